This is an optimization exercise on Yosys and OpenROAD, whose aim is small area, a short achievable clock period and few clock cycles per item, not a production implementation.
At most, simulation tests tie the RTL to the original design; equivalence was not proved.
Runs are listed by start time; runs that overlapped did not see each other's results, and the first one shown may already differ from the original design.
Not every run is shown, and edits may drop behaviour that the tests do not exercise.
The RTL of runs 4 to 6, 9 to 16, 19, 20 and 23 to 25 was laid out without a check of its function.
Power and IR drop assume default switching activity.

===== flow/run.sh =====
#!/bin/bash
# synth_recipe.tcl (not shown) runs the flow's synth.tcl, then flattens the netlist and writes it again
# the make line also repeats each setting of config.mk as NAME=value (left out here)
make -C /OpenROAD-flow-scripts/flow DESIGN_CONFIG=/design/flow/config.mk WORK_HOME=/design/flow/orfs CLKGATE_MAP_FILE= SYNTH_SCRIPT=/design/flow/synth_recipe.tcl finish

===== flow/config.mk =====
export PLATFORM = sky130hd
export DESIGN_NAME = css_length_to_fixed_px
export DESIGN_NICKNAME = css_length_to_fixed_px
export VERILOG_FILES = /design/flow/design.v
export SDC_FILE = /design/flow/constraint.sdc
export NUM_CORES = 4
export LEC_CHECK = 0
export CAP_MARGIN = 20
export CORE_MARGIN = 2
export CORE_UTILIZATION = 40
export SLEW_MARGIN = 20

===== flow/constraint.sdc =====
create_clock -name core_clock -period 10.0 [get_ports {clk}]
set_input_delay 2.0000 -clock core_clock [delete_from_list [all_inputs] [get_ports {clk}]]
set_output_delay 2.0000 -clock core_clock [all_outputs]
set_load 0.01 [all_outputs]

===== flow/design.v =====
package cltfp_pkg;
  localparam int MANT_W = 40;
  localparam int FC_W   = 3;
  localparam int SCL_W  = 16;
  localparam int DIV_W  = 20;
  localparam logic [7:0] CHR_ZERO  = 8'd48;
  localparam logic [7:0] CHR_NINE  = 8'd57;
  localparam logic [7:0] CHR_DOT   = 8'd46;
  localparam logic [7:0] CHR_SPACE = 8'd32;
  localparam logic [7:0] CHR_E     = 8'd101;
  localparam logic [7:0] CHR_M     = 8'd109;
  localparam logic [MANT_W-1:0] DEFAULT_VALUE = MANT_W'(16);
  localparam logic [SCL_W-1:0]  PX_SCALE      = SCL_W'(256);
  typedef struct packed {
    logic [MANT_W-1:0] mantissa;
    logic [FC_W-1:0]   frac_count;
    logic              digit_seen;
    logic              unit_em;
  } job_t;
endpackage
import cltfp_pkg::*;
module cltfp_front #(
  parameter int FRAC_DIGITS = 4
) (
  input  logic              clk,
  input  logic              rst,
  input  logic              accept,
  input  logic [7:0]        char_code,
  input  logic              is_end,
  output cltfp_pkg::job_t   job,
  output logic              job_push
);
  typedef enum logic [1:0] {SCAN_NUM, SCAN_UNIT, SCAN_DONE} scan_t;
  typedef enum logic [1:0] {NUM_INT, NUM_FRAC, NUM_STOP} num_t;
  typedef enum logic [1:0] {UNIT_NONE, UNIT_E, UNIT_EM, UNIT_OTHER} unit_t;
  scan_t             scan_phase, scan_phase_next;
  num_t              number_phase, number_phase_next;
  unit_t             unit_match, unit_match_next;
  logic              digit_seen, digit_seen_next;
  logic [MANT_W-1:0] mantissa, mantissa_next;
  logic [FC_W-1:0]   frac_count, frac_count_next;
  logic              is_digit;
  logic [MANT_W+3:0] mant_x10;
  logic [MANT_W-1:0] mant_pushed;
  unit_t             unit_stepped;
  always_comb begin
    is_digit = (char_code >= CHR_ZERO) && (char_code <= CHR_NINE);
    mant_x10 = ({4'b0, mantissa} << 3) + ({4'b0, mantissa} << 1)
             + (MANT_W+4)'(char_code[3:0]);
    mant_pushed = (|mant_x10[MANT_W+3:MANT_W]) ? '1 : mant_x10[MANT_W-1:0];
    case (unit_match)
      UNIT_NONE: unit_stepped = (char_code == CHR_E) ? UNIT_E : UNIT_OTHER;
      UNIT_E:    unit_stepped = (char_code == CHR_M) ? UNIT_EM : UNIT_OTHER;
      default:   unit_stepped = UNIT_OTHER;
    endcase
  end
  always_comb begin
    scan_phase_next   = scan_phase;
    number_phase_next = number_phase;
    unit_match_next   = unit_match;
    digit_seen_next   = digit_seen;
    mantissa_next     = mantissa;
    frac_count_next   = frac_count;
    if (accept) begin
      if (is_end) begin
        scan_phase_next   = SCAN_NUM;
        number_phase_next = NUM_INT;
        unit_match_next   = UNIT_NONE;
        digit_seen_next   = 1'b0;
        mantissa_next     = '0;
        frac_count_next   = '0;
      end else begin
        case (scan_phase)
          SCAN_NUM: begin
            if (is_digit) begin
              if (number_phase == NUM_INT) begin
                digit_seen_next = 1'b1;
                mantissa_next   = mant_pushed;
              end else if (number_phase == NUM_FRAC) begin
                digit_seen_next = 1'b1;
                if (frac_count < FC_W'(FRAC_DIGITS)) begin
                  mantissa_next   = mant_pushed;
                  frac_count_next = frac_count + 1'b1;
                end
              end
            end else if (char_code == CHR_DOT) begin
              number_phase_next = (number_phase == NUM_INT) ? NUM_FRAC : NUM_STOP;
            end else if (char_code != CHR_SPACE) begin
              scan_phase_next = SCAN_UNIT;
              unit_match_next = unit_stepped;
            end
          end
          SCAN_UNIT: begin
            if (char_code == CHR_SPACE) begin
              scan_phase_next = SCAN_DONE;
            end else begin
              unit_match_next = unit_stepped;
            end
          end
          default: begin
          end
        endcase
      end
    end
  end
  always_ff @(posedge clk) begin
    if (rst) begin
      scan_phase   <= SCAN_NUM;
      number_phase <= NUM_INT;
      unit_match   <= UNIT_NONE;
      digit_seen   <= 1'b0;
      mantissa     <= '0;
      frac_count   <= '0;
    end else begin
      scan_phase   <= scan_phase_next;
      number_phase <= number_phase_next;
      unit_match   <= unit_match_next;
      digit_seen   <= digit_seen_next;
      mantissa     <= mantissa_next;
      frac_count   <= frac_count_next;
    end
  end
  assign job_push       = accept && is_end;
  assign job.mantissa   = mantissa;
  assign job.frac_count = frac_count;
  assign job.digit_seen = digit_seen;
  assign job.unit_em    = (unit_match == UNIT_EM);
endmodule
import cltfp_pkg::*;
module cltfp_job_queue (
  input  logic             clk,
  input  logic             rst,
  input  logic             push,
  input  cltfp_pkg::job_t  wdata,
  output logic             full,
  input  logic             pop,
  output cltfp_pkg::job_t  rdata,
  output logic             valid
);
  logic [1:0] count;
  cltfp_pkg::job_t       slot0;
  cltfp_pkg::job_t       slot1;
  assign full  = (count == 2'd2);
  assign valid = (count != 2'd0);
  assign rdata = slot0;
  always_ff @(posedge clk) begin
    if (rst) begin
      count <= 2'd0;
    end else begin
      case ({push, pop})
        2'b01: begin
          slot0 <= slot1;
          count <= count - 2'd1;
        end
        2'b10: begin
          if (count == 2'd0) begin
            slot0 <= wdata;
          end else begin
            slot1 <= wdata;
          end
          count <= count + 2'd1;
        end
        2'b11: begin
          if (count == 2'd1) begin
            slot0 <= wdata;
          end else begin
            slot0 <= slot1;
            slot1 <= wdata;
          end
        end
        default: begin
        end
      endcase
    end
  end
endmodule
import cltfp_pkg::*;
module cltfp_scaler (
  input  logic                        clk,
  input  logic                        rst,
  input  logic                        job_valid,
  input  cltfp_pkg::job_t             job,
  output logic                        job_pop,
  input  logic [cltfp_pkg::SCL_W-1:0] em_scale,
  output logic                        res_valid,
  input  logic                        pop,
  output logic [31:0]                 px_value,
  output logic                        invalid
);
  localparam int PROD_W = MANT_W + SCL_W;
  localparam int CNT_W  = $clog2(PROD_W);
  function automatic logic [DIV_W-1:0] pow10(input logic [FC_W-1:0] n);
    case (n)
      3'd0:    pow10 = DIV_W'(1);
      3'd1:    pow10 = DIV_W'(10);
      3'd2:    pow10 = DIV_W'(100);
      3'd3:    pow10 = DIV_W'(1000);
      3'd4:    pow10 = DIV_W'(10000);
      3'd5:    pow10 = DIV_W'(100000);
      3'd6:    pow10 = DIV_W'(1000000);
      default: pow10 = DIV_W'(1);
    endcase
  endfunction
  typedef enum logic [1:0] {ST_IDLE, ST_MUL, ST_DIV, ST_DONE} state_t;
  state_t            state;
  logic [MANT_W-1:0] mult_a;
  logic [SCL_W-1:0]  mult_b;
  logic [FC_W-1:0]   fc;
  logic              sat;
  logic              inv;
  logic [PROD_W-1:0] dividend;
  logic [PROD_W-1:0] quo;
  logic [DIV_W-1:0]  rem;
  logic [DIV_W-1:0]  divisor;
  logic [CNT_W-1:0]  bit_cnt;
  logic [DIV_W:0]    trial;
  logic              ge;
  logic [DIV_W:0]    trial_sub;
  logic              load;
  always_comb begin
    trial     = {rem, dividend[PROD_W-1]};
    ge        = (trial >= {1'b0, divisor});
    trial_sub = trial - {1'b0, divisor};
  end
  assign job_pop = (state == ST_IDLE) && job_valid;
  assign load    = (state == ST_DONE) && (!res_valid || pop);
  always_ff @(posedge clk) begin
    if (rst) begin
      state     <= ST_IDLE;
      res_valid <= 1'b0;
    end else begin
      case (state)
        ST_IDLE: begin
          if (job_valid) begin
            mult_a <= job.digit_seen ? job.mantissa : DEFAULT_VALUE;
            mult_b <= job.unit_em ? em_scale : PX_SCALE;
            fc     <= job.digit_seen ? job.frac_count : '0;
            sat    <= job.digit_seen && (&job.mantissa);
            inv    <= !job.digit_seen;
            state  <= ST_MUL;
          end
        end
        ST_MUL: begin
          dividend <= mult_a * mult_b;
          divisor  <= pow10(fc);
          rem      <= '0;
          quo      <= '0;
          bit_cnt  <= CNT_W'(PROD_W - 1);
          state    <= ST_DIV;
        end
        ST_DIV: begin
          rem      <= ge ? trial_sub[DIV_W-1:0] : trial[DIV_W-1:0];
          quo      <= {quo[PROD_W-2:0], ge};
          dividend <= {dividend[PROD_W-2:0], 1'b0};
          bit_cnt  <= bit_cnt - 1'b1;
          if (bit_cnt == '0) begin
            state <= ST_DONE;
          end
        end
        ST_DONE: begin
          if (load) begin
            state <= ST_IDLE;
          end
        end
        default: begin
          state <= ST_IDLE;
        end
      endcase
      if (load) begin
        px_value  <= (sat || (|quo[PROD_W-1:32])) ? '1 : quo[31:0];
        invalid   <= inv;
        res_valid <= 1'b1;
      end else if (pop) begin
        res_valid <= 1'b0;
      end
    end
  end
endmodule
import cltfp_pkg::*;
module css_length_to_fixed_px #(
  parameter int FRAC_DIGITS = 4
) (
  input  logic        clk,
  input  logic        rst,
  input  logic        push,
  output logic        full,
  input  logic [7:0]  char_code,
  input  logic        is_end,
  output logic        empty,
  input  logic        pop,
  output logic [31:0] px_value,
  output logic        invalid,
  input  logic        em_to_px_we,
  input  logic [15:0] em_to_px
);
  logic [SCL_W-1:0] em_scale;
  logic  accept;
  logic  job_push;
  cltfp_pkg::job_t  front_job;
  logic  q_full;
  logic  q_valid;
  cltfp_pkg::job_t  q_job;
  logic  q_pop;
  logic  res_valid;
  assign full   = q_full;
  assign accept = push && !q_full;
  assign empty  = !res_valid;
  always_ff @(posedge clk) begin
    if (rst) begin
      em_scale <= SCL_W'(4096);
    end else if (em_to_px_we) begin
      em_scale <= em_to_px;
    end
  end
  cltfp_front #(
    .FRAC_DIGITS (FRAC_DIGITS)
  ) u_front (
    .clk       (clk),
    .rst       (rst),
    .accept    (accept),
    .char_code (char_code),
    .is_end    (is_end),
    .job       (front_job),
    .job_push  (job_push)
  );
  cltfp_job_queue u_queue (
    .clk   (clk),
    .rst   (rst),
    .push  (job_push),
    .wdata (front_job),
    .full  (q_full),
    .pop   (q_pop),
    .rdata (q_job),
    .valid (q_valid)
  );
  cltfp_scaler u_scaler (
    .clk       (clk),
    .rst       (rst),
    .job_valid (q_valid),
    .job       (q_job),
    .job_pop   (q_pop),
    .em_scale  (em_scale),
    .res_valid (res_valid),
    .pop       (pop),
    .px_value  (px_value),
    .invalid   (invalid)
  );
endmodule

==> results of run 1 <==
==> cell type report <==
class	count	area, µm²	share of cell area, %
inverters	652	2447	5.653
clock inverters	32	254.0	0.5867
flip-flops and latches	407	11510	26.59
well taps	1287	1610	3.720
clock buffers	60	1350	3.119
multi-input cells	2772	25150	58.11
repair buffers	104	963.4	2.225
==> flip-flops by register name (all words and copies together), names as in the netlist, 3 cells and up <==
register            cells
u_scaler.quo           56
u_front.frac_count      3
u_scaler.px_value      32
u_scaler.dividend      56
u_front.mantissa       40
u_scaler.rem           20
em_scale               16
u_scaler.mult_b        16
u_scaler.bit_cnt        6
u_queue.slot0          45
u_scaler.fc             3
u_queue.slot1          45
u_scaler.divisor       14
u_scaler.mult_a        40
==> placed cells by master, fill, tap and decap left out, types with 6 or more instances in the layout <==
cell type                         instances
sky130_fd_sc_hd__o21bai_1                12
sky130_fd_sc_hd__clkdlybuf4s50_1         63
sky130_fd_sc_hd__xor2_1                  42
sky130_fd_sc_hd__o31ai_1                 10
sky130_fd_sc_hd__mux2i_1                 32
sky130_fd_sc_hd__xnor2_1                 52
sky130_fd_sc_hd__a21oi_1                187
sky130_fd_sc_hd__inv_1                  651
sky130_fd_sc_hd__and4_1                   7
sky130_fd_sc_hd__fa_1                   533
sky130_fd_sc_hd__a31oi_1                 38
sky130_fd_sc_hd__nor3_1                  30
sky130_fd_sc_hd__a21boi_0                 6
sky130_fd_sc_hd__clkbuf_16               51
sky130_fd_sc_hd__or2_2                    9
sky130_fd_sc_hd__a211oi_1                19
sky130_fd_sc_hd__dfxtp_1                 71
sky130_fd_sc_hd__o21ai_0                106
sky130_fd_sc_hd__nand2_1                580
sky130_fd_sc_hd__clkinv_1                10
sky130_fd_sc_hd__nor2_1                 123
sky130_fd_sc_hd__o21a_1                  21
sky130_fd_sc_hd__a41oi_1                  9
sky130_fd_sc_hd__a31oi_4                 10
sky130_fd_sc_hd__and3_1                  21
sky130_fd_sc_hd__a21o_1                  60
sky130_fd_sc_hd__nor4_1                  13
sky130_fd_sc_hd__a22o_1                  45
sky130_fd_sc_hd__or3_1                   39
sky130_fd_sc_hd__clkinv_2                10
sky130_fd_sc_hd__ha_1                   236
sky130_fd_sc_hd__buf_4                   37
sky130_fd_sc_hd__o211ai_1                 8
sky130_fd_sc_hd__edfxtp_1               336
sky130_fd_sc_hd__and2_1                 325
sky130_fd_sc_hd__nand3_1                 30
sky130_fd_sc_hd__nor2b_1                 15
sky130_fd_sc_hd__nand4_1                 37
sky130_fd_sc_hd__nand2b_1                14
sky130_fd_sc_hd__o21ai_1                  6
==> cell families after synthesis <==
logic type	synth area share (%)
buffers and inverters	8.230
AND/OR/NAND/NOR	15.41
flip-flops	28.89
XOR/XNOR	2.066
AO/OA/AOI/OAI	10.22
multiplexers	0.9703
adder cells (fa/ha/maj)	34.22
==> metrics by stage <==
step / cells / instance area, µm² / setup slack (ps) / hold WS [ps] / utilization, %
finish: 5314 / 43290 / 2166 / 477.2 / 43.92
global route: 5314 / 43290 / 1778 / 479.3 / 43.92
CTS: 5313 / 43280 / 2270 / 481.8 / 43.91
detailed placement: 5221 / 41670 / 2307 / 468.1 / 42.28
global placement: 5219 / 41650 / 2362 / 456.2 / 42.26
floorplan: 4041 / 39850 / 1105 / 400.3 / -
==> worst max-delay path, delay by kind of cell (launching register included) <==
family,cells,cell delay [ps]
buf+inv,3,150
compound gates,6,1950
fa+ha+maj,7,3580
simple gates,3,610
flops,1,1070
xor+xnor,1,200
==> routing by layer <==
layer,up-vias,share of wire [%],GRT usage [%]
met1,14120,42,25.59
met5,-,0.013,0
met3,182,5.4,2.932
met4,2,4.0,7.725
met2,738,48,33.93
li1,13000,-,-
==> cells in the mapped netlist (all sizes together), types with 5 or more instances <==
cell type  number  area share (%)
a211oi         22            0.45
o21ai         112             1.4
dfxtp          71             3.6
a31oi          49             1.2
a31o            5            0.11
mux2i          33            0.83
nor4           14            0.26
nor3b           5           0.094
nor2b          16            0.25
xnor2          52             1.1
and2          325             5.1
and4            7            0.15
buf            11            0.21
a41oi           9            0.20
a21oi         191             2.4
nand3          30            0.38
nor3           33            0.44
o211ai          9            0.18
clkbuf        199             1.9
o21bai         12            0.23
inv           652             6.1
xor2           42            0.92
o21a           21            0.40
a2111oi         5            0.11
nand2         581             5.5
fa            533              27
mux2            5            0.14
a21o           60             1.1
and3           21            0.33
edfxtp        336              25
o31ai          11            0.24
nor2          124             1.2
or3            39            0.61
nand2b         14            0.22
a21boi          8            0.15
nand3b          5           0.094
ha            237             7.4
a22o           45            0.99
or2             9            0.14
nand4          37            0.58
==> worst max path at each step <==
stage | cells past startpoint | to
after floorplan | 2 | u_scaler.bit_cnt[0]
after global placement | 23 | u_scaler.dividend[47]
after detailed placement | 21 | u_scaler.dividend[50]
after CTS | 21 | u_scaler.dividend[50]
after global routing | 22 | u_scaler.dividend[50]
final | 20 | u_scaler.dividend[50]
==> notes.md, run 1 <==
Run status - no timing/DRC/antenna violations
Unrepaired setup endpoints after global routing - false
CP cell instances - nand2_1, fa_1, inv_1, fa_1, fa_1, fa_1, fa_1, inv_1, fa_1, inv_1, ha_1, a21oi_1, o21a_1, nor3b_1, a2111oi_0, nand2_1, o311ai_1, a41oi_1, xor2_1, o21ai_1
Number of instances on the worst hold path - 0
Starting utilization of the core area - 40.43%
Post-Syn Nets - 4841
Predominant post-synthesis flop cell - sky130_fd_sc_hd__edfxtp_1
Number of antenna violations at the first check in global routing - 1
Filler instances - 9534
Clk Latency, worst-skew pair - 610 ps
Type of the worst setup path - flip-flop to flip-flop
Reg2reg setup slack - 2170 ps
Max-capacitance violation count - 0
Final HPWL DP - 72020 µm
Highest net fanout along the worst path - 18
Worst endpoint data arrival time - 8140 ps
Root buffer cell - sky130_fd_sc_hd__clkbuf_16
Cell depth of the worst flop-to-flop path - 20
Data required time of the critical path - 10310 ps
Count of nets after finishing - 4786
Clk slew on worst S/H paths - 60 ps
Share of flip-flops with an asynchronous set or reset after synthesis - 0%
Crit end category - flip-flop
Kind of launch point of the worst setup path - flip-flop
Cell area after synthesis - 39850 µm²
Area added between synthesis and finish - 8.645%
Remaining number of nets flagged by the antenna check after routing - 0
Maximum clock insertion buffer count - 3
Final number of max-transition violations - 0
Iter 0 DRT Violations - 2187
Start point of the worst hold path - u_front.digit_seen
Number of flops mapped to enable cells by yosys - 336
TritonCTS buffer count - 49
Total iterations of the first detailed-routing run - 5
Total via count after detailed routing - 28040
Hold Vio Cnt, Final - 0
Fraction of the cycle the final worst path needs - 78.34%
Post-CTS setup buffer count - 0
Number of input and output port buffers inserted - 64
Core ar. - 98560 µm²
Slowest-stage cell, CP - sky130_fd_sc_hd__edfxtp_1
TritonCTS clock tree - built
Total inserted antenna cells - 0
Synthesized netlist cell count - 4041
TNS Setup - 0 ps
Vertical extent of the die - 319.6 µm
Endpoint of the worst register-to-register path - u_scaler.dividend[50]
Number of levels the H-tree was split into - 2
Average wire length per cell after detail routing - 18.58 µm
HP Class - flip-flop to flip-flop
Worst clock skew - 27.47 ps
Timing startpoint of the critical path - u_scaler.mult_b[10]
Boundary Pins - 65
Global-route wire length before repair - 161800 µm
Headroom to the max-slew limit - 23.52%
Full die area - 102200 µm²
Final Routed Wirelength - 98750 µm
Cell row count - 115
Total of flip-flops plus latches after synthesis - 407
Cell occurring most often along the worst timing path - sky130_fd_sc_hd__fa_1
Ys Warns - 4
Die X - 319.6 µm
Number of buffers inserted by hold repair at cts - 0
Total congestion overflow after global routing - 0
Slowest cell delay on critical path - 1070 ps
Post-cts resize count - 0
Final Critical Period - 7834 ps
FF-to-FF Start - u_scaler.mult_b[10]
Final setup vio count - 0
Share of final-layout standard cells stronger than drive strength 1 - 4.271%
Pin count of the biggest net entering global routing - 139
Vias in the first global route - 29590
Number of different library cells in the post-synthesis netlist - 84
Clock Sinks - 407
Overall track demand over capacity in global routing - 19.93%
Worst-margin pin slew - 1147 ps
Final weighted congestion in routability-driven placement - 0.8733
Average cell area after synthesis - 9.860 µm²
Highest clock rate - 127.6 MHz
Seq/Total Area, Yosys - 28.89%
# DRC - 0
Capture endpoint of the worst hold path - u_queue.slot1[1]
Detailed-route vias per instance - 5.277
Testbench counts, summed over its fixed seeds: cycles 188,885, items 3,200.
Power of run 1 is left out: the tool's default activity adds up to more than one toggle a clock period on the data nets, which glitch-free logic cannot reach.
==> inputs of run 2 (changes only) <==
==> flow/design.v (replaced) <==
package cltfp_pkg;
  localparam logic [7:0] CHR_ZERO  = 8'd48;
  localparam logic [7:0] CHR_NINE  = 8'd57;
  localparam logic [7:0] CHR_DOT   = 8'd46;
  localparam logic [7:0] CHR_SPACE = 8'd32;
  localparam logic [7:0] CHR_E     = 8'd101;
  localparam logic [7:0] CHR_M     = 8'd109;
  typedef struct packed {
    logic        inv;       
    logic        sat;       
    logic        em;        
    logic        ovf;       
    logic [31:0] intp;      
    logic [13:0] frac;      
  } job_t;
endpackage
import cltfp_pkg::*;
module cltfp_front (
  input  logic              clk,
  input  logic              rst,
  input  logic              step,       
  input  logic              i_end,
  input  logic              i_dig,
  input  logic              i_dot,
  input  logic              i_spc,
  input  logic              i_e,
  input  logic              i_m,
  input  logic [3:0]        i_d,
  input  logic [15:0]       em_scale,
  output cltfp_pkg::job_t   job
);
  localparam logic [1:0] SCAN_NUM = 2'd0, SCAN_UNIT = 2'd1, SCAN_DONE = 2'd2;
  localparam logic [1:0] NUM_INT = 2'd0, NUM_FRAC = 2'd1, NUM_STOP = 2'd2;
  localparam logic [1:0] UNIT_NONE = 2'd0, UNIT_E = 2'd1, UNIT_EM = 2'd2, UNIT_OTHER = 2'd3;
  localparam logic [1:0] CMP_EQ = 2'd0, CMP_LT = 2'd1, CMP_GT = 2'd2;
  logic [1:0]  scan_phase, number_phase, unit_match, cmp;
  logic        digit_seen;
  logic [23:0] ipx;         
  logic        ipx_ovf;
  logic [31:0] iem;         
  logic        iem_ovf;
  logic [13:0] frac;
  logic [2:0]  fcnt;
  logic [3:0]  nsig;        
  function automatic logic [3:0] kdig(input logic [3:0] p);
    case (p)
      4'd0: kdig = 4'd1;  4'd1: kdig = 4'd0;  4'd2: kdig = 4'd9;  4'd3: kdig = 4'd9;
      4'd4: kdig = 4'd5;  4'd5: kdig = 4'd1;  4'd6: kdig = 4'd1;  4'd7: kdig = 4'd6;
      4'd8: kdig = 4'd2;  4'd9: kdig = 4'd7;  4'd10: kdig = 4'd7; 4'd11: kdig = 4'd7;
      default: kdig = 4'd5;
    endcase
  endfunction
  function automatic logic [13:0] fweight(input logic [2:0] n, input logic [3:0] d);
    case (n)
      3'd0:    fweight = 14'(d) * 14'd1000;
      3'd1:    fweight = 14'(d) * 14'd100;
      3'd2:    fweight = 14'(d) * 14'd10;
      default: fweight = 14'(d);
    endcase
  endfunction
  logic [27:0] ipx_x10;
  logic [35:0] iem_x10;
  logic        in_num, int_dig, frac_dig, mant_dig;
  logic [1:0]  unit_stepped;
  logic [3:0]  kd;
  always_comb begin
    in_num   = (scan_phase == SCAN_NUM);
    int_dig  = in_num && i_dig && (number_phase == NUM_INT);
    frac_dig = in_num && i_dig && (number_phase == NUM_FRAC) && (fcnt != 3'd4);
    mant_dig = int_dig || frac_dig;
    ipx_x10  = {ipx, 3'b0} + {3'b0, ipx, 1'b0} + 28'(i_d);
    iem_x10  = {1'b0, iem, 3'b0} + {3'b0, iem, 1'b0} + 36'(i_d) * 36'(em_scale);
    kd       = kdig(nsig);
    case (unit_match)
      UNIT_NONE: unit_stepped = i_e ? UNIT_E : UNIT_OTHER;
      UNIT_E:    unit_stepped = i_m ? UNIT_EM : UNIT_OTHER;
      default:   unit_stepped = UNIT_OTHER;
    endcase
  end
  always_ff @(posedge clk) begin
    if (rst || (step && i_end)) begin
      scan_phase   <= SCAN_NUM;
      number_phase <= NUM_INT;
      unit_match   <= UNIT_NONE;
      digit_seen   <= 1'b0;
      ipx          <= '0;
      ipx_ovf      <= 1'b0;
      iem          <= '0;
      iem_ovf      <= 1'b0;
      frac         <= '0;
      fcnt         <= '0;
      nsig         <= '0;
      cmp          <= CMP_EQ;
    end else if (step) begin
      if (in_num) begin
        if (i_dig) begin
          if (number_phase != NUM_STOP) digit_seen <= 1'b1;
        end else if (i_dot) begin
          number_phase <= (number_phase == NUM_INT) ? NUM_FRAC : NUM_STOP;
        end else if (!i_spc) begin
          scan_phase <= SCAN_UNIT;
          unit_match <= unit_stepped;
        end
      end else if (scan_phase == SCAN_UNIT) begin
        if (i_spc) scan_phase <= SCAN_DONE;
        else       unit_match <= unit_stepped;
      end
      if (int_dig) begin
        ipx     <= ipx_x10[23:0];
        ipx_ovf <= ipx_ovf || (|ipx_x10[27:24]);
        iem     <= iem_x10[31:0];
        iem_ovf <= iem_ovf || (|iem_x10[35:32]);
      end
      if (frac_dig) begin
        frac <= frac + fweight(fcnt, i_d);
        fcnt <= fcnt + 3'd1;
      end
      if (mant_dig && (i_d != 4'd0 || nsig != 4'd0)) begin
        if (nsig != 4'd14) nsig <= nsig + 4'd1;
        if (nsig < 4'd13 && cmp == CMP_EQ)
          cmp <= (i_d > kd) ? CMP_GT : ((i_d < kd) ? CMP_LT : CMP_EQ);
      end
    end
  end
  logic em;
  assign em       = (unit_match == UNIT_EM);
  assign job.em   = em;
  assign job.inv  = !digit_seen;
  assign job.sat  = (nsig == 4'd14) || (nsig == 4'd13 && cmp != CMP_LT);
  assign job.ovf  = digit_seen && (em ? iem_ovf : ipx_ovf);
  assign job.intp = !digit_seen ? (em ? {12'b0, em_scale, 4'b0} : 32'd4096)
                                : (em ? iem : {ipx, 8'b0});
  assign job.frac = frac;
endmodule
import cltfp_pkg::*;
module cltfp_job_queue (
  input  logic             clk,
  input  logic             rst,
  input  logic             push,
  input  cltfp_pkg::job_t  wdata,
  input  logic             pop,
  output cltfp_pkg::job_t  rdata,
  output logic             valid
);
  always_ff @(posedge clk) begin
    if (rst) begin
      valid <= 1'b0;
    end else if (push) begin
      valid <= 1'b1;
    end else if (pop) begin
      valid <= 1'b0;
    end
  end
  always_ff @(posedge clk) begin
    if (push) rdata <= wdata;
  end
endmodule
import cltfp_pkg::*;
module cltfp_scaler (
  input  logic              clk,
  input  logic              rst,
  input  logic              load,       
  input  cltfp_pkg::job_t   ljob,
  output logic              free,       
  input  logic [15:0]       em_scale,
  output logic              res_valid,
  input  logic              pop,
  output logic [31:0]       px_value,
  output logic              invalid
);
  cltfp_pkg::job_t  job;
  logic             busy;
  logic [3:0]       bit_idx;
  logic             stepping;    
  logic [13:0]      rem;
  logic [16:0]      quo;
  logic             out_ready;
  logic             done;
  logic             sbit;
  logic [14:0]      trial;
  logic [1:0]       qd;
  logic [14:0]      rem_next;
  logic [32:0]      sum;
  assign out_ready = !res_valid || pop;
  assign done      = busy && !stepping;
  assign free      = !busy || (done && out_ready);
  always_comb begin
    sbit  = job.em ? em_scale[bit_idx] : (bit_idx == 4'd8);
    trial = {rem, 1'b0} + (sbit ? {1'b0, job.frac} : 15'd0);
    if (trial >= 15'd20000)      qd = 2'd2;
    else if (trial >= 15'd10000) qd = 2'd1;
    else                         qd = 2'd0;
    rem_next = trial - (qd == 2'd2 ? 15'd20000 : (qd == 2'd1 ? 15'd10000 : 15'd0));
    sum = {1'b0, job.intp} + {16'b0, quo};
  end
  always_ff @(posedge clk) begin
    if (rst) begin
      busy     <= 1'b0;
      stepping <= 1'b0;
    end else if (load) begin
      busy     <= 1'b1;
      stepping <= (ljob.frac != 14'd0) && !ljob.sat && !ljob.ovf;
    end else if (done && out_ready) begin
      busy     <= 1'b0;
    end else if (stepping && bit_idx == 4'd0) begin
      stepping <= 1'b0;
    end
  end
  always_ff @(posedge clk) begin
    if (load) begin
      job     <= ljob;
      bit_idx <= ljob.em ? 4'd15 : 4'd8;
      rem     <= '0;
      quo     <= '0;
    end else if (stepping) begin
      bit_idx <= bit_idx - 4'd1;
      rem     <= rem_next[13:0];
      quo     <= {quo[15:0], 1'b0} + {15'b0, qd};
    end
  end
  always_ff @(posedge clk) begin
    if (rst) begin
      res_valid <= 1'b0;
    end else if (done && out_ready) begin
      res_valid <= 1'b1;
    end else if (pop) begin
      res_valid <= 1'b0;
    end
  end
  always_ff @(posedge clk) begin
    if (done && out_ready) begin
      px_value <= (job.sat || job.ovf || sum[32]) ? 32'hFFFF_FFFF : sum[31:0];
      invalid  <= job.inv;
    end
  end
endmodule
import cltfp_pkg::*;
module css_length_to_fixed_px #(
  parameter int FRAC_DIGITS = 4
) (
  input  logic        clk,
  input  logic        rst,
  input  logic        push,
  output logic        full,
  input  logic [7:0]  char_code,
  input  logic        is_end,
  output logic        empty,
  input  logic        pop,
  output logic [31:0] px_value,
  output logic        invalid,
  input  logic        em_to_px_we,
  input  logic [15:0] em_to_px
);
  logic [15:0] em_scale;
  logic       i_v, i_end, i_dig, i_dot, i_spc, i_e, i_m;
  logic [3:0] i_d;
  logic       accept, step;
  cltfp_pkg::job_t fjob, wjob;
  logic            w_v, w_push, w_pop;
  logic            e_free, e_load;
  cltfp_pkg::job_t ljob;
  logic            res_valid;
  assign full   = i_v && i_end && w_v;
  assign accept = push && !full;
  assign step   = i_v && !full;
  assign empty  = !res_valid;
  always_ff @(posedge clk) begin
    if (rst) begin
      em_scale <= 16'h1000;
    end else if (em_to_px_we) begin
      em_scale <= em_to_px;
    end
  end
  always_ff @(posedge clk) begin
    if (rst) begin
      i_v <= 1'b0;
    end else if (!full) begin
      i_v <= push;
    end
  end
  always_ff @(posedge clk) begin
    if (accept) begin
      i_end <= is_end;
      i_dig <= (char_code >= CHR_ZERO) && (char_code <= CHR_NINE);
      i_dot <= (char_code == CHR_DOT);
      i_spc <= (char_code == CHR_SPACE);
      i_e   <= (char_code == CHR_E);
      i_m   <= (char_code == CHR_M);
      i_d   <= char_code[3:0];
    end
  end
  cltfp_front u_front (
    .clk      (clk),
    .rst      (rst),
    .step     (step),
    .i_end    (i_end),
    .i_dig    (i_dig),
    .i_dot    (i_dot),
    .i_spc    (i_spc),
    .i_e      (i_e),
    .i_m      (i_m),
    .i_d      (i_d),
    .em_scale (em_scale),
    .job      (fjob)
  );
  logic fj_v;
  assign fj_v   = step && i_end;
  assign w_pop  = w_v && e_free;
  assign w_push = fj_v && (w_v || !e_free);
  assign e_load = w_v ? e_free : (fj_v && e_free);
  assign ljob   = w_v ? wjob : fjob;
  cltfp_job_queue u_queue (
    .clk   (clk),
    .rst   (rst),
    .push  (w_push),
    .wdata (fjob),
    .pop   (w_pop),
    .rdata (wjob),
    .valid (w_v)
  );
  cltfp_scaler u_scaler (
    .clk       (clk),
    .rst       (rst),
    .load      (e_load),
    .ljob      (ljob),
    .free      (e_free),
    .em_scale  (em_scale),
    .res_valid (res_valid),
    .pop       (pop),
    .px_value  (px_value),
    .invalid   (invalid)
  );
endmodule
==> run 2 against run 1 <==
Against the previous run:
- design area fell by 46%
- first-iteration DRC count is 60% lower
- utilization is 1.5 points higher
- non-clock buffer count fell by 24
- highest routed layer is now met4
==> notes.md, run 2 <==
Final number of max-transition violations - 0 (unchanged)
Final HPWL DP - 36120 µm (was 72020 µm)
Fraction of the cycle the final worst path needs - 70.74% (was 78.34%)
Clk Latency, worst-skew pair - 550 ps (was 610 ps)
Data required time of the critical path - 10440 ps (was 10310 ps)
Remaining number of nets flagged by the antenna check after routing - 0 (unchanged)
Final weighted congestion in routability-driven placement - 0.8779 (was 0.8733)
Die X - 232.7 µm (was 319.6 µm)
Slowest-stage cell, CP - sky130_fd_sc_hd__edfxtp_1 (unchanged)
Power Density - 135.4 nW/µm²
Leakage Power - 0.009743 µW
Synthesized netlist cell count - 2249 (was 4041)
TritonCTS clock tree - built (unchanged)
Root buffer cell - sky130_fd_sc_hd__clkbuf_16 (unchanged)
Number of antenna violations at the first check in global routing - 0 (was 1)
Maximum clock insertion buffer count - 3 (unchanged)
Top area cells in the synthesized netlist - sky130_fd_sc_hd__edfxtp_1, sky130_fd_sc_hd__dfxtp_1, sky130_fd_sc_hd__ha_1 (was sky130_fd_sc_hd__fa_1, sky130_fd_sc_hd__edfxtp_1, sky130_fd_sc_hd__ha_1)
Worst endpoint data arrival time - 7520 ps (was 8140 ps)
# DRC - 0 (unchanged)
Number of different library cells in the post-synthesis netlist - 87 (was 84)
Boundary Pins - 65 (unchanged)
Cell row count - 83 (was 115)
Run status - no timing/DRC/antenna violations (unchanged)
Clock Sinks - 291 (was 407)
TritonCTS buffer count - 36 (was 49)
Total inserted antenna cells - 0 (unchanged)
Share of flip-flops with an asynchronous set or reset after synthesis - 0% (unchanged)
Average wire length per cell after detail routing - 16.20 µm (was 18.58 µm)
Global-route wire length before repair - 79760 µm (was 161800 µm)
Worst clock skew - 12.26 ps (was 27.47 ps)
Synth top area share - 21.10% (was 26.78%)
Cell area after synthesis - 20920 µm² (was 39850 µm²)
Number of levels the H-tree was split into - 2 (unchanged)
Most common cell after layout, fill and taps aside - sky130_fd_sc_hd__nand2_1 (was sky130_fd_sc_hd__inv_1)
Overall track demand over capacity in global routing - 18.18% (was 19.93%)
Vias in the first global route - 15530 (was 29590)
Highest-count cells in the layout ignoring fill and taps - sky130_fd_sc_hd__nand2_1, sky130_fd_sc_hd__ha_1, sky130_fd_sc_hd__inv_1 (was sky130_fd_sc_hd__inv_1, sky130_fd_sc_hd__nand2_1, sky130_fd_sc_hd__fa_1)
Post-CTS setup buffer count - 0 (unchanged)
Core ar. - 51510 µm² (was 98560 µm²)
Post-route design area - 23380 µm² (was 43290 µm²)
Sequential Power Share - 41.4%
Final Routed Wirelength - 48550 µm (was 98750 µm)
Area added between synthesis and finish - 11.72% (was 8.645%)
Post-synth top area cell - sky130_fd_sc_hd__edfxtp_1 (was sky130_fd_sc_hd__fa_1)
TNS Setup - 0 ps (unchanged)
Cell area after placement - 22270 µm² (was 41670 µm²)
Clock network fraction of design power - 38.9%
Predominant post-synthesis flop cell - sky130_fd_sc_hd__edfxtp_1 (unchanged)
Final Critical Period - 7074 ps (was 7834 ps)
Starting utilization of the core area - 40.62% (was 40.43%)
Top Registers - u_queue.rdata (50), u_scaler.job (50) (was u_scaler.dividend (56), u_scaler.quo (56))
Full die area - 54150 µm² (was 102200 µm²)
Crit end category - flip-flop (unchanged)
Peak VDD IR - 0.1159 mV
Clk slew on worst S/H paths - 60 ps (about the same)
Slowest cell delay on critical path - 880 ps (was 1070 ps)
Number of buffers inserted by hold repair at cts - 0 (unchanged)
Max-capacitance violation count - 0 (unchanged)
Total power of the final layout - 3166 µW
Logic pwr share - 19.7%
Final setup vio count - 0 (unchanged)
Total of flip-flops plus latches after synthesis - 291 (was 407)
Iter 0 DRT Violations - 872 (was 2187)
Seq/Total Area, Yosys - 34.87% (was 28.89%)
Unrepaired setup endpoints after global routing - false (unchanged)
Total congestion overflow after global routing - 0 (unchanged)
Power spent charging and discharging nets - 918.1 µW
Hold Vio Cnt, Final - 0 (unchanged)
Post-cts resize count - 0 (unchanged)
Headroom to the max-slew limit - 31.43% (was 23.52%)
Share of final-layout standard cells stronger than drive strength 1 - 6.261% (was 4.271%)
Number of input and output port buffers inserted - 64 (unchanged)
Internal power - 2247 µW
Average cell area after synthesis - 9.304 µm² (was 9.860 µm²)
Highest net fanout along the worst path - 25 (was 18)
Detailed-route vias per instance - 5.354 (was 5.277)
Highest clock rate - 141.4 MHz (was 127.6 MHz)
Total via count after detailed routing - 16040 (was 28040)
Post-Syn Nets - 2551 (was 4841)
Kind of launch point of the worst setup path - flip-flop (unchanged)
Pin count of the biggest net entering global routing - 74 (was 139)
Cell types with the highest counts after synthesis - sky130_fd_sc_hd__nand2_1, sky130_fd_sc_hd__ha_1, sky130_fd_sc_hd__inv_1 (was sky130_fd_sc_hd__inv_1, sky130_fd_sc_hd__nand2_1, sky130_fd_sc_hd__fa_1)
Number of flops mapped to enable cells by yosys - 147 (was 336)
Worst-margin pin slew - 1029 ps (was 1147 ps)
Switching Fraction - 29.00%
Most numerous cell in the Yosys netlist - sky130_fd_sc_hd__nand2_1 (was sky130_fd_sc_hd__inv_1)
Ys Warns - 4 (unchanged)
Type of the worst setup path - flip-flop to flip-flop (unchanged)
Cell family with most CP delay - compound AO/OA/AOI/OAI gates (was adder cells)
HP Class - flip-flop to flip-flop (unchanged)
Total iterations of the first detailed-routing run - 5 (unchanged)
Buffering stage count on the worst path with inverters included - 4 (was 3)
Vertical extent of the die - 232.7 µm (was 319.6 µm)
Count of nets after finishing - 2590 (was 4786)
run 2: cell types whose count changed after synthesis, moves of 28 or more:
| cell | change |
|---|---|
| sky130_fd_sc_hd__nand3_1 | +28 |
| sky130_fd_sc_hd__nor2_1 | +41 |
| sky130_fd_sc_hd__xnor2_1 | +28 |
| sky130_fd_sc_hd__clkbuf_1 | -139 |
| sky130_fd_sc_hd__fa_1 | -472 |
| sky130_fd_sc_hd__and2_1 | -269 |
| sky130_fd_sc_hd__nand2_1 | -359 |
| sky130_fd_sc_hd__inv_1 | -467 |
| sky130_fd_sc_hd__a22o_1 | -45 |
| sky130_fd_sc_hd__edfxtp_1 | -189 |
| sky130_fd_sc_hd__dfxtp_1 | +73 |
| sky130_fd_sc_hd__nand4_1 | -28 |
run 2: path summary, 6_finish.rpt:
check                 start               to  slack [ps]  depth (start not counted)
max reg2reg          i_d[1]  u_front.iem_ovf        2930                         26
min          u_front.iem[2]   u_front.iem[2]         460                          2
min reg2reg  u_front.iem[2]   u_front.iem[2]         460                          2
max                  i_d[1]  u_front.iem_ovf        2930                         26
run 2: power groups by stage:
stage	Combinational, µW	Sequential, µW	Clock (µW)
6_report	622	1310	1230
5_1_grt	704	1310	1320
4_1_cts	625	1310	1270
3_5_place_dp	619	1340	0
3_3_place_gp	612	1340	0
2_1_floorplan	481	1320	0
run 2: per-stage QoR:
stage | cells | worst slack, ps | utilization (%) | hold slack [ps]
4_1_cts | 2996 | 2896 | 45.39 | 458.3
2_1_floorplan | 2249 | 3481 | - | 400.3
3_5_place_dp | 2930 | 2950 | 43.23 | 450.3
3_3_place_gp | 2930 | 3071 | 43.21 | 443.0
5_1_grt | 2996 | 2348 | 45.38 | 489.6
6_report | 2996 | 2926 | 45.38 | 458.2
run 2: worst register-to-register path: cells and delay by family (launching register included):
kind	cells	cell delay (ps)
compound gates	13	2860
simple gates	3	420
buf+inv	4	270
flops	1	880
fa+ha+maj	5	2390
xor+xnor	1	170
run 2: cells by family after synthesis:
| logic type | synth area share, % |
|---|---|
| AO/OA/AOI/OAI | 15.79 |
| adder cells (fa/ha/maj) | 18.45 |
| flip-flops | 34.87 |
| AND/OR/NAND/NOR | 16.07 |
| XOR/XNOR | 5.232 |
| buffers and inverters | 4.784 |
| multiplexers | 4.790 |
run 2: area by class of cell:
| class | count | area (µm²) |
|---|---|---|
| multi-input combinational | 1694 | 12660 |
| inverter | 185 | 694.4 |
| clock buffer | 45 | 944.7 |
| timing repair buffer | 80 | 755.7 |
| clock inverter | 21 | 171.4 |
| sequential | 291 | 7300 |
| tap | 680 | 850.8 |
| fill | 5026 | 28130 |
run 2: layer usage:
layer / routed length (µm) / track usage [%] / part of all wire (%) / vias to the layer above
li1: - / - / - / 8036
met3: 1875 / 2.488 / 3.9 / 55
met1: 23430 / 24.94 / 48 / 7665
met5: 0 / 0 / 0 / -
met2: 22320 / 30.17 / 46 / 285
met4: 923 / 4.578 / 1.9 / 0
Testbench counts for the RTL of run 2, summed over its fixed seeds: cycles 32,267, items 3,200.
==> inputs of run 3 (changes only) <==
--- a/flow/config.mk
+++ b/flow/config.mk
@@ -6,6 +6,8 @@
 export NUM_CORES = 4
 export LEC_CHECK = 0
+export ABC_CLOCK_PERIOD_IN_PS = 3000
 export CAP_MARGIN = 20
 export CORE_MARGIN = 2
 export CORE_UTILIZATION = 40
+export SETUP_SLACK_MARGIN = 5
 export SLEW_MARGIN = 20
==> run 3 against run 2 <==
Against the previous run:
- still clean on timing, DRC and antenna
- global-route usage rose by 1.1 points
- flip-flop and latch count did not move
- combinational power rose by 26%
- critical path type unchanged
==> notes.md, run 3 <==
Boundary Pins - 65 (unchanged)
Headroom to the max-slew limit - 29.08% (was 31.43%)
Data required time of the critical path - 10440 ps (about the same)
Top Registers - u_queue.rdata (50), u_scaler.job (50) (unchanged)
Cell area after synthesis - 20920 µm² (unchanged)
Average cell area after synthesis - 9.304 µm² (unchanged)
Leakage Power - 0.01044 µW (was 0.009743 µW)
Highest-count cells in the layout ignoring fill and taps - sky130_fd_sc_hd__nand2_1, sky130_fd_sc_hd__ha_1, sky130_fd_sc_hd__inv_1 (unchanged)
HP Class - flip-flop to flip-flop (unchanged)
Slowest cell delay on critical path - 490 ps (was 880 ps)
Final Routed Wirelength - 53030 µm (was 48550 µm)
Share of flip-flops with an asynchronous set or reset after synthesis - 0% (unchanged)
Most common cell after layout, fill and taps aside - sky130_fd_sc_hd__nand2_1 (unchanged)
Highest net fanout along the worst path - 7 (was 25)
Final setup vio count - 0 (unchanged)
Logic pwr share - 23.3% (was 19.7%)
Root buffer cell - sky130_fd_sc_hd__clkbuf_16 (unchanged)
Total of flip-flops plus latches after synthesis - 291 (unchanged)
Number of antenna violations at the first check in global routing - 0 (unchanged)
Pin count of the biggest net entering global routing - 73 (was 74)
Number of levels the H-tree was split into - 2 (unchanged)
TNS Setup - 0 ps (unchanged)
Worst-margin pin slew - 1064 ps (was 1029 ps)
Type of the worst setup path - flip-flop to flip-flop (unchanged)
Slowest-stage cell, CP - sky130_fd_sc_hd__fa_1 (was sky130_fd_sc_hd__edfxtp_1)
Run status - no timing/DRC/antenna violations (unchanged)
Highest clock rate - 166.3 MHz (was 141.4 MHz)
Overall track demand over capacity in global routing - 19.28% (was 18.18%)
Maximum clock insertion buffer count - 3 (unchanged)
Clock network fraction of design power - 37.7% (was 38.9%)
Cell depth of the worst flop-to-flop path - 28 (was 26)
Area added between synthesis and finish - 22.20% (was 11.72%)
Worst slack on hold paths - 426.4 ps (was 458.2 ps)
Number of input and output port buffers inserted - 64 (unchanged)
Peak VDD IR - 0.1043 mV (was 0.1159 mV)
Top area cells in the synthesized netlist - sky130_fd_sc_hd__edfxtp_1, sky130_fd_sc_hd__dfxtp_1, sky130_fd_sc_hd__ha_1 (unchanged)
Worst endpoint data arrival time - 6450 ps (was 7520 ps)
Predominant post-synthesis flop cell - sky130_fd_sc_hd__edfxtp_1 (unchanged)
FF-to-FF Start - i_d[3] (was i_d[1])
Max-capacitance violation count - 0 (unchanged)
Sequential Power Share - 39.0% (was 41.4%)
Kind of launch point of the worst setup path - flip-flop (unchanged)
Fraction of the cycle the final worst path needs - 60.13% (was 70.74%)
Crit end category - flip-flop (unchanged)
Number of buffers inserted by hold repair at cts - 0 (unchanged)
Final HPWL DP - 36870 µm (was 36120 µm)
Unrepaired setup endpoints after global routing - true (was false)
Endpoint of the worst register-to-register path - u_front.iem_ovf (unchanged)
Post-Syn Nets - 2551 (unchanged)
Number of flops mapped to enable cells by yosys - 147 (unchanged)
Number of different library cells in the post-synthesis netlist - 87 (unchanged)
Timing startpoint of the critical path - i_d[3] (was i_d[1])
Cell row count - 83 (unchanged)
Total via count after detailed routing - 16600 (was 16040)
Synthesized netlist cell count - 2249 (unchanged)
Vias in the first global route - 16240 (was 15530)
Internal power - 2395 µW (was 2247 µW)
Worst clock skew - 23.76 ps (was 12.26 ps)
Clock Sinks - 291 (unchanged)
Ys Warns - 4 (unchanged)
Total inserted antenna cells - 0 (unchanged)
TritonCTS buffer count - 35 (was 36)
Power spent charging and discharging nets - 976.9 µW (was 918.1 µW)
Global-route wire length before repair - 84300 µm (was 79760 µm)
Vertical extent of the die - 232.7 µm (unchanged)
Iter 0 DRT Violations - 879 (was 872)
Core ar. - 51510 µm² (unchanged)
Full die area - 54150 µm² (unchanged)
Clk Latency, worst-skew pair - 550 ps (about the same)
Post-synth top area cell - sky130_fd_sc_hd__edfxtp_1 (unchanged)
Synth top area share - 21.10% (unchanged)
Die X - 232.7 µm (unchanged)
# DRC - 0 (unchanged)
Seq/Total Area, Yosys - 34.87% (unchanged)
Average wire length per cell after detail routing - 17.12 µm (was 16.20 µm)
Filler instances - 4696 (was 5026)
Final number of max-transition violations - 0 (unchanged)
Power Density - 131.9 nW/µm² (was 135.4 nW/µm²)
End point of the critical path - u_front.iem_ovf (unchanged)
Final core occ - 49.64% (was 45.38%)
Remaining number of nets flagged by the antenna check after routing - 0 (unchanged)
Switching Fraction - 28.97% (was 29.00%)
Clk slew on worst S/H paths - 60 ps (about the same)
Most numerous cell in the Yosys netlist - sky130_fd_sc_hd__nand2_1 (unchanged)
Final Critical Period - 6013 ps (was 7074 ps)
Detailed-route vias per instance - 5.359 (was 5.354)
Count of nets after finishing - 2693 (was 2590)
Starting utilization of the core area - 40.62% (unchanged)
Cell types with the highest counts after synthesis - sky130_fd_sc_hd__nand2_1, sky130_fd_sc_hd__ha_1, sky130_fd_sc_hd__inv_1 (unchanged)
Total congestion overflow after global routing - 0 (unchanged)
Total iterations of the first detailed-routing run - 5 (unchanged)
Hold Vio Cnt, Final - 0 (unchanged)
TritonCTS clock tree - built (unchanged)
Share of final-layout standard cells stronger than drive strength 1 - 18.08% (was 6.261%)
Reg2reg setup slack - 3990 ps (was 2930 ps)
Final weighted congestion in routability-driven placement - 0.8628 (was 0.8779)
[run 3: cell types whose count changed in the layout (fill, tap and decap cells not counted), moves of 9 or more]
cell / change
sky130_fd_sc_hd__ha_1: -30
sky130_fd_sc_hd__buf_6: +21
sky130_fd_sc_hd__o21ai_2: +10
sky130_fd_sc_hd__a211oi_1: -9
sky130_fd_sc_hd__inv_2: +21
sky130_fd_sc_hd__buf_4: +79
sky130_fd_sc_hd__ha_4: +26
sky130_fd_sc_hd__a21oi_1: -29
sky130_fd_sc_hd__and2_4: +9
sky130_fd_sc_hd__and2_1: -9
sky130_fd_sc_hd__a21oi_2: +23
sky130_fd_sc_hd__o21ai_0: -14
sky130_fd_sc_hd__inv_1: -23
[run 3: cell families (layout without fill, tap and decap cells)]
group | count (synthesis) | after routing | synth area share (%)
compound gates | 508 | 508 | 15.79
xor+xnor | 125 | 125 | 5.232
fa+ha+maj | 272 | 272 | 18.45
buf+inv | 264 | 432 | 4.784
flops | 291 | 291 | 34.87
mux | 90 | 90 | 4.790
simple gates | 699 | 699 | 16.07
[run 3: worst min-delay path by stage]
stage | endpoint | depth (start not counted) | from
after CTS | u_scaler.invalid | 0 | u_scaler.job[49]
after detailed placement | u_scaler.invalid | 0 | u_scaler.job[49]
after global placement | u_scaler.invalid | 0 | u_scaler.job[49]
final | u_scaler.invalid | 0 | u_scaler.job[49]
after global routing | u_scaler.invalid | 0 | u_scaler.job[49]
after floorplan | u_scaler.invalid | 0 | u_scaler.job[49]
[run 3: power by group through the flow]
stage / sequential, µW / combinational (µW) / clock [µW]
CTS: 1310 / 705 / 1310
global route: 1320 / 868 / 1350
detailed placement: 1340 / 642 / 0
global placement: 1340 / 633 / 0
floorplan: 1320 / 516 / 0
finish: 1320 / 785 / 1270
[run 3: layout make-up]
type,count,area [µm²],share of cell area (%)
clock inverter,10,152.6,0.5970
tap,680,850.8,3.327
inverter,185,699.4,2.735
sequential,291,7302,28.56
clock buffer,53,983.4,3.846
timing repair buffer,184,1678,6.562
multi-input combinational,1694,13900,54.37
[run 3: critical path, delay by kind of cell (launching register included)]
family	cells	cell delay, ps
xor gates and xnor gates	2	190
AOI/OAI and AO/OA	13	2410
adders and majority gates	5	1950
and+or+nand+nor	3	420
buffers and inverters	5	490
DFF	1	450
[run 3: per-stage QoR]
step	power [µW]	cell area, µm²	cells	setup slack, ps
after detailed placement	1985	22610	2928	3219
final	3372	25570	3097	3987
after floorplan	1841	21360	2249	3990
after CTS	3326	24610	3049	3960
after global routing	3537	25570	3097	3676
after global placement	1975	22610	2928	3374
[run 3: layer usage]
metal  global-route usage [%]  vias to the layer above  wire length [µm]
li1                         -                     8248                 -
met2                    31.28                      318             24310
met4                    5.912                        0              1315
met1                    26.81                     7960             25200
met3                    2.353                       71              2207
met5                        0                        -                 0
[run 3: what timing repair did]
item / CTS / global route
setup buffers: 57 / 47
hold endpoints to repair: 0 / 0
endpoints found under the setup margin: 49 / 51
resized for setup: 86 / 118
pin swaps: 73 / 110
gates cloned: 1 / 1
==> inputs of run 4 (changes only) <==
--- a/flow/design.v
+++ b/flow/design.v
@@ -164,4 +164,5 @@
   output logic              free,       
   input  logic [15:0]       em_scale,
+  input  logic [3:0]        em_msb,     
   output logic              res_valid,
   input  logic              pop,
@@ -169,67 +170,72 @@
   output logic              invalid
 );
-  cltfp_pkg::job_t  job;
-  logic             busy;
-  logic [3:0]       bit_idx;
+  logic             busy;        
   logic             stepping;    
+  logic             adding;      
+  logic             em;
+  logic [13:0]      frac;
+  logic [3:0]       bit_idx;
   logic [13:0]      rem;
-  logic [16:0]      quo;
-  logic             out_ready;
-  logic             done;
+  logic [15:0]      quo;         
+  logic [1:0]       qd_last;     
   logic             sbit;
-  logic [14:0]      trial;
+  logic [15:0]      t0, t1, t2;
   logic [1:0]       qd;
-  logic [14:0]      rem_next;
+  logic [13:0]      rem_next;
+  logic [15:0]      quo_now;
   logic [32:0]      sum;
-  assign out_ready = !res_valid || pop;
-  assign done      = busy && !stepping;
-  assign free      = !busy || (done && out_ready);
+  assign free = !busy || (res_valid && pop);
   always_comb begin
-    sbit  = job.em ? em_scale[bit_idx] : (bit_idx == 4'd8);
-    trial = {rem, 1'b0} + (sbit ? {1'b0, job.frac} : 15'd0);
-    if (trial >= 15'd20000)      qd = 2'd2;
-    else if (trial >= 15'd10000) qd = 2'd1;
-    else                         qd = 2'd0;
-    rem_next = trial - (qd == 2'd2 ? 15'd20000 : (qd == 2'd1 ? 15'd10000 : 15'd0));
-    sum = {1'b0, job.intp} + {16'b0, quo};
+    sbit = em ? em_scale[bit_idx] : (bit_idx == 4'd8);
+    t0 = {1'b0, rem, 1'b0} + (sbit ? {2'b0, frac} : 16'd0);
+    t1 = {1'b0, rem, 1'b0} + (sbit ? {2'b0, frac} : 16'd0) - 16'd10000;
+    t2 = {1'b0, rem, 1'b0} + (sbit ? {2'b0, frac} : 16'd0) - 16'd20000;
+    if (!t2[15])      begin qd = 2'd2; rem_next = t2[13:0]; end
+    else if (!t1[15]) begin qd = 2'd1; rem_next = t1[13:0]; end
+    else              begin qd = 2'd0; rem_next = t0[13:0]; end
+    quo_now = quo + {14'b0, qd_last};
+    sum = {1'b0, px_value} + {17'b0, quo_now};
   end
   always_ff @(posedge clk) begin
     if (rst) begin
-      busy     <= 1'b0;
-      stepping <= 1'b0;
+      busy      <= 1'b0;
+      stepping  <= 1'b0;
+      adding    <= 1'b0;
+      res_valid <= 1'b0;
     end else if (load) begin
-      busy     <= 1'b1;
-      stepping <= (ljob.frac != 14'd0) && !ljob.sat && !ljob.ovf;
-    end else if (done && out_ready) begin
-      busy     <= 1'b0;
-    end else if (stepping && bit_idx == 4'd0) begin
-      stepping <= 1'b0;
-    end
-  end
-  always_ff @(posedge clk) begin
-    if (load) begin
-      job     <= ljob;
-      bit_idx <= ljob.em ? 4'd15 : 4'd8;
-      rem     <= '0;
-      quo     <= '0;
+      busy      <= 1'b1;
+      stepping  <= (ljob.frac != 14'd0) && !ljob.sat && !ljob.ovf;
+      adding    <= 1'b0;
+      res_valid <= (ljob.frac == 14'd0) || ljob.sat || ljob.ovf;
     end else if (stepping) begin
-      bit_idx <= bit_idx - 4'd1;
-      rem     <= rem_next[13:0];
-      quo     <= {quo[15:0], 1'b0} + {15'b0, qd};
-    end
-  end
-  always_ff @(posedge clk) begin
-    if (rst) begin
-      res_valid <= 1'b0;
-    end else if (done && out_ready) begin
+      if (bit_idx == 4'd0) begin
+        stepping <= 1'b0;
+        adding   <= 1'b1;
+      end
+    end else if (adding) begin
+      adding    <= 1'b0;
       res_valid <= 1'b1;
-    end else if (pop) begin
+    end else if (res_valid && pop) begin
+      busy      <= 1'b0;
       res_valid <= 1'b0;
     end
   end
   always_ff @(posedge clk) begin
-    if (done && out_ready) begin
-      px_value <= (job.sat || job.ovf || sum[32]) ? 32'hFFFF_FFFF : sum[31:0];
-      invalid  <= job.inv;
+    if (load) begin
+      em       <= ljob.em;
+      frac     <= ljob.frac;
+      bit_idx  <= ljob.em ? em_msb : 4'd8;
+      rem      <= '0;
+      quo      <= '0;
+      qd_last  <= '0;
+      px_value <= (ljob.sat || ljob.ovf) ? 32'hFFFF_FFFF : ljob.intp;
+      invalid  <= ljob.inv;
+    end else if (stepping) begin
+      bit_idx  <= bit_idx - 4'd1;
+      rem      <= rem_next;
+      quo      <= {quo_now[14:0], 1'b0};
+      qd_last  <= qd;
+    end else if (adding) begin
+      px_value <= sum[32] ? 32'hFFFF_FFFF : sum[31:0];
     end
   end
@@ -253,4 +259,5 @@
 );
   logic [15:0] em_scale;
+  logic [3:0]  em_msb;
   logic       i_v, i_end, i_dig, i_dot, i_spc, i_e, i_m;
   logic [3:0] i_d;
@@ -272,4 +279,9 @@
     end
   end
+  always_comb begin
+    em_msb = 4'd0;
+    for (int k = 1; k < 16; k++)
+      if (em_scale[k]) em_msb = 4'(k);
+  end
   always_ff @(posedge clk) begin
     if (rst) begin
@@ -326,4 +338,5 @@
     .free      (e_free),
     .em_scale  (em_scale),
+    .em_msb    (em_msb),
     .res_valid (res_valid),
     .pop       (pop),
==> run 4 against run 3 <==
Against the previous run:
- area after synthesis is 3.3% lower
- utilization is 1.8 points lower
- non-clock buffer count is 25 lower
- critical path type unchanged
- largest cell class unchanged
==> notes.md, run 4 <==
Placed cell count - 2928 (unchanged)
Total iterations of the first detailed-routing run - 5 (unchanged)
TritonCTS buffer count - 30 (was 35)
Worst clock skew - 11.99 ps (was 23.76 ps)
Area added between synthesis and finish - 18.51% (was 22.20%)
Area fraction in compound gates after synthesis - 16.52% (was 15.79%)
Detailed-route vias per instance - 5.438 (was 5.359)
Final Routed Wirelength - 53960 µm (was 53030 µm)
Top area cells in the synthesized netlist - sky130_fd_sc_hd__edfxtp_1, sky130_fd_sc_hd__dfxtp_1, sky130_fd_sc_hd__ha_1 (unchanged)
Number of flops mapped to enable cells by yosys - 112 (was 147)
TritonCTS clock tree - built (unchanged)
Run status - no timing/DRC/antenna violations (unchanged)
Core ar. - 50070 µm² (was 51510 µm²)
Full die area - 52370 µm² (was 54150 µm²)
Seq/Total Area, Yosys - 30.98% (was 34.87%)
Top layer reached by signal wires - met4 (unchanged)
Main combinational cell family by area after synthesis - adder cells (unchanged)
Metal1 wirelength - 24710 µm (was 25200 µm)
Xor/xnor cell area share of the yosys netlist - 5.983% (was 5.232%)
Total met3 wirelength after detailed routing - 2777 µm (was 2207 µm)
Final HPWL DP - 39110 µm (was 36870 µm)
Proportion of synthesized area in mux cells - 5.469% (was 4.790%)
Final non-filler cell total - 3064 (was 3097)
Highest net fanout along the worst path - 5 (was 7)
TNS Setup - 0 ps (unchanged)
Starting utilization of the core area - 40.39% (was 40.62%)
Peak VDD IR - 0.1227 mV (was 0.1043 mV)
Simple-gate share of the synthesized area - 17.21% (was 16.07%)
Pin count of the biggest net entering global routing - 73 (unchanged)
Worst-margin pin slew - 1013 ps (was 1064 ps)
Clk slew on worst S/H paths - 60 ps (about the same)
Maximum clock insertion buffer count - 3 (unchanged)
Top Registers - u_queue.rdata (50), u_front.iem (32), u_scaler.px_value (32) (was u_queue.rdata (50), u_scaler.job (50))
Cell area after synthesis - 20220 µm² (was 20920 µm²)
Max-capacitance violation count - 0 (unchanged)
Average wire length per cell after detail routing - 17.61 µm (was 17.12 µm)
Final Critical Period - 6181 ps (was 6013 ps)
Number of input and output port buffers inserted - 64 (unchanged)
Slowest cell delay on critical path - 520 ps (was 490 ps)
# DRC - 0 (unchanged)
Synth top area share - 16.63% (was 21.10%)
Largest register FFs - 50
Share of final-layout standard cells stronger than drive strength 1 - 14.18% (was 18.08%)
Endpoint of the worst register-to-register path - u_front.iem_ovf (unchanged)
Number of instances on the worst hold path - 2 (was 0)
Boundary Pins - 65 (unchanged)
Count of nets after finishing - 2665 (was 2693)
Fraction of the cycle the final worst path needs - 61.81% (was 60.13%)
Share of flip-flops with an asynchronous set or reset after synthesis - 0% (unchanged)
Post-Syn Nets - 2559 (was 2551)
Cell types with the highest counts after synthesis - sky130_fd_sc_hd__nand2_1, sky130_fd_sc_hd__ha_1, sky130_fd_sc_hd__a21oi_1 (was sky130_fd_sc_hd__nand2_1, sky130_fd_sc_hd__ha_1, sky130_fd_sc_hd__inv_1)
Filler instances - 4771 (was 4696)
Number of levels the H-tree was split into - 1 (was 2)
Leakage Power - 0.009937 µW (was 0.01044 µW)
Capture endpoint of the worst hold path - u_front.iem[3] (was u_scaler.invalid)
Most numerous cell in the Yosys netlist - sky130_fd_sc_hd__nand2_1 (unchanged)
Clk Latency, worst-skew pair - 580 ps (was 550 ps)
Number of different library cells in the post-synthesis netlist - 98 (was 87)
Unrepaired setup endpoints after global routing - true (unchanged)
Die X - 228.9 µm (was 232.7 µm)
Cell row count - 82 (was 83)
Power Density - 118.5 nW/µm² (was 131.9 nW/µm²)
FF-to-FF Start - i_d[3] (unchanged)
Post-synth top area cell - sky130_fd_sc_hd__edfxtp_1 (unchanged)
Highest-count cells in the layout ignoring fill and taps - sky130_fd_sc_hd__nand2_1, sky130_fd_sc_hd__ha_1, sky130_fd_sc_hd__nor2_1 (was sky130_fd_sc_hd__nand2_1, sky130_fd_sc_hd__ha_1, sky130_fd_sc_hd__inv_1)
Highest clock rate - 161.8 MHz (was 166.3 MHz)
Final weighted congestion in routability-driven placement - 0.8629 (was 0.8628)
Overall track demand over capacity in global routing - 20.17% (was 19.28%)
Type of the worst setup path - flip-flop to flip-flop (unchanged)
Hold Vio Cnt, Final - 0 (unchanged)
Number of buffers inserted by hold repair at cts - 0 (unchanged)
Total of flip-flops plus latches after synthesis - 257 (was 291)
Start point of the worst hold path - u_front.iem[3] (was u_scaler.job[49])
Global-route wire length before repair - 87030 µm (was 84300 µm)
Share of synthesized cell area in full adder, half adder and majority cells - 18.81% (was 18.45%)
Final number of max-transition violations - 0 (unchanged)
Total via count after detailed routing - 16660 (was 16600)
Kind of launch point of the worst setup path - flip-flop (unchanged)
Slowest-stage cell, CP - sky130_fd_sc_hd__fa_1 (unchanged)
Clock Sinks - 257 (was 291)
Met2 Wirelength - 25530 µm (was 24310 µm)
HP Class - flip-flop to flip-flop (unchanged)
Predominant post-synthesis flop cell - sky130_fd_sc_hd__dfxtp_1 (was sky130_fd_sc_hd__edfxtp_1)
Root buffer cell - sky130_fd_sc_hd__clkbuf_16 (unchanged)
Cell depth of the worst flop-to-flop path - 30 (was 28)
Total congestion overflow after global routing - 0 (unchanged)
Average cell area after synthesis - 8.944 µm² (was 9.304 µm²)
Data required time of the critical path - 10470 ps (was 10440 ps)
Crit end category - flip-flop (unchanged)
Vertical extent of the die - 228.9 µm (was 232.7 µm)
Remaining number of nets flagged by the antenna check after routing - 0 (unchanged)
Iter 0 DRT Violations - 930 (was 879)
Ys Warns - 4 (unchanged)
Headroom to the max-slew limit - 32.32% (was 29.08%)
Final setup vio count - 0 (unchanged)
Most common cell after layout, fill and taps aside - sky130_fd_sc_hd__nand2_1 (unchanged)
Synthesized netlist cell count - 2261 (was 2249)
Reg2reg setup slack - 3820 ps (was 3990 ps)
Vias in the first global route - 16630 (was 16240)
Worst endpoint data arrival time - 6650 ps (was 6450 ps)
Number of antenna violations at the first check in global routing - 1 (was 0)
Top register by number of flip-flops - u_queue.rdata
## run 4: changes by cell type after synthesis, sizes merged, moves of 10 or more
cell / previous run / this run
edfxtp: 147 / 112
mux2i: 54 / 88
a22oi: 2 / 34
a21oi: 165 / 190
nor3: 43 / 61
nor2b: 35 / 18
o31ai: 23 / 7
mux2: 31 / 16
a211oi: 38 / 24
o21a: 24 / 10
a21o: 43 / 33
xor2: 45 / 55
## run 4: routing by layer
metal,vias to the layer above,global-route usage (%)
met5,-,0
met2,356,34.56
met3,61,2.769
met1,8013,26.95
met4,0,4.647
li1,8231,-
## run 4: how the worst max path moves through the flow
| stage | endpoint | cells after the start | start | slack, ps |
|---|---|---|---|---|
| after detailed placement | u_front.iem_ovf | 29 | i_d[3] | 3030 |
| after floorplan | u_front.iem_ovf | 29 | i_d[2] | 3730 |
| final | u_front.iem_ovf | 30 | i_d[3] | 3820 |
| after global routing | u_front.iem_ovf | 30 | i_d[3] | 3500 |
| after global placement | u_front.iem_ovf | 29 | i_d[3] | 3120 |
| after CTS | u_front.iem_ovf | 30 | i_d[3] | 3890 |
## run 4: critical path: cells and delay by family (launching register included)
kind	cells	cell delay, ps
flops	1	510
simple gates	6	690
buf+inv	4	340
compound gates	13	2220
xor+xnor	1	200
fa+ha+maj	5	1880
mux	1	210
## run 4: per-stage QoR
| step | util (%) | power (µW) | hold WS, ps | setup WS [ps] | cell area [µm²] |
|---|---|---|---|---|---|
| 3_3_place_gp | 43.66 | 1689 | 443.6 | 3121 | 21860 |
| 6_report | 47.87 | 2841 | 459.4 | 3819 | 23970 |
| 2_1_floorplan | - | 1563 | 431.1 | 3730 | 20590 |
| 3_5_place_dp | 43.66 | 1699 | 450.6 | 3033 | 21860 |
| 5_1_grt | 47.86 | 2975 | 489.9 | 3501 | 23960 |
| 4_1_cts | 46.50 | 2820 | 458.6 | 3894 | 23280 |
## run 4: cell families after synthesis
kind of cell / Yosys count
compound gates: 519
xor+xnor: 133
fa+ha+maj: 268
buf+inv: 267
flops: 257
mux: 106
simple gates: 711
## run 4: power by group
part           switching [µW]  internal (µW)
registers                29.9           1120
logic                     339            269
clock network             452            634
total                     821           2020
## run 4: timing repair
item,4_1_cts,5_1_grt
pin swaps,31,47
endpoints found under the hold margin,0,0
setup endpoints to repair,34,36
resized for setup,41,81
cloned,1,2
setup buffers,32,44
## run 4: area by class of cell
class	count	area [µm²]	area share (%)
multi-input combinational	1738	13750	57.38
timing repair buffer	159	1436	5.994
tap	672	840.8	3.508
sequential	257	6276	26.19
clock inverter	8	82.58	0.3446
inverter	181	686.9	2.866
antenna	1	2.502	0.01044
clock buffer	48	889.6	3.712
==> inputs of run 5 (changes only) <==
--- a/flow/design.v
+++ b/flow/design.v
@@ -28,5 +28,7 @@
   input  logic [3:0]        i_d,
   input  logic [15:0]       em_scale,
-  output cltfp_pkg::job_t   job
+  output cltfp_pkg::job_t   job,        
+  output logic [31:0]       iem_out,    
+  output logic              iem_ovf_out
 );
   localparam logic [1:0] SCAN_NUM = 2'd0, SCAN_UNIT = 2'd1, SCAN_DONE = 2'd2;
@@ -38,9 +40,12 @@
   logic [23:0] ipx;         
   logic        ipx_ovf;
-  logic [31:0] iem;         
-  logic        iem_ovf;
   logic [13:0] frac;
   logic [2:0]  fcnt;
   logic [3:0]  nsig;        
+  logic [19:0] ds;          
+  logic        ds_v;        
+  logic        end_d;       
+  logic [31:0] iem;         
+  logic        iem_ovf;
   function automatic logic [3:0] kdig(input logic [3:0] p);
     case (p)
@@ -61,4 +66,6 @@
   logic [27:0] ipx_x10;
   logic [35:0] iem_x10;
+  logic [18:0] pp_a, pp_b, pp_c;
+  logic [19:0] ds_next;
   logic        in_num, int_dig, frac_dig, mant_dig;
   logic [1:0]  unit_stepped;
@@ -70,5 +77,9 @@
     mant_dig = int_dig || frac_dig;
     ipx_x10  = {ipx, 3'b0} + {3'b0, ipx, 1'b0} + 28'(i_d);
-    iem_x10  = {1'b0, iem, 3'b0} + {3'b0, iem, 1'b0} + 36'(i_d) * 36'(em_scale);
+    pp_a     = i_d[3] ? {em_scale, 3'b0} : (i_d[2] ? {1'b0, em_scale, 2'b0} : 19'd0);
+    pp_b     = i_d[1] ? {2'b0, em_scale, 1'b0} : 19'd0;
+    pp_c     = i_d[0] ? {3'b0, em_scale} : 19'd0;
+    ds_next  = 20'(pp_a) + 20'(pp_b) + 20'(pp_c);
+    iem_x10  = {1'b0, iem, 3'b0} + {3'b0, iem, 1'b0} + 36'(ds);
     kd       = kdig(nsig);
     case (unit_match)
@@ -86,6 +97,4 @@
       ipx          <= '0;
       ipx_ovf      <= 1'b0;
-      iem          <= '0;
-      iem_ovf      <= 1'b0;
       frac         <= '0;
       fcnt         <= '0;
@@ -109,6 +118,4 @@
         ipx     <= ipx_x10[23:0];
         ipx_ovf <= ipx_ovf || (|ipx_x10[27:24]);
-        iem     <= iem_x10[31:0];
-        iem_ovf <= iem_ovf || (|iem_x10[35:32]);
       end
       if (frac_dig) begin
@@ -123,4 +130,27 @@
     end
   end
+  always_ff @(posedge clk) begin
+    if (rst) begin
+      ds_v  <= 1'b0;
+      end_d <= 1'b0;
+    end else begin
+      ds_v  <= step && int_dig;
+      end_d <= step && i_end;
+    end
+  end
+  always_ff @(posedge clk) begin
+    ds <= ds_next;
+  end
+  always_ff @(posedge clk) begin
+    if (rst || end_d) begin
+      iem     <= '0;
+      iem_ovf <= 1'b0;
+    end else if (ds_v) begin
+      iem     <= iem_x10[31:0];
+      iem_ovf <= iem_ovf || (|iem_x10[35:32]);
+    end
+  end
+  assign iem_out     = iem;
+  assign iem_ovf_out = iem_ovf;
   logic em;
   assign em       = (unit_match == UNIT_EM);
@@ -128,7 +158,7 @@
   assign job.inv  = !digit_seen;
   assign job.sat  = (nsig == 4'd14) || (nsig == 4'd13 && cmp != CMP_LT);
-  assign job.ovf  = digit_seen && (em ? iem_ovf : ipx_ovf);
+  assign job.ovf  = digit_seen && !em && ipx_ovf;
   assign job.intp = !digit_seen ? (em ? {12'b0, em_scale, 4'b0} : 32'd4096)
-                                : (em ? iem : {ipx, 8'b0});
+                                : {ipx, 8'b0};
   assign job.frac = frac;
 endmodule
@@ -139,19 +169,32 @@
   input  logic             push,
   input  cltfp_pkg::job_t  wdata,
+  input  logic [31:0]      iem,
+  input  logic             iem_ovf,
   input  logic             pop,
   output cltfp_pkg::job_t  rdata,
-  output logic             valid
+  output logic             valid,      
+  output logic             ready       
 );
+  logic pend;    
+  assign ready = valid && !pend;
   always_ff @(posedge clk) begin
     if (rst) begin
       valid <= 1'b0;
+      pend  <= 1'b0;
     end else if (push) begin
       valid <= 1'b1;
-    end else if (pop) begin
-      valid <= 1'b0;
+      pend  <= 1'b1;
+    end else begin
+      pend <= 1'b0;
+      if (pop) valid <= 1'b0;
     end
   end
   always_ff @(posedge clk) begin
-    if (push) rdata <= wdata;
+    if (push) begin
+      rdata <= wdata;
+    end else if (pend && rdata.em && !rdata.inv) begin
+      rdata.intp <= iem;
+      rdata.ovf  <= iem_ovf;
+    end
   end
 endmodule
@@ -176,8 +219,8 @@
   logic [13:0]      frac;
   logic [3:0]       bit_idx;
+  logic             sbit;        
   logic [13:0]      rem;
   logic [15:0]      quo;         
   logic [1:0]       qd_last;     
-  logic             sbit;
   logic [15:0]      t0, t1, t2;
   logic [1:0]       qd;
@@ -185,7 +228,8 @@
   logic [15:0]      quo_now;
   logic [32:0]      sum;
+  logic [3:0]       bit_next;
+  logic             sbit_next;
   assign free = !busy || (res_valid && pop);
   always_comb begin
-    sbit = em ? em_scale[bit_idx] : (bit_idx == 4'd8);
     t0 = {1'b0, rem, 1'b0} + (sbit ? {2'b0, frac} : 16'd0);
     t1 = {1'b0, rem, 1'b0} + (sbit ? {2'b0, frac} : 16'd0) - 16'd10000;
@@ -194,6 +238,8 @@
     else if (!t1[15]) begin qd = 2'd1; rem_next = t1[13:0]; end
     else              begin qd = 2'd0; rem_next = t0[13:0]; end
-    quo_now = quo + {14'b0, qd_last};
-    sum = {1'b0, px_value} + {17'b0, quo_now};
+    quo_now   = quo + {14'b0, qd_last};
+    sum       = {1'b0, px_value} + {17'b0, quo_now};
+    bit_next  = bit_idx - 4'd1;
+    sbit_next = em ? em_scale[bit_next] : (bit_next == 4'd8);
   end
   always_ff @(posedge clk) begin
@@ -226,4 +272,5 @@
       frac     <= ljob.frac;
       bit_idx  <= ljob.em ? em_msb : 4'd8;
+      sbit     <= ljob.em ? (|em_scale) : 1'b1;
       rem      <= '0;
       quo      <= '0;
@@ -232,5 +279,6 @@
       invalid  <= ljob.inv;
     end else if (stepping) begin
-      bit_idx  <= bit_idx - 4'd1;
+      bit_idx  <= bit_next;
+      sbit     <= sbit_next;
       rem      <= rem_next;
       quo      <= {quo_now[14:0], 1'b0};
@@ -262,12 +310,12 @@
   logic       i_v, i_end, i_dig, i_dot, i_spc, i_e, i_m;
   logic [3:0] i_d;
-  logic       accept, step;
+  logic       step;
   cltfp_pkg::job_t fjob, wjob;
-  logic            w_v, w_push, w_pop;
+  logic [31:0]     iem;
+  logic            iem_ovf;
+  logic            w_v, w_ready, w_push;
   logic            e_free, e_load;
-  cltfp_pkg::job_t ljob;
   logic            res_valid;
   assign full   = i_v && i_end && w_v;
-  assign accept = push && !full;
   assign step   = i_v && !full;
   assign empty  = !res_valid;
@@ -292,5 +340,5 @@
   end
   always_ff @(posedge clk) begin
-    if (accept) begin
+    if (!full) begin
       i_end <= is_end;
       i_dig <= (char_code >= CHR_ZERO) && (char_code <= CHR_NINE);
@@ -303,31 +351,32 @@
   end
   cltfp_front u_front (
-    .clk      (clk),
-    .rst      (rst),
-    .step     (step),
-    .i_end    (i_end),
-    .i_dig    (i_dig),
-    .i_dot    (i_dot),
-    .i_spc    (i_spc),
-    .i_e      (i_e),
-    .i_m      (i_m),
-    .i_d      (i_d),
-    .em_scale (em_scale),
-    .job      (fjob)
+    .clk         (clk),
+    .rst         (rst),
+    .step        (step),
+    .i_end       (i_end),
+    .i_dig       (i_dig),
+    .i_dot       (i_dot),
+    .i_spc       (i_spc),
+    .i_e         (i_e),
+    .i_m         (i_m),
+    .i_d         (i_d),
+    .em_scale    (em_scale),
+    .job         (fjob),
+    .iem_out     (iem),
+    .iem_ovf_out (iem_ovf)
   );
-  logic fj_v;
-  assign fj_v   = step && i_end;
-  assign w_pop  = w_v && e_free;
-  assign w_push = fj_v && (w_v || !e_free);
-  assign e_load = w_v ? e_free : (fj_v && e_free);
-  assign ljob   = w_v ? wjob : fjob;
+  assign w_push = step && i_end;
+  assign e_load = w_ready && e_free;
   cltfp_job_queue u_queue (
-    .clk   (clk),
-    .rst   (rst),
-    .push  (w_push),
-    .wdata (fjob),
-    .pop   (w_pop),
-    .rdata (wjob),
-    .valid (w_v)
+    .clk     (clk),
+    .rst     (rst),
+    .push    (w_push),
+    .wdata   (fjob),
+    .iem     (iem),
+    .iem_ovf (iem_ovf),
+    .pop     (e_load),
+    .rdata   (wjob),
+    .valid   (w_v),
+    .ready   (w_ready)
   );
   cltfp_scaler u_scaler (
@@ -335,5 +384,5 @@
     .rst       (rst),
     .load      (e_load),
-    .ljob      (ljob),
+    .ljob      (wjob),
     .free      (e_free),
     .em_scale  (em_scale),
==> run 5 against run 4 <==
Against the previous run:
- clock skew rose by 6.1 ps
- global-route usage down 0.69 points
- setup slack better by 1500 ps
- worst hold slack lost 8.7 ps
- combinational power is 4.8% lower
- clock-buffer cell count shrank 5
- clock power rose by 15%
- die area decreased by 2.0%
- design area is 7.1% lower
- synthesized cell count shrank 4.4%
- critical path depth fell by 14
==> notes.md, run 5 <==
Data required time of the critical path - 10470 ps (about the same)
Buffering stage count on the worst path with inverters included - 2 (was 4)
Vias in the first global route - 15590 (was 16630)
Most numerous cell in the Yosys netlist - sky130_fd_sc_hd__nor2_1 (was sky130_fd_sc_hd__nand2_1)
Total congestion overflow after global routing - 0 (unchanged)
Highest net fanout along the worst path - 14 (was 5)
Xor/xnor cell area share of the yosys netlist - 5.741% (was 5.983%)
Total of flip-flops plus latches after synthesis - 280 (was 257)
Cell family with most CP delay - adder cells (was compound AO/OA/AOI/OAI gates)
Total via count after detailed routing - 15600 (was 16660)
Count of nets after finishing - 2471 (was 2665)
Type of the worst setup path - flip-flop to flip-flop (unchanged)
CP cell instances - fa_1, inv_1, fa_1, inv_1, ha_1, a21o_1, a21oi_1, xnor2_1, o22ai_1, ha_1, or2_2, o31a_1, a41o_1, nand3_1, nor3b_1, mux2i_1
Post-route design area - 22260 µm² (was 23970 µm²)
Worst endpoint data arrival time - 5110 ps (was 6650 ps)
Sequential Power Share - 41.2% (was 40.4%)
Predominant post-synthesis flop cell - sky130_fd_sc_hd__dfxtp_1 (unchanged)
Core ar. - 48950 µm² (was 50070 µm²)
Placed cell count - 2819 (was 2928)
Number of antenna violations at the first check in global routing - 1 (unchanged)
Slowest cell delay on critical path - 710 ps (was 520 ps)
Highest clock rate - 215.8 MHz (was 161.8 MHz)
Share of final-layout standard cells stronger than drive strength 1 - 5.771% (was 14.18%)
Cell types with the highest counts after synthesis - sky130_fd_sc_hd__nor2_1, sky130_fd_sc_hd__ha_1, sky130_fd_sc_hd__nand2_1 (was sky130_fd_sc_hd__nand2_1, sky130_fd_sc_hd__ha_1, sky130_fd_sc_hd__a21oi_1)
Highest-count cells in the layout ignoring fill and taps - sky130_fd_sc_hd__nor2_1, sky130_fd_sc_hd__ha_1, sky130_fd_sc_hd__nand2_1 (was sky130_fd_sc_hd__nand2_1, sky130_fd_sc_hd__ha_1, sky130_fd_sc_hd__nor2_1)
Kind of launch point of the worst setup path - flip-flop (unchanged)
Cell area after placement - 21090 µm² (was 21860 µm²)
Post-synth top area cell - sky130_fd_sc_hd__edfxtp_1 (unchanged)
Area fraction in compound gates after synthesis - 17.80% (was 16.52%)
Total iterations of the first detailed-routing run - 5 (unchanged)
Ys Warns - 4 (unchanged)
Average cell area after synthesis - 9.164 µm² (was 8.944 µm²)
Cell row count - 81 (was 82)
Unrepaired setup endpoints after global routing - false (was true)
Final Critical Period - 4633 ps (was 6181 ps)
Proportion of synthesized area in mux cells - 4.421% (was 5.469%)
TritonCTS clock tree - built (unchanged)
Detailed-route vias per instance - 5.413 (was 5.438)
TritonCTS buffer count - 34 (was 30)
Worst-margin pin slew - 1030 ps (was 1013 ps)
Clk Latency, worst-skew pair - 550 ps (was 580 ps)
Seq/Total Area, Yosys - 34.00% (was 30.98%)
Vertical extent of the die - 226.6 µm (was 228.9 µm)
Global-route wire length before repair - 80150 µm (was 87030 µm)
Most common cell after layout, fill and taps aside - sky130_fd_sc_hd__nor2_1 (was sky130_fd_sc_hd__nand2_1)
Top area cells in the synthesized netlist - sky130_fd_sc_hd__edfxtp_1, sky130_fd_sc_hd__dfxtp_1, sky130_fd_sc_hd__ha_1 (unchanged)
Area added between synthesis and finish - 12.35% (was 18.51%)
Leakage Power - 0.009371 µW (was 0.009937 µW)
Total inserted antenna cells - 0 (was 1)
Final Routed Wirelength - 48930 µm (was 53960 µm)
Number of different library cells in the post-synthesis netlist - 95 (was 98)
Cell area after synthesis - 19810 µm² (was 20220 µm²)
Full die area - 51320 µm² (was 52370 µm²)
Die X - 226.6 µm (was 228.9 µm)
Final weighted congestion in routability-driven placement - 0.8878 (was 0.8629)
Top Registers - u_queue.rdata (50), u_front.iem (32), u_scaler.px_value (32) (unchanged)
Power spent charging and discharging nets - 872.9 µW (was 820.9 µW)
Worst clock skew - 18.11 ps (was 11.99 ps)
Clock network fraction of design power - 40.2% (was 38.2%)
Fraction of the cycle the final worst path needs - 46.33% (was 61.81%)
Largest register FFs - 50 (unchanged)
# DRC - 0 (unchanged)
Final HPWL DP - 36870 µm (was 39110 µm)
Crit end category - flip-flop (unchanged)
Hold Vio Cnt, Final - 0 (unchanged)
Simple-gate share of the synthesized area - 16.29% (was 17.21%)
HP Class - flip-flop to flip-flop (unchanged)
Switching Fraction - 28.03% (was 28.89%)
TNS Setup - 0 ps (unchanged)
Power Density - 139.9 nW/µm² (was 118.5 nW/µm²)
Slowest-stage cell, CP - sky130_fd_sc_hd__fa_1 (unchanged)
Top register by number of flip-flops - u_queue.rdata (unchanged)
Clock Sinks - 280 (was 257)
Boundary Pins - 65 (unchanged)
Number of flops mapped to enable cells by yosys - 113 (was 112)
Final number of max-transition violations - 0 (unchanged)
Number of levels the H-tree was split into - 2 (was 1)
Root buffer cell - sky130_fd_sc_hd__clkbuf_16 (unchanged)
Overall track demand over capacity in global routing - 19.48% (was 20.17%)
Main combinational cell family by area after synthesis - compound AO/OA/AOI/OAI gates (was adder cells)
Headroom to the max-slew limit - 31.14% (was 32.32%)
Post-cts resize count - 0 (was 41)
Share of synthesized cell area in full adder, half adder and majority cells - 17.44% (was 18.81%)
Synthesized netlist cell count - 2162 (was 2261)
Remaining number of nets flagged by the antenna check after routing - 0 (unchanged)
Reg2reg setup slack - 5370 ps (was 3820 ps)
Post-Syn Nets - 2440 (was 2559)
Final setup vio count - 0 (unchanged)
Pin count of the biggest net entering global routing - 50 (was 73)
Final non-filler cell total - 2882 (was 3064)
Synth top area share - 17.13% (was 16.63%)
Internal power - 2241 µW (was 2020 µW)
Iter 0 DRT Violations - 1101 (was 930)
Peak VDD IR - 0.1060 mV (was 0.1227 mV)
Maximum clock insertion buffer count - 3 (unchanged)
Logic pwr share - 18.6% (was 21.4%)
Starting utilization of the core area - 40.47% (was 40.39%)
Average wire length per cell after detail routing - 16.98 µm (was 17.61 µm)
Number of input and output port buffers inserted - 64 (unchanged)
Max-capacitance violation count - 0 (unchanged)
Run status - no timing/DRC/antenna violations (unchanged)
Clk slew on worst S/H paths - 60 ps (about the same)
Share of flip-flops with an asynchronous set or reset after synthesis - 0% (unchanged)
==> run 5: cell type report <==
class / instances / area, µm²
Fill cell: 4656 / 26690
Multi-Input combinational cell: 1660 / 12250
Sequential cell: 280 / 6738
Clock buffer: 43 / 945.9
Tap cell: 664 / 830.8
Timing Repair Buffer: 85 / 798.3
Inverter: 132 / 495.5
Clock inverter: 18 / 197.7
==> run 5: per-layer routing <==
metal  up-vias  part of all wire [%]  global-route usage, %
met1      7395                    48                  26.61
li1       7814                     -                      -
met2       332                    45                  31.92
met5         -                     0                      0
met4         0                   2.0                  5.008
met3        58                   4.9                  3.291
==> run 5: final timing paths <==
check                   startpoint          endpoint  depth (start not counted)
setup / recovery            i_d[1]  u_front.frac[13]                         16
hold / removal    u_queue.rdata[2]  u_scaler.frac[2]                          0
setup reg to reg            i_d[1]  u_front.frac[13]                         16
hold reg to reg   u_queue.rdata[2]  u_scaler.frac[2]                          0
==> run 5: what timing repair did <==
item / in CTS / in global routing
hold buffers: 0 / 0
setup buffers: 0 / 2
endpoints found under the setup margin: 0 / 3
==> run 5: power groups by stage <==
stage | Clock, µW | Sequential (µW) | Combinational (µW)
2_1_floorplan | 0 | 1290 | 447
3_3_place_gp | 0 | 1310 | 561
3_5_place_dp | 0 | 1310 | 572
4_1_cts | 1290 | 1280 | 575
5_1_grt | 1330 | 1290 | 647
6_report | 1250 | 1280 | 579
==> run 5: logic make-up (layout without fill, tap and decap cells) <==
family                     Yosys count  in the layout
AOI/OAI and AO/OA                  523            523
xor gates and xnor gates           126            126
adders and majority gates          248            248
buffers and inverters              222            278
DFF                                280            280
muxes                               81             81
and+or+nand+nor                    682            682
==> run 5: per-stage QoR <==
| stage | utilization (%) | hold slack (ps) | setup slack, ps | power (µW) |
|---|---|---|---|---|
| after detailed placement | 43.09 | 442.9 | 5217 | 1880 |
| after global routing | 45.47 | 464.1 | 5065 | 3268 |
| final | 45.47 | 450.6 | 5367 | 3114 |
| after floorplan | - | 416.9 | 5853 | 1732 |
| after CTS | 45.43 | 452.3 | 5202 | 3148 |
| after global placement | 43.09 | 430.0 | 5307 | 1868 |
==> inputs of run 6 (changes only) <==
--- a/flow/design.v
+++ b/flow/design.v
@@ -56,15 +56,9 @@
     endcase
   endfunction
-  function automatic logic [13:0] fweight(input logic [2:0] n, input logic [3:0] d);
-    case (n)
-      3'd0:    fweight = 14'(d) * 14'd1000;
-      3'd1:    fweight = 14'(d) * 14'd100;
-      3'd2:    fweight = 14'(d) * 14'd10;
-      default: fweight = 14'(d);
-    endcase
-  endfunction
   logic [27:0] ipx_x10;
+  logic [13:0] fweight;
   logic [35:0] iem_x10;
-  logic [18:0] pp_a, pp_b, pp_c;
+  logic [18:0] pp_a, pp_b;
+  logic [17:0] em_scale3;    
   logic [19:0] ds_next;
   logic        in_num, int_dig, frac_dig, mant_dig;
@@ -77,8 +71,51 @@
     mant_dig = int_dig || frac_dig;
     ipx_x10  = {ipx, 3'b0} + {3'b0, ipx, 1'b0} + 28'(i_d);
+    case ({fcnt[1:0], i_d})
+      6'd1: fweight = 14'd1000;
+      6'd2: fweight = 14'd2000;
+      6'd3: fweight = 14'd3000;
+      6'd4: fweight = 14'd4000;
+      6'd5: fweight = 14'd5000;
+      6'd6: fweight = 14'd6000;
+      6'd7: fweight = 14'd7000;
+      6'd8: fweight = 14'd8000;
+      6'd9: fweight = 14'd9000;
+      6'd17: fweight = 14'd100;
+      6'd18: fweight = 14'd200;
+      6'd19: fweight = 14'd300;
+      6'd20: fweight = 14'd400;
+      6'd21: fweight = 14'd500;
+      6'd22: fweight = 14'd600;
+      6'd23: fweight = 14'd700;
+      6'd24: fweight = 14'd800;
+      6'd25: fweight = 14'd900;
+      6'd33: fweight = 14'd10;
+      6'd34: fweight = 14'd20;
+      6'd35: fweight = 14'd30;
+      6'd36: fweight = 14'd40;
+      6'd37: fweight = 14'd50;
+      6'd38: fweight = 14'd60;
+      6'd39: fweight = 14'd70;
+      6'd40: fweight = 14'd80;
+      6'd41: fweight = 14'd90;
+      6'd49: fweight = 14'd1;
+      6'd50: fweight = 14'd2;
+      6'd51: fweight = 14'd3;
+      6'd52: fweight = 14'd4;
+      6'd53: fweight = 14'd5;
+      6'd54: fweight = 14'd6;
+      6'd55: fweight = 14'd7;
+      6'd56: fweight = 14'd8;
+      6'd57: fweight = 14'd9;
+      default: fweight = 14'd0;
+    endcase
     pp_a     = i_d[3] ? {em_scale, 3'b0} : (i_d[2] ? {1'b0, em_scale, 2'b0} : 19'd0);
-    pp_b     = i_d[1] ? {2'b0, em_scale, 1'b0} : 19'd0;
-    pp_c     = i_d[0] ? {3'b0, em_scale} : 19'd0;
-    ds_next  = 20'(pp_a) + 20'(pp_b) + 20'(pp_c);
+    case (i_d[1:0])
+      2'd0:    pp_b = 19'd0;
+      2'd1:    pp_b = {3'b0, em_scale};
+      2'd2:    pp_b = {2'b0, em_scale, 1'b0};
+      default: pp_b = {1'b0, em_scale3};
+    endcase
+    ds_next  = 20'(pp_a) + 20'(pp_b);
     iem_x10  = {1'b0, iem, 3'b0} + {3'b0, iem, 1'b0} + 36'(ds);
     kd       = kdig(nsig);
@@ -120,5 +157,5 @@
       end
       if (frac_dig) begin
-        frac <= frac + fweight(fcnt, i_d);
+        frac <= frac + fweight;
         fcnt <= fcnt + 3'd1;
       end
@@ -140,5 +177,6 @@
   end
   always_ff @(posedge clk) begin
-    ds <= ds_next;
+    ds        <= ds_next;
+    em_scale3 <= {2'b0, em_scale} + {1'b0, em_scale, 1'b0};
   end
   always_ff @(posedge clk) begin
@@ -206,4 +244,5 @@
   input  cltfp_pkg::job_t   ljob,
   output logic              free,       
+  output logic              busy,       
   input  logic [15:0]       em_scale,
   input  logic [3:0]        em_msb,     
@@ -213,5 +252,4 @@
   output logic              invalid
 );
-  logic             busy;        
   logic             stepping;    
   logic             adding;      
@@ -231,4 +269,8 @@
   logic             sbit_next;
   assign free = !busy || (res_valid && pop);
+  logic [3:0] lstart;
+  logic       lsteps;
+  assign lstart = ljob.em ? em_msb : 4'd8;
+  assign lsteps = (ljob.frac != 14'd0) && !ljob.sat && !ljob.ovf && (lstart != 4'd0);
   always_comb begin
     t0 = {1'b0, rem, 1'b0} + (sbit ? {2'b0, frac} : 16'd0);
@@ -251,7 +293,7 @@
     end else if (load) begin
       busy      <= 1'b1;
-      stepping  <= (ljob.frac != 14'd0) && !ljob.sat && !ljob.ovf;
+      stepping  <= lsteps;
       adding    <= 1'b0;
-      res_valid <= (ljob.frac == 14'd0) || ljob.sat || ljob.ovf;
+      res_valid <= !lsteps;
     end else if (stepping) begin
       if (bit_idx == 4'd0) begin
@@ -271,7 +313,7 @@
       em       <= ljob.em;
       frac     <= ljob.frac;
-      bit_idx  <= ljob.em ? em_msb : 4'd8;
-      sbit     <= ljob.em ? (|em_scale) : 1'b1;
-      rem      <= '0;
+      bit_idx  <= lstart - 4'd1;
+      sbit     <= ljob.em && em_scale[lstart - 4'd1];
+      rem      <= ljob.frac;
       quo      <= '0;
       qd_last  <= '0;
@@ -315,7 +357,7 @@
   logic            iem_ovf;
   logic            w_v, w_ready, w_push;
-  logic            e_free, e_load;
+  logic            e_free, e_load, e_busy;
   logic            res_valid;
-  assign full   = i_v && i_end && w_v;
+  assign full   = i_v && i_end && w_v && (e_busy || !w_ready);
   assign step   = i_v && !full;
   assign empty  = !res_valid;
@@ -386,4 +428,5 @@
     .ljob      (wjob),
     .free      (e_free),
+    .busy      (e_busy),
     .em_scale  (em_scale),
     .em_msb    (em_msb),
==> run 6 against run 5 <==
Against the previous run:
- still clean
- maximum frequency grew 1.7%
- combinational power fell by 18%
- die area is 3.0% higher
- flip-flop and latch count grew 18
- worst hold slack improved by 6.3 ps
- first-iteration DRC count grew 9.3%
==> notes.md, run 6 <==
Cell area after synthesis - 20410 µm² (was 19810 µm²)
Most common cell after layout, fill and taps aside - sky130_fd_sc_hd__nand2_1 (was sky130_fd_sc_hd__nor2_1)
Iter 0 DRT Violations - 1203 (was 1101)
Final Routed Wirelength - 52080 µm (was 48930 µm)
Total power of the final layout - 3164 µW (was 3114 µW)
Seq/Total Area, Yosys - 35.45% (was 34.00%)
Final non-filler cell total - 3042 (was 2882)
Die X - 229.9 µm (was 226.6 µm)
Highest net fanout along the worst path - 19 (was 14)
Internal power - 2304 µW (was 2241 µW)
Max-capacitance violation count - 0 (unchanged)
Sequential Power Share - 43.7% (was 41.2%)
Headroom to the max-slew limit - 30.76% (was 31.14%)
Reg2reg setup slack - 5440 ps (was 5370 ps)
Average cell area after synthesis - 8.780 µm² (was 9.164 µm²)
Number of antenna violations at the first check in global routing - 0 (was 1)
Worst clock skew - 17.13 ps (was 18.11 ps)
Count of nets after finishing - 2597 (was 2471)
Top register by number of flip-flops - u_queue.rdata (unchanged)
Total via count after detailed routing - 16640 (was 15600)
Filler instances - 4865 (was 4656)
Fraction of the cycle the final worst path needs - 45.56% (was 46.33%)
FF-to-FF Start - i_d[1] (unchanged)
Logic pwr share - 15.0% (was 18.6%)
Predominant post-synthesis flop cell - sky130_fd_sc_hd__dfxtp_1 (unchanged)
Power Density - 138.2 nW/µm² (was 139.9 nW/µm²)
Core ar. - 50270 µm² (was 48950 µm²)
Most numerous cell in the Yosys netlist - sky130_fd_sc_hd__nand2_1 (was sky130_fd_sc_hd__nor2_1)
Global-route wire length before repair - 83590 µm (was 80150 µm)
Cell types with the highest counts after synthesis - sky130_fd_sc_hd__nand2_1, sky130_fd_sc_hd__nor2_1, sky130_fd_sc_hd__ha_1 (was sky130_fd_sc_hd__nor2_1, sky130_fd_sc_hd__ha_1, sky130_fd_sc_hd__nand2_1)
Starting utilization of the core area - 40.60% (was 40.47%)
TritonCTS buffer count - 36 (was 34)
Final HPWL DP - 39280 µm (was 36870 µm)
Vertical extent of the die - 229.9 µm (was 226.6 µm)
Number of input and output port buffers inserted - 64 (unchanged)
Clock network fraction of design power - 41.3% (was 40.2%)
Hold Vio Cnt, Final - 0 (unchanged)
Largest register FFs - 50 (unchanged)
Vias in the first global route - 15920 (was 15590)
Switching Fraction - 27.16% (was 28.03%)
Endpoint of the worst register-to-register path - u_front.frac[13] (unchanged)
HP Class - flip-flop to flip-flop (unchanged)
Run status - no timing/DRC/antenna violations (unchanged)
Full die area - 52860 µm² (was 51320 µm²)
Start point of the worst hold path - u_front.frac[13] (was u_queue.rdata[2])
TritonCTS clock tree - built (unchanged)
Synth top area share - 18.68% (was 17.13%)
Total of flip-flops plus latches after synthesis - 298 (was 280)
Final setup vio count - 0 (unchanged)
Final weighted congestion in routability-driven placement - 0.9055 (was 0.8878)
Worst-margin pin slew - 1039 ps (was 1030 ps)
Post-Syn Nets - 2580 (was 2440)
Total congestion overflow after global routing - 0 (unchanged)
Share of final-layout standard cells stronger than drive strength 1 - 5.063% (was 5.771%)
Number of different library cells in the post-synthesis netlist - 90 (was 95)
Total inserted antenna cells - 0 (unchanged)
Share of flip-flops with an asynchronous set or reset after synthesis - 0% (unchanged)
Data required time of the critical path - 10480 ps (was 10470 ps)
Number of flops mapped to enable cells by yosys - 127 (was 113)
Overall track demand over capacity in global routing - 19.45% (was 19.48%)
Number of instances on the worst hold path - 0 (unchanged)
Root buffer cell - sky130_fd_sc_hd__clkbuf_16 (unchanged)
Clk slew on worst S/H paths - 60 ps (about the same)
Remaining number of nets flagged by the antenna check after routing - 0 (unchanged)
Post-CTS setup buffer count - 0 (unchanged)
Power spent charging and discharging nets - 859.2 µW (was 872.9 µW)
Crit end category - flip-flop (unchanged)
Timing startpoint of the critical path - i_d[1] (unchanged)
Average wire length per cell after detail routing - 17.12 µm (was 16.98 µm)
Unrepaired setup endpoints after global routing - false (unchanged)
Pin count of the biggest net entering global routing - 57 (was 50)
Final Critical Period - 4556 ps (was 4633 ps)
Top Registers - u_queue.rdata (50), u_front.iem (32), u_scaler.px_value (32) (unchanged)
Leakage Power - 0.009425 µW (was 0.009371 µW)
Type of the worst setup path - flip-flop to flip-flop (unchanged)
TNS Setup - 0 ps (unchanged)
Synthesized netlist cell count - 2325 (was 2162)
Cell depth of the worst flop-to-flop path - 16 (unchanged)
Capture endpoint of the worst hold path - u_queue.rdata[13] (was u_scaler.frac[2])
Final number of max-transition violations - 0 (unchanged)
# DRC - 0 (unchanged)
Highest clock rate - 219.5 MHz (was 215.8 MHz)
Worst endpoint data arrival time - 5040 ps (was 5110 ps)
Maximum clock insertion buffer count - 3 (unchanged)
Detailed-route vias per instance - 5.470 (was 5.413)
Peak VDD IR - 0.09370 mV (was 0.1060 mV)
Placed cell count - 2974 (was 2819)
Clk Latency, worst-skew pair - 550 ps (about the same)
Boundary Pins - 65 (unchanged)
Number of buffers inserted by hold repair at cts - 0 (unchanged)
Post-synth top area cell - sky130_fd_sc_hd__edfxtp_1 (unchanged)
Top area cells in the synthesized netlist - sky130_fd_sc_hd__edfxtp_1, sky130_fd_sc_hd__dfxtp_1, sky130_fd_sc_hd__ha_1 (unchanged)
Area added between synthesis and finish - 12.12% (was 12.35%)
Cell row count - 82 (was 81)
Highest-count cells in the layout ignoring fill and taps - sky130_fd_sc_hd__nand2_1, sky130_fd_sc_hd__nor2_1, sky130_fd_sc_hd__ha_1 (was sky130_fd_sc_hd__nor2_1, sky130_fd_sc_hd__ha_1, sky130_fd_sc_hd__nand2_1)
Total iterations of the first detailed-routing run - 6 (was 5)
Clock Sinks - 298 (was 280)
Ys Warns - 4 (unchanged)
Kind of launch point of the worst setup path - flip-flop (unchanged)
Number of levels the H-tree was split into - 2 (unchanged)
-- run 6: cell count changes in the layout (fill, tap and decap cells not counted), sizes merged, moves of 12 or more --
cell and delta:
edfxtp +14, a21oi +41, mux2i -16, nand3 +12
a22oi +12, o22a -28, inv -34, o21ai +37
fa -22, nand2 +75, nor2 +45, a21o -15
-- run 6: layout make-up --
| class | count | area (µm²) | share of cell area, % |
|---|---|---|---|
| clock inverters | 22 | 197.7 | 0.8637 |
| inverters | 98 | 367.9 | 1.607 |
| flip-flops and latches | 298 | 7237 | 31.62 |
| repair buffers | 79 | 793.3 | 3.466 |
| clock buffers | 44 | 972.2 | 4.248 |
| well taps | 672 | 840.8 | 3.674 |
| multi-input cells | 1829 | 12480 | 54.52 |
-- run 6: metrics by stage --
stage,utilization [%],hold WS (ps),setup slack [ps],cell area (µm²)
floorplan,-,405.6,5787,20410
global placement,43.05,433.1,5067,21640
global route,45.53,478.2,5010,22890
CTS,45.39,454.9,5075,22820
detailed placement,43.06,440.1,5041,21650
finish,45.53,457.0,5444,22890
-- run 6: how the worst max path moves through the flow --
stage	endpoint	slack (ps)	depth (start not counted)
after global routing	u_front.ds[18]	5010	15
final	u_front.frac[13]	5440	16
after detailed placement	u_scaler.px_value[24]	5040	9
after global placement	u_scaler.px_value[0]	5070	9
after CTS	u_front.frac[13]	5080	16
after floorplan	u_scaler.px_value[0]	5790	5
-- run 6: logic make-up after synthesis --
group                    Yosys count  share of synthesized area (%)
XOR/XNOR                         135                          5.792
multiplexers                      64                          3.451
buffers and inverters            198                          3.690
flip-flops                       298                          35.45
AO/OA/AOI/OAI                    582                          18.32
adder cells (fa/ha/maj)          225                          14.71
AND/OR/NAND/NOR                  823                          18.58
-- run 6: timing repair --
item / 4_1_cts / 5_1_grt
hold endpoints to repair: 0 / 0
gates resized for setup: 0 / 2
endpoints found under the setup margin: 0 / 1
-- run 6: layer usage --
layer  GRT usage [%]  vias to the layer above  wire, µm
met1           26.70                     7836     24760
met4           5.000                        0      1131
li1                -                     8360         -
met5               0                        -         0
met3           3.100                       70      2486
met2           31.85                      375     23700
-- run 6: power by group through the flow --
| stage | clock network (µW) | logic (µW) | registers, µW |
|---|---|---|---|
| finish | 1310 | 475 | 1380 |
| global route | 1380 | 533 | 1390 |
| CTS | 1340 | 472 | 1380 |
| detailed placement | 0 | 469 | 1410 |
| global placement | 0 | 460 | 1410 |
| floorplan | 0 | 364 | 1380 |
-- run 6: critical path: stages, from the launching register on --
cell	delay, ps
sky130_fd_sc_hd__edfxtp_1	550
sky130_fd_sc_hd__inv_1	230
sky130_fd_sc_hd__ha_2	450
sky130_fd_sc_hd__nand2_1	160
sky130_fd_sc_hd__a31oi_1	250
sky130_fd_sc_hd__nand2_1	130
sky130_fd_sc_hd__inv_1	100
sky130_fd_sc_hd__ha_1	220
sky130_fd_sc_hd__a21o_1	180
sky130_fd_sc_hd__a21o_1	210
sky130_fd_sc_hd__a2111oi_1	540
sky130_fd_sc_hd__o31ai_1	190
sky130_fd_sc_hd__o41ai_1	450
sky130_fd_sc_hd__o21ai_0	200
sky130_fd_sc_hd__xnor2_1	160
sky130_fd_sc_hd__or3_1	320
sky130_fd_sc_hd__a21oi_1	140
==> inputs of run 7 (changes only) <==
--- a/flow/design.v
+++ b/flow/design.v
@@ -259,14 +259,13 @@
   logic             sbit;        
   logic [13:0]      rem;
-  logic [15:0]      quo;         
   logic [1:0]       qd_last;     
   logic [15:0]      t0, t1, t2;
   logic [1:0]       qd;
   logic [13:0]      rem_next;
-  logic [15:0]      quo_now;
+  logic [3:0]       qpos;        
   logic [32:0]      sum;
   logic [3:0]       bit_next;
   logic             sbit_next;
-  assign free = !busy || (res_valid && pop);
+  assign free = !busy;
   logic [3:0] lstart;
   logic       lsteps;
@@ -280,6 +279,6 @@
     else if (!t1[15]) begin qd = 2'd1; rem_next = t1[13:0]; end
     else              begin qd = 2'd0; rem_next = t0[13:0]; end
-    quo_now   = quo + {14'b0, qd_last};
-    sum       = {1'b0, px_value} + {17'b0, quo_now};
+    qpos      = bit_idx + 4'd1;
+    sum       = {1'b0, px_value} + (33'(qd_last) << qpos);
     bit_next  = bit_idx - 4'd1;
     sbit_next = em ? em_scale[bit_next] : (bit_next == 4'd8);
@@ -316,5 +315,4 @@
       sbit     <= ljob.em && em_scale[lstart - 4'd1];
       rem      <= ljob.frac;
-      quo      <= '0;
       qd_last  <= '0;
       px_value <= (ljob.sat || ljob.ovf) ? 32'hFFFF_FFFF : ljob.intp;
@@ -324,6 +322,6 @@
       sbit     <= sbit_next;
       rem      <= rem_next;
-      quo      <= {quo_now[14:0], 1'b0};
       qd_last  <= qd;
+      px_value <= sum[32] ? 32'hFFFF_FFFF : sum[31:0];
     end else if (adding) begin
       px_value <= sum[32] ? 32'hFFFF_FFFF : sum[31:0];
@@ -359,7 +357,11 @@
   logic            e_free, e_load, e_busy;
   logic            res_valid;
-  assign full   = i_v && i_end && w_v && (e_busy || !w_ready);
+  logic irst;
+  always_ff @(posedge clk) begin
+    irst <= rst;
+  end
+  assign full   = irst || (i_v && i_end && w_v && (e_busy || !w_ready));
   assign step   = i_v && !full;
-  assign empty  = !res_valid;
+  assign empty  = irst || !res_valid;
   always_ff @(posedge clk) begin
     if (rst) begin
@@ -375,5 +377,5 @@
   end
   always_ff @(posedge clk) begin
-    if (rst) begin
+    if (irst) begin
       i_v <= 1'b0;
     end else if (!full) begin
@@ -394,5 +396,5 @@
   cltfp_front u_front (
     .clk         (clk),
-    .rst         (rst),
+    .rst         (irst),
     .step        (step),
     .i_end       (i_end),
@@ -412,5 +414,5 @@
   cltfp_job_queue u_queue (
     .clk     (clk),
-    .rst     (rst),
+    .rst     (irst),
     .push    (w_push),
     .wdata   (fjob),
@@ -424,5 +426,5 @@
   cltfp_scaler u_scaler (
     .clk       (clk),
-    .rst       (rst),
+    .rst       (irst),
     .load      (e_load),
     .ljob      (wjob),
==> run 7 against run 6 <==
Against the previous run:
- first-iteration DRC count rose by 3.2%
- combinational power shrank 4%
- flip-flop and latch count is 14 lower
- critical path depth is 9 lower
- clock power about the same
- via count shrank 1.6%
- worst hold slack got worse by 25 ps
- critical endpoint is now full
- power down 2.7%
- area after synthesis down 2.8%
==> notes.md, run 7 <==
Run status - no timing/DRC/antenna violations (unchanged)
Overall track demand over capacity in global routing - 20.37% (was 19.45%)
TNS Setup - 0 ps (unchanged)
Cell row count - 81 (was 82)
Number of flops mapped to enable cells by yosys - 127 (unchanged)
Max-capacitance violation count - 0 (unchanged)
Switching Fraction - 26.37% (was 27.16%)
# DRC - 0 (unchanged)
Full die area - 51390 µm² (was 52860 µm²)
Top area cells in the synthesized netlist - sky130_fd_sc_hd__edfxtp_1, sky130_fd_sc_hd__dfxtp_1, sky130_fd_sc_hd__ha_1 (unchanged)
Starting utilization of the core area - 40.52% (was 40.60%)
Final HPWL DP - 38500 µm (was 39280 µm)
Worst-margin pin slew - 1056 ps (was 1039 ps)
Peak VDD IR - 0.08080 mV (was 0.09370 mV)
Fraction of the cycle the final worst path needs - 46.77% (was 45.56%)
Detailed-route vias per instance - 5.553 (was 5.470)
Kind of launch point of the worst setup path - flip-flop (unchanged)
Maximum clock insertion buffer count - 3 (unchanged)
Power Density - 138.3 nW/µm² (was 138.2 nW/µm²)
Clock Sinks - 284 (was 298)
Reg2reg setup slack - 5390 ps (was 5440 ps)
Root buffer cell - sky130_fd_sc_hd__clkbuf_16 (unchanged)
Highest-count cells in the layout ignoring fill and taps - sky130_fd_sc_hd__nand2_1, sky130_fd_sc_hd__nor2_1, sky130_fd_sc_hd__ha_1 (unchanged)
Post-synth top area cell - sky130_fd_sc_hd__edfxtp_1 (unchanged)
Share of flip-flops with an asynchronous set or reset after synthesis - 0% (unchanged)
Highest net fanout along the worst path - 26 (was 19)
Final weighted congestion in routability-driven placement - 0.8714 (was 0.9055)
Average wire length per cell after detail routing - 17.52 µm (was 17.12 µm)
Power spent charging and discharging nets - 811.9 µW (was 859.2 µW)
Final number of max-transition violations - 0 (unchanged)
Number of antenna violations at the first check in global routing - 0 (unchanged)
Total congestion overflow after global routing - 0 (unchanged)
Highest clock rate - 213.8 MHz (was 219.5 MHz)
TritonCTS buffer count - 35 (was 36)
Clk slew on worst S/H paths - 60 ps (about the same)
Final Critical Period - 4677 ps (was 4556 ps)
Sequential Power Share - 42.8% (was 43.7%)
Pin count of the biggest net entering global routing - 59 (was 57)
Final setup vio count - 0 (unchanged)
Number of different library cells in the post-synthesis netlist - 93 (was 90)
Logic pwr share - 14.8% (was 15.0%)
Die X - 226.7 µm (was 229.9 µm)
Area added between synthesis and finish - 12.21% (was 12.12%)
Worst clock skew - 10.20 ps (was 17.13 ps)
Remaining number of nets flagged by the antenna check after routing - 0 (unchanged)
Internal power - 2267 µW (was 2304 µW)
Type of the worst setup path - flip-flop to output pin (was flip-flop to flip-flop)
Top register by number of flip-flops - u_queue.rdata (unchanged)
Ys Warns - 4 (unchanged)
TritonCTS clock tree - built (unchanged)
Worst endpoint data arrival time - 2680 ps (was 5040 ps)
Share of final-layout standard cells stronger than drive strength 1 - 5.210% (was 5.063%)
Hold Vio Cnt, Final - 0 (unchanged)
Clk Latency, worst-skew pair - 540 ps (was 550 ps)
Headroom to the max-slew limit - 29.35% (was 30.76%)
Largest register FFs - 50 (unchanged)
Crit end category - output pin (was flip-flop)
Most numerous cell in the Yosys netlist - sky130_fd_sc_hd__nand2_1 (unchanged)
Synth top area share - 19.23% (was 18.68%)
Total iterations of the first detailed-routing run - 5 (was 6)
Unrepaired setup endpoints after global routing - false (unchanged)
Cell area after synthesis - 19840 µm² (was 20410 µm²)
Vias in the first global route - 15790 (was 15920)
Total via count after detailed routing - 16370 (was 16640)
Boundary Pins - 65 (unchanged)
Average cell area after synthesis - 8.859 µm² (was 8.780 µm²)
Top Registers - u_queue.rdata (50), u_front.iem (32), u_scaler.px_value (32) (unchanged)
Most common cell after layout, fill and taps aside - sky130_fd_sc_hd__nand2_1 (unchanged)
Total power of the final layout - 3079 µW (was 3164 µW)
Post-Syn Nets - 2494 (was 2580)
Number of buffers inserted by hold repair at cts - 0 (unchanged)
HP Class - flip-flop to flip-flop (unchanged)
Iter 0 DRT Violations - 1242 (was 1203)
Seq/Total Area, Yosys - 35.07% (was 35.45%)
Count of nets after finishing - 2514 (was 2597)
Global-route wire length before repair - 83820 µm (was 83590 µm)
Total inserted antenna cells - 0 (unchanged)
Data required time of the critical path - 8000 ps (was 10480 ps)
Final Routed Wirelength - 51650 µm (was 52080 µm)
Number of input and output port buffers inserted - 64 (unchanged)
Predominant post-synthesis flop cell - sky130_fd_sc_hd__dfxtp_1 (unchanged)
Clock network fraction of design power - 42.3% (was 41.3%)
Number of levels the H-tree was split into - 2 (unchanged)
Vertical extent of the die - 226.7 µm (was 229.9 µm)
Core ar. - 48950 µm² (was 50270 µm²)
Total of flip-flops plus latches after synthesis - 284 (was 298)
Cell types with the highest counts after synthesis - sky130_fd_sc_hd__nand2_1, sky130_fd_sc_hd__nor2_1, sky130_fd_sc_hd__ha_1 (unchanged)
Synthesized netlist cell count - 2239 (was 2325)
Leakage Power - 0.009092 µW (was 0.009425 µW)
Filler instances - 4685 (was 4865)
==> run 7: changes by cell type after synthesis, moves of 12 or more <==
cell,previous run,this run
sky130_fd_sc_hd__o22a_1,1,30
sky130_fd_sc_hd__nor2_1,246,216
sky130_fd_sc_hd__nand3_1,75,54
sky130_fd_sc_hd__o21ai_0,122,134
sky130_fd_sc_hd__a21oi_1,198,162
sky130_fd_sc_hd__dfxtp_1,171,157
==> run 7: metal layers <==
layer	global-route usage (%)	up-vias	share of wire [%]
met4	5.772	0	2.1
li1	-	8089	-
met1	28.55	7841	48
met2	32.98	361	45
met5	0	-	0
met3	2.410	78	4.5
==> run 7: area by class of cell <==
cell class,instances,area (µm²),share of cell area [%]
multi-input cells,1762,12150,54.58
flip-flops and latches,284,6957,31.26
clock buffers,52,1052,4.728
well taps,664,830.8,3.733
repair buffers,81,775.7,3.486
inverters,95,356.6,1.602
clock inverters,10,136.4,0.6128
==> run 7: cells by family after synthesis <==
kind of cell | after synthesis | share of synthesized area [%]
and+or+nand+nor | 772 | 17.90
DFF | 284 | 35.07
xor gates and xnor gates | 120 | 5.337
muxes | 57 | 3.217
AOI/OAI and AO/OA | 588 | 19.46
adders and majority gates | 225 | 15.14
buffers and inverters | 193 | 3.873
==> run 7: power groups by stage <==
stage | Combinational, µW | Clock (µW) | Sequential [µW]
floorplan | 349 | 0 | 1320
global placement | 442 | 0 | 1340
CTS | 453 | 1340 | 1320
detailed placement | 450 | 0 | 1340
global route | 510 | 1370 | 1320
finish | 457 | 1300 | 1320
==> run 7: worst paths after layout <==
path / end / cells past startpoint / from
setup / recovery: full / 7 / u_scaler.busy
hold / removal: u_front.ds[0] / 2 / u_front.em_scale3[0]
setup reg to reg: u_scaler.px_value[5] / 17 / u_scaler.bit_idx[0]
hold reg to reg: u_front.ds[0] / 2 / u_front.em_scale3[0]
==> run 7: metrics by stage <==
stage | instances | area, µm² | setup slack, ps | utilization (%) | hold slack, ps
2_1_floorplan | 2239 | 19840 | 5598 | - | 405.6
3_5_place_dp | 2884 | 21050 | 5030 | 43.00 | 422.1
5_1_grt | 2948 | 22260 | 5021 | 45.47 | 478.1
6_report | 2948 | 22260 | 5323 | 45.47 | 432.0
3_3_place_gp | 2883 | 21030 | 4819 | 42.97 | 419.1
4_1_cts | 2946 | 22240 | 5034 | 45.43 | 436.4
==> run 7: critical path: stages (launching register included) <==
cell and delay, ps:
sky130_fd_sc_hd__dfxtp_1 470, sky130_fd_sc_hd__or3b_4 520, sky130_fd_sc_hd__nand2_1 140, sky130_fd_sc_hd__nor2_1 150, sky130_fd_sc_hd__nor2_1 60, sky130_fd_sc_hd__buf_4 220, sky130_fd_sc_hd__inv_1 60, sky130_fd_sc_hd__clkdlybuf4s50_1 530
==> run 7: timing repair <==
| action | CTS | global route |
|---|---|---|
| setup buffers | 0 | 2 |
| gates resized for setup | 0 | 2 |
| setup endpoints to repair | 0 | 32 |
Testbench counts for the RTL of run 7, summed over its fixed seeds: cycles 32,263, items 3,200.
==> inputs of run 8 (changes only) <==
==> flow/flow/run.sh (new file) <==
#!/bin/bash
set -euo pipefail
bash standard.sh SETUP_SLACK_MARGIN=7 finish > standard_flow.log 2>&1
==> flow/standard.sh (new file) <==
#!/bin/bash
# synth_recipe.tcl (not shown) runs the flow's synth.tcl, then flattens the netlist and writes it again
# the make line also repeats each setting of config.mk as NAME=value (left out here)
make -C /OpenROAD-flow-scripts/flow DESIGN_CONFIG=/design/flow/config.mk WORK_HOME=/design/flow/orfs CLKGATE_MAP_FILE= SYNTH_SCRIPT=/design/flow/synth_recipe.tcl "${@:-finish}"
--- a/flow/config.mk
+++ b/flow/config.mk
@@ -10,4 +10,3 @@
 export CORE_MARGIN = 2
 export CORE_UTILIZATION = 40
-export SETUP_SLACK_MARGIN = 5
 export SLEW_MARGIN = 20
removed: flow/run.sh
==> run 8 against run 7 <==
Against the previous run:
- still clean on timing, DRC and antenna
- routed wire length rose by 11%
- power rose by 6.7%
- die area did not move
- clock-buffer cell count fell by 2
- clock power barely moved
- clock skew rose by 23 ps
- critical path type unchanged
- largest cell class unchanged
- largest power group is now clock
==> notes.md, run 8 <==
Run status - no timing/DRC/antenna violations (unchanged)
Average wire length per cell after detail routing - 18.08 µm (was 17.52 µm)
Final weighted congestion in routability-driven placement - 0.8968 (was 0.8714)
Overall track demand over capacity in global routing - 21.53% (was 20.37%)
Share of flip-flops with an asynchronous set or reset after synthesis - 0% (unchanged)
Unrepaired setup endpoints after global routing - true (was false)
Number of antenna violations at the first check in global routing - 0 (unchanged)
Peak VDD IR - 0.09340 mV (was 0.08080 mV)
Final Routed Wirelength - 57370 µm (was 51650 µm)
Worst clock skew - 32.84 ps (was 10.20 ps)
Cell family with most CP delay - simple AND/OR/NAND/NOR gates (unchanged)
Predominant post-synthesis flop cell - sky130_fd_sc_hd__dfxtp_1 (unchanged)
Footprint of the flip-flops and latches - 7010 µm² (was 6957 µm²)
Starting utilization of the core area - 40.52% (unchanged)
Final Critical Period - 3757 ps (was 4677 ps)
Most numerous cell in the Yosys netlist - sky130_fd_sc_hd__nand2_1 (unchanged)
Number of flops mapped to enable cells by yosys - 127 (unchanged)
Highest clock rate - 266.2 MHz (was 213.8 MHz)
CP cell instances - or3b_4, nand2_2, nor2_2, nor2_4, inv_2, buf_6 (was or3b_4, nand2_1, nor2_1, nor2_1, buf_4, inv_1, clkdlybuf4s50_1)
Cell row count - 81 (unchanged)
Power Density - 126.9 nW/µm² (was 138.3 nW/µm²)
Average cell area after synthesis - 8.859 µm² (unchanged)
Leakage Power - 0.01063 µW (was 0.009092 µW)
Top Registers - u_queue.rdata (50), u_front.iem (32), u_scaler.px_value (32) (unchanged)
Total via count after detailed routing - 17460 (was 16370)
Maximum clock insertion buffer count - 3 (unchanged)
Full die area - 51390 µm² (unchanged)
Post-synth top area cell - sky130_fd_sc_hd__edfxtp_1 (unchanged)
Max-capacitance violation count - 0 (unchanged)
Ys Warns - 4 (unchanged)
Type of the worst setup path - flip-flop to output pin (unchanged)
Global-route wire length before repair - 88690 µm (was 83820 µm)
Iter 0 DRT Violations - 1189 (was 1242)
TritonCTS clock tree - built (unchanged)
Filler instances - 4296 (was 4685)
TNS Setup - 0 ps (unchanged)
Fraction of the cycle the final worst path needs - 37.57% (was 46.77%)
Data required time of the critical path - 8000 ps (about the same)
Seq/Total Area, Yosys - 35.07% (unchanged)
Clk Latency, worst-skew pair - 550 ps (was 540 ps)
Remaining number of nets flagged by the antenna check after routing - 0 (unchanged)
HP Class - flip-flop to flip-flop (unchanged)
Count of nets after finishing - 2739 (was 2514)
Buffering stage count on the worst path with inverters included - 2 (was 3)
Highest net fanout along the worst path - 2 (was 26)
Number of different library cells in the post-synthesis netlist - 93 (unchanged)
Top area cells in the synthesized netlist - sky130_fd_sc_hd__edfxtp_1, sky130_fd_sc_hd__dfxtp_1, sky130_fd_sc_hd__ha_1 (unchanged)
Most common cell after layout, fill and taps aside - sky130_fd_sc_hd__nand2_1 (unchanged)
Slowest-stage cell, CP - sky130_fd_sc_hd__or3b_4 (was sky130_fd_sc_hd__clkdlybuf4s50_1)
Final HPWL DP - 37300 µm (was 38500 µm)
Vias in the first global route - 16520 (was 15790)
Post-placement setup slack - 5311 ps (was 5030 ps)
Total of flip-flops plus latches after synthesis - 284 (unchanged)
Cell types with the highest counts after synthesis - sky130_fd_sc_hd__nand2_1, sky130_fd_sc_hd__nor2_1, sky130_fd_sc_hd__ha_1 (unchanged)
Root buffer cell - sky130_fd_sc_hd__clkbuf_16 (unchanged)
Final number of max-transition violations - 0 (unchanged)
Total congestion overflow after global routing - 0 (unchanged)
Crit end category - output pin (unchanged)
Worst endpoint data arrival time - 1760 ps (was 2680 ps)
Core ar. - 48950 µm² (unchanged)
Boundary Pins - 65 (unchanged)
Vertical extent of the die - 226.7 µm (unchanged)
Share of final-layout standard cells stronger than drive strength 1 - 26.54% (was 5.210%)
Final setup vio count - 0 (unchanged)
Cell area after placement - 21280 µm² (was 21050 µm²)
Number of input and output port buffers inserted - 64 (unchanged)
Kind of launch point of the worst setup path - flip-flop (unchanged)
Headroom to the max-slew limit - 32.40% (was 29.35%)
Detailed-route vias per instance - 5.502 (was 5.553)
TritonCTS buffer count - 35 (unchanged)
Worst-margin pin slew - 1010 ps (was 1056 ps)
Clock Sinks - 284 (unchanged)
Die X - 226.7 µm (unchanged)
Hold Vio Cnt, Final - 0 (unchanged)
Synthesized netlist cell count - 2239 (unchanged)
Total iterations of the first detailed-routing run - 5 (unchanged)
Slowest cell delay on critical path - 400 ps (was 530 ps)
Pin count of the biggest net entering global routing - 59 (unchanged)
Clk slew on worst S/H paths - 70 ps (was 60 ps)
Post-Syn Nets - 2494 (unchanged)
Synth top area share - 19.23% (unchanged)
Top register by number of flip-flops - u_queue.rdata (unchanged)
Total inserted antenna cells - 0 (unchanged)
Cell area after synthesis - 19840 µm² (unchanged)
Area added between synthesis and finish - 30.54% (was 12.21%)
Number of levels the H-tree was split into - 2 (unchanged)
Multi-input gate area - 13790 µm² (was 12150 µm²)
Number of buffers inserted by hold repair at cts - 0 (unchanged)
# DRC - 0 (unchanged)
Post-route design area - 25890 µm² (was 22260 µm²)
Highest-count cells in the layout ignoring fill and taps - sky130_fd_sc_hd__nand2_1, sky130_fd_sc_hd__nor2_1, sky130_fd_sc_hd__buf_4 (was sky130_fd_sc_hd__nand2_1, sky130_fd_sc_hd__nor2_1, sky130_fd_sc_hd__ha_1)
Final Worst Setup Slack - 6243 ps (was 5323 ps)
Largest register FFs - 50 (unchanged)
-- run 8: changes by cell type in the layout (fill, tap and decap cells not counted), moves of 19 or more --
| cell | change |
|---|---|
| sky130_fd_sc_hd__buf_4 | +172 |
| sky130_fd_sc_hd__a21oi_1 | -47 |
| sky130_fd_sc_hd__a21oi_2 | +44 |
| sky130_fd_sc_hd__buf_6 | +42 |
| sky130_fd_sc_hd__o21ai_0 | -42 |
| sky130_fd_sc_hd__clkdlybuf4s50_1 | -36 |
| sky130_fd_sc_hd__ha_1 | -31 |
| sky130_fd_sc_hd__buf_2 | +29 |
| sky130_fd_sc_hd__dfxtp_1 | -25 |
| sky130_fd_sc_hd__ha_4 | +24 |
| sky130_fd_sc_hd__o21ai_2 | +24 |
| sky130_fd_sc_hd__nor2_1 | -19 |
-- run 8: path summary, 6_finish.rpt --
kind            startpoint              endpoint  slack (ps)  cells past startpoint
max          u_front.end_d                  full        6240                      6
min            em_scale[0]  u_front.em_scale3[0]         430                      0
max reg2reg  u_scaler.sbit       u_scaler.rem[9]        6260                     14
min reg2reg    em_scale[0]  u_front.em_scale3[0]         430                      0
-- run 8: per-layer routing --
layer,GRT usage (%),up-vias,part of all wire (%)
met1,29.81,8348,46
met2,34.50,469,46
met5,0,-,0
li1,-,8535,-
met3,3.097,105,5.1
met4,6.919,0,2.9
-- run 8: final cells by class --
class | instances | area share, %
Multi-Input combinational cell | 1763 | 53.26
Sequential cell | 284 | 27.08
Timing Repair Buffer | 305 | 10.40
Clock buffer | 50 | 3.958
Tap cell | 664 | 3.209
Inverter | 95 | 1.455
Clock inverter | 12 | 0.6427
-- run 8: through the flow --
| stage | hold slack, ps | total power [µW] | cells | util [%] |
|---|---|---|---|---|
| after floorplan | 405.6 | 1682 | 2239 | - |
| after global placement | 432.0 | 1788 | 2881 | 43.47 |
| after detailed placement | 437.7 | 1799 | 2881 | 43.47 |
| after CTS | 451.7 | 3231 | 3103 | 50.40 |
| after global routing | 433.8 | 3415 | 3173 | 52.89 |
| final | 426.5 | 3286 | 3173 | 52.89 |
-- run 8: where the power goes --
group / internal [µW] / switching, µW
logic: 309 / 346
registers: 1270 / 46.5
clock network: 816 / 502
-- run 8: what timing repair did --
action	4_1_cts	5_1_grt
endpoints found under the setup margin	165	153
setup buffers	153	68
resized for setup	374	161
gates cloned	7	2
pin swaps	181	149
-- run 8: cell families after synthesis --
kind of cell	after synthesis	share of synthesized area, %
adders and majority gates	225	15.14
and+or+nand+nor	772	17.90
xor gates and xnor gates	120	5.337
DFF	284	35.07
AOI/OAI and AO/OA	588	19.46
muxes	57	3.217
buffers and inverters	193	3.873
==> inputs of run 9 (changes only) <==
--- a/flow/design.v
+++ b/flow/design.v
@@ -241,4 +241,5 @@
   input  logic              clk,
   input  logic              rst,
+  input  logic              rst_now,    
   input  logic              load,       
   input  cltfp_pkg::job_t   ljob,
@@ -247,4 +248,5 @@
   input  logic [15:0]       em_scale,
   input  logic [3:0]        em_msb,     
+  input  logic              em_nb,      
   output logic              res_valid,
   input  logic              pop,
@@ -257,11 +259,12 @@
   logic [13:0]      frac;
   logic [3:0]       bit_idx;
-  logic             sbit;        
+  logic [13:0]      fb;          
   logic [13:0]      rem;
+  logic [15:0]      quo;         
   logic [1:0]       qd_last;     
   logic [15:0]      t0, t1, t2;
   logic [1:0]       qd;
   logic [13:0]      rem_next;
-  logic [3:0]       qpos;        
+  logic [15:0]      quo_now;
   logic [32:0]      sum;
   logic [3:0]       bit_next;
@@ -273,17 +276,17 @@
   assign lsteps = (ljob.frac != 14'd0) && !ljob.sat && !ljob.ovf && (lstart != 4'd0);
   always_comb begin
-    t0 = {1'b0, rem, 1'b0} + (sbit ? {2'b0, frac} : 16'd0);
-    t1 = {1'b0, rem, 1'b0} + (sbit ? {2'b0, frac} : 16'd0) - 16'd10000;
-    t2 = {1'b0, rem, 1'b0} + (sbit ? {2'b0, frac} : 16'd0) - 16'd20000;
+    t0 = {1'b0, rem, 1'b0} + {2'b0, fb};
+    t1 = {1'b0, rem, 1'b0} + {2'b0, fb} - 16'd10000;
+    t2 = {1'b0, rem, 1'b0} + {2'b0, fb} - 16'd20000;
     if (!t2[15])      begin qd = 2'd2; rem_next = t2[13:0]; end
     else if (!t1[15]) begin qd = 2'd1; rem_next = t1[13:0]; end
     else              begin qd = 2'd0; rem_next = t0[13:0]; end
-    qpos      = bit_idx + 4'd1;
-    sum       = {1'b0, px_value} + (33'(qd_last) << qpos);
+    quo_now   = quo + {14'b0, qd_last};
+    sum       = {1'b0, px_value} + {17'b0, quo} + {31'b0, qd_last};
     bit_next  = bit_idx - 4'd1;
     sbit_next = em ? em_scale[bit_next] : (bit_next == 4'd8);
   end
   always_ff @(posedge clk) begin
-    if (rst) begin
+    if (rst || rst_now) begin
       busy      <= 1'b0;
       stepping  <= 1'b0;
@@ -313,6 +316,7 @@
       frac     <= ljob.frac;
       bit_idx  <= lstart - 4'd1;
-      sbit     <= ljob.em && em_scale[lstart - 4'd1];
+      fb       <= (ljob.em && em_nb) ? ljob.frac : 14'd0;
       rem      <= ljob.frac;
+      quo      <= '0;
       qd_last  <= '0;
       px_value <= (ljob.sat || ljob.ovf) ? 32'hFFFF_FFFF : ljob.intp;
@@ -320,8 +324,8 @@
     end else if (stepping) begin
       bit_idx  <= bit_next;
-      sbit     <= sbit_next;
+      fb       <= sbit_next ? frac : 14'd0;
       rem      <= rem_next;
+      quo      <= {quo_now[14:0], 1'b0};
       qd_last  <= qd;
-      px_value <= sum[32] ? 32'hFFFF_FFFF : sum[31:0];
     end else if (adding) begin
       px_value <= sum[32] ? 32'hFFFF_FFFF : sum[31:0];
@@ -363,5 +367,5 @@
   assign full   = irst || (i_v && i_end && w_v && (e_busy || !w_ready));
   assign step   = i_v && !full;
-  assign empty  = irst || !res_valid;
+  assign empty  = !res_valid;
   always_ff @(posedge clk) begin
     if (rst) begin
@@ -371,8 +375,14 @@
     end
   end
+  logic [3:0] msb_c;
+  logic       em_nb;
   always_comb begin
-    em_msb = 4'd0;
+    msb_c = 4'd0;
     for (int k = 1; k < 16; k++)
-      if (em_scale[k]) em_msb = 4'(k);
+      if (em_scale[k]) msb_c = 4'(k);
+  end
+  always_ff @(posedge clk) begin
+    em_msb <= msb_c;
+    em_nb  <= (msb_c != 4'd0) && em_scale[msb_c - 4'd1];
   end
   always_ff @(posedge clk) begin
@@ -427,4 +437,5 @@
     .clk       (clk),
     .rst       (irst),
+    .rst_now   (rst),
     .load      (e_load),
     .ljob      (wjob),
@@ -433,4 +444,5 @@
     .em_scale  (em_scale),
     .em_msb    (em_msb),
+    .em_nb     (em_nb),
     .res_valid (res_valid),
     .pop       (pop),
==> run 9 against run 8 <==
Against the previous run:
- first-iteration DRC count grew 15%
- non-clock buffer count up 5
- routed wire length about the same
- critical path depth increased by 12
- largest cell class unchanged
- still clean
- sequential share of layout area grew 2.2 points
- combinational power down 17%
- die area is 3.9% higher
- clock-buffer cell count rose by 5
- worst hold slack better by 22 ps
- global-route usage fell by 0.98 points
- utilization shrank 0.78 points
==> notes.md, run 9 <==
Number of buffers inserted by hold repair at cts - 0 (unchanged)
Worst endpoint data arrival time - 4050 ps (was 1760 ps)
Number of different library cells in the post-synthesis netlist - 80 (was 93)
Maximum clock insertion buffer count - 3 (unchanged)
CP cell instances - ha_4, a211oi_2, o21bai_1, a21oi_1, xnor2_1, inv_2, buf_6, ha_2, nand2_2, nand2_2, and3_4, or4_1, nor4b_4, buf_4, buf_4, a31oi_4, xor2_1, a21oi_1 (was or3b_4, nand2_2, nor2_2, nor2_4, inv_2, buf_6)
Number of flops mapped to enable cells by yosys - 140 (was 127)
TritonCTS buffer count - 38 (was 35)
Clk slew on worst S/H paths - 60 ps (was 70 ps)
Total via count after detailed routing - 17570 (was 17460)
Largest register FFs - 50 (unchanged)
Number of levels the H-tree was split into - 2 (unchanged)
Vias in the first global route - 16950 (was 16520)
Data required time of the critical path - 10300 ps (was 8000 ps)
Vertical extent of the die - 231.0 µm (was 226.7 µm)
Total congestion overflow after global routing - 0 (unchanged)
Highest-count cells in the layout ignoring fill and taps - sky130_fd_sc_hd__nand2_1, sky130_fd_sc_hd__nor2_1, sky130_fd_sc_hd__ha_1 (was sky130_fd_sc_hd__nand2_1, sky130_fd_sc_hd__nor2_1, sky130_fd_sc_hd__buf_4)
Detailed-route vias per instance - 5.435 (was 5.502)
Most numerous cell in the Yosys netlist - sky130_fd_sc_hd__nand2_1 (unchanged)
Global-route wire length before repair - 89130 µm (was 88690 µm)
Sequential Power Share - 42.8% (was 40.0%)
Highest net fanout along the worst path - 4 (was 2)
Most common cell after layout, fill and taps aside - sky130_fd_sc_hd__nand2_1 (unchanged)
Kind of launch point of the worst setup path - flip-flop (unchanged)
Internal power - 2509 µW (was 2392 µW)
Power Density - 128.1 nW/µm² (was 126.9 nW/µm²)
Unrepaired setup endpoints after global routing - true (unchanged)
Iter 0 DRT Violations - 1372 (was 1189)
Boundary Pins - 65 (unchanged)
Final Critical Period - 3759 ps (was 3757 ps)
Count of nets after finishing - 2798 (was 2739)
Top area cells in the synthesized netlist - sky130_fd_sc_hd__edfxtp_1, sky130_fd_sc_hd__dfxtp_1, sky130_fd_sc_hd__ha_1 (unchanged)
Total of flip-flops plus latches after synthesis - 317 (was 284)
Clk Latency, worst-skew pair - 550 ps (about the same)
Worst slack on hold paths - 448.7 ps (was 426.5 ps)
Die X - 231.0 µm (was 226.7 µm)
Peak VDD IR - 0.08828 mV (was 0.09340 mV)
TritonCTS clock tree - built (unchanged)
Total iterations of the first detailed-routing run - 5 (unchanged)
Final non-filler cell total - 3232 (was 3173)
Final HPWL DP - 37350 µm (was 37300 µm)
Worst-margin pin slew - 1149 ps (was 1010 ps)
Overall track demand over capacity in global routing - 20.55% (was 21.53%)
Leakage Power - 0.01109 µW (was 0.01063 µW)
Final Routed Wirelength - 57390 µm (was 57370 µm)
Post-synth top area cell - sky130_fd_sc_hd__edfxtp_1 (unchanged)
Ys Warns - 4 (unchanged)
Area added between synthesis and finish - 29.16% (was 30.54%)
Placed cell count - 2927 (was 2881)
# DRC - 0 (unchanged)
Seq/Total Area, Yosys - 37.58% (was 35.07%)
Final weighted congestion in routability-driven placement - 0.8951 (was 0.8968)
Full die area - 53370 µm² (was 51390 µm²)
Slowest-stage cell, CP - sky130_fd_sc_hd__edfxtp_1 (was sky130_fd_sc_hd__or3b_4)
HP Class - flip-flop to flip-flop (unchanged)
Synth top area share - 20.39% (was 19.23%)
Post-Syn Nets - 2535 (was 2494)
Worst clock skew - 15.29 ps (was 32.84 ps)
Slowest cell delay on critical path - 430 ps (was 400 ps)
Average wire length per cell after detail routing - 17.76 µm (was 18.08 µm)
Pin count of the biggest net entering global routing - 66 (was 59)
Hold Vio Cnt, Final - 0 (unchanged)
Cell area after synthesis - 20620 µm² (was 19840 µm²)
Average cell area after synthesis - 9.122 µm² (was 8.859 µm²)
Crit end category - flip-flop (was output pin)
Top Registers - u_queue.rdata (50), u_front.iem (32), u_scaler.px_value (32) (unchanged)
Power spent charging and discharging nets - 900.7 µW (was 894.5 µW)
Share of final-layout standard cells stronger than drive strength 1 - 25.98% (was 26.54%)
Root buffer cell - sky130_fd_sc_hd__clkbuf_16 (unchanged)
Final setup vio count - 0 (unchanged)
Final number of max-transition violations - 0 (unchanged)
TNS Setup - 0 ps (unchanged)
Number of input and output port buffers inserted - 64 (unchanged)
Clock network fraction of design power - 41.2% (was 40.1%)
Highest clock rate - 266.0 MHz (was 266.2 MHz)
Filler instances - 4529 (was 4296)
Clock Sinks - 317 (was 284)
Share of flip-flops with an asynchronous set or reset after synthesis - 0% (unchanged)
Max-capacitance violation count - 0 (unchanged)
Cell types with the highest counts after synthesis - sky130_fd_sc_hd__nand2_1, sky130_fd_sc_hd__nor2_1, sky130_fd_sc_hd__ha_1 (unchanged)
Predominant post-synthesis flop cell - sky130_fd_sc_hd__dfxtp_1 (unchanged)
Total inserted antenna cells - 0 (unchanged)
Core ar. - 51090 µm² (was 48950 µm²)
Switching Fraction - 26.41% (was 27.22%)
Number of antenna violations at the first check in global routing - 0 (unchanged)
Run status - no timing/DRC/antenna violations (unchanged)
Fraction of the cycle the final worst path needs - 37.59% (was 37.57%)
Top register by number of flip-flops - u_queue.rdata (unchanged)
Starting utilization of the core area - 40.35% (was 40.52%)
Headroom to the max-slew limit - 23.40% (was 32.40%)
Logic pwr share - 16.0% (was 19.9%)
Type of the worst setup path - flip-flop to flip-flop (was flip-flop to output pin)
Synthesized netlist cell count - 2260 (was 2239)
Remaining number of nets flagged by the antenna check after routing - 0 (unchanged)
Cell row count - 83 (was 81)
-- run 9: cell count changes after synthesis, sizes merged, moves of 10 or more --
cell / change
dfxtp: +20
o22a: -26
nand3: -18
inv: +14
a21oi: +20
buf: -11
ha: +19
nor2: +21
or3: -10
and2: -16
nand2: -17
a22o: +12
a22oi: +12
edfxtp: +13
-- run 9: kinds of logic after synthesis --
family | synth area share, %
XOR/XNOR | 5.608
flip-flops | 37.58
multiplexers | 3.714
AO/OA/AOI/OAI | 17.49
adder cells (fa/ha/maj) | 15.87
buffers and inverters | 3.696
AND/OR/NAND/NOR | 16.05
-- run 9: area by class of cell --
| type | count | area, µm² | area share (%) |
|---|---|---|---|
| timing repair inverter | 4 | 57.56 | 0.2161 |
| sequential | 317 | 7799 | 29.29 |
| multi-input combinational | 1742 | 13550 | 50.89 |
| timing repair buffer | 310 | 2670 | 10.03 |
| clock buffer | 55 | 1066 | 4.003 |
| inverter | 110 | 451.7 | 1.696 |
| tap | 680 | 850.8 | 3.195 |
| clock inverter | 14 | 182.7 | 0.6860 |
-- run 9: critical path: cells and delay by family, from the launching register on --
family	cells	cell delay (ps)
AO/OA/AOI/OAI	5	840
XOR/XNOR	2	370
adder cells (fa/ha/maj)	2	440
buffers and inverters	4	550
flip-flops	1	430
AND/OR/NAND/NOR	5	880
-- run 9: final timing paths --
kind                          from                 to  slack [ps]  cells after the start
setup / recovery    u_scaler.fb[2]    u_scaler.rem[8]        6240                     18
hold / removal    u_front.frac[13]  u_queue.rdata[13]         450                      0
setup reg to reg    u_scaler.fb[2]    u_scaler.rem[8]        6240                     18
hold reg to reg   u_front.frac[13]  u_queue.rdata[13]         450                      0
-- run 9: metrics by stage --
step | util [%] | power (µW) | instance area (µm²) | setup WS, ps
3_5_place_dp | 43.55 | 1907 | 22250 | 5687
5_1_grt | 52.12 | 3547 | 26630 | 6066
4_1_cts | 49.76 | 3385 | 25430 | 6287
2_1_floorplan | - | 1793 | 21070 | 6284
3_3_place_gp | 43.55 | 1896 | 22250 | 5704
6_report | 52.12 | 3410 | 26630 | 6241
-- run 9: power groups by stage --
stage                     sequential [µW]  combinational (µW)  clock [µW]
after global placement               1490                 409           0
after detailed placement             1490                 419           0
final                                1460                 545        1410
after CTS                            1460                 492        1430
after global routing                 1460                 594        1490
after floorplan                      1460                 333           0
-- run 9: timing repair --
action                     4_1_cts  5_1_grt
cloned                           5        2
setup endpoints to repair      162      150
pin swaps                      119      151
resized for setup              337      159
hold endpoints to repair         0        0
setup buffers                  163       65
-- run 9: metal layers --
layer	vias up	share of wire [%]	global-route usage (%)
met5	-	0	0
met4	0	3.6	6.875
met3	121	5.4	3.273
met2	479	45	33.15
met1	8349	46	28.05
li1	8618	-	-
==> inputs of run 10 (changes only) <==
==> flow/flow/run.sh (replaced) <==
#!/bin/bash
set -euo pipefail
bash standard.sh SETUP_SLACK_MARGIN=6 finish > standard_flow.log 2>&1
==> run 10 against run 9 <==
Against the previous run:
- design area fell by 9.8%
- utilization is 5.1 points lower
- power shrank 5.5%
- worst hold slack better by 5.3 ps
- sequential power barely moved
- first-iteration DRC count down 8.9%
- largest cell class unchanged
==> notes.md, run 10 <==
Endpoint of the worst register-to-register path - u_scaler.rem[7] (was u_scaler.rem[8])
Final HPWL DP - 36820 µm (was 37350 µm)
Total iterations of the first detailed-routing run - 7 (was 5)
Cell depth of the worst flop-to-flop path - 16 (was 18)
Number of levels the H-tree was split into - 2 (unchanged)
Total via count after detailed routing - 16440 (was 17570)
Top Registers - u_queue.rdata (50), u_front.iem (32), u_scaler.px_value (32) (unchanged)
# DRC - 0 (unchanged)
Starting utilization of the core area - 40.35% (unchanged)
Average wire length per cell after detail routing - 16.78 µm (was 17.76 µm)
Top register by number of flip-flops - u_queue.rdata (unchanged)
Seq/Total Area, Yosys - 37.58% (unchanged)
Number of different library cells in the post-synthesis netlist - 80 (unchanged)
Final Worst Setup Slack - 6137 ps (was 6241 ps)
Peak VDD IR - 0.09837 mV (was 0.08828 mV)
Leakage Power - 0.009927 µW (was 0.01109 µW)
Highest-count cells in the layout ignoring fill and taps - sky130_fd_sc_hd__nand2_1, sky130_fd_sc_hd__nor2_1, sky130_fd_sc_hd__ha_1 (unchanged)
Met1 usage - 26.31% (was 28.05%)
Die X - 231.0 µm (unchanged)
Share of flip-flops with an asynchronous set or reset after synthesis - 0% (unchanged)
Run status - no timing/DRC/antenna violations (unchanged)
Max-capacitance violation count - 0 (unchanged)
Capture endpoint of the worst hold path - u_queue.rdata[13] (unchanged)
Highest net fanout along the worst path - 8 (was 4)
Layer with the highest usage after global routing - met2 (unchanged)
Total of flip-flops plus latches after synthesis - 317 (unchanged)
TritonCTS clock tree - built (unchanged)
Met3 capacity usage during global routing - 2.608% (was 3.273%)
Worst-margin pin slew - 1084 ps (was 1149 ps)
Unrepaired setup endpoints after global routing - true (unchanged)
Number of instances on the worst hold path - 0 (unchanged)
Vertical extent of the die - 231.0 µm (unchanged)
Post-placement setup slack - 5235 ps (was 5687 ps)
Total congestion overflow after global routing - 0 (unchanged)
Largest register FFs - 50 (unchanged)
Predominant post-synthesis flop cell - sky130_fd_sc_hd__dfxtp_1 (unchanged)
Met2 Resource Use GR - 30.22% (was 33.15%)
Power Density - 134.2 nW/µm² (was 128.1 nW/µm²)
Final number of max-transition violations - 0 (unchanged)
Most numerous cell in the Yosys netlist - sky130_fd_sc_hd__nand2_1 (unchanged)
Overall track demand over capacity in global routing - 18.73% (was 20.55%)
Start point of the worst hold path - u_front.frac[13] (unchanged)
Detailed-route vias per instance - 5.395 (was 5.435)
Share of final-layout standard cells stronger than drive strength 1 - 10.01% (was 25.98%)
Full die area - 53370 µm² (unchanged)
Kind of launch point of the worst setup path - flip-flop (unchanged)
Maximum clock insertion buffer count - 3 (unchanged)
Cell area after synthesis - 20620 µm² (unchanged)
FF-to-FF Start - u_scaler.fb[1] (was u_scaler.fb[2])
Average cell area after synthesis - 9.122 µm² (unchanged)
Number of flops mapped to enable cells by yosys - 140 (unchanged)
Pin count of the biggest net entering global routing - 65 (was 66)
Final non-filler cell total - 3048 (was 3232)
Synth top area share - 20.39% (unchanged)
Worst endpoint data arrival time - 4120 ps (was 4050 ps)
Total power of the final layout - 3223 µW (was 3410 µW)
Post-synth top area cell - sky130_fd_sc_hd__edfxtp_1 (unchanged)
Area added between synthesis and finish - 16.47% (was 29.16%)
Number of buffers inserted by hold repair at cts - 0 (unchanged)
Number of antenna violations at the first check in global routing - 0 (unchanged)
Data required time of the critical path - 10260 ps (was 10300 ps)
Boundary Pins - 65 (unchanged)
Root buffer cell - sky130_fd_sc_hd__clkbuf_16 (unchanged)
Final weighted congestion in routability-driven placement - 0.8816 (was 0.8951)
Vias in the first global route - 15540 (was 16950)
Number of input and output port buffers inserted - 64 (unchanged)
Hold Vio Cnt, Final - 0 (unchanged)
Cell types with the highest counts after synthesis - sky130_fd_sc_hd__nand2_1, sky130_fd_sc_hd__nor2_1, sky130_fd_sc_hd__ha_1 (unchanged)
Global-route wire length before repair - 81610 µm (was 89130 µm)
Filler instances - 4768 (was 4529)
Ys Warns - 4 (unchanged)
Count of nets after finishing - 2614 (was 2798)
Most common cell after layout, fill and taps aside - sky130_fd_sc_hd__nand2_1 (unchanged)
Clock Sinks - 317 (unchanged)
Synthesized netlist cell count - 2260 (unchanged)
Final setup vio count - 0 (unchanged)
Top area cells in the synthesized netlist - sky130_fd_sc_hd__edfxtp_1, sky130_fd_sc_hd__dfxtp_1, sky130_fd_sc_hd__ha_1 (unchanged)
Fraction of the cycle the final worst path needs - 38.63% (was 37.59%)
Placed cell count - 2927 (unchanged)
TNS Setup - 0 ps (unchanged)
Reg2reg setup slack - 6140 ps (was 6240 ps)
Clk Latency, worst-skew pair - 550 ps (about the same)
Total inserted antenna cells - 0 (unchanged)
Cell row count - 83 (unchanged)
Crit end category - flip-flop (unchanged)
HP Class - flip-flop to flip-flop (unchanged)
Remaining number of nets flagged by the antenna check after routing - 0 (unchanged)
Headroom to the max-slew limit - 27.54% (was 23.40%)
Clk slew on worst S/H paths - 60 ps (about the same)
Highest clock rate - 258.9 MHz (was 266.0 MHz)
TritonCTS buffer count - 38 (unchanged)
Iter 0 DRT Violations - 1250 (was 1372)
Final Routed Wirelength - 51150 µm (was 57390 µm)
Post-Syn Nets - 2535 (unchanged)
Core ar. - 51090 µm² (unchanged)
Final Critical Period - 3863 ps (was 3759 ps)
Worst clock skew - 21.43 ps (was 15.29 ps)
Type of the worst setup path - flip-flop to flip-flop (unchanged)
-- run 10: changes by cell type in the layout (fill, tap and decap cells not counted), moves of 32 or more --
| cell | previous run | this run |
|---|---|---|
| sky130_fd_sc_hd__a21oi_2 | 48 | 8 |
| sky130_fd_sc_hd__clkdlybuf4s50_1 | 27 | 63 |
| sky130_fd_sc_hd__a21oi_1 | 129 | 172 |
| sky130_fd_sc_hd__buf_4 | 188 | 57 |
| sky130_fd_sc_hd__buf_2 | 32 | 0 |
| sky130_fd_sc_hd__buf_6 | 50 | 4 |
| sky130_fd_sc_hd__o21ai_0 | 85 | 122 |
-- run 10: final cells by class --
type | instances | area (µm²) | share of cell area [%]
clock buffer | 52 | 1075 | 4.476
clock inverter | 17 | 108.9 | 0.4534
inverter | 110 | 432.9 | 1.803
multi-input combinational | 1742 | 12540 | 52.24
sequential | 317 | 7759 | 32.31
tap | 680 | 850.8 | 3.544
timing repair buffer | 130 | 1242 | 5.175
-- run 10: worst max-delay path by stage --
stage / from / endpoint / slack [ps]
floorplan: i_d[3] / u_front.ipx[23] / 6040
global placement: i_d[3] / u_front.ipx[23] / 5310
detailed placement: i_d[3] / u_front.ipx[23] / 5230
CTS: i_d[3] / u_front.ipx[23] / 5930
global route: i_d[3] / u_front.ipx[23] / 5950
finish: u_scaler.fb[1] / u_scaler.rem[7] / 6140
-- run 10: per-stage QoR --
step / hold slack, ps / utilization (%) / instance area [µm²]
after global routing: 483.1 / 46.99 / 24010
after CTS: 459.6 / 46.00 / 23500
after global placement: 431.6 / 42.85 / 21890
final: 454.0 / 46.99 / 24010
after detailed placement: 445.3 / 42.85 / 21890
after floorplan: 405.6 / - / 20630
-- run 10: power by group --
part	internal, µW	leakage [µW]	total, µW	switching [µW]
Clock	758	0.000577	1320	557
Combinational	203	0.00663	447	245
Sequential	1410	0.00272	1460	53.9
Total	2370	0.00993	3220	855
-- run 10: kinds of logic (layout without fill, tap and decap cells) --
family / Yosys count / after routing / share of synthesized area [%]
buffers and inverters: 201 / 309 / 3.696
XOR/XNOR: 132 / 132 / 5.608
flip-flops: 317 / 317 / 37.58
adder cells (fa/ha/maj): 246 / 246 / 15.87
AND/OR/NAND/NOR: 725 / 725 / 16.05
AO/OA/AOI/OAI: 573 / 573 / 17.49
multiplexers: 66 / 66 / 3.714
-- run 10: critical path, cell delays in order, from the launching register on --
cell,delay [ps]
sky130_fd_sc_hd__edfxtp_1,370
sky130_fd_sc_hd__ha_2,220
sky130_fd_sc_hd__inv_2,60
sky130_fd_sc_hd__fa_2,220
sky130_fd_sc_hd__nor2b_4,60
sky130_fd_sc_hd__o2111a_1,260
sky130_fd_sc_hd__or3_1,470
sky130_fd_sc_hd__and3_4,230
sky130_fd_sc_hd__a211oi_4,280
sky130_fd_sc_hd__a311oi_2,170
sky130_fd_sc_hd__o21a_1,260
sky130_fd_sc_hd__nor4b_4,300
sky130_fd_sc_hd__buf_6,180
sky130_fd_sc_hd__nand2_1,80
sky130_fd_sc_hd__a21oi_2,150
sky130_fd_sc_hd__xnor2_1,170
sky130_fd_sc_hd__a21oi_1,90
-- run 10: per-layer routing --
layer,wire length [µm],vias to the layer above
li1,-,8234
met1,24650,7731
met2,23030,395
met3,2307,84
met4,1166,0
met5,0,-
-- run 10: repair_timing --
action,in CTS,in global routing
pin swaps,17,44
gates cloned,2,1
setup endpoints to repair,64,59
gates resized for setup,48,71
setup buffers,20,28
==> inputs of run 11 (changes only) <==
--- a/flow/design.v
+++ b/flow/design.v
@@ -241,5 +241,4 @@
   input  logic              clk,
   input  logic              rst,
-  input  logic              rst_now,    
   input  logic              load,       
   input  cltfp_pkg::job_t   ljob,
@@ -259,12 +258,15 @@
   logic [13:0]      frac;
   logic [3:0]       bit_idx;
-  logic [13:0]      fb;          
+  logic             sbit;        
   logic [13:0]      rem;
-  logic [15:0]      quo;         
   logic [1:0]       qd_last;     
   logic [15:0]      t0, t1, t2;
   logic [1:0]       qd;
   logic [13:0]      rem_next;
-  logic [15:0]      quo_now;
+  logic [3:0]       qpos;        
+  logic [16:0]      csum0, csum1, csum2;
+  logic [16:0]      ccar0, ccar1, ccar2;
+  logic [15:0]      x2r;
+  logic [15:0]      xfb;
   logic [32:0]      sum;
   logic [3:0]       bit_next;
@@ -276,17 +278,24 @@
   assign lsteps = (ljob.frac != 14'd0) && !ljob.sat && !ljob.ovf && (lstart != 4'd0);
   always_comb begin
-    t0 = {1'b0, rem, 1'b0} + {2'b0, fb};
-    t1 = {1'b0, rem, 1'b0} + {2'b0, fb} - 16'd10000;
-    t2 = {1'b0, rem, 1'b0} + {2'b0, fb} - 16'd20000;
+    x2r   = {1'b0, rem, 1'b0};
+    xfb   = sbit ? {2'b0, frac} : 16'd0;
+    t0    = x2r + xfb;
+    csum1 = 17'(x2r ^ xfb ^ 16'(-16'sd10000));
+    ccar1 = {((x2r & xfb) | (x2r & 16'(-16'sd10000)) | (xfb & 16'(-16'sd10000))), 1'b0};
+    t1    = csum1[15:0] + ccar1[15:0];
+    csum2 = 17'(x2r ^ xfb ^ 16'(-16'sd20000));
+    ccar2 = {((x2r & xfb) | (x2r & 16'(-16'sd20000)) | (xfb & 16'(-16'sd20000))), 1'b0};
+    t2    = csum2[15:0] + ccar2[15:0];
+    csum0 = '0;
+    ccar0 = '0;
     if (!t2[15])      begin qd = 2'd2; rem_next = t2[13:0]; end
     else if (!t1[15]) begin qd = 2'd1; rem_next = t1[13:0]; end
     else              begin qd = 2'd0; rem_next = t0[13:0]; end
-    quo_now   = quo + {14'b0, qd_last};
-    sum       = {1'b0, px_value} + {17'b0, quo} + {31'b0, qd_last};
+    sum       = {1'b0, px_value} + (33'(qd_last) << qpos);
     bit_next  = bit_idx - 4'd1;
     sbit_next = em ? em_scale[bit_next] : (bit_next == 4'd8);
   end
   always_ff @(posedge clk) begin
-    if (rst || rst_now) begin
+    if (rst) begin
       busy      <= 1'b0;
       stepping  <= 1'b0;
@@ -316,7 +325,7 @@
       frac     <= ljob.frac;
       bit_idx  <= lstart - 4'd1;
-      fb       <= (ljob.em && em_nb) ? ljob.frac : 14'd0;
+      sbit     <= ljob.em && em_nb;
+      qpos     <= lstart;
       rem      <= ljob.frac;
-      quo      <= '0;
       qd_last  <= '0;
       px_value <= (ljob.sat || ljob.ovf) ? 32'hFFFF_FFFF : ljob.intp;
@@ -324,8 +333,9 @@
     end else if (stepping) begin
       bit_idx  <= bit_next;
-      fb       <= sbit_next ? frac : 14'd0;
+      qpos     <= bit_idx;
+      sbit     <= sbit_next;
       rem      <= rem_next;
-      quo      <= {quo_now[14:0], 1'b0};
       qd_last  <= qd;
+      px_value <= sum[32] ? 32'hFFFF_FFFF : sum[31:0];
     end else if (adding) begin
       px_value <= sum[32] ? 32'hFFFF_FFFF : sum[31:0];
@@ -367,5 +377,5 @@
   assign full   = irst || (i_v && i_end && w_v && (e_busy || !w_ready));
   assign step   = i_v && !full;
-  assign empty  = !res_valid;
+  assign empty  = irst || !res_valid;
   always_ff @(posedge clk) begin
     if (rst) begin
@@ -437,5 +447,4 @@
     .clk       (clk),
     .rst       (irst),
-    .rst_now   (rst),
     .load      (e_load),
     .ljob      (wjob),
==> flow/flow/run.sh (replaced) <==
#!/bin/bash
set -euo pipefail
bash standard.sh SETUP_SLACK_MARGIN=7 finish > standard_flow.log 2>&1
==> run 11 against run 10 <==
Against the previous run:
- still clean on timing, DRC and antenna
- register-to-register slack better by 300 ps
- cell count up 10%
- clock power up 13%
- sequential share of layout area down 6.0 points
- synthesized cell count up 5.5%
- critical path type unchanged
- largest cell class unchanged
- largest power group is now clock
- highest routed layer unchanged
==> notes.md, run 11 <==
Final number of max-transition violations - 0 (unchanged)
Ys Warns - 4 (unchanged)
Clock Sinks - 293 (was 317)
TritonCTS buffer count - 36 (was 38)
Cell family with most CP delay - compound AO/OA/AOI/OAI gates (unchanged)
Post-placement setup slack - 5679 ps (was 5235 ps)
Share of flip-flops with an asynchronous set or reset after synthesis - 0% (unchanged)
Maximum clock insertion buffer count - 3 (unchanged)
Seq/Total Area, Yosys - 34.60% (was 37.58%)
Total congestion overflow after global routing - 0 (unchanged)
Top register by number of flip-flops - u_queue.rdata (unchanged)
Cell occurring most often along the worst timing path - sky130_fd_sc_hd__buf_6
Cell area after synthesis - 20740 µm² (was 20620 µm²)
Number of flops mapped to enable cells by yosys - 131 (was 140)
Count of nets after finishing - 2940 (was 2614)
Number of levels the H-tree was split into - 2 (unchanged)
# DRC - 0 (unchanged)
Peak VDD IR - 0.1069 mV (was 0.09837 mV)
Root buffer cell - sky130_fd_sc_hd__clkbuf_16 (unchanged)
Highest clock rate - 280.9 MHz (was 258.9 MHz)
Synthesized netlist cell count - 2385 (was 2260)
Hold Vio Cnt, Final - 0 (unchanged)
Pin count of the biggest net entering global routing - 66 (was 65)
Run status - no timing/DRC/antenna violations (unchanged)
Total of flip-flops plus latches after synthesis - 293 (was 317)
Predominant post-synthesis flop cell - sky130_fd_sc_hd__dfxtp_1 (unchanged)
Average cell area after synthesis - 8.698 µm² (was 9.122 µm²)
Final setup vio count - 0 (unchanged)
Worst clock skew - 25.32 ps (was 21.43 ps)
Clk Latency, worst-skew pair - 550 ps (about the same)
Area added between synthesis and finish - 32.22% (was 16.47%)
Die X - 231.7 µm (was 231.0 µm)
Overall track demand over capacity in global routing - 21.87% (was 18.73%)
Number of antenna violations at the first check in global routing - 0 (unchanged)
Fraction of the cycle the final worst path needs - 35.60% (was 38.63%)
Total iterations of the first detailed-routing run - 6 (was 7)
Max-capacitance violation count - 0 (unchanged)
Global-route wire length before repair - 95290 µm (was 81610 µm)
Kind of launch point of the worst setup path - flip-flop (unchanged)
Worst-margin pin slew - 969.5 ps (was 1084 ps)
TritonCTS clock tree - built (unchanged)
Final HPWL DP - 39310 µm (was 36820 µm)
Data required time of the critical path - 10300 ps (was 10260 ps)
Crit end category - flip-flop (unchanged)
Cell types with the highest counts after synthesis - sky130_fd_sc_hd__nand2_1, sky130_fd_sc_hd__nor2_1, sky130_fd_sc_hd__ha_1 (unchanged)
Number of different library cells in the post-synthesis netlist - 84 (was 80)
Footprint of the flip-flops and latches - 7223 µm² (was 7759 µm²)
Final Critical Period - 3560 ps (was 3863 ps)
Layer with the highest usage after global routing - met2 (unchanged)
CP cell instances - buf_6, buf_6, nand2_4, inv_2, ha_4, fa_2, a211oi_2, o21a_1, o31a_1, a211oi_2, a211oi_4, buf_6, nor3_1, a31oi_1, a31o_1 (was ha_2, inv_2, fa_2, nor2b_4, o2111a_1, or3_1, and3_4, a211oi_4, a311oi_2, o21a_1, nor4b_4, buf_6, nand2_1, a21oi_2, xnor2_1, a21oi_1)
Final core occ - 53.46% (was 46.99%)
Met2 Resource Use GR - 35.05% (was 30.22%)
HP Class - flip-flop to flip-flop (unchanged)
Total via count after detailed routing - 18560 (was 16440)
Met3 capacity usage during global routing - 4.064% (was 2.608%)
Number of buffers inserted by hold repair at cts - 0 (unchanged)
Total inserted antenna cells - 0 (unchanged)
Top area cells in the synthesized netlist - sky130_fd_sc_hd__edfxtp_1, sky130_fd_sc_hd__dfxtp_1, sky130_fd_sc_hd__ha_1 (unchanged)
Slowest cell delay on critical path - 570 ps (was 470 ps)
Slowest-stage cell, CP - sky130_fd_sc_hd__fa_2 (was sky130_fd_sc_hd__or3_1)
Timing startpoint of the critical path - u_scaler.sbit (was u_scaler.fb[1])
Final Routed Wirelength - 60870 µm (was 51150 µm)
Power Density - 125.4 nW/µm² (was 134.2 nW/µm²)
Highest net fanout along the worst path - 6 (was 8)
Leakage Power - 0.01154 µW (was 0.009927 µW)
FF-to-FF Start - u_scaler.sbit (was u_scaler.fb[1])
Type of the worst setup path - flip-flop to flip-flop (unchanged)
Headroom to the max-slew limit - 35.37% (was 27.54%)
Detailed-route vias per instance - 5.525 (was 5.395)
Boundary Pins - 65 (unchanged)
Remaining number of nets flagged by the antenna check after routing - 0 (unchanged)
Post-synth top area cell - sky130_fd_sc_hd__edfxtp_1 (unchanged)
Worst slack on hold paths - 452.8 ps (was 454.0 ps)
Cell row count - 83 (unchanged)
Highest-count cells in the layout ignoring fill and taps - sky130_fd_sc_hd__nand2_1, sky130_fd_sc_hd__nor2_1, sky130_fd_sc_hd__buf_4 (was sky130_fd_sc_hd__nand2_1, sky130_fd_sc_hd__nor2_1, sky130_fd_sc_hd__ha_1)
Filler instances - 4431 (was 4768)
Synth top area share - 18.96% (was 20.39%)
Vertical extent of the die - 231.7 µm (was 231.0 µm)
Full die area - 53700 µm² (was 53370 µm²)
Buffering stage count on the worst path with inverters included - 4 (was 2)
Unrepaired setup endpoints after global routing - true (unchanged)
Most common cell after layout, fill and taps aside - sky130_fd_sc_hd__nand2_1 (unchanged)
Met1 usage - 29.45% (was 26.31%)
Core ar. - 51300 µm² (was 51090 µm²)
Share of final-layout standard cells stronger than drive strength 1 - 26.76% (was 10.01%)
Final weighted congestion in routability-driven placement - 0.8983 (was 0.8816)
Worst endpoint data arrival time - 3860 ps (was 4120 ps)
Top Registers - u_queue.rdata (50), u_front.iem (32), u_scaler.px_value (32) (unchanged)
Post-Syn Nets - 2674 (was 2535)
Final Worst Setup Slack - 6440 ps (was 6137 ps)
Largest register FFs - 50 (unchanged)
Number of input and output port buffers inserted - 64 (unchanged)
Most numerous cell in the Yosys netlist - sky130_fd_sc_hd__nand2_1 (unchanged)
Starting utilization of the core area - 40.43% (was 40.35%)
TNS Setup - 0 ps (unchanged)
Clk slew on worst S/H paths - 60 ps (about the same)
Vias in the first global route - 18190 (was 15540)
Start point of the worst hold path - u_front.frac[13] (unchanged)
Average wire length per cell after detail routing - 18.12 µm (was 16.78 µm)
Iter 0 DRT Violations - 1313 (was 1250)
Multi-input gate area - 14540 µm² (was 12540 µm²)
==> run 11: cell count changes after synthesis, moves of 11 or more <==
| cell | previous run | this run |
|---|---|---|
| sky130_fd_sc_hd__a21oi_1 | 178 | 209 |
| sky130_fd_sc_hd__mux2i_1 | 54 | 39 |
| sky130_fd_sc_hd__nand3_1 | 36 | 48 |
| sky130_fd_sc_hd__a22oi_1 | 30 | 16 |
| sky130_fd_sc_hd__dfxtp_1 | 177 | 162 |
| sky130_fd_sc_hd__a31oi_1 | 13 | 24 |
| sky130_fd_sc_hd__nand2_1 | 250 | 279 |
| sky130_fd_sc_hd__inv_1 | 107 | 128 |
| sky130_fd_sc_hd__o21ai_0 | 139 | 150 |
| sky130_fd_sc_hd__nor3_1 | 45 | 67 |
==> run 11: where the power goes <==
| group | total (µW) | switching [µW] | internal, µW | leakage, µW |
|---|---|---|---|---|
| logic | 601 | 319 | 282 | 0.00834 |
| clock network | 1490 | 540 | 949 | 0.000668 |
| registers | 1350 | 48.2 | 1300 | 0.00253 |
| total | 3440 | 906 | 2530 | 0.0115 |
==> run 11: final cells by class <==
cell class | count | share of cell area, %
Clock buffer | 47 | 3.809
Clock inverter | 19 | 1.163
Inverter | 129 | 1.930
Multi-Input combinational cell | 1863 | 52.99
Sequential cell | 293 | 26.34
Tap cell | 680 | 3.102
Timing Repair Buffer | 324 | 10.51
Timing Repair inverter | 4 | 0.1597
==> run 11: worst register-to-register path: stages, from the launching register on <==
cell                       delay, ps
sky130_fd_sc_hd__edfxtp_1        430
sky130_fd_sc_hd__buf_6           160
sky130_fd_sc_hd__buf_6           120
sky130_fd_sc_hd__nand2_4          60
sky130_fd_sc_hd__inv_2            40
sky130_fd_sc_hd__ha_4            150
sky130_fd_sc_hd__fa_2            570
sky130_fd_sc_hd__a211oi_2         90
sky130_fd_sc_hd__o21a_1          220
sky130_fd_sc_hd__o31a_1          310
sky130_fd_sc_hd__a211oi_2        410
sky130_fd_sc_hd__a211oi_4         90
sky130_fd_sc_hd__buf_6           170
sky130_fd_sc_hd__nor3_1          220
sky130_fd_sc_hd__a31oi_1          70
sky130_fd_sc_hd__a31o_1          200
==> run 11: cell families (layout without fill, tap and decap cells) <==
kind of cell | Yosys count | after routing | synth area share, %
DFF | 293 | 293 | 34.60
xor gates and xnor gates | 135 | 135 | 5.736
adders and majority gates | 259 | 259 | 16.82
muxes | 48 | 48 | 2.642
AOI/OAI and AO/OA | 617 | 617 | 18.41
buffers and inverters | 229 | 523 | 4.234
and+or+nand+nor | 804 | 804 | 17.56
==> run 11: timing repair <==
action                                  4_1_cts  5_1_grt
endpoints found under the setup margin      155      130
gates cloned                                  8        1
pin swaps                                   150      158
gates resized for setup                     415      183
setup buffers                               180       61
==> run 11: final timing paths <==
| kind | depth (start not counted) | to | slack [ps] |
|---|---|---|---|
| max | 15 | u_scaler.rem[4] | 6440 |
| min | 0 | u_queue.rdata[13] | 450 |
| max reg2reg | 15 | u_scaler.rem[4] | 6440 |
| min reg2reg | 0 | u_queue.rdata[13] | 450 |
==> run 11: metrics by stage <==
stage / total power (µW) / instances / area (µm²)
detailed placement: 1793 / 3043 / 22240
floorplan: 1678 / 2385 / 21120
finish: 3439 / 3359 / 27430
CTS: 3402 / 3297 / 26180
global route: 3562 / 3359 / 27430
global placement: 1786 / 3043 / 22240
==> run 11: per-layer routing <==
metal	up-vias	wire, µm	part of all wire (%)
li1	9004	-	-
met1	8869	27670	45
met2	545	27840	46
met3	141	3382	5.6
met4	0	1982	3.3
met5	-	0	0
==> inputs of run 12 (changes only) <==
==> flow/flow/run.sh (replaced) <==
#!/bin/bash
set -euo pipefail
bash standard.sh SETUP_SLACK_MARGIN=6 finish > standard_flow.log 2>&1
==> run 12 against run 11 <==
Against the previous run:
- maximum frequency fell by 8.9%
- register-to-register slack got worse by 260 ps
- clock skew fell by 5.6 ps
- sequential power barely moved
- global-route usage fell by 2.2 points
- largest cell class unchanged
==> notes.md, run 12 <==
Synthesized netlist cell count - 2385 (unchanged)
Number of antenna violations at the first check in global routing - 1 (was 0)
Cell depth of the worst flop-to-flop path - 14 (was 15)
Total iterations of the first detailed-routing run - 5 (was 6)
Top register by number of flip-flops - u_queue.rdata (unchanged)
TNS Setup - 0 ps (unchanged)
Crit end category - output pin (was flip-flop)
Most common cell after layout, fill and taps aside - sky130_fd_sc_hd__nand2_1 (unchanged)
Clock Sinks - 293 (unchanged)
Final HPWL DP - 39170 µm (was 39310 µm)
Area added between synthesis and finish - 12.59% (was 32.22%)
Root buffer cell - sky130_fd_sc_hd__clkbuf_16 (unchanged)
Xor/xnor cell area share of the yosys netlist - 5.736% (unchanged)
Unrepaired setup endpoints after global routing - true (unchanged)
Worst endpoint data arrival time - 1910 ps (was 3860 ps)
Share of synthesized cell area in full adder, half adder and majority cells - 16.82% (unchanged)
TritonCTS buffer count - 36 (unchanged)
Kind of launch point of the worst setup path - flip-flop (unchanged)
Number of instances on the worst hold path - 0 (unchanged)
Clk slew on worst S/H paths - 60 ps (about the same)
Final Routed Wirelength - 52630 µm (was 60870 µm)
Cell row count - 83 (unchanged)
Worst clock skew - 19.69 ps (was 25.32 ps)
Number of different library cells in the post-synthesis netlist - 84 (unchanged)
Die X - 231.7 µm (unchanged)
Top Registers - u_queue.rdata (50), u_front.iem (32), u_scaler.px_value (32) (unchanged)
Full die area - 53700 µm² (unchanged)
Largest register FFs - 50 (unchanged)
Cell area after placement - 21960 µm² (was 22240 µm²)
Max-capacitance violation count - 0 (unchanged)
Total of flip-flops plus latches after synthesis - 293 (unchanged)
Highest clock rate - 255.8 MHz (was 280.9 MHz)
Pin count of the biggest net entering global routing - 65 (was 66)
Highest net fanout along the worst path - 13 (was 6)
Data required time of the critical path - 8000 ps (was 10300 ps)
Buffering stage count on the worst path with inverters included - 1 (was 4)
Seq/Total Area, Yosys - 34.60% (unchanged)
Detailed-route vias per instance - 5.466 (was 5.525)
Peak VDD IR - 0.1057 mV (was 0.1069 mV)
Vias in the first global route - 16520 (was 18190)
Final Worst Setup Slack - 6090 ps (was 6440 ps)
Number of buffers inserted by hold repair at cts - 0 (unchanged)
Run status - no timing/DRC/antenna violations (unchanged)
Count of nets after finishing - 2701 (was 2940)
Final setup vio count - 0 (unchanged)
Most numerous cell in the Yosys netlist - sky130_fd_sc_hd__nand2_1 (unchanged)
Post-synth top area cell - sky130_fd_sc_hd__edfxtp_1 (unchanged)
Predominant post-synthesis flop cell - sky130_fd_sc_hd__dfxtp_1 (unchanged)
Maximum clock insertion buffer count - 3 (unchanged)
Post-route design area - 23360 µm² (was 27430 µm²)
Post-placement setup slack - 5716 ps (was 5679 ps)
Total inserted antenna cells - 0 (unchanged)
Core ar. - 51300 µm² (unchanged)
Filler instances - 4974 (was 4431)
Remaining number of nets flagged by the antenna check after routing - 0 (unchanged)
Final Critical Period - 3910 ps (was 3560 ps)
TritonCTS clock tree - built (unchanged)
Number of levels the H-tree was split into - 2 (unchanged)
CP cell instances - nand2b_1, clkdlybuf4s50_1 (was buf_6, buf_6, nand2_4, inv_2, ha_4, fa_2, a211oi_2, o21a_1, o31a_1, a211oi_2, a211oi_4, buf_6, nor3_1, a31oi_1, a31o_1)
Cell types with the highest counts after synthesis - sky130_fd_sc_hd__nand2_1, sky130_fd_sc_hd__nor2_1, sky130_fd_sc_hd__ha_1 (unchanged)
Fraction of the cycle the final worst path needs - 39.10% (was 35.60%)
Total power of the final layout - 3051 µW (was 3439 µW)
Headroom to the max-slew limit - 31.33% (was 35.37%)
Clk Latency, worst-skew pair - 550 ps (about the same)
Share of flip-flops with an asynchronous set or reset after synthesis - 0% (unchanged)
Top area cells in the synthesized netlist - sky130_fd_sc_hd__edfxtp_1, sky130_fd_sc_hd__dfxtp_1, sky130_fd_sc_hd__ha_1 (unchanged)
Cell area after synthesis - 20740 µm² (unchanged)
Ys Warns - 4 (unchanged)
Boundary Pins - 65 (unchanged)
Iter 0 DRT Violations - 1062 (was 1313)
Slowest-stage cell, CP - sky130_fd_sc_hd__dfxtp_2 (was sky130_fd_sc_hd__fa_2)
Overall track demand over capacity in global routing - 19.63% (was 21.87%)
Area fraction in compound gates after synthesis - 18.41% (unchanged)
Type of the worst setup path - flip-flop to output pin (was flip-flop to flip-flop)
Leakage Power - 0.009886 µW (was 0.01154 µW)
Share of final-layout standard cells stronger than drive strength 1 - 6.109% (was 26.76%)
Post-Syn Nets - 2674 (unchanged)
Global-route wire length before repair - 86170 µm (was 95290 µm)
Simple-gate share of the synthesized area - 17.56% (unchanged)
HP Class - flip-flop to flip-flop (unchanged)
Number of input and output port buffers inserted - 64 (unchanged)
Hold Vio Cnt, Final - 0 (unchanged)
Power Density - 130.6 nW/µm² (was 125.4 nW/µm²)
Slowest cell delay on critical path - 580 ps (was 570 ps)
Total congestion overflow after global routing - 0 (unchanged)
Final number of max-transition violations - 0 (unchanged)
Vertical extent of the die - 231.7 µm (unchanged)
Average cell area after synthesis - 8.698 µm² (unchanged)
Synth top area share - 18.96% (unchanged)
Cell family with most CP delay - flip-flops (was compound AO/OA/AOI/OAI gates)
Instance count on the critical path - 2 (was 15)
Main combinational cell family by area after synthesis - compound AO/OA/AOI/OAI gates (unchanged)
Average wire length per cell after detail routing - 16.88 µm (was 18.12 µm)
Number of flops mapped to enable cells by yosys - 131 (unchanged)
Proportion of synthesized area in mux cells - 2.642% (unchanged)
Total via count after detailed routing - 17050 (was 18560)
# DRC - 0 (unchanged)
Highest-count cells in the layout ignoring fill and taps - sky130_fd_sc_hd__nand2_1, sky130_fd_sc_hd__nor2_1, sky130_fd_sc_hd__ha_1 (was sky130_fd_sc_hd__nand2_1, sky130_fd_sc_hd__nor2_1, sky130_fd_sc_hd__buf_4)
Final weighted congestion in routability-driven placement - 0.8801 (was 0.8983)
Starting utilization of the core area - 40.43% (unchanged)
Worst-margin pin slew - 1026 ps (was 969.5 ps)
run 12: cell counts after synthesis:
Identical to the previous run, type by type.
run 12: cells by family (layout without fill, tap and decap cells):
| kind of cell | Yosys count | after routing |
|---|---|---|
| mux | 48 | 48 |
| fa+ha+maj | 259 | 259 |
| compound gates | 617 | 617 |
| simple gates | 804 | 804 |
| xor+xnor | 135 | 135 |
| buf+inv | 229 | 283 |
| flops | 293 | 293 |
run 12: timing repair:
item	in CTS	in global routing
setup buffers	6	6
endpoints found under the setup margin	17	52
pin swaps	1	1
gates resized for setup	12	33
run 12: worst register-to-register path: stages, from the launching register on:
cell and delay [ps]:
sky130_fd_sc_hd__edfxtp_1 380, sky130_fd_sc_hd__buf_12 210, sky130_fd_sc_hd__clkinvlp_4 270, sky130_fd_sc_hd__fa_1 640
sky130_fd_sc_hd__inv_1 60, sky130_fd_sc_hd__ha_1 320, sky130_fd_sc_hd__a211oi_2 320, sky130_fd_sc_hd__o21ai_0 190
sky130_fd_sc_hd__and3_1 220, sky130_fd_sc_hd__o211ai_1 280, sky130_fd_sc_hd__o21bai_1 180, sky130_fd_sc_hd__a21oi_2 220
sky130_fd_sc_hd__o21a_1 190, sky130_fd_sc_hd__o21ai_0 110, sky130_fd_sc_hd__o2bb2ai_1 130
run 12: through the flow:
step,utilization (%),hold slack (ps),cells
detailed placement,42.80,445.2,3042
global route,45.53,480.0,3119
global placement,42.80,440.7,3042
CTS,45.24,458.5,3113
finish,45.53,454.4,3119
floorplan,-,405.6,2385
run 12: path summary, 6_finish.rpt:
kind,from,endpoint,slack (ps)
setup / recovery,irst,empty,6090
setup reg to reg,i_d[3],u_front.ipx_ovf,6180
hold reg to reg,u_front.frac[13],u_queue.rdata[13],450
hold / removal,u_front.frac[13],u_queue.rdata[13],450
run 12: report_power, final:
group | internal [µW] | switching (µW) | total, µW
Clock | 752 | 520 | 1270
Combinational | 181 | 246 | 427
Sequential | 1300 | 50.4 | 1350
run 12: metal layers:
metal / track usage, % / share of wire, %
met5: 0 / 0
met2: 30.54 / 43
met4: 5.449 / 2.3
met3: 2.333 / 4.7
met1: 28.60 / 50
run 12: layout make-up:
| class | count | area [µm²] | area share (%) |
|---|---|---|---|
| Inverter | 129 | 490.5 | 2.100 |
| Timing Repair Buffer | 89 | 853.3 | 3.653 |
| Clock buffer | 52 | 1035 | 4.430 |
| Tap cell | 680 | 850.8 | 3.643 |
| Clock inverter | 13 | 126.4 | 0.5411 |
| Sequential cell | 293 | 7181 | 30.74 |
| Multi-Input combinational cell | 1863 | 12820 | 54.89 |
==> inputs of run 13 (changes only) <==
==> flow/flow/run.sh (replaced) <==
#!/bin/bash
set -euo pipefail
bash standard.sh SETUP_SLACK_MARGIN=6 MATCH_CELL_FOOTPRINT=0 finish > standard_flow.log 2>&1
==> run 13 against run 12 <==
Against the previous run:
- still clean on timing, DRC and antenna
- area after synthesis did not move
- synthesized cell count did not move
- clock skew did not move
- via count did not move
- critical endpoint unchanged
==> notes.md, run 13 <==
Total power of the final layout - 3051 µW (unchanged)
Share of final-layout standard cells stronger than drive strength 1 - 6.109% (unchanged)
Final number of max-transition violations - 0 (unchanged)
Detailed-route vias per instance - 5.466 (unchanged)
Filler instances - 4974 (unchanged)
TritonCTS buffer count - 36 (unchanged)
Number of levels the H-tree was split into - 2 (unchanged)
Fraction of the cycle the final worst path needs - 39.10% (unchanged)
Max-capacitance violation count - 0 (unchanged)
Total inserted antenna cells - 0 (unchanged)
Iter 0 DRT Violations - 1062 (unchanged)
Highest-count cells in the layout ignoring fill and taps - sky130_fd_sc_hd__nand2_1, sky130_fd_sc_hd__nor2_1, sky130_fd_sc_hd__ha_1 (unchanged)
Multi-input gate area - 12820 µm² (unchanged)
Pin count of the biggest net entering global routing - 65 (unchanged)
Cell family with most CP delay - flip-flops (unchanged)
Final Routed Wirelength - 52630 µm (unchanged)
Top Registers - u_queue.rdata (50), u_front.iem (32), u_scaler.px_value (32) (unchanged)
Top register by number of flip-flops - u_queue.rdata (unchanged)
Global-route wire length before repair - 86170 µm (unchanged)
Die X - 231.7 µm (unchanged)
Final setup vio count - 0 (unchanged)
Average cell area after synthesis - 8.698 µm² (unchanged)
Type of the worst setup path - flip-flop to output pin (unchanged)
Worst-margin pin slew - 1026 ps (unchanged)
Slowest cell delay on critical path - 580 ps (about the same)
Clk Latency, worst-skew pair - 550 ps (about the same)
Most numerous cell in the Yosys netlist - sky130_fd_sc_hd__nand2_1 (unchanged)
Worst slack on hold paths - 454.4 ps (unchanged)
Number of flops mapped to enable cells by yosys - 131 (unchanged)
Highest clock rate - 255.8 MHz (unchanged)
Total of flip-flops plus latches after synthesis - 293 (unchanged)
Starting utilization of the core area - 40.43% (unchanged)
Total congestion overflow after global routing - 0 (unchanged)
Worst clock skew - 19.69 ps (unchanged)
Post-route design area - 23360 µm² (unchanged)
Clk slew on worst S/H paths - 60 ps (about the same)
Full die area - 53700 µm² (unchanged)
FF-to-FF Start - i_d[3] (unchanged)
Cell depth of the worst flop-to-flop path - 14 (unchanged)
Cell area after synthesis - 20740 µm² (unchanged)
Remaining number of nets flagged by the antenna check after routing - 0 (unchanged)
Cell types with the highest counts after synthesis - sky130_fd_sc_hd__nand2_1, sky130_fd_sc_hd__nor2_1, sky130_fd_sc_hd__ha_1 (unchanged)
Highest net fanout along the worst path - 13 (unchanged)
Peak VDD IR - 0.1057 mV (unchanged)
Synthesized netlist cell count - 2385 (unchanged)
Overall track demand over capacity in global routing - 19.63% (unchanged)
Ys Warns - 4 (unchanged)
Top area cells in the synthesized netlist - sky130_fd_sc_hd__edfxtp_1, sky130_fd_sc_hd__dfxtp_1, sky130_fd_sc_hd__ha_1 (unchanged)
Number of antenna violations at the first check in global routing - 1 (unchanged)
Predominant post-synthesis flop cell - sky130_fd_sc_hd__dfxtp_1 (unchanged)
Cell row count - 83 (unchanged)
Maximum clock insertion buffer count - 3 (unchanged)
Number of instances on the worst hold path - 0 (unchanged)
Root buffer cell - sky130_fd_sc_hd__clkbuf_16 (unchanged)
Hold Vio Cnt, Final - 0 (unchanged)
Headroom to the max-slew limit - 31.33% (unchanged)
Most common cell after layout, fill and taps aside - sky130_fd_sc_hd__nand2_1 (unchanged)
Seq/Total Area, Yosys - 34.60% (unchanged)
Crit end category - output pin (unchanged)
Unrepaired setup endpoints after global routing - true (unchanged)
Count of nets after finishing - 2701 (unchanged)
Power Density - 130.6 nW/µm² (unchanged)
Final weighted congestion in routability-driven placement - 0.8801 (unchanged)
Reg2reg setup slack - 6180 ps (about the same)
Endpoint of the worst register-to-register path - u_front.ipx_ovf (unchanged)
Final Critical Period - 3910 ps (unchanged)
Total via count after detailed routing - 17050 (unchanged)
Area added between synthesis and finish - 12.59% (unchanged)
Largest register FFs - 50 (unchanged)
Number of different library cells in the post-synthesis netlist - 84 (unchanged)
Final HPWL DP - 39170 µm (unchanged)
TNS Setup - 0 ps (unchanged)
Footprint of the flip-flops and latches - 7181 µm² (unchanged)
Buffering stage count on the worst path with inverters included - 1 (unchanged)
Core ar. - 51300 µm² (unchanged)
Clock Sinks - 293 (unchanged)
Start point of the worst hold path - u_front.frac[13] (unchanged)
Capture endpoint of the worst hold path - u_queue.rdata[13] (unchanged)
Run status - no timing/DRC/antenna violations (unchanged)
TritonCTS clock tree - built (unchanged)
HP Class - flip-flop to flip-flop (unchanged)
Kind of launch point of the worst setup path - flip-flop (unchanged)
Slowest-stage cell, CP - sky130_fd_sc_hd__dfxtp_2 (unchanged)
Placed cell count - 3042 (unchanged)
CP cell instances - nand2b_1, clkdlybuf4s50_1 (unchanged)
Cell area after placement - 21960 µm² (unchanged)
Vertical extent of the die - 231.7 µm (unchanged)
Post-Syn Nets - 2674 (unchanged)
Number of input and output port buffers inserted - 64 (unchanged)
Post-synth top area cell - sky130_fd_sc_hd__edfxtp_1 (unchanged)
Data required time of the critical path - 8000 ps (about the same)
Vias in the first global route - 16520 (unchanged)
Final non-filler cell total - 3119 (unchanged)
Share of flip-flops with an asynchronous set or reset after synthesis - 0% (unchanged)
Synth top area share - 18.96% (unchanged)
Leakage Power - 0.009886 µW (unchanged)
Worst endpoint data arrival time - 1910 ps (about the same)
# DRC - 0 (unchanged)
Average wire length per cell after detail routing - 16.88 µm (unchanged)
Total iterations of the first detailed-routing run - 5 (unchanged)
Boundary Pins - 65 (unchanged)
## run 13: cell counts after synthesis
No cell type changed its count.
## run 13: cell families after synthesis
kind of cell               Yosys count  share of synthesized area [%]
xor gates and xnor gates           135                          5.736
DFF                                293                          34.60
AOI/OAI and AO/OA                  617                          18.41
adders and majority gates          259                          16.82
and+or+nand+nor                    804                          17.56
buffers and inverters              229                          4.234
muxes                               48                          2.642
## run 13: per-stage QoR
step | utilization (%) | setup WS [ps]
global placement | 42.80 | 5840
detailed placement | 42.80 | 5716
global route | 45.53 | 5910
floorplan | - | 6328
finish | 45.53 | 6090
CTS | 45.24 | 6000
## run 13: cell type report
cell class / instances / area share [%]
clock buffer: 52 / 4.430
tap: 680 / 3.643
multi-input combinational: 1863 / 54.89
inverter: 129 / 2.100
sequential: 293 / 30.74
clock inverter: 13 / 0.5411
timing repair buffer: 89 / 3.653
## run 13: power by group
group / leakage (µW) / internal [µW] / switching (µW)
sequential: 0.00252 / 1300 / 50.4
combinational: 0.00679 / 181 / 246
clock: 0.000573 / 752 / 520
total: 0.00989 / 2230 / 816
## run 13: how the worst max path moves through the flow
stage,from,end,slack (ps),depth (start not counted)
floorplan,i_d[1],u_front.ds[18],6330,18
global placement,u_scaler.sbit,u_scaler.rem[12],5840,12
detailed placement,i_d[1],u_front.frac[13],5720,16
CTS,i_d[3],u_front.ipx_ovf,6000,14
global route,i_d[1],u_front.ds[18],5910,16
finish,irst,empty,6090,2
## run 13: layer usage
metal / part of all wire, % / global-route usage, % / vias to the layer above
li1: - / - / 8507
met1: 50 / 28.60 / 8053
met2: 43 / 30.54 / 409
met3: 4.7 / 2.333 / 78
met4: 2.3 / 5.449 / 0
met5: 0 / 0 / -
## run 13: timing repair
item,CTS,global route
endpoints found under the hold margin,0,0
pin swaps,1,1
setup buffers,6,6
hold buffers,0,0
resized for setup,12,33
setup endpoints to repair,17,52
==> inputs of run 14 (changes only) <==
==> flow/flow/run.sh (replaced) <==
#!/bin/bash
set -euo pipefail
bash standard.sh SETUP_SLACK_MARGIN=6 finish > standard_flow.log 2>&1
--- a/flow/config.mk
+++ b/flow/config.mk
@@ -9,4 +9,4 @@
 export CAP_MARGIN = 20
 export CORE_MARGIN = 2
-export CORE_UTILIZATION = 40
+export CORE_UTILIZATION = 60
 export SLEW_MARGIN = 20
==> run 14 against run 13 <==
Against the previous run:
- still clean on timing, DRC and antenna
- die area fell by 33%
- setup slack improved by 140 ps
- clock power rose by 5%
- first-iteration DRC count rose by 5.2%
- synthesized cell count did not move
- maximum frequency rose by 3.7%
- clock skew fell by 1.7 ps
- combinational power barely moved
- cell count fell by 6.9%
- via count rose by 0.87%
- flip-flop and latch count did not move
- largest cell class unchanged
==> notes.md, run 14 <==
Run status - no timing/DRC/antenna violations (unchanged)
Root buffer cell - sky130_fd_sc_hd__clkbuf_16 (unchanged)
Full die area - 36080 µm² (was 53700 µm²)
Number of input and output port buffers inserted - 64 (unchanged)
Count of nets after finishing - 2711 (was 2701)
Unrepaired setup endpoints after global routing - false (was true)
Total of flip-flops plus latches after synthesis - 293 (unchanged)
Number of antenna violations at the first check in global routing - 0 (was 1)
Largest register FFs - 50 (unchanged)
# DRC - 0 (unchanged)
Boundary Pins - 65 (unchanged)
Proportion of synthesized area in mux cells - 2.642% (unchanged)
Start point of the worst hold path - u_front.em_scale3[0] (was u_front.frac[13])
Timing startpoint of the critical path - irst (unchanged)
TNS Setup - 0 ps (unchanged)
Clk Latency, worst-skew pair - 530 ps (was 550 ps)
Crit end category - output pin (unchanged)
Total via count after detailed routing - 17200 (was 17050)
Clock Sinks - 293 (unchanged)
Most common cell after layout, fill and taps aside - sky130_fd_sc_hd__nand2_1 (unchanged)
Seq/Total Area, Yosys - 34.60% (unchanged)
Final non-filler cell total - 2904 (was 3119)
Final weighted congestion in routability-driven placement - 0.9038 (was 0.8801)
Worst-margin pin slew - 893.5 ps (was 1026 ps)
Fraction of the cycle the final worst path needs - 37.70% (was 39.10%)
Main combinational cell family by area after synthesis - compound AO/OA/AOI/OAI gates (unchanged)
Total congestion overflow after global routing - 0 (unchanged)
Worst endpoint data arrival time - 1770 ps (was 1910 ps)
Final Routed Wirelength - 51500 µm (was 52630 µm)
Max-capacitance violation count - 0 (unchanged)
Leakage Power - 0.009972 µW (was 0.009886 µW)
Number of levels the H-tree was split into - 2 (unchanged)
Worst slack on hold paths - 451.1 ps (was 454.4 ps)
TritonCTS clock tree - built (unchanged)
Worst clock skew - 17.96 ps (was 19.69 ps)
Iter 0 DRT Violations - 1117 (was 1062)
Average cell area after synthesis - 8.698 µm² (unchanged)
Maximum clock insertion buffer count - 3 (unchanged)
Area added between synthesis and finish - 11.69% (was 12.59%)
Xor/xnor cell area share of the yosys netlist - 5.736% (unchanged)
Post-route design area - 23170 µm² (was 23360 µm²)
Number of different library cells in the post-synthesis netlist - 84 (unchanged)
Hold Vio Cnt, Final - 0 (unchanged)
Number of buffers inserted by hold repair at cts - 0 (unchanged)
Top area cells in the synthesized netlist - sky130_fd_sc_hd__edfxtp_1, sky130_fd_sc_hd__dfxtp_1, sky130_fd_sc_hd__ha_1 (unchanged)
Clk slew on worst S/H paths - 60 ps (about the same)
Total power of the final layout - 3100 µW (was 3051 µW)
Remaining number of nets flagged by the antenna check after routing - 0 (unchanged)
Cell area after synthesis - 20740 µm² (unchanged)
Multi-input gate area - 12780 µm² (was 12820 µm²)
Highest clock rate - 265.2 MHz (was 255.8 MHz)
Final Critical Period - 3770 ps (was 3910 ps)
Top register by number of flip-flops - u_queue.rdata (unchanged)
Vias in the first global route - 16310 (was 16520)
Highest-count cells in the layout ignoring fill and taps - sky130_fd_sc_hd__nand2_1, sky130_fd_sc_hd__nor2_1, sky130_fd_sc_hd__ha_1 (unchanged)
Predominant post-synthesis flop cell - sky130_fd_sc_hd__dfxtp_1 (unchanged)
Peak VDD IR - 0.1198 mV (was 0.1057 mV)
Final HPWL DP - 37980 µm (was 39170 µm)
Total inserted antenna cells - 0 (unchanged)
Cell area after placement - 21680 µm² (was 21960 µm²)
Share of flip-flops with an asynchronous set or reset after synthesis - 0% (unchanged)
Core ar. - 34290 µm² (was 51300 µm²)
Overall track demand over capacity in global routing - 28.43% (was 19.63%)
Number of flops mapped to enable cells by yosys - 131 (unchanged)
Die X - 189.9 µm (was 231.7 µm)
HP Class - flip-flop to flip-flop (unchanged)
Final number of max-transition violations - 0 (unchanged)
Headroom to the max-slew limit - 40.25% (was 31.33%)
Footprint of the flip-flops and latches - 7186 µm² (was 7181 µm²)
Cell row count - 68 (was 83)
Most numerous cell in the Yosys netlist - sky130_fd_sc_hd__nand2_1 (unchanged)
Highest net fanout along the worst path - 13 (unchanged)
FF-to-FF Start - u_scaler.sbit (was i_d[3])
Placed cell count - 2818 (was 3042)
Power Density - 133.8 nW/µm² (was 130.6 nW/µm²)
Share of synthesized cell area in full adder, half adder and majority cells - 16.82% (unchanged)
Pin count of the biggest net entering global routing - 65 (unchanged)
Kind of launch point of the worst setup path - flip-flop (unchanged)
Simple-gate share of the synthesized area - 17.56% (unchanged)
Total iterations of the first detailed-routing run - 5 (unchanged)
TritonCTS buffer count - 35 (was 36)
Synthesized netlist cell count - 2385 (unchanged)
Data required time of the critical path - 8000 ps (about the same)
Type of the worst setup path - flip-flop to output pin (unchanged)
Global-route wire length before repair - 83170 µm (was 86170 µm)
Final setup vio count - 0 (unchanged)
Area fraction in compound gates after synthesis - 18.41% (unchanged)
Vertical extent of the die - 189.9 µm (was 231.7 µm)
Filler instances - 2837 (was 4974)
Starting utilization of the core area - 60.50% (was 40.43%)
Synth top area share - 18.96% (unchanged)
Share of final-layout standard cells stronger than drive strength 1 - 6.207% (was 6.109%)
Post-synth top area cell - sky130_fd_sc_hd__edfxtp_1 (unchanged)
Average wire length per cell after detail routing - 17.73 µm (was 16.88 µm)
Detailed-route vias per instance - 5.921 (was 5.466)
Cell types with the highest counts after synthesis - sky130_fd_sc_hd__nand2_1, sky130_fd_sc_hd__nor2_1, sky130_fd_sc_hd__ha_1 (unchanged)
Post-Syn Nets - 2674 (unchanged)
Top Registers - u_queue.rdata (50), u_front.iem (32), u_scaler.px_value (32) (unchanged)
Ys Warns - 4 (unchanged)
[run 14: cell counts after synthesis]
No cell type changed its count.
[run 14: per-layer routing]
metal	track usage [%]	part of all wire [%]	vias to the layer above	wire, µm
li1	-	-	8538	-
met1	41.79	48	8116	24940
met2	44.72	44	484	22820
met3	3.099	5.6	58	2896
met4	7.394	1.6	0	842
met5	0	0	-	0
[run 14: cell type report]
| class | count | share of cell area, % |
|---|---|---|
| sequential | 293 | 31.01 |
| tap | 455 | 2.457 |
| multi-input combinational | 1863 | 55.17 |
| clock buffer | 50 | 4.509 |
| clock inverter | 14 | 0.7291 |
| timing repair buffer | 100 | 4.002 |
| inverter | 129 | 2.117 |
[run 14: repair_timing]
item / 4_1_cts / 5_1_grt
setup endpoints to repair: 14 / 52
pin swaps: 1 / 2
resized for setup: 10 / 28
setup buffers: 4 / 18
[run 14: logic make-up (layout without fill, tap and decap cells)]
kind of cell,after synthesis,in the layout
buf+inv,229,293
compound gates,617,617
mux,48,48
fa+ha+maj,259,259
flops,293,293
xor+xnor,135,135
simple gates,804,804
[run 14: worst max-delay path: stages, from the launching register on]
cell and delay, ps:
sky130_fd_sc_hd__dfxtp_2 510, sky130_fd_sc_hd__nand2b_1 200, sky130_fd_sc_hd__clkdlybuf4s50_1 550
[run 14: through the flow]
| step | utilization [%] | worst slack (ps) |
|---|---|---|
| after floorplan | - | 6328 |
| after global placement | 63.22 | 5863 |
| after detailed placement | 63.22 | 5716 |
| after CTS | 66.94 | 5853 |
| after global routing | 67.57 | 6005 |
| final | 67.57 | 6230 |
[run 14: path summary, 6_finish.rpt]
path / end / slack, ps / cells past startpoint
worst max-delay path: empty / 6230 / 2
worst min-delay path: u_front.ds[0] / 450 / 2
worst max register to register: u_scaler.rem[8] / 6240 / 13
worst min register to register: u_front.ds[0] / 450 / 2
[run 14: power by group]
part / total [µW] / switching (µW) / leakage, µW / internal (µW)
sequential: 1350 / 47.2 / 0.00252 / 1300
clock: 1330 / 514 / 0.000592 / 812
combinational: 427 / 245 / 0.00686 / 182
==> inputs of run 15 (changes only) <==
--- a/flow/design.v
+++ b/flow/design.v
@@ -212,7 +212,7 @@
   output cltfp_pkg::job_t  rdata,
   output logic             valid,      
-  output logic             ready       
+  output logic             ready,      
+  output logic             pend        
 );
-  logic pend;    
   assign ready = valid && !pend;
   always_ff @(posedge clk) begin
@@ -241,4 +241,5 @@
   input  logic              clk,
   input  logic              rst,
+  input  logic              rst_now,    
   input  logic              load,       
   input  cltfp_pkg::job_t   ljob,
@@ -265,6 +266,6 @@
   logic [13:0]      rem_next;
   logic [3:0]       qpos;        
-  logic [16:0]      csum0, csum1, csum2;
-  logic [16:0]      ccar0, ccar1, ccar2;
+  logic [16:0]      csum1, csum2;
+  logic [16:0]      ccar1, ccar2;
   logic [15:0]      x2r;
   logic [15:0]      xfb;
@@ -287,6 +288,4 @@
     ccar2 = {((x2r & xfb) | (x2r & 16'(-16'sd20000)) | (xfb & 16'(-16'sd20000))), 1'b0};
     t2    = csum2[15:0] + ccar2[15:0];
-    csum0 = '0;
-    ccar0 = '0;
     if (!t2[15])      begin qd = 2'd2; rem_next = t2[13:0]; end
     else if (!t1[15]) begin qd = 2'd1; rem_next = t1[13:0]; end
@@ -297,5 +296,5 @@
   end
   always_ff @(posedge clk) begin
-    if (rst) begin
+    if (rst || rst_now) begin
       busy      <= 1'b0;
       stepping  <= 1'b0;
@@ -368,5 +367,5 @@
   logic [31:0]     iem;
   logic            iem_ovf;
-  logic            w_v, w_ready, w_push;
+  logic            w_v, w_ready, w_pend, w_push;
   logic            e_free, e_load, e_busy;
   logic            res_valid;
@@ -375,7 +374,8 @@
     irst <= rst;
   end
-  assign full   = irst || (i_v && i_end && w_v && (e_busy || !w_ready));
+  logic i_ve;    
+  assign full   = irst || (i_ve && w_v && (e_busy || w_pend));
   assign step   = i_v && !full;
-  assign empty  = irst || !res_valid;
+  assign empty  = !res_valid;
   always_ff @(posedge clk) begin
     if (rst) begin
@@ -398,7 +398,9 @@
   always_ff @(posedge clk) begin
     if (irst) begin
-      i_v <= 1'b0;
+      i_v  <= 1'b0;
+      i_ve <= 1'b0;
     end else if (!full) begin
-      i_v <= push;
+      i_v  <= push;
+      i_ve <= push && is_end;
     end
   end
@@ -406,12 +408,14 @@
     if (!full) begin
       i_end <= is_end;
-      i_dig <= (char_code >= CHR_ZERO) && (char_code <= CHR_NINE);
-      i_dot <= (char_code == CHR_DOT);
-      i_spc <= (char_code == CHR_SPACE);
-      i_e   <= (char_code == CHR_E);
-      i_m   <= (char_code == CHR_M);
-      i_d   <= char_code[3:0];
     end
   end
+  always_ff @(posedge clk) begin
+    i_dig <= (char_code >= CHR_ZERO) && (char_code <= CHR_NINE);
+    i_dot <= (char_code == CHR_DOT);
+    i_spc <= (char_code == CHR_SPACE);
+    i_e   <= (char_code == CHR_E);
+    i_m   <= (char_code == CHR_M);
+    i_d   <= char_code[3:0];
+  end
   cltfp_front u_front (
     .clk         (clk),
@@ -442,9 +446,11 @@
     .rdata   (wjob),
     .valid   (w_v),
-    .ready   (w_ready)
+    .ready   (w_ready),
+    .pend    (w_pend)
   );
   cltfp_scaler u_scaler (
     .clk       (clk),
     .rst       (irst),
+    .rst_now   (rst),
     .load      (e_load),
     .ljob      (wjob),
--- a/flow/config.mk
+++ b/flow/config.mk
@@ -9,4 +9,4 @@
 export CAP_MARGIN = 20
 export CORE_MARGIN = 2
-export CORE_UTILIZATION = 60
+export CORE_UTILIZATION = 40
 export SLEW_MARGIN = 20
==> run 15 against run 14 <==
Against the previous run:
- largest power group is now clock
- area after synthesis increased by 0.35%
- via count decreased by 0.65%
- critical endpoint is now full
- worst hold slack got worse by 19 ps
- register-to-register slack got worse by 60 ps
- maximum frequency decreased by 3.5%
- largest cell class unchanged
- combinational power decreased by 24%
- critical path depth increased by 2
- first-iteration DRC count increased by 8.2%
- clock skew increased by 11 ps
- global-route usage decreased by 8.5 points
- utilization decreased by 22 points
- highest routed layer unchanged
==> notes.md, run 15 <==
Synthesized netlist cell count - 2368 (was 2385)
Number of levels the H-tree was split into - 2 (unchanged)
Predominant post-synthesis flop cell - sky130_fd_sc_hd__dfxtp_1 (unchanged)
Clk Latency, worst-skew pair - 570 ps (was 530 ps)
Global-route wire length before repair - 86950 µm (was 83170 µm)
Share of flip-flops with an asynchronous set or reset after synthesis - 0% (unchanged)
HP Class - flip-flop to flip-flop (unchanged)
Total iterations of the first detailed-routing run - 5 (unchanged)
Worst clock skew - 29.30 ps (was 17.96 ps)
Core ar. - 51410 µm² (was 34290 µm²)
Number of flops mapped to enable cells by yosys - 122 (was 131)
Peak VDD IR - 0.1105 mV (was 0.1198 mV)
Share of final-layout standard cells stronger than drive strength 1 - 5.829% (was 6.207%)
Placed cell count - 3021 (was 2818)
Clock Sinks - 294 (was 293)
Boundary Pins - 65 (unchanged)
Worst endpoint data arrival time - 1910 ps (was 1770 ps)
Cell row count - 83 (was 68)
Maximum clock insertion buffer count - 3 (unchanged)
Final number of max-transition violations - 0 (unchanged)
Seq/Total Area, Yosys - 34.14% (was 34.60%)
Post-synth top area cell - sky130_fd_sc_hd__edfxtp_1 (unchanged)
Crit end category - output pin (unchanged)
Vias in the first global route - 16630 (was 16310)
Total of flip-flops plus latches after synthesis - 294 (was 293)
Ys Warns - 4 (unchanged)
Full die area - 53880 µm² (was 36080 µm²)
End point of the critical path - full (was empty)
Vertical extent of the die - 232.1 µm (was 189.9 µm)
Type of the worst setup path - flip-flop to output pin (unchanged)
Final Worst Setup Slack - 6095 ps (was 6230 ps)
Post-Syn Nets - 2659 (was 2674)
Fraction of the cycle the final worst path needs - 39.05% (was 37.70%)
Run status - no timing/DRC/antenna violations (unchanged)
Max-capacitance violation count - 0 (unchanged)
Reg2reg setup slack - 6180 ps (was 6240 ps)
Final Routed Wirelength - 53870 µm (was 51500 µm)
Count of nets after finishing - 2681 (was 2711)
Highest-count cells in the layout ignoring fill and taps - sky130_fd_sc_hd__nand2_1, sky130_fd_sc_hd__ha_1, sky130_fd_sc_hd__nor2_1 (was sky130_fd_sc_hd__nand2_1, sky130_fd_sc_hd__nor2_1, sky130_fd_sc_hd__ha_1)
Detailed-route vias per instance - 5.511 (was 5.921)
Die X - 232.1 µm (was 189.9 µm)
Total congestion overflow after global routing - 0 (unchanged)
Clk slew on worst S/H paths - 60 ps (about the same)
Most numerous cell in the Yosys netlist - sky130_fd_sc_hd__nand2_1 (unchanged)
Worst-margin pin slew - 1062 ps (was 893.5 ps)
Area added between synthesis and finish - 12.80% (was 11.69%)
Final setup vio count - 0 (unchanged)
Hold Vio Cnt, Final - 0 (unchanged)
Cell types with the highest counts after synthesis - sky130_fd_sc_hd__nand2_1, sky130_fd_sc_hd__ha_1, sky130_fd_sc_hd__nor2_1 (was sky130_fd_sc_hd__nand2_1, sky130_fd_sc_hd__nor2_1, sky130_fd_sc_hd__ha_1)
Highest clock rate - 256.1 MHz (was 265.2 MHz)
Cell area after synthesis - 20820 µm² (was 20740 µm²)
Headroom to the max-slew limit - 29.12% (was 40.25%)
# DRC - 0 (unchanged)
Number of buffers inserted by hold repair at cts - 0 (unchanged)
Highest net fanout along the worst path - 6 (was 13)
Power Density - 130.9 nW/µm² (was 133.8 nW/µm²)
Timing startpoint of the critical path - u_front.end_d (was irst)
Largest register FFs - 50 (unchanged)
Cell depth of the worst flop-to-flop path - 13 (unchanged)
FF-to-FF Start - u_scaler.sbit (unchanged)
Average cell area after synthesis - 8.791 µm² (was 8.698 µm²)
Number of antenna violations at the first check in global routing - 3 (was 0)
Top Registers - u_queue.rdata (50), u_front.iem (32), u_scaler.px_value (32) (unchanged)
Number of input and output port buffers inserted - 64 (unchanged)
Final weighted congestion in routability-driven placement - 0.8592 (was 0.9038)
Kind of launch point of the worst setup path - flip-flop (unchanged)
Top register by number of flip-flops - u_queue.rdata (unchanged)
Pin count of the biggest net entering global routing - 55 (was 65)
Endpoint of the worst register-to-register path - u_scaler.rem[13] (was u_scaler.rem[8])
Synth top area share - 17.60% (was 18.96%)
Post-placement setup slack - 5671 ps (was 5716 ps)
Remaining number of nets flagged by the antenna check after routing - 0 (unchanged)
Data required time of the critical path - 8000 ps (about the same)
Iter 0 DRT Violations - 1209 (was 1117)
TNS Setup - 0 ps (unchanged)
Number of different library cells in the post-synthesis netlist - 82 (was 84)
Top area cells in the synthesized netlist - sky130_fd_sc_hd__edfxtp_1, sky130_fd_sc_hd__dfxtp_1, sky130_fd_sc_hd__ha_1 (unchanged)
Unrepaired setup endpoints after global routing - false (unchanged)
Final HPWL DP - 39490 µm (was 37980 µm)
Total via count after detailed routing - 17080 (was 17200)
Starting utilization of the core area - 40.49% (was 60.50%)
TritonCTS clock tree - built (unchanged)
Average wire length per cell after detail routing - 17.38 µm (was 17.73 µm)
Most common cell after layout, fill and taps aside - sky130_fd_sc_hd__nand2_1 (unchanged)
Overall track demand over capacity in global routing - 19.89% (was 28.43%)
Final Critical Period - 3905 ps (was 3770 ps)
Leakage Power - 0.01007 µW (was 0.009972 µW)
Final non-filler cell total - 3100 (was 2904)
TritonCTS buffer count - 37 (was 35)
Root buffer cell - sky130_fd_sc_hd__clkbuf_16 (unchanged)
-- run 15: cell families after synthesis --
| logic type | Yosys count | synth area share [%] |
|---|---|---|
| AND/OR/NAND/NOR | 787 | 17.40 |
| flip-flops | 294 | 34.14 |
| multiplexers | 54 | 3.095 |
| adder cells (fa/ha/maj) | 261 | 16.88 |
| buffers and inverters | 253 | 4.622 |
| XOR/XNOR | 135 | 5.716 |
| AO/OA/AOI/OAI | 584 | 18.15 |
-- run 15: how the worst min path moves through the flow --
stage	startpoint	endpoint	slack (ps)	cells past startpoint
floorplan	u_front.em_scale3[0]	u_front.ds[0]	410	2
global route	u_front.em_scale3[1]	u_front.ds[1]	460	2
global placement	u_front.em_scale3[1]	u_front.ds[1]	420	2
CTS	u_front.em_scale3[0]	u_front.ds[0]	430	2
finish	u_front.em_scale3[0]	u_front.ds[0]	430	2
detailed placement	u_front.em_scale3[0]	u_front.ds[0]	410	2
-- run 15: cell type report --
type | instances | area, µm²
multi-input combinational | 1821 | 12830
antenna | 1 | 2.502
inverter | 145 | 548.0
fill | 4952 | 27930
clock buffer | 46 | 969.7
sequential | 294 | 7112
timing repair buffer | 91 | 848.3
clock inverter | 22 | 316.6
tap | 680 | 850.8
-- run 15: what timing repair did --
action	CTS	global route
endpoints found under the setup margin	9	42
setup buffers	1	9
pin swaps	1	1
gates resized for setup	8	16
-- run 15: critical path: stages, from the launching register on --
cell and delay, ps:
sky130_fd_sc_hd__dfxtp_2 370, sky130_fd_sc_hd__o211ai_4 240, sky130_fd_sc_hd__nor2b_4 230, sky130_fd_sc_hd__inv_1 50
sky130_fd_sc_hd__clkdlybuf4s50_1 470
-- run 15: report_power, final --
part	switching, µW	leakage (µW)	internal (µW)
clock network	543	0.000623	876
registers	42.2	0.00252	1290
logic	186	0.00692	139
-- run 15: metrics by stage --
stage          power, µW  utilization [%]  hold WS (ps)  instance area, µm²
6_report            3073            45.68         432.1               23480
5_1_grt             3186            45.68         460.9               23480
4_1_cts             3101            45.44         429.5               23360
3_5_place_dp        1671            42.87         414.0               22040
3_3_place_gp        1665            42.86         420.7               22030
2_1_floorplan       1573                -         405.6               20820
-- run 15: metal layers --
| layer | up-vias | part of all wire [%] | track usage [%] | routed length (µm) |
|---|---|---|---|---|
| li1 | 8473 | - | - | - |
| met1 | 8139 | 48 | 27.16 | 25780 |
| met2 | 389 | 46 | 32.90 | 24620 |
| met3 | 83 | 4.2 | 2.321 | 2270 |
| met4 | 0 | 2.2 | 6.030 | 1204 |
| met5 | - | 0 | 0 | 0 |
==> inputs of run 16 (changes only) <==
--- a/flow/design.v
+++ b/flow/design.v
@@ -27,4 +27,5 @@
   input  logic              i_m,
   input  logic [3:0]        i_d,
+  input  logic [4:0]        i_sel,      
   input  logic [15:0]       em_scale,
   output cltfp_pkg::job_t   job,        
@@ -110,11 +111,7 @@
       default: fweight = 14'd0;
     endcase
-    pp_a     = i_d[3] ? {em_scale, 3'b0} : (i_d[2] ? {1'b0, em_scale, 2'b0} : 19'd0);
-    case (i_d[1:0])
-      2'd0:    pp_b = 19'd0;
-      2'd1:    pp_b = {3'b0, em_scale};
-      2'd2:    pp_b = {2'b0, em_scale, 1'b0};
-      default: pp_b = {1'b0, em_scale3};
-    endcase
+    pp_a     = ({19{i_sel[4]}} & {em_scale, 3'b0}) | ({19{i_sel[3]}} & {1'b0, em_scale, 2'b0});
+    pp_b     = ({19{i_sel[2]}} & {3'b0, em_scale}) | ({19{i_sel[1]}} & {2'b0, em_scale, 1'b0})
+             | ({19{i_sel[0]}} & {1'b0, em_scale3});
     ds_next  = 20'(pp_a) + 20'(pp_b);
     iem_x10  = {1'b0, iem, 3'b0} + {3'b0, iem, 1'b0} + 36'(ds);
@@ -363,4 +360,5 @@
   logic       i_v, i_end, i_dig, i_dot, i_spc, i_e, i_m;
   logic [3:0] i_d;
+  logic [4:0] i_sel;
   logic       step;
   cltfp_pkg::job_t fjob, wjob;
@@ -417,4 +415,7 @@
     i_m   <= (char_code == CHR_M);
     i_d   <= char_code[3:0];
+    i_sel <= {char_code[3], char_code[2] && !char_code[3],
+              char_code[1:0] == 2'd1, char_code[1:0] == 2'd2, char_code[1:0] == 2'd3}
+             & {5{char_code[7:4] == 4'h3}};
   end
   cltfp_front u_front (
@@ -429,4 +430,5 @@
     .i_m         (i_m),
     .i_d         (i_d),
+    .i_sel       (i_sel),
     .em_scale    (em_scale),
     .job         (fjob),
==> run 16 against run 15 <==
Against the previous run:
- clock skew up 1.2 ps
- worst hold slack lost 5.1 ps
- clock power down 5%
- power decreased by 4.7%
- combinational power fell by 27%
- largest cell class unchanged
- highest routed layer unchanged
==> notes.md, run 16 <==
Data required time of the critical path - 8000 ps (about the same)
Cell types with the highest counts after synthesis - sky130_fd_sc_hd__nand2_1, sky130_fd_sc_hd__ha_1, sky130_fd_sc_hd__nor2_1 (unchanged)
Seq/Total Area, Yosys - 34.13% (was 34.14%)
Power Density - 123.4 nW/µm² (was 130.9 nW/µm²)
Synthesized netlist cell count - 2380 (was 2368)
Peak VDD IR - 0.09330 mV (was 0.1105 mV)
Share of final-layout standard cells stronger than drive strength 1 - 6.296% (was 5.829%)
Number of different library cells in the post-synthesis netlist - 99 (was 82)
Area added between synthesis and finish - 12.37% (was 12.80%)
Endpoint of the worst register-to-register path - u_scaler.rem[12] (was u_scaler.rem[13])
Unrepaired setup endpoints after global routing - false (unchanged)
Average wire length per cell after detail routing - 17.13 µm (was 17.38 µm)
Detailed-route vias per instance - 5.509 (was 5.511)
Cell row count - 84 (was 83)
Total via count after detailed routing - 17180 (was 17080)
TNS Setup - 0 ps (unchanged)
Final HPWL DP - 39750 µm (was 39490 µm)
Overall track demand over capacity in global routing - 19.71% (was 19.89%)
Root buffer cell - sky130_fd_sc_hd__clkbuf_16 (unchanged)
Capture endpoint of the worst hold path - u_front.ds[0] (unchanged)
Clock Sinks - 299 (was 294)
Highest-count cells in the layout ignoring fill and taps - sky130_fd_sc_hd__nand2_1, sky130_fd_sc_hd__ha_1, sky130_fd_sc_hd__nor2_1 (unchanged)
Cell area after synthesis - 21120 µm² (was 20820 µm²)
Final Worst Setup Slack - 6083 ps (was 6095 ps)
Die X - 233.8 µm (was 232.1 µm)
Average cell area after synthesis - 8.872 µm² (was 8.791 µm²)
Number of instances on the worst hold path - 1 (was 2)
# DRC - 0 (unchanged)
Full die area - 54640 µm² (was 53880 µm²)
Top Registers - u_queue.rdata (50), u_front.iem (32), u_scaler.px_value (32) (unchanged)
Post-placement setup slack - 5603 ps (was 5671 ps)
Pin count of the biggest net entering global routing - 52 (was 55)
Clk Latency, worst-skew pair - 580 ps (was 570 ps)
Final Critical Period - 3917 ps (was 3905 ps)
Start point of the worst hold path - u_front.em_scale3[0] (unchanged)
Total iterations of the first detailed-routing run - 6 (was 5)
Count of nets after finishing - 2694 (was 2681)
TritonCTS clock tree - built (unchanged)
Number of buffers inserted by hold repair at cts - 0 (unchanged)
Boundary Pins - 65 (unchanged)
Core ar. - 52340 µm² (was 51410 µm²)
Worst clock skew - 30.47 ps (was 29.30 ps)
Placed cell count - 3040 (was 3021)
Total of flip-flops plus latches after synthesis - 299 (was 294)
Highest net fanout along the worst path - 6 (unchanged)
Final setup vio count - 0 (unchanged)
Type of the worst setup path - flip-flop to output pin (unchanged)
Cell depth of the worst flop-to-flop path - 15 (was 13)
Predominant post-synthesis flop cell - sky130_fd_sc_hd__dfxtp_1 (unchanged)
Final weighted congestion in routability-driven placement - 0.9050 (was 0.8592)
Top register by number of flip-flops - u_queue.rdata (unchanged)
Vertical extent of the die - 233.8 µm (was 232.1 µm)
Worst-margin pin slew - 1016 ps (was 1062 ps)
Vias in the first global route - 16580 (was 16630)
Fraction of the cycle the final worst path needs - 39.17% (was 39.05%)
Post-Syn Nets - 2671 (was 2659)
Highest clock rate - 255.3 MHz (was 256.1 MHz)
TritonCTS buffer count - 36 (was 37)
Total congestion overflow after global routing - 0 (unchanged)
Clk slew on worst S/H paths - 60 ps (about the same)
FF-to-FF Start - u_scaler.sbit (unchanged)
Number of input and output port buffers inserted - 64 (unchanged)
Total inserted antenna cells - 0 (was 1)
Run status - no timing/DRC/antenna violations (unchanged)
Number of levels the H-tree was split into - 2 (unchanged)
Synth top area share - 17.35% (was 17.60%)
Share of flip-flops with an asynchronous set or reset after synthesis - 0% (unchanged)
Hold Vio Cnt, Final - 0 (unchanged)
Ys Warns - 4 (unchanged)
Number of flops mapped to enable cells by yosys - 122 (unchanged)
Reg2reg setup slack - 6190 ps (was 6180 ps)
Maximum clock insertion buffer count - 3 (unchanged)
Starting utilization of the core area - 40.34% (was 40.49%)
Final number of max-transition violations - 0 (unchanged)
Total power of the final layout - 2927 µW (was 3073 µW)
Remaining number of nets flagged by the antenna check after routing - 0 (unchanged)
Headroom to the max-slew limit - 32.02% (was 29.12%)
Worst endpoint data arrival time - 1920 ps (was 1910 ps)
Crit end category - output pin (unchanged)
Leakage Power - 0.01031 µW (was 0.01007 µW)
Final Routed Wirelength - 53420 µm (was 53870 µm)
Max-capacitance violation count - 0 (unchanged)
Most numerous cell in the Yosys netlist - sky130_fd_sc_hd__nand2_1 (unchanged)
Final non-filler cell total - 3118 (was 3100)
Number of antenna violations at the first check in global routing - 0 (was 3)
HP Class - flip-flop to flip-flop (unchanged)
Top area cells in the synthesized netlist - sky130_fd_sc_hd__edfxtp_1, sky130_fd_sc_hd__dfxtp_1, sky130_fd_sc_hd__ha_1 (unchanged)
Global-route wire length before repair - 87260 µm (was 86950 µm)
Post-synth top area cell - sky130_fd_sc_hd__edfxtp_1 (unchanged)
Timing startpoint of the critical path - u_front.end_d (unchanged)
Kind of launch point of the worst setup path - flip-flop (unchanged)
Most common cell after layout, fill and taps aside - sky130_fd_sc_hd__nand2_1 (unchanged)
Largest register FFs - 50 (unchanged)
Iter 0 DRT Violations - 1296 (was 1209)
run 16: worst max-delay path, cell delays in order (launching register included):
cell and delay (ps):
sky130_fd_sc_hd__dfxtp_2 360, sky130_fd_sc_hd__o211ai_4 250, sky130_fd_sc_hd__and2_4 240, sky130_fd_sc_hd__inv_1 50, sky130_fd_sc_hd__clkdlybuf4s50_1 470
run 16: stage by stage:
step	cell area, µm²	hold slack [ps]	util, %
floorplan	21120	409.2	-
global route	23730	474.0	45.33
finish	23730	427.0	45.33
CTS	23610	430.0	45.11
detailed placement	22300	424.5	42.60
global placement	22300	420.3	42.60
run 16: final cells by class:
type | count | area (µm²)
Multi-Input combinational cell | 1823 | 13000
Timing Repair Buffer | 87 | 850.8
Sequential cell | 299 | 7217
Clock inverter | 22 | 267.8
Clock buffer | 43 | 947.2
Tap cell | 688 | 860.8
Inverter | 156 | 585.6
Fill cell | 5096 | 28610
run 16: how the worst max path moves through the flow:
stage                            end  slack (ps)  cells after the start
floorplan           u_scaler.rem[12]        6310                     15
global placement     u_scaler.rem[7]        5690                     13
detailed placement   u_scaler.rem[7]        5600                     13
CTS                             full        6020                      4
global route                    full        6010                      4
finish                          full        6080                      4
run 16: report_power, final:
part	internal, µW	switching, µW	total, µW
clock	794	560	1350
sequential	1300	38.5	1340
combinational	102	136	238
run 16: timing repair:
item,CTS,global route
setup endpoints to repair,46,44
gates resized for setup,9,13
pin swaps,2,7
setup buffers,5,7
gates cloned,1,0
run 16: cells by family after synthesis:
family                   share of synthesized area (%)
XOR/XNOR                                         5.309
AND/OR/NAND/NOR                                  17.62
AO/OA/AOI/OAI                                    18.74
adder cells (fa/ha/maj)                          16.64
multiplexers                                     2.850
buffers and inverters                            4.717
flip-flops                                       34.13
run 16: metal layers:
metal	vias up	wire length [µm]	global-route usage (%)
met5	-	0	0
met4	0	1181	5.103
met3	70	2913	2.979
met2	409	23840	31.80
met1	8118	25480	27.55
li1	8581	-	-
==> inputs of run 17 (changes only) <==
--- a/flow/design.v
+++ b/flow/design.v
@@ -27,5 +27,5 @@
   input  logic              i_m,
   input  logic [3:0]        i_d,
-  input  logic [4:0]        i_sel,      
+  input  logic [3:0]        i_sel,      
   input  logic [15:0]       em_scale,
   output cltfp_pkg::job_t   job,        
@@ -60,6 +60,5 @@
   logic [13:0] fweight;
   logic [35:0] iem_x10;
-  logic [18:0] pp_a, pp_b;
-  logic [17:0] em_scale3;    
+  logic [18:0] pp_a, pp_b, pp_c;
   logic [19:0] ds_next;
   logic        in_num, int_dig, frac_dig, mant_dig;
@@ -111,8 +110,8 @@
       default: fweight = 14'd0;
     endcase
-    pp_a     = ({19{i_sel[4]}} & {em_scale, 3'b0}) | ({19{i_sel[3]}} & {1'b0, em_scale, 2'b0});
-    pp_b     = ({19{i_sel[2]}} & {3'b0, em_scale}) | ({19{i_sel[1]}} & {2'b0, em_scale, 1'b0})
-             | ({19{i_sel[0]}} & {1'b0, em_scale3});
-    ds_next  = 20'(pp_a) + 20'(pp_b);
+    pp_a     = ({19{i_sel[3]}} & {em_scale, 3'b0}) | ({19{i_sel[2]}} & {1'b0, em_scale, 2'b0});
+    pp_b     = {19{i_sel[1]}} & {2'b0, em_scale, 1'b0};
+    pp_c     = {19{i_sel[0]}} & {3'b0, em_scale};
+    ds_next  = 20'(pp_a) + 20'(pp_b) + 20'(pp_c);
     iem_x10  = {1'b0, iem, 3'b0} + {3'b0, iem, 1'b0} + 36'(ds);
     kd       = kdig(nsig);
@@ -175,5 +174,4 @@
   always_ff @(posedge clk) begin
     ds        <= ds_next;
-    em_scale3 <= {2'b0, em_scale} + {1'b0, em_scale, 1'b0};
   end
   always_ff @(posedge clk) begin
@@ -360,5 +358,5 @@
   logic       i_v, i_end, i_dig, i_dot, i_spc, i_e, i_m;
   logic [3:0] i_d;
-  logic [4:0] i_sel;
+  logic [3:0] i_sel;
   logic       step;
   cltfp_pkg::job_t fjob, wjob;
@@ -415,7 +413,6 @@
     i_m   <= (char_code == CHR_M);
     i_d   <= char_code[3:0];
-    i_sel <= {char_code[3], char_code[2] && !char_code[3],
-              char_code[1:0] == 2'd1, char_code[1:0] == 2'd2, char_code[1:0] == 2'd3}
-             & {5{char_code[7:4] == 4'h3}};
+    i_sel <= {char_code[3], char_code[2] && !char_code[3], char_code[1], char_code[0]}
+             & {4{char_code[7:4] == 4'h3}};
   end
   cltfp_front u_front (
==> run 17 against run 16 <==
Against the previous run:
- utilization is 0.30 points higher
- register-to-register slack better by 40 ps
- combinational power shrank 21%
- critical path type unchanged
==> notes.md, run 17 <==
TritonCTS clock tree - built (unchanged)
Highest net fanout along the worst path - 6 (unchanged)
Full die area - 51540 µm² (was 54640 µm²)
Number of different library cells in the post-synthesis netlist - 88 (was 99)
Multi-input gate area - 12390 µm² (was 13000 µm²)
Kind of launch point of the worst setup path - flip-flop (unchanged)
Buffering stage count on the worst path with inverters included - 2 (unchanged)
Crit end category - output pin (unchanged)
Count of nets after finishing - 2532 (was 2694)
Core ar. - 49050 µm² (was 52340 µm²)
Share of final-layout standard cells stronger than drive strength 1 - 6.341% (was 6.296%)
Hold Vio Cnt, Final - 0 (unchanged)
Post-route design area - 22380 µm² (was 23730 µm²)
Leakage Power - 0.009596 µW (was 0.01031 µW)
Vias in the first global route - 15600 (was 16580)
Worst-margin pin slew - 1071 ps (was 1016 ps)
Slowest-stage cell, CP - sky130_fd_sc_hd__clkdlybuf4s50_1 (unchanged)
Post-synth top area cell - sky130_fd_sc_hd__edfxtp_1 (unchanged)
TritonCTS buffer count - 30 (was 36)
Number of flops mapped to enable cells by yosys - 122 (unchanged)
Seq/Total Area, Yosys - 34.31% (was 34.13%)
Clk slew on worst S/H paths - 60 ps (about the same)
Remaining number of nets flagged by the antenna check after routing - 0 (unchanged)
Vertical extent of the die - 227.0 µm (was 233.8 µm)
Total power of the final layout - 2580 µW (was 2927 µW)
Average wire length per cell after detail routing - 16.89 µm (was 17.13 µm)
Maximum clock insertion buffer count - 3 (unchanged)
Synth top area share - 18.41% (was 17.35%)
Total iterations of the first detailed-routing run - 6 (unchanged)
Headroom to the max-slew limit - 28.39% (was 32.02%)
Clk Latency, worst-skew pair - 570 ps (was 580 ps)
HP Class - flip-flop to flip-flop (unchanged)
Final HPWL DP - 37340 µm (was 39750 µm)
Pin count of the biggest net entering global routing - 55 (was 52)
Filler instances - 4671 (was 5096)
Cell types with the highest counts after synthesis - sky130_fd_sc_hd__nand2_1, sky130_fd_sc_hd__ha_1, sky130_fd_sc_hd__nor2_1 (unchanged)
Cell row count - 81 (was 84)
Data required time of the critical path - 8000 ps (about the same)
Clock Sinks - 280 (was 299)
Boundary Pins - 65 (unchanged)
Cell area after placement - 21150 µm² (was 22300 µm²)
Starting utilization of the core area - 40.56% (was 40.34%)
Top area cells in the synthesized netlist - sky130_fd_sc_hd__edfxtp_1, sky130_fd_sc_hd__dfxtp_1, sky130_fd_sc_hd__ha_1 (unchanged)
Die X - 227.0 µm (was 233.8 µm)
Final number of max-transition violations - 0 (unchanged)
Max-capacitance violation count - 0 (unchanged)
Detailed-route vias per instance - 5.454 (was 5.509)
Area added between synthesis and finish - 12.49% (was 12.37%)
Footprint of the flip-flops and latches - 6843 µm² (was 7217 µm²)
Final weighted congestion in routability-driven placement - 0.8792 (was 0.9050)
Run status - no timing/DRC/antenna violations (unchanged)
Cell family with most CP delay - buffers and inverters (unchanged)
Total congestion overflow after global routing - 0 (unchanged)
Final Critical Period - 3909 ps (was 3917 ps)
Unrepaired setup endpoints after global routing - true (was false)
Largest register FFs - 50 (unchanged)
Highest-count cells in the layout ignoring fill and taps - sky130_fd_sc_hd__nand2_1, sky130_fd_sc_hd__nor2_1, sky130_fd_sc_hd__ha_1 (was sky130_fd_sc_hd__nand2_1, sky130_fd_sc_hd__ha_1, sky130_fd_sc_hd__nor2_1)
Worst clock skew - 9.474 ps (was 30.47 ps)
CP cell instances - o211ai_4, and2_4, inv_1, clkdlybuf4s50_1 (unchanged)
Power Density - 115.3 nW/µm² (was 123.4 nW/µm²)
Type of the worst setup path - flip-flop to output pin (unchanged)
Overall track demand over capacity in global routing - 19.37% (was 19.71%)
Total via count after detailed routing - 16010 (was 17180)
Total inserted antenna cells - 0 (unchanged)
Iter 0 DRT Violations - 1162 (was 1296)
Final Routed Wirelength - 49580 µm (was 53420 µm)
Number of input and output port buffers inserted - 64 (unchanged)
Post-Syn Nets - 2500 (was 2671)
Root buffer cell - sky130_fd_sc_hd__clkbuf_16 (unchanged)
Top register by number of flip-flops - u_queue.rdata (unchanged)
Worst endpoint data arrival time - 1910 ps (was 1920 ps)
Synthesized netlist cell count - 2215 (was 2380)
TNS Setup - 0 ps (unchanged)
Predominant post-synthesis flop cell - sky130_fd_sc_hd__dfxtp_1 (unchanged)
Most numerous cell in the Yosys netlist - sky130_fd_sc_hd__nand2_1 (unchanged)
Total of flip-flops plus latches after synthesis - 280 (was 299)
Number of levels the H-tree was split into - 1 (was 2)
Average cell area after synthesis - 8.983 µm² (was 8.872 µm²)
Highest clock rate - 255.8 MHz (was 255.3 MHz)
Number of buffers inserted by hold repair at cts - 0 (unchanged)
Top Registers - u_queue.rdata (50), u_front.iem (32), u_scaler.px_value (32) (unchanged)
Fraction of the cycle the final worst path needs - 39.09% (was 39.17%)
Final setup vio count - 0 (unchanged)
# DRC - 0 (unchanged)
Cell area after synthesis - 19900 µm² (was 21120 µm²)
Slowest cell delay on critical path - 470 ps (about the same)
Most common cell after layout, fill and taps aside - sky130_fd_sc_hd__nand2_1 (unchanged)
Ys Warns - 4 (unchanged)
Share of flip-flops with an asynchronous set or reset after synthesis - 0% (unchanged)
Peak VDD IR - 0.09785 mV (was 0.09330 mV)
Number of antenna violations at the first check in global routing - 0 (unchanged)
Global-route wire length before repair - 81310 µm (was 87260 µm)
[run 17: worst paths after layout]
check	from	endpoint	slack (ps)	cells after the start
worst max-delay path	u_front.end_d	full	6090	4
worst min-delay path	u_front.ds[0]	u_front.iem[0]	480	2
worst min register to register	u_front.ds[0]	u_front.iem[0]	480	2
worst max register to register	u_scaler.sbit	u_scaler.rem[8]	6230	14
[run 17: what timing repair did]
item | in CTS | in global routing
setup buffers | 4 | 7
resized for setup | 11 | 28
pin swaps | 0 | 8
endpoints found under the setup margin | 15 | 21
[run 17: area by class of cell]
type | instances | area share (%)
Multi-Input combinational cell | 1721 | 55.34
Clock buffer | 34 | 3.516
Inverter | 127 | 2.147
Timing Repair Buffer | 87 | 3.650
Tap cell | 664 | 3.712
Sequential cell | 280 | 30.57
Clock inverter | 22 | 1.068
[run 17: stage by stage]
step	hold slack [ps]	std cells	worst slack [ps]	util, %
floorplan	420.8	2215	6373	-
global placement	448.7	2868	5673	43.11
detailed placement	465.1	2868	5567	43.11
CTS	481.3	2928	5994	45.32
global route	505.7	2935	6001	45.63
finish	480.9	2935	6091	45.63
[run 17: layer usage]
layer  GRT usage [%]  up-vias  wire length, µm
li1                -     7993                -
met1           29.00     7547            25320
met2           29.99      409            21010
met3           2.259       59             2496
met4           4.006        0              747
met5               0        -                0
[run 17: where the power goes]
group | total, µW | internal (µW) | switching (µW)
Combinational | 188 | 82.0 | 106
Sequential | 1240 | 1210 | 30.2
Clock | 1150 | 672 | 481
Total | 2580 | 1960 | 617
[run 17: worst register-to-register path: cells and delay by family, from the launching register on]
kind,cells,cell delay [ps]
AO/OA/AOI/OAI,8,1800
adder cells (fa/ha/maj),2,710
buffers and inverters,2,230
flip-flops,1,510
AND/OR/NAND/NOR,2,280
[run 17: cells by family (layout without fill, tap and decap cells)]
logic type               count (synthesis)  count (layout)  share of synthesized area, %
buffers and inverters                  214             270                         4.094
AO/OA/AOI/OAI                          527             527                         17.53
AND/OR/NAND/NOR                        779             779                         18.32
XOR/XNOR                               109             109                         4.836
adder cells (fa/ha/maj)                255             255                         17.77
multiplexers                            51              51                         3.144
flip-flops                             280             280                         34.31
Testbench counts for the RTL of run 17, summed over its fixed seeds: cycles 32,263, items 3,200.
==> inputs of run 18 (changes only) <==
--- a/flow/config.mk
+++ b/flow/config.mk
@@ -9,4 +9,4 @@
 export CAP_MARGIN = 20
 export CORE_MARGIN = 2
-export CORE_UTILIZATION = 40
+export CORE_UTILIZATION = 60
 export SLEW_MARGIN = 20
==> run 18 against run 17 <==
Against the previous run:
- power increased by 1.7%
- die area decreased by 33%
- design area fell by 1.0%
- setup slack got worse by 19 ps
- critical path depth is the same
- non-clock buffer count increased by 1
- global-route usage increased by 9.4 points
- via count up 2.3%
- combinational power about the same
- clock-buffer cell count increased by 11
- worst hold slack got worse by 13 ps
- synthesized cell count is the same
- critical path type unchanged
- largest cell class unchanged
==> notes.md, run 18 <==
Run status - no timing/DRC/antenna violations (unchanged)
Highest clock rate - 254.6 MHz (was 255.8 MHz)
Most common cell after layout, fill and taps aside - sky130_fd_sc_hd__nand2_1 (unchanged)
Top Registers - u_queue.rdata (50), u_front.iem (32), u_scaler.px_value (32) (unchanged)
Highest-count cells in the layout ignoring fill and taps - sky130_fd_sc_hd__nand2_1, sky130_fd_sc_hd__ha_1, sky130_fd_sc_hd__nor2_1 (was sky130_fd_sc_hd__nand2_1, sky130_fd_sc_hd__nor2_1, sky130_fd_sc_hd__ha_1)
Worst-margin pin slew - 949.5 ps (was 1071 ps)
Total power of the final layout - 2624 µW (was 2580 µW)
Hold Vio Cnt, Final - 0 (unchanged)
Vertical extent of the die - 186.1 µm (was 227.0 µm)
Type of the worst setup path - flip-flop to output pin (unchanged)
Starting utilization of the core area - 61.00% (was 40.56%)
Maximum clock insertion buffer count - 3 (unchanged)
Area added between synthesis and finish - 11.32% (was 12.49%)
Synth top area share - 18.41% (unchanged)
Unrepaired setup endpoints after global routing - false (was true)
Top area cells in the synthesized netlist - sky130_fd_sc_hd__edfxtp_1, sky130_fd_sc_hd__dfxtp_1, sky130_fd_sc_hd__ha_1 (unchanged)
Power Density - 118.4 nW/µm² (was 115.3 nW/µm²)
Fraction of the cycle the final worst path needs - 39.28% (was 39.09%)
Final number of max-transition violations - 0 (unchanged)
Cell types with the highest counts after synthesis - sky130_fd_sc_hd__nand2_1, sky130_fd_sc_hd__ha_1, sky130_fd_sc_hd__nor2_1 (unchanged)
Cell depth of the worst flop-to-flop path - 15 (was 14)
Number of flops mapped to enable cells by yosys - 122 (unchanged)
Instance count on the critical path - 4 (unchanged)
End point of the critical path - full (unchanged)
Remaining number of nets flagged by the antenna check after routing - 0 (unchanged)
Most numerous cell in the Yosys netlist - sky130_fd_sc_hd__nand2_1 (unchanged)
Headroom to the max-slew limit - 36.50% (was 28.39%)
Global-route wire length before repair - 79630 µm (was 81310 µm)
Final Routed Wirelength - 49380 µm (was 49580 µm)
Highest net fanout along the worst path - 6 (unchanged)
TNS Setup - 0 ps (unchanged)
Total congestion overflow after global routing - 0 (unchanged)
Buffering stage count on the worst path with inverters included - 2 (unchanged)
Synthesized netlist cell count - 2215 (unchanged)
TritonCTS buffer count - 34 (was 30)
Final setup vio count - 0 (unchanged)
Timing startpoint of the critical path - u_front.end_d (unchanged)
Post-synth top area cell - sky130_fd_sc_hd__edfxtp_1 (unchanged)
Clk Latency, worst-skew pair - 510 ps (was 570 ps)
Worst endpoint data arrival time - 1930 ps (was 1910 ps)
Final weighted congestion in routability-driven placement - 0.9292 (was 0.8792)
Full die area - 34640 µm² (was 51540 µm²)
Clock Sinks - 280 (unchanged)
Number of input and output port buffers inserted - 64 (unchanged)
Number of different library cells in the post-synthesis netlist - 88 (unchanged)
Number of antenna violations at the first check in global routing - 4 (was 0)
FF-to-FF Start - u_scaler.sbit (unchanged)
HP Class - flip-flop to flip-flop (unchanged)
Total via count after detailed routing - 16370 (was 16010)
Kind of launch point of the worst setup path - flip-flop (unchanged)
Crit end category - output pin (unchanged)
Share of flip-flops with an asynchronous set or reset after synthesis - 0% (unchanged)
Average cell area after synthesis - 8.983 µm² (unchanged)
Data required time of the critical path - 8000 ps (about the same)
Die X - 186.1 µm (was 227.0 µm)
Cell row count - 66 (was 81)
Leakage Power - 0.009642 µW (was 0.009596 µW)
Slowest cell delay on critical path - 470 ps (about the same)
Overall track demand over capacity in global routing - 28.81% (was 19.37%)
Average wire length per cell after detail routing - 18.15 µm (was 16.89 µm)
Final Critical Period - 3928 ps (was 3909 ps)
Reg2reg setup slack - 6180 ps (was 6230 ps)
Ys Warns - 4 (unchanged)
Vias in the first global route - 15500 (was 15600)
Seq/Total Area, Yosys - 34.31% (unchanged)
# DRC - 0 (unchanged)
Max-capacitance violation count - 0 (unchanged)
Peak VDD IR - 0.1286 mV (was 0.09785 mV)
Cell area after synthesis - 19900 µm² (unchanged)
Total inserted antenna cells - 0 (unchanged)
Pin count of the biggest net entering global routing - 46 (was 55)
Detailed-route vias per instance - 6.019 (was 5.454)
Number of buffers inserted by hold repair at cts - 0 (unchanged)
Total iterations of the first detailed-routing run - 5 (was 6)
Top register by number of flip-flops - u_queue.rdata (unchanged)
Cell family with most CP delay - buffers and inverters (unchanged)
Share of final-layout standard cells stronger than drive strength 1 - 6.014% (was 6.341%)
TritonCTS clock tree - built (unchanged)
Endpoint of the worst register-to-register path - u_scaler.rem[8] (unchanged)
Worst clock skew - 23.98 ps (was 9.474 ps)
CP cell instances - o211ai_4, and2_4, inv_1, clkdlybuf4s50_1 (unchanged)
Post-placement setup slack - 5525 ps (was 5567 ps)
Worst slack on hold paths - 467.6 ps (was 480.9 ps)
Boundary Pins - 65 (unchanged)
Total of flip-flops plus latches after synthesis - 280 (unchanged)
Predominant post-synthesis flop cell - sky130_fd_sc_hd__dfxtp_1 (unchanged)
Slowest-stage cell, CP - sky130_fd_sc_hd__clkdlybuf4s50_1 (unchanged)
Number of levels the H-tree was split into - 2 (was 1)
Count of nets after finishing - 2537 (was 2532)
Final HPWL DP - 36820 µm (was 37340 µm)
Iter 0 DRT Violations - 1120 (was 1162)
Root buffer cell - sky130_fd_sc_hd__clkbuf_16 (unchanged)
Post-Syn Nets - 2500 (unchanged)
Final Worst Setup Slack - 6072 ps (was 6091 ps)
Core ar. - 32620 µm² (was 49050 µm²)
Clk slew on worst S/H paths - 60 ps (about the same)
Largest register FFs - 50 (unchanged)
## run 18: kinds of logic (layout without fill, tap and decap cells)
family                   count (synthesis)  in the layout  share of synthesized area (%)
AO/OA/AOI/OAI                          527            527                          17.53
XOR/XNOR                               109            109                          4.836
adder cells (fa/ha/maj)                255            255                          17.77
buffers and inverters                  214            277                          4.094
flip-flops                             280            280                          34.31
multiplexers                            51             51                          3.144
AND/OR/NAND/NOR                        779            779                          18.32
## run 18: layout make-up
class	instances	area [µm²]
clock buffer	45	965.9
multi-input combinational	1721	12360
timing repair buffer	88	832.0
clock inverter	17	121.4
inverter	127	480.5
sequential	280	6834
fill	2680	10470
tap	442	553.0
## run 18: routing by layer
| layer | wire length (µm) | part of all wire [%] | track usage (%) |
|---|---|---|---|
| met2 | 21950 | 44 | 46.16 |
| met1 | 23180 | 47 | 41.80 |
| met4 | 794 | 1.6 | 5.827 |
| met5 | 43 | 0.087 | 0 |
| met3 | 3416 | 6.9 | 4.031 |
## run 18: worst min path at each step
stage | from | endpoint | slack (ps) | cells past startpoint
2_1_floorplan | u_queue.rdata[49] | u_scaler.invalid | 420 | 0
3_3_place_gp | u_front.frac[13] | u_queue.rdata[13] | 440 | 0
3_5_place_dp | u_front.frac[13] | u_queue.rdata[13] | 450 | 0
4_1_cts | u_front.frac[13] | u_queue.rdata[13] | 470 | 0
5_1_grt | u_front.frac[13] | u_queue.rdata[13] | 490 | 0
6_report | u_front.frac[13] | u_queue.rdata[13] | 470 | 0
## run 18: what timing repair did
item	in CTS	in global routing
endpoints found under the setup margin	15	48
pin swaps	0	2
setup buffers	3	3
resized for setup	7	25
## run 18: through the flow
stage | cell area (µm²) | utilization [%] | cells
3_5_place_dp | 20900 | 64.06 | 2651
5_1_grt | 22150 | 67.91 | 2720
4_1_cts | 22030 | 67.55 | 2716
3_3_place_gp | 20880 | 64.02 | 2650
2_1_floorplan | 19900 | - | 2215
6_report | 22150 | 67.91 | 2720
## run 18: power by group
| group | leakage (µW) | switching (µW) | internal [µW] | total [µW] |
|---|---|---|---|---|
| logic | 0.00672 | 106 | 82.0 | 188 |
| registers | 0.00240 | 29.2 | 1210 | 1240 |
| clock network | 0.000527 | 487 | 709 | 1200 |
| total | 0.00964 | 622 | 2000 | 2620 |
==> inputs of run 19 (changes only) <==
--- a/flow/design.v
+++ b/flow/design.v
@@ -241,4 +241,5 @@
   output logic              free,       
   output logic              busy,       
+  output logic              busy_next,  
   input  logic [15:0]       em_scale,
   input  logic [3:0]        em_msb,     
@@ -290,4 +291,10 @@
     sbit_next = em ? em_scale[bit_next] : (bit_next == 4'd8);
   end
+  always_comb begin
+    if (rst || rst_now)                           busy_next = 1'b0;
+    else if (load)                                busy_next = 1'b1;
+    else if (!stepping && !adding && res_valid && pop) busy_next = 1'b0;
+    else                                          busy_next = busy;
+  end
   always_ff @(posedge clk) begin
     if (rst || rst_now) begin
@@ -371,5 +378,15 @@
   end
   logic i_ve;    
-  assign full   = irst || (i_ve && w_v && (e_busy || w_pend));
+  logic full_q;
+  logic i_ve_next, w_v_next, w_pend_next, e_busy_next;
+  assign full   = full_q;
+  always_comb begin
+    i_ve_next   = !irst && (full ? i_ve : (push && is_end));
+    w_v_next    = !irst && (w_push || (w_v && !e_load));
+    w_pend_next = !irst && w_push;
+  end
+  always_ff @(posedge clk) begin
+    full_q <= rst || (i_ve_next && w_v_next && (e_busy_next || w_pend_next));
+  end
   assign step   = i_v && !full;
   assign empty  = !res_valid;
@@ -456,4 +473,5 @@
     .free      (e_free),
     .busy      (e_busy),
+    .busy_next (e_busy_next),
     .em_scale  (em_scale),
     .em_msb    (em_msb),
--- a/flow/config.mk
+++ b/flow/config.mk
@@ -9,4 +9,4 @@
 export CAP_MARGIN = 20
 export CORE_MARGIN = 2
-export CORE_UTILIZATION = 60
+export CORE_UTILIZATION = 40
 export SLEW_MARGIN = 20
==> run 19 against run 18 <==
Against the previous run:
- critical path type is now flip-flop to flip-flop
- worst hold slack worse by 3.7 ps
- critical endpoint is now u_scaler.rem[10]
- utilization down 22 points
- routed wire length up 5.0%
- setup slack better by 110 ps
- sequential power about the same
==> notes.md, run 19 <==
Met3 capacity usage during global routing - 2.852% (was 4.031%)
Final Critical Period - 3816 ps (was 3928 ps)
Vertical extent of the die - 227.6 µm (was 186.1 µm)
Root buffer cell - sky130_fd_sc_hd__clkbuf_16 (unchanged)
TritonCTS clock tree - built (unchanged)
Clk slew on worst S/H paths - 60 ps (about the same)
Final setup vio count - 0 (unchanged)
Filler instances - 4690 (was 2680)
Switching Fraction - 24.68% (was 23.72%)
Cell row count - 81 (was 66)
Highest-count cells in the layout ignoring fill and taps - sky130_fd_sc_hd__nand2_1, sky130_fd_sc_hd__ha_1, sky130_fd_sc_hd__nor2_1 (unchanged)
Number of different library cells in the post-synthesis netlist - 85 (was 88)
Total inserted antenna cells - 0 (unchanged)
Seq/Total Area, Yosys - 34.25% (was 34.31%)
Vias in the first global route - 15920 (was 15500)
Highest net fanout along the worst path - 11 (was 6)
Hold Vio Cnt, Final - 0 (unchanged)
Global-route wire length before repair - 83820 µm (was 79630 µm)
Headroom to the max-slew limit - 35.32% (was 36.50%)
Final number of max-transition violations - 0 (unchanged)
Number of flops mapped to enable cells by yosys - 122 (unchanged)
Boundary Pins - 65 (unchanged)
Iter 0 DRT Violations - 1093 (was 1120)
Run status - no timing/DRC/antenna violations (unchanged)
Predominant post-synthesis flop cell - sky130_fd_sc_hd__dfxtp_1 (unchanged)
Pin count of the biggest net entering global routing - 57 (was 46)
Number of input and output port buffers inserted - 64 (unchanged)
Share of flip-flops with an asynchronous set or reset after synthesis - 0% (unchanged)
Kind of launch point of the worst setup path - flip-flop (unchanged)
Worst-margin pin slew - 968.9 ps (was 949.5 ps)
Start point of the worst hold path - u_front.frac[13] (unchanged)
Worst clock skew - 29.00 ps (was 23.98 ps)
Cell types with the highest counts after synthesis - sky130_fd_sc_hd__nand2_1, sky130_fd_sc_hd__ha_1, sky130_fd_sc_hd__nor2_1 (unchanged)
Type of the worst setup path - flip-flop to flip-flop (was flip-flop to output pin)
Cell depth of the worst flop-to-flop path - 13 (was 15)
Final non-filler cell total - 2947 (was 2720)
HP Class - flip-flop to flip-flop (unchanged)
Synth top area share - 18.33% (was 18.41%)
Most numerous cell in the Yosys netlist - sky130_fd_sc_hd__nand2_1 (unchanged)
Data required time of the critical path - 10280 ps (was 8000 ps)
Met1 usage - 27.97% (was 41.80%)
Count of nets after finishing - 2544 (was 2537)
Post-Syn Nets - 2513 (was 2500)
Die X - 227.6 µm (was 186.1 µm)
TritonCTS buffer count - 35 (was 34)
Final HPWL DP - 38440 µm (was 36820 µm)
Number of antenna violations at the first check in global routing - 0 (was 4)
Peak VDD IR - 0.09300 mV (was 0.1286 mV)
TNS Setup - 0 ps (unchanged)
Placed cell count - 2878 (was 2651)
Detailed-route vias per instance - 5.569 (was 6.019)
Total congestion overflow after global routing - 0 (unchanged)
Share of final-layout standard cells stronger than drive strength 1 - 6.220% (was 6.014%)
Area added between synthesis and finish - 12.77% (was 11.32%)
Post-route design area - 22540 µm² (was 22150 µm²)
Total of flip-flops plus latches after synthesis - 281 (was 280)
Largest register FFs - 50 (unchanged)
Cell area after placement - 21280 µm² (was 20900 µm²)
Post-synth top area cell - sky130_fd_sc_hd__edfxtp_1 (unchanged)
Crit end category - flip-flop (was output pin)
Maximum clock insertion buffer count - 3 (unchanged)
Final Routed Wirelength - 51840 µm (was 49380 µm)
Clock network fraction of design power - 44.4% (was 45.6%)
Starting utilization of the core area - 40.67% (was 61.00%)
Sequential Power Share - 47.1% (was 47.2%)
Top Registers - u_queue.rdata (50), u_front.iem (32), u_scaler.px_value (32) (unchanged)
Core ar. - 49150 µm² (was 32620 µm²)
Unrepaired setup endpoints after global routing - true (was false)
Logic pwr share - 8.5% (was 7.2%)
Total iterations of the first detailed-routing run - 5 (unchanged)
Power spent charging and discharging nets - 653.3 µW (was 622.4 µW)
Post-placement setup slack - 5446 ps (was 5525 ps)
Number of buffers inserted by hold repair at cts - 0 (unchanged)
Clk Latency, worst-skew pair - 540 ps (was 510 ps)
Remaining number of nets flagged by the antenna check after routing - 0 (unchanged)
Top area cells in the synthesized netlist - sky130_fd_sc_hd__edfxtp_1, sky130_fd_sc_hd__dfxtp_1, sky130_fd_sc_hd__ha_1 (unchanged)
Highest clock rate - 262.0 MHz (was 254.6 MHz)
Fraction of the cycle the final worst path needs - 38.16% (was 39.28%)
Number of levels the H-tree was split into - 2 (unchanged)
Clock Sinks - 281 (was 280)
Power Density - 117.4 nW/µm² (was 118.4 nW/µm²)
Leakage Power - 0.009560 µW (was 0.009642 µW)
Most common cell after layout, fill and taps aside - sky130_fd_sc_hd__nand2_1 (unchanged)
Final weighted congestion in routability-driven placement - 0.8777 (was 0.9292)
Average cell area after synthesis - 8.973 µm² (was 8.983 µm²)
Full die area - 51780 µm² (was 34640 µm²)
Top register by number of flip-flops - u_queue.rdata (unchanged)
Worst endpoint data arrival time - 4100 ps (was 1930 ps)
Final Worst Setup Slack - 6184 ps (was 6072 ps)
FF-to-FF Start - u_scaler.sbit (unchanged)
Met2 Resource Use GR - 32.79% (was 46.16%)
Timing startpoint of the critical path - u_scaler.sbit (was u_front.end_d)
Synthesized netlist cell count - 2228 (was 2215)
Cell area after synthesis - 19990 µm² (was 19900 µm²)
Average wire length per cell after detail routing - 17.59 µm (was 18.15 µm)
Internal power - 1993 µW (was 2001 µW)
# DRC - 0 (unchanged)
Number of instances on the worst hold path - 0 (unchanged)
Layer with the highest usage after global routing - met2 (unchanged)
Total via count after detailed routing - 16410 (was 16370)
Overall track demand over capacity in global routing - 20.16% (was 28.81%)
Ys Warns - 4 (unchanged)
Max-capacitance violation count - 0 (unchanged)
-- run 19: cell types whose count changed after synthesis, sizes merged, moves of 7 or more --
cell	change
o22a	-25
a21oi	+27
mux2i	+8
or3	+8
nand2	-42
a31oi	+14
and3	+17
a221oi	-10
o21bai	+7
o31ai	+7
buf	+7
-- run 19: metrics by stage --
| stage | utilization, % | power (µW) | hold slack (ps) |
|---|---|---|---|
| after CTS | 45.53 | 2674 | 467.4 |
| after detailed placement | 43.30 | 1489 | 455.2 |
| after floorplan | - | 1415 | 417.2 |
| after global placement | 43.18 | 1483 | 445.7 |
| after global routing | 45.86 | 2748 | 484.7 |
| final | 45.86 | 2647 | 463.9 |
-- run 19: power groups by stage --
stage / Combinational (µW) / Clock (µW) / Sequential [µW]
after global placement: 214 / 0 / 1270
after detailed placement: 218 / 0 / 1270
after global routing: 250 / 1250 / 1250
after floorplan: 162 / 0 / 1250
final: 226 / 1170 / 1250
after CTS: 221 / 1210 / 1250
-- run 19: per-layer routing --
metal,vias to the layer above,share of wire [%]
met5,-,0
met4,0,2.3
met3,77,4.3
met2,380,45
met1,7881,48
li1,8074,-
-- run 19: cell type report --
cell class	count	area, µm²	area share (%)
Clock buffer	52	980.9	4.351
Tap cell	664	830.8	3.685
Multi-Input combinational cell	1728	12480	55.36
Inverter	126	474.2	2.103
Clock inverter	9	53.80	0.2387
Timing Repair Buffer	87	865.8	3.841
Sequential cell	281	6859	30.43
-- run 19: cells by family (layout without fill, tap and decap cells) --
family	Yosys count	count (layout)	synth area share [%]
fa+ha+maj	255	255	17.69
compound gates	559	560	17.90
simple gates	749	749	17.95
xor+xnor	106	106	4.681
flops	281	281	34.25
mux	58	58	3.361
buf+inv	220	274	4.174
-- run 19: worst max-delay path, stage by stage, from the launching register on --
cell and delay [ps]:
sky130_fd_sc_hd__edfxtp_1 490, sky130_fd_sc_hd__buf_4 170, sky130_fd_sc_hd__nand2_1 110, sky130_fd_sc_hd__ha_1 360
sky130_fd_sc_hd__inv_1 100, sky130_fd_sc_hd__ha_1 250, sky130_fd_sc_hd__a211o_1 290, sky130_fd_sc_hd__o211ai_1 180
sky130_fd_sc_hd__a211o_1 220, sky130_fd_sc_hd__nand3_1 140, sky130_fd_sc_hd__and4_1 260, sky130_fd_sc_hd__or3_4 500
sky130_fd_sc_hd__o311ai_0 360, sky130_fd_sc_hd__o31ai_1 120
-- run 19: path summary, 6_finish.rpt --
kind,endpoint,slack (ps)
max reg2reg,u_scaler.rem[10],6180
max,u_scaler.rem[10],6180
min,u_queue.rdata[13],460
min reg2reg,u_queue.rdata[13],460
-- run 19: what timing repair did --
action | in CTS | in global routing
pin swaps | 0 | 5
cloned | 0 | 1
hold endpoints to repair | 0 | 0
setup buffers | 4 | 3
resized for setup | 11 | 26
endpoints found under the setup margin | 51 | 56
==> inputs of run 20 (changes only) <==
==> flow/flow/run.sh (replaced) <==
#!/bin/bash
set -euo pipefail
bash standard.sh SETUP_SLACK_MARGIN=6.5 finish > standard_flow.log 2>&1
==> run 20 against run 19 <==
Against the previous run:
- via count is 2.2% higher
- setup slack better by 290 ps
- largest power group unchanged
- global-route usage is 0.78 points higher
- clock-buffer cell count is 2 lower
- clock power hardly changed
- die area stayed put
- clock skew is 19 ps lower
- sequential power hardly changed
- flip-flop and latch count stayed put
- synthesized cell count stayed put
- routed wire length is 5.4% higher
==> notes.md, run 20 <==
Top Registers - u_queue.rdata (50), u_front.iem (32), u_scaler.px_value (32) (unchanged)
Hold Vio Cnt, Final - 0 (unchanged)
Predominant post-synthesis flop cell - sky130_fd_sc_hd__dfxtp_1 (unchanged)
TritonCTS clock tree - built (unchanged)
Detailed-route vias per instance - 5.549 (was 5.569)
Boundary Pins - 65 (unchanged)
Crit end category - flip-flop (unchanged)
# DRC - 0 (unchanged)
Global-route wire length before repair - 86530 µm (was 83820 µm)
Total of flip-flops plus latches after synthesis - 281 (unchanged)
Filler instances - 4535 (was 4690)
HP Class - flip-flop to flip-flop (unchanged)
Seq/Total Area, Yosys - 34.25% (unchanged)
Ys Warns - 4 (unchanged)
Post-Syn Nets - 2513 (unchanged)
Post-synth top area cell - sky130_fd_sc_hd__edfxtp_1 (unchanged)
Type of the worst setup path - flip-flop to flip-flop (unchanged)
Peak VDD IR - 0.08386 mV (was 0.09300 mV)
Synthesized netlist cell count - 2228 (unchanged)
Number of input and output port buffers inserted - 64 (unchanged)
Most common cell after layout, fill and taps aside - sky130_fd_sc_hd__nand2_1 (unchanged)
Highest-count cells in the layout ignoring fill and taps - sky130_fd_sc_hd__nand2_1, sky130_fd_sc_hd__nor2_1, sky130_fd_sc_hd__ha_1 (was sky130_fd_sc_hd__nand2_1, sky130_fd_sc_hd__ha_1, sky130_fd_sc_hd__nor2_1)
Full die area - 51780 µm² (unchanged)
Final Worst Setup Slack - 6477 ps (was 6184 ps)
Cell occurring most often along the worst timing path - sky130_fd_sc_hd__buf_4
Final weighted congestion in routability-driven placement - 0.9009 (was 0.8777)
Capture endpoint of the worst hold path - u_queue.rdata[13] (unchanged)
Final setup vio count - 0 (unchanged)
Worst endpoint data arrival time - 3780 ps (was 4100 ps)
Number of levels the H-tree was split into - 2 (unchanged)
Number of flops mapped to enable cells by yosys - 122 (unchanged)
Unrepaired setup endpoints after global routing - true (unchanged)
Buffering stage count on the worst path with inverters included - 3 (was 2)
Reg2reg setup slack - 6480 ps (was 6180 ps)
Average wire length per cell after detail routing - 18.08 µm (was 17.59 µm)
Share of flip-flops with an asynchronous set or reset after synthesis - 0% (unchanged)
Total inserted antenna cells - 0 (unchanged)
Die X - 227.6 µm (unchanged)
Total power of the final layout - 2705 µW (was 2647 µW)
Slowest cell delay on critical path - 440 ps (was 500 ps)
Average cell area after synthesis - 8.973 µm² (unchanged)
Cell area after synthesis - 19990 µm² (unchanged)
Top register by number of flip-flops - u_queue.rdata (unchanged)
Cell depth of the worst flop-to-flop path - 14 (was 13)
Kind of launch point of the worst setup path - flip-flop (unchanged)
Run status - no timing/DRC/antenna violations (unchanged)
Total via count after detailed routing - 16770 (was 16410)
Remaining number of nets flagged by the antenna check after routing - 0 (unchanged)
Clk Latency, worst-skew pair - 540 ps (about the same)
Post-placement setup slack - 5574 ps (was 5446 ps)
Number of different library cells in the post-synthesis netlist - 85 (unchanged)
Clk slew on worst S/H paths - 60 ps (about the same)
Worst-margin pin slew - 953.9 ps (was 968.9 ps)
Cell types with the highest counts after synthesis - sky130_fd_sc_hd__nand2_1, sky130_fd_sc_hd__ha_1, sky130_fd_sc_hd__nor2_1 (unchanged)
Cell family with most CP delay - compound AO/OA/AOI/OAI gates (unchanged)
Headroom to the max-slew limit - 36.20% (was 35.32%)
TritonCTS buffer count - 34 (was 35)
Share of final-layout standard cells stronger than drive strength 1 - 14.21% (was 6.220%)
Fraction of the cycle the final worst path needs - 35.23% (was 38.16%)
Highest clock rate - 283.9 MHz (was 262.0 MHz)
Worst clock skew - 10.01 ps (was 29.00 ps)
Iter 0 DRT Violations - 1268 (was 1093)
Highest net fanout along the worst path - 5 (was 11)
Starting utilization of the core area - 40.67% (unchanged)
Total iterations of the first detailed-routing run - 5 (unchanged)
Most numerous cell in the Yosys netlist - sky130_fd_sc_hd__nand2_1 (unchanged)
Leakage Power - 0.01021 µW (was 0.009560 µW)
Cell row count - 81 (unchanged)
Max-capacitance violation count - 0 (unchanged)
Final Critical Period - 3523 ps (was 3816 ps)
Clock Sinks - 281 (unchanged)
Number of antenna violations at the first check in global routing - 0 (unchanged)
Area added between synthesis and finish - 19.77% (was 12.77%)
CP cell instances - buf_6, and2_1, ha_1, ha_4, fa_2, a21o_1, a21oi_2, o21bai_2, a2111oi_4, buf_4, buf_4, nor2_1, o41ai_2, o31ai_1 (was buf_4, nand2_1, ha_1, inv_1, ha_1, a211o_1, o211ai_1, a211o_1, nand3_1, and4_1, or3_4, o311ai_0, o31ai_1)
Core ar. - 49150 µm² (unchanged)
Root buffer cell - sky130_fd_sc_hd__clkbuf_16 (unchanged)
Final number of max-transition violations - 0 (unchanged)
Number of instances on the worst hold path - 0 (unchanged)
Slowest-stage cell, CP - sky130_fd_sc_hd__a2111oi_4 (was sky130_fd_sc_hd__or3_4)
Count of nets after finishing - 2618 (was 2544)
Endpoint of the worst register-to-register path - u_scaler.rem[10] (unchanged)
Maximum clock insertion buffer count - 3 (unchanged)
Start point of the worst hold path - u_front.frac[13] (unchanged)
Total congestion overflow after global routing - 0 (unchanged)
Overall track demand over capacity in global routing - 20.94% (was 20.16%)
Top area cells in the synthesized netlist - sky130_fd_sc_hd__edfxtp_1, sky130_fd_sc_hd__dfxtp_1, sky130_fd_sc_hd__ha_1 (unchanged)
Vertical extent of the die - 227.6 µm (unchanged)
Final Routed Wirelength - 54630 µm (was 51840 µm)
Data required time of the critical path - 10260 ps (was 10280 ps)
Power Density - 113.0 nW/µm² (was 117.4 nW/µm²)
Synth top area share - 18.33% (unchanged)
Largest register FFs - 50 (unchanged)
Pin count of the biggest net entering global routing - 56 (was 57)
TNS Setup - 0 ps (unchanged)
FF-to-FF Start - u_scaler.sbit (unchanged)
Timing startpoint of the critical path - u_scaler.sbit (unchanged)
Final HPWL DP - 38470 µm (was 38440 µm)
Vias in the first global route - 16350 (was 15920)
run 20: cell counts after synthesis:
Identical to the previous run, type by type.
run 20: how the worst max path moves through the flow:
stage,endpoint,cells past startpoint
after detailed placement,u_scaler.px_value[29],13
final,u_scaler.rem[10],14
after global routing,u_scaler.px_value[28],16
after floorplan,u_front.frac[13],18
after CTS,u_scaler.rem[3],14
after global placement,u_front.frac[13],18
run 20: timing repair:
action                                  in CTS  in global routing
pin swaps                                   33                 67
endpoints found under the setup margin     103                 85
hold buffers                                 0                  0
cloned                                       4                  3
setup buffers                               41                 37
resized for setup                          103                146
run 20: through the flow:
step                instances  util (%)  hold slack (ps)  cell area [µm²]
floorplan                2228         -            417.2            20010
global placement         2876     43.20            447.0            21240
detailed placement       2876     43.20            449.7            21240
CTS                      2981     46.79            460.9            23000
global route             3021     48.71            481.4            23940
finish                   3021     48.71            461.1            23940
run 20: worst register-to-register path, stage by stage, from the launching register on:
cell and delay, ps:
sky130_fd_sc_hd__edfxtp_1 400, sky130_fd_sc_hd__buf_6 150, sky130_fd_sc_hd__and2_1 140, sky130_fd_sc_hd__ha_1 250, sky130_fd_sc_hd__ha_4 210, sky130_fd_sc_hd__fa_2 410
sky130_fd_sc_hd__a21o_1 200, sky130_fd_sc_hd__a21oi_2 210, sky130_fd_sc_hd__o21bai_2 130, sky130_fd_sc_hd__a2111oi_4 440, sky130_fd_sc_hd__buf_4 180, sky130_fd_sc_hd__buf_4 90
sky130_fd_sc_hd__nor2_1 50, sky130_fd_sc_hd__o41ai_2 300, sky130_fd_sc_hd__o31ai_1 110
run 20: cells by family (layout without fill, tap and decap cells):
logic type      after synthesis  after routing  share of synthesized area, %
mux                          58             58                         3.361
fa+ha+maj                   255            255                         17.69
buf+inv                     220            344                         4.174
compound gates              559            563                         17.90
simple gates                749            750                         17.95
flops                       281            281                         34.25
xor+xnor                    106            106                         4.681
run 20: area by class of cell:
class	instances	area, µm²	area share (%)
Clock buffer	50	982.2	4.102
Clock inverter	10	80.08	0.3344
Inverter	126	489.2	2.043
Multi-Input combinational cell	1732	13200	55.13
Sequential cell	281	6897	28.80
Tap cell	664	830.8	3.470
Timing Repair Buffer	158	1464	6.114
run 20: where the power goes:
part / total, µW / leakage (µW) / switching [µW] / internal, µW
combinational: 265 / 0.00726 / 147 / 118
sequential: 1250 / 0.00242 / 30.6 / 1220
clock: 1190 / 0.000525 / 488 / 707
run 20: per-layer routing:
metal  vias up  global-route usage [%]  part of all wire, %
met4         0                   6.304                  2.7
li1       8219                       -                    -
met1      8026                   28.86                   47
met3        91                   3.046                  4.9
met5         -                       0                    0
met2       429                   34.00                   46
==> inputs of run 21 (changes only) <==
--- a/flow/design.v
+++ b/flow/design.v
@@ -241,5 +241,4 @@
   output logic              free,       
   output logic              busy,       
-  output logic              busy_next,  
   input  logic [15:0]       em_scale,
   input  logic [3:0]        em_msb,     
@@ -291,10 +290,4 @@
     sbit_next = em ? em_scale[bit_next] : (bit_next == 4'd8);
   end
-  always_comb begin
-    if (rst || rst_now)                           busy_next = 1'b0;
-    else if (load)                                busy_next = 1'b1;
-    else if (!stepping && !adding && res_valid && pop) busy_next = 1'b0;
-    else                                          busy_next = busy;
-  end
   always_ff @(posedge clk) begin
     if (rst || rst_now) begin
@@ -378,15 +371,5 @@
   end
   logic i_ve;    
-  logic full_q;
-  logic i_ve_next, w_v_next, w_pend_next, e_busy_next;
-  assign full   = full_q;
-  always_comb begin
-    i_ve_next   = !irst && (full ? i_ve : (push && is_end));
-    w_v_next    = !irst && (w_push || (w_v && !e_load));
-    w_pend_next = !irst && w_push;
-  end
-  always_ff @(posedge clk) begin
-    full_q <= rst || (i_ve_next && w_v_next && (e_busy_next || w_pend_next));
-  end
+  assign full   = irst || (i_ve && w_v && (e_busy || w_pend));
   assign step   = i_v && !full;
   assign empty  = !res_valid;
@@ -473,5 +456,4 @@
     .free      (e_free),
     .busy      (e_busy),
-    .busy_next (e_busy_next),
     .em_scale  (em_scale),
     .em_msb    (em_msb),
==> flow/flow/run.sh (replaced) <==
#!/bin/bash
set -euo pipefail
bash standard.sh SETUP_SLACK_MARGIN=7 finish > standard_flow.log 2>&1
==> run 21 against run 20 <==
Against the previous run:
- worst hold slack better by 11 ps
- die area is 0.46% lower
- setup slack worse by 66 ps
- non-clock buffer count is 119 higher
- area after synthesis is 0.47% lower
- combinational power is 8.7% lower
- flip-flop and latch count is 1 lower
- largest power group unchanged
==> notes.md, run 21 <==
Clock Sinks - 280 (was 281)
Share of flip-flops with an asynchronous set or reset after synthesis - 0% (unchanged)
Highest-count cells in the layout ignoring fill and taps - sky130_fd_sc_hd__nand2_1, sky130_fd_sc_hd__nor2_1, sky130_fd_sc_hd__buf_4 (was sky130_fd_sc_hd__nand2_1, sky130_fd_sc_hd__nor2_1, sky130_fd_sc_hd__ha_1)
Clk Latency, worst-skew pair - 570 ps (was 540 ps)
Post-Syn Nets - 2500 (was 2513)
TNS Setup - 0 ps (unchanged)
Type of the worst setup path - flip-flop to flip-flop (unchanged)
Top area cells in the synthesized netlist - sky130_fd_sc_hd__edfxtp_1, sky130_fd_sc_hd__dfxtp_1, sky130_fd_sc_hd__ha_1 (unchanged)
Remaining number of nets flagged by the antenna check after routing - 0 (unchanged)
Root buffer cell - sky130_fd_sc_hd__clkbuf_16 (unchanged)
Final setup vio count - 0 (unchanged)
Worst endpoint data arrival time - 3910 ps (was 3780 ps)
Final weighted congestion in routability-driven placement - 0.8868 (was 0.9009)
Top register by number of flip-flops - u_queue.rdata (unchanged)
Max-capacitance violation count - 0 (unchanged)
Final HPWL DP - 36910 µm (was 38470 µm)
Share of synthesized cell area in full adder, half adder and majority cells - 17.77% (was 17.69%)
Final Worst Setup Slack - 6411 ps (was 6477 ps)
Detailed-route vias per instance - 5.479 (was 5.549)
Full die area - 51540 µm² (was 51780 µm²)
Number of instances on the worst hold path - 0 (unchanged)
Proportion of synthesized area in mux cells - 3.144% (was 3.361%)
Most common cell after layout, fill and taps aside - sky130_fd_sc_hd__nand2_1 (unchanged)
Global-route wire length before repair - 86260 µm (was 86530 µm)
HP Class - flip-flop to flip-flop (unchanged)
Start point of the worst hold path - u_front.frac[7] (was u_front.frac[13])
Most numerous cell in the Yosys netlist - sky130_fd_sc_hd__nand2_1 (unchanged)
Cell types with the highest counts after synthesis - sky130_fd_sc_hd__nand2_1, sky130_fd_sc_hd__ha_1, sky130_fd_sc_hd__nor2_1 (unchanged)
Final Routed Wirelength - 55210 µm (was 54630 µm)
Hold Vio Cnt, Final - 0 (unchanged)
Leakage Power - 0.01076 µW (was 0.01021 µW)
Number of antenna violations at the first check in global routing - 0 (unchanged)
Filler instances - 4457 (was 4535)
Area fraction in compound gates after synthesis - 17.53% (was 17.90%)
Worst-margin pin slew - 950.0 ps (was 953.9 ps)
Total via count after detailed routing - 17140 (was 16770)
Vertical extent of the die - 227.0 µm (was 227.6 µm)
Highest clock rate - 278.6 MHz (was 283.9 MHz)
Unrepaired setup endpoints after global routing - true (unchanged)
Iter 0 DRT Violations - 1300 (was 1268)
Boundary Pins - 65 (unchanged)
Number of buffers inserted by hold repair at cts - 0 (unchanged)
Run status - no timing/DRC/antenna violations (unchanged)
Number of input and output port buffers inserted - 64 (unchanged)
Simple-gate share of the synthesized area - 18.32% (was 17.95%)
Vias in the first global route - 16790 (was 16350)
Starting utilization of the core area - 40.56% (was 40.67%)
Crit end category - flip-flop (unchanged)
Post-placement setup slack - 5566 ps (was 5574 ps)
Final Critical Period - 3589 ps (was 3523 ps)
Maximum clock insertion buffer count - 3 (unchanged)
Post-synth top area cell - sky130_fd_sc_hd__edfxtp_1 (unchanged)
Average wire length per cell after detail routing - 17.64 µm (was 18.08 µm)
Headroom to the max-slew limit - 36.44% (was 36.20%)
Overall track demand over capacity in global routing - 20.67% (was 20.94%)
Predominant post-synthesis flop cell - sky130_fd_sc_hd__dfxtp_1 (unchanged)
Number of different library cells in the post-synthesis netlist - 88 (was 85)
Fraction of the cycle the final worst path needs - 35.89% (was 35.23%)
Area added between synthesis and finish - 26.54% (was 19.77%)
Ys Warns - 4 (unchanged)
Core ar. - 49050 µm² (was 49150 µm²)
Cell depth of the worst flop-to-flop path - 15 (was 14)
TritonCTS clock tree - built (unchanged)
Cell row count - 81 (unchanged)
FF-to-FF Start - u_scaler.sbit (unchanged)
Number of flops mapped to enable cells by yosys - 122 (unchanged)
Reg2reg setup slack - 6410 ps (was 6480 ps)
Data required time of the critical path - 10320 ps (was 10260 ps)
Pin count of the biggest net entering global routing - 47 (was 56)
Kind of launch point of the worst setup path - flip-flop (unchanged)
Share of final-layout standard cells stronger than drive strength 1 - 23.62% (was 14.21%)
Count of nets after finishing - 2725 (was 2618)
Die X - 227.0 µm (was 227.6 µm)
Worst slack on hold paths - 472.2 ps (was 461.1 ps)
Average cell area after synthesis - 8.983 µm² (was 8.973 µm²)
Power Density - 101.9 nW/µm² (was 113.0 nW/µm²)
Seq/Total Area, Yosys - 34.31% (was 34.25%)
Top Registers - u_queue.rdata (50), u_front.iem (32), u_scaler.px_value (32) (unchanged)
Worst clock skew - 17.66 ps (was 10.01 ps)
Highest net fanout along the worst path - 5 (unchanged)
Cell area after synthesis - 19900 µm² (was 19990 µm²)
Synth top area share - 18.41% (was 18.33%)
Peak VDD IR - 0.1093 mV (was 0.08386 mV)
Largest register FFs - 50 (unchanged)
Main combinational cell family by area after synthesis - simple AND/OR/NAND/NOR gates (unchanged)
Total congestion overflow after global routing - 0 (unchanged)
# DRC - 0 (unchanged)
Endpoint of the worst register-to-register path - u_scaler.rem[12] (was u_scaler.rem[10])
TritonCTS buffer count - 31 (was 34)
Clk slew on worst S/H paths - 70 ps (was 60 ps)
Final number of max-transition violations - 0 (unchanged)
Total of flip-flops plus latches after synthesis - 280 (was 281)
Synthesized netlist cell count - 2215 (was 2228)
Xor/xnor cell area share of the yosys netlist - 4.836% (was 4.681%)
Capture endpoint of the worst hold path - u_queue.rdata[7] (was u_queue.rdata[13])
Total iterations of the first detailed-routing run - 6 (was 5)
Number of levels the H-tree was split into - 1 (was 2)
## run 21: area by class of cell
class                      count  area, µm²  share of cell area, %
antenna                        1      2.502               0.009939
clock buffer                  38      832.0                  3.305
clock inverter                19      138.9                 0.5516
inverter                     127      508.0                  2.018
multi-input combinational   1723      13620                  54.10
sequential                   280       6933                  27.54
tap                          664      830.8                  3.300
timing repair buffer         277       2311                  9.179
## run 21: critical path: stages (launching register included)
cell and delay, ps:
sky130_fd_sc_hd__edfxtp_1 480, sky130_fd_sc_hd__buf_6 180, sky130_fd_sc_hd__buf_4 130, sky130_fd_sc_hd__and2_4 130, sky130_fd_sc_hd__ha_4 170, sky130_fd_sc_hd__ha_4 180
sky130_fd_sc_hd__fa_2 350, sky130_fd_sc_hd__a21o_1 200, sky130_fd_sc_hd__a21o_1 200, sky130_fd_sc_hd__a21o_1 170, sky130_fd_sc_hd__a2111o_1 410, sky130_fd_sc_hd__a31o_2 270
sky130_fd_sc_hd__a21oi_2 130, sky130_fd_sc_hd__xnor2_1 70, sky130_fd_sc_hd__a211oi_1 200, sky130_fd_sc_hd__o21ai_1 80
## run 21: cell families (layout without fill, tap and decap cells)
family | count (synthesis) | after routing
other | 0 | 1
buffers and inverters | 214 | 461
adders and majority gates | 255 | 255
muxes | 51 | 51
DFF | 280 | 280
and+or+nand+nor | 779 | 781
AOI/OAI and AO/OA | 527 | 527
xor gates and xnor gates | 109 | 109
## run 21: worst max-delay path by stage
stage,from,cells after the start,end
final,u_scaler.sbit,15,u_scaler.rem[12]
after global routing,u_scaler.sbit,15,u_scaler.rem[8]
after CTS,u_scaler.sbit,15,u_scaler.rem[8]
after detailed placement,u_scaler.sbit,13,u_scaler.rem[3]
after global placement,u_scaler.sbit,13,u_scaler.rem[3]
after floorplan,u_scaler.sbit,15,u_scaler.rem[12]
## run 21: timing repair
| item | in CTS | in global routing |
|---|---|---|
| setup buffers | 146 | 49 |
| resized for setup | 342 | 148 |
| pin swaps | 103 | 122 |
| endpoints found under the setup margin | 127 | 133 |
| gates cloned | 4 | 1 |
## run 21: power breakdown
group	leakage, µW	switching, µW	internal [µW]
combinational	0.00786	129	113
clock	0.000484	473	617
sequential	0.00242	28.5	1210
total	0.0108	631	1940
## run 21: stage by stage
step                      cell area, µm²  utilization (%)  std cells  power (µW)
final                              25180            51.33       3129        2566
after global routing               25180            51.32       3128        2664
after CTS                          24190            49.32       3078        2572
after detailed placement           21380            43.60       2871        1450
after global placement             21360            43.54       2870        1446
after floorplan                    20200                -       2215        1388
## run 21: per-layer routing
metal	routed length (µm)	global-route usage [%]	vias up
met5	0	0	-
met4	1440	6.262	0
met3	2321	1.794	97
met2	25990	34.53	438
met1	25460	28.48	8217
li1	-	-	8391
Testbench counts for the RTL of run 21, summed over its fixed seeds: cycles 32,263, items 3,200.
==> inputs of run 22 (changes only) <==
==> flow/flow/run.sh (replaced) <==
#!/bin/bash
set -euo pipefail
bash standard.sh SETUP_SLACK_MARGIN=6.5 finish > standard_flow.log 2>&1
==> run 22 against run 21 <==
Against the previous run:
- register-to-register slack better by 60 ps
- largest cell class unchanged
- power up 3.0%
- sequential share of layout area is 1.8 points higher
- largest power group unchanged
- highest routed layer unchanged
==> notes.md, run 22 <==
Run status - no timing/DRC/antenna violations (unchanged)
Unrepaired setup endpoints after global routing - true (unchanged)
Predominant post-synthesis flop cell - sky130_fd_sc_hd__dfxtp_1 (unchanged)
Total congestion overflow after global routing - 0 (unchanged)
Number of flops mapped to enable cells by yosys - 122 (unchanged)
Kind of launch point of the worst setup path - flip-flop (unchanged)
Cell depth of the worst flop-to-flop path - 13 (was 15)
Average cell area after synthesis - 8.983 µm² (unchanged)
Most common cell after layout, fill and taps aside - sky130_fd_sc_hd__nand2_1 (unchanged)
Remaining number of nets flagged by the antenna check after routing - 0 (unchanged)
Cell row count - 81 (unchanged)
Root buffer cell - sky130_fd_sc_hd__clkbuf_16 (unchanged)
End point of the critical path - u_scaler.rem[8] (was u_scaler.rem[12])
Top area cells in the synthesized netlist - sky130_fd_sc_hd__edfxtp_1, sky130_fd_sc_hd__dfxtp_1, sky130_fd_sc_hd__ha_1 (unchanged)
Number of antenna violations at the first check in global routing - 0 (unchanged)
TritonCTS buffer count - 30 (was 31)
Average wire length per cell after detail routing - 17.37 µm (was 17.64 µm)
Die X - 227.0 µm (unchanged)
Total iterations of the first detailed-routing run - 5 (was 6)
Count of nets after finishing - 2593 (was 2725)
Full die area - 51540 µm² (unchanged)
Cell area after synthesis - 19900 µm² (unchanged)
TNS Setup - 0 ps (unchanged)
Worst-margin pin slew - 928.4 ps (was 950.0 ps)
Total inserted antenna cells - 0 (was 1)
Timing startpoint of the critical path - u_scaler.sbit (unchanged)
Most numerous cell in the Yosys netlist - sky130_fd_sc_hd__nand2_1 (unchanged)
Post-route design area - 23460 µm² (was 25180 µm²)
Total via count after detailed routing - 16560 (was 17140)
Clk Latency, worst-skew pair - 580 ps (was 570 ps)
Reg2reg setup slack - 6480 ps (was 6410 ps)
Number of different library cells in the post-synthesis netlist - 88 (unchanged)
Cell area after placement - 21160 µm² (was 21380 µm²)
Maximum clock insertion buffer count - 3 (unchanged)
# DRC - 0 (unchanged)
Total of flip-flops plus latches after synthesis - 280 (unchanged)
Endpoint of the worst register-to-register path - u_scaler.rem[8] (was u_scaler.rem[12])
Fraction of the cycle the final worst path needs - 35.24% (was 35.89%)
Post-Syn Nets - 2500 (unchanged)
TritonCTS clock tree - built (unchanged)
Worst clock skew - 30.99 ps (was 17.66 ps)
Data required time of the critical path - 10300 ps (was 10320 ps)
Largest register FFs - 50 (unchanged)
Seq/Total Area, Yosys - 34.31% (unchanged)
Number of levels the H-tree was split into - 1 (unchanged)
Power Density - 112.7 nW/µm² (was 101.9 nW/µm²)
Start point of the worst hold path - u_front.frac[3] (was u_front.frac[7])
Final number of max-transition violations - 0 (unchanged)
Type of the worst setup path - flip-flop to flip-flop (unchanged)
Ys Warns - 4 (unchanged)
Met2 Wirelength - 22590 µm (was 25990 µm)
Number of instances on the worst hold path - 0 (unchanged)
Metal1 wirelength - 25790 µm (was 25460 µm)
Highest net fanout along the worst path - 6 (was 5)
Starting utilization of the core area - 40.56% (unchanged)
Clock Sinks - 280 (unchanged)
Pin count of the biggest net entering global routing - 46 (was 47)
Peak VDD IR - 0.1268 mV (was 0.1093 mV)
Core ar. - 49050 µm² (unchanged)
Share of final-layout standard cells stronger than drive strength 1 - 12.61% (was 23.62%)
Cell types with the highest counts after synthesis - sky130_fd_sc_hd__nand2_1, sky130_fd_sc_hd__ha_1, sky130_fd_sc_hd__nor2_1 (unchanged)
Share of flip-flops with an asynchronous set or reset after synthesis - 0% (unchanged)
Final Routed Wirelength - 52030 µm (was 55210 µm)
Highest-count cells in the layout ignoring fill and taps - sky130_fd_sc_hd__nand2_1, sky130_fd_sc_hd__nor2_1, sky130_fd_sc_hd__ha_1 (was sky130_fd_sc_hd__nand2_1, sky130_fd_sc_hd__nor2_1, sky130_fd_sc_hd__buf_4)
Vertical extent of the die - 227.0 µm (unchanged)
HP Class - flip-flop to flip-flop (unchanged)
Final weighted congestion in routability-driven placement - 0.9245 (was 0.8868)
Synthesized netlist cell count - 2215 (unchanged)
Final setup vio count - 0 (unchanged)
Clk slew on worst S/H paths - 70 ps (about the same)
Global-route wire length before repair - 83720 µm (was 86260 µm)
Area added between synthesis and finish - 17.88% (was 26.54%)
Filler instances - 4651 (was 4457)
Footprint of the flip-flops and latches - 6872 µm² (was 6933 µm²)
Number of buffers inserted by hold repair at cts - 0 (unchanged)
Multi-input gate area - 12910 µm² (was 13620 µm²)
Headroom to the max-slew limit - 37.91% (was 36.44%)
Highest clock rate - 283.8 MHz (was 278.6 MHz)
Final Critical Period - 3524 ps (was 3589 ps)
Leakage Power - 0.01010 µW (was 0.01076 µW)
Crit end category - flip-flop (unchanged)
Hold Vio Cnt, Final - 0 (unchanged)
Final HPWL DP - 37200 µm (was 36910 µm)
Top register by number of flip-flops - u_queue.rdata (unchanged)
Vias in the first global route - 15930 (was 16790)
Top layer reached by signal wires - met4 (unchanged)
Boundary Pins - 65 (unchanged)
Number of input and output port buffers inserted - 64 (unchanged)
Synth top area share - 18.41% (unchanged)
Overall track demand over capacity in global routing - 19.91% (was 20.67%)
Iter 0 DRT Violations - 1179 (was 1300)
Worst endpoint data arrival time - 3820 ps (was 3910 ps)
Detailed-route vias per instance - 5.529 (was 5.479)
Max-capacitance violation count - 0 (unchanged)
Total met3 wirelength after detailed routing - 2810 µm (was 2321 µm)
FF-to-FF Start - u_scaler.sbit (unchanged)
Top Registers - u_queue.rdata (50), u_front.iem (32), u_scaler.px_value (32) (unchanged)
Post-synth top area cell - sky130_fd_sc_hd__edfxtp_1 (unchanged)
-- run 22: cell counts after synthesis --
No cell type changed its count.
-- run 22: report_power, final --
| part | switching (µW) | leakage, µW | internal (µW) |
|---|---|---|---|
| clock | 477 | 0.000533 | 720 |
| sequential | 28.7 | 0.00241 | 1210 |
| combinational | 117 | 0.00716 | 92.9 |
-- run 22: layout make-up --
type | count | share of cell area, %
Inverter | 127 | 2.048
Clock inverter | 10 | 0.4694
Clock buffer | 46 | 4.134
Tap cell | 664 | 3.542
Timing Repair Buffer | 147 | 5.478
Multi-Input combinational cell | 1722 | 55.03
Sequential cell | 280 | 29.30
-- run 22: worst max-delay path, cell delays in order (launching register included) --
cell and delay [ps]:
sky130_fd_sc_hd__edfxtp_1 530, sky130_fd_sc_hd__and2_4 220, sky130_fd_sc_hd__buf_6 110, sky130_fd_sc_hd__fa_1 480
sky130_fd_sc_hd__a211o_1 340, sky130_fd_sc_hd__a31oi_4 240, sky130_fd_sc_hd__o21ai_4 100, sky130_fd_sc_hd__a2111oi_4 350
sky130_fd_sc_hd__o41ai_2 130, sky130_fd_sc_hd__buf_4 190, sky130_fd_sc_hd__and2_4 140, sky130_fd_sc_hd__a311oi_2 210
sky130_fd_sc_hd__a2bb2oi_2 170, sky130_fd_sc_hd__o21ai_1 60
-- run 22: cell families after synthesis --
family                   count (synthesis)  share of synthesized area [%]
AND/OR/NAND/NOR                        779                          18.32
flip-flops                             280                          34.31
multiplexers                            51                          3.144
AO/OA/AOI/OAI                          527                          17.53
XOR/XNOR                               109                          4.836
buffers and inverters                  214                          4.094
adder cells (fa/ha/maj)                255                          17.77
-- run 22: what timing repair did --
item,4_1_cts,5_1_grt
pin swaps,30,59
cloned,1,1
gates resized for setup,116,95
setup endpoints to repair,102,78
setup buffers,36,31
-- run 22: metrics by stage --
| stage | hold slack [ps] | utilization, % | worst slack (ps) | power, µW | instances |
|---|---|---|---|---|---|
| 6_report | 479.2 | 47.82 | 6476 | 2643 | 2996 |
| 3_5_place_dp | 467.9 | 43.14 | 5490 | 1447 | 2871 |
| 4_1_cts | 480.5 | 46.48 | 6419 | 2661 | 2964 |
| 5_1_grt | 489.0 | 47.82 | 6356 | 2734 | 2996 |
| 2_1_floorplan | 420.8 | - | 6470 | 1384 | 2215 |
| 3_3_place_gp | 448.9 | 43.13 | 5644 | 1444 | 2871 |
-- run 22: per-layer routing --
metal	global-route usage [%]	vias to the layer above
met3	2.401	67
met4	4.048	0
met1	29.52	7922
met5	0	-
li1	-	8113
met2	31.15	462
-- run 22: how the worst min path moves through the flow --
stage / endpoint / slack [ps]
6_report: u_queue.rdata[3] / 480
5_1_grt: u_scaler.invalid / 490
4_1_cts: u_scaler.invalid / 480
3_5_place_dp: u_front.iem[0] / 470
3_3_place_gp: u_front.iem[0] / 450
2_1_floorplan: u_scaler.invalid / 420
==> inputs of run 23 (changes only) <==
--- a/flow/design.v
+++ b/flow/design.v
@@ -241,4 +241,5 @@
   output logic              free,       
   output logic              busy,       
+  output logic              busy_next,  
   input  logic [15:0]       em_scale,
   input  logic [3:0]        em_msb,     
@@ -254,5 +255,5 @@
   logic [13:0]      frac;
   logic [3:0]       bit_idx;
-  logic             sbit;        
+  logic [13:0]      fb;          
   logic [13:0]      rem;
   logic [1:0]       qd_last;     
@@ -275,5 +276,5 @@
   always_comb begin
     x2r   = {1'b0, rem, 1'b0};
-    xfb   = sbit ? {2'b0, frac} : 16'd0;
+    xfb   = {2'b0, fb};
     t0    = x2r + xfb;
     csum1 = 17'(x2r ^ xfb ^ 16'(-16'sd10000));
@@ -290,4 +291,10 @@
     sbit_next = em ? em_scale[bit_next] : (bit_next == 4'd8);
   end
+  always_comb begin
+    if (rst || rst_now)                           busy_next = 1'b0;
+    else if (load)                                busy_next = 1'b1;
+    else if (!stepping && !adding && res_valid && pop) busy_next = 1'b0;
+    else                                          busy_next = busy;
+  end
   always_ff @(posedge clk) begin
     if (rst || rst_now) begin
@@ -319,5 +326,5 @@
       frac     <= ljob.frac;
       bit_idx  <= lstart - 4'd1;
-      sbit     <= ljob.em && em_nb;
+      fb       <= (ljob.em && em_nb) ? ljob.frac : 14'd0;
       qpos     <= lstart;
       rem      <= ljob.frac;
@@ -328,5 +335,5 @@
       bit_idx  <= bit_next;
       qpos     <= bit_idx;
-      sbit     <= sbit_next;
+      fb       <= sbit_next ? frac : 14'd0;
       rem      <= rem_next;
       qd_last  <= qd;
@@ -371,5 +378,15 @@
   end
   logic i_ve;    
-  assign full   = irst || (i_ve && w_v && (e_busy || w_pend));
+  logic full_q;
+  logic i_ve_next, w_v_next, w_pend_next, e_busy_next;
+  assign full   = full_q;
+  always_comb begin
+    i_ve_next   = !irst && (full ? i_ve : (push && is_end));
+    w_v_next    = !irst && (w_push || (w_v && !e_load));
+    w_pend_next = !irst && w_push;
+  end
+  always_ff @(posedge clk) begin
+    full_q <= rst || (i_ve_next && w_v_next && (e_busy_next || w_pend_next));
+  end
   assign step   = i_v && !full;
   assign empty  = !res_valid;
@@ -456,4 +473,5 @@
     .free      (e_free),
     .busy      (e_busy),
+    .busy_next (e_busy_next),
     .em_scale  (em_scale),
     .em_msb    (em_msb),
==> run 23 against run 22 <==
Against the previous run:
- non-clock buffer count shrank 10
- utilization decreased by 0.52 points
- power up 7.8%
==> notes.md, run 23 <==
Number of input and output port buffers inserted - 64 (unchanged)
Boundary Pins - 65 (unchanged)
Top area cells in the synthesized netlist - sky130_fd_sc_hd__edfxtp_1, sky130_fd_sc_hd__dfxtp_1, sky130_fd_sc_hd__ha_1 (unchanged)
Cell depth of the worst flop-to-flop path - 14 (was 13)
Predominant post-synthesis flop cell - sky130_fd_sc_hd__dfxtp_1 (unchanged)
Number of antenna violations at the first check in global routing - 2 (was 0)
Detailed-route vias per instance - 5.511 (was 5.529)
Hold Vio Cnt, Final - 0 (unchanged)
Share of flip-flops with an asynchronous set or reset after synthesis - 0% (unchanged)
Count of nets after finishing - 2637 (was 2593)
Total inserted antenna cells - 0 (unchanged)
Final setup vio count - 0 (unchanged)
Clk slew on worst S/H paths - 60 ps (was 70 ps)
Top Registers - u_queue.rdata (50), u_front.iem (32), u_scaler.px_value (32) (unchanged)
Unrepaired setup endpoints after global routing - true (unchanged)
Global-route wire length before repair - 86240 µm (was 83720 µm)
Final non-filler cell total - 3059 (was 2996)
Post-Syn Nets - 2561 (was 2500)
Ys Warns - 4 (unchanged)
Die X - 230.8 µm (was 227.0 µm)
Run status - no timing/DRC/antenna violations (unchanged)
Slowest cell delay on critical path - 450 ps (was 530 ps)
Vertical extent of the die - 230.8 µm (was 227.0 µm)
Peak VDD IR - 0.09349 mV (was 0.1268 mV)
Worst-margin pin slew - 899.7 ps (was 928.4 ps)
Average wire length per cell after detail routing - 17.59 µm (was 17.37 µm)
Max-capacitance violation count - 0 (unchanged)
Crit end category - flip-flop (unchanged)
Pin count of the biggest net entering global routing - 58 (was 46)
Final Routed Wirelength - 53820 µm (was 52030 µm)
Clock Sinks - 294 (was 280)
Share of final-layout standard cells stronger than drive strength 1 - 12.82% (was 12.61%)
End point of the critical path - u_scaler.px_value[6] (was u_scaler.rem[8])
Number of levels the H-tree was split into - 2 (was 1)
HP Class - flip-flop to flip-flop (unchanged)
Area added between synthesis and finish - 17.49% (was 17.88%)
Placed cell count - 2939 (was 2871)
FF-to-FF Start - u_scaler.qpos[0] (was u_scaler.sbit)
Worst slack on hold paths - 484.7 ps (was 479.2 ps)
TNS Setup - 0 ps (unchanged)
Average cell area after synthesis - 9.038 µm² (was 8.983 µm²)
Largest register FFs - 50 (unchanged)
Total via count after detailed routing - 16860 (was 16560)
Worst clock skew - 17.98 ps (was 30.99 ps)
Most common cell after layout, fill and taps aside - sky130_fd_sc_hd__nor2_1 (was sky130_fd_sc_hd__nand2_1)
Starting utilization of the core area - 40.26% (was 40.56%)
Core ar. - 51090 µm² (was 49050 µm²)
Highest net fanout along the worst path - 5 (was 6)
# DRC - 0 (unchanged)
Fraction of the cycle the final worst path needs - 34.96% (was 35.24%)
Total congestion overflow after global routing - 0 (unchanged)
Total power of the final layout - 2850 µW (was 2643 µW)
Top register by number of flip-flops - u_queue.rdata (unchanged)
Most numerous cell in the Yosys netlist - sky130_fd_sc_hd__nor2_1 (was sky130_fd_sc_hd__nand2_1)
TritonCTS clock tree - built (unchanged)
Final Critical Period - 3496 ps (was 3524 ps)
Data required time of the critical path - 10280 ps (was 10300 ps)
Leakage Power - 0.01016 µW (was 0.01010 µW)
Root buffer cell - sky130_fd_sc_hd__clkbuf_16 (unchanged)
Remaining number of nets flagged by the antenna check after routing - 0 (unchanged)
Highest-count cells in the layout ignoring fill and taps - sky130_fd_sc_hd__nor2_1, sky130_fd_sc_hd__nand2_1, sky130_fd_sc_hd__ha_1 (was sky130_fd_sc_hd__nand2_1, sky130_fd_sc_hd__nor2_1, sky130_fd_sc_hd__ha_1)
CP cell instances - mux2_4, nand2b_4, nor3_4, fa_2, a211oi_2, o21ai_2, a41o_1, a41oi_2, a21o_1, a211oi_4, a41oi_4, buf_6, clkbuf_16, a21oi_2 (was and2_4, buf_6, fa_1, a211o_1, a31oi_4, o21ai_4, a2111oi_4, o41ai_2, buf_4, and2_4, a311oi_2, a2bb2oi_2, o21ai_1)
Kind of launch point of the worst setup path - flip-flop (unchanged)
Final number of max-transition violations - 0 (unchanged)
Worst endpoint data arrival time - 3780 ps (was 3820 ps)
Total of flip-flops plus latches after synthesis - 294 (was 280)
TritonCTS buffer count - 35 (was 30)
Post-synth top area cell - sky130_fd_sc_hd__edfxtp_1 (unchanged)
Full die area - 53250 µm² (was 51540 µm²)
Reg2reg setup slack - 6500 ps (was 6480 ps)
Synth top area share - 19.71% (was 18.41%)
Iter 0 DRT Violations - 1291 (was 1179)
Clk Latency, worst-skew pair - 530 ps (was 580 ps)
Final weighted congestion in routability-driven placement - 0.8987 (was 0.9245)
Cell area after synthesis - 20570 µm² (was 19900 µm²)
Number of buffers inserted by hold repair at cts - 0 (unchanged)
Slowest-stage cell, CP - sky130_fd_sc_hd__edfxtp_1 (unchanged)
Timing startpoint of the critical path - u_scaler.qpos[0] (was u_scaler.sbit)
Type of the worst setup path - flip-flop to flip-flop (unchanged)
Number of different library cells in the post-synthesis netlist - 94 (was 88)
Overall track demand over capacity in global routing - 19.82% (was 19.91%)
Cell types with the highest counts after synthesis - sky130_fd_sc_hd__nor2_1, sky130_fd_sc_hd__nand2_1, sky130_fd_sc_hd__ha_1 (was sky130_fd_sc_hd__nand2_1, sky130_fd_sc_hd__ha_1, sky130_fd_sc_hd__nor2_1)
Highest clock rate - 286.0 MHz (was 283.8 MHz)
Final HPWL DP - 39550 µm (was 37200 µm)
Vias in the first global route - 16230 (was 15930)
Number of flops mapped to enable cells by yosys - 135 (was 122)
Endpoint of the worst register-to-register path - u_scaler.px_value[6] (was u_scaler.rem[8])
Cell row count - 83 (was 81)
Synthesized netlist cell count - 2276 (was 2215)
Maximum clock insertion buffer count - 3 (unchanged)
Power Density - 117.9 nW/µm² (was 112.7 nW/µm²)
Seq/Total Area, Yosys - 35.18% (was 34.31%)
Total iterations of the first detailed-routing run - 5 (unchanged)
Headroom to the max-slew limit - 39.80% (was 37.91%)
-- run 23: routing by layer --
metal / share of wire (%) / up-vias / track usage, %
met5: 0.024 / - / 0
met4: 2.9 / 2 / 6.028
met3: 4.4 / 82 / 2.125
met2: 45 / 410 / 32.28
met1: 47 / 8059 / 27.64
li1: - / 8305 / -
-- run 23: worst max-delay path: cells and delay by family (launching register included) --
kind | cells | cell delay, ps
AO/OA/AOI/OAI | 8 | 1530
flip-flops | 1 | 450
adder cells (fa/ha/maj) | 1 | 430
multiplexers | 1 | 350
buffers and inverters | 2 | 320
AND/OR/NAND/NOR | 2 | 150
-- run 23: cell families after synthesis --
group	count (synthesis)	synth area share, %
mux	54	2.987
flops	294	35.18
xor+xnor	109	4.714
compound gates	554	17.52
fa+ha+maj	255	17.19
simple gates	785	18.20
buf+inv	225	4.203
-- run 23: layout make-up --
type	count	area [µm²]
clock buffer	50	1055
clock inverter	14	123.9
fill	4820	26930
inverter	127	488.0
multi-input combinational	1757	13130
sequential	294	7293
tap	680	850.8
timing repair buffer	137	1232
-- run 23: worst min-delay path by stage --
| stage | from | end | slack, ps | depth (start not counted) |
|---|---|---|---|---|
| floorplan | u_queue.rdata[49] | u_scaler.invalid | 420 | 0 |
| global placement | u_front.ds[0] | u_front.iem[0] | 460 | 2 |
| detailed placement | u_front.ds[0] | u_front.iem[0] | 460 | 2 |
| CTS | u_front.ds[0] | u_front.iem[0] | 480 | 2 |
| global route | u_front.frac[8] | u_queue.rdata[8] | 500 | 0 |
| finish | u_front.ds[0] | u_front.iem[0] | 480 | 2 |
-- run 23: power by group --
part	switching [µW]	internal (µW)
clock	521	767
combinational	142	113
sequential	30.8	1280
total	694	2160
-- run 23: what timing repair did --
action                                  CTS  global route
pin swaps                                10            52
gates resized for setup                  85           122
cloned                                    1             1
endpoints found under the setup margin  101            69
setup buffers                            14            40
-- run 23: through the flow --
stage	util, %	setup WS, ps	instance area, µm²
floorplan	-	6515	20570
global placement	42.69	5833	21810
detailed placement	42.69	5769	21810
CTS	45.62	6494	23310
global route	47.30	6396	24170
finish	47.30	6504	24170
==> inputs of run 24 (changes only) <==
==> flow/flow/run.sh (replaced) <==
#!/bin/bash
set -euo pipefail
bash standard.sh SETUP_SLACK_MARGIN=7 finish > standard_flow.log 2>&1
==> run 24 against run 23 <==
Against the previous run:
- cell count increased by 3.8%
- via count increased by 3.5%
- sequential share of layout area decreased by 2.0 points
- still clean
- global-route usage increased by 0.95 points
- largest cell class unchanged
- combinational power increased by about 20%
- utilization increased by 3.6 points
- critical path depth increased by 1
- register-to-register slack about the same
- area after synthesis unchanged
- clock skew increased by 11 ps
- first-iteration DRC count increased by 7.1%
==> notes.md, run 24 <==
Global-route wire length before repair - 90090 µm (was 86240 µm)
Detailed-route vias per instance - 5.498 (was 5.511)
Number of different library cells in the post-synthesis netlist - 94 (unchanged)
Highest clock rate - 286.5 MHz (was 286.0 MHz)
Slowest cell delay on critical path - 470 ps (was 450 ps)
Share of final-layout standard cells stronger than drive strength 1 - 24.46% (was 12.82%)
Final number of max-transition violations - 0 (unchanged)
Power Density - 115.2 nW/µm² (was 117.9 nW/µm²)
Leakage Power - 0.01090 µW (was 0.01016 µW)
Worst-margin pin slew - 1043 ps (was 899.7 ps)
Predominant post-synthesis flop cell - sky130_fd_sc_hd__dfxtp_1 (unchanged)
Cell row count - 83 (unchanged)
Post-Syn Nets - 2561 (unchanged)
Cell types with the highest counts after synthesis - sky130_fd_sc_hd__nor2_1, sky130_fd_sc_hd__nand2_1, sky130_fd_sc_hd__ha_1 (unchanged)
Root buffer cell - sky130_fd_sc_hd__clkbuf_16 (unchanged)
Number of flops mapped to enable cells by yosys - 135 (unchanged)
Average wire length per cell after detail routing - 17.73 µm (was 17.59 µm)
Boundary Pins - 65 (unchanged)
Cell area after synthesis - 20570 µm² (unchanged)
Final HPWL DP - 38850 µm (was 39550 µm)
Largest register FFs - 50 (unchanged)
Ys Warns - 4 (unchanged)
Total inserted antenna cells - 0 (unchanged)
Remaining number of nets flagged by the antenna check after routing - 0 (unchanged)
Core ar. - 51090 µm² (unchanged)
Total iterations of the first detailed-routing run - 5 (unchanged)
Data required time of the critical path - 10290 ps (was 10280 ps)
Number of levels the H-tree was split into - 2 (unchanged)
Pin count of the biggest net entering global routing - 58 (unchanged)
Unrepaired setup endpoints after global routing - true (unchanged)
Starting utilization of the core area - 40.26% (unchanged)
Seq/Total Area, Yosys - 35.18% (unchanged)
Cell occurring most often along the worst timing path - sky130_fd_sc_hd__a211oi_4
Count of nets after finishing - 2753 (was 2637)
Die X - 230.8 µm (unchanged)
Synthesized netlist cell count - 2276 (unchanged)
Slowest-stage cell, CP - sky130_fd_sc_hd__edfxtp_1 (unchanged)
Most common cell after layout, fill and taps aside - sky130_fd_sc_hd__nor2_1 (unchanged)
# DRC - 0 (unchanged)
Clk Latency, worst-skew pair - 550 ps (was 530 ps)
Final weighted congestion in routability-driven placement - 0.8640 (was 0.8987)
Total of flip-flops plus latches after synthesis - 294 (unchanged)
HP Class - flip-flop to flip-flop (unchanged)
Top area cells in the synthesized netlist - sky130_fd_sc_hd__edfxtp_1, sky130_fd_sc_hd__dfxtp_1, sky130_fd_sc_hd__ha_1 (unchanged)
Top register by number of flip-flops - u_queue.rdata (unchanged)
Number of antenna violations at the first check in global routing - 0 (was 2)
Max-capacitance violation count - 0 (unchanged)
Clock Sinks - 294 (unchanged)
Worst slack on hold paths - 456.4 ps (was 484.7 ps)
Kind of launch point of the worst setup path - flip-flop (unchanged)
Crit end category - flip-flop (unchanged)
Total congestion overflow after global routing - 0 (unchanged)
Hold Vio Cnt, Final - 0 (unchanged)
TritonCTS buffer count - 36 (was 35)
Headroom to the max-slew limit - 30.44% (was 39.80%)
Run status - no timing/DRC/antenna violations (unchanged)
Average cell area after synthesis - 9.038 µm² (unchanged)
Fraction of the cycle the final worst path needs - 34.91% (was 34.96%)
Full die area - 53250 µm² (unchanged)
Highest net fanout along the worst path - 5 (unchanged)
Final Critical Period - 3491 ps (was 3496 ps)
Clk slew on worst S/H paths - 60 ps (about the same)
Overall track demand over capacity in global routing - 20.77% (was 19.82%)
TritonCTS clock tree - built (unchanged)
Final Routed Wirelength - 56290 µm (was 53820 µm)
Worst endpoint data arrival time - 3780 ps (about the same)
Area added between synthesis and finish - 26.38% (was 17.49%)
TNS Setup - 0 ps (unchanged)
Most numerous cell in the Yosys netlist - sky130_fd_sc_hd__nor2_1 (unchanged)
Vertical extent of the die - 230.8 µm (unchanged)
Vias in the first global route - 17270 (was 16230)
Maximum clock insertion buffer count - 3 (unchanged)
Post-synth top area cell - sky130_fd_sc_hd__edfxtp_1 (unchanged)
Final setup vio count - 0 (unchanged)
Highest-count cells in the layout ignoring fill and taps - sky130_fd_sc_hd__nor2_1, sky130_fd_sc_hd__nand2_1, sky130_fd_sc_hd__ha_1 (unchanged)
Share of flip-flops with an asynchronous set or reset after synthesis - 0% (unchanged)
Top Registers - u_queue.rdata (50), u_front.iem (32), u_scaler.px_value (32) (unchanged)
CP cell instances - mux2_4, nand2b_4, nor3_4, fa_2, a211oi_4, o21ai_2, a41o_1, a41oi_2, a21o_1, a211oi_4, buf_6, a41oi_4, buf_12, clkbuf_16, a21oi_2 (was mux2_4, nand2b_4, nor3_4, fa_2, a211oi_2, o21ai_2, a41o_1, a41oi_2, a21o_1, a211oi_4, a41oi_4, buf_6, clkbuf_16, a21oi_2)
Type of the worst setup path - flip-flop to flip-flop (unchanged)
Worst clock skew - 29.14 ps (was 17.98 ps)
Synth top area share - 19.71% (unchanged)
Peak VDD IR - 0.09423 mV (was 0.09349 mV)
Total via count after detailed routing - 17450 (was 16860)
Total power of the final layout - 2995 µW (was 2850 µW)
Number of buffers inserted by hold repair at cts - 0 (unchanged)
Number of input and output port buffers inserted - 64 (unchanged)
Iter 0 DRT Violations - 1383 (was 1291)
-- run 24: stage by stage --
stage          cell area, µm²  util [%]  cells  setup slack (ps)
2_1_floorplan           20940         -   2276              6795
3_3_place_gp            22120     43.29   2938              6223
3_5_place_dp            22120     43.29   2938              6157
4_1_cts                 25070     49.06   3137              6582
5_1_grt                 26000     50.88   3174              6388
6_report                26000     50.88   3174              6509
-- run 24: path summary, 6_finish.rpt --
| kind | cells after the start | endpoint | slack, ps | start |
|---|---|---|---|---|
| worst min register to register | 0 | u_queue.rdata[13] | 460 | u_front.frac[13] |
| worst max register to register | 15 | u_scaler.px_value[10] | 6510 | u_scaler.qpos[0] |
| worst max-delay path | 15 | u_scaler.px_value[10] | 6510 | u_scaler.qpos[0] |
| worst min-delay path | 0 | u_queue.rdata[13] | 460 | u_front.frac[13] |
-- run 24: layer usage --
metal / GRT usage (%) / up-vias / part of all wire (%)
met5: 0 / - / 0
met4: 6.028 / 0 / 2.6
met3: 3.051 / 96 / 4.1
met2: 34.26 / 400 / 47
met1: 28.21 / 8431 / 47
li1: - / 8524 / -
-- run 24: kinds of logic after synthesis --
family,after synthesis,share of synthesized area [%]
simple gates,785,18.20
fa+ha+maj,255,17.19
mux,54,2.987
compound gates,554,17.52
buf+inv,225,4.203
flops,294,35.18
xor+xnor,109,4.714
-- run 24: worst max-delay path, delay by kind of cell, from the launching register on --
| kind | cells | cell delay (ps) |
|---|---|---|
| multiplexers | 1 | 370 |
| AND/OR/NAND/NOR | 2 | 160 |
| flip-flops | 1 | 470 |
| AO/OA/AOI/OAI | 8 | 1340 |
| buffers and inverters | 3 | 500 |
| adder cells (fa/ha/maj) | 1 | 390 |
-- run 24: repair_timing --
| item | 4_1_cts | 5_1_grt |
|---|---|---|
| pin swaps | 103 | 111 |
| resized for setup | 350 | 139 |
| cloned | 3 | 1 |
| endpoints found under the setup margin | 128 | 132 |
| setup buffers | 132 | 36 |
-- run 24: power breakdown --
group | switching (µW) | leakage (µW) | internal [µW] | total, µW
sequential | 26.2 | 0.00255 | 1270 | 1300
combinational | 168 | 0.00772 | 140 | 307
clock | 546 | 0.000627 | 842 | 1390
total | 739 | 0.0109 | 2260 | 3000
-- run 24: layout make-up --
class                           instances  area [µm²]
Clock buffer                           45        1027
Timing Repair Buffer                  251        2098
Tap cell                              680       850.8
Multi-Input combinational cell       1758       13960
Sequential cell                       294        7331
Fill cell                            4685       25100
Inverter                              127       496.7
Clock inverter                         19       236.5
==> inputs of run 25 (changes only) <==
--- a/flow/design.v
+++ b/flow/design.v
@@ -217,5 +217,5 @@
     end else if (push) begin
       valid <= 1'b1;
-      pend  <= 1'b1;
+      pend  <= wdata.em && !wdata.inv;
     end else begin
       pend <= 1'b0;
@@ -226,5 +226,5 @@
     if (push) begin
       rdata <= wdata;
-    end else if (pend && rdata.em && !rdata.inv) begin
+    end else if (pend) begin
       rdata.intp <= iem;
       rdata.ovf  <= iem_ovf;
@@ -384,5 +384,5 @@
     i_ve_next   = !irst && (full ? i_ve : (push && is_end));
     w_v_next    = !irst && (w_push || (w_v && !e_load));
-    w_pend_next = !irst && w_push;
+    w_pend_next = !irst && w_push && fjob.em && !fjob.inv;
   end
   always_ff @(posedge clk) begin
==> flow/flow/run.sh (replaced) <==
#!/bin/bash
set -euo pipefail
bash standard.sh SETUP_SLACK_MARGIN=6.5 finish > standard_flow.log 2>&1
==> run 25 against run 24 <==
Against the previous run:
- worst hold slack worse by 16 ps
- clock-buffer cell count shrank 7
- area after synthesis is essentially flat
- critical endpoint is now u_scaler.px_value[29]
- clock skew shrank 18 ps
- routed wire length down 3.9%
- sequential share of layout area grew 2.5 points
- die area about the same
- first-iteration DRC count is 13% lower
- design area down 8.3%
- critical path type unchanged
- power down 8.6%
- via count is 3.7% lower
- synthesized cell count shrank 2.2%
==> notes.md, run 25 <==
Top register by number of flip-flops - u_queue.rdata (unchanged)
Number of buffers inserted by hold repair at cts - 0 (unchanged)
Number of flops mapped to enable cells by yosys - 135 (unchanged)
Clk slew on worst S/H paths - 70 ps (was 60 ps)
Number of different library cells in the post-synthesis netlist - 90 (was 94)
Final Critical Period - 3557 ps (was 3491 ps)
Max-capacitance violation count - 0 (unchanged)
Highest-count cells in the layout ignoring fill and taps - sky130_fd_sc_hd__nand2_1, sky130_fd_sc_hd__ha_1, sky130_fd_sc_hd__nor2_1 (was sky130_fd_sc_hd__nor2_1, sky130_fd_sc_hd__nand2_1, sky130_fd_sc_hd__ha_1)
Number of antenna violations at the first check in global routing - 1 (was 0)
Unrepaired setup endpoints after global routing - true (unchanged)
Vias in the first global route - 16390 (was 17270)
Boundary Pins - 65 (unchanged)
Worst slack on hold paths - 440.2 ps (was 456.4 ps)
Remaining number of nets flagged by the antenna check after routing - 0 (unchanged)
Share of flip-flops with an asynchronous set or reset after synthesis - 0% (unchanged)
Average cell area after synthesis - 9.233 µm² (was 9.038 µm²)
Worst clock skew - 11.40 ps (was 29.14 ps)
Number of levels the H-tree was split into - 1 (was 2)
# DRC - 0 (unchanged)
Post-synth top area cell - sky130_fd_sc_hd__edfxtp_1 (unchanged)
Top Registers - u_queue.rdata (50), u_front.iem (32), u_scaler.px_value (32) (unchanged)
Vertical extent of the die - 230.7 µm (was 230.8 µm)
Cell row count - 83 (unchanged)
Highest net fanout along the worst path - 8 (was 5)
Headroom to the max-slew limit - 28.66% (was 30.44%)
Ys Warns - 4 (unchanged)
Starting utilization of the core area - 40.24% (was 40.26%)
Type of the worst setup path - flip-flop to flip-flop (unchanged)
Highest clock rate - 281.2 MHz (was 286.5 MHz)
Final HPWL DP - 38770 µm (was 38850 µm)
TNS Setup - 0 ps (unchanged)
Hold Vio Cnt, Final - 0 (unchanged)
Final number of max-transition violations - 0 (unchanged)
Total congestion overflow after global routing - 0 (unchanged)
Kind of launch point of the worst setup path - flip-flop (unchanged)
TritonCTS clock tree - built (unchanged)
Total inserted antenna cells - 0 (unchanged)
Post-Syn Nets - 2512 (was 2561)
Crit end category - flip-flop (unchanged)
Final setup vio count - 0 (unchanged)
Overall track demand over capacity in global routing - 19.80% (was 20.77%)
Count of nets after finishing - 2598 (was 2753)
Most common cell after layout, fill and taps aside - sky130_fd_sc_hd__nand2_1 (was sky130_fd_sc_hd__nor2_1)
Total of flip-flops plus latches after synthesis - 295 (was 294)
Synthesized netlist cell count - 2227 (was 2276)
Share of final-layout standard cells stronger than drive strength 1 - 11.72% (was 24.46%)
Clock Sinks - 295 (was 294)
Largest register FFs - 50 (unchanged)
Full die area - 53230 µm² (was 53250 µm²)
Worst-margin pin slew - 1067 ps (was 1043 ps)
Peak VDD IR - 0.1067 mV (was 0.09423 mV)
Synth top area share - 19.72% (was 19.71%)
Seq/Total Area, Yosys - 35.29% (was 35.18%)
Die X - 230.7 µm (was 230.8 µm)
Total iterations of the first detailed-routing run - 6 (was 5)
Placed cell count - 2890 (was 2938)
Average wire length per cell after detail routing - 17.94 µm (was 17.73 µm)
Final Routed Wirelength - 54120 µm (was 56290 µm)
Power Density - 114.8 nW/µm² (was 115.2 nW/µm²)
Most numerous cell in the Yosys netlist - sky130_fd_sc_hd__nand2_1 (was sky130_fd_sc_hd__nor2_1)
Global-route wire length before repair - 86690 µm (was 90090 µm)
Area added between synthesis and finish - 15.97% (was 26.38%)
Iter 0 DRT Violations - 1199 (was 1383)
Pin count of the biggest net entering global routing - 63 (was 58)
Cell area after synthesis - 20560 µm² (was 20570 µm²)
Cell types with the highest counts after synthesis - sky130_fd_sc_hd__nand2_1, sky130_fd_sc_hd__ha_1, sky130_fd_sc_hd__nor2_1 (was sky130_fd_sc_hd__nor2_1, sky130_fd_sc_hd__nand2_1, sky130_fd_sc_hd__ha_1)
Maximum clock insertion buffer count - 3 (unchanged)
Clk Latency, worst-skew pair - 570 ps (was 550 ps)
Predominant post-synthesis flop cell - sky130_fd_sc_hd__dfxtp_1 (unchanged)
Total via count after detailed routing - 16800 (was 17450)
Worst endpoint data arrival time - 3870 ps (was 3780 ps)
Final weighted congestion in routability-driven placement - 0.8668 (was 0.8640)
TritonCTS buffer count - 31 (was 36)
HP Class - flip-flop to flip-flop (unchanged)
Number of input and output port buffers inserted - 64 (unchanged)
Detailed-route vias per instance - 5.569 (was 5.498)
Filler instances - 4871 (was 4685)
Fraction of the cycle the final worst path needs - 35.57% (was 34.91%)
Root buffer cell - sky130_fd_sc_hd__clkbuf_16 (unchanged)
Top area cells in the synthesized netlist - sky130_fd_sc_hd__edfxtp_1, sky130_fd_sc_hd__dfxtp_1, sky130_fd_sc_hd__ha_1 (unchanged)
Core ar. - 51090 µm² (unchanged)
Data required time of the critical path - 10310 ps (was 10290 ps)
Run status - no timing/DRC/antenna violations (unchanged)
Final non-filler cell total - 3017 (was 3174)
Leakage Power - 0.01007 µW (was 0.01090 µW)
-- run 25: cell types whose count changed after synthesis, moves of 9 or more --
cell / change
sky130_fd_sc_hd__a21oi_1: -26
sky130_fd_sc_hd__o22a_1: +31
sky130_fd_sc_hd__nand2_1: -10
sky130_fd_sc_hd__a21o_1: +13
sky130_fd_sc_hd__nand3_1: -11
sky130_fd_sc_hd__o21bai_1: +9
sky130_fd_sc_hd__o21ai_1: -18
sky130_fd_sc_hd__nor2_1: -58
sky130_fd_sc_hd__o21ai_0: +45
sky130_fd_sc_hd__o31ai_1: -9
-- run 25: worst paths after layout --
check	from	end	slack [ps]	cells after the start
setup / recovery	u_scaler.qpos[1]	u_scaler.px_value[29]	6440	12
hold / removal	u_queue.rdata[49]	u_scaler.invalid	440	0
setup reg to reg	u_scaler.qpos[1]	u_scaler.px_value[29]	6440	12
hold reg to reg	u_queue.rdata[49]	u_scaler.invalid	440	0
-- run 25: cell families (layout without fill, tap and decap cells) --
family,count (synthesis),after routing,synth area share (%)
AOI/OAI and AO/OA,591,594,19.06
xor gates and xnor gates,115,115,4.898
adders and majority gates,255,255,17.20
buffers and inverters,230,337,4.339
DFF,295,295,35.29
muxes,58,58,3.328
and+or+nand+nor,683,683,15.89
-- run 25: repair_timing --
item                       CTS  global route
gates cloned                 3             0
pin swaps                   40            48
resized for setup           92            84
setup buffers               33            34
setup endpoints to repair   97            65
-- run 25: metal layers --
layer	share of wire [%]	wire length [µm]	vias up	track usage, %
met5	0	0	-	0
met4	2.5	1355	0	5.464
met2	45	24500	411	32.42
li1	-	-	8210	-
met3	4.5	2425	75	1.581
met1	48	25840	8107	28.08
-- run 25: power by group --
part / internal (µW) / leakage, µW / switching [µW]
clock: 682 / 0.000517 / 497
sequential: 1280 / 0.00256 / 27.1
combinational: 110 / 0.00699 / 142
-- run 25: cell type report --
type,instances,area [µm²],area share (%)
clock inverter,19,167.7,0.7031
inverter,134,511.7,2.146
tap,680,850.8,3.568
multi-input combinational,1705,12880,54.00
timing repair buffer,146,1237,5.189
sequential,295,7316,30.68
clock buffer,38,884.6,3.710
-- run 25: through the flow --
stage               util (%)  total power, µW  setup slack (ps)  area, µm²
CTS                    45.65             2753              6455      23320
global placement       42.68             1559              5686      21810
global route           46.67             2837              6244      23850
floorplan                  -             1489              6462      20590
detailed placement     42.68             1563              5661      21810
finish                 46.67             2738              6443      23850
-- run 25: worst max-delay path: stages (launching register included) --
cell and delay, ps:
sky130_fd_sc_hd__edfxtp_1 490, sky130_fd_sc_hd__nand3b_1 280, sky130_fd_sc_hd__mux2i_1 220, sky130_fd_sc_hd__nor2b_1 180, sky130_fd_sc_hd__ha_1 220, sky130_fd_sc_hd__and4_1 250, sky130_fd_sc_hd__nand3b_1 130, sky130_fd_sc_hd__and4b_1 220
sky130_fd_sc_hd__o311a_1 390, sky130_fd_sc_hd__a31o_4 300, sky130_fd_sc_hd__nor4b_2 320, sky130_fd_sc_hd__xor2_1 110, sky130_fd_sc_hd__o22a_1 190
==> inputs of run 26 (changes only) <==
--- a/flow/design.v
+++ b/flow/design.v
@@ -241,5 +241,4 @@
   output logic              free,       
   output logic              busy,       
-  output logic              busy_next,  
   input  logic [15:0]       em_scale,
   input  logic [3:0]        em_msb,     
@@ -255,5 +254,5 @@
   logic [13:0]      frac;
   logic [3:0]       bit_idx;
-  logic [13:0]      fb;          
+  logic             sbit;        
   logic [13:0]      rem;
   logic [1:0]       qd_last;     
@@ -276,5 +275,5 @@
   always_comb begin
     x2r   = {1'b0, rem, 1'b0};
-    xfb   = {2'b0, fb};
+    xfb   = sbit ? {2'b0, frac} : 16'd0;
     t0    = x2r + xfb;
     csum1 = 17'(x2r ^ xfb ^ 16'(-16'sd10000));
@@ -291,10 +290,4 @@
     sbit_next = em ? em_scale[bit_next] : (bit_next == 4'd8);
   end
-  always_comb begin
-    if (rst || rst_now)                           busy_next = 1'b0;
-    else if (load)                                busy_next = 1'b1;
-    else if (!stepping && !adding && res_valid && pop) busy_next = 1'b0;
-    else                                          busy_next = busy;
-  end
   always_ff @(posedge clk) begin
     if (rst || rst_now) begin
@@ -326,5 +319,5 @@
       frac     <= ljob.frac;
       bit_idx  <= lstart - 4'd1;
-      fb       <= (ljob.em && em_nb) ? ljob.frac : 14'd0;
+      sbit     <= ljob.em && em_nb;
       qpos     <= lstart;
       rem      <= ljob.frac;
@@ -335,5 +328,5 @@
       bit_idx  <= bit_next;
       qpos     <= bit_idx;
-      fb       <= sbit_next ? frac : 14'd0;
+      sbit     <= sbit_next;
       rem      <= rem_next;
       qd_last  <= qd;
@@ -378,15 +371,5 @@
   end
   logic i_ve;    
-  logic full_q;
-  logic i_ve_next, w_v_next, w_pend_next, e_busy_next;
-  assign full   = full_q;
-  always_comb begin
-    i_ve_next   = !irst && (full ? i_ve : (push && is_end));
-    w_v_next    = !irst && (w_push || (w_v && !e_load));
-    w_pend_next = !irst && w_push && fjob.em && !fjob.inv;
-  end
-  always_ff @(posedge clk) begin
-    full_q <= rst || (i_ve_next && w_v_next && (e_busy_next || w_pend_next));
-  end
+  assign full   = irst || (i_ve && w_v && (e_busy || w_pend));
   assign step   = i_v && !full;
   assign empty  = !res_valid;
@@ -473,5 +456,4 @@
     .free      (e_free),
     .busy      (e_busy),
-    .busy_next (e_busy_next),
     .em_scale  (em_scale),
     .em_msb    (em_msb),
==> run 26 against run 25 <==
Against the previous run:
- critical path type is now flip-flop to output pin
- clock power is 5% higher
- power is 1.0% lower
- largest power group unchanged
- combinational power is about 10% lower
- sequential share of layout area down 1.8 points
- critical endpoint is now full
==> notes.md, run 26 <==
Overall track demand over capacity in global routing - 19.96% (was 19.80%)
Largest register FFs - 50 (unchanged)
Hold Vio Cnt, Final - 0 (unchanged)
Pin count of the biggest net entering global routing - 58 (was 63)
Highest clock rate - 289.8 MHz (was 281.2 MHz)
Type of the worst setup path - flip-flop to output pin (was flip-flop to flip-flop)
Run status - no timing/DRC/antenna violations (unchanged)
Share of final-layout standard cells stronger than drive strength 1 - 14.01% (was 11.72%)
Most common cell after layout, fill and taps aside - sky130_fd_sc_hd__nand2_1 (unchanged)
Top register by number of flip-flops - u_queue.rdata (unchanged)
Peak VDD IR - 0.08658 mV (was 0.1067 mV)
Clk slew on worst S/H paths - 60 ps (was 70 ps)
Worst endpoint data arrival time - 1450 ps (was 3870 ps)
Remaining number of nets flagged by the antenna check after routing - 0 (unchanged)
Top area cells in the synthesized netlist - sky130_fd_sc_hd__edfxtp_1, sky130_fd_sc_hd__dfxtp_1, sky130_fd_sc_hd__ha_1 (unchanged)
Final non-filler cell total - 3027 (was 3017)
Slowest cell delay on critical path - 360 ps (was 490 ps)
Reg2reg setup slack - 6600 ps (was 6440 ps)
# DRC - 0 (unchanged)
Iter 0 DRT Violations - 1210 (was 1199)
Most numerous cell in the Yosys netlist - sky130_fd_sc_hd__nand2_1 (unchanged)
Placed cell count - 2897 (was 2890)
Number of buffers inserted by hold repair at cts - 0 (unchanged)
Average cell area after synthesis - 9.029 µm² (was 9.233 µm²)
Highest-count cells in the layout ignoring fill and taps - sky130_fd_sc_hd__nand2_1, sky130_fd_sc_hd__nor2_1, sky130_fd_sc_hd__ha_1 (was sky130_fd_sc_hd__nand2_1, sky130_fd_sc_hd__ha_1, sky130_fd_sc_hd__nor2_1)
Root buffer cell - sky130_fd_sc_hd__clkbuf_16 (unchanged)
Final weighted congestion in routability-driven placement - 0.9270 (was 0.8668)
Total congestion overflow after global routing - 0 (unchanged)
Post-Syn Nets - 2533 (was 2512)
Cell area after placement - 21480 µm² (was 21810 µm²)
Final Routed Wirelength - 53130 µm (was 54120 µm)
Cell area after synthesis - 20300 µm² (was 20560 µm²)
Post-synth top area cell - sky130_fd_sc_hd__edfxtp_1 (unchanged)
Power Density - 113.5 nW/µm² (was 114.8 nW/µm²)
Top Registers - u_queue.rdata (50), u_front.iem (32), u_scaler.px_value (32) (unchanged)
Final setup vio count - 0 (unchanged)
Cell depth of the worst flop-to-flop path - 12 (unchanged)
Predominant post-synthesis flop cell - sky130_fd_sc_hd__dfxtp_1 (unchanged)
Ys Warns - 4 (unchanged)
Data required time of the critical path - 8000 ps (was 10310 ps)
Clock Sinks - 281 (was 295)
HP Class - flip-flop to flip-flop (unchanged)
Cell row count - 82 (was 83)
Met2 Resource Use GR - 31.54% (was 32.42%)
Global-route wire length before repair - 85420 µm (was 86690 µm)
TritonCTS buffer count - 34 (was 31)
Die X - 229.3 µm (was 230.7 µm)
CP cell instances - o211ai_4, and2b_2, inv_2, buf_6 (was nand3b_1, mux2i_1, nor2b_1, ha_1, and4_1, nand3b_1, and4b_1, o311a_1, a31o_4, nor4b_2, xor2_1, o22a_1)
TNS Setup - 0 ps (unchanged)
Average wire length per cell after detail routing - 17.55 µm (was 17.94 µm)
Starting utilization of the core area - 40.46% (was 40.24%)
TritonCTS clock tree - built (unchanged)
Worst clock skew - 21.96 ps (was 11.40 ps)
Cell types with the highest counts after synthesis - sky130_fd_sc_hd__nand2_1, sky130_fd_sc_hd__nor2_1, sky130_fd_sc_hd__ha_1 (was sky130_fd_sc_hd__nand2_1, sky130_fd_sc_hd__ha_1, sky130_fd_sc_hd__nor2_1)
Worst-margin pin slew - 1085 ps (was 1067 ps)
Boundary Pins - 65 (unchanged)
Slowest-stage cell, CP - sky130_fd_sc_hd__dfxtp_4 (was sky130_fd_sc_hd__edfxtp_1)
Number of antenna violations at the first check in global routing - 0 (was 1)
Total iterations of the first detailed-routing run - 6 (unchanged)
Total via count after detailed routing - 16620 (was 16800)
Start point of the worst hold path - u_queue.rdata[49] (unchanged)
Core ar. - 50170 µm² (was 51090 µm²)
Headroom to the max-slew limit - 27.41% (was 28.66%)
Capture endpoint of the worst hold path - u_scaler.invalid (unchanged)
Crit end category - output pin (was flip-flop)
Met1 usage - 28.34% (was 28.08%)
Number of input and output port buffers inserted - 64 (unchanged)
Number of instances on the worst hold path - 0 (unchanged)
Total inserted antenna cells - 0 (unchanged)
Vias in the first global route - 16090 (was 16390)
Detailed-route vias per instance - 5.492 (was 5.569)
Met3 capacity usage during global routing - 2.801% (was 1.581%)
Max-capacitance violation count - 0 (unchanged)
Count of nets after finishing - 2615 (was 2598)
Final number of max-transition violations - 0 (unchanged)
Endpoint of the worst register-to-register path - u_front.ds[19] (was u_scaler.px_value[29])
Seq/Total Area, Yosys - 33.73% (was 35.29%)
FF-to-FF Start - i_sel[3] (was u_scaler.qpos[1])
Number of different library cells in the post-synthesis netlist - 99 (was 90)
Unrepaired setup endpoints after global routing - true (unchanged)
Vertical extent of the die - 229.3 µm (was 230.7 µm)
Post-route design area - 23880 µm² (was 23850 µm²)
Fraction of the cycle the final worst path needs - 34.50% (was 35.57%)
Kind of launch point of the worst setup path - flip-flop (unchanged)
Total of flip-flops plus latches after synthesis - 281 (was 295)
Synth top area share - 18.05% (was 19.72%)
Synthesized netlist cell count - 2248 (was 2227)
Final Worst Setup Slack - 6550 ps (was 6443 ps)
Maximum clock insertion buffer count - 3 (unchanged)
Full die area - 52560 µm² (was 53230 µm²)
Clk Latency, worst-skew pair - 550 ps (was 570 ps)
Area added between synthesis and finish - 17.64% (was 15.97%)
Final HPWL DP - 38780 µm (was 38770 µm)
Total power of the final layout - 2710 µW (was 2738 µW)
Leakage Power - 0.01017 µW (was 0.01007 µW)
Share of flip-flops with an asynchronous set or reset after synthesis - 0% (unchanged)
Number of flops mapped to enable cells by yosys - 122 (was 135)
Layer with the highest usage after global routing - met2 (unchanged)
Highest net fanout along the worst path - 4 (was 8)
Post-placement setup slack - 5753 ps (was 5661 ps)
Final Critical Period - 3450 ps (was 3557 ps)
Number of levels the H-tree was split into - 2 (was 1)
run 26: cell count changes in the layout (fill, tap and decap cells not counted), sizes merged, moves of 19 or more:
cell	delta
nor2	+38
o22a	-26
nand3	+26
o21ai	-21
a21oi	+28
a22o	-19
run 26: worst max path at each step:
stage	start	end	slack, ps	cells after the start
6_report	u_scaler.busy	full	6550	4
3_3_place_gp	u_scaler.sbit	u_scaler.rem[11]	5860	14
3_5_place_dp	u_scaler.sbit	u_scaler.rem[11]	5750	14
4_1_cts	u_scaler.sbit	u_scaler.rem[5]	6480	11
2_1_floorplan	i_d[3]	u_front.ipx[22]	6580	14
5_1_grt	i_sel[3]	u_front.ds[19]	6430	12
run 26: cell families (layout without fill, tap and decap cells):
group,count (synthesis),after routing,synth area share [%]
muxes,55,55,3.224
buffers and inverters,219,325,4.210
xor gates and xnor gates,114,114,4.956
AOI/OAI and AO/OA,545,546,17.96
adders and majority gates,255,255,17.42
DFF,281,281,33.73
and+or+nand+nor,779,779,18.50
run 26: what timing repair did:
action | in CTS | in global routing
pin swaps | 27 | 61
endpoints found under the setup margin | 92 | 69
gates cloned | 2 | 0
gates resized for setup | 115 | 101
setup buffers | 33 | 34
run 26: layout make-up:
cell class,count,area (µm²)
clock inverter,15,152.6
clock buffer,46,968.4
fill,4693,26290
inverter,118,446.7
timing repair buffer,146,1266
sequential,281,6903
multi-input combinational,1749,13300
tap,672,840.8
run 26: per-layer routing:
| layer | vias up | wire length, µm |
|---|---|---|
| li1 | 8179 | - |
| met1 | 7991 | 25750 |
| met3 | 72 | 2330 |
| met5 | - | 0 |
| met2 | 382 | 23800 |
| met4 | 0 | 1249 |
run 26: report_power, final:
part           internal (µW)  switching (µW)  total [µW]
logic                    101             125         227
registers               1210            26.6        1240
clock network            738             506        1240
total                   2050             658        2710
run 26: critical path, delay by kind of cell (launching register included):
kind	cells	cell delay (ps)
buffers and inverters	2	160
AOI/OAI and AO/OA	1	190
DFF	1	360
and+or+nand+nor	1	180
run 26: metrics by stage:
step	util, %	hold WS, ps
floorplan	-	400.3
global placement	42.82	412.6
detailed placement	42.82	410.9
CTS	46.21	425.1
global route	47.60	445.8
finish	47.60	422.5
Testbench counts for the RTL of run 26, summed over its fixed seeds: cycles 32,111, items 3,200.
==> inputs of run 27 (changes only) <==
==> flow/flow/run.sh (replaced) <==
#!/bin/bash
set -euo pipefail
bash standard.sh SETUP_SLACK_MARGIN=6.75 finish > standard_flow.log 2>&1
==> run 27 against run 26 <==
Against the previous run:
- sequential power hardly changed
- first-iteration DRC count is 5.2% higher
- maximum frequency is 1.7% lower
- cell count is 3.4% higher
- design area is 5.8% higher
- largest cell class unchanged
==> notes.md, run 27 <==
Ys Warns - 4 (unchanged)
Boundary Pins - 65 (unchanged)
Unrepaired setup endpoints after global routing - true (unchanged)
Main combinational cell family by area after synthesis - simple AND/OR/NAND/NOR gates (unchanged)
Highest clock rate - 284.8 MHz (was 289.8 MHz)
Maximum clock insertion buffer count - 3 (unchanged)
Slowest-stage cell, CP - sky130_fd_sc_hd__edfxtp_1 (was sky130_fd_sc_hd__dfxtp_4)
Crit end category - flip-flop (was output pin)
Simple-gate share of the synthesized area - 18.50% (unchanged)
Largest register FFs - 50 (unchanged)
CP cell instances - buf_6, buf_4, nand2_1, ha_4, inv_1, ha_4, or3_4, a31oi_4, o41ai_2, buf_4, o22ai_4, o21ai_4, buf_6, and3_1, o32a_1, a31oi_1 (was o211ai_4, and2b_2, inv_2, buf_6)
Number of antenna violations at the first check in global routing - 1 (was 0)
Run status - no timing/DRC/antenna violations (unchanged)
Number of instances on the worst hold path - 0 (unchanged)
# DRC - 0 (unchanged)
Filler instances - 4593 (was 4693)
Remaining number of nets flagged by the antenna check after routing - 0 (unchanged)
Peak VDD IR - 0.08645 mV (was 0.08658 mV)
Number of levels the H-tree was split into - 2 (unchanged)
Worst-margin pin slew - 1101 ps (was 1085 ps)
Reg2reg setup slack - 6490 ps (was 6600 ps)
Number of different library cells in the post-synthesis netlist - 99 (unchanged)
Global-route wire length before repair - 87660 µm (was 85420 µm)
Iter 0 DRT Violations - 1273 (was 1210)
Final non-filler cell total - 3129 (was 3027)
Data required time of the critical path - 10400 ps (was 8000 ps)
TritonCTS buffer count - 34 (unchanged)
Headroom to the max-slew limit - 26.36% (was 27.41%)
Final Critical Period - 3511 ps (was 3450 ps)
Clock Sinks - 281 (unchanged)
Fraction of the cycle the final worst path needs - 35.11% (was 34.50%)
Vertical extent of the die - 229.3 µm (unchanged)
Proportion of synthesized area in mux cells - 3.224% (unchanged)
Overall track demand over capacity in global routing - 20.46% (was 19.96%)
Die X - 229.3 µm (unchanged)
Kind of launch point of the worst setup path - flip-flop (unchanged)
Cell types with the highest counts after synthesis - sky130_fd_sc_hd__nand2_1, sky130_fd_sc_hd__nor2_1, sky130_fd_sc_hd__ha_1 (unchanged)
Starting utilization of the core area - 40.46% (unchanged)
Final Routed Wirelength - 56430 µm (was 53130 µm)
Average cell area after synthesis - 9.029 µm² (unchanged)
Cell area after synthesis - 20300 µm² (unchanged)
Predominant post-synthesis flop cell - sky130_fd_sc_hd__dfxtp_1 (unchanged)
Clk slew on worst S/H paths - 60 ps (about the same)
Total via count after detailed routing - 17220 (was 16620)
Hold Vio Cnt, Final - 0 (unchanged)
Leakage Power - 0.01073 µW (was 0.01017 µW)
Top area cells in the synthesized netlist - sky130_fd_sc_hd__edfxtp_1, sky130_fd_sc_hd__dfxtp_1, sky130_fd_sc_hd__ha_1 (unchanged)
TritonCTS clock tree - built (unchanged)
Total iterations of the first detailed-routing run - 8 (was 6)
Pin count of the biggest net entering global routing - 58 (unchanged)
Final HPWL DP - 38800 µm (was 38780 µm)
Final setup vio count - 0 (unchanged)
Most numerous cell in the Yosys netlist - sky130_fd_sc_hd__nand2_1 (unchanged)
Type of the worst setup path - flip-flop to flip-flop (was flip-flop to output pin)
Top register by number of flip-flops - u_queue.rdata (unchanged)
Worst clock skew - 40.80 ps (was 21.96 ps)
Final weighted congestion in routability-driven placement - 0.8720 (was 0.9270)
Xor/xnor cell area share of the yosys netlist - 4.956% (unchanged)
Total of flip-flops plus latches after synthesis - 281 (unchanged)
Total congestion overflow after global routing - 0 (unchanged)
TNS Setup - 0 ps (unchanged)
Synthesized netlist cell count - 2248 (unchanged)
Core ar. - 50170 µm² (unchanged)
Multi-input gate area - 13870 µm² (was 13300 µm²)
Synth top area share - 18.05% (unchanged)
Post-Syn Nets - 2533 (unchanged)
Number of input and output port buffers inserted - 64 (unchanged)
Share of final-layout standard cells stronger than drive strength 1 - 21.70% (was 14.01%)
Seq/Total Area, Yosys - 33.73% (unchanged)
Post-synth top area cell - sky130_fd_sc_hd__edfxtp_1 (unchanged)
Footprint of the flip-flops and latches - 6918 µm² (was 6903 µm²)
Share of flip-flops with an asynchronous set or reset after synthesis - 0% (unchanged)
Max-capacitance violation count - 0 (unchanged)
Share of synthesized cell area in full adder, half adder and majority cells - 17.42% (unchanged)
Number of flops mapped to enable cells by yosys - 122 (unchanged)
Slowest cell delay on critical path - 480 ps (was 360 ps)
Top Registers - u_queue.rdata (50), u_front.iem (32), u_scaler.px_value (32) (unchanged)
Average wire length per cell after detail routing - 18.03 µm (was 17.55 µm)
Full die area - 52560 µm² (unchanged)
Total power of the final layout - 2690 µW (was 2710 µW)
Worst endpoint data arrival time - 3910 ps (was 1450 ps)
Root buffer cell - sky130_fd_sc_hd__clkbuf_16 (unchanged)
HP Class - flip-flop to flip-flop (unchanged)
Cell depth of the worst flop-to-flop path - 16 (was 12)
Area added between synthesis and finish - 24.47% (was 17.64%)
Power Density - 106.5 nW/µm² (was 113.5 nW/µm²)
Final number of max-transition violations - 0 (unchanged)
Clk Latency, worst-skew pair - 550 ps (about the same)
Detailed-route vias per instance - 5.503 (was 5.492)
Most common cell after layout, fill and taps aside - sky130_fd_sc_hd__nand2_1 (unchanged)
Placed cell count - 2899 (was 2897)
Highest net fanout along the worst path - 7 (was 4)
Highest-count cells in the layout ignoring fill and taps - sky130_fd_sc_hd__nand2_1, sky130_fd_sc_hd__nor2_1, sky130_fd_sc_hd__ha_1 (unchanged)
Vias in the first global route - 16500 (was 16090)
Cell row count - 82 (unchanged)
Count of nets after finishing - 2717 (was 2615)
Area fraction in compound gates after synthesis - 17.96% (unchanged)
Number of buffers inserted by hold repair at cts - 0 (unchanged)
-- run 27: cell types whose count changed in the layout (fill, tap and decap cells not counted), moves of 11 or more --
| cell | delta |
|---|---|
| sky130_fd_sc_hd__clkdlybuf4s15_1 | +21 |
| sky130_fd_sc_hd__ha_1 | -16 |
| sky130_fd_sc_hd__buf_6 | +12 |
| sky130_fd_sc_hd__ha_4 | +13 |
| sky130_fd_sc_hd__dlygate4sd2_1 | -29 |
| sky130_fd_sc_hd__buf_4 | +82 |
| sky130_fd_sc_hd__a21oi_1 | -11 |
-- run 27: timing repair --
action,CTS,global route
setup buffers,97,68
pin swaps,81,133
endpoints found under the hold margin,0,0
setup endpoints to repair,120,88
gates cloned,2,2
gates resized for setup,223,176
-- run 27: logic make-up after synthesis --
kind of cell,Yosys count
AOI/OAI and AO/OA,545
xor gates and xnor gates,114
adders and majority gates,255
buffers and inverters,219
DFF,281
muxes,55
and+or+nand+nor,779
-- run 27: final cells by class --
cell class	instances	share of cell area [%]
clock inverters	14	0.4408
clock buffers	46	3.794
flip-flops and latches	281	27.38
repair buffers	248	8.365
inverters	118	1.788
multi-input cells	1749	54.89
diodes	1	0.009905
well taps	672	3.328
-- run 27: worst max-delay path: cells and delay by family (launching register included) --
kind	cells	cell delay [ps]
AOI/OAI and AO/OA	6	1040
and+or+nand+nor	3	680
adders and majority gates	2	520
buffers and inverters	5	650
DFF	1	480
-- run 27: path summary, 6_finish.rpt --
path,start,to
max,u_scaler.sbit,u_scaler.rem[6]
min,u_queue.rdata[49],u_scaler.invalid
max reg2reg,u_scaler.sbit,u_scaler.rem[6]
min reg2reg,u_queue.rdata[49],u_scaler.invalid
-- run 27: routing by layer --
| layer | GRT usage [%] | routed length (µm) |
|---|---|---|
| met1 | 28.50 | 26700 |
| met2 | 32.64 | 25530 |
| met3 | 2.702 | 2374 |
| met4 | 7.001 | 1815 |
| met5 | 0 | 0 |
-- run 27: metrics by stage --
step,util [%],cell area (µm²),hold slack [ps],setup slack [ps]
after detailed placement,42.90,21520,411.5,5859
final,50.36,25260,420.6,6489
after CTS,47.76,23960,425.9,6505
after global placement,42.90,21520,414.5,5999
after floorplan,-,20350,400.3,6739
after global routing,50.36,25260,439.8,6379
-- run 27: report_power, final --
part	internal, µW	switching, µW	leakage, µW	total, µW
Combinational	114	135	0.00779	249
Clock	703	501	0.000530	1200
Sequential	1210	25.7	0.00240	1240
==> inputs of run 28 (changes only) <==
==> flow/flow/run.sh (replaced) <==
#!/bin/bash
set -euo pipefail
bash standard.sh SETUP_SLACK_MARGIN=6.5 finish > standard_flow.log 2>&1
--- a/flow/config.mk
+++ b/flow/config.mk
@@ -9,4 +9,4 @@
 export CAP_MARGIN = 20
 export CORE_MARGIN = 2
-export CORE_UTILIZATION = 40
+export CORE_UTILIZATION = 60
 export SLEW_MARGIN = 20
==> run 28 against run 27 <==
Against the previous run:
- combinational power decreased by 5%
- clock skew is 27 ps lower
- global-route usage grew 8.6 points
==> notes.md, run 28 <==
Synth top area share - 18.05% (unchanged)
Kind of launch point of the worst setup path - flip-flop (unchanged)
Die X - 187.9 µm (was 229.3 µm)
Highest clock rate - 285.1 MHz (was 284.8 MHz)
Total of flip-flops plus latches after synthesis - 281 (unchanged)
Worst-margin pin slew - 1037 ps (was 1101 ps)
Starting utilization of the core area - 60.69% (was 40.46%)
Core ar. - 33450 µm² (was 50170 µm²)
Simple-gate share of the synthesized area - 18.50% (unchanged)
Final core occ - 71.47% (was 50.36%)
Final setup vio count - 0 (unchanged)
Post-synth top area cell - sky130_fd_sc_hd__edfxtp_1 (unchanged)
Vias in the first global route - 16220 (was 16500)
Final HPWL DP - 37250 µm (was 38800 µm)
Fraction of the cycle the final worst path needs - 35.07% (was 35.11%)
CP cell instances - o211ai_4, and2b_2, inv_2, buf_6 (was buf_6, buf_4, nand2_1, ha_4, inv_1, ha_4, or3_4, a31oi_4, o41ai_2, buf_4, o22ai_4, o21ai_4, buf_6, and3_1, o32a_1, a31oi_1)
Total iterations of the first detailed-routing run - 7 (was 8)
Type of the worst setup path - flip-flop to output pin (was flip-flop to flip-flop)
HP Class - flip-flop to flip-flop (unchanged)
Average cell area after synthesis - 9.029 µm² (unchanged)
Total via count after detailed routing - 16920 (was 17220)
Buffering stage count on the worst path with inverters included - 2 (was 5)
Hold Vio Cnt, Final - 0 (unchanged)
Area fraction in compound gates after synthesis - 17.96% (unchanged)
# DRC - 0 (unchanged)
Final Critical Period - 3507 ps (was 3511 ps)
Cell area after placement - 21200 µm² (was 21520 µm²)
Layer with the highest usage after global routing - met2 (unchanged)
Data required time of the critical path - 8000 ps (was 10400 ps)
Count of nets after finishing - 2620 (was 2717)
Cell types with the highest counts after synthesis - sky130_fd_sc_hd__nand2_1, sky130_fd_sc_hd__nor2_1, sky130_fd_sc_hd__ha_1 (unchanged)
Seq/Total Area, Yosys - 33.73% (unchanged)
Cell family with most CP delay - flip-flops (was compound AO/OA/AOI/OAI gates)
Proportion of synthesized area in mux cells - 3.224% (unchanged)
Iter 0 DRT Violations - 1250 (was 1273)
Number of buffers inserted by hold repair at cts - 0 (unchanged)
Number of levels the H-tree was split into - 1 (was 2)
Worst clock skew - 14.28 ps (was 40.80 ps)
Largest register FFs - 50 (unchanged)
Clk Latency, worst-skew pair - 560 ps (was 550 ps)
Xor/xnor cell area share of the yosys netlist - 4.956% (unchanged)
Average wire length per cell after detail routing - 18.84 µm (was 18.03 µm)
Worst slack on hold paths - 434.8 ps (was 420.6 ps)
Cell row count - 67 (was 82)
Share of flip-flops with an asynchronous set or reset after synthesis - 0% (unchanged)
Filler instances - 2546 (was 4593)
TritonCTS clock tree - built (unchanged)
Share of synthesized cell area in full adder, half adder and majority cells - 17.42% (unchanged)
Cell area after synthesis - 20300 µm² (unchanged)
Met2 Resource Use GR - 48.15% (was 32.64%)
Maximum clock insertion buffer count - 3 (unchanged)
Power Density - 113.3 nW/µm² (was 106.5 nW/µm²)
Most numerous cell in the Yosys netlist - sky130_fd_sc_hd__nand2_1 (unchanged)
Clock Sinks - 281 (unchanged)
Highest net fanout along the worst path - 2 (was 7)
TritonCTS buffer count - 30 (was 34)
Total inserted antenna cells - 0 (was 1)
Final Routed Wirelength - 52880 µm (was 56430 µm)
Post-route design area - 23900 µm² (was 25260 µm²)
Full die area - 35320 µm² (was 52560 µm²)
Unrepaired setup endpoints after global routing - true (unchanged)
Run status - no timing/DRC/antenna violations (unchanged)
Clk slew on worst S/H paths - 60 ps (about the same)
Post-Syn Nets - 2533 (unchanged)
Remaining number of nets flagged by the antenna check after routing - 0 (unchanged)
TNS Setup - 0 ps (unchanged)
Total power of the final layout - 2708 µW (was 2690 µW)
Ys Warns - 4 (unchanged)
Peak VDD IR - 0.1248 mV (was 0.08645 mV)
Share of final-layout standard cells stronger than drive strength 1 - 15.22% (was 21.70%)
Boundary Pins - 65 (unchanged)
Headroom to the max-slew limit - 30.66% (was 26.36%)
Area added between synthesis and finish - 17.77% (was 24.47%)
Final weighted congestion in routability-driven placement - 0.9096 (was 0.8720)
Vertical extent of the die - 187.9 µm (was 229.3 µm)
Global-route wire length before repair - 83700 µm (was 87660 µm)
Number of input and output port buffers inserted - 64 (unchanged)
Top Registers - u_queue.rdata (50), u_front.iem (32), u_scaler.px_value (32) (unchanged)
Overall track demand over capacity in global routing - 29.03% (was 20.46%)
Crit end category - output pin (was flip-flop)
Max-capacitance violation count - 0 (unchanged)
Total congestion overflow after global routing - 0 (unchanged)
Slowest-stage cell, CP - sky130_fd_sc_hd__dfxtp_4 (was sky130_fd_sc_hd__edfxtp_1)
Highest-count cells in the layout ignoring fill and taps - sky130_fd_sc_hd__nand2_1, sky130_fd_sc_hd__nor2_1, sky130_fd_sc_hd__ha_1 (unchanged)
Most common cell after layout, fill and taps aside - sky130_fd_sc_hd__nand2_1 (unchanged)
Synthesized netlist cell count - 2248 (unchanged)
Main combinational cell family by area after synthesis - simple AND/OR/NAND/NOR gates (unchanged)
Number of antenna violations at the first check in global routing - 1 (unchanged)
Met3 capacity usage during global routing - 2.508% (was 2.702%)
Top register by number of flip-flops - u_queue.rdata (unchanged)
Worst endpoint data arrival time - 1510 ps (was 3910 ps)
Top area cells in the synthesized netlist - sky130_fd_sc_hd__edfxtp_1, sky130_fd_sc_hd__dfxtp_1, sky130_fd_sc_hd__ha_1 (unchanged)
Final number of max-transition violations - 0 (unchanged)
Pin count of the biggest net entering global routing - 58 (unchanged)
Leakage Power - 0.01030 µW (was 0.01073 µW)
Number of different library cells in the post-synthesis netlist - 99 (unchanged)
Number of flops mapped to enable cells by yosys - 122 (unchanged)
Root buffer cell - sky130_fd_sc_hd__clkbuf_16 (unchanged)
Slowest cell delay on critical path - 370 ps (was 480 ps)
Detailed-route vias per instance - 6.026 (was 5.503)
Met1 usage - 40.49% (was 28.50%)
Predominant post-synthesis flop cell - sky130_fd_sc_hd__dfxtp_1 (unchanged)
run 28: changes by cell type in the layout (fill, tap and decap cells not counted), sizes merged, moves of 5 or more:
cell,before,now
buf,184,92
bufinv,1,6
clkbuf,53,37
clkdlybuf4s15,27,0
clkdlybuf4s50,29,38
dlygate4sd2,1,12
dlymetal6s2s,0,13
run 28: layout make-up:
cell class	instances	area, µm²	area share, %
Clock inverter	19	270.3	1.131
Clock buffer	37	839.6	3.512
Multi-Input combinational cell	1749	13470	56.35
Inverter	118	446.7	1.869
Sequential cell	281	6899	28.86
Timing Repair Buffer	155	1418	5.930
Tap cell	448	560.5	2.345
run 28: final timing paths:
| kind | from | to | cells past startpoint | slack (ps) |
|---|---|---|---|---|
| worst min register to register | u_queue.rdata[49] | u_scaler.invalid | 0 | 430 |
| worst max register to register | u_scaler.sbit | u_scaler.rem[12] | 15 | 6550 |
| worst min-delay path | u_queue.rdata[49] | u_scaler.invalid | 0 | 430 |
| worst max-delay path | u_scaler.busy | full | 4 | 6490 |
run 28: timing repair:
item,in CTS,in global routing
hold endpoints to repair,0,0
setup buffers,39,37
pin swaps,27,74
resized for setup,80,166
gates cloned,1,1
endpoints found under the setup margin,83,74
run 28: logic make-up (layout without fill, tap and decap cells):
family | count (synthesis) | in the layout
muxes | 55 | 55
adders and majority gates | 255 | 255
DFF | 281 | 281
xor gates and xnor gates | 114 | 114
and+or+nand+nor | 779 | 779
AOI/OAI and AO/OA | 545 | 546
buffers and inverters | 219 | 329
run 28: layer usage:
metal | part of all wire (%) | up-vias | routed length [µm]
met3 | 4.8 | 106 | 2527
met1 | 45 | 8133 | 24020
met5 | 0 | - | 0
met4 | 3.1 | 0 | 1619
li1 | - | 8192 | -
met2 | 47 | 484 | 24720
run 28: power breakdown:
part | internal, µW | switching, µW | leakage [µW] | total [µW]
Clock | 754 | 478 | 0.000538 | 1230
Sequential | 1210 | 25.8 | 0.00240 | 1240
Combinational | 107 | 130 | 0.00736 | 237
Total | 2070 | 634 | 0.0103 | 2710
run 28: metrics by stage:
step	std cells	setup WS [ps]
final	2807	6493
after global placement	2673	5938
after CTS	2769	6394
after detailed placement	2673	5779
after floorplan	2248	6585
after global routing	2807	6280
==> inputs of run 29 (changes only) <==
--- a/flow/config.mk
+++ b/flow/config.mk
@@ -9,4 +9,4 @@
 export CAP_MARGIN = 20
 export CORE_MARGIN = 2
-export CORE_UTILIZATION = 60
+export CORE_UTILIZATION = 50
 export SLEW_MARGIN = 20
==> run 29 against run 28 <==
Against the previous run:
- largest power group is now clock
- register-to-register slack worse by 70 ps
- still clean on timing, DRC and antenna
- routed wire length up 2.3%
- first-iteration DRC count down 14%
- sequential power about the same
- sequential share of layout area up 0.13 points
- flip-flop and latch count unchanged
- critical endpoint unchanged
==> notes.md, run 29 <==
Cell area after synthesis - 20300 µm² (unchanged)
Highest clock rate - 283.5 MHz (was 285.1 MHz)
Post-synth top area cell - sky130_fd_sc_hd__edfxtp_1 (unchanged)
Max-capacitance violation count - 0 (unchanged)
Total congestion overflow after global routing - 0 (unchanged)
Clock network fraction of design power - 46.3% (was 45.5%)
Number of levels the H-tree was split into - 1 (unchanged)
Maximum clock insertion buffer count - 3 (unchanged)
TNS Setup - 0 ps (unchanged)
Clk slew on worst S/H paths - 70 ps (was 60 ps)
TritonCTS clock tree - built (unchanged)
Starting utilization of the core area - 50.85% (was 60.69%)
Count of nets after finishing - 2618 (was 2620)
Crit end category - output pin (unchanged)
Total via count after detailed routing - 16610 (was 16920)
Number of input and output port buffers inserted - 64 (unchanged)
Vertical extent of the die - 205.5 µm (was 187.9 µm)
Top register by number of flip-flops - u_queue.rdata (unchanged)
Clock Sinks - 281 (unchanged)
Share of flip-flops with an asynchronous set or reset after synthesis - 0% (unchanged)
Clk Latency, worst-skew pair - 580 ps (was 560 ps)
Ys Warns - 4 (unchanged)
Power spent charging and discharging nets - 643.7 µW (was 634.2 µW)
Run status - no timing/DRC/antenna violations (unchanged)
Switching Fraction - 23.65% (was 23.42%)
Kind of launch point of the worst setup path - flip-flop (unchanged)
Detailed-route vias per instance - 5.762 (was 6.026)
Iter 0 DRT Violations - 1081 (was 1250)
Full die area - 42220 µm² (was 35320 µm²)
Data required time of the critical path - 8000 ps (about the same)
Post-placement setup slack - 5844 ps (was 5779 ps)
Die X - 205.5 µm (was 187.9 µm)
Placed cell count - 2752 (was 2673)
Worst clock skew - 14.55 ps (was 14.28 ps)
Boundary Pins - 65 (unchanged)
Final non-filler cell total - 2883 (was 2807)
Total iterations of the first detailed-routing run - 5 (was 7)
Final weighted congestion in routability-driven placement - 0.9237 (was 0.9096)
Average wire length per cell after detail routing - 18.76 µm (was 18.84 µm)
Headroom to the max-slew limit - 25.82% (was 30.66%)
Vias in the first global route - 15980 (was 16220)
Hold Vio Cnt, Final - 0 (unchanged)
Highest-count cells in the layout ignoring fill and taps - sky130_fd_sc_hd__nand2_1, sky130_fd_sc_hd__nor2_1, sky130_fd_sc_hd__ha_1 (unchanged)
Most numerous cell in the Yosys netlist - sky130_fd_sc_hd__nand2_1 (unchanged)
Average cell area after synthesis - 9.029 µm² (unchanged)
Unrepaired setup endpoints after global routing - true (unchanged)
Worst-margin pin slew - 1111 ps (was 1037 ps)
Final number of max-transition violations - 0 (unchanged)
Total of flip-flops plus latches after synthesis - 281 (unchanged)
TritonCTS buffer count - 31 (was 30)
Share of final-layout standard cells stronger than drive strength 1 - 14.21% (was 15.22%)
Core ar. - 39910 µm² (was 33450 µm²)
Peak VDD IR - 0.1279 mV (was 0.1248 mV)
Top Registers - u_queue.rdata (50), u_front.iem (32), u_scaler.px_value (32) (unchanged)
Number of buffers inserted by hold repair at cts - 0 (unchanged)
Seq/Total Area, Yosys - 33.73% (unchanged)
Most common cell after layout, fill and taps aside - sky130_fd_sc_hd__nand2_1 (unchanged)
Final Worst Setup Slack - 6473 ps (was 6493 ps)
Largest register FFs - 50 (unchanged)
Worst endpoint data arrival time - 1530 ps (was 1510 ps)
Power Density - 114.3 nW/µm² (was 113.3 nW/µm²)
Worst slack on hold paths - 472.5 ps (was 434.8 ps)
Fraction of the cycle the final worst path needs - 35.27% (was 35.07%)
Final HPWL DP - 38710 µm (was 37250 µm)
Remaining number of nets flagged by the antenna check after routing - 0 (unchanged)
Type of the worst setup path - flip-flop to output pin (unchanged)
Number of different library cells in the post-synthesis netlist - 99 (unchanged)
Predominant post-synthesis flop cell - sky130_fd_sc_hd__dfxtp_1 (unchanged)
# DRC - 0 (unchanged)
Synth top area share - 18.05% (unchanged)
Cell types with the highest counts after synthesis - sky130_fd_sc_hd__nand2_1, sky130_fd_sc_hd__nor2_1, sky130_fd_sc_hd__ha_1 (unchanged)
Area added between synthesis and finish - 17.30% (was 17.77%)
Logic pwr share - 8.2% (was 8.8%)
Overall track demand over capacity in global routing - 25.56% (was 29.03%)
Final Routed Wirelength - 54090 µm (was 52880 µm)
Total power of the final layout - 2722 µW (was 2708 µW)
Sequential Power Share - 45.5% (was 45.7%)
Top area cells in the synthesized netlist - sky130_fd_sc_hd__edfxtp_1, sky130_fd_sc_hd__dfxtp_1, sky130_fd_sc_hd__ha_1 (unchanged)
Root buffer cell - sky130_fd_sc_hd__clkbuf_16 (unchanged)
Internal power - 2078 µW (was 2074 µW)
Highest net fanout along the worst path - 2 (unchanged)
Cell row count - 73 (was 67)
HP Class - flip-flop to flip-flop (unchanged)
Final Critical Period - 3527 ps (was 3507 ps)
Global-route wire length before repair - 85840 µm (was 83700 µm)
Synthesized netlist cell count - 2248 (unchanged)
Final setup vio count - 0 (unchanged)
Number of antenna violations at the first check in global routing - 1 (unchanged)
Pin count of the biggest net entering global routing - 58 (unchanged)
Leakage Power - 0.01026 µW (was 0.01030 µW)
Post-Syn Nets - 2533 (unchanged)
Number of flops mapped to enable cells by yosys - 122 (unchanged)
-- run 29: critical path, cell delays in order, from the launching register on --
cell and delay (ps):
sky130_fd_sc_hd__dfxtp_4 370, sky130_fd_sc_hd__o211ai_4 220, sky130_fd_sc_hd__and2b_2 200, sky130_fd_sc_hd__inv_1 40, sky130_fd_sc_hd__buf_2 130
-- run 29: cell type report --
class | instances | area (µm²)
fill | 3542 | 16110
multi-input combinational | 1749 | 13340
sequential | 281 | 6902
timing repair buffer | 152 | 1330
clock buffer | 40 | 902.1
tap | 525 | 656.9
inverter | 118 | 446.7
clock inverter | 17 | 229.0
antenna | 1 | 2.502
-- run 29: timing repair --
item | CTS | global route
setup buffers | 32 | 38
pin swaps | 27 | 63
setup endpoints to repair | 88 | 77
gates resized for setup | 102 | 118
gates cloned | 3 | 0
-- run 29: power by group through the flow --
stage | clock network, µW | registers [µW] | logic [µW]
finish | 1260 | 1240 | 224
global route | 1330 | 1240 | 247
detailed placement | 0 | 1270 | 196
CTS | 1280 | 1240 | 208
global placement | 0 | 1270 | 194
floorplan | 0 | 1250 | 150
-- run 29: per-layer routing --
layer / wire length (µm) / global-route usage (%) / vias to the layer above / share of wire, %
met1: 25730 / 36.57 / 7978 / 48
met4: 1096 / 6.398 / 0 / 2.0
met2: 25100 / 41.61 / 361 / 46
met5: 0 / 0 / - / 0
li1: - / - / 8196 / -
met3: 2164 / 2.360 / 78 / 4.0
-- run 29: cells by family (layout without fill, tap and decap cells) --
group | count (synthesis) | in the layout | share of synthesized area [%]
simple gates | 779 | 779 | 18.50
compound gates | 545 | 546 | 17.96
flops | 281 | 281 | 33.73
fa+ha+maj | 255 | 255 | 17.42
buf+inv | 219 | 327 | 4.210
xor+xnor | 114 | 114 | 4.956
mux | 55 | 55 | 3.224
other cells | 0 | 1 | 0
-- run 29: through the flow --
step                      util, %  instance area [µm²]
after floorplan                 -                20300
after detailed placement    53.39                21310
after global routing        59.65                23810
after CTS                   57.53                22960
after global placement      53.39                21310
final                       59.65                23810
-- run 29: worst paths after layout --
check                                 startpoint                to  slack (ps)  cells past startpoint
worst max-delay path               u_scaler.busy              full        6470                      4
worst min-delay path            u_queue.rdata[4]  u_scaler.frac[4]         470                      0
worst max register to register     u_scaler.sbit  u_scaler.rem[11]        6480                     15
worst min register to register  u_queue.rdata[4]  u_scaler.frac[4]         470                      0

[what the ideal ports hide]
The flow's constraints put no driver on any port. The routed layouts listed below were extracted and timed again, unchanged, in two steps. Step 1: set_driving_cell puts a clkbuf_16 on clk and a buf_2 on each other input, an assumption about the parent block. Step 2 times the ports against the registers' clock, not the clock port: input delays grow and output delays shrink by t, the midpoint of the rising clock arrivals with the driver on. Three values: ideal, step 1, step 2; two values: the first two.
| run | t (ns) | slack for setup (ns) | worst hold slack (ns) | worst data-port slew with drivers (ns) |
|---|---|---|---|---|
| run 1 | 0.655 | 2.166 / 2.166 / 2.166 | 0.477 / 0.477 / 0.477 | 0.05 |
| run 2 | 0.601 | 2.926 / 2.926 / 2.926 | 0.458 / 0.458 / 0.458 | 0.03 |
| run 3 | 0.591 | 3.987 / 3.987 / 3.987 | 0.426 / 0.426 / 0.426 | 0.04 |
| run 4 | 0.632 | 3.819 / 3.819 / 3.819 | 0.459 / 0.459 / 0.459 | 0.04 |
| run 5 | 0.599 | 5.367 / 5.367 / 5.288 | 0.451 / 0.451 / 0.451 | 0.04 |
| run 6 | 0.596 | 5.444 / 5.444 / 5.300 | 0.457 / 0.457 / 0.457 | 0.04 |
| run 7 | 0.581 | 5.323 / 5.270 / 5.392 | 0.432 / 0.432 / 0.432 | 0.04 |
| run 8 | 0.596 | 6.243 / 6.185 / 6.263 | 0.427 / 0.427 / 0.427 | 0.07 |
| run 9 | 0.600 | 6.241 / 6.241 / 6.241 | 0.449 / 0.449 / 0.449 | 0.05 |
| run 10 | 0.595 | 6.137 / 6.137 / 6.137 | 0.454 / 0.454 / 0.454 | 0.04 |
| run 11 | 0.597 | 6.440 / 6.440 / 6.440 | 0.453 / 0.453 / 0.453 | 0.07 |
| run 12 | 0.597 | 6.090 / 6.038 / 6.184 | 0.454 / 0.454 / 0.454 | 0.07 |
| run 13 | 0.597 | 6.090 / 6.038 / 6.184 | 0.454 / 0.454 / 0.454 | 0.07 |
| run 14 | 0.575 | 6.230 / 6.173 / 6.239 | 0.451 / 0.451 / 0.451 | 0.04 |
| run 15 | 0.606 | 6.095 / 6.042 / 6.153 | 0.432 / 0.432 / 0.432 | 0.09 |
| run 16 | 0.615 | 6.083 / 6.026 / 6.136 | 0.427 / 0.427 / 0.427 | 0.04 |
| run 17 | 0.622 | 6.091 / 6.036 / 6.233 | 0.481 / 0.481 / 0.481 | 0.04 |
| run 18 | 0.557 | 6.072 / 6.017 / 6.184 | 0.468 / 0.468 / 0.468 | 0.07 |
| run 19 | 0.581 | 6.184 / 6.175 / 6.184 | 0.464 / 0.464 / 0.464 | 0.06 |
| run 20 | 0.585 | 6.477 / 6.464 / 6.364 | 0.461 / 0.461 / 0.461 | 0.06 |
| run 21 | 0.619 | 6.411 / 6.411 / 6.411 | 0.472 / 0.472 / 0.472 | 0.06 |
| run 22 | 0.618 | 6.476 / 6.476 / 6.430 | 0.479 / 0.479 / 0.479 | 0.04 |
| run 23 | 0.573 | 6.504 / 6.462 / 6.426 | 0.485 / 0.485 / 0.485 | 0.09 |
| run 24 | 0.593 | 6.509 / 6.509 / 6.509 | 0.456 / 0.456 / 0.456 | 0.07 |
| run 25 | 0.617 | 6.443 / 6.443 / 6.212 | 0.440 / 0.440 / 0.440 | 0.06 |
| run 26 | 0.590 | 6.550 / 6.499 / 6.468 | 0.422 / 0.422 / 0.422 | 0.07 |
| run 27 | 0.581 | 6.489 / 6.483 / 6.287 | 0.421 / 0.421 / 0.421 | 0.08 |
| run 28 | 0.606 | 6.493 / 6.438 / 6.290 | 0.435 / 0.435 / 0.435 | 0.06 |
| run 29 | 0.621 | 6.473 / 6.422 / 6.290 | 0.472 / 0.472 / 0.472 | 0.08 |
After both steps setup and hold are still met in every run listed. The setup slack of run 25, which loses most, moves by 0.000 ns with the drivers and by -0.231 ns with both steps.
